This is an optimization exercise on Yosys and OpenROAD, whose aim is small area, a short achievable clock period and few clock cycles, not a production implementation. RTL that was checked went through simulation tests only; none was proved equivalent to the original. The runs stand in the order in which they began. Some may have run side by side, so a run need not build on the results above it, and the first need not be the original design. Some runs may be left out. An edit can pass the tests and still lose a function that they never use. Function not checked in runs 3, 4, 8 to 15, 17, 18, 21, 24 to 30, 32, 40 and 41: the RTL went through the layout flow alone. No driver is modelled on the clock port, so clocking that relies on it looks cheaper here than on a real chip.

## flow/design.v

```verilog
package sys_array_pkg;
  localparam int unsigned DefaultRow  = 4;
  localparam int unsigned DefaultCol  = 4;
  localparam int unsigned DefaultEs   = 8;
  localparam int unsigned DefaultKMax = 64;
  typedef enum logic [1:0] {
    StIdle,
    StFeed,
    StFlush,
    StDrain
  } state_e;
endpackage
module pe_mac #(
  parameter int unsigned ES    = 8,
  parameter int unsigned ACC_W = 22
) (
  input  logic             clk,
  input  logic             rst_n,
  input  logic             i_clr,
  input  logic             i_signed,
  input  logic [ES-1:0]    i_a,
  input  logic             i_a_vld,
  input  logic [ES-1:0]    i_b,
  input  logic             i_b_vld,
  output logic [ES-1:0]    o_a,
  output logic             o_a_vld,
  output logic [ES-1:0]    o_b,
  output logic             o_b_vld,
  output logic [ACC_W-1:0] o_acc
);
  logic signed [ES:0]     w_a_ext;
  logic signed [ES:0]     w_b_ext;
  logic signed [2*ES+1:0] w_prod;
  logic [ACC_W-1:0]       w_prod_ext;
  logic [ES-1:0]          r_a;
  logic [ES-1:0]          r_b;
  logic                   r_a_vld;
  logic                   r_b_vld;
  logic [ACC_W-1:0]       r_acc;
  assign w_a_ext    = {i_signed & i_a[ES-1], i_a};
  assign w_b_ext    = {i_signed & i_b[ES-1], i_b};
  assign w_prod     = w_a_ext * w_b_ext;
  assign w_prod_ext = {{(ACC_W - 2 * ES - 2){w_prod[2*ES+1]}}, w_prod};
  always_ff @(posedge clk) begin
    if (!rst_n) begin
      r_a     <= '0;
      r_b     <= '0;
      r_a_vld <= 1'b0;
      r_b_vld <= 1'b0;
      r_acc   <= '0;
    end else begin
      r_a     <= i_a;
      r_b     <= i_b;
      r_a_vld <= i_a_vld;
      r_b_vld <= i_b_vld;
      if (i_clr) begin
        r_acc <= '0;
      end else if (i_a_vld && i_b_vld) begin
        r_acc <= r_acc + w_prod_ext;
      end
    end
  end
  assign o_a     = r_a;
  assign o_b     = r_b;
  assign o_a_vld = r_a_vld;
  assign o_b_vld = r_b_vld;
  assign o_acc   = r_acc;
endmodule
module systolic_array_os #(
  parameter int unsigned ROW   = sys_array_pkg::DefaultRow,
  parameter int unsigned COL   = sys_array_pkg::DefaultCol,
  parameter int unsigned ES    = sys_array_pkg::DefaultEs,
  parameter int unsigned K_MAX = sys_array_pkg::DefaultKMax,
  parameter int unsigned ACC_W = 2 * ES + $clog2(K_MAX)
) (
  input  logic                         clk,
  input  logic                         rst_n,
  input  logic                         start,
  input  logic [$clog2(K_MAX+1)-1:0]   k_len,
  input  logic                         signed_mode,
  input  logic                         in_vld,
  output logic                         in_rdy,
  input  logic [ROW*ES-1:0]            a_vec,
  input  logic [COL*ES-1:0]            b_vec,
  output logic                         out_vld,
  input  logic                         out_rdy,
  output logic [COL*ACC_W-1:0]         out_row,
  output logic [$clog2(ROW)-1:0]       out_row_idx,
  output logic                         out_last,
  output logic                         busy,
  output logic                         done
);
  localparam int unsigned KW = $clog2(K_MAX + 1);
  localparam int unsigned RW = $clog2(ROW);
  localparam int unsigned FW = $clog2(ROW + COL);
  sys_array_pkg::state_e               r_state, w_state_d;
  logic [KW-1:0]        r_k_tgt, r_k_cnt, w_k_clamp;
  logic [FW-1:0]        r_flush_cnt;
  logic [RW-1:0]        r_row_idx;
  logic                 r_signed;
  logic                 w_start, w_fire, w_in_rdy, w_out_vld, w_busy, w_done;
  logic [COL*ACC_W-1:0] w_row;
  logic                 w_unused_edge;
  logic [ES-1:0]    w_a   [ROW][COL+1];
  logic             w_av  [ROW][COL+1];
  logic [ES-1:0]    w_b   [ROW+1][COL];
  logic             w_bv  [ROW+1][COL];
  logic [ACC_W-1:0] w_acc [ROW][COL];
  assign w_k_clamp = (k_len > KW'(K_MAX)) ? KW'(K_MAX) : k_len;
  assign w_fire    = in_vld & w_in_rdy;
  always_comb begin
    w_state_d = r_state;
    w_in_rdy  = 1'b0;
    w_out_vld = 1'b0;
    w_busy    = 1'b1;
    w_done    = 1'b0;
    w_start   = 1'b0;
    unique case (r_state)
      sys_array_pkg::StIdle: begin
        w_busy = 1'b0;
        if (start) begin
          w_start   = 1'b1;
          w_state_d = (w_k_clamp == '0) ? sys_array_pkg::StDrain : sys_array_pkg::StFeed;
        end
      end
      sys_array_pkg::StFeed: begin
        w_in_rdy = 1'b1;
        if (w_fire && (r_k_cnt == r_k_tgt - KW'(1))) w_state_d = sys_array_pkg::StFlush;
      end
      sys_array_pkg::StFlush: begin
        if (r_flush_cnt == FW'(ROW + COL - 2)) w_state_d = sys_array_pkg::StDrain;
      end
      sys_array_pkg::StDrain: begin
        w_out_vld = 1'b1;
        if (out_rdy && (r_row_idx == RW'(ROW - 1))) begin
          w_done    = 1'b1;
          w_state_d = sys_array_pkg::StIdle;
        end
      end
      default: w_state_d = sys_array_pkg::StIdle;
    endcase
  end
  always_ff @(posedge clk) begin
    if (!rst_n) begin
      r_state     <= sys_array_pkg::StIdle;
      r_k_tgt     <= '0;
      r_k_cnt     <= '0;
      r_flush_cnt <= '0;
      r_row_idx   <= '0;
      r_signed    <= 1'b0;
    end else begin
      r_state <= w_state_d;
      if (w_start) begin
        r_k_tgt  <= w_k_clamp;
        r_k_cnt  <= '0;
        r_signed <= signed_mode;
      end else if (w_fire) begin
        r_k_cnt <= r_k_cnt + KW'(1);
      end
      r_flush_cnt <= (r_state == sys_array_pkg::StFlush) ? r_flush_cnt + FW'(1) : '0;
      if (r_state == sys_array_pkg::StIdle) begin
        r_row_idx <= '0;
      end else if (w_out_vld && out_rdy) begin
        r_row_idx <= r_row_idx + RW'(1);
      end
    end
  end
  for (genvar gr = 0; gr < ROW; gr++) begin : g_a_skew
    if (gr == 0) begin : g_direct
      assign w_a[0][0]  = a_vec[ES-1:0];
      assign w_av[0][0] = w_fire;
    end else begin : g_dly
      logic [ES-1:0] r_sh  [gr];
      logic          r_vsh [gr];
      always_ff @(posedge clk) begin
        if (!rst_n) begin
          for (int i = 0; i < gr; i++) begin
            r_sh[i]  <= '0;
            r_vsh[i] <= 1'b0;
          end
        end else begin
          r_sh[0]  <= a_vec[gr*ES +: ES];
          r_vsh[0] <= w_fire;
          for (int i = 1; i < gr; i++) begin
            r_sh[i]  <= r_sh[i-1];
            r_vsh[i] <= r_vsh[i-1];
          end
        end
      end
      assign w_a[gr][0]  = r_sh[gr-1];
      assign w_av[gr][0] = r_vsh[gr-1];
    end
  end
  for (genvar gc = 0; gc < COL; gc++) begin : g_b_skew
    if (gc == 0) begin : g_direct
      assign w_b[0][0]  = b_vec[ES-1:0];
      assign w_bv[0][0] = w_fire;
    end else begin : g_dly
      logic [ES-1:0] r_sh  [gc];
      logic          r_vsh [gc];
      always_ff @(posedge clk) begin
        if (!rst_n) begin
          for (int i = 0; i < gc; i++) begin
            r_sh[i]  <= '0;
            r_vsh[i] <= 1'b0;
          end
        end else begin
          r_sh[0]  <= b_vec[gc*ES +: ES];
          r_vsh[0] <= w_fire;
          for (int i = 1; i < gc; i++) begin
            r_sh[i]  <= r_sh[i-1];
            r_vsh[i] <= r_vsh[i-1];
          end
        end
      end
      assign w_b[0][gc]  = r_sh[gc-1];
      assign w_bv[0][gc] = r_vsh[gc-1];
    end
  end
  for (genvar gr = 0; gr < ROW; gr++) begin : g_row
    for (genvar gc = 0; gc < COL; gc++) begin : g_col
      pe_mac #(
        .ES   (ES),
        .ACC_W(ACC_W)
      ) u_pe (
        .clk     (clk),
        .rst_n   (rst_n),
        .i_clr   (w_start),
        .i_signed(r_signed),
        .i_a     (w_a[gr][gc]),
        .i_a_vld (w_av[gr][gc]),
        .i_b     (w_b[gr][gc]),
        .i_b_vld (w_bv[gr][gc]),
        .o_a     (w_a[gr][gc+1]),
        .o_a_vld (w_av[gr][gc+1]),
        .o_b     (w_b[gr+1][gc]),
        .o_b_vld (w_bv[gr+1][gc]),
        .o_acc   (w_acc[gr][gc])
      );
    end
  end
  always_comb begin
    w_unused_edge = 1'b0;
    for (int r = 0; r < ROW; r++) w_unused_edge = w_unused_edge ^ (^w_a[r][COL]) ^ w_av[r][COL];
    for (int c = 0; c < COL; c++) w_unused_edge = w_unused_edge ^ (^w_b[ROW][c]) ^ w_bv[ROW][c];
  end
  always_comb begin
    w_row = '0;
    if (r_state == sys_array_pkg::StDrain) begin
      for (int c = 0; c < COL; c++) w_row[c*ACC_W +: ACC_W] = w_acc[r_row_idx][c];
    end
  end
  assign in_rdy      = w_in_rdy;
  assign out_vld     = w_out_vld;
  assign out_row     = w_row;
  assign out_row_idx = r_row_idx;
  assign out_last    = w_out_vld && (r_row_idx == RW'(ROW - 1));
  assign busy        = w_busy;
  assign done        = w_done;
endmodule
```

## flow/run.sh

```bash
#!/bin/bash
# synth_recipe.tcl (not shown) runs the flow's synth.tcl, then flattens the netlist and writes it again
# the make line also repeats each setting of config.mk as NAME=value (left out here)
make -C /OpenROAD-flow-scripts/flow DESIGN_CONFIG=/design/flow/config.mk WORK_HOME=/design/flow/orfs CLKGATE_MAP_FILE= SYNTH_SCRIPT=/design/flow/synth_recipe.tcl finish
```

## flow/config.mk

```make
export PLATFORM = sky130hd
export DESIGN_NAME = systolic_array_os
export DESIGN_NICKNAME = systolic_array_os
export VERILOG_FILES = /design/flow/design.v
export SDC_FILE = /design/flow/constraint.sdc
export NUM_CORES = 4
export LEC_CHECK = 0
export CAP_MARGIN = 20
export CORE_MARGIN = 2
export CORE_UTILIZATION = 40
export SLEW_MARGIN = 20
```

## flow/constraint.sdc

```tcl
create_clock -name core_clock -period 10.0 [get_ports {clk}]
set_input_delay 2.0000 -clock core_clock [delete_from_list [all_inputs] [get_ports {clk}]]
set_output_delay 2.0000 -clock core_clock [all_outputs]
set_load 0.01 [all_outputs]
```

==> results of run 1 <==
[worst register-to-register path, delay by kind of cell, from the launching register on]
family	cells	cell delay [ns]
AO/OA/AOI/OAI	10	2.09
adder cells (fa/ha/maj)	7	3.06
AND/OR/NAND/NOR	5	1.41
XOR/XNOR	1	0.24
flip-flops	1	0.78
multiplexers	1	0.23
buffers and inverters	5	0.51
[logic make-up after synthesis]
group | Yosys count
AOI/OAI and AO/OA | 1501
xor gates and xnor gates | 586
adders and majority gates | 2137
buffers and inverters | 1860
DFF | 668
muxes | 208
and+or+nand+nor | 2894
[cell usage after synthesis (19+ instances only)]
cell      instances
and2_1          821
clkbuf_1        408
and3_1           71
or2_2            37
xnor2_1         477
nor2b_1          71
fa_1           1136
nand3_1          83
or3_1            21
nor2_1          683
nor3_1           61
o211ai_1         37
nand2_1         930
a21o_1          120
a21oi_1         425
mux2i_1         208
a31oi_1         103
inv_1          1427
o31a_1           31
o21ai_0         183
a211oi_1         71
dfxtp_1         668
xor2_1          107
a222oi_1         22
or4_1            19
o21a_1          116
o21ai_1          44
a22oi_1         134
buf_1            19
o21bai_1         46
nand2b_1         42
ha_1           1001
[sequential cells by signal, indices dropped and copies added, names as in the netlist]
signal                    count
g_row.g_col.u_pe.r_acc      352
g_row.g_col.u_pe.r_a         96
g_row.g_col.u_pe.r_b         96
g_a_skew.g_dly.r_sh          48
g_b_skew.g_dly.r_sh          48
r_k_cnt                       7
r_k_tgt                       7
g_row.g_col.u_pe.r_b_vld      4
r_flush_cnt                   3
g_row.g_col.u_pe.r_a_vld      2
r_row_idx                     2
r_state                       2
r_signed                      1
[final cells by class]
| type | instances | area (sq um) | share of cell area [%] |
|---|---|---|---|
| inverter | 1432 | 5380 | 5.72 |
| timing repair buffer | 222 | 2150 | 2.29 |
| clock buffer | 102 | 2290 | 2.44 |
| tap | 2838 | 3550 | 3.78 |
| clock inverter | 56 | 697 | 0.742 |
| multi-input combinational | 7326 | 66500 | 70.8 |
| sequential | 668 | 13400 | 14.3 |
| antenna | 8 | 20.0 | 0.0213 |
[path summary, 6_finish.rpt]
kind | from | end | slack (ns) | depth (start not counted)
worst min register to register | g_a_skew[2].g_dly.r_sh[0][7]$_SDFF_PN0_ | g_a_skew[2].g_dly.r_sh[1][7]$_SDFF_PN0_ | 0.43 | 1
worst min-delay path | g_a_skew[2].g_dly.r_sh[0][7]$_SDFF_PN0_ | g_a_skew[2].g_dly.r_sh[1][7]$_SDFF_PN0_ | 0.43 | 1
worst max register to register | r_signed$_SDFFE_PN0P_ | g_row[3].g_col[1].u_pe.r_acc[20]$_SDFFE_PP0P_ | 1.54 | 29
worst max-delay path | a_vec[7] | g_row[0].g_col[0].u_pe.r_acc[21]$_SDFFE_PP0P_ | 1.43 | 30
[per-layer routing]
layer  wire [microns]  up-vias  track usage [%]
li1                 -    31500                -
met1           104000    33300             28.4
met2           117000     1646             37.8
met3            11500      418             2.62
met4            12900        2             10.1
met5               13        -                0
[through the flow]
step                      instances  utilization (%)  cell area [sq um]
after floorplan                9854                -              86700
after global placement        12500             42.3              90900
after detailed placement      12500             42.3              90900
after CTS                     12600             43.7              93900
after global routing          12600             43.7              93900
final                         12700             43.7              94000
==> results.txt, run 1 <==
- Status: complete, no violations
- Post-DR vias/cell: about 5.3
- Syn avg cell area: 8.80 sq um
- Main combinational cell family by area after synthesis: adder cells
- Mapped Area: 86,700 sq um
- Root buf cell: clkbuf_16
- RSZ-0062 raised after global routing: no
- Cell taking the most area after synthesis: fa_1
- Largest net degree at the start of global routing: around 160
- CP bufs+invs: 5
- Setup Viol. Count Final: 0
- Antenna-violating nets left: 0
- Core Box Area: 215,000 sq um
- GPL Wtd Cong: approximately 0.91
- Peak Freq: 117 MHz
- Nets: between 10,000 and 15,000
- Crit path max-delay family: adder cells
- Simple-gate share of the synthesized area: between 15 and 20%
- Final wirelength: between 200,000 and 250,000 microns
- Congestion Overflow GR: 0
- Setup Buffers After CTS: 0
- Synth unique cells: a little under 90
- # port buffers: 171
- Hold Crit Class: reg2reg
- Most common cell after layout, fill and taps aside: inv_1
- CTS tree: done
- CTS Hold Bufs: 0
- Compound-Gate Fraction of Synth Area: a little under an eighth
- Die height: about 470 microns
- Row cnt: 170
- Layout Area Growth over Synthesis: 8.30%
- Asr flop ratio synth: 0%
- Slowest cell on crit path: fa_1
- Startpoint types: input pin
- H-tree depth: 3
- Number of CTS-inserted buffers: 85
- Most frequent cell on the critical path: fa_1
- CP arrival: about 9.2 ns
- Mux cell area share after synthesis: around 2.4%
- Syn Nets: around 12,000
- Yosys warns: 35
- I/O pin cnt: roughly 170
- Via count: approximately 67,000
- Residual DRC: 0
- Largest stage delay on the critical path: between 0.5 and 0.6 ns
- 1st-iter DRT viols: 4,294
- Ys flop type: dfxtp_1
- Post-synth EDFFs: 0
- Req. time, crit path: between 10 and 15 ns
- Clock-pin slew on the worst setup and hold paths: 0.07 ns
- Crit-path max FO: 7
- Die area: roughly 220,000 sq um
- Initial antenna violation count: 21
- Cells after Synth: about 10,000
- Drt wl/cell: about 19 microns
- Final worst setup slack: roughly 1.4 ns
- Final worst-path cycle share: approximately 86%
- Max-cap violations: 0
- GRT Total Usage: between 20% and 30%
- Drt pass-1 iters: 9
- Number of synthesized register bits: 668
- Setup Crit Path Kind: in2reg
- Share of cells above drive strength 1: about 3%
- Clock latency (worst-skew pair): around 0.7 ns
- Setup slack at placement: 0.730 ns
- Global-route wire length before repair: roughly 390,000 microns
- Setup tns final: 0 ns
- Least-Margin Pin Slew: about 1.2 ns
- Synth area leaders: fa_1, dfxtp_1, ha_1, inv_1, and2_1
- Max-slew violation count: 0
- Xor/xnor share of the synthesized area: 5.93%
- Clock Tree Buf Depth: 3
- CTS sink count: approximately 670
- Final Hold Viols: 0
- Initial Util: about two fifths
- CP Capture Type: flip-flop
- Max Clock Skew: ~0.032 ns
- Vias in the first global route: a little under 70,000
- Chip width: 470 microns
- Synth top area share: around a quarter
- Post-cts resize count: 0
- Slew headroom: approximately 18%
- Dpl hpwl: approximately 200,000 microns
- Most frequent cells in the layout: inv_1, fa_1, ha_1
- Adder-cell share of the synthesized area: around two fifths
- Number of fill cells: 21,100
- Register area share after synthesis: roughly 15%
- Hold_ws: 0.427 ns
- Min Tclk post-route: roughly 8.6 ns
Testbench counts, summed over its fixed seeds: cycles 14,561.
Power of run 1 is not shown: the default activity estimate is doubtful for this run.
==> run 2: changes to the inputs <==
==> flow/design.v (replaced) <==
package sys_array_pkg;
  localparam int unsigned DefaultRow  = 4;
  localparam int unsigned DefaultCol  = 4;
  localparam int unsigned DefaultEs   = 8;
  localparam int unsigned DefaultKMax = 64;
endpackage
module pe_mac #(
  parameter int unsigned ES    = 8,
  parameter int unsigned ACC_W = 22
) (
  input  logic             clk,
  input  logic             i_clr,
  input  logic             i_signed,
  input  logic [ES-1:0]    i_a,
  input  logic [ES-1:0]    i_b,
  output logic [ACC_W-1:0] o_acc
);
  localparam logic [ACC_W-1:0] SignFix = ACC_W'(-(2 * ((1 << (2 * ES - 2)) - (1 << (ES - 1)))));
  logic [ACC_W-1:0] r_acc;
  logic [ACC_W-1:0] w_sum;
  always_comb begin
    w_sum = i_clr ? '0 : r_acc;
    for (int i = 0; i < ES; i++) begin
      for (int j = 0; j < ES; j++) begin
        if ((i == ES - 1) != (j == ES - 1)) begin
          w_sum = w_sum + (ACC_W'((i_a[i] & i_b[j]) ^ i_signed) << (i + j));
        end else begin
          w_sum = w_sum + (ACC_W'(i_a[i] & i_b[j]) << (i + j));
        end
      end
    end
    w_sum = w_sum + (i_signed ? SignFix : '0);
  end
  always_ff @(posedge clk) begin
    r_acc <= w_sum;
  end
  assign o_acc = r_acc;
endmodule
module systolic_array_os #(
  parameter int unsigned ROW   = sys_array_pkg::DefaultRow,
  parameter int unsigned COL   = sys_array_pkg::DefaultCol,
  parameter int unsigned ES    = sys_array_pkg::DefaultEs,
  parameter int unsigned K_MAX = sys_array_pkg::DefaultKMax,
  parameter int unsigned ACC_W = 2 * ES + $clog2(K_MAX)
) (
  input  logic                         clk,
  input  logic                         rst_n,
  input  logic                         start,
  input  logic [$clog2(K_MAX+1)-1:0]   k_len,
  input  logic                         signed_mode,
  input  logic                         in_vld,
  output logic                         in_rdy,
  input  logic [ROW*ES-1:0]            a_vec,
  input  logic [COL*ES-1:0]            b_vec,
  output logic                         out_vld,
  input  logic                         out_rdy,
  output logic [COL*ACC_W-1:0]         out_row,
  output logic [$clog2(ROW)-1:0]       out_row_idx,
  output logic                         out_last,
  output logic                         busy,
  output logic                         done
);
  localparam int unsigned KW = $clog2(K_MAX + 1);
  localparam int unsigned RW = $clog2(ROW);
  logic          r_feed;       
  logic          r_zero;       
  logic          r_first;      
  logic [KW-1:0] r_k_rem;      
  logic          r_signed;
  logic [ES-1:0] r_a [ROW];
  logic [ES-1:0] r_b [COL];
  logic          r_clr;        
  logic          r_last;       
  logic          r_out_vld;
  logic [RW-1:0] r_row;
  logic          r_row_last;   
  logic [KW-1:0]    w_k_clamp;
  logic             w_start, w_acc_free, w_in_rdy, w_fire, w_issue, w_xfer;
  logic [ACC_W-1:0] w_acc [ROW][COL];
  assign w_k_clamp = (k_len > KW'(K_MAX)) ? KW'(K_MAX) : k_len;
  assign w_start   = start & ~busy;
  assign w_xfer    = r_out_vld & out_rdy;
  assign w_acc_free = ~r_last & (~r_out_vld | (r_row_last & out_rdy));
  assign w_in_rdy   = r_feed & (~r_first | w_acc_free);
  assign w_fire     = in_vld & w_in_rdy;
  assign w_issue    = w_fire | (r_zero & w_acc_free);
  always_ff @(posedge clk) begin
    if (!rst_n) begin
      r_feed     <= 1'b0;
      r_zero     <= 1'b0;
      r_first    <= 1'b0;
      r_clr      <= 1'b0;
      r_last     <= 1'b0;
      r_out_vld  <= 1'b0;
      r_row      <= '0;
      r_row_last <= 1'b0;
    end else begin
      if (w_start) begin
        r_feed  <= (w_k_clamp != '0);
        r_zero  <= (w_k_clamp == '0);
        r_first <= 1'b1;
      end else begin
        if (w_fire) begin
          r_first <= 1'b0;
          if (r_k_rem == KW'(1)) r_feed <= 1'b0;
        end
        if (r_zero && w_acc_free) r_zero <= 1'b0;
      end
      r_clr  <= w_issue & (r_first | r_zero);
      r_last <= w_issue & (r_zero | (r_k_rem == KW'(1)));
      if (r_last) begin
        r_out_vld  <= 1'b1;
        r_row      <= '0;
        r_row_last <= 1'b0;
      end else if (w_xfer) begin
        r_out_vld  <= ~r_row_last;
        r_row      <= r_row + RW'(1);
        r_row_last <= (r_row == RW'(ROW - 2));
      end
    end
  end
  always_ff @(posedge clk) begin
    if (w_start) begin
      r_k_rem  <= w_k_clamp;
      r_signed <= signed_mode;
    end else if (w_fire) begin
      r_k_rem <= r_k_rem - KW'(1);
    end
  end
  always_ff @(posedge clk) begin
    for (int r = 0; r < ROW; r++) r_a[r] <= w_fire ? a_vec[r*ES +: ES] : '0;
    for (int c = 0; c < COL; c++) r_b[c] <= b_vec[c*ES +: ES];
  end
  for (genvar gr = 0; gr < ROW; gr++) begin : g_row
    for (genvar gc = 0; gc < COL; gc++) begin : g_col
      pe_mac #(
        .ES   (ES),
        .ACC_W(ACC_W)
      ) u_pe (
        .clk     (clk),
        .i_clr   (r_clr),
        .i_signed(r_signed),
        .i_a     (r_a[gr]),
        .i_b     (r_b[gc]),
        .o_acc   (w_acc[gr][gc])
      );
    end
  end
  always_comb begin
    for (int c = 0; c < COL; c++) out_row[c*ACC_W +: ACC_W] = w_acc[r_row][c];
  end
  assign in_rdy      = w_in_rdy;
  assign out_vld     = r_out_vld;
  assign out_row_idx = r_row;
  assign out_last    = r_row_last;
  assign busy        = r_feed | r_zero;
  assign done        = r_row_last & out_rdy;
endmodule
==> run 2 against run 1 <==
Flip-flop and latch count decreased by 235; utilization grew 0.24 points; clock-buffer cell count fell by 22; sequential share of layout area shrank 1.3 points; non-clock buffer count increased by 22; cell count down 32%; synthesized cell count fell by 33%; global-route usage shrank 0.52 points; hold slack better by 0.081 ns; largest cell class unchanged; area after synthesis fell by 29%; worst setup slack better by 2.2 ns; still clean on timing, DRC and antenna; final area down 28%.
==> results.txt, run 2 <==
- Hold path depth: 2 (+1)
- Drt pass-1 iters: 6 (-3)
- Crit-path max FO: 34 (+27)
- Clock Tree Buf Depth: 3 (unchanged)
- # port buffers: 171 (unchanged)
- Synth unique cells: 70 (-21%)
- Synth top area share: 26.2% (about the same)
- Share of cells above drive strength 1: 3.26% (+0.31 points)
- Dpl hpwl: 123,000 microns (-37%)
- Global-route wire length before repair: 269,000 microns (-31%)
- Syn Nets: 8,437 (-30%)
- CTS Hold Bufs: 0 (unchanged)
- Hold_ws: 0.508 ns (+0.0811 ns)
- Min-Delay Endpoint: r_row_last$_SDFFE_PP0P_
- Largest regs: g_row.g_col.u_pe.r_acc (352), r_a (32), r_b (32)
- Setup Viol. Count Final: 0 (unchanged)
- Setup Crit Path Kind: in2out
- Number of synthesized register bits: 433 (-35%)
- Die height: 397 microns (-16%)
- Clock-pin slew on the worst setup and hold paths: 0.06 ns (about the same)
- Via count: 45,400 (-32%)
- Least-Margin Pin Slew: 1.17 ns (-0.0558 ns)
- Core Box Area: 154,000 sq um (-29%)
- Top-count cell post-synth: ha_1
- Register area: 8760 sq um (-35%)
- Congestion Overflow GR: 0 (unchanged)
- GRT Total Usage: 21.8% (-0.52 points)
- Reg2Reg Depth: 17 (-41%)
- Hold path startpoint: r_row_last$_SDFFE_PP0P_
- Slew headroom: 21.9% (+4.3 points)
- Setup Buffers After CTS: 0 (unchanged)
- Asr flop ratio synth: 0% (unchanged)
- Post-DR vias/cell: 5.25 (-0.66%)
- Min Tclk post-route: 6.41 ns (-2.16 ns)
- Req. time, crit path: 8.00 ns (-2.60 ns)
- Cells after Synth: 6,553 (-33%)
- Max Clock Skew: 0.0191 ns (-0.0125 ns)
- Drt wl/cell: 19.6 microns (+1.6%)
- Initial Util: 40.2% (-0.17 points)
- Final worst-path cycle share: 64.1% (-22 points)
- CP Capture Type: output port
- Inst Count DP: 8,528 (-32%)
- Root buf cell: clkbuf_16
- Yosys warns: 7 (-80%)
- I/O pin cnt: 172 (unchanged)
- 1st-iter DRT viols: 2,419 (-44%)
- Post-cts resize count: 0 (unchanged)
- H-tree depth: 2 (-1)
- Reg-to-reg critical path endpoint: g_row[1].g_col[0].u_pe.r_acc[20]$_DFF_P_
- Number of CTS-inserted buffers: 59 (-31%)
- Final wirelength: 170,000 microns (-31%)
- Most common cell after layout, fill and taps aside: ha_1
- Syn avg cell area: 9.42 sq um (+7.0%)
- Layout Cells excl Fill: 8,641 (-32%)
- Ys flop type: dfxtp_1
- RSZ-0062 raised after global routing: no
- Number of fill cells: 14,700 (-30%)
- Max-cap violations: 0 (unchanged)
- Die area: 157,000 sq um (-29%)
- Post-synth EDFFs: 8 (+8)
- Residual DRC: 0 (unchanged)
- Max reg flops: 352 (unchanged)
- Cell taking the most area after synthesis: fa_1
- Top cells by count, synth: ha_1, fa_1, inv_1, and2_1, nand2_1
- Hold Crit Class: reg2reg
- Status: complete, no violations
- Chip width: 397 microns (-16%)
- Row cnt: 144 (-15%)
- Antenna-violating nets left: 0 (unchanged)
- CP arrival: 4.41 ns (-4.76 ns)
- Layout Area Growth over Synthesis: 9.37%
- Synth area leaders: fa_1, ha_1, dfxtp_1, xnor2_1, and2_1
- Initial antenna violation count: 14 (-33%)
- Setup slack, reg-to-reg: 3.61 ns (+2.07 ns)
- Startpoint types: input pin
- CTS tree: done
- R2r startpoint: r_clr$_SDFF_PN0_
- Clock latency (worst-skew pair): 0.69 ns (-0.03 ns)
- Nets: 8,429 (-29%)
- Area occupied by multi-input gates: 49,000 sq um (-26%)
- Setup tns final: 0 ns (unchanged)
- Final Hold Viols: 0 (unchanged)
- Largest net degree at the start of global routing: 144 (-8.9%)
- Register area share after synthesis: 14.2% (-1.2 points)
- Mapped Area: 61,700 sq um (-29%)
- Vias in the first global route: 48,300 (-30%)
- GPL Wtd Cong: 0.857 (-6.2%)
- Most flops, register: g_row.g_col.u_pe.r_acc
- CTS sink count: 433 (-35%)
- Most frequent cells in the layout: ha_1, fa_1, inv_1
- Peak Freq: 156 MHz (+34%)
- Max-slew violation count: 0 (unchanged)
==> run 2: worst max path at each step <==
stage	from	slack [ns]	endpoint	depth (start not counted)
after floorplan	r_signed$_DFFE_PP_	2.21	g_row[2].g_col[3].u_pe.r_acc[21]$_DFF_P_	17
after global placement	out_rdy	3.72	in_rdy	5
after detailed placement	r_clr$_SDFF_PN0_	3.62	g_row[1].g_col[0].u_pe.r_acc[20]$_DFF_P_	17
after CTS	r_clr$_SDFF_PN0_	3.60	g_row[1].g_col[0].u_pe.r_acc[20]$_DFF_P_	17
after global routing	r_clr$_SDFF_PN0_	3.23	g_row[1].g_col[0].u_pe.r_acc[20]$_DFF_P_	17
final	out_rdy	3.59	in_rdy	5
==> run 2: cells by family after synthesis <==
group                      share of synthesized area, %
DFF                                                14.2
buffers and inverters                              6.47
xor gates and xnor gates                           7.59
and+or+nand+nor                                    16.7
adders and majority gates                          46.5
muxes                                             0.549
AOI/OAI and AO/OA                                  8.03
==> run 2: critical path: stages <==
cell and delay, ns:
clkdlybuf4s50_1 0.56, nand2_1 0.13, a21o_1 0.22, a21boi_2 0.79
clkdlybuf4s50_1 0.70
==> run 2: stage by stage <==
step	utilization [%]	area, sq um	setup slack [ns]
final	43.9	67500	3.59
after detailed placement	42.6	65500	3.62
after global routing	43.9	67500	3.23
after floorplan	-	61700	2.21
after CTS	43.9	67500	3.60
after global placement	42.6	65500	3.72
==> run 2: cell type report <==
type,count,share of cell area [%]
Inverter,751,4.18
Clock inverter,30,0.499
Clock buffer,80,2.50
Multi-Input combinational cell,5056,72.6
Timing Repair Buffer,244,3.40
Antenna cell,3,0.0111
Tap cell,2044,3.79
Sequential cell,433,13.0
==> run 2: per-layer routing <==
metal | routed length, microns | track usage, %
met5 | 13 | 0
met4 | 6380 | 7.79
met3 | 10100 | 3.30
met1 | 74000 | 28.5
met2 | 79300 | 36.3
Testbench counts for the RTL of run 2, summed over its fixed seeds: cycles 12,017.
Power of run 2 is not shown: the default activity estimate is doubtful for this run.
--- run 3: outline of the changes from run 2 ---
flow/design.v: 158 -> 465 lines; modules unchanged: 1
  pe_mac: edited, 32 -> 339 lines, not shown
--- a/flow/config.mk
+++ b/flow/config.mk
@@ -8,4 +8,5 @@
 export CAP_MARGIN = 20
 export CORE_MARGIN = 2
 export CORE_UTILIZATION = 40
+export SETUP_SLACK_MARGIN = 3
 export SLEW_MARGIN = 20
==> run 3 against run 2 <==
Now fails the layout checks on antenna rules; die area shrank 6.6%; register-to-register slack better by 0.34 ns; hold slack lost 0.011 ns; first-iteration DRC count increased by 14%; clock skew rose by 0.0039 ns; critical path depth rose by 1; cell count down 2.5%; synthesized cell count shrank 1.1%; flip-flop and latch count unchanged; largest cell class unchanged; final area fell by 6.1%; utilization increased by 0.30 points; fmax rose by 3.4%.
==> results.txt, run 3 <==
- Die area: 147,000 sq um (-6.6%)
- RSZ-0062 raised after global routing: no
- Slew headroom: 32.5% (+11 points)
- Clock latency (worst-skew pair): 0.70 ns (about the same)
- Max Clock Skew: 0.0230 ns (+0.00390 ns)
- Failed layout checks: antenna rules
- Mux cell area share after synthesis: 0.816% (+0.27 points)
- Chip width: 384 microns (-3.3%)
- Hold Crit Class: reg2reg
- Share of cells above drive strength 1: 3.80% (+0.54 points)
- Number of fill cells: 14,000 (-5.1%)
- Congestion Overflow GR: 0 (unchanged)
- CP arrival: 4.20 ns (-0.21 ns)
- Final worst-path cycle share: 62.0% (-2.1 points)
- Vias in the first global route: 47,200 (-2.3%)
- Clock Tree Buf Depth: 3 (unchanged)
- Root buf cell: clkbuf_16
- Final Hold Viols: 0 (unchanged)
- Register area: 8770 sq um (about the same)
- Crit-path max FO: 63 (+85%)
- Dpl hpwl: 124,000 microns (+0.43%)
- # port buffers: 171 (unchanged)
- Most flops, register: g_row.g_col.u_pe.r_acc
- Global-route wire length before repair: 270,000 microns (+0.34%)
- H-tree depth: 2 (unchanged)
- Syn avg cell area: 8.89 sq um (-5.6%)
- Row cnt: 139 (-3.5%)
- Setup Buffers After CTS: 0 (unchanged)
- Max reg flops: 352 (unchanged)
- M1 WL: 75,000 microns (+1.4%)
- Top sig layer: met4
- Post-synth EDFFs: 8 (unchanged)
- Setup slack, reg-to-reg: 3.95 ns (+0.34 ns)
- Met3 wire len: 10,400 microns (+3.2%)
- Number of CTS-inserted buffers: 60 (+1.7%)
- Adder-cell share of the synthesized area: 39.2% (-7.3 points)
- Peak Freq: 161 MHz (+3.4%)
- R2r startpoint: r_signed$_DFFE_PP_
- Min Tclk post-route: 6.20 ns (-0.214 ns)
- Drt pass-1 iters: 6 (unchanged)
- Min-Delay Endpoint: r_row_last$_SDFFE_PP0P_
- Number of synthesized register bits: 433 (unchanged)
- Largest net degree at the start of global routing: 154 (+6.9%)
- Synth unique cells: 86 (+23%)
- Nets: 7,877 (-6.5%)
- Least-Margin Pin Slew: 1.01 ns (-0.159 ns)
- Xor/xnor share of the synthesized area: 8.25% (+0.66 points)
- Final wirelength: 172,000 microns (+1.3%)
- Core Box Area: 143,000 sq um (-6.8%)
- Mapped Area: 57,600 sq um (-6.6%)
- Reg-to-reg critical path endpoint: g_row[3].g_col[3].u_pe.r_acc[21]$_DFF_P_
- Setup Crit Path Kind: reg2out
- Final instance area: 63,400 sq um (-6.1%)
- Hold path startpoint: r_row_last$_SDFFE_PP0P_
- DP Area: 61,200 sq um (-6.5%)
- Startpoint types: flip-flop
- Area occupied by multi-input gates: 45,000 sq um (-8.2%)
- CTS sink count: 433 (unchanged)
- Most frequent cells in the layout: nand2_1, fa_1, inv_1
- Drt wl/cell: 20.4 microns (+3.8%)
- Layout Area Growth over Synthesis: 9.98%
- CTS Hold Bufs: 0 (unchanged)
- 1st-iter DRT viols: 2,758 (+14%)
- Asr flop ratio synth: 0% (unchanged)
- GRT Total Usage: 23.5% (+1.7 points)
- CTS tree: done
- Status: complete, but fails checks
- Syn Nets: 7,893 (-6.4%)
- Hold_ws: 0.497 ns (-0.0105 ns)
- Cell taking the most area after synthesis: fa_1
- Antenna-violating nets left: 1 (+1)
==> run 3: cell count changes in the layout (fill, tap and decap cells not counted), moves of 25 or more <==
cell / change
o21ai_0: -39
xnor2_1: -107
o21ai_1: +54
a21oi_1: +75
and2_1: -215
fa_1: -25
nor2_1: +50
inv_1: -32
ha_1: -450
nand2_1: +253
xor2_1: +115
nand3_1: +43
a21o_1: +70
==> run 3: per-layer routing <==
| metal | vias to the layer above | track usage, % |
|---|---|---|
| met2 | 1215 | 38.5 |
| met5 | - | 0 |
| met4 | 0 | 9.52 |
| met3 | 268 | 3.32 |
| met1 | 22500 | 31.2 |
| li1 | 21000 | - |
==> run 3: how the worst max path moves through the flow <==
stage | from | depth (start not counted) | to
after floorplan | r_signed$_DFFE_PP_ | 20 | g_row[1].g_col[2].u_pe.r_acc[15]$_DFF_P_
after global placement | r_signed$_DFFE_PP_ | 15 | g_row[3].g_col[3].u_pe.r_acc[21]$_DFF_P_
after detailed placement | r_signed$_DFFE_PP_ | 15 | g_row[3].g_col[3].u_pe.r_acc[21]$_DFF_P_
after CTS | r_row[0]$_SDFFE_PP0P_ | 6 | out_row[3]
after global routing | r_signed$_DFFE_PP_ | 16 | g_row[1].g_col[0].u_pe.r_acc[19]$_DFF_P_
final | r_row[0]$_SDFFE_PP0P_ | 6 | out_row[3]
==> run 3: per-stage QoR <==
step / std cells / utilization [%] / setup slack [ns]
6_report: 8426 / 44.2 / 3.80
2_1_floorplan: 6482 / - / 2.96
4_1_cts: 8421 / 44.2 / 3.83
3_5_place_dp: 8307 / 42.7 / 4.00
5_1_grt: 8421 / 44.2 / 3.67
3_3_place_gp: 8307 / 42.7 / 4.03
==> run 3: cell type report <==
cell class | count | share of cell area [%]
multi-input combinational | 5001 | 71.0
sequential | 433 | 13.8
inverter | 719 | 4.26
tap | 1903 | 3.76
timing repair buffer | 251 | 3.71
clock buffer | 81 | 2.70
clock inverter | 33 | 0.681
antenna | 5 | 0.0197
==> run 3: worst max-delay path: stages, from the launching register on <==
cell	delay, ns
dfxtp_1	0.41
inv_1	0.23
ha_4	0.49
buf_4	0.70
a222oi_1	0.28
mux2i_1	0.56
clkdlybuf4s50_1	0.66
Power of run 3 is not shown: the default activity estimate is doubtful for this run.
==> run 4: changes to the inputs <==
--- a/flow/config.mk
+++ b/flow/config.mk
@@ -8,5 +8,5 @@
 export CAP_MARGIN = 20
 export CORE_MARGIN = 2
 export CORE_UTILIZATION = 40
-export SETUP_SLACK_MARGIN = 3
+export SETUP_SLACK_MARGIN = 4.5
 export SLEW_MARGIN = 20
==> run 4 against run 3 <==
The run now finishes clean; utilization rose by 0.73 points; clock-buffer cell count is 8 lower; via count rose by 0.45%; global-route usage increased by 0.27 points; critical path depth is 2 higher; fmax up 14%; synthesized cell count did not move; hold slack improved by 0.016 ns; final area is 1.7% higher; clock skew grew 0.021 ns; largest cell class unchanged.
==> results.txt, run 4 <==
- Status: complete, no violations
- Final Hold Viols: 0 (unchanged)
- Slowest cell on crit path: clkdlybuf4s50_1
- H-tree depth: 2 (unchanged)
- Max-cap violations: 0
- Asr flop ratio synth: 0% (unchanged)
- Final wirelength: 174,000 microns (+1.3%)
- Most flops, register: g_row.g_col.u_pe.r_acc
- Die area: 147,000 sq um (unchanged)
- Least-Margin Pin Slew: 1.16 ns (+0.146 ns)
- Cells after Synth: approximately 6,500
- Initial Util: between 40% and 50%
- CP bufs+invs: 4 (+1)
- CP arrival: 3.46 ns (-0.74 ns)
- Synth top area share: 27.2%
- Synth unique cells: 86 (unchanged)
- Top cells by count, synth: nand2_1, fa_1, inv_1, ha_1, dfxtp_1
- Crit path max-delay family: buffers and inverters
- Min Tclk post-route: 5.46 ns (-0.740 ns)
- Clock latency (worst-skew pair): 0.71 ns (about the same)
- Chip width: 384 microns (unchanged)
- CP Capture Type: output port
- # port buffers: 171 (unchanged)
- Drt wl/cell: 20.7 microns (+1.3%)
- Dpl hpwl: 124,000 microns (+0.21%)
- CTS sink count: 433 (unchanged)
- Final worst-path cycle share: 54.6% (-7.4 points)
- Syn avg cell area: 8.89 sq um (unchanged)
- Number of CTS-inserted buffers: 59 (-1.7%)
- Post-synth EDFFs: 8 (unchanged)
- CTS tree: done
- Die height: ~380 microns
- Synth area leaders: fa_1, dfxtp_1, ha_1, xnor2_1, nand2_1
- Share of cells above drive strength 1: 6.04% (+2.2 points)
- Antenna-violating nets left: 0 (-1)
- Vias in the first global route: 47,300 (+0.22%)
- CTS Hold Bufs: 0 (unchanged)
- RSZ-0062 raised after global routing: yes
- Max Clock Skew: 0.0439 ns (+0.0209 ns)
- Largest regs: g_row.g_col.u_pe.r_acc (352), r_a (32), r_b (32)
- Clock Tree Buf Depth: 3 (unchanged)
- Initial antenna violation count: 12
- Max reg flops: 352 (unchanged)
- Largest net degree at the start of global routing: 135 (-12%)
- Max-slew violation count: 0
- Most frequent cells in the layout: nand2_1, fa_1, inv_1
- Top-count cell post-synth: nand2_1
- Startpoint types: flip-flop
- Nets: 7,884 (+0.089%)
- Congestion Overflow GR: 0 (unchanged)
- Root buf cell: clkbuf_16
- Most common cell after layout, fill and taps aside: nand2_1
- Syn Nets: 7,893 (unchanged)
- Clock-pin slew on the worst setup and hold paths: approximately 0.060 ns
- Yosys warns: 7
- GPL Wtd Cong: 0.913
- Crit-path max FO: 24 (-62%)
- Row cnt: 139 (unchanged)
- Slew headroom: 22.8% (-9.7 points)
- 1st-iter DRT viols: 2,941 (+6.6%)
- Setup Viol. Count Final: 0
- Number of synthesized register bits: 433 (unchanged)
- Residual DRC: 0
- I/O pin cnt: about 170
- Largest stage delay on the critical path: 0.61 ns (-0.09 ns)
- Cell taking the most area after synthesis: fa_1
- Via count: 45,100
- Drt pass-1 iters: 6 (unchanged)
- Register area share after synthesis: approximately 15%
- Post-DR vias/cell: between 5 and 6
- Setup tns final: 0 ns
- Core Box Area: 143,000 sq um (unchanged)
- Peak Freq: 183 MHz (+14%)
- Layout Area Growth over Synthesis: 11.8%
- Global-route wire length before repair: 273,000 microns (+1.1%)
- Req. time, crit path: roughly 8 ns
- GRT Total Usage: 23.8% (+0.27 points)
- Mapped Area: 57,600 sq um (unchanged)
- CP Cell Sequence: inv_1, ha_4, nor4_4, buf_4, buf_6, nand2_1, nand3_1, clkdlybuf4s50_1
- Hold Crit Class: reg2reg
- Ys flop type: dfxtp_1
- Setup Crit Path Kind: reg2out
==> run 4: cell counts after synthesis <==
No cell type changed its count.
==> run 4: cells by family (layout without fill, tap and decap cells) <==
| family | count (synthesis) | count (layout) | share of synthesized area (%) |
|---|---|---|---|
| other | 0 | 1 | 0 |
| flip-flops | 433 | 433 | 15.2 |
| AND/OR/NAND/NOR | 2114 | 2114 | 18.4 |
| multiplexers | 45 | 45 | 0.816 |
| XOR/XNOR | 543 | 543 | 8.25 |
| AO/OA/AOI/OAI | 965 | 965 | 11.3 |
| buffers and inverters | 1048 | 1089 | 6.88 |
| adder cells (fa/ha/maj) | 1334 | 1334 | 39.2 |
==> run 4: stage by stage <==
step                      cell area [sq um]  instances  hold WS [ns]  worst slack (ns)  utilization [%]
after floorplan                       58500       6482         0.452              3.13                -
after global placement                61900       8304         0.472              4.20             43.2
after detailed placement              61900       8304         0.479              4.12             43.2
after CTS                             64300       8424         0.503              4.48             44.9
after global routing                  64400       8426         0.530              4.48             45.0
final                                 64400       8427         0.513              4.54             45.0
==> run 4: repair_timing <==
item,4_1_cts,5_1_grt
gates cloned,3,0
gates resized for setup,70,13
pin swaps,2,1
setup endpoints to repair,97,33
setup buffers,6,2
==> run 4: per-layer routing <==
metal / vias to the layer above / track usage, % / wire, microns
met2: 1270 / 38.9 / 80600
met1: 22600 / 31.7 / 74800
met3: 275 / 2.70 / 10100
met4: 8 / 10.5 / 8590
met5: - / 0 / 46
li1: 21000 / - / -
==> run 4: worst paths after layout <==
kind,from,depth (start not counted),slack (ns),end
setup / recovery,r_row[0]$_SDFFE_PP0P_,8,4.54,out_row[66]
hold / removal,r_row_last$_SDFFE_PP0P_,2,0.51,r_row_last$_SDFFE_PP0P_
setup reg to reg,r_signed$_DFFE_PP_,15,4.79,g_row[1].g_col[3].u_pe.r_acc[19]$_DFF_P_
hold reg to reg,r_row_last$_SDFFE_PP0P_,2,0.51,r_row_last$_SDFFE_PP0P_
==> run 4: cell type report <==
type                            count  area (sq um)
Tap cell                         1903          2380
Clock buffer                       73          1590
Sequential cell                   433          8780
Antenna cell                        1          2.50
Multi-Input combinational cell   5001         45900
Timing Repair Buffer              259          2550
Inverter                          719          2700
Fill cell                       13900         78900
Clock inverter                     38           484
Power of run 4 is not shown: the default activity estimate is doubtful for this run.
## Run 5: large edit since run 4, in outline
flow/design.v: 465 -> 512 lines; modules unchanged: 0
  pe_mac: edited, 339 -> 357 lines, not shown
  systolic_array_os: edited, 120 -> 149 lines, not shown
==> run 5 against run 4 <==
Still clean; wire length decreased by 7.7%; final area decreased by 0.41%; clock-buffer cell count increased by 2; largest cell class unchanged.
==> results.txt, run 5 <==
- Status: complete, no violations
- Nets: 7,840 (-0.56%)
- Largest net degree at the start of global routing: 86 (-36%)
- Core Box Area: 143,000 sq um (-0.12%)
- Setup tns final: 0 ns (unchanged)
- Slew headroom: 30.5% (+7.7 points)
- Ys flop type: dfxtp_1
- Register area: 8900 sq um (+1.4%)
- I/O pin cnt: 172 (unchanged)
- Setup Crit Path Kind: reg2reg
- Clock Tree Buf Depth: 3 (unchanged)
- 1st-iter DRT viols: 2,492 (-15%)
- GRT met3 Usage: 3.93% (+1.2 points)
- Syn avg cell area: 9.03 sq um (+1.5%)
- Most crowded layer after global routing: met2
- Least-Margin Pin Slew: 1.04 ns (-0.115 ns)
- Startpoint types: flip-flop
- CP bufs+invs: 3 (-1)
- Most frequent cells in the layout: inv_1, fa_1, nand2_1
- Max Clock Skew: 0.0408 ns (-0.00308 ns)
- Setup Viol. Count Final: 0 (unchanged)
- Die area: 147,000 sq um (-0.35%)
- Min Tclk post-route: 5.34 ns (-0.116 ns)
- Simple-gate share of the synthesized area: 16.8% (-1.6 points)
- H-tree depth: 2 (unchanged)
- Initial antenna violation count: 5 (-7)
- Post-DR vias/cell: 5.02 (-6.3%)
- Root buf cell: clkbuf_16
- Cell taking the most area after synthesis: fa_1
- Post-synth EDFFs: 8 (unchanged)
- Inst Count DP: 8,209 (-1.1%)
- GPL Wtd Cong: 0.848 (-7.1%)
- Via count: 41,800 (-7.3%)
- Max-cap violations: 0 (unchanged)
- Compound-Gate Fraction of Synth Area: 8.18% (-3.1 points)
- Synth top area share: 30.7% (+3.4 points)
- CP Cell Sequence: clkbuf_8, and2_1, ha_1, inv_1, fa_1, fa_1, inv_1, fa_1, fa_1, fa_1, a21o_1, o21ai_1, a31oi_2, a221oi_4, mux2_2
- Number of CTS-inserted buffers: 60 (+1.7%)
- Max reg flops: 352 (unchanged)
- Area occupied by multi-input gates: 43,900 sq um (-4.5%)
- Final worst-path cycle share: 53.4% (-1.2 points)
- Xor/xnor share of the synthesized area: 8.51% (+0.26 points)
- Largest stage delay on the critical path: 0.57 ns (-0.04 ns)
- CTS sink count: 439 (+1.4%)
- Yosys warns: 7 (unchanged)
- Hold Crit Class: reg2reg
- Drt wl/cell: 19.3 microns (-6.7%)
- Top cells by count, synth: inv_1, fa_1, nand2_1, and2_1, ha_1
- Register area share after synthesis: 15.4% (+0.26 points)
- Adder-cell share of the synthesized area: 41.5% (+2.4 points)
- CP Capture Type: flip-flop
- Number of fill cells: 13,700 (-1.7%)
- Final Hold Viols: 0 (unchanged)
- Cells after Synth: 6,362 (-1.9%)
- Congestion Overflow GR: 0 (unchanged)
- Met2 usage: 36.4% (-2.4 points)
- CTS tree: done
- DP Area: 61,600 sq um (-0.55%)
- Syn Nets: 7,818 (-0.95%)
- Residual DRC: 0 (unchanged)
- CTS Hold Bufs: 0 (unchanged)
- Crit-path max FO: 32 (+33%)
- CP arrival: 5.92 ns (+2.46 ns)
- Mux cell area share after synthesis: 0.218% (-0.60 points)
- Die height: 383 microns (-0.17%)
- GRT Total Usage: 22.3% (-1.5 points)
- Peak Freq: 187 MHz (+2.2%)
- Mapped Area: 57,400 sq um (-0.35%)
- Req. time, crit path: 10.58 ns (+2.58 ns)
- Global Route met1 Usage: 30.3% (-1.4 points)
- Synth unique cells: 67 (-22%)
## run 5: cell count changes in the layout (fill, tap and decap cells not counted), sizes merged, moves of 69 or more
| cell | delta |
|---|---|
| fa | +96 |
| xor2 | -97 |
| nand3 | -95 |
| xnor2 | +112 |
| nor2 | -74 |
| a21o | -69 |
| nand2 | -125 |
| inv | +386 |
| a21oi | -95 |
| and2 | +145 |
## run 5: timing repair
action                     4_1_cts  5_1_grt
pin swaps                        2        7
setup buffers                    3       10
setup endpoints to repair       83       64
gates resized for setup         18       41
gates cloned                     1        2
## run 5: metal layers
| layer | wire length (microns) | up-vias | part of all wire, % |
|---|---|---|---|
| li1 | - | 19600 | - |
| met1 | 71200 | 21100 | 44 |
| met2 | 74900 | 980 | 47 |
| met3 | 10400 | 181 | 6.5 |
| met4 | 4330 | 0 | 2.7 |
| met5 | 0 | - | 0 |
## run 5: metrics by stage
stage | hold slack [ns] | util, % | setup WS [ns]
floorplan | 0.443 | - | 3.38
global placement | 0.536 | 43.0 | 3.85
detailed placement | 0.539 | 43.0 | 3.79
CTS | 0.558 | 44.6 | 4.51
global route | 0.556 | 44.8 | 4.44
finish | 0.537 | 44.8 | 4.66
## run 5: worst paths after layout
check | from | cells past startpoint | slack, ns | to
worst max register to register | r_a[2][1]$_SDFF_PN0_ | 15 | 4.66 | g_row[2].g_col[2].u_pe.r_acc[17]$_DFF_P_
worst min-delay path | r_first$_SDFF_PN0_ | 2 | 0.54 | r_clr$_SDFF_PN0_
worst min register to register | r_first$_SDFF_PN0_ | 2 | 0.54 | r_clr$_SDFF_PN0_
worst max-delay path | r_a[2][1]$_SDFF_PN0_ | 15 | 4.66 | g_row[2].g_col[2].u_pe.r_acc[17]$_DFF_P_
## run 5: cell type report
cell class / instances / area share, %
diodes: 2 / 0.00780
clock buffers: 75 / 2.63
clock inverters: 37 / 0.807
inverters: 1104 / 6.50
multi-input cells: 4512 / 68.4
flip-flops and latches: 439 / 13.9
well taps: 1903 / 3.71
repair buffers: 266 / 4.04
repair inverters: 1 / 0.0137
Testbench counts for the RTL of run 5, summed over its fixed seeds: cycles 12,017.
Power of run 5 is not shown: the default activity estimate is doubtful for this run.
==> run 6: changes to the inputs <==
--- a/flow/config.mk
+++ b/flow/config.mk
@@ -8,5 +8,5 @@
 export CAP_MARGIN = 20
 export CORE_MARGIN = 2
 export CORE_UTILIZATION = 40
-export SETUP_SLACK_MARGIN = 4.5
+export SETUP_SLACK_MARGIN = 5
 export SLEW_MARGIN = 20
==> run 6 against run 5 <==
Still clean; clock skew increased by 0.0081 ns; die area unchanged; synthesized cell count unchanged; critical path type is now reg2out; critical endpoint is now out_row[4].
==> results.txt, run 6 <==
- Clock Tree Buf Depth: 3 (unchanged)
- Syn Nets: 7,818 (unchanged)
- Largest net degree at the start of global routing: 71 (-17%)
- CTS Hold Bufs: 0 (unchanged)
- Post-DR vias/cell: 5.07 (+1.0%)
- Hold path startpoint: r_first$_SDFF_PN0_
- CP bufs+invs: 2 (-1)
- Setup slack, reg-to-reg: 5.12 ns (+0.46 ns)
- GRT Total Usage: 23.0% (+0.73 points)
- Peak Freq: 201 MHz (+7.4%)
- Crit-path max FO: 42 (+31%)
- CP arrival: 2.97 ns (-2.95 ns)
- Reg2Reg Depth: 16 (+1)
- Reg-to-reg critical path endpoint: g_row[3].g_col[3].u_pe.r_acc[17]$_DFF_P_
- 1st-iter DRT viols: 2,598 (+4.3%)
- Final Hold Viols: 0 (unchanged)
- Mapped Area: 57,400 sq um (unchanged)
- CP Capture Type: output port
- Post-synth EDFFs: 8 (unchanged)
- Setup Buffers After CTS: 25 (+22)
- Yosys warns: 7 (unchanged)
- Die area: 147,000 sq um (unchanged)
- Ys flop type: dfxtp_1
- Least-Margin Pin Slew: 1.04 ns (-0.00200 ns)
- Min Tclk post-route: 4.97 ns (-0.370 ns)
- Min-Delay Endpoint: r_clr$_SDFF_PN0_
- Max reg flops: 352 (unchanged)
- Clock-pin slew on the worst setup and hold paths: around 0.06 ns
- Setup tns final: 0 ns (unchanged)
- H-tree depth: 2 (unchanged)
- Synth top area share: 30.7% (unchanged)
- Hold Crit Class: reg2reg
- Residual DRC: 0 (unchanged)
- Inst Count DP: 8,209 (unchanged)
- CTS tree: done
- Startpoint types: flip-flop
- GPL Wtd Cong: 0.841 (-0.86%)
- Post-cts resize count: 123 (+105)
- Number of fill cells: 13,600 (-0.18%)
- Area occupied by multi-input gates: 44,200 sq um (+0.68%)
- Drt wl/cell: 20.3 microns (+5.2%)
- Final worst-path cycle share: 49.7% (-3.7 points)
- Hold_ws: 0.513 ns (-0.0240 ns)
- Register area: 8930 sq um (+0.32%)
- Register area share after synthesis: 15.4% (unchanged)
- Via count: 42,500 (+1.7%)
- Congestion Overflow GR: 0 (unchanged)
- Final wirelength: about 170,000 microns
- CP Cell Sequence: buf_8, a22oi_1, nand2_1, clkdlybuf4s50_1
- Setup Crit Path Kind: reg2out
- Syn avg cell area: 9.03 sq um (unchanged)
- Synth unique cells: 67 (unchanged)
- I/O pin cnt: 172 (unchanged)
- Top cells by count, synth: inv_1, fa_1, nand2_1, and2_1, ha_1
- Largest stage delay on the critical path: 0.65 ns (+0.08 ns)
- Req. time, crit path: 8.00 ns (-2.58 ns)
- Final worst setup slack: 5.03 ns (+0.370 ns)
- CTS sink count: 439 (unchanged)
- Hold path depth: 2 (unchanged)
- Most frequent cells in the layout: inv_1, fa_1, nand2_1
- Number of CTS-inserted buffers: 60 (unchanged)
- Status: complete, no violations
- Initial antenna violation count: 9 (+4)
- Max-cap violations: 0 (unchanged)
- Slew headroom: 30.6% (+0.13 points)
- Setup slack at placement: 3.80 ns (+0.0136 ns)
- Max-slew violation count: 0
- Cells after Synth: 6,362 (unchanged)
- DP Area: 61,600 sq um (about the same)
- Die height: 383 microns (unchanged)
- R2r startpoint: r_b[3][3]$_DFF_P_
-- run 6: cell counts after synthesis --
No cell type changed its count.
-- run 6: per-layer routing --
layer	routed length, microns	GRT usage [%]	up-vias
met5	13	0	-
met4	5120	6.35	2
met3	12700	3.63	220
met2	77000	37.2	1255
met1	75300	31.9	21300
li1	-	-	19700
-- run 6: final cells by class --
| class | instances | area share (%) |
|---|---|---|
| flip-flops and latches | 439 | 13.6 |
| repair inverters | 3 | 0.0477 |
| repair buffers | 316 | 5.57 |
| well taps | 1903 | 3.63 |
| multi-input cells | 4512 | 67.4 |
| diodes | 4 | 0.0153 |
| clock buffers | 80 | 2.70 |
| clock inverters | 31 | 0.636 |
| inverters | 1104 | 6.36 |
-- run 6: worst max path at each step --
stage / startpoint / end / slack [ns] / cells past startpoint
after floorplan: r_signed$_DFFE_PP_ / g_row[1].g_col[2].u_pe.r_acc[17]$_DFF_P_ / 3.38 / 18
after CTS: r_a[3][0]$_SDFF_PN0_ / g_row[3].g_col[2].u_pe.r_acc[17]$_DFF_P_ / 4.91 / 16
after detailed placement: r_clr$_SDFF_PN0_ / g_row[3].g_col[2].u_pe.r_acc[17]$_DFF_P_ / 3.80 / 13
final: r_row_sel[0]$_SDFF_PN0_ / out_row[4] / 5.03 / 4
after global routing: r_a[2][1]$_SDFF_PN0_ / g_row[2].g_col[2].u_pe.r_acc[17]$_DFF_P_ / 4.98 / 16
after global placement: r_clr$_SDFF_PN0_ / g_row[3].g_col[2].u_pe.r_acc[17]$_DFF_P_ / 3.81 / 13
-- run 6: cell families (layout without fill, tap and decap cells) --
| logic type | Yosys count | count (layout) | share of synthesized area [%] |
|---|---|---|---|
| flip-flops | 439 | 439 | 15.4 |
| adder cells (fa/ha/maj) | 1379 | 1379 | 41.5 |
| XOR/XNOR | 558 | 558 | 8.51 |
| other | 0 | 4 | 0 |
| AO/OA/AOI/OAI | 693 | 693 | 8.18 |
| buffers and inverters | 1411 | 1534 | 9.27 |
| AND/OR/NAND/NOR | 1871 | 1871 | 16.8 |
| multiplexers | 11 | 11 | 0.218 |
Power of run 6 is not shown: the default activity estimate is doubtful for this run.
==> run 7: changes to the inputs <==
==> flow/flow/run.sh (new file) <==
#!/bin/bash
# Standard layout with a tighter repair target and faster port buffers.
bash standard.sh SETUP_SLACK_MARGIN=5.6 "BUFFER_PORTS_ARGS=-buffer_cell sky130_fd_sc_hd__buf_2" finish > standard.log 2>&1
==> flow/standard.sh (new file) <==
#!/bin/bash
# synth_recipe.tcl (not shown) runs the flow's synth.tcl, then flattens the netlist and writes it again
# the make line also repeats each setting of config.mk as NAME=value (left out here)
make -C /OpenROAD-flow-scripts/flow DESIGN_CONFIG=/design/flow/config.mk WORK_HOME=/design/flow/orfs CLKGATE_MAP_FILE= SYNTH_SCRIPT=/design/flow/synth_recipe.tcl "${@:-finish}"
--- a/flow/config.mk
+++ b/flow/config.mk
@@ -8,5 +8,4 @@
 export CAP_MARGIN = 20
 export CORE_MARGIN = 2
 export CORE_UTILIZATION = 40
-export SETUP_SLACK_MARGIN = 5
 export SLEW_MARGIN = 20
removed: flow/run.sh
==> run 7 against run 6 <==
Cell count is 3.7% higher; highest routed layer unchanged; flip-flop and latch count stayed put; via count is 7.1% higher; utilization is 4.1 points higher; still clean on timing, DRC and antenna; clock skew is 0.017 ns lower; critical path type is now reg2reg; area after synthesis stayed put; critical endpoint is now g_row[1].g_col[2].u_pe.r_acc[17]$_DFF_P_; hold slack worse by 0.035 ns; wire length is 16% higher; register-to-register slack better by 0.16 ns; fmax is 5.4% higher; clock-buffer cell count is 3 higher.
==> results.txt, run 7 <==
- GPL Wtd Cong: 0.848 (+0.82%)
- Final worst setup slack: 5.28 ns (+0.254 ns)
- Setup tns final: 0 ns (unchanged)
- CP Cell Sequence: buf_4, bufbuf_16, fa_1, fa_2, inv_2, fa_1, fa_1, inv_1, ha_2, or4_1, o22a_2, a311oi_4, buf_12, mux2_4
- Crit path depth: 14 (+10)
- Simple-gate share of the synthesized area: 16.8% (unchanged)
- Worst setup startpoint: r_signed$_DFFE_PP_
- Min Tclk post-route: 4.72 ns (-0.254 ns)
- Reg2Reg Depth: 14 (-2)
- Ys flop type: dfxtp_1
- DP Area: 60,700 sq um (-1.4%)
- Setup slack at placement: 3.85 ns (+0.0455 ns)
- Startpoint types: flip-flop
- Main combinational cell family by area after synthesis: adder cells
- Syn avg cell area: 9.03 sq um (unchanged)
- R2r startpoint: r_signed$_DFFE_PP_
- Least-Margin Pin Slew: 0.911 ns (-0.129 ns)
- Die area: 147,000 sq um (unchanged)
- Post-DR vias/cell: 5.24 (+3.3%)
- Slew headroom: 39.2% (+8.6 points)
- Crit path to: g_row[1].g_col[2].u_pe.r_acc[17]$_DFF_P_
- Xor/xnor share of the synthesized area: 8.51% (unchanged)
- H-tree depth: 2 (unchanged)
- Clock Tree Buf Depth: 3 (unchanged)
- Cell taking the most area after synthesis: fa_1
- Cells after Synth: 6,362 (unchanged)
- Most frequent cells in the layout: inv_1, fa_1, nand2_1
- Max-cap violations: 0 (unchanged)
- Setup slack, reg-to-reg: 5.28 ns (+0.16 ns)
- Setup Crit Path Kind: reg2reg
- Post-synth EDFFs: 8 (unchanged)
- Die height: 383 microns (unchanged)
- 1st-iter DRT viols: 3,194 (+23%)
- I/O pin cnt: 172 (unchanged)
- Req. time, crit path: 10.57 ns (+2.57 ns)
- GRT Total Usage: 26.6% (+3.5 points)
- Peak Freq: 212 MHz (+5.4%)
- Max-slew violation count: 0 (unchanged)
- Status: complete, no violations
- Largest stage delay on the critical path: 0.50 ns (-0.15 ns)
- Hold Crit Class: reg2reg
- Mux cell area share after synthesis: 0.218% (unchanged)
- CTS tree: done
- Max reg flops: 352 (unchanged)
- Syn Nets: 7,818 (unchanged)
- Number of CTS-inserted buffers: 61 (+1.7%)
- Mapped Area: 57,400 sq um (unchanged)
- Compound-Gate Fraction of Synth Area: 8.18% (unchanged)
- Drt wl/cell: 22.7 microns (+12%)
- CP Capture Type: flip-flop
- Congestion Overflow GR: 0 (unchanged)
- Final worst-path cycle share: 47.2% (-2.5 points)
- Residual DRC: 0 (unchanged)
- Most flops, register: g_row.g_col.u_pe.r_acc
- CTS sink count: 439 (unchanged)
- CP bufs+invs: 5 (+3)
- Final wirelength: 198,000 microns (+16%)
- Largest net degree at the start of global routing: 58 (-18%)
- Register area share after synthesis: 15.4% (unchanged)
- Synth top area share: 30.7% (unchanged)
- Clock-pin slew on the worst setup and hold paths: 0.06 ns (about the same)
- Crit-path max FO: 11 (-74%)
- Via count: 45,600 (+7.1%)
- Top cells by count, synth: inv_1, fa_1, nand2_1, and2_1, ha_1
- Yosys warns: 7 (unchanged)
- Final Hold Viols: 0 (unchanged)
- Initial antenna violation count: 18 (+9)
- Synth unique cells: 67 (unchanged)
- Adder-cell share of the synthesized area: 41.5% (unchanged)
- Reg-to-reg critical path endpoint: g_row[1].g_col[2].u_pe.r_acc[17]$_DFF_P_
- CP arrival: 5.29 ns (+2.32 ns)
-- run 7: final cells by class --
cell class	count	area, sq um
clock buffers	83	1750
repair buffers	619	6910
multi-input cells	4512	46700
clock inverters	33	478
repair inverters	7	140
diodes	3	7.51
flip-flops and latches	439	8980
inverters	1104	4160
fillers	12900	71700
well taps	1903	2380
-- run 7: cell families after synthesis --
logic type	count (synthesis)
muxes	11
buffers and inverters	1411
AOI/OAI and AO/OA	693
xor gates and xnor gates	558
DFF	439
and+or+nand+nor	1871
adders and majority gates	1379
-- run 7: what timing repair did --
item,4_1_cts,5_1_grt
hold buffers,0,0
setup buffers,228,90
gates resized for setup,624,320
hold endpoints to repair,0,0
cloned,49,8
endpoints found under the setup margin,280,170
pin swaps,205,194
-- run 7: metal layers --
metal | global-route usage [%] | share of wire (%) | routed length, microns
met2 | 43.1 | 46 | 90400
met5 | 0 | 0.028 | 56
met3 | 5.42 | 8.6 | 17000
met1 | 34.5 | 40 | 79000
met4 | 10.9 | 5.6 | 11100
-- run 7: worst register-to-register path, stage by stage (launching register included) --
cell and delay (ns):
edfxtp_1 0.46, buf_4 0.22, bufbuf_16 0.31, fa_1 0.50, fa_2 0.38, inv_2 0.06
fa_1 0.42, fa_1 0.50, inv_1 0.05, ha_2 0.20, or4_1 0.50, o22a_2 0.26
a311oi_4 0.26, buf_12 0.18, mux2_4 0.30
-- run 7: worst min path at each step --
stage | cells after the start | startpoint | to
floorplan | 2 | r_first$_SDFF_PN0_ | r_clr$_SDFF_PN0_
global placement | 2 | r_first$_SDFF_PN0_ | r_clr$_SDFF_PN0_
detailed placement | 2 | r_row_last$_SDFF_PN0_ | r_row_last$_SDFF_PN0_
CTS | 2 | r_first$_SDFF_PN0_ | r_clr$_SDFF_PN0_
global route | 2 | r_first$_SDFF_PN0_ | r_clr$_SDFF_PN0_
finish | 2 | r_first$_SDFF_PN0_ | r_clr$_SDFF_PN0_
-- run 7: through the flow --
stage               hold WS, ns  std cells  util, %
floorplan                 0.443       6362        -
global placement          0.523       8209     42.4
detailed placement        0.520       8209     42.4
CTS                       0.527       8602     48.3
global route              0.518       8701     49.9
finish                    0.479       8703     49.9
Power of run 7 is not shown: the default activity estimate is doubtful for this run.
==> run 8: changes to the inputs <==
--- a/flow/design.v
+++ b/flow/design.v
@@ -149,7 +149,56 @@
   logic w_s131, w_c132;
   logic w_s133, w_c134;
   logic [ACC_W-1:0] w_sum;
-  logic [12:0] w_mid;
+  logic w_g135, w_p136;
+  logic w_g137, w_p138;
+  logic w_g139, w_p140;
+  logic w_g141, w_p142;
+  logic w_g143, w_p144;
+  logic w_g145, w_p146;
+  logic w_g147, w_p148;
+  logic w_g149, w_p150;
+  logic w_g151, w_p152;
+  logic w_g153, w_p154;
+  logic w_g155, w_p156;
+  logic w_g157, w_p158;
+  logic w_g159;
+  logic w_gg160;
+  logic w_gg161;
+  logic w_pp162;
+  logic w_gg163;
+  logic w_pp164;
+  logic w_gg165;
+  logic w_pp166;
+  logic w_gg167;
+  logic w_pp168;
+  logic w_gg169;
+  logic w_pp170;
+  logic w_gg171;
+  logic w_gg172;
+  logic w_pp173;
+  logic w_gg174;
+  logic w_pp175;
+  logic w_gg176;
+  logic w_gg177;
+  logic w_gg178;
+  logic w_gg179;
+  logic w_gg180;
+  logic w_gg181;
+  logic w_gg182;
+  logic w_gg183;
+  logic w_gg184;
+  logic w_sm185;
+  logic w_sm186;
+  logic w_sm187;
+  logic w_sm188;
+  logic w_sm189;
+  logic w_sm190;
+  logic w_sm191;
+  logic w_sm192;
+  logic w_sm193;
+  logic w_sm194;
+  logic w_sm195;
+  logic w_sm196;
   logic [5:0] w_hi0, w_hi1;
   assign w_acc_q = i_clr ? '0 : r_acc;
   assign w_pp_0_0 = i_a[0] & i_b[0];
@@ -350,12 +399,73 @@
   assign w_c132 = (w_c86 & w_s87) | (w_c86 & w_c130) | (w_s87 & w_c130);
   assign w_s133 = w_c88 ^ w_s89 ^ w_c132;
   assign w_c134 = (w_c88 & w_s89) | (w_c88 & w_c132) | (w_s89 & w_c132);
+  assign w_g135 = w_c90 & w_s91;
+  assign w_p136 = w_c90 ^ w_s91;
+  assign w_g137 = w_c92 & w_s93;
+  assign w_p138 = w_c92 ^ w_s93;
+  assign w_g139 = w_c94 & w_s95;
+  assign w_p140 = w_c94 ^ w_s95;
+  assign w_g141 = w_c96 & w_s97;
+  assign w_p142 = w_c96 ^ w_s97;
+  assign w_g143 = w_c98 & w_s99;
+  assign w_p144 = w_c98 ^ w_s99;
+  assign w_g145 = w_c100 & w_s101;
+  assign w_p146 = w_c100 ^ w_s101;
+  assign w_g147 = w_c102 & w_s103;
+  assign w_p148 = w_c102 ^ w_s103;
+  assign w_g149 = w_c104 & w_s105;
+  assign w_p150 = w_c104 ^ w_s105;
+  assign w_g151 = w_c106 & w_s107;
+  assign w_p152 = w_c106 ^ w_s107;
+  assign w_g153 = w_c108 & w_s109;
+  assign w_p154 = w_c108 ^ w_s109;
+  assign w_g155 = w_c110 & w_s111;
+  assign w_p156 = w_c110 ^ w_s111;
+  assign w_g157 = w_c112 & w_s113;
+  assign w_p158 = w_c112 ^ w_s113;
+  assign w_g159 = w_g135 | (w_p136 & w_c134);
+  assign w_gg160 = w_g137 | (w_p138 & w_g159);
+  assign w_gg161 = w_g141 | (w_p142 & w_g139);
+  assign w_pp162 = w_p142 & w_p140;
+  assign w_gg163 = w_g145 | (w_p146 & w_g143);
+  assign w_pp164 = w_p146 & w_p144;
+  assign w_gg165 = w_g149 | (w_p150 & w_g147);
+  assign w_pp166 = w_p150 & w_p148;
+  assign w_gg167 = w_g153 | (w_p154 & w_g151);
+  assign w_pp168 = w_p154 & w_p152;
+  assign w_gg169 = w_g157 | (w_p158 & w_g155);
+  assign w_pp170 = w_p158 & w_p156;
+  assign w_gg171 = w_gg161 | (w_pp162 & w_gg160);
+  assign w_gg172 = w_gg165 | (w_pp166 & w_gg163);
+  assign w_pp173 = w_pp166 & w_pp164;
+  assign w_gg174 = w_gg169 | (w_pp170 & w_gg167);
+  assign w_pp175 = w_pp170 & w_pp168;
+  assign w_gg176 = w_gg172 | (w_pp173 & w_gg171);
+  assign w_gg177 = w_gg174 | (w_pp175 & w_gg176);
+  assign w_gg178 = w_gg163 | (w_pp164 & w_gg171);
+  assign w_gg179 = w_gg167 | (w_pp168 & w_gg176);
+  assign w_gg180 = w_g139 | (w_p140 & w_gg160);
+  assign w_gg181 = w_g143 | (w_p144 & w_gg171);
+  assign w_gg182 = w_g147 | (w_p148 & w_gg178);
+  assign w_gg183 = w_g151 | (w_p152 & w_gg176);
+  assign w_gg184 = w_g155 | (w_p156 & w_gg179);
+  assign w_sm185 = w_p136 ^ w_c134;
+  assign w_sm186 = w_p138 ^ w_g159;
+  assign w_sm187 = w_p140 ^ w_gg160;
+  assign w_sm188 = w_p142 ^ w_gg180;
+  assign w_sm189 = w_p144 ^ w_gg171;
+  assign w_sm190 = w_p146 ^ w_gg181;
+  assign w_sm191 = w_p148 ^ w_gg178;
+  assign w_sm192 = w_p150 ^ w_gg182;
+  assign w_sm193 = w_p152 ^ w_gg176;
+  assign w_sm194 = w_p154 ^ w_gg183;
+  assign w_sm195 = w_p156 ^ w_gg179;
+  assign w_sm196 = w_p158 ^ w_gg184;
   assign w_sum[3:0] = {w_s133, w_s131, w_s129, w_s127};
-  assign w_mid = {w_c112, w_c110, w_c108, w_c106, w_c104, w_c102, w_c100, w_c98, w_c96, w_c94, w_c92, w_c90} + {w_s113, w_s111, w_s109, w_s107, w_s105, w_s103, w_s101, w_s99, w_s97, w_s95, w_s93, w_s91} + w_c134;
-  assign w_sum[15:4] = w_mid[11:0];
+  assign w_sum[15:4] = {w_sm196, w_sm195, w_sm194, w_sm193, w_sm192, w_sm191, w_sm190, w_sm189, w_sm188, w_sm187, w_sm186, w_sm185};
   assign w_hi0 = {w_c124, w_c122, w_c120, w_c118, w_c116, w_c114} + {w_s125, w_s123, w_s121, w_s119, w_s117, w_s115};
   assign w_hi1 = {w_c124, w_c122, w_c120, w_c118, w_c116, w_c114} + {w_s125, w_s123, w_s121, w_s119, w_s117, w_s115} + 1'b1;
-  assign w_sum[21:16] = w_mid[12] ? w_hi1 : w_hi0;
+  assign w_sum[21:16] = w_gg177 ? w_hi1 : w_hi0;
   always_ff @(posedge clk) begin
     r_acc <= w_sum;
   end
==> flow/flow/run.sh (replaced) <==
#!/bin/bash
# Standard ORFS layout with three changes:
#  - synthesis skips Yosys's early "abc -fast", so full adders are extracted from the
#    RTL's own adder expressions (no inverters between adder cells); registers are
#    unchanged,
#  - ports are buffered with buf_2 instead of a delay buffer,
#  - repair_timing aims at a tighter setup margin.
set -u
sed -e 's/synth -nofsm -noshare/synth -nofsm -noshare -noabc/' synth_recipe.tcl > synth_noabc.tcl
bash standard.sh SYNTH_SCRIPT=$PWD/synth_noabc.tcl SETUP_SLACK_MARGIN=5.6 \
  "BUFFER_PORTS_ARGS=-buffer_cell sky130_fd_sc_hd__buf_2" finish > standard.log 2>&1
==> run 8 against run 7 <==
Clock skew increased by 0.0049 ns; non-clock buffer count fell by 93; global-route usage shrank 2.9 points; register-to-register slack better by 0.15 ns.
==> results.txt, run 8 <==
- Synth top area share: 35.8% (+5.1 points)
- Largest stage delay on the critical path: 0.20 ns (-0.30 ns)
- Status: complete, no violations
- Reg2Reg Depth: 13 (-1)
- Startpoint types: input pin
- Cells after Synth: 4,981 (-22%)
- Final wirelength: 175,000 microns (-12%)
- CTS tree: done
- Number of CTS-inserted buffers: 60 (-1.6%)
- Hold path startpoint: r_feed$_SDFF_PN0_
- Post-synth EDFFs: 8 (unchanged)
- Chip width: ~370 microns
- Via count: 38,300 (-16%)
- Final Util: 50.0% (+0.058 points)
- Adder-cell share of the synthesized area: 47.0% (+5.5 points)
- Met3 wire len: 13,800 microns (-19%)
- Final worst-path cycle share: 45.8% (-1.4 points)
- Top cells by count, synth: fa_1, and2_1, ha_1, dfxtp_1, nand2_1
- Synth unique cells: 66 (-1.5%)
- Min-Delay Endpoint: r_feed$_SDFF_PN0_
- Min Tclk post-route: 4.58 ns (-0.140 ns)
- Req. time, crit path: 8.00 ns (-2.57 ns)
- Clock Tree Buf Depth: 3 (unchanged)
- H-tree depth: 2 (unchanged)
- Syn Nets: 6,501 (-17%)
- Die height: 371 microns (-3.2%)
- GPL Wtd Cong: 0.810 (-4.5%)
- Vias in the first global route: between 40,000 and 50,000
- Cell taking the most area after synthesis: fa_1
- Peak Freq: 218 MHz (+3.1%)
- Max-cap violations: 0 (unchanged)
- CP Capture Type: output port
- Congestion Overflow GR: 0 (unchanged)
- Least-Margin Pin Slew: 0.785 ns (-0.126 ns)
- M1 WL: 73,500 microns (-6.9%)
- Ys flop type: dfxtp_1
- I/O pin cnt: 172 (unchanged)
- Syn avg cell area: 10.8 sq um (+20%)
- Largest net degree at the start of global routing: 67 (+16%)
- Xor/xnor share of the synthesized area: 7.81% (-0.70 points)
- Max-slew violation count: 0 (unchanged)
- CP Cell Sequence: buf_8, a21o_4, buf_12, buf_6
- Post-DR vias/cell: 5.40 (+3.1%)
- Yosys warns: 7 (unchanged)
- Hold Crit Class: reg2reg
- Setup Crit Path Kind: in2out
- Max reg flops: 352 (unchanged)
- Asr flop ratio synth: 0%
- Mapped Area: 53,700 sq um (-6.4%)
- Reg-to-reg critical path endpoint: g_row[1].g_col[1].u_pe.r_acc[13]$_DFF_P_
- R2r startpoint: r_a[1][1]$_SDFF_PN0_
- Mux cell area share after synthesis: 0.354% (+0.14 points)
- CTS sink count: 439 (unchanged)
- Initial antenna violation count: 18 (unchanged)
- Crit-path max FO: 3 (-8)
- Residual DRC: 0 (unchanged)
- CP arrival: 2.58 ns (-2.71 ns)
- Drt wl/cell: 24.6 microns (+8.3%)
- Main combinational cell family by area after synthesis: adder cells
- Wire length on met2: 81,900 microns (-9.5%)
- Simple-gate share of the synthesized area: 18.6% (+1.8 points)
- CTS Hold Bufs: 0 (unchanged)
- Setup slack, reg-to-reg: 5.43 ns (+0.15 ns)
- Most flops, register: g_row.g_col.u_pe.r_acc
- Die area: 137,000 sq um (-6.4%)
- Clock-pin slew on the worst setup and hold paths: 0.06 ns (about the same)
- 1st-iter DRT viols: 2,785 (-13%)
- Setup tns final: 0 ns (unchanged)
- GRT Total Usage: 23.7% (-2.9 points)
- Hold path depth: 2 (unchanged)
- Slew headroom: 47.7% (+8.4 points)
run 8: changes by cell type after synthesis, moves of 101 or more:
cell / before / now
nand2b_1: 153 / 12
xnor2_1: 473 / 343
nand2_1: 674 / 378
and2_1: 526 / 808
nor2b_1: 253 / 354
inv_1: 1103 / 15
run 8: worst max-delay path by stage:
stage | cells past startpoint | slack [ns] | start | endpoint
global placement | 15 | 4.23 | r_clr$_SDFF_PN0_ | g_row[3].g_col[2].u_pe.r_acc[13]$_DFF_P_
floorplan | 15 | 2.81 | r_signed$_DFFE_PP_ | g_row[2].g_col[3].u_pe.r_acc[15]$_DFF_P_
CTS | 4 | 5.41 | out_rdy | in_rdy
finish | 4 | 5.42 | out_rdy | in_rdy
global route | 15 | 5.31 | r_signed$_DFFE_PP_ | g_row[3].g_col[2].u_pe.r_acc[15]$_DFF_P_
detailed placement | 15 | 4.18 | r_clr$_SDFF_PN0_ | g_row[3].g_col[2].u_pe.r_acc[13]$_DFF_P_
run 8: repair_timing:
action	4_1_cts	5_1_grt
setup buffers	107	101
gates cloned	36	34
pin swaps	197	184
endpoints found under the setup margin	341	186
resized for setup	353	278
run 8: worst max-delay path, delay by kind of cell:
kind | cells | cell delay (ns)
buffers and inverters | 3 | 0.37
AO/OA/AOI/OAI | 1 | 0.20
run 8: metal layers:
metal | global-route usage (%) | up-vias
met5 | 0 | -
met4 | 7.09 | 2
met3 | 4.52 | 233
met2 | 38.4 | 1220
met1 | 32.1 | 20000
li1 | - | 16900
run 8: per-stage QoR:
step	cell area [sq um]	worst slack, ns	cells	hold WS [ns]
3_3_place_gp	57900	4.23	6692	0.515
4_1_cts	63500	5.41	6946	0.521
6_report	66700	5.42	7099	0.543
5_1_grt	66700	5.31	7081	0.606
3_5_place_dp	57900	4.18	6692	0.500
2_1_floorplan	55700	2.81	4981	0.433
run 8: layout make-up:
| class | instances | area [sq um] |
|---|---|---|
| inverter | 15 | 56.3 |
| sequential | 439 | 8990 |
| tap | 1768 | 2210 |
| fill | 12000 | 66700 |
| antenna | 18 | 45.0 |
| clock inverter | 25 | 345 |
| clock buffer | 86 | 1730 |
| timing repair buffer | 526 | 6230 |
| multi-input combinational | 4222 | 47100 |
Power of run 8 is not shown: the default activity estimate is doubtful for this run.
==> run 9: changes to the inputs <==
--- a/flow/flow/run.sh
+++ b/flow/flow/run.sh
@@ -7,5 +7,5 @@
 #  - repair_timing aims at a tighter setup margin.
 set -u
 sed -e 's/synth -nofsm -noshare/synth -nofsm -noshare -noabc/' synth_recipe.tcl > synth_noabc.tcl
-bash standard.sh SYNTH_SCRIPT=$PWD/synth_noabc.tcl SETUP_SLACK_MARGIN=5.6 \
+bash standard.sh SYNTH_SCRIPT=$PWD/synth_noabc.tcl SETUP_SLACK_MARGIN=5.0 \
   "BUFFER_PORTS_ARGS=-buffer_cell sky130_fd_sc_hd__buf_2" finish > standard.log 2>&1
==> run 9 against run 8 <==
Still clean; cell count shrank 3.5%; area after synthesis unchanged; global-route usage is 2.2 points lower; worst setup slack worse by 0.35 ns; final area decreased by 8.2%; clock skew fell by 0.0090 ns; highest routed layer is now met4.
==> results.txt, run 9 <==
- Crit path depth: 4 (unchanged)
- Clock latency (worst-skew pair): a little under 0.7 ns
- Max-cap violations: 0 (unchanged)
- Core Box Area: 133,000 sq um
- Top-count cell post-synth: fa_1
- Slowest cell on crit path: buf_4
- Setup Viol. Count Final: 0
- CTS sink count: 439 (unchanged)
- Syn Nets: 6,501 (unchanged)
- Row cnt: about 130
- Final Hold Viols: 0
- GPL Wtd Cong: 0.811 (+0.12%)
- Post-synth EDFFs: 8 (unchanged)
- Residual DRC: 0 (unchanged)
- M1 WL: 65,700 microns (-11%)
- Global-route wire length before repair: approximately 230,000 microns
- Top sig layer: met4
- Drt pass-1 iters: 5
- Slew headroom: 44.9% (-2.7 points)
- Max-slew violation count: 0 (unchanged)
- Root buf cell: clkbuf_16
- Congestion Overflow GR: 0 (unchanged)
- Final Util: 45.9% (-4.1 points)
- Dpl hpwl: 98,200 microns
- Largest net degree at the start of global routing: 75 (+12%)
- Crit path to: in_rdy
- Req. time, crit path: 8.00 ns (about the same)
- Final wirelength: 147,000 microns (-16%)
- Nets: approximately 6,500
- Most common cell after layout, fill and taps aside: fa_1
- Reg2Reg Depth: 13 (unchanged)
- 1st-iter DRT viols: 2,081 (-25%)
- Setup Crit Path Kind: in2out
- Register area share after synthesis: 16.5%
- Die height: 371 microns (unchanged)
- Setup tns final: 0 ns (unchanged)
- Ys flop type: dfxtp_1
- Most flops, register: g_row.g_col.u_pe.r_acc
- Startpoint types: input pin
- Max Clock Skew: roughly 0.028 ns
- Reg-to-reg critical path endpoint: g_row[2].g_col[0].u_pe.r_acc[13]$_DFF_P_
- Area occupied by multi-input gates: 45,400 sq um (-3.5%)
- Largest regs: g_row.g_col.u_pe.r_acc (352), r_a (32), r_b (32)
- Number of synthesized register bits: around 440
- Hold path startpoint: r_first$_SDFF_PN0_
- Number of CTS-inserted buffers: 58 (-3.3%)
- Peak Freq: 203 MHz (-7.1%)
- Drt wl/cell: 21.5 microns (-13%)
- CP Capture Type: output port
- Met3 wire len: 7520 microns (-45%)
- Setup slack, reg-to-reg: 5.11 ns (-0.32 ns)
- GRT Total Usage: 21.5% (-2.2 points)
- Layout Cells excl Fill: 6,851 (-3.5%)
- Crit-path max FO: 33 (+30)
- Synth top area share: 35.8% (unchanged)
- Least-Margin Pin Slew: 0.826 ns (+0.0408 ns)
- R2r startpoint: r_a[2][0]$_SDFF_PN0_
- Synth unique cells: 66 (unchanged)
- Antenna-violating nets left: 0
- Synth area leaders: fa_1, dfxtp_1, ha_1, and2_1, xnor2_1
- Hold_ws: 0.508 ns (-0.0348 ns)
- Layout Area Growth over Synthesis: 13.9%
- Asr flop ratio synth: 0% (unchanged)
- Largest stage delay on the critical path: 0.37 ns (+0.17 ns)
- Cell taking the most area after synthesis: fa_1
- I/O pin cnt: 172 (unchanged)
- RSZ-0062 raised after global routing: no
- Initial antenna violation count: 6 (-12)
- Syn avg cell area: 10.8 sq um (unchanged)
- Number of fill cells: 12,500 (+4.1%)
- Worst setup startpoint: out_rdy
- CP bufs+invs: 3 (unchanged)
- Share of cells above drive strength 1: 14.8%
- Crit path max-delay family: buffers and inverters
- H-tree depth: 2 (unchanged)
- Wire length on met2: 70,800 microns (-14%)
- Cells after Synth: 4,981 (unchanged)
- Clock-pin slew on the worst setup and hold paths: 0.06 ns (about the same)
- Most frequent cells in the layout: fa_1, and2_1, ha_1
- Mapped Area: 53,700 sq um (unchanged)
- Min Tclk post-route: 4.93 ns (+0.350 ns)
- Clock Tree Buf Depth: 3 (unchanged)
- CTS tree: done
- Inst Count DP: 6,692 (unchanged)
- Die area: 137,000 sq um (unchanged)
- Final worst-path cycle share: 49.3% (+3.5 points)
- CP arrival: 2.93 ns (+0.35 ns)
- Top cells by count, synth: fa_1, and2_1, ha_1, dfxtp_1, nand2_1
- CP Cell Sequence: buf_2, a21o_1, buf_4, buf_2
- Hold Crit Class: reg2reg
- Post-DR vias/cell: 5.23 (-3.1%)
- Register area: 8920 sq um (-0.82%)
- Status: complete, no violations
- Chip width: 371 microns (unchanged)
- Initial Util: approximately two fifths
- Max reg flops: 352 (unchanged)
- CTS Hold Bufs: 0 (unchanged)
- Via count: 35,800 (-6.5%)
- # port buffers: about 170
- Yosys warns: 7 (unchanged)
- Most frequent cell on the critical path: buf_2
- Vias in the first global route: 39,700 (-2.9%)
run 9: cell counts after synthesis:
Identical to the previous run, type by type.
run 9: final cells by class:
cell class	instances	share of cell area, %
clock buffers	73	2.77
inverters	15	0.0920
diodes	7	0.0286
repair buffers	291	3.97
multi-input cells	4222	74.2
well taps	1768	3.61
flip-flops and latches	439	14.6
clock inverters	36	0.758
run 9: cell families (layout without fill, tap and decap cells):
group / Yosys count / count (layout) / synth area share, %
other: 0 / 7 / 0
flip-flops: 439 / 439 / 16.5
AO/OA/AOI/OAI: 518 / 518 / 7.38
buffers and inverters: 320 / 415 / 2.34
multiplexers: 17 / 17 / 0.354
adder cells (fa/ha/maj): 1443 / 1443 / 47.0
XOR/XNOR: 479 / 479 / 7.81
AND/OR/NAND/NOR: 1765 / 1765 / 18.6
run 9: metal layers:
metal	track usage [%]	vias to the layer above
met4	5.21	0
met1	29.5	18600
met5	0	-
met3	3.10	156
met2	35.7	699
li1	-	16400
run 9: worst min-delay path by stage:
stage                        endpoint  slack (ns)  depth (start not counted)
detailed placement   r_clr$_SDFF_PN0_        0.50                          2
global placement    r_feed$_SDFF_PN0_        0.52                          2
finish               r_clr$_SDFF_PN0_        0.51                          2
global route         r_clr$_SDFF_PN0_        0.54                          2
floorplan            r_clr$_SDFF_PN0_        0.43                          2
CTS                  r_clr$_SDFF_PN0_        0.52                          2
run 9: repair_timing:
item / in CTS / in global routing
pin swaps: 2 / 21
resized for setup: 66 / 58
gates cloned: 5 / 9
setup buffers: 9 / 20
setup endpoints to repair: 214 / 72
run 9: stage by stage:
stage	worst slack, ns	instance area, sq um
6_report	5.07	61200
5_1_grt	4.98	61200
4_1_cts	5.00	60600
3_5_place_dp	4.19	57900
3_3_place_gp	4.26	57900
2_1_floorplan	2.81	55700
run 9: worst min-delay path, cell delays in order, from the launching register on:
cell,delay [ns]
dfxtp_1,0.31
nand2_1,0.05
a21oi_1,0.09
Power of run 9 is not shown: the default activity estimate is doubtful for this run.
==> run 10: changes to the inputs <==
--- a/flow/flow/run.sh
+++ b/flow/flow/run.sh
@@ -7,5 +7,5 @@
 #  - repair_timing aims at a tighter setup margin.
 set -u
 sed -e 's/synth -nofsm -noshare/synth -nofsm -noshare -noabc/' synth_recipe.tcl > synth_noabc.tcl
-bash standard.sh SYNTH_SCRIPT=$PWD/synth_noabc.tcl SETUP_SLACK_MARGIN=5.0 \
+bash standard.sh SYNTH_SCRIPT=$PWD/synth_noabc.tcl SETUP_SLACK_MARGIN=5.25 \
   "BUFFER_PORTS_ARGS=-buffer_cell sky130_fd_sc_hd__buf_2" finish > standard.log 2>&1
==> run 10 against run 9 <==
Synthesized cell count is the same; clock-buffer cell count is the same; final area grew 1.8%.
==> results.txt, run 10 <==
- Status: complete, no violations
- Crit path to: in_rdy
- Via count: 36,300 (+1.3%)
- Adder-cell share of the synthesized area: 47.0% (unchanged)
- Reg-to-reg critical path endpoint: g_row[3].g_col[1].u_pe.r_acc[17]$_DFF_P_
- Req. time, crit path: 8.00 ns (about the same)
- Most frequent cells in the layout: fa_1, and2_1, ha_1
- Max-cap violations: 0 (unchanged)
- R2r startpoint: r_a[3][0]$_SDFF_PN0_
- Number of CTS-inserted buffers: 58 (unchanged)
- Setup Viol. Count Final: 0 (unchanged)
- Most flops, register: g_row.g_col.u_pe.r_acc
- Least-Margin Pin Slew: 0.703 ns (-0.123 ns)
- Yosys warns: 7 (unchanged)
- Top cells by count, synth: fa_1, and2_1, ha_1, dfxtp_1, nand2_1
- 1st-iter DRT viols: 2,051 (-1.4%)
- Startpoint types: input pin
- Worst setup startpoint: out_rdy
- Setup Crit Path Kind: in2out
- Antenna-violating nets left: 0 (unchanged)
- Layout Cells excl Fill: 6,901 (+0.73%)
- Root buf cell: clkbuf_16
- Mapped Area: 53,700 sq um (unchanged)
- Synth area leaders: fa_1, dfxtp_1, ha_1, and2_1, xnor2_1
- Setup slack, reg-to-reg: 5.34 ns (+0.23 ns)
- Setup tns final: 0 ns (unchanged)
- I/O pin cnt: 172 (unchanged)
- Mux cell area share after synthesis: 0.354% (unchanged)
- Share of cells above drive strength 1: 16.4% (+1.7 points)
- Cell taking the most area after synthesis: fa_1
- Chip width: 371 microns (unchanged)
- Max Clock Skew: 0.0411 ns (+0.0129 ns)
- Crit path max-delay family: buffers and inverters
- Register area share after synthesis: 16.5% (unchanged)
- Min-Delay Endpoint: r_clr$_SDFF_PN0_
- Congestion Overflow GR: 0 (unchanged)
- Inst Count DP: 6,692 (unchanged)
- Post-DR vias/cell: 5.26 (+0.53%)
- Clock-pin slew on the worst setup and hold paths: 0.06 ns (about the same)
- Drt wl/cell: 21.9 microns (+2.1%)
- # port buffers: 171 (unchanged)
- Die height: 371 microns (unchanged)
- Hold Crit Class: reg2reg
- CP arrival: 2.70 ns (-0.23 ns)
- Min Tclk post-route: 4.70 ns (-0.233 ns)
- Nets: 6,594 (+0.72%)
- Layout Area Growth over Synthesis: 16.0%
- Final worst-path cycle share: 47.0% (-2.3 points)
- CP bufs+invs: 3 (unchanged)
- CP Cell Sequence: buf_2, a21o_4, buf_12, buf_2
- Final wirelength: 151,000 microns (+2.8%)
- Hold path startpoint: r_first$_SDFF_PN0_
- Xor/xnor share of the synthesized area: 7.81% (unchanged)
- Most frequent cell on the critical path: buf_2
- Peak Freq: 213 MHz (+5.0%)
- Syn avg cell area: 10.8 sq um (unchanged)
- RSZ-0062 raised after global routing: yes
- Core Box Area: 133,000 sq um (unchanged)
- Global-route wire length before repair: 234,000 microns (+2.2%)
- Die area: 137,000 sq um (unchanged)
- GPL Wtd Cong: 0.811 (unchanged)
- Slowest cell on crit path: a21o_4
- Slew headroom: 53.1% (+8.2 points)
- Compound-Gate Fraction of Synth Area: 7.38% (unchanged)
- Initial Util: 40.3% (unchanged)
- Crit-path max FO: 17 (-48%)
- Initial antenna violation count: 10 (+4)
- Largest stage delay on the critical path: 0.24 ns (-0.13 ns)
- CTS sink count: 439 (unchanged)
- CTS tree: done
- H-tree depth: 2 (unchanged)
run 10: changes by cell type in the layout (fill, tap and decap cells not counted), moves of 5 or more:
cell	before	now
buf_12	15	35
buf_6	10	30
buf_8	9	4
fa_1	850	817
buf_16	5	11
fa_2	110	143
dfxtp_4	11	16
run 10: through the flow:
stage	worst slack (ns)	instance area, sq um	hold slack [ns]	utilization [%]
after floorplan	2.81	55700	0.433	-
after global placement	4.26	57900	0.519	43.4
after detailed placement	4.19	57900	0.500	43.4
after CTS	5.19	61300	0.516	46.0
after global routing	5.23	62300	0.538	46.7
final	5.30	62300	0.506	46.7
run 10: logic make-up (layout without fill, tap and decap cells):
family | Yosys count | after routing
multiplexers | 17 | 17
buffers and inverters | 320 | 462
AND/OR/NAND/NOR | 1765 | 1765
other | 0 | 10
XOR/XNOR | 479 | 479
AO/OA/AOI/OAI | 518 | 518
adder cells (fa/ha/maj) | 1443 | 1443
flip-flops | 439 | 439
run 10: routing by layer:
metal / GRT usage (%) / up-vias / wire length (microns)
li1: - / 16500 / -
met2: 37.1 / 759 / 72900
met5: 0 / - / 0
met1: 30.1 / 18800 / 66000
met3: 3.26 / 163 / 8940
met4: 5.01 / 0 / 3470
run 10: timing repair:
action	4_1_cts	5_1_grt
setup buffers	33	32
pin swaps	44	66
gates resized for setup	141	112
endpoints found under the hold margin	0	0
cloned	13	12
setup endpoints to repair	262	111
run 10: worst reg2reg max path, cell delays in order (launching register included):
cell and delay, ns:
dfxtp_4 0.36, buf_12 0.16, and2_1 0.19, ha_1 0.29
fa_1 0.51, fa_1 0.53, fa_2 0.38, fa_1 0.44
fa_2 0.41, a211oi_4 0.37, o211ai_2 0.17, a41oi_4 0.26
buf_12 0.15, mux2_4 0.29
run 10: area by class of cell:
type,instances,area [sq um]
antenna,10,25.0
clock inverter,36,464
timing repair buffer,338,3350
fill,12400,71100
sequential,439,8930
clock buffer,73,1690
multi-input combinational,4222,45600
inverter,15,56.3
tap,1768,2210
Power of run 10 is not shown: the default activity estimate is doubtful for this run.
==> run 11: changes to the inputs <==
--- a/flow/flow/run.sh
+++ b/flow/flow/run.sh
@@ -7,5 +7,5 @@
 #  - repair_timing aims at a tighter setup margin.
 set -u
 sed -e 's/synth -nofsm -noshare/synth -nofsm -noshare -noabc/' synth_recipe.tcl > synth_noabc.tcl
-bash standard.sh SYNTH_SCRIPT=$PWD/synth_noabc.tcl SETUP_SLACK_MARGIN=5.25 \
+bash standard.sh SYNTH_SCRIPT=$PWD/synth_noabc.tcl SETUP_SLACK_MARGIN=5.0 \
   "BUFFER_PORTS_ARGS=-buffer_cell sky130_fd_sc_hd__buf_2" finish > standard.log 2>&1
--- a/flow/config.mk
+++ b/flow/config.mk
@@ -7,5 +7,5 @@
 export LEC_CHECK = 0
 export CAP_MARGIN = 20
 export CORE_MARGIN = 2
-export CORE_UTILIZATION = 40
+export CORE_UTILIZATION = 60
 export SLEW_MARGIN = 20
==> run 11 against run 10 <==
Synthesized cell count unchanged; flip-flop and latch count stayed put; area after synthesis stayed put; register-to-register slack worse by 0.23 ns; global-route usage grew 9.2 points; wire length is 6.8% lower; via count fell by 0.58%; critical endpoint unchanged.
==> results.txt, run 11 <==
- Status: complete, no violations
- Register area: 8910 sq um (-0.22%)
- RSZ-0062 raised after global routing: yes
- Initial Util: 60.7% (+20 points)
- Wire length on met2: 68,100 microns (-6.6%)
- Synth top area share: a little over a third
- Xor/xnor share of the synthesized area: 7.81% (unchanged)
- Antenna-violating nets left: 0 (unchanged)
- H-tree depth: 2 (unchanged)
- Max-slew violation count: 0
- Share of cells above drive strength 1: 14.6% (-1.9 points)
- Startpoint types: input pin
- Cells after Synth: 4,981
- Nets: 6,541 (-0.80%)
- Mux cell area share after synthesis: 0.354% (unchanged)
- Max Clock Skew: 0.0190 ns (-0.0221 ns)
- Peak Freq: 203 MHz (-4.4%)
- Post-DR vias/cell: 5.78 (+10%)
- Main combinational cell family by area after synthesis: adder cells
- Met3 wire len: 8110 microns (-9.3%)
- Most flops, register: g_row.g_col.u_pe.r_acc
- Final wirelength: 141,000 microns (-6.8%)
- Adder-cell share of the synthesized area: 47.0% (unchanged)
- Synth unique cells: 66
- Slew headroom: 43.2% (-9.9 points)
- Core Box Area: 88,500 sq um (-34%)
- Clock latency (worst-skew pair): 0.68 ns
- Number of synthesized register bits: between 400 and 500
- Post-synth EDFFs: 8
- CP arrival: 2.92 ns (+0.22 ns)
- Largest net degree at the start of global routing: 95
- Most frequent cells in the layout: fa_1, and2_1, ha_1
- Row cnt: ~110
- Setup Viol. Count Final: 0 (unchanged)
- GRT Total Usage: 31.3%
- I/O pin cnt: 172 (unchanged)
- Final worst setup slack: 5.08 ns (-0.218 ns)
- M1 WL: 60,800 microns (-7.9%)
- Max reg flops: about 350
- Min Tclk post-route: 4.92 ns (+0.218 ns)
- Top sig layer: met4
- Syn Nets: 6,501
- 1st-iter DRT viols: 2,250 (+9.7%)
- Max-cap violations: 0 (unchanged)
- CTS tree: done
- Crit-path max FO: 36 (+19)
- Top-count cell post-synth: fa_1
- Setup Crit Path Kind: in2out
- Drt pass-1 iters: 7
- Congestion Overflow GR: 0 (unchanged)
- Global-route wire length before repair: 221,000 microns (-5.7%)
- Least-Margin Pin Slew: 0.852 ns (+0.149 ns)
- CTS Hold Bufs: 0
- Ys flop type: dfxtp_1
- Most common cell after layout, fill and taps aside: fa_1
- Drt wl/cell: 22.6 microns (+3.1%)
- Mapped Area: 53,700 sq um (unchanged)
- Simple-gate share of the synthesized area: between 10% and 20%
- Final Hold Viols: 0
- Register area share after synthesis: 16.5% (unchanged)
- Initial antenna violation count: 10 (unchanged)
- Synth area leaders: fa_1, dfxtp_1, ha_1, and2_1, xnor2_1
- CP Capture Type: output port
- Residual DRC: 0
- Setup tns final: 0 ns (unchanged)
- Clock Tree Buf Depth: 3
- Req. time, crit path: 8.00 ns (about the same)
- Number of CTS-inserted buffers: 57 (-1.7%)
- Asr flop ratio synth: 0%
- Yosys warns: 7 (unchanged)
- # port buffers: 171 (unchanged)
- Final worst-path cycle share: 49.2% (+2.2 points)
- Root buf cell: clkbuf_16
- Cell taking the most area after synthesis: fa_1
- Area occupied by multi-input gates: 45,400 sq um (-0.41%)
- Largest regs: g_row.g_col.u_pe.r_acc (352), r_a (32), r_b (32)
- Top cells by count, synth: fa_1, and2_1, ha_1, dfxtp_1, nand2_1
- Die height: 303 microns (-18%)
- Clock-pin slew on the worst setup and hold paths: 0.06 ns (about the same)
- Number of fill cells: 6,847 (-45%)
- Chip width: 303 microns (-18%)
- Layout Area Growth over Synthesis: 11.9%
- Syn avg cell area: 10.8 sq um (unchanged)
- Setup slack at placement: 4.32 ns (+0.132 ns)
- Hold Crit Class: reg2reg
- Dpl hpwl: about 94,000 microns
- GPL Wtd Cong: 0.836 (+3.0%)
- Via count: 36,100 (-0.58%)
- Compound-Gate Fraction of Synth Area: 7.38% (unchanged)
- CTS sink count: 439 (unchanged)
- Die area: 92,000 sq um (-33%)
- Vias in the first global route: 39,300
==> run 11: changes by cell type in the layout (fill, tap and decap cells not counted), sizes merged <==
cell / delta
clkinv: +4
inv: -2
clkbuf: -10
buf: -41
bufinv: -3
diode: -6
clkinvlp: +3
bufbuf: -5
==> run 11: layer usage <==
metal / global-route usage, % / up-vias
met5: 0 / -
met1: 42.9 / 18700
met3: 4.47 / 182
met2: 52.4 / 858
met4: 8.41 / 0
li1: - / 16400
==> run 11: layout make-up <==
class	count	area share, %
inverters	15	0.0936
diodes	4	0.0166
well taps	1165	2.42
clock buffers	69	2.62
clock inverters	38	0.707
repair buffers	286	3.78
flip-flops and latches	439	14.8
multi-input cells	4222	75.5
==> run 11: worst paths after layout <==
| kind | to | startpoint | slack [ns] | cells past startpoint |
|---|---|---|---|---|
| worst min-delay path | r_clr$_SDFF_PN0_ | r_first$_SDFF_PN0_ | 0.49 | 2 |
| worst max register to register | g_row[0].g_col[3].u_pe.r_acc[15]$_DFF_P_ | r_a[0][1]$_SDFF_PN0_ | 5.11 | 14 |
| worst min register to register | r_clr$_SDFF_PN0_ | r_first$_SDFF_PN0_ | 0.49 | 2 |
| worst max-delay path | in_rdy | out_rdy | 5.08 | 4 |
==> run 11: critical path: stages <==
cell and delay [ns]:
buf_2 0.15, a21o_1 0.12, buf_4 0.37, buf_2 0.22
==> run 11: stage by stage <==
stage	cells	util, %	hold slack [ns]	instance area [sq um]
after global routing	6234	67.9	0.526	60100
after detailed placement	6091	64.6	0.472	57100
after global placement	6091	64.6	0.479	57100
after floorplan	4981	-	0.433	55700
after CTS	6215	67.4	0.485	59600
final	6238	67.9	0.488	60100
==> run 11: kinds of logic after synthesis <==
| kind of cell | Yosys count |
|---|---|
| compound gates | 518 |
| simple gates | 1765 |
| xor+xnor | 479 |
| flops | 439 |
| mux | 17 |
| fa+ha+maj | 1443 |
| buf+inv | 320 |
==> run 11: repair_timing <==
item | CTS | global route
setup buffers | 13 | 12
gates resized for setup | 58 | 54
setup endpoints to repair | 195 | 108
gates cloned | 4 | 7
pin swaps | 4 | 28
Power of run 11 is not shown: the default activity estimate is doubtful for this run.
==> run 12: changes to the inputs <==
--- a/flow/design.v
+++ b/flow/design.v
@@ -144,11 +144,11 @@
   logic w_s121, w_c122;
   logic w_s123, w_c124;
   logic w_s125, w_c126;
-  logic w_s127, w_c128;
-  logic w_s129, w_c130;
-  logic w_s131, w_c132;
-  logic w_s133, w_c134;
   logic [ACC_W-1:0] w_sum;
+  logic w_g127, w_p128;
+  logic w_g129, w_p130;
+  logic w_g131, w_p132;
+  logic w_g133, w_p134;
   logic w_g135, w_p136;
   logic w_g137, w_p138;
   logic w_g139, w_p140;
@@ -161,44 +161,59 @@
   logic w_g153, w_p154;
   logic w_g155, w_p156;
   logic w_g157, w_p158;
-  logic w_g159;
+  logic w_gg159;
   logic w_gg160;
-  logic w_gg161;
-  logic w_pp162;
-  logic w_gg163;
-  logic w_pp164;
-  logic w_gg165;
-  logic w_pp166;
-  logic w_gg167;
-  logic w_pp168;
-  logic w_gg169;
-  logic w_pp170;
-  logic w_gg171;
+  logic w_pp161;
+  logic w_gg162;
+  logic w_pp163;
+  logic w_gg164;
+  logic w_pp165;
+  logic w_gg166;
+  logic w_pp167;
+  logic w_gg168;
+  logic w_pp169;
+  logic w_gg170;
+  logic w_pp171;
   logic w_gg172;
   logic w_pp173;
   logic w_gg174;
-  logic w_pp175;
-  logic w_gg176;
+  logic w_gg175;
+  logic w_pp176;
   logic w_gg177;
-  logic w_gg178;
+  logic w_pp178;
   logic w_gg179;
-  logic w_gg180;
+  logic w_pp180;
   logic w_gg181;
   logic w_gg182;
-  logic w_gg183;
+  logic w_pp183;
   logic w_gg184;
-  logic w_sm185;
-  logic w_sm186;
-  logic w_sm187;
-  logic w_sm188;
-  logic w_sm189;
-  logic w_sm190;
-  logic w_sm191;
-  logic w_sm192;
-  logic w_sm193;
-  logic w_sm194;
-  logic w_sm195;
+  logic w_gg185;
+  logic w_gg186;
+  logic w_gg187;
+  logic w_gg188;
+  logic w_gg189;
+  logic w_gg190;
+  logic w_gg191;
+  logic w_gg192;
+  logic w_gg193;
+  logic w_gg194;
+  logic w_gg195;
   logic w_sm196;
+  logic w_sm197;
+  logic w_sm198;
+  logic w_sm199;
+  logic w_sm200;
+  logic w_sm201;
+  logic w_sm202;
+  logic w_sm203;
+  logic w_sm204;
+  logic w_sm205;
+  logic w_sm206;
+  logic w_sm207;
+  logic w_sm208;
+  logic w_sm209;
+  logic w_sm210;
+  logic w_sm211;
   logic [5:0] w_hi0, w_hi1;
   assign w_acc_q = i_clr ? '0 : r_acc;
   assign w_pp_0_0 = i_a[0] & i_b[0];
@@ -391,14 +406,14 @@
   assign w_c124 = i_signed & w_acc_q[20];
   assign w_s125 = i_signed ^ w_acc_q[21];
   assign w_c126 = i_signed & w_acc_q[21];
-  assign w_s127 = w_pp_0_0 ^ w_acc_q[0];
-  assign w_c128 = w_pp_0_0 & w_acc_q[0];
-  assign w_s129 = w_acc_q[1] ^ w_s85 ^ w_c128;
-  assign w_c130 = (w_acc_q[1] & w_s85) | (w_acc_q[1] & w_c128) | (w_s85 & w_c128);
-  assign w_s131 = w_c86 ^ w_s87 ^ w_c130;
-  assign w_c132 = (w_c86 & w_s87) | (w_c86 & w_c130) | (w_s87 & w_c130);
-  assign w_s133 = w_c88 ^ w_s89 ^ w_c132;
-  assign w_c134 = (w_c88 & w_s89) | (w_c88 & w_c132) | (w_s89 & w_c132);
+  assign w_g127 = w_pp_0_0 & w_acc_q[0];
+  assign w_p128 = w_pp_0_0 ^ w_acc_q[0];
+  assign w_g129 = w_acc_q[1] & w_s85;
+  assign w_p130 = w_acc_q[1] ^ w_s85;
+  assign w_g131 = w_c86 & w_s87;
+  assign w_p132 = w_c86 ^ w_s87;
+  assign w_g133 = w_c88 & w_s89;
+  assign w_p134 = w_c88 ^ w_s89;
   assign w_g135 = w_c90 & w_s91;
   assign w_p136 = w_c90 ^ w_s91;
   assign w_g137 = w_c92 & w_s93;
@@ -423,49 +438,63 @@
   assign w_p156 = w_c110 ^ w_s111;
   assign w_g157 = w_c112 & w_s113;
   assign w_p158 = w_c112 ^ w_s113;
-  assign w_g159 = w_g135 | (w_p136 & w_c134);
-  assign w_gg160 = w_g137 | (w_p138 & w_g159);
-  assign w_gg161 = w_g141 | (w_p142 & w_g139);
-  assign w_pp162 = w_p142 & w_p140;
-  assign w_gg163 = w_g145 | (w_p146 & w_g143);
-  assign w_pp164 = w_p146 & w_p144;
-  assign w_gg165 = w_g149 | (w_p150 & w_g147);
-  assign w_pp166 = w_p150 & w_p148;
-  assign w_gg167 = w_g153 | (w_p154 & w_g151);
-  assign w_pp168 = w_p154 & w_p152;
-  assign w_gg169 = w_g157 | (w_p158 & w_g155);
-  assign w_pp170 = w_p158 & w_p156;
-  assign w_gg171 = w_gg161 | (w_pp162 & w_gg160);
-  assign w_gg172 = w_gg165 | (w_pp166 & w_gg163);
-  assign w_pp173 = w_pp166 & w_pp164;
-  assign w_gg174 = w_gg169 | (w_pp170 & w_gg167);
-  assign w_pp175 = w_pp170 & w_pp168;
-  assign w_gg176 = w_gg172 | (w_pp173 & w_gg171);
-  assign w_gg177 = w_gg174 | (w_pp175 & w_gg176);
-  assign w_gg178 = w_gg163 | (w_pp164 & w_gg171);
-  assign w_gg179 = w_gg167 | (w_pp168 & w_gg176);
-  assign w_gg180 = w_g139 | (w_p140 & w_gg160);
-  assign w_gg181 = w_g143 | (w_p144 & w_gg171);
-  assign w_gg182 = w_g147 | (w_p148 & w_gg178);
-  assign w_gg183 = w_g151 | (w_p152 & w_gg176);
-  assign w_gg184 = w_g155 | (w_p156 & w_gg179);
-  assign w_sm185 = w_p136 ^ w_c134;
-  assign w_sm186 = w_p138 ^ w_g159;
-  assign w_sm187 = w_p140 ^ w_gg160;
-  assign w_sm188 = w_p142 ^ w_gg180;
-  assign w_sm189 = w_p144 ^ w_gg171;
-  assign w_sm190 = w_p146 ^ w_gg181;
-  assign w_sm191 = w_p148 ^ w_gg178;
-  assign w_sm192 = w_p150 ^ w_gg182;
-  assign w_sm193 = w_p152 ^ w_gg176;
-  assign w_sm194 = w_p154 ^ w_gg183;
-  assign w_sm195 = w_p156 ^ w_gg179;
-  assign w_sm196 = w_p158 ^ w_gg184;
-  assign w_sum[3:0] = {w_s133, w_s131, w_s129, w_s127};
-  assign w_sum[15:4] = {w_sm196, w_sm195, w_sm194, w_sm193, w_sm192, w_sm191, w_sm190, w_sm189, w_sm188, w_sm187, w_sm186, w_sm185};
+  assign w_gg159 = w_g129 | (w_p130 & w_g127);
+  assign w_gg160 = w_g133 | (w_p134 & w_g131);
+  assign w_pp161 = w_p134 & w_p132;
+  assign w_gg162 = w_g137 | (w_p138 & w_g135);
+  assign w_pp163 = w_p138 & w_p136;
+  assign w_gg164 = w_g141 | (w_p142 & w_g139);
+  assign w_pp165 = w_p142 & w_p140;
+  assign w_gg166 = w_g145 | (w_p146 & w_g143);
+  assign w_pp167 = w_p146 & w_p144;
+  assign w_gg168 = w_g149 | (w_p150 & w_g147);
+  assign w_pp169 = w_p150 & w_p148;
+  assign w_gg170 = w_g153 | (w_p154 & w_g151);
+  assign w_pp171 = w_p154 & w_p152;
+  assign w_gg172 = w_g157 | (w_p158 & w_g155);
+  assign w_pp173 = w_p158 & w_p156;
+  assign w_gg174 = w_gg160 | (w_pp161 & w_gg159);
+  assign w_gg175 = w_gg164 | (w_pp165 & w_gg162);
+  assign w_pp176 = w_pp165 & w_pp163;
+  assign w_gg177 = w_gg168 | (w_pp169 & w_gg166);
+  assign w_pp178 = w_pp169 & w_pp167;
+  assign w_gg179 = w_gg172 | (w_pp173 & w_gg170);
+  assign w_pp180 = w_pp173 & w_pp171;
+  assign w_gg181 = w_gg175 | (w_pp176 & w_gg174);
+  assign w_gg182 = w_gg179 | (w_pp180 & w_gg177);
+  assign w_pp183 = w_pp180 & w_pp178;
+  assign w_gg184 = w_gg182 | (w_pp183 & w_gg181);
+  assign w_gg185 = w_gg177 | (w_pp178 & w_gg181);
+  assign w_gg186 = w_gg162 | (w_pp163 & w_gg174);
+  assign w_gg187 = w_gg166 | (w_pp167 & w_gg181);
+  assign w_gg188 = w_gg170 | (w_pp171 & w_gg185);
+  assign w_gg189 = w_g131 | (w_p132 & w_gg159);
+  assign w_gg190 = w_g135 | (w_p136 & w_gg174);
+  assign w_gg191 = w_g139 | (w_p140 & w_gg186);
+  assign w_gg192 = w_g143 | (w_p144 & w_gg181);
+  assign w_gg193 = w_g147 | (w_p148 & w_gg187);
+  assign w_gg194 = w_g151 | (w_p152 & w_gg185);
+  assign w_gg195 = w_g155 | (w_p156 & w_gg188);
+  assign w_sm196 = w_p128 ^ 1'b0;
+  assign w_sm197 = w_p130 ^ w_g127;
+  assign w_sm198 = w_p132 ^ w_gg159;
+  assign w_sm199 = w_p134 ^ w_gg189;
+  assign w_sm200 = w_p136 ^ w_gg174;
+  assign w_sm201 = w_p138 ^ w_gg190;
+  assign w_sm202 = w_p140 ^ w_gg186;
+  assign w_sm203 = w_p142 ^ w_gg191;
+  assign w_sm204 = w_p144 ^ w_gg181;
+  assign w_sm205 = w_p146 ^ w_gg192;
+  assign w_sm206 = w_p148 ^ w_gg187;
+  assign w_sm207 = w_p150 ^ w_gg193;
+  assign w_sm208 = w_p152 ^ w_gg185;
+  assign w_sm209 = w_p154 ^ w_gg194;
+  assign w_sm210 = w_p156 ^ w_gg188;
+  assign w_sm211 = w_p158 ^ w_gg195;
+  assign w_sum[15:0] = {w_sm211, w_sm210, w_sm209, w_sm208, w_sm207, w_sm206, w_sm205, w_sm204, w_sm203, w_sm202, w_sm201, w_sm200, w_sm199, w_sm198, w_sm197, w_sm196};
   assign w_hi0 = {w_c124, w_c122, w_c120, w_c118, w_c116, w_c114} + {w_s125, w_s123, w_s121, w_s119, w_s117, w_s115};
   assign w_hi1 = {w_c124, w_c122, w_c120, w_c118, w_c116, w_c114} + {w_s125, w_s123, w_s121, w_s119, w_s117, w_s115} + 1'b1;
-  assign w_sum[21:16] = w_gg177 ? w_hi1 : w_hi0;
+  assign w_sum[21:16] = w_gg184 ? w_hi1 : w_hi0;
   always_ff @(posedge clk) begin
     r_acc <= w_sum;
   end
--- a/flow/flow/run.sh
+++ b/flow/flow/run.sh
@@ -7,5 +7,5 @@
 #  - repair_timing aims at a tighter setup margin.
 set -u
 sed -e 's/synth -nofsm -noshare/synth -nofsm -noshare -noabc/' synth_recipe.tcl > synth_noabc.tcl
-bash standard.sh SYNTH_SCRIPT=$PWD/synth_noabc.tcl SETUP_SLACK_MARGIN=5.0 \
+bash standard.sh SYNTH_SCRIPT=$PWD/synth_noabc.tcl SETUP_SLACK_MARGIN=5.3 \
   "BUFFER_PORTS_ARGS=-buffer_cell sky130_fd_sc_hd__buf_2" finish > standard.log 2>&1
==> run 12 against run 11 <==
Largest cell class unchanged; hold slack worse by 0.023 ns; non-clock buffer count up 144; still clean; area after synthesis up 1.1%; final area up 6.4%; global-route usage up 1.0 points; critical path depth up 13.
==> results.txt, run 12 <==
- Max reg flops: 352 (unchanged)
- Post-synth EDFFs: 8 (unchanged)
- Simple-gate share of the synthesized area: 18.5% (-0.13 points)
- Most common cell after layout, fill and taps aside: and2_1
- Drt pass-1 iters: 7 (unchanged)
- Final worst setup slack: 5.27 ns (+0.184 ns)
- Cells after Synth: 5,180 (+4.0%)
- CP bufs+invs: 4 (+1)
- 1st-iter DRT viols: 2,747 (+22%)
- Req. time, crit path: 10.56 ns (+2.56 ns)
- Nets: 6,915 (+5.7%)
- Global-route wire length before repair: 234,000 microns (+5.7%)
- Setup slack at placement: 4.38 ns (+0.0556 ns)
- Crit path max-delay family: adder cells
- Die height: 305 microns (+0.55%)
- Most frequent cell on the critical path: fa_2
- Clock Tree Buf Depth: 3 (unchanged)
- Register area share after synthesis: 16.3% (-0.18 points)
- Setup tns final: 0 ns (unchanged)
- Slew headroom: 50.4% (+7.3 points)
- CP Cell Sequence: buf_12, buf_16, buf_12, xnor2_2, fa_1, fa_2, fa_1, fa_2, ha_4, nand2_1, o21ai_0, a41oi_2, inv_2, a21oi_2, o21bai_2, fa_2, xor2_1
- Number of fill cells: 6,624 (-3.3%)
- Ys flop type: dfxtp_1
- Hold_ws: 0.465 ns (-0.0232 ns)
- Top-count cell post-synth: fa_1
- Largest stage delay on the critical path: 0.60 ns (+0.23 ns)
- CP Capture Type: flip-flop
- RSZ-0062 raised after global routing: yes
- Status: complete, no violations
- Cell taking the most area after synthesis: fa_1
- Largest net degree at the start of global routing: 55 (-42%)
- Mux cell area share after synthesis: 0.350% (-0.0039 points)
- Number of synthesized register bits: 439 (unchanged)
- Final instance area: 64,000 sq um (+6.4%)
- Post-DR vias/cell: 5.94 (+2.7%)
- Peak Freq: 211 MHz (+3.9%)
- Max-cap violations: 0 (unchanged)
- Synth top area share: 34.2% (-1.6 points)
- Min Tclk post-route: 4.73 ns (-0.184 ns)
- CP arrival: 5.30 ns (+2.38 ns)
- Yosys warns: 7 (unchanged)
- Mapped Area: 54,300 sq um (+1.1%)
- Setup Crit Path Kind: reg2reg
- Number of CTS-inserted buffers: 56 (-1.8%)
- Most frequent cells in the layout: and2_1, fa_1, ha_1
- Startpoint types: flip-flop
- Congestion Overflow GR: 0 (unchanged)
- Die area: 93,000 sq um (+1.1%)
- Core Box Area: 89,900 sq um (+1.5%)
- Dpl hpwl: 97,900 microns (+3.7%)
- Vias in the first global route: 41,100 (+4.7%)
- Slowest cell on crit path: fa_2
- Final worst-path cycle share: 47.3% (-1.8 points)
- Row cnt: 110 (+0.92%)
- Residual DRC: 0 (unchanged)
- Top cells by count, synth: fa_1, and2_1, ha_1, nand2_1, dfxtp_1
- GRT Total Usage: 32.4% (+1.0 points)
- GPL Wtd Cong: 0.814 (-2.6%)
- Xor/xnor share of the synthesized area: 8.35% (+0.54 points)
- Max Clock Skew: 0.0314 ns (+0.0124 ns)
- DP Area: 57,900 sq um (+1.4%)
- Adder-cell share of the synthesized area: 46.8% (-0.23 points)
- Synth area leaders: fa_1, dfxtp_1, ha_1, and2_1, xnor2_1
- Layout Cells excl Fill: 6,593 (+5.7%)
- Final Util: 71.2% (+3.3 points)
- Hold Crit Class: reg2reg
- Share of cells above drive strength 1: 17.8% (+3.3 points)
- Final Hold Viols: 0 (unchanged)
- Syn avg cell area: 10.5 sq um (-2.8%)
- Initial antenna violation count: 19 (+9)
- H-tree depth: 2 (unchanged)
run 12: cell count changes after synthesis, sizes merged, moves of 9 or more:
| cell | change |
|---|---|
| nand2 | +75 |
| a21oi | +66 |
| ha | +64 |
| fa | -32 |
| xor2 | +26 |
| o21ai | +23 |
| nor2 | -20 |
| inv | +17 |
| o211ai | +17 |
| o21a | -14 |
| xnor2 | +13 |
| nand4 | +12 |
| a31o | -9 |
| o31ai | -9 |
run 12: cells by family (layout without fill, tap and decap cells):
family | count (synthesis) | count (layout)
compound gates | 583 | 583
other cells | 0 | 9
mux | 17 | 17
buf+inv | 337 | 565
xor+xnor | 518 | 518
fa+ha+maj | 1475 | 1475
simple gates | 1811 | 1811
flops | 439 | 439
run 12: per-layer routing:
metal,vias up,GRT usage [%],share of wire [%]
met3,275,6.01,8.9
met1,20000,44.7,42
li1,17400,-,-
met2,1473,52.0,46
met5,-,0,0.014
met4,4,9.84,3.3
run 12: layout make-up:
type	instances	area, sq um	area share (%)
clock inverters	26	370	0.579
clock buffers	77	1620	2.54
diodes	9	22.5	0.0352
multi-input cells	4404	46800	73.2
inverters	32	120	0.188
repair buffers	430	4600	7.18
well taps	1176	1470	2.30
flip-flops and latches	439	8960	14.0
run 12: repair_timing:
action	in CTS	in global routing
endpoints found under the hold margin	0	0
gates cloned	14	28
setup endpoints to repair	171	92
pin swaps	44	154
setup buffers	31	104
resized for setup	142	225
hold buffers	0	0
run 12: final timing paths:
| path | from | to | slack, ns | cells after the start |
|---|---|---|---|---|
| setup / recovery | r_signed$_DFFE_PP_ | g_row[3].g_col[2].u_pe.r_acc[15]$_DFF_P_ | 5.27 | 17 |
| hold / removal | r_first$_SDFF_PN0_ | r_clr$_SDFF_PN0_ | 0.46 | 2 |
| setup reg to reg | r_signed$_DFFE_PP_ | g_row[3].g_col[2].u_pe.r_acc[15]$_DFF_P_ | 5.27 | 17 |
| hold reg to reg | r_first$_SDFF_PN0_ | r_clr$_SDFF_PN0_ | 0.46 | 2 |
run 12: worst min-delay path: stages, from the launching register on:
cell and delay [ns]:
dfxtp_1 0.31, nand2_1 0.05, a21boi_0 0.07
Power of run 12 is not shown: the default activity estimate is doubtful for this run.
--- run 13: outline of the changes from run 12 ---
flow/design.v: 651 -> 743 lines; modules unchanged: 1
  pe_mac: edited, 496 -> 588 lines, shown in part
==> module pe_mac, changes in run 13, first 74 of 281 lines <==
@@ -171,43 +171,89 @@
   logic w_gg172;
   logic w_pp173;
   logic w_gg174;
-  logic w_gg175;
-  logic w_pp176;
-  logic w_gg177;
-  logic w_pp178;
-  logic w_gg179;
-  logic w_pp180;
-  logic w_gg181;
+  logic w_pp175;
+  logic w_gg176;
+  logic w_pp177;
+  logic w_gg178;
+  logic w_pp179;
+  logic w_gg180;
+  logic w_pp181;
   logic w_gg182;
   logic w_pp183;
   logic w_gg184;
-  logic w_gg185;
+  logic w_pp185;
   logic w_gg186;
-  logic w_gg187;
+  logic w_pp187;
   logic w_gg188;
   logic w_gg189;
   logic w_gg190;
-  logic w_gg191;
+  logic w_pp191;
   logic w_gg192;
-  logic w_gg193;
+  logic w_pp193;
   logic w_gg194;
-  logic w_gg195;
-  logic w_sm196;
-  logic w_sm197;
-  logic w_sm198;
-  logic w_sm199;
-  logic w_sm200;
-  logic w_sm201;
-  logic w_sm202;
-  logic w_sm203;
-  logic w_sm204;
-  logic w_sm205;
-  logic w_sm206;
-  logic w_sm207;
-  logic w_sm208;
-  logic w_sm209;
-  logic w_sm210;
-  logic w_sm211;
+  logic w_pp195;
+  logic w_gg196;
+  logic w_pp197;
+  logic w_gg198;
+  logic w_pp199;
+  logic w_gg200;
+  logic w_pp201;
+  logic w_gg202;
+  logic w_pp203;
+  logic w_gg204;
+  logic w_pp205;
+  logic w_gg206;
+  logic w_pp207;
+  logic w_gg208;
+  logic w_pp209;
+  logic w_gg210;
+  logic w_pp211;
+  logic w_gg212;
+  logic w_pp213;
+  logic w_gg214;
+  logic w_gg215;
+  logic w_gg216;
==> run 13 against run 12 <==
Critical path depth fell by 3; cell count rose by 9.5%; clock skew barely moved; global-route usage rose by 1.4 points; register-to-register slack got worse by 0.05 ns; synthesized cell count rose by 12%; hold slack improved by 0.050 ns; sequential share of layout area fell by 0.31 points; fmax fell by 0.97%; largest cell class unchanged.
==> results.txt, run 13 <==
- Req. time, crit path: 10.55 ns (about the same)
- Ys flop type: dfxtp_1
- Top-count cell post-synth: and2_1
- M1 WL: 69,900 microns (+4.8%)
- Largest stage delay on the critical path: 0.58 ns (-0.02 ns)
- Core Box Area: 93,600 sq um (+4.2%)
- Crit path max-delay family: adder cells
- Adder-cell share of the synthesized area: 41.1% (-5.6 points)
- Dpl hpwl: 109,000 microns (+12%)
- GRT Total Usage: 33.8% (+1.4 points)
- RSZ-0062 raised after global routing: yes
- Die height: 312 microns (+2.2%)
- Nets: 7,373 (+6.6%)
- Wire length on met2: 79,600 microns (+7.7%)
- Die area: 97,200 sq um (+4.5%)
- Post-synth EDFFs: 8 (unchanged)
- Simple-gate share of the synthesized area: 20.1% (+1.6 points)
- CP Cell Sequence: buf_6, buf_16, buf_16, xnor2_4, fa_1, fa_2, fa_1, fa_1, ha_4, nand3_2, or4b_4, a21oi_4, o22a_4, mux2_4
- Crit-path max FO: 8
- Final worst-path cycle share: 47.8% (+0.46 points)
- Synth top area share: 28.8% (-5.4 points)
- Status: complete, no violations
- Startpoint types: flip-flop
- Cells after Synth: 5,814 (+12%)
- Number of CTS-inserted buffers: 57 (+1.8%)
- Slowest cell on crit path: or4b_4
- CP Capture Type: flip-flop
- Max Clock Skew: 0.0315 ns (+0.0000456 ns)
- 1st-iter DRT viols: 2,941 (+7.1%)
- Clock Tree Buf Depth: 3 (unchanged)
- Post-DR vias/cell: 5.99 (+0.87%)
- CTS Hold Bufs: 0 (unchanged)
- CP arrival: 5.33 ns (+0.03 ns)
- Vias in the first global route: 45,400 (+10%)
- Top sig layer: met4
- Drt wl/cell: 23.1 microns
- Max reg flops: 352 (unchanged)
- Row cnt: 112 (+1.8%)
- Max-cap violations: 0 (unchanged)
- CP bufs+invs: 3 (-1)
- Most crowded layer after global routing: met2
- Synth area leaders: fa_1, dfxtp_1, ha_1, and2_1, xnor2_1
- Most frequent cells in the layout: and2_1, fa_1, ha_1
- Setup Crit Path Kind: reg2reg
- Most common cell after layout, fill and taps aside: and2_1
- Final Util: 69.6% (-1.6 points)
- Slew headroom: 36.5% (-14 points)
- Largest net degree at the start of global routing: 62 (+13%)
- GRT met3 Usage: 4.57% (-1.4 points)
- Syn avg cell area: 9.77 sq um (-6.8%)
- Setup tns final: 0 ns (unchanged)
- Min Tclk post-route: 4.78 ns (+0.0462 ns)
- Top cells by count, synth: and2_1, fa_1, ha_1, xnor2_1, nand2_1
- Hold_ws: 0.514 ns (+0.0499 ns)
- Residual DRC: 0 (unchanged)
- Congestion Overflow GR: 0 (unchanged)
- Yosys warns: 7 (unchanged)
- H-tree depth: 2 (unchanged)
- Peak Freq: 209 MHz (-0.97%)
- Number of synthesized register bits: 439 (unchanged)
- Cell taking the most area after synthesis: fa_1
- Mux cell area share after synthesis: 0.388% (+0.038 points)
- GPL Wtd Cong: 0.889 (+9.2%)
- Most frequent cell on the critical path: fa_1
- Mapped Area: 56,800 sq um (+4.6%)
- Met2 usage: 56.6% (+4.6 points)
- Global Route met1 Usage: 45.1% (+0.43 points)
- Number of fill cells: 7,342 (+11%)
- Hold Crit Class: reg2reg
- Global-route wire length before repair: 257,000 microns (+10%)
- Setup slack, reg-to-reg: 5.22 ns (-0.05 ns)
run 13: cell count changes in the layout (fill, tap and decap cells not counted), sizes merged, moves of 26 or more:
cell,change
buf,-52
nand3,+32
fa,-112
a21o,+35
xnor2,+130
a21oi,+84
inv,+54
o21ai,+26
xor2,-64
nor2,+123
o21a,+30
o21bai,+36
run 13: worst paths after layout:
path	start	end	cells after the start
min reg2reg	r_first$_SDFF_PN0_	r_clr$_SDFF_PN0_	2
max	r_signed$_DFFE_PP_	g_row[1].g_col[2].u_pe.r_acc[17]$_DFF_P_	14
max reg2reg	r_signed$_DFFE_PP_	g_row[1].g_col[2].u_pe.r_acc[17]$_DFF_P_	14
min	r_first$_SDFF_PN0_	r_clr$_SDFF_PN0_	2
run 13: worst reg2reg max path, cell delays in order (launching register included):
cell	delay [ns]
edfxtp_1	0.47
buf_6	0.20
buf_16	0.16
buf_16	0.19
xnor2_4	0.18
fa_1	0.46
fa_2	0.37
fa_1	0.53
fa_1	0.46
ha_4	0.30
nand3_2	0.07
or4b_4	0.58
a21oi_4	0.16
o22a_4	0.22
mux2_4	0.31
run 13: metrics by stage:
step | area [sq um] | instances | setup slack [ns]
floorplan | 58600 | 5814 | 2.81
global placement | 60100 | 6997 | 4.39
detailed placement | 60100 | 6997 | 4.33
CTS | 63200 | 7146 | 5.19
global route | 65100 | 7219 | 5.14
finish | 65100 | 7221 | 5.22
run 13: final cells by class:
class                   instances  area, sq um  share of cell area, %
clock inverters                24          246                  0.378
clock buffers                  83         1670                   2.57
multi-input cells            4974        48900                   75.1
flip-flops and latches        439         8920                   13.7
inverters                      84          315                  0.484
well taps                    1254         1570                   2.41
repair buffers                361         3470                   5.33
diodes                          2         5.00                0.00768
run 13: timing repair:
item | 4_1_cts | 5_1_grt
setup buffers | 29 | 61
resized for setup | 91 | 216
cloned | 13 | 12
endpoints found under the setup margin | 210 | 110
pin swaps | 29 | 123
run 13: cells by family (layout without fill, tap and decap cells):
group                    Yosys count  count (layout)
AND/OR/NAND/NOR                 2080            2080
adder cells (fa/ha/maj)         1379            1379
AO/OA/AOI/OAI                    911             911
XOR/XNOR                         584             584
flip-flops                       439             439
buffers and inverters            401             552
multiplexers                      20              20
other                              0               2
Power of run 13 is not shown: the default activity estimate is doubtful for this run.
==> run 14: too many edits to list; what changed since run 13 <==
flow/design.v: 743 -> 675 lines; modules unchanged: 1
  pe_mac: edited, 588 -> 520 lines, shown in part
==> module pe_mac, changes in run 14, first 74 of 277 lines <==
@@ -171,7 +171,7 @@
   logic w_gg172;
   logic w_pp173;
   logic w_gg174;
-  logic w_pp175;
+  logic w_gg175;
   logic w_gg176;
   logic w_pp177;
   logic w_gg178;
@@ -187,7 +187,7 @@
   logic w_gg188;
   logic w_gg189;
   logic w_gg190;
-  logic w_pp191;
+  logic w_gg191;
   logic w_gg192;
   logic w_pp193;
   logic w_gg194;
@@ -197,63 +197,29 @@
   logic w_gg198;
   logic w_pp199;
   logic w_gg200;
-  logic w_pp201;
+  logic w_gg201;
   logic w_gg202;
-  logic w_pp203;
+  logic w_gg203;
   logic w_gg204;
-  logic w_pp205;
+  logic w_gg205;
   logic w_gg206;
-  logic w_pp207;
-  logic w_gg208;
-  logic w_pp209;
-  logic w_gg210;
-  logic w_pp211;
-  logic w_gg212;
-  logic w_pp213;
-  logic w_gg214;
-  logic w_gg215;
-  logic w_gg216;
-  logic w_gg217;
-  logic w_gg218;
-  logic w_pp219;
-  logic w_gg220;
-  logic w_pp221;
-  logic w_gg222;
-  logic w_pp223;
-  logic w_gg224;
-  logic w_pp225;
-  logic w_gg226;
-  logic w_pp227;
-  logic w_gg228;
-  logic w_pp229;
-  logic w_gg230;
-  logic w_pp231;
-  logic w_gg232;
-  logic w_pp233;
-  logic w_gg234;
-  logic w_gg235;
-  logic w_gg236;
-  logic w_gg237;
-  logic w_gg238;
-  logic w_gg239;
-  logic w_gg240;
-  logic w_gg241;
-  logic w_sm242;
-  logic w_sm243;
-  logic w_sm244;
-  logic w_sm245;
-  logic w_sm246;
-  logic w_sm247;
-  logic w_sm248;
-  logic w_sm249;
==> run 14 against run 13 <==
Hold slack improved by 0.019 ns; final area decreased by 5.6%; die area decreased by 4.4%; clock-buffer cell count increased by 1; clock skew increased by 0.015 ns; first-iteration DRC count decreased by 15%; worst setup slack improved by 0.0015 ns; wire length decreased by 8.7%; flip-flop and latch count unchanged; area after synthesis decreased by 4.5%; sequential share of layout area increased by 0.81 points; via count decreased by 10%; critical endpoint is now g_row[0].g_col[1].u_pe.r_acc[15]$_DFF_P_.
==> results.txt, run 14 <==
- Met2 usage: 52.6% (-4.0 points)
- Largest stage delay on the critical path: 0.53 ns (-0.05 ns)
- Synth unique cells: 61
- Slew headroom: 52.7% (+16 points)
- Chip width: 305 microns
- Clock latency (worst-skew pair): 0.69 ns
- Crit-path max FO: 7 (-1)
- Min Tclk post-route: 4.78 ns (-0.00145 ns)
- I/O pin cnt: approximately 170
- Top-count cell post-synth: fa_1
- Post-synth EDFFs: 8 (unchanged)
- Drt wl/cell: 23.0 microns (-0.39%)
- Setup Viol. Count Final: 0
- GRT met3 Usage: 4.51% (-0.059 points)
- Synth area leaders: fa_1, dfxtp_1, ha_1, and2_1, xnor2_1
- Global-route wire length before repair: 233,000 microns (-9.5%)
- Reg2Reg Depth: 17 (+3)
- Cell taking the most area after synthesis: fa_1
- Syn Nets: 6,791
- Via count: 38,800
- Status: complete, no violations
- Top sig layer: met5
- Register area share after synthesis: 16.3%
- Vias in the first global route: 41,100 (-9.4%)
- Final instance area: 61,500 sq um (-5.6%)
- Number of fill cells: 6,976 (-5.0%)
- Core Box Area: 89,900 sq um (-4.0%)
- CP Capture Type: flip-flop
- Cells after Synth: 5,303 (-8.8%)
- Slowest cell on crit path: fa_1
- Drt pass-1 iters: 5
- Global Route met1 Usage: 45.1% (-0.055 points)
- Area occupied by multi-input gates: 45,600 sq um (-6.9%)
- Max reg flops: 352 (unchanged)
- Wire length on met2: 71,400 microns (-10%)
- Share of cells above drive strength 1: 12.6%
- Syn avg cell area: 10.2 sq um (+4.7%)
- Layout Area Growth over Synthesis: 13.2%
- Final Hold Viols: 0
- RSZ-0062 raised after global routing: yes
- Setup tns final: 0 ns (unchanged)
- CTS sink count: 439
- Congestion Overflow GR: 0 (unchanged)
- Row cnt: 110 (-1.8%)
- CTS tree: done
- Final wirelength: between 150,000 and 200,000 microns
- Asr flop ratio synth: 0%
- Post-DR vias/cell: 5.86 (-2.1%)
- Initial Util: 60.4%
- Peak Freq: 209 MHz (about the same)
- Number of CTS-inserted buffers: 57 (unchanged)
- Met3 wire len: ~11,000 microns
- Startpoint types: flip-flop
- Least-Margin Pin Slew: about 0.71 ns
- Largest net degree at the start of global routing: 57 (-8.1%)
- Residual DRC: 0 (unchanged)
- Top cells by count, synth: fa_1, and2_1, ha_1, dfxtp_1, xnor2_1
- CP arrival: 5.38 ns (+0.05 ns)
- Final worst-path cycle share: 47.8% (about the same)
- Mapped Area: 54,300 sq um (-4.5%)
- Ys flop type: dfxtp_1
- Dpl hpwl: 96,100 microns (-12%)
- Antenna-violating nets left: 0
- Hold Crit Class: reg2reg
- Most frequent cells in the layout: fa_1, and2_1, ha_1
- Most frequent cell on the critical path: fa_1
- Die height: 305 microns (-2.2%)
- Initial antenna violation count: 13
- GRT Total Usage: 32.1% (-1.7 points)
- Hold path depth: 2 (unchanged)
- Max Clock Skew: 0.0462 ns (+0.0147 ns)
- Number of synthesized register bits: 439 (unchanged)
- Die area: 92,900 sq um (-4.4%)
- Largest regs: g_row.g_col.u_pe.r_acc (352), r_a (32), r_b (32)
- Synth top area share: 31.9% (+3.1 points)
- Setup Crit Path Kind: reg2reg
- Root buf cell: clkbuf_16
- Most flops, register: g_row.g_col.u_pe.r_acc
- Max-cap violations: 0 (unchanged)
- Register area: 8920 sq um (about the same)
- H-tree depth: 2 (unchanged)
- Most common cell after layout, fill and taps aside: fa_1
- DP Area: 56,800 sq um (-5.6%)
- Req. time, crit path: 10.60 ns (+0.05 ns)
- # port buffers: 171
- Yosys warns: 7 (unchanged)
- Max-slew violation count: 0
- Clock-pin slew on the worst setup and hold paths: 0.06 ns
- Most crowded layer after global routing: met2
- Nets: 6,879 (-6.7%)
- GPL Wtd Cong: 0.864 (-2.8%)
- Clock Tree Buf Depth: 3 (unchanged)
- M1 WL: 65,200 microns (-6.8%)
- 1st-iter DRT viols: 2,510 (-15%)
- CP Cell Sequence: buf_6, buf_16, buf_12, xnor2_2, fa_1, fa_2, fa_1, fa_1, ha_4, nor2b_1, o211ai_1, o211ai_4, buf_4, o21a_1, o21ai_2, nand2b_1, a22oi_1
==> run 14: kinds of logic after synthesis <==
family / share of synthesized area (%)
adder cells (fa/ha/maj): 44.5
flip-flops: 16.3
AO/OA/AOI/OAI: 8.25
buffers and inverters: 2.52
multiplexers: 0.332
XOR/XNOR: 8.88
AND/OR/NAND/NOR: 19.2
==> run 14: critical path, delay by kind of cell, from the launching register on <==
family	cells	cell delay [ns]
flops	1	0.44
fa+ha+maj	5	2.18
compound gates	5	0.99
buf+inv	4	0.68
xor+xnor	1	0.13
simple gates	2	0.22
==> run 14: per-stage QoR <==
stage	hold slack (ns)	instances	utilization (%)	setup WS [ns]
6_report	0.534	6619	68.4	5.22
4_1_cts	0.525	6547	66.3	5.26
5_1_grt	0.541	6612	68.4	5.09
3_3_place_gp	0.505	6424	63.2	4.47
3_5_place_dp	0.512	6424	63.2	4.36
2_1_floorplan	0.441	5303	-	2.82
==> run 14: layout make-up <==
| cell class | count | share of cell area (%) |
|---|---|---|
| Tap cell | 1176 | 2.39 |
| Clock inverter | 18 | 0.426 |
| Inverter | 51 | 0.312 |
| Antenna cell | 9 | 0.0366 |
| Timing Repair Buffer | 335 | 5.45 |
| Sequential cell | 439 | 14.5 |
| Clock buffer | 84 | 2.73 |
| Multi-Input combinational cell | 4507 | 74.1 |
==> run 14: path summary, 6_finish.rpt <==
| kind | start | to | slack [ns] |
|---|---|---|---|
| worst max register to register | r_signed$_DFFE_PP_ | g_row[0].g_col[1].u_pe.r_acc[15]$_DFF_P_ | 5.22 |
| worst min-delay path | r_first$_SDFF_PN0_ | r_clr$_SDFF_PN0_ | 0.53 |
| worst max-delay path | r_signed$_DFFE_PP_ | g_row[0].g_col[1].u_pe.r_acc[15]$_DFF_P_ | 5.22 |
| worst min register to register | r_first$_SDFF_PN0_ | r_clr$_SDFF_PN0_ | 0.53 |
==> run 14: what timing repair did <==
action	CTS	global route
cloned	12	14
setup buffers	9	49
endpoints found under the setup margin	154	107
hold endpoints to repair	0	0
resized for setup	84	228
pin swaps	14	78
hold buffers	0	0
Power of run 14 is not shown: the default activity estimate is doubtful for this run.
==> run 15: changes to the inputs <==
==> flow/design.v: back to that of run 8 <==
==> run 15 against run 14 <==
Critical path type is now in2out; critical endpoint is now in_rdy; die area decreased by 0.98%; worst setup slack improved by 0.092 ns; wire length decreased by 2.9%.
==> results.txt, run 15 <==
- Initial antenna violation count: 8 (-5)
- Root buf cell: clkbuf_16
- Status: complete, no violations
- Chip width: 303 microns (-0.49%)
- Final worst setup slack: 5.31 ns (+0.0917 ns)
- Drt pass-1 iters: 5 (unchanged)
- Largest net degree at the start of global routing: 61 (+7.0%)
- Initial Util: 60.7% (+0.32 points)
- Yosys warns: 7 (unchanged)
- Post-synth EDFFs: 8 (unchanged)
- Crit-path max FO: 9 (+2)
- Final Util: 69.5% (+1.2 points)
- Most common cell after layout, fill and taps aside: fa_1
- Clock-pin slew on the worst setup and hold paths: 0.06 ns (about the same)
- Final Hold Viols: 0 (unchanged)
- Via count: 36,600 (-5.7%)
- Register area share after synthesis: 16.5% (+0.16 points)
- Mapped Area: 53,700 sq um (-0.99%)
- Residual DRC: 0 (unchanged)
- Max reg flops: 352 (unchanged)
- Min Tclk post-route: 4.69 ns (-0.0917 ns)
- Drt wl/cell: 23.5 microns (+2.1%)
- CP arrival: 2.69 ns (-2.69 ns)
- Max-slew violation count: 0 (unchanged)
- Startpoint types: input pin
- Syn avg cell area: 10.8 sq um (+5.4%)
- Req. time, crit path: 8.00 ns (-2.60 ns)
- RSZ-0062 raised after global routing: yes
- 1st-iter DRT viols: 2,241 (-11%)
- Peak Freq: 213 MHz (+2.0%)
- Least-Margin Pin Slew: 0.778 ns (+0.0678 ns)
- Max Clock Skew: 0.0205 ns (-0.0257 ns)
- Top-count cell post-synth: fa_1
- Largest regs: g_row.g_col.u_pe.r_acc (352), r_a (32), r_b (32)
- Asr flop ratio synth: 0% (unchanged)
- Core Box Area: 88,500 sq um (-1.5%)
- Final worst-path cycle share: 46.9% (-0.92 points)
- Most flops, register: g_row.g_col.u_pe.r_acc
- Synth area leaders: fa_1, dfxtp_1, ha_1, and2_1, xnor2_1
- Post-DR vias/cell: 5.82 (-0.80%)
- Layout Area Growth over Synthesis: 14.6%
- Nets: 6,597 (-4.1%)
- Setup Crit Path Kind: in2out
- # port buffers: 171 (unchanged)
- Hold Crit Class: reg2reg
- Vias in the first global route: 39,700 (-3.5%)
- Dpl hpwl: 94,400 microns (-1.7%)
- Setup tns final: 0 ns (unchanged)
- GRT Total Usage: 32.0% (-0.095 points)
- Clock Tree Buf Depth: 3 (unchanged)
- Max-cap violations: 0 (unchanged)
- CTS Hold Bufs: 0 (unchanged)
- Synth unique cells: 66 (+8.2%)
- Synth top area share: 35.8% (+3.9 points)
- Row cnt: 109 (-0.91%)
- Syn Nets: 6,501 (-4.3%)
- Die area: 92,000 sq um (-0.98%)
- Cells after Synth: 4,981 (-6.1%)
- Clock latency (worst-skew pair): 0.69 ns (about the same)
- Final wirelength: 148,000 microns (-2.9%)
- CTS sink count: 439 (unchanged)
- Setup Viol. Count Final: 0 (unchanged)
- GPL Wtd Cong: 0.836 (-3.3%)
- Die height: 303 microns (-0.49%)
- Antenna-violating nets left: 0 (unchanged)
- CP Capture Type: output port
- Number of CTS-inserted buffers: 57 (unchanged)
- Top cells by count, synth: fa_1, and2_1, ha_1, dfxtp_1, nand2_1
- Congestion Overflow GR: 0 (unchanged)
- Setup slack at placement: 4.32 ns (-0.0394 ns)
- Share of cells above drive strength 1: 16.7% (+4.2 points)
- Slew headroom: 48.1% (-4.5 points)
- Ys flop type: dfxtp_1
- H-tree depth: 2 (unchanged)
- I/O pin cnt: 172 (unchanged)
- Cell taking the most area after synthesis: fa_1
- Most frequent cells in the layout: fa_1, and2_1, ha_1
- Hold_ws: 0.485 ns (-0.0487 ns)
- Number of synthesized register bits: 439 (unchanged)
- CTS tree: done
- Global-route wire length before repair: 225,000 microns (-3.4%)
[run 15: cell types whose count changed in the layout (fill, tap and decap cells not counted), moves of 21 or more]
cell / delta
nor2_1: -73
inv_1: -35
a21o_1: -31
a21oi_1: -75
fa_1: -25
fa_2: +121
nand2_1: -24
o21bai_1: -21
ha_1: -76
xnor2_1: -74
[run 15: per-layer routing]
layer / GRT usage, % / up-vias / share of wire [%]
met4: 9.69 / 0 / 3.4
met2: 53.3 / 960 / 48
met1: 43.4 / 19000 / 42
met3: 4.95 / 202 / 6.3
met5: 0 / - / 0
li1: - / 16500 / -
[run 15: layout make-up]
cell class / instances / area [sq um]
clock inverter: 38 / 425
antenna: 5 / 12.5
fill: 6676 / 27000
timing repair buffer: 342 / 3450
sequential: 439 / 8930
clock buffer: 69 / 1570
tap: 1165 / 1460
inverter: 15 / 56.3
multi-input combinational: 4222 / 45700
[run 15: kinds of logic after synthesis]
kind of cell             synth area share, %
AO/OA/AOI/OAI                           7.38
XOR/XNOR                                7.81
adder cells (fa/ha/maj)                 47.0
buffers and inverters                   2.34
flip-flops                              16.5
multiplexers                           0.354
AND/OR/NAND/NOR                         18.6
[run 15: timing repair]
action,4_1_cts,5_1_grt
pin swaps,65,100
cloned,11,14
setup buffers,33,34
endpoints found under the setup margin,275,114
gates resized for setup,152,131
[run 15: worst max-delay path: stages]
cell and delay (ns):
clkbuf_4 0.15, a21o_4 0.23, buf_12 0.15, buf_6 0.13
[run 15: worst paths after layout]
| check | start | endpoint | slack [ns] | depth (start not counted) |
|---|---|---|---|---|
| setup / recovery | out_rdy | in_rdy | 5.31 | 4 |
| hold / removal | r_first$_SDFF_PN0_ | r_clr$_SDFF_PN0_ | 0.49 | 2 |
| setup reg to reg | r_a[3][0]$_SDFF_PN0_ | g_row[3].g_col[3].u_pe.r_acc[13]$_DFF_P_ | 5.36 | 13 |
| hold reg to reg | r_first$_SDFF_PN0_ | r_clr$_SDFF_PN0_ | 0.49 | 2 |
[run 15: through the flow]
step,area [sq um],cells
2_1_floorplan,55700,4981
4_1_cts,60400,6242
3_5_place_dp,57100,6091
6_report,61600,6295
3_3_place_gp,57100,6091
5_1_grt,61500,6290
Power of run 15 is not shown: the default activity estimate is doubtful for this run.
==> run 16: changes to the inputs <==
--- a/flow/design.v
+++ b/flow/design.v
@@ -146,9 +146,9 @@
   logic w_s125, w_c126;
   logic w_s127, w_c128;
   logic w_s129, w_c130;
-  logic w_s131, w_c132;
-  logic w_s133, w_c134;
   logic [ACC_W-1:0] w_sum;
+  logic w_g131, w_p132;
+  logic w_g133, w_p134;
   logic w_g135, w_p136;
   logic w_g137, w_p138;
   logic w_g139, w_p140;
@@ -174,12 +174,12 @@
   logic w_gg169;
   logic w_pp170;
   logic w_gg171;
-  logic w_gg172;
-  logic w_pp173;
+  logic w_pp172;
+  logic w_gg173;
   logic w_gg174;
   logic w_pp175;
   logic w_gg176;
-  logic w_gg177;
+  logic w_pp177;
   logic w_gg178;
   logic w_gg179;
   logic w_gg180;
@@ -187,10 +187,10 @@
   logic w_gg182;
   logic w_gg183;
   logic w_gg184;
-  logic w_sm185;
-  logic w_sm186;
-  logic w_sm187;
-  logic w_sm188;
+  logic w_gg185;
+  logic w_gg186;
+  logic w_gg187;
+  logic w_gg188;
   logic w_sm189;
   logic w_sm190;
   logic w_sm191;
@@ -199,6 +199,12 @@
   logic w_sm194;
   logic w_sm195;
   logic w_sm196;
+  logic w_sm197;
+  logic w_sm198;
+  logic w_sm199;
+  logic w_sm200;
+  logic w_sm201;
+  logic w_sm202;
   logic [5:0] w_hi0, w_hi1;
   assign w_acc_q = i_clr ? '0 : r_acc;
   assign w_pp_0_0 = i_a[0] & i_b[0];
@@ -395,10 +401,10 @@
   assign w_c128 = w_pp_0_0 & w_acc_q[0];
   assign w_s129 = w_acc_q[1] ^ w_s85 ^ w_c128;
   assign w_c130 = (w_acc_q[1] & w_s85) | (w_acc_q[1] & w_c128) | (w_s85 & w_c128);
-  assign w_s131 = w_c86 ^ w_s87 ^ w_c130;
-  assign w_c132 = (w_c86 & w_s87) | (w_c86 & w_c130) | (w_s87 & w_c130);
-  assign w_s133 = w_c88 ^ w_s89 ^ w_c132;
-  assign w_c134 = (w_c88 & w_s89) | (w_c88 & w_c132) | (w_s89 & w_c132);
+  assign w_g131 = w_c86 & w_s87;
+  assign w_p132 = w_c86 ^ w_s87;
+  assign w_g133 = w_c88 & w_s89;
+  assign w_p134 = w_c88 ^ w_s89;
   assign w_g135 = w_c90 & w_s91;
   assign w_p136 = w_c90 ^ w_s91;
   assign w_g137 = w_c92 & w_s93;
@@ -423,49 +429,55 @@
   assign w_p156 = w_c110 ^ w_s111;
   assign w_g157 = w_c112 & w_s113;
   assign w_p158 = w_c112 ^ w_s113;
-  assign w_g159 = w_g135 | (w_p136 & w_c134);
-  assign w_gg160 = w_g137 | (w_p138 & w_g159);
-  assign w_gg161 = w_g141 | (w_p142 & w_g139);
-  assign w_pp162 = w_p142 & w_p140;
-  assign w_gg163 = w_g145 | (w_p146 & w_g143);
-  assign w_pp164 = w_p146 & w_p144;
-  assign w_gg165 = w_g149 | (w_p150 & w_g147);
-  assign w_pp166 = w_p150 & w_p148;
-  assign w_gg167 = w_g153 | (w_p154 & w_g151);
-  assign w_pp168 = w_p154 & w_p152;
-  assign w_gg169 = w_g157 | (w_p158 & w_g155);
-  assign w_pp170 = w_p158 & w_p156;
-  assign w_gg171 = w_gg161 | (w_pp162 & w_gg160);
-  assign w_gg172 = w_gg165 | (w_pp166 & w_gg163);
-  assign w_pp173 = w_pp166 & w_pp164;
-  assign w_gg174 = w_gg169 | (w_pp170 & w_gg167);
-  assign w_pp175 = w_pp170 & w_pp168;
-  assign w_gg176 = w_gg172 | (w_pp173 & w_gg171);
-  assign w_gg177 = w_gg174 | (w_pp175 & w_gg176);
-  assign w_gg178 = w_gg163 | (w_pp164 & w_gg171);
-  assign w_gg179 = w_gg167 | (w_pp168 & w_gg176);
-  assign w_gg180 = w_g139 | (w_p140 & w_gg160);
-  assign w_gg181 = w_g143 | (w_p144 & w_gg171);
-  assign w_gg182 = w_g147 | (w_p148 & w_gg178);
-  assign w_gg183 = w_g151 | (w_p152 & w_gg176);
-  assign w_gg184 = w_g155 | (w_p156 & w_gg179);
-  assign w_sm185 = w_p136 ^ w_c134;
-  assign w_sm186 = w_p138 ^ w_g159;
-  assign w_sm187 = w_p140 ^ w_gg160;
-  assign w_sm188 = w_p142 ^ w_gg180;
-  assign w_sm189 = w_p144 ^ w_gg171;
-  assign w_sm190 = w_p146 ^ w_gg181;
-  assign w_sm191 = w_p148 ^ w_gg178;
-  assign w_sm192 = w_p150 ^ w_gg182;
-  assign w_sm193 = w_p152 ^ w_gg176;
-  assign w_sm194 = w_p154 ^ w_gg183;
-  assign w_sm195 = w_p156 ^ w_gg179;
-  assign w_sm196 = w_p158 ^ w_gg184;
-  assign w_sum[3:0] = {w_s133, w_s131, w_s129, w_s127};
-  assign w_sum[15:4] = {w_sm196, w_sm195, w_sm194, w_sm193, w_sm192, w_sm191, w_sm190, w_sm189, w_sm188, w_sm187, w_sm186, w_sm185};
+  assign w_g159 = w_g131 | (w_p132 & w_c130);
+  assign w_gg160 = w_g133 | (w_p134 & w_g159);
+  assign w_gg161 = w_g137 | (w_p138 & w_g135);
+  assign w_pp162 = w_p138 & w_p136;
+  assign w_gg163 = w_g141 | (w_p142 & w_g139);
+  assign w_pp164 = w_p142 & w_p140;
+  assign w_gg165 = w_g145 | (w_p146 & w_g143);
+  assign w_pp166 = w_p146 & w_p144;
+  assign w_gg167 = w_g149 | (w_p150 & w_g147);
+  assign w_pp168 = w_p150 & w_p148;
+  assign w_gg169 = w_g153 | (w_p154 & w_g151);
+  assign w_pp170 = w_p154 & w_p152;
+  assign w_gg171 = w_g157 | (w_p158 & w_g155);
+  assign w_pp172 = w_p158 & w_p156;
+  assign w_gg173 = w_gg161 | (w_pp162 & w_gg160);
+  assign w_gg174 = w_gg165 | (w_pp166 & w_gg163);
+  assign w_pp175 = w_pp166 & w_pp164;
+  assign w_gg176 = w_gg169 | (w_pp170 & w_gg167);
+  assign w_pp177 = w_pp170 & w_pp168;
+  assign w_gg178 = w_gg174 | (w_pp175 & w_gg173);
+  assign w_gg179 = w_gg176 | (w_pp177 & w_gg178);
+  assign w_gg180 = w_gg163 | (w_pp164 & w_gg173);
+  assign w_gg181 = w_gg167 | (w_pp168 & w_gg178);
+  assign w_gg182 = w_gg171 | (w_pp172 & w_gg179);
+  assign w_gg183 = w_g135 | (w_p136 & w_gg160);
+  assign w_gg184 = w_g139 | (w_p140 & w_gg173);
+  assign w_gg185 = w_g143 | (w_p144 & w_gg180);
+  assign w_gg186 = w_g147 | (w_p148 & w_gg178);
+  assign w_gg187 = w_g151 | (w_p152 & w_gg181);
+  assign w_gg188 = w_g155 | (w_p156 & w_gg179);
+  assign w_sm189 = w_p132 ^ w_c130;
+  assign w_sm190 = w_p134 ^ w_g159;
+  assign w_sm191 = w_p136 ^ w_gg160;
+  assign w_sm192 = w_p138 ^ w_gg183;
+  assign w_sm193 = w_p140 ^ w_gg173;
+  assign w_sm194 = w_p142 ^ w_gg184;
+  assign w_sm195 = w_p144 ^ w_gg180;
+  assign w_sm196 = w_p146 ^ w_gg185;
+  assign w_sm197 = w_p148 ^ w_gg178;
+  assign w_sm198 = w_p150 ^ w_gg186;
+  assign w_sm199 = w_p152 ^ w_gg181;
+  assign w_sm200 = w_p154 ^ w_gg187;
+  assign w_sm201 = w_p156 ^ w_gg179;
+  assign w_sm202 = w_p158 ^ w_gg188;
+  assign w_sum[1:0] = {w_s129, w_s127};
+  assign w_sum[15:2] = {w_sm202, w_sm201, w_sm200, w_sm199, w_sm198, w_sm197, w_sm196, w_sm195, w_sm194, w_sm193, w_sm192, w_sm191, w_sm190, w_sm189};
   assign w_hi0 = {w_c124, w_c122, w_c120, w_c118, w_c116, w_c114} + {w_s125, w_s123, w_s121, w_s119, w_s117, w_s115};
   assign w_hi1 = {w_c124, w_c122, w_c120, w_c118, w_c116, w_c114} + {w_s125, w_s123, w_s121, w_s119, w_s117, w_s115} + 1'b1;
-  assign w_sum[21:16] = w_gg177 ? w_hi1 : w_hi0;
+  assign w_sum[21:16] = w_gg182 ? w_hi1 : w_hi0;
   always_ff @(posedge clk) begin
     r_acc <= w_sum;
   end
==> run 16 against run 15 <==
Clock-buffer cell count grew 12; hold slack improved by 0.023 ns; largest cell class unchanged; critical path depth unchanged; via count is 1.2% higher; flip-flop and latch count is the same; register-to-register slack about the same; global-route usage fell by 0.26 points; still clean; fmax up 0.71%; final area decreased by 0.32%; non-clock buffer count shrank 32.
==> results.txt, run 16 <==
- Ys flop type: dfxtp_1
- Top-count cell post-synth: fa_1
- Startpoint types: input pin
- Dpl hpwl: 96,400 microns (+2.1%)
- Worst setup startpoint: out_rdy
- CTS tree: done
- Crit-path max FO: 8 (-1)
- Most flops, register: g_row.g_col.u_pe.r_acc
- R2r startpoint: r_signed$_DFFE_PP_
- Root buf cell: clkbuf_16
- Largest stage delay on the critical path: 0.24 ns (about the same)
- Reg2Reg Depth: 17 (+4)
- Final instance area: 61,400 sq um (-0.32%)
- CTS Hold Bufs: 0 (unchanged)
- Final wirelength: 147,000 microns (-0.52%)
- Most common cell after layout, fill and taps aside: fa_1
- CP bufs+invs: 3 (unchanged)
- Core Box Area: 89,900 sq um (+1.5%)
- # port buffers: 171 (unchanged)
- GRT Total Usage: 31.8% (-0.26 points)
- Most frequent cells in the layout: fa_1, and2_1, ha_1
- GPL Wtd Cong: 0.820 (-1.8%)
- Setup Crit Path Kind: in2out
- Max-slew violation count: 0 (unchanged)
- Min Tclk post-route: 4.65 ns (-0.0329 ns)
- Die area: 92,900 sq um (+0.99%)
- Layout Area Growth over Synthesis: 13.1%
- Clock Tree Buf Depth: 3 (unchanged)
- Req. time, crit path: 8.00 ns (about the same)
- Share of cells above drive strength 1: 15.6% (-1.1 points)
- Post-synth EDFFs: 8 (unchanged)
- Register area: 8920 sq um (-0.18%)
- Max-cap violations: 0 (unchanged)
- Max reg flops: 352 (unchanged)
- Synth area leaders: fa_1, dfxtp_1, ha_1, and2_1, xnor2_1
- CTS sink count: 439 (unchanged)
- Vias in the first global route: 40,700 (+2.5%)
- Min-Delay Endpoint: r_clr$_SDFF_PN0_
- Mux cell area share after synthesis: 0.443% (+0.089 points)
- Compound-Gate Fraction of Synth Area: 7.44% (+0.063 points)
- Number of fill cells: 6,885 (+3.1%)
- 1st-iter DRT viols: 2,254 (+0.58%)
- Reg-to-reg critical path endpoint: g_row[0].g_col[0].u_pe.r_acc[15]$_DFF_P_
- Congestion Overflow GR: 0 (unchanged)
- Least-Margin Pin Slew: 0.779 ns (+0.000954 ns)
- Peak Freq: 215 MHz (+0.71%)
- RSZ-0062 raised after global routing: yes
- Hold path startpoint: r_first$_SDFF_PN0_
- Status: complete, no violations
- Drt wl/cell: 23.1 microns (-1.4%)
- Cell taking the most area after synthesis: fa_1
- Nets: 6,660 (+0.95%)
- Setup Viol. Count Final: 0 (unchanged)
- Adder-cell share of the synthesized area: 46.7% (-0.32 points)
- DP Area: 57,800 sq um (+1.2%)
- Number of CTS-inserted buffers: 57 (unchanged)
- Via count: 37,100 (+1.2%)
- Post-DR vias/cell: 5.83 (+0.28%)
- Number of synthesized register bits: 439 (unchanged)
- Hold Crit Class: reg2reg
- Setup slack, reg-to-reg: 5.36 ns (about the same)
- Residual DRC: 0 (unchanged)
- Top cells by count, synth: fa_1, and2_1, ha_1, dfxtp_1, nand2_1
- Final Hold Viols: 0 (unchanged)
- Global-route wire length before repair: 229,000 microns (+1.8%)
- Syn Nets: 6,597 (+1.5%)
- CP Cell Sequence: buf_2, a21o_4, buf_12, buf_2
- Register area share after synthesis: 16.3% (-0.16 points)
- Area occupied by multi-input gates: 45,800 sq um (+0.22%)
- Max Clock Skew: 0.0362 ns (+0.0157 ns)
- Largest net degree at the start of global routing: 63 (+3.3%)
run 16: tightest hold or removal path: stages, from the launching register on:
cell	delay (ns)
dfxtp_1	0.32
nand2_1	0.05
a21boi_0	0.09
run 16: layout make-up:
type                            instances  share of cell area [%]
Inverter                               65                   0.398
Clock buffer                           81                    2.72
Tap cell                             1176                    2.40
Sequential cell                       439                    14.5
Timing Repair Buffer                  310                    4.67
Antenna cell                            6                  0.0245
Multi-Input combinational cell       4251                    74.6
Clock inverter                         25                   0.693
run 16: kinds of logic (layout without fill, tap and decap cells):
kind of cell / Yosys count / after routing
and+or+nand+nor: 1772 / 1772
adders and majority gates: 1459 / 1459
AOI/OAI and AO/OA: 502 / 502
xor gates and xnor gates: 502 / 502
DFF: 439 / 439
buffers and inverters: 371 / 481
muxes: 16 / 16
other: 0 / 6
run 16: how the worst max path moves through the flow:
stage                                                     to  cells past startpoint
finish                                                in_rdy                      4
global route        g_row[0].g_col[0].u_pe.r_acc[15]$_DFF_P_                     17
CTS                 g_row[0].g_col[0].u_pe.r_acc[15]$_DFF_P_                     17
detailed placement  g_row[0].g_col[0].u_pe.r_acc[15]$_DFF_P_                     16
global placement    g_row[0].g_col[0].u_pe.r_acc[15]$_DFF_P_                     16
floorplan           g_row[1].g_col[2].u_pe.r_acc[15]$_DFF_P_                     18
run 16: routing by layer:
| metal | global-route usage [%] | part of all wire [%] |
|---|---|---|
| met5 | 0 | 0.0089 |
| met2 | 52.5 | 47 |
| met3 | 4.21 | 6.2 |
| met1 | 44.1 | 44 |
| met4 | 8.74 | 2.9 |
run 16: timing repair:
item,CTS,global route
pin swaps,1,21
gates cloned,8,10
resized for setup,53,122
setup buffers,8,33
setup endpoints to repair,203,47
run 16: stage by stage:
step	worst slack [ns]	cells	util [%]	hold slack (ns)
after global placement	4.41	6182	64.3	0.485
after detailed placement	4.32	6182	64.3	0.493
after CTS	5.28	6304	67.3	0.520
after global routing	5.23	6347	68.3	0.546
final	5.35	6353	68.3	0.508
after floorplan	2.84	5061	-	0.444
Testbench counts for the RTL of run 16, summed over its fixed seeds: cycles 12,017.
Power of run 16 is not shown: the default activity estimate is doubtful for this run.
==> run 17: changes to the inputs <==
==> flow/design.v: back to that of run 8 <==
--- a/flow/config.mk
+++ b/flow/config.mk
@@ -8,4 +8,5 @@
 export CAP_MARGIN = 20
 export CORE_MARGIN = 2
 export CORE_UTILIZATION = 60
+export CTS_BUF_LIST = sky130_fd_sc_hd__clkbuf_4
 export SLEW_MARGIN = 20
==> run 17 against run 16 <==
Still clean; hold slack lost 0.019 ns; area after synthesis shrank 0.99%; fmax shrank 0.64%; first-iteration DRC count shrank 2.6%; critical path depth is the same.
==> results.txt, run 17 <==
- Nets: 6,691 (+0.47%)
- Largest net degree at the start of global routing: 61 (-3.2%)
- R2r startpoint: r_b[2][2]$_DFF_P_
- Number of synthesized register bits: 439 (unchanged)
- Post-synth EDFFs: 8 (unchanged)
- Setup tns final: 0 ns
- Clock-pin slew on the worst setup and hold paths: approximately 0.07 ns
- Die area: 92,000 sq um (-0.98%)
- Final Hold Viols: 0 (unchanged)
- Largest stage delay on the critical path: 0.22 ns (-0.02 ns)
- Drt wl/cell: 23.2 microns (+0.17%)
- Hold_ws: 0.489 ns (-0.0185 ns)
- CTS sink count: 439 (unchanged)
- Largest regs: g_row.g_col.u_pe.r_acc (352), r_a (32), r_b (32)
- Root buf cell: clkbuf_4
- Status: complete, no violations
- Least-Margin Pin Slew: 0.764 ns (-0.0146 ns)
- Antenna-violating nets left: 0
- Global-route wire length before repair: 228,000 microns (-0.34%)
- I/O pin cnt: 172
- CP arrival: around 2.7 ns
- Layout Cells excl Fill: 6,468 (+1.8%)
- Max Clock Skew: 0.0673 ns (+0.0311 ns)
- Clock latency (worst-skew pair): between 1 and 1.5 ns
- DP Area: 57,100 sq um (-1.1%)
- Asr flop ratio synth: 0%
- Most flops, register: g_row.g_col.u_pe.r_acc
- Most common cell after layout, fill and taps aside: and2_1
- Residual DRC: 0 (unchanged)
- Register area share after synthesis: 16.5% (+0.16 points)
- Setup slack at placement: 4.32 ns (+0.00392 ns)
- Syn avg cell area: between 10 and 15 sq um
- Layout Area Growth over Synthesis: 14.6%
- Hold Crit Class: reg2reg
- Die height: 303 microns
- Slew headroom: around half
- Final Util: 69.6% (+1.3 points)
- GPL Wtd Cong: 0.836 (+1.9%)
- 1st-iter DRT viols: 2,195 (-2.6%)
- Slowest cell on crit path: a21o_4
- Peak Freq: 214 MHz (-0.64%)
- Yosys warns: 7
- Hold path startpoint: r_first$_SDFF_PN0_
- Congestion Overflow GR: 0 (unchanged)
- # port buffers: 171 (unchanged)
- Clock Tree Buf Depth: 3 (unchanged)
- Synth top area share: a little over a third
- CP Cell Sequence: clkbuf_4, a21o_4, buf_12, buf_6
- Row cnt: between 100 and 150
- CTS tree: done
- Vias in the first global route: 40,400 (-0.71%)
- Drt pass-1 iters: 5
- Final wirelength: 150,000 microns (+2.0%)
- Min Tclk post-route: 4.68 ns (+0.0300 ns)
- Most frequent cells in the layout: and2_1, fa_1, ha_1
- Dpl hpwl: 94,400 microns (-2.1%)
- Max-cap violations: 0 (unchanged)
- Setup Viol. Count Final: 0 (unchanged)
- Top-count cell post-synth: fa_1
- CP Capture Type: output port
- Synth area leaders: fa_1, dfxtp_1, ha_1, and2_1, xnor2_1
- Startpoint types: input pin
- Chip width: roughly 300 microns
- Initial antenna violation count: 15
- Number of CTS-inserted buffers: 142 (+150%)
- Max reg flops: 352 (unchanged)
- GRT Total Usage: 32.7% (+0.91 points)
- Final worst-path cycle share: between 40 and 50%
- Cell taking the most area after synthesis: fa_1
- Max-slew violation count: 0 (unchanged)
- Mapped Area: 53,700 sq um
- RSZ-0062 raised after global routing: yes
- Ys flop type: dfxtp_1
- Core Box Area: 88,500 sq um (-1.5%)
- Share of cells above drive strength 1: 18.7% (+3.0 points)
- Worst setup startpoint: out_rdy
- Final instance area: 61,600 sq um (+0.40%)
- Initial Util: ~61%
- Setup Crit Path Kind: in2out
- Top cells by count, synth: fa_1, and2_1, ha_1, dfxtp_1, nand2_1
- Crit-path max FO: 9 (+1)
- Number of fill cells: 6,770 (-1.7%)
- Synth unique cells: 66
- Via count: 37,500 (+1.2%)
- Inst Count DP: 6,091 (-1.5%)
- Final worst setup slack: 5.32 ns (-0.0300 ns)
- Post-DR vias/cell: 5.80 (-0.64%)
- H-tree depth: 4
- Req. time, crit path: 8.00 ns (about the same)
- Cells after Synth: 4,981
- Syn Nets: 6,501 (-1.5%)
==> run 17: worst paths after layout <==
path | slack (ns) | to | cells after the start
hold / removal | 0.49 | r_clr$_SDFF_PN0_ | 2
setup / recovery | 5.32 | in_rdy | 4
hold reg to reg | 0.49 | r_clr$_SDFF_PN0_ | 2
setup reg to reg | 5.34 | g_row[3].g_col[2].u_pe.r_acc[13]$_DFF_P_ | 15
==> run 17: critical path: cells and delay by family <==
kind / cells / cell delay (ns)
AO/OA/AOI/OAI: 1 / 0.22
buffers and inverters: 3 / 0.43
==> run 17: cell families (layout without fill, tap and decap cells) <==
logic type | after synthesis | count (layout) | synth area share, %
AND/OR/NAND/NOR | 1765 | 1765 | 18.6
adder cells (fa/ha/maj) | 1443 | 1443 | 47.0
AO/OA/AOI/OAI | 518 | 518 | 7.38
XOR/XNOR | 479 | 479 | 7.81
flip-flops | 439 | 439 | 16.5
buffers and inverters | 320 | 625 | 2.34
multiplexers | 17 | 17 | 0.354
other | 0 | 17 | 0
==> run 17: area by class of cell <==
class                           instances  area [sq um]  share of cell area [%]
Clock buffer                          196          1470                    2.39
Antenna cell                           17          42.5                  0.0691
Inverter                               15          56.3                  0.0914
Sequential cell                       439          8930                    14.5
Timing Repair Buffer                  351          3590                    5.83
Multi-Input combinational cell       4222         45700                    74.2
Clock inverter                         63           343                   0.556
Tap cell                             1165          1460                    2.37
==> run 17: what timing repair did <==
action / 4_1_cts / 5_1_grt
hold buffers: 0 / 0
pin swaps: 66 / 116
resized for setup: 153 / 147
setup buffers: 38 / 37
setup endpoints to repair: 326 / 116
gates cloned: 12 / 14
==> run 17: layer usage <==
metal	vias to the layer above	GRT usage, %	part of all wire (%)	wire, microns
li1	16800	-	-	-
met4	4	10.5	3.7	5600
met2	1086	54.2	48	71700
met1	19300	44.1	42	62700
met5	-	0	0.018	27
met3	269	5.15	6.5	9770
Power of run 17 is not shown: the default activity estimate is doubtful for this run.
==> run 18: changes to the inputs <==
--- a/flow/config.mk
+++ b/flow/config.mk
@@ -8,5 +8,5 @@
 export CAP_MARGIN = 20
 export CORE_MARGIN = 2
 export CORE_UTILIZATION = 60
-export CTS_BUF_LIST = sky130_fd_sc_hd__clkbuf_4
+export CTS_BUF_LIST = sky130_fd_sc_hd__clkbuf_8
 export SLEW_MARGIN = 20
==> run 18 against run 17 <==
Hold slack worse by 0.011 ns; first-iteration DRC count rose by 8.0%; die area is the same; worst setup slack worse by 0.0012 ns; wire length is 1.4% lower; synthesized cell count unchanged; register-to-register slack improved by 0.04 ns.
==> results.txt, run 18 <==
- Most frequent cells in the layout: and2_1, fa_1, ha_1
- Top cells by count, synth: fa_1, and2_1, ha_1, dfxtp_1, nand2_1
- Die area: 92,000 sq um (unchanged)
- Max reg flops: 352 (unchanged)
- Main combinational cell family by area after synthesis: adder cells
- Mux cell area share after synthesis: 0.354% (unchanged)
- Drt wl/cell: 23.2 microns (+0.38%)
- Core Box Area: 88,500 sq um (unchanged)
- Drt pass-1 iters: 5 (unchanged)
- GRT Total Usage: 32.3% (-0.35 points)
- Final Hold Viols: 0 (unchanged)
- Synth area leaders: fa_1, dfxtp_1, ha_1, and2_1, xnor2_1
- Largest net degree at the start of global routing: 61 (unchanged)
- Most flops, register: g_row.g_col.u_pe.r_acc
- Initial antenna violation count: 10 (-5)
- Top-count cell post-synth: fa_1
- Setup Viol. Count Final: 0 (unchanged)
- Number of CTS-inserted buffers: 89 (-37%)
- Largest regs: g_row.g_col.u_pe.r_acc (352), r_a (32), r_b (32)
- Cells after Synth: 4,981 (unchanged)
- # port buffers: 171 (unchanged)
- Residual DRC: 0 (unchanged)
- Ys flop type: dfxtp_1
- Xor/xnor share of the synthesized area: 7.81% (unchanged)
- Share of cells above drive strength 1: 17.5% (-1.1 points)
- Req. time, crit path: 8.00 ns (about the same)
- CP arrival: 2.68 ns (about the same)
- Simple-gate share of the synthesized area: 18.6% (unchanged)
- Initial Util: 60.7% (unchanged)
- Setup slack at placement: 4.32 ns (unchanged)
- Dpl hpwl: 94,400 microns (unchanged)
- Final worst setup slack: 5.32 ns (-0.00118 ns)
- Via count: 36,900 (-1.6%)
- Crit-path max FO: 9 (unchanged)
- Layout Area Growth over Synthesis: 14.4%
- RSZ-0062 raised after global routing: yes
- Post-synth EDFFs: 8 (unchanged)
- Row cnt: 109 (unchanged)
- Yosys warns: 7 (unchanged)
- CTS Hold Bufs: 0 (unchanged)
- Clock latency (worst-skew pair): 0.77 ns (-0.32 ns)
- Startpoint types: input pin
- Min Tclk post-route: 4.68 ns (+0.00118 ns)
- CTS tree: done
- Number of synthesized register bits: 439 (unchanged)
- Global-route wire length before repair: 226,000 microns (-0.95%)
- Post-DR vias/cell: 5.81 (+0.16%)
- GPL Wtd Cong: 0.836 (unchanged)
- Clock Tree Buf Depth: 3 (unchanged)
- Slew headroom: 47.0% (-2.0 points)
- Nets: 6,632 (-0.88%)
- Status: complete, no violations
- 1st-iter DRT viols: 2,370 (+8.0%)
- Synth top area share: 35.8% (unchanged)
- I/O pin cnt: 172 (unchanged)
- Peak Freq: 213 MHz (about the same)
- Cell taking the most area after synthesis: fa_1
- Chip width: 303 microns (unchanged)
- Least-Margin Pin Slew: 0.795 ns (+0.0307 ns)
- Hold Crit Class: reg2reg
- Most common cell after layout, fill and taps aside: and2_1
- Antenna-violating nets left: 0 (unchanged)
- Syn Nets: 6,501 (unchanged)
- Synth unique cells: 66 (unchanged)
- Max Clock Skew: 0.0361 ns (-0.0312 ns)
- H-tree depth: 3 (-1)
- Compound-Gate Fraction of Synth Area: 7.38% (unchanged)
- Register area share after synthesis: 16.5% (unchanged)
- Setup tns final: 0 ns (unchanged)
- Setup Crit Path Kind: in2out
- Final Util: 69.5% (-0.13 points)
- Max-cap violations: 0 (unchanged)
- Root buf cell: clkbuf_8
- Adder-cell share of the synthesized area: 47.0% (unchanged)
- Clock-pin slew on the worst setup and hold paths: 0.05 ns (-0.02 ns)
- Vias in the first global route: 39,900 (-1.2%)
- Congestion Overflow GR: 0 (unchanged)
- Final wirelength: 148,000 microns (-1.4%)
- Max-slew violation count: 0 (unchanged)
- Asr flop ratio synth: 0% (unchanged)
- Final worst-path cycle share: 46.8% (about the same)
- CTS sink count: 439 (unchanged)
- Mapped Area: 53,700 sq um (unchanged)
- CP Capture Type: output port
- Syn avg cell area: 10.8 sq um (unchanged)
- Die height: 303 microns (unchanged)
[run 18: critical path, cell delays in order]
cell	delay [ns]
buf_2	0.15
a21o_4	0.23
buf_12	0.15
buf_6	0.13
[run 18: layout make-up]
cell class / instances / area (sq um)
Clock buffer: 109 / 1500
Multi-Input combinational cell: 4222 / 45700
Inverter: 15 / 56.3
Timing Repair Buffer: 345 / 3390
Antenna cell: 7 / 17.5
Tap cell: 1165 / 1460
Sequential cell: 439 / 8940
Fill cell: 6742 / 27000
Clock inverter: 53 / 403
[run 18: path summary, 6_finish.rpt]
| kind | start | end | slack (ns) | cells after the start |
|---|---|---|---|---|
| max | out_rdy | in_rdy | 5.32 | 4 |
| min | r_first$_SDFF_PN0_ | r_clr$_SDFF_PN0_ | 0.48 | 2 |
| max reg2reg | r_a[0][1]$_SDFF_PN0_ | g_row[0].g_col[2].u_pe.r_acc[15]$_DFF_P_ | 5.38 | 14 |
| min reg2reg | r_first$_SDFF_PN0_ | r_clr$_SDFF_PN0_ | 0.48 | 2 |
[run 18: cells by family after synthesis]
kind of cell / Yosys count
flip-flops: 439
XOR/XNOR: 479
AO/OA/AOI/OAI: 518
buffers and inverters: 320
AND/OR/NAND/NOR: 1765
adder cells (fa/ha/maj): 1443
multiplexers: 17
[run 18: layer usage]
metal	vias to the layer above	routed length [microns]	share of wire [%]	global-route usage (%)
met3	240	9410	6.4	5.40
met2	1024	70800	48	53.2
li1	16600	-	-	-
met5	-	11	0.0074	0
met4	2	5130	3.5	10.6
met1	19000	62400	42	43.7
[run 18: repair_timing]
| item | CTS | global route |
|---|---|---|
| setup buffers | 40 | 30 |
| resized for setup | 153 | 137 |
| gates cloned | 12 | 13 |
| setup endpoints to repair | 313 | 134 |
| hold endpoints to repair | 0 | 0 |
| pin swaps | 67 | 103 |
[run 18: through the flow]
stage / cell area [sq um] / hold WS (ns) / cells
floorplan: 55700 / 0.433 / 4981
global placement: 57100 / 0.479 / 6091
detailed placement: 57100 / 0.472 / 6091
CTS: 60400 / 0.487 / 6305
global route: 61500 / 0.531 / 6350
finish: 61500 / 0.479 / 6355
Power of run 18 is not shown: the default activity estimate is doubtful for this run.
==> run 19: changes to the inputs <==
==> flow/design.v: back to that of run 16 <==
--- a/flow/flow/run.sh
+++ b/flow/flow/run.sh
@@ -7,5 +7,5 @@
 #  - repair_timing aims at a tighter setup margin.
 set -u
 sed -e 's/synth -nofsm -noshare/synth -nofsm -noshare -noabc/' synth_recipe.tcl > synth_noabc.tcl
-bash standard.sh SYNTH_SCRIPT=$PWD/synth_noabc.tcl SETUP_SLACK_MARGIN=5.3 \
+bash standard.sh SYNTH_SCRIPT=$PWD/synth_noabc.tcl SETUP_SLACK_MARGIN=5.3 RECOVER_POWER=100 \
   "BUFFER_PORTS_ARGS=-buffer_cell sky130_fd_sc_hd__buf_2" finish > standard.log 2>&1
--- a/flow/config.mk
+++ b/flow/config.mk
@@ -8,5 +8,4 @@
 export CAP_MARGIN = 20
 export CORE_MARGIN = 2
 export CORE_UTILIZATION = 60
-export CTS_BUF_LIST = sky130_fd_sc_hd__clkbuf_8
 export SLEW_MARGIN = 20
==> run 19 against run 18 <==
The layout now fails its checks (capacitance limit, slew limit); utilization decreased by 2.3 points; flip-flop and latch count unchanged; global-route usage is 0.56 points lower; clock-buffer cell count is 28 lower; critical path depth is 10 higher; area after synthesis grew 1.0%; die area is 0.99% higher; register-to-register slack got worse by 2.4 ns.
==> results.txt, run 19 <==
- Chip width: 305 microns (+0.49%)
- Status: complete, but fails checks
- Reg2Reg Depth: 14 (unchanged)
- Cell taking the most area after synthesis: fa_1
- Global-route wire length before repair: 229,000 microns (+1.3%)
- Setup Viol. Count Final: 0 (unchanged)
- Synth top area share: 34.8% (-0.94 points)
- Row cnt: 110 (+0.92%)
- Final Hold Viols: 0 (unchanged)
- Initial antenna violation count: 9 (-1)
- Asr flop ratio synth: 0% (unchanged)
- Syn Nets: 6,597 (+1.5%)
- Setup Crit Path Kind: reg2reg
- Hold Crit Class: reg2reg
- Max-slew violation count: 97 (+97)
- Drt pass-1 iters: 6 (+1)
- Adder-cell share of the synthesized area: 46.7% (-0.32 points)
- Yosys warns: 7 (unchanged)
- Failed layout checks: capacitance limit, slew limit
- Via count: 37,100 (+0.46%)
- Compound-Gate Fraction of Synth Area: 7.44% (+0.063 points)
- Clock-pin slew on the worst setup and hold paths: 0.07 ns (+0.02 ns)
- Dpl hpwl: 96,400 microns (+2.1%)
- Max reg flops: 352 (unchanged)
- GRT Total Usage: 31.8% (-0.56 points)
- Main combinational cell family by area after synthesis: adder cells
- 1st-iter DRT viols: 2,358 (-0.51%)
- Clock latency (worst-skew pair): 0.68 ns (-0.09 ns)
- GPL Wtd Cong: 0.820 (-1.8%)
- Most frequent cells in the layout: fa_1, and2_1, ha_1
- # port buffers: 171 (unchanged)
- Number of synthesized register bits: 439 (unchanged)
- Most flops, register: g_row.g_col.u_pe.r_acc
- Slew headroom: -95.5% (-140 points)
- Max-cap violations: 2 (+2)
- R2r startpoint: r_clr$_SDFF_PN0_
- Congestion Overflow GR: 0 (unchanged)
- Post-DR vias/cell: 5.84 (+0.55%)
- Peak Freq: 143 MHz (-33%)
- Ys flop type: dfxtp_1
- Number of fill cells: 7,067 (+4.8%)
- CTS tree: done
- Antenna-violating nets left: 0 (unchanged)
- Clock Tree Buf Depth: 3 (unchanged)
- Number of CTS-inserted buffers: 57 (-36%)
- Largest stage delay on the critical path: 2.12 ns (+1.89 ns)
- Simple-gate share of the synthesized area: 18.3% (-0.26 points)
- Min-Delay Endpoint: r_clr$_SDFF_PN0_
- Hold path depth: 2 (unchanged)
- Most common cell after layout, fill and taps aside: fa_1
- Mux cell area share after synthesis: 0.443% (+0.089 points)
- Most frequent cell on the critical path: fa_1
- Final wirelength: 147,000 microns (-0.31%)
- Xor/xnor share of the synthesized area: 8.10% (+0.29 points)
- Least-Margin Pin Slew: 2.93 ns (+2.14 ns)
- Largest net degree at the start of global routing: 63 (+3.3%)
- Setup slack, reg-to-reg: 3.00 ns (-2.38 ns)
- Min Tclk post-route: 7.00 ns (+2.31 ns)
- Crit path max-delay family: adder cells
- Top cells by count, synth: fa_1, and2_1, ha_1, dfxtp_1, nand2_1
- Syn avg cell area: 10.7 sq um (-0.60%)
- Cells after Synth: 5,061 (+1.6%)
- Core Box Area: 89,900 sq um (+1.5%)
- Synth area leaders: fa_1, dfxtp_1, ha_1, and2_1, xnor2_1
- Synth unique cells: 46 (-30%)
- Startpoint types: flip-flop
- Final worst-path cycle share: 70.0% (+23 points)
- H-tree depth: 2 (-1)
- Crit-path max FO: 50 (+41)
- Top-count cell post-synth: fa_1
- Req. time, crit path: 10.55 ns (+2.55 ns)
[run 19: how the worst max path moves through the flow]
stage | start | endpoint | slack, ns | depth (start not counted)
detailed placement | r_signed$_DFFE_PP_ | g_row[0].g_col[0].u_pe.r_acc[15]$_DFF_P_ | 4.32 | 16
global placement | r_signed$_DFFE_PP_ | g_row[0].g_col[0].u_pe.r_acc[15]$_DFF_P_ | 4.41 | 16
CTS | r_signed$_DFFE_PP_ | g_row[0].g_col[0].u_pe.r_acc[15]$_DFF_P_ | 5.28 | 17
global route | r_clr$_SDFF_PN0_ | g_row[3].g_col[0].u_pe.r_acc[15]$_DFF_P_ | 2.61 | 14
floorplan | r_signed$_DFFE_PP_ | g_row[1].g_col[2].u_pe.r_acc[15]$_DFF_P_ | 2.84 | 18
finish | r_clr$_SDFF_PN0_ | g_row[3].g_col[0].u_pe.r_acc[15]$_DFF_P_ | 3.00 | 14
[run 19: stage by stage]
| stage | hold WS [ns] | instances | util [%] | setup slack, ns | cell area [sq um] |
|---|---|---|---|---|---|
| after floorplan | 0.444 | 5061 | - | 2.84 | 56300 |
| after global placement | 0.485 | 6182 | 64.3 | 4.41 | 57800 |
| after detailed placement | 0.493 | 6182 | 64.3 | 4.32 | 57800 |
| after CTS | 0.520 | 6304 | 67.3 | 5.28 | 60500 |
| after global routing | 0.557 | 6347 | 67.2 | 2.61 | 60400 |
| final | 0.520 | 6349 | 67.2 | 3.00 | 60400 |
[run 19: timing repair]
item                       in CTS  in global routing
gates cloned                    8                 10
pin swaps                       1                 21
hold buffers                    0                  0
setup endpoints to repair     203                 47
resized for setup              53                122
setup buffers                   8                 33
hold endpoints to repair        0                  0
[run 19: area by class of cell]
class	instances	area [sq um]	share of cell area [%]
diodes	2	5.00	0.00828
flip-flops and latches	439	8910	14.7
multi-input cells	4251	45000	74.5
clock buffers	81	1670	2.76
clock inverters	25	425	0.704
inverters	65	244	0.404
repair buffers	310	2660	4.41
well taps	1176	1470	2.44
[run 19: layer usage]
metal | track usage, % | up-vias | wire length (microns)
met5 | 0 | - | 13
met4 | 8.74 | 2 | 4290
met3 | 4.21 | 231 | 10100
met2 | 52.5 | 1073 | 69500
met1 | 44.1 | 19100 | 63300
li1 | - | 16600 | -
Testbench counts for the RTL of run 19, summed over its fixed seeds: cycles 12,017.
Power of run 19 is not shown: the default activity estimate is doubtful for this run.
==> run 20: changes to the inputs <==
--- a/flow/flow/run.sh
+++ b/flow/flow/run.sh
@@ -7,5 +7,5 @@
 #  - repair_timing aims at a tighter setup margin.
 set -u
 sed -e 's/synth -nofsm -noshare/synth -nofsm -noshare -noabc/' synth_recipe.tcl > synth_noabc.tcl
-bash standard.sh SYNTH_SCRIPT=$PWD/synth_noabc.tcl SETUP_SLACK_MARGIN=5.3 RECOVER_POWER=100 \
+bash standard.sh SYNTH_SCRIPT=$PWD/synth_noabc.tcl SETUP_SLACK_MARGIN=5.4 \
   "BUFFER_PORTS_ARGS=-buffer_cell sky130_fd_sc_hd__buf_2" finish > standard.log 2>&1
==> run 20 against run 19 <==
The run now finishes clean; synthesized cell count unchanged; worst setup slack better by 2.4 ns; highest routed layer unchanged; area after synthesis unchanged; clock-buffer cell count down 3; critical endpoint is now g_row[3].g_col[1].u_pe.r_acc[15]$_DFF_P_; cell count up 1.1%; first-iteration DRC count up 13%.
==> results.txt, run 20 <==
- Cells after Synth: 5,061 (unchanged)
- Chip width: 305 microns (unchanged)
- Synth top area share: 34.8% (unchanged)
- Largest net degree at the start of global routing: 72 (+14%)
- Syn avg cell area: 10.7 sq um (unchanged)
- H-tree depth: 2 (unchanged)
- Final worst-path cycle share: 45.8% (-24 points)
- Crit path to: g_row[3].g_col[1].u_pe.r_acc[15]$_DFF_P_
- Startpoint types: flip-flop
- Cell taking the most area after synthesis: fa_1
- DP Area: 57,800 sq um (about the same)
- Ys flop type: dfxtp_1
- Number of fill cells: 6,757 (-4.4%)
- Most frequent cells in the layout: fa_1, and2_1, ha_1
- Clock-pin slew on the worst setup and hold paths: 0.06 ns (about the same)
- GPL Wtd Cong: 0.812 (-1.1%)
- Most common cell after layout, fill and taps aside: fa_1
- Area occupied by multi-input gates: 45,900 sq um (+1.9%)
- Via count: 37,900 (+2.3%)
- Least-Margin Pin Slew: 0.802 ns (-2.13 ns)
- Congestion Overflow GR: 0 (unchanged)
- Req. time, crit path: 10.55 ns (about the same)
- Initial Util: 60.4%
- Synth unique cells: 46 (unchanged)
- Layout Cells excl Fill: 6,417 (+1.1%)
- R2r startpoint: r_signed$_DFFE_PP_
- Drt pass-1 iters: 5 (-1)
- Crit-path max FO: 20 (-60%)
- Setup Viol. Count Final: 0 (unchanged)
- Number of synthesized register bits: 439 (unchanged)
- Min Tclk post-route: 4.58 ns (-2.41 ns)
- # port buffers: 171 (unchanged)
- Residual DRC: 0
- Hold_ws: 0.490 ns (-0.0306 ns)
- Crit path max-delay family: adder cells
- Vias in the first global route: 40,700
- Hold Crit Class: reg2reg
- Most flops, register: g_row.g_col.u_pe.r_acc
- Max-cap violations: 0 (-2)
- Setup Crit Path Kind: reg2reg
- Row cnt: 110 (unchanged)
- Clock latency (worst-skew pair): 0.69 ns (about the same)
- Slew headroom: 46.6% (+140 points)
- Number of CTS-inserted buffers: 57 (unchanged)
- Max reg flops: 352 (unchanged)
- Final Util: 69.6% (+2.4 points)
- Initial antenna violation count: 16 (+7)
- Status: complete, no violations
- Clock Tree Buf Depth: 3 (unchanged)
- Crit path depth: 15 (+1)
- Top-count cell post-synth: fa_1
- Largest stage delay on the critical path: 0.53 ns (-1.59 ns)
- Top cells by count, synth: fa_1, and2_1, ha_1, dfxtp_1, nand2_1
- Antenna-violating nets left: 0 (unchanged)
- Final worst setup slack: 5.42 ns (+2.41 ns)
- Final wirelength: 160,000 microns (+8.9%)
- CTS tree: done
- Global-route wire length before repair: 230,000 microns (+0.39%)
- Final Hold Viols: 0 (unchanged)
- 1st-iter DRT viols: 2,662 (+13%)
- Setup slack at placement: 4.37 ns (+0.0562 ns)
- Final instance area: 62,600 sq um (+3.6%)
- Max-slew violation count: 0 (-100%)
- Post-DR vias/cell: 5.91 (+1.2%)
- Asr flop ratio synth: 0% (unchanged)
- Setup slack, reg-to-reg: 5.42 ns (+2.41 ns)
- Synth area leaders: fa_1, dfxtp_1, ha_1, and2_1, xnor2_1
- CP bufs+invs: 3
- Dpl hpwl: 95,000 microns (-1.5%)
- Register area: 8970 sq um (+0.72%)
- CTS Hold Bufs: 0 (unchanged)
-- run 20: cell counts after synthesis --
No cell type changed its count.
-- run 20: timing repair --
action                     4_1_cts  5_1_grt
setup buffers                   14       63
gates cloned                    13       30
pin swaps                        4       64
resized for setup               87      149
setup endpoints to repair      279       86
-- run 20: cell type report --
cell class / count / area share (%)
clock buffers: 78 / 2.67
clock inverters: 28 / 0.558
inverters: 65 / 0.390
diodes: 15 / 0.0600
well taps: 1176 / 2.35
flip-flops and latches: 439 / 14.3
repair buffers: 365 / 6.34
multi-input cells: 4251 / 73.3
-- run 20: worst register-to-register path: stages (launching register included) --
cell and delay, ns:
edfxtp_1 0.42, clkbuf_16 0.23, buf_6 0.21, bufbuf_16 0.33
xnor2_2 0.16, ha_1 0.31, fa_2 0.35, fa_1 0.53
fa_1 0.46, ha_1 0.29, o311ai_4 0.40, nand2_2 0.11
nand3_1 0.10, nand2_1 0.08, fa_2 0.34, xor2_1 0.14
-- run 20: metal layers --
| metal | vias up | track usage (%) | wire, microns |
|---|---|---|---|
| met5 | - | 0 | 108 |
| met4 | 9 | 9.82 | 6090 |
| met3 | 286 | 5.79 | 13800 |
| met2 | 1341 | 52.0 | 74400 |
| met1 | 19500 | 43.9 | 66000 |
| li1 | 16800 | - | - |
-- run 20: kinds of logic (layout without fill, tap and decap cells) --
group,after synthesis,in the layout,share of synthesized area [%]
muxes,16,16,0.443
adders and majority gates,1459,1459,46.7
xor gates and xnor gates,502,502,8.10
and+or+nand+nor,1772,1772,18.3
other,0,15,0
buffers and inverters,371,536,2.64
AOI/OAI and AO/OA,502,502,7.44
DFF,439,439,16.3
-- run 20: how the worst min path moves through the flow --
stage	startpoint	to	slack [ns]	cells after the start
finish	r_first$_SDFF_PN0_	r_clr$_SDFF_PN0_	0.49	2
global route	r_first$_SDFF_PN0_	r_clr$_SDFF_PN0_	0.54	2
CTS	r_first$_SDFF_PN0_	r_clr$_SDFF_PN0_	0.50	2
detailed placement	r_first$_SDFF_PN0_	r_clr$_SDFF_PN0_	0.48	2
global placement	r_first$_SDFF_PN0_	r_clr$_SDFF_PN0_	0.47	2
floorplan	r_first$_SDFF_PN0_	r_clr$_SDFF_PN0_	0.44	2
Power of run 20 is not shown: the default activity estimate is doubtful for this run.
==> run 21: changes to the inputs <==
--- a/flow/design.v
+++ b/flow/design.v
@@ -516,7 +516,7 @@
   logic          r_signed;
   logic [ES-1:0] r_a [ROW];
   logic [ES-1:0] r_b [COL];
-  logic          r_clr;        
+  logic [ROW-1:0] r_clr;       
   logic          r_last;       
   logic          r_out_vld;
   logic [RW-1:0] r_row;
@@ -570,7 +570,7 @@
       r_feed     <= 1'b0;
       r_zero     <= 1'b0;
       r_first    <= 1'b0;
-      r_clr      <= 1'b0;
+      r_clr      <= '1;
       r_last     <= 1'b0;
       r_out_vld  <= 1'b0;
       r_row      <= '0;
@@ -582,7 +582,7 @@
       r_feed     <= w_feed_d;
       r_zero     <= w_zero_d;
       r_first    <= w_first_d;
-      r_clr      <= w_issue & (r_first | r_zero);
+      r_clr      <= {ROW{w_xfer}} & r_row_sel;
       r_last     <= w_last_d;
       r_out_vld  <= w_out_vld_d;
       r_row      <= w_row_d;
@@ -601,7 +601,7 @@
     end
   end
   always_ff @(posedge clk) begin
-    for (int r = 0; r < ROW; r++) r_a[r] <= w_fire ? a_vec[r*ES +: ES] : '0;
+    for (int r = 0; r < ROW; r++) r_a[r] <= (w_fire & rst_n) ? a_vec[r*ES +: ES] : '0;
     for (int c = 0; c < COL; c++) r_b[c] <= b_vec[c*ES +: ES];
   end
   for (genvar gr = 0; gr < ROW; gr++) begin : g_row
@@ -611,7 +611,7 @@
         .ACC_W(ACC_W)
       ) u_pe (
         .clk     (clk),
-        .i_clr   (r_clr),
+        .i_clr   (r_clr[gr]),
         .i_signed(r_signed),
         .i_a     (r_a[gr]),
         .i_b     (r_b[gc]),
--- a/flow/flow/run.sh
+++ b/flow/flow/run.sh
@@ -7,5 +7,5 @@
 #  - repair_timing aims at a tighter setup margin.
 set -u
 sed -e 's/synth -nofsm -noshare/synth -nofsm -noshare -noabc/' synth_recipe.tcl > synth_noabc.tcl
-bash standard.sh SYNTH_SCRIPT=$PWD/synth_noabc.tcl SETUP_SLACK_MARGIN=5.4 \
+bash standard.sh SYNTH_SCRIPT=$PWD/synth_noabc.tcl SETUP_SLACK_MARGIN=5.3 \
   "BUFFER_PORTS_ARGS=-buffer_cell sky130_fd_sc_hd__buf_2" finish > standard.log 2>&1
--- a/flow/config.mk
+++ b/flow/config.mk
@@ -5,7 +5,7 @@
 export SDC_FILE = /design/flow/constraint.sdc
 export NUM_CORES = 4
 export LEC_CHECK = 0
-export CAP_MARGIN = 20
+export CAP_MARGIN = 5
 export CORE_MARGIN = 2
 export CORE_UTILIZATION = 60
-export SLEW_MARGIN = 20
+export SLEW_MARGIN = 5
==> run 21 against run 20 <==
Area after synthesis down 0.53%; critical endpoint is now out_row[13]; register-to-register slack barely moved; global-route usage shrank 1.3 points; synthesized cell count decreased by 0.47%; still clean; sequential share of layout area up 0.55 points; fmax about the same; cell count down 1.6%; wire length fell by 11%; clock skew decreased by 0.024 ns; clock-buffer cell count is 11 lower.
==> results.txt, run 21 <==
- Row cnt: 110 (unchanged)
- Hold Crit Class: reg2reg
- Max-cap violations: 0 (unchanged)
- Asr flop ratio synth: 0% (unchanged)
- Hold path depth: 2 (unchanged)
- Met3 wire len: 8880 microns (-36%)
- Clock tree cell share of total cell area: 3.29% (+0.062 points)
- Synth unique cells: 46 (unchanged)
- Final Hold Viols: 0 (unchanged)
- Crit path max-delay family: flip-flops
- Clock latency (worst-skew pair): 0.66 ns (-0.03 ns)
- Slew headroom: 47.1% (+0.53 points)
- Wire length on met2: 67,500 microns (-9.3%)
- Cell taking the most area after synthesis: fa_1
- GRT met3 Usage: 4.30% (-1.5 points)
- Most flops, register: g_row.g_col.u_pe.r_acc
- Min-Delay Endpoint: r_row_last$_SDFF_PN0_
- Most common cell after layout, fill and taps aside: fa_1
- Cells after Synth: 5,037 (-0.47%)
- Max-slew violation count: 0 (unchanged)
- Synth top area share: 35.0% (+0.18 points)
- Drt pass-1 iters: 6 (+1)
- Final sequential cell count: 442 (+0.68%)
- R2r startpoint: r_a[0][1]$_SDFF_PN0_
- Via count: 36,500 (-3.6%)
- Congestion Overflow GR: 0 (unchanged)
- Final wirelength: 142,000 microns (-11%)
- Fraction of area in multi-input gates: 75.2% (+1.9 points)
- Register area: 8980 sq um (+0.14%)
- Crit-path max FO: 46 (+130%)
- Setup Viol. Count Final: 0 (unchanged)
- Number of CTS-inserted buffers: 55 (-3.5%)
- CTS Hold Bufs: 0 (unchanged)
- Final worst-path cycle share: 45.9% (about the same)
- Most crowded layer after global routing: met2
- Clock-pin slew on the worst setup and hold paths: 0.06 ns (about the same)
- CTS tree: done
- Hold_ws: 0.546 ns (+0.0568 ns)
- Global Route met1 Usage: 42.3% (-1.6 points)
- Status: complete, no violations
- Min Tclk post-route: 4.59 ns (+0.00379 ns)
- GPL Wtd Cong: 0.830 (+2.3%)
- Antenna-violating nets left: 0 (unchanged)
- Setup slack, reg-to-reg: 5.42 ns (about the same)
- Startpoint types: flip-flop
- Top-count cell post-synth: fa_1
- Initial Util: 60.3% (-0.13 points)
- CP bufs+invs: 2 (-1)
- M1 WL: 62,300 microns (-5.6%)
- Top class by area: multi-input combinational cells
- Vias in the first global route: 40,100 (-1.7%)
- Syn avg cell area: 10.7 sq um (about the same)
- Non-clk buf share: 4.09% (-2.3 points)
- Largest stage delay on the critical path: 0.74 ns (+0.21 ns)
- Setup Crit Path Kind: reg2out
- Number of synthesized register bits: 442 (+0.68%)
- Req. time, crit path: 8.00 ns (-2.55 ns)
- Number of fill cells: 6,943 (+2.8%)
- # port buffers: 171 (unchanged)
- Chip width: 304 microns (-0.26%)
- 1st-iter DRT viols: 1,914 (-28%)
- Top cells by count, synth: fa_1, and2_1, ha_1, dfxtp_1, nand2_1
- Nonclk inv count: 7 (-89%)
- Synth area leaders: fa_1, dfxtp_1, ha_1, and2_1, xnor2_1
- Hold path startpoint: r_row_last$_SDFF_PN0_
- Clock Tree Buf Depth: 3 (unchanged)
- Top sig layer: met5
- Antenna diode count: 16 (+1)
- Largest net degree at the start of global routing: 106 (+47%)
- Multi-Input Combinational: 4,288 (+0.87%)
- Max reg flops: 352 (unchanged)
run 21: cells by family (layout without fill, tap and decap cells):
kind of cell	count (synthesis)	after routing	synth area share (%)
and+or+nand+nor	1793	1793	18.6
adders and majority gates	1459	1459	46.9
AOI/OAI and AO/OA	518	518	7.26
xor gates and xnor gates	502	502	8.14
DFF	442	442	16.5
buffers and inverters	307	390	2.20
muxes	16	16	0.334
other	0	16	0
run 21: repair_timing:
| item | 4_1_cts | 5_1_grt |
|---|---|---|
| gates cloned | 0 | 12 |
| endpoints found under the setup margin | 213 | 77 |
| pin swaps | 0 | 10 |
| resized for setup | 32 | 117 |
| setup buffers | 5 | 14 |
run 21: worst reg2reg max path, cell delays in order (launching register included):
cell	delay [ns]
dfxtp_4	0.44
buf_12	0.21
and2_1	0.19
fa_1	0.46
fa_1	0.44
fa_1	0.53
fa_1	0.56
ha_4	0.32
o211ai_1	0.11
o21ai_2	0.32
o2111ai_4	0.17
nand2_1	0.13
nand3_1	0.08
nand2_1	0.10
fa_2	0.42
run 21: per-stage QoR:
step	utilization, %	std cells	instance area [sq um]	setup slack, ns
finish	67.4	6312	60400	5.41
global route	67.3	6297	60300	5.26
CTS	66.3	6270	59400	5.19
detailed placement	63.9	6162	57200	4.55
global placement	63.9	6162	57200	4.63
floorplan	-	5037	55800	2.84
run 21: worst max-delay path by stage:
stage | start | to | slack [ns] | cells after the start
floorplan | r_signed$_DFFE_PP_ | g_row[1].g_col[1].u_pe.r_acc[15]$_DFF_P_ | 2.84 | 17
global placement | r_signed$_DFFE_PP_ | g_row[2].g_col[3].u_pe.r_acc[14]$_DFF_P_ | 4.63 | 12
detailed placement | r_signed$_DFFE_PP_ | g_row[2].g_col[3].u_pe.r_acc[14]$_DFF_P_ | 4.55 | 12
CTS | r_signed$_DFFE_PP_ | g_row[1].g_col[0].u_pe.r_acc[15]$_DFF_P_ | 5.19 | 15
global route | r_signed$_DFFE_PP_ | g_row[3].g_col[2].u_pe.r_acc[15]$_DFF_P_ | 5.26 | 16
finish | r_row_sel[2]$_SDFF_PN0_ | out_row[13] | 5.41 | 4
Power of run 21 is not shown: the default activity estimate is doubtful for this run.
==> run 22: changes to the inputs <==
--- a/flow/design.v
+++ b/flow/design.v
@@ -516,7 +516,7 @@
   logic          r_signed;
   logic [ES-1:0] r_a [ROW];
   logic [ES-1:0] r_b [COL];
-  logic [ROW-1:0] r_clr;       
+  logic          r_clr;        
   logic          r_last;       
   logic          r_out_vld;
   logic [RW-1:0] r_row;
@@ -570,7 +570,7 @@
       r_feed     <= 1'b0;
       r_zero     <= 1'b0;
       r_first    <= 1'b0;
-      r_clr      <= '1;
+      r_clr      <= 1'b0;
       r_last     <= 1'b0;
       r_out_vld  <= 1'b0;
       r_row      <= '0;
@@ -582,7 +582,7 @@
       r_feed     <= w_feed_d;
       r_zero     <= w_zero_d;
       r_first    <= w_first_d;
-      r_clr      <= {ROW{w_xfer}} & r_row_sel;
+      r_clr      <= w_issue & (r_first | r_zero);
       r_last     <= w_last_d;
       r_out_vld  <= w_out_vld_d;
       r_row      <= w_row_d;
@@ -601,7 +601,7 @@
     end
   end
   always_ff @(posedge clk) begin
-    for (int r = 0; r < ROW; r++) r_a[r] <= (w_fire & rst_n) ? a_vec[r*ES +: ES] : '0;
+    for (int r = 0; r < ROW; r++) r_a[r] <= w_fire ? a_vec[r*ES +: ES] : '0;
     for (int c = 0; c < COL; c++) r_b[c] <= b_vec[c*ES +: ES];
   end
   for (genvar gr = 0; gr < ROW; gr++) begin : g_row
@@ -611,7 +611,7 @@
         .ACC_W(ACC_W)
       ) u_pe (
         .clk     (clk),
-        .i_clr   (r_clr[gr]),
+        .i_clr   (r_clr),
         .i_signed(r_signed),
         .i_a     (r_a[gr]),
         .i_b     (r_b[gc]),
--- a/flow/config.mk
+++ b/flow/config.mk
@@ -5,7 +5,8 @@
 export SDC_FILE = /design/flow/constraint.sdc
 export NUM_CORES = 4
 export LEC_CHECK = 0
-export CAP_MARGIN = 5
+export ABC_AREA = 1
+export CAP_MARGIN = 20
 export CORE_MARGIN = 2
 export CORE_UTILIZATION = 60
-export SLEW_MARGIN = 5
+export SLEW_MARGIN = 20
==> run 22 against run 21 <==
Via count up 28%; sequential share of layout area down 1.1 points; worst setup slack worse by 0.11 ns; non-clock buffer count down 22; synthesized cell count up 49%; area after synthesis up 8.7%; clock-buffer cell count up 4; flip-flop and latch count down 3; fmax down 2.4%; critical path type unchanged; critical endpoint is now out_row[32].
==> results.txt, run 22 <==
- Worst setup startpoint: r_row_sel[3]$_SDFF_PN0_
- Top-count cell post-synth: nand2_1
- Simple-gate share of the synthesized area: 20.4% (+1.9 points)
- Post-synth EDFFs: 8
- CTS sink count: ~440
- Startpoint types: flip-flop
- Most frequent cells in the layout: nand2_1, inv_1, fa_1
- Crit-path max FO: 19 (-59%)
- GRT Total Usage: between 30% and 40%
- Synth unique cells: 33 (-28%)
- Global-route wire length before repair: between 200,000 and 300,000 microns
- Initial Util: 60.6% (+0.36 points)
- Nets: between 9,000 and 10,000
- Main combinational cell family by area after synthesis: adder cells
- R2r startpoint: r_clr$_SDFF_PN0_
- Number of CTS-inserted buffers: 58 (+5.5%)
- I/O pin cnt: 172
- CTS Hold Bufs: 0 (unchanged)
- Peak Freq: ~210 MHz
- Status: complete, no violations
- Dpl hpwl: 112,000 microns
- Share of cells above drive strength 1: between 10% and 20%
- GPL Wtd Cong: 0.863 (+4.0%)
- Drt wl/cell: ~19 microns
- Setup Crit Path Kind: reg2out
- Cells after Synth: 7,523 (+49%)
- Number of synthesized register bits: 439 (-0.68%)
- Syn Nets: a little over 9,000
- Antenna-violating nets left: 0 (unchanged)
- Slowest cell on crit path: dfxtp_4
- Clock Tree Buf Depth: 3 (unchanged)
- Largest regs: g_row.g_col.u_pe.r_acc (352), r_a (32), r_b (32)
- Final Hold Viols: 0 (unchanged)
- Slew headroom: 34.8% (-12 points)
- Min Tclk post-route: 4.70 ns (+0.112 ns)
- Mux cell area share after synthesis: 0% (-0.33 points)
- Final worst-path cycle share: 47.0% (+1.1 points)
- Clock latency (worst-skew pair): 0.70 ns (+0.04 ns)
- H-tree depth: 2
- Max-slew violation count: 0 (unchanged)
- Drt pass-1 iters: 5 (-1)
- Compound-Gate Fraction of Synth Area: 4.13% (-3.1 points)
- Via count: 46,700 (+28%)
- Max-cap violations: 0 (unchanged)
- Synth area leaders: fa_1, dfxtp_1, nand2_1, ha_1, inv_1
- Largest net degree at the start of global routing: 110 (+3.8%)
- Syn avg cell area: 7.80 sq um (-27%)
- Hold path startpoint: r_zero$_SDFFE_PN0P_
- CP Cell Sequence: inv_2, buf_4, o21ai_1, buf_2
- Least-Margin Pin Slew: approximately 0.98 ns
- Synth top area share: 32.2% (-2.8 points)
- Mapped Area: roughly 59,000 sq um
- Root buf cell: clkbuf_16
- Hold Crit Class: reg2reg
- Xor/xnor share of the synthesized area: 5.04% (-3.1 points)
- Clock-pin slew on the worst setup and hold paths: 0.06 ns (about the same)
- Yosys warns: 7
- Chip width: 317 microns (+4.2%)
- Top cells by count, synth: nand2_1, inv_1, fa_1, nor2_1, ha_1
- Layout Area Growth over Synthesis: 10.1%
- CP arrival: approximately 2.7 ns
- CP Capture Type: output port
- Asr flop ratio synth: 0% (unchanged)
- Max reg flops: 352 (unchanged)
- Cell taking the most area after synthesis: fa_1
- Final Util: 66.8% (-0.63 points)
- RSZ-0062 raised after global routing: yes
- Ys flop type: dfxtp_1
- Adder-cell share of the synthesized area: 43.2% (-3.8 points)
- CTS tree: done
- # port buffers: 171 (unchanged)
- Post-DR vias/cell: about 5.3
- 1st-iter DRT viols: 3,097 (+62%)
- Most common cell after layout, fill and taps aside: nand2_1
- Max Clock Skew: between 0.02 and 0.025 ns
- Residual DRC: 0
- Congestion Overflow GR: 0 (unchanged)
- Initial antenna violation count: 2
- Setup Viol. Count Final: 0 (unchanged)
- Req. time, crit path: 8.00 ns (about the same)
- Register area share after synthesis: between 10% and 20%
- Row cnt: 114 (+3.6%)
- Largest stage delay on the critical path: 0.57 ns (-0.17 ns)
- Hold_ws: 0.484 ns (-0.0629 ns)
- Die height: about 320 microns
- Core Box Area: 96,900 sq um
- Most flops, register: g_row.g_col.u_pe.r_acc
- Die area: about 100,000 sq um
- Final wirelength: 165,000 microns (+16%)
- Vias in the first global route: 48,400 (+21%)
- Setup tns final: 0 ns
run 22: routing by layer:
layer / part of all wire, % / vias to the layer above / GRT usage, % / routed length, microns
li1: - / 22300 / - / -
met1: 43 / 22700 / 46.4 / 70900
met2: 46 / 1394 / 54.5 / 75800
met3: 7.1 / 258 / 4.85 / 11700
met4: 3.8 / 2 / 11.6 / 6180
met5: 0.0079 / - / 0 / 13
run 22: cell families after synthesis:
logic type | count (synthesis)
AO/OA/AOI/OAI | 422
adder cells (fa/ha/maj) | 1459
AND/OR/NAND/NOR | 3022
XOR/XNOR | 338
flip-flops | 439
buffers and inverters | 1843
run 22: cell type report:
cell class	count	area (sq um)
Multi-Input combinational cell	5241	44100
Fill cell	8291	32200
Sequential cell	439	8920
Inverter	1543	5850
Timing Repair Buffer	258	1970
Clock buffer	71	1620
Tap cell	1276	1600
Clock inverter	38	558
Timing Repair inverter	3	33.8
Antenna cell	2	5.00
run 22: final timing paths:
kind	depth (start not counted)	slack, ns	to
worst max-delay path	4	5.30	out_row[32]
worst min register to register	2	0.48	r_zero$_SDFFE_PN0P_
worst min-delay path	2	0.48	r_zero$_SDFFE_PN0P_
worst max register to register	15	5.45	g_row[0].g_col[1].u_pe.r_acc[15]$_DFF_P_
run 22: through the flow:
step | cells | instance area [sq um] | worst slack (ns)
final | 8871 | 64700 | 5.30
after global routing | 8869 | 64600 | 5.29
after global placement | 8744 | 61900 | 4.45
after CTS | 8860 | 64300 | 5.21
after detailed placement | 8744 | 61900 | 4.38
after floorplan | 7523 | 60300 | 3.12
run 22: worst max-delay path: cells and delay by family, from the launching register on:
kind | cells | cell delay, ns
flops | 1 | 0.57
buf+inv | 3 | 0.97
compound gates | 1 | 0.45
run 22: what timing repair did:
| item | CTS | global route |
|---|---|---|
| resized for setup | 41 | 72 |
| setup buffers | 3 | 4 |
| cloned | 4 | 5 |
| endpoints found under the setup margin | 278 | 152 |
Testbench counts for the RTL of run 22, summed over its fixed seeds: cycles 12,017.
Power of run 22 is not shown: the default activity estimate is doubtful for this run.
==> run 23: changes to the inputs <==
--- a/flow/config.mk
+++ b/flow/config.mk
@@ -5,8 +5,7 @@
 export SDC_FILE = /design/flow/constraint.sdc
 export NUM_CORES = 4
 export LEC_CHECK = 0
-export ABC_AREA = 1
 export CAP_MARGIN = 20
 export CORE_MARGIN = 2
-export CORE_UTILIZATION = 60
+export CORE_UTILIZATION = 70
 export SLEW_MARGIN = 20
==> run 23 against run 22 <==
Register-to-register slack worse by 0.11 ns; critical path type is now reg2reg; clock-buffer cell count is 2 lower; global-route usage grew 2.1 points; die area decreased by 21%; via count decreased by 19%; still clean on timing, DRC and antenna; fmax increased by 0.84%; final area is 4.8% lower.
==> results.txt, run 23 <==
- Die area: 79,800 sq um (-21%)
- Row cnt: 102 (-11%)
- Clock latency (worst-skew pair): 0.64 ns (-0.06 ns)
- Most common cell after layout, fill and taps aside: fa_1
- Final worst setup slack: 5.34 ns (+0.0390 ns)
- GRT Total Usage: 35.7% (+2.1 points)
- Max Clock Skew: 0.0256 ns (+0.00248 ns)
- Max reg flops: 352 (unchanged)
- I/O pin cnt: 172 (unchanged)
- Drt pass-1 iters: 5 (unchanged)
- Top sig layer: met5
- Req. time, crit path: 10.53 ns (+2.53 ns)
- Startpoint types: flip-flop
- Met3 wire len: 11,500 microns (-1.4%)
- Min-Delay Endpoint: r_clr$_SDFF_PN0_
- Min Tclk post-route: 4.66 ns (-0.0390 ns)
- M1 WL: 58,300 microns (-18%)
- Clock Tree Buf Depth: 3 (unchanged)
- Least-Margin Pin Slew: 0.819 ns (-0.159 ns)
- Setup Crit Path Kind: reg2reg
- Final worst-path cycle share: 46.6% (-0.39 points)
- Status: complete, no violations
- Ys flop type: dfxtp_1
- CTS sink count: 439 (unchanged)
- Largest regs: g_row.g_col.u_pe.r_acc (352), r_a (32), r_b (32)
- CP arrival: 5.19 ns (+2.49 ns)
- Initial antenna violation count: 10 (+8)
- H-tree depth: 2 (unchanged)
- Wire length on met2: 68,200 microns (-10%)
- Most crowded layer after global routing: met2
- Final Hold Viols: 0 (unchanged)
- Root buf cell: clkbuf_16
- Synth unique cells: 46 (+39%)
- Synth top area share: 34.8% (+2.6 points)
- Hold Crit Class: reg2reg
- Synth area leaders: fa_1, dfxtp_1, ha_1, and2_1, xnor2_1
- Slew headroom: 45.4% (+11 points)
- Setup tns final: 0 ns (unchanged)
- Number of synthesized register bits: 439 (unchanged)
- Chip width: 282 microns (-11%)
- Reg-to-reg critical path endpoint: g_row[3].g_col[2].u_pe.r_acc[15]$_DFF_P_
- R2r startpoint: r_signed$_DFFE_PP_
- Core Box Area: 77,100 sq um (-20%)
- Top cells by count, synth: fa_1, and2_1, ha_1, dfxtp_1, nand2_1
- Final wirelength: 144,000 microns (-12%)
- Crit path to: g_row[3].g_col[2].u_pe.r_acc[15]$_DFF_P_
- Peak Freq: 215 MHz (+0.84%)
- Post-DR vias/cell: 6.06 (+15%)
- 1st-iter DRT viols: 2,517 (-19%)
- Antenna-violating nets left: 0 (unchanged)
- Drt wl/cell: 23.1 microns (+25%)
- Layout Area Growth over Synthesis: 13.4%
- Number of CTS-inserted buffers: 56 (-3.4%)
- Mapped Area: 54,300 sq um (-7.5%)
- Via count: 37,800 (-19%)
- RSZ-0062 raised after global routing: yes
- Met2 usage: 58.6% (+4.1 points)
- Register area share after synthesis: 16.3% (+1.2 points)
- Post-synth EDFFs: 8 (unchanged)
- Largest net degree at the start of global routing: 71 (-35%)
- Setup slack at placement: 4.45 ns (+0.0723 ns)
- Residual DRC: 0 (unchanged)
- Nets: 6,680 (-26%)
- Clock-pin slew on the worst setup and hold paths: 0.06 ns (about the same)
- Setup Viol. Count Final: 0 (unchanged)
- Global-route wire length before repair: 220,000 microns (-16%)
- Syn avg cell area: 10.7 sq um (+37%)
- Worst setup startpoint: r_signed$_DFFE_PP_
- Setup slack, reg-to-reg: 5.34 ns (-0.11 ns)
- # port buffers: 171 (unchanged)
- Syn Nets: 6,597 (-27%)
==> run 23: cell types whose count changed after synthesis, moves of 45 or more <==
cell	before	now
nor2_1	533	37
inv_1	1532	65
xor2_1	337	132
nand2_2	70	0
a22oi_1	0	176
and3_1	0	48
nand2_1	2060	414
nand3_1	337	20
nand4_1	3	48
o22ai_1	85	0
and2_1	0	820
nor2b_1	0	355
xnor2_1	1	370
o21ai_0	100	40
==> run 23: cells by family (layout without fill, tap and decap cells) <==
kind of cell / count (synthesis) / after routing / share of synthesized area (%)
simple gates: 1772 / 1772 / 18.3
fa+ha+maj: 1459 / 1459 / 46.7
compound gates: 502 / 502 / 7.44
xor+xnor: 502 / 502 / 8.10
flops: 439 / 439 / 16.3
buf+inv: 371 / 502 / 2.64
mux: 16 / 16 / 0.443
other cells: 0 / 11 / 0
==> run 23: layout make-up <==
| type | instances | area [sq um] |
|---|---|---|
| Multi-Input combinational cell | 4251 | 45800 |
| Fill cell | 4930 | 15500 |
| Sequential cell | 439 | 8920 |
| Timing Repair Buffer | 331 | 3230 |
| Clock buffer | 69 | 1530 |
| Tap cell | 1040 | 1300 |
| Clock inverter | 37 | 502 |
| Inverter | 65 | 244 |
| Antenna cell | 11 | 27.5 |
==> run 23: timing repair <==
action | 4_1_cts | 5_1_grt
gates cloned | 9 | 13
pin swaps | 2 | 31
setup endpoints to repair | 199 | 51
hold buffers | 0 | 0
setup buffers | 8 | 50
hold endpoints to repair | 0 | 0
gates resized for setup | 52 | 131
==> run 23: worst max-delay path, cell delays in order, from the launching register on <==
cell and delay [ns]:
edfxtp_1 0.46, buf_6 0.17, buf_16 0.17, buf_16 0.18
xnor2_1 0.19, ha_1 0.28, fa_1 0.46, fa_1 0.49
fa_1 0.57, ha_2 0.29, o21ai_0 0.14, nand2b_1 0.14
o311ai_4 0.13, nand2_2 0.12, nand3_1 0.10, nand2_1 0.09
fa_2 0.39, xor2_1 0.15
==> run 23: per-stage QoR <==
step           std cells  instance area [sq um]  hold slack, ns
3_3_place_gp        6046                  57600           0.492
6_report            6243                  61600           0.503
4_1_cts             6169                  60200           0.514
2_1_floorplan       5061                  56300           0.444
3_5_place_dp        6046                  57600           0.500
5_1_grt             6232                  61500           0.540
Power of run 23 is not shown: the default activity estimate is doubtful for this run.
==> run 24: too many edits to list; what changed since run 23 <==
flow/design.v: 634 -> 664 lines; modules unchanged: 0
  pe_mac: edited, 479 -> 490 lines, shown in part
  systolic_array_os: edited, 149 -> 168 lines, not shown
==> module pe_mac, changes in run 24, first 49 of 550 lines <==
@@ -4,9 +4,12 @@
 ) (
   input  logic             clk,
   input  logic             i_clr,
-  input  logic             i_signed,
-  input  logic [ES-1:0]    i_a,
+  input  logic [ES-1:0]    i_a,       
   input  logic [ES-1:0]    i_b,
+  input  logic [ES-1:0]    i_ma,      
+  input  logic [ES-1:0]    i_mb,      
+  input  logic             i_sa7,     
+  input  logic             i_sb7,     
   output logic [ACC_W-1:0] o_acc
 );
   logic [ACC_W-1:0] r_acc;
@@ -18,7 +21,6 @@
   logic w_pp_0_4;
   logic w_pp_0_5;
   logic w_pp_0_6;
-  logic w_pp_0_7;
   logic w_pp_1_0;
   logic w_pp_1_1;
   logic w_pp_1_2;
@@ -26,7 +28,6 @@
   logic w_pp_1_4;
   logic w_pp_1_5;
   logic w_pp_1_6;
-  logic w_pp_1_7;
   logic w_pp_2_0;
   logic w_pp_2_1;
   logic w_pp_2_2;
@@ -34,7 +35,6 @@
   logic w_pp_2_4;
   logic w_pp_2_5;
   logic w_pp_2_6;
-  logic w_pp_2_7;
   logic w_pp_3_0;
   logic w_pp_3_1;
   logic w_pp_3_2;
@@ -42,7 +42,6 @@
   logic w_pp_3_4;
   logic w_pp_3_5;
   logic w_pp_3_6;
-  logic w_pp_3_7;
   logic w_pp_4_0;
   logic w_pp_4_1;
   logic w_pp_4_2;
@@ -50,7 +49,6 @@
   logic w_pp_4_4;
--- a/flow/config.mk
+++ b/flow/config.mk
@@ -7,5 +7,5 @@
 export LEC_CHECK = 0
 export CAP_MARGIN = 20
 export CORE_MARGIN = 2
-export CORE_UTILIZATION = 70
+export CORE_UTILIZATION = 60
 export SLEW_MARGIN = 20
==> run 24 against run 23 <==
Critical path type unchanged; wire length grew 23%; worst setup slack gained 0.026 ns; highest routed layer unchanged; global-route usage fell by 0.075 points; fmax up 0.57%; largest cell class unchanged.
==> results.txt, run 24 <==
- Status: complete, no violations
- Largest net degree at the start of global routing: 57 (-20%)
- Setup Buffers After CTS: 21 (+13)
- 1st-iter DRT viols: 3,058 (+21%)
- Final wirelength: 177,000 microns (+23%)
- Compound-Gate Fraction of Synth Area: 7.81% (+0.36 points)
- Slew headroom: 21.9% (-23 points)
- Setup tns final: 0 ns (unchanged)
- CP bufs+invs: 1 (-2)
- Most frequent cell on the critical path: fa_1
- Syn Nets: 6,652 (+0.83%)
- Chip width: 308 microns (+9.1%)
- Number of synthesized register bits: 506 (+15%)
- Main combinational cell family by area after synthesis: adder cells
- Antenna-violating nets left: 0 (unchanged)
- Core Box Area: 91,700 sq um (+19%)
- Final worst-path cycle share: 46.3% (-0.26 points)
- Setup Crit Path Kind: reg2reg
- Largest regs: g_row.g_col.u_pe.r_acc (352), r_a (32), r_b (32)
- Mapped Area: 55,500 sq um (+2.3%)
- Row cnt: 111 (+8.8%)
- Top cells by count, synth: and2_1, fa_1, ha_1, dfxtp_1, nor2b_1
- CP arrival: 5.18 ns (about the same)
- Clock latency (worst-skew pair): 0.66 ns (+0.02 ns)
- Clock-pin slew on the worst setup and hold paths: 0.06 ns (about the same)
- Register area: 10,400 sq um (+16%)
- Mux cell area share after synthesis: 0.325% (-0.12 points)
- Syn avg cell area: 10.9 sq um (+1.6%)
- Congestion Overflow GR: 0
- Nets: 6,810 (+1.9%)
- Initial antenna violation count: 36 (+26)
- CTS Hold Bufs: 0 (unchanged)
- Post-synth EDFFs: 8 (unchanged)
- RSZ-0062 raised after global routing: yes
- Peak Freq: 216 MHz (+0.57%)
- H-tree depth: 3 (+1)
- Crit path depth: 15 (-2)
- Global Route met1 Usage: between 40% and 50%
- # port buffers: 171 (unchanged)
- Number of fill cells: 7,011 (+42%)
- Adder-cell share of the synthesized area: 46.4% (-0.28 points)
- Req. time, crit path: 10.55 ns (+0.02 ns)
- Synth unique cells: 55 (+20%)
- I/O pin cnt: 172 (unchanged)
- Area occupied by multi-input gates: 44,800 sq um (-2.3%)
- Root buf cell: clkbuf_16
- CP Cell Sequence: buf_8, and2_1, fa_1, fa_1, fa_1, fa_1, ha_1, o21ai_0, nand2b_1, o2111ai_4, nand2_1, nand3_1, nand2_1, fa_1, xor2_1
- Post-cts resize count: 136 (+160%)
- Min-Delay Endpoint: r_feed$_SDFF_PN0_
- Synth area leaders: fa_1, dfxtp_1, and2_1, ha_1, nor2b_1
- Layout Area Growth over Synthesis: 12.5%
- Ys flop type: dfxtp_1
- Max reg flops: 352 (unchanged)
- Simple-gate share of the synthesized area: 20.3% (+2.0 points)
- M1 WL: 70,100 microns (+20%)
- Min Tclk post-route: 4.63 ns (-0.0263 ns)
- Slowest cell on crit path: fa_1
- Met2 usage: 54.9% (-3.6 points)
- Met3 wire len: 20,400 microns (+77%)
- Reg-to-reg critical path endpoint: g_row[3].g_col[2].u_pe.r_acc[15]$_DFF_P_
- Final Hold Viols: 0 (unchanged)
- Setup slack, reg-to-reg: 5.37 ns (+0.03 ns)
- Drt pass-1 iters: 5 (unchanged)
- Synth top area share: 34.6% (-0.20 points)
- Xor/xnor share of the synthesized area: 4.89% (-3.2 points)
- Most crowded layer after global routing: met2
- Residual DRC: 0 (unchanged)
- Crit path max-delay family: adder cells
- Max Clock Skew: 0.0235 ns (-0.00219 ns)
- Number of CTS-inserted buffers: 67 (+20%)
- Least-Margin Pin Slew: 1.17 ns (+0.351 ns)
## run 24: changes by cell type in the layout (fill, tap and decap cells not counted), sizes merged, moves of 32 or more
cell | before | now
a21o | 41 | 96
and2 | 820 | 1072
dfxtp | 431 | 498
diode | 11 | 58
inv | 67 | 31
nand2 | 414 | 238
nor2 | 37 | 78
o211ai | 16 | 48
xnor2 | 370 | 163
## run 24: final cells by class
| cell class | instances | area share, % |
|---|---|---|
| antenna | 58 | 0.232 |
| clock buffer | 86 | 3.01 |
| clock inverter | 37 | 0.645 |
| inverter | 28 | 0.168 |
| multi-input combinational | 4318 | 71.7 |
| sequential | 506 | 16.6 |
| tap | 1186 | 2.38 |
| timing repair buffer | 329 | 5.25 |
## run 24: stage by stage
stage | area (sq um) | hold WS (ns) | std cells | worst slack, ns | utilization, %
2_1_floorplan | 55500 | 0.466 | 5092 | 5.43 | -
3_3_place_gp | 57500 | 0.500 | 6275 | 4.74 | 62.7
3_5_place_dp | 57500 | 0.509 | 6275 | 4.73 | 62.7
4_1_cts | 60500 | 0.524 | 6419 | 5.28 | 66.1
5_1_grt | 62300 | 0.555 | 6493 | 5.25 | 68.0
6_report | 62400 | 0.529 | 6548 | 5.37 | 68.1
## run 24: kinds of logic after synthesis
kind of cell | Yosys count
AND/OR/NAND/NOR | 1926
adder cells (fa/ha/maj) | 1483
AO/OA/AOI/OAI | 583
flip-flops | 506
XOR/XNOR | 310
buffers and inverters | 268
multiplexers | 16
## run 24: worst max-delay path by stage
stage	from	end	slack, ns
2_1_floorplan	r_a[0][7]$_DFF_P_	g_row[0].g_col[3].u_pe.r_acc[15]$_DFF_P_	5.43
3_3_place_gp	r_a[2][0]$_DFF_P_	g_row[2].g_col[3].u_pe.r_acc[15]$_DFF_P_	4.74
3_5_place_dp	r_a[3][2]$_DFF_P_	g_row[3].g_col[2].u_pe.r_acc[15]$_DFF_P_	4.73
4_1_cts	r_b[2][7]$_DFF_P_	g_row[3].g_col[2].u_pe.r_acc[15]$_DFF_P_	5.28
5_1_grt	r_a[3][6]$_DFF_P_	g_row[3].g_col[2].u_pe.r_acc[15]$_DFF_P_	5.25
6_report	r_a[3][6]$_DFF_P_	g_row[3].g_col[2].u_pe.r_acc[15]$_DFF_P_	5.37
Power of run 24 is not shown: the default activity estimate is doubtful for this run.
==> run 25: changes to the inputs <==
==> flow/design.v: back to that of run 21 <==
==> run 25 against run 24 <==
Critical path type is now reg2out; via count decreased by 8.3%; critical endpoint is now out_row[13]; global-route usage shrank 4.9 points; wire length down 20%; sequential share of layout area down 1.7 points; final area decreased by 3.3%.
==> results.txt, run 25 <==
- Status: complete, no violations
- Crit-path max FO: 46
- Antenna-violating nets left: 0 (unchanged)
- Core Box Area: 89,600 sq um (-2.3%)
- CTS tree: done
- Layout Area Growth over Synthesis: 11.8%
- Syn Nets: 6,573 (-1.2%)
- H-tree depth: 2 (-1)
- Cells after Synth: 5,037
- # port buffers: 171 (unchanged)
- Reg-to-reg critical path endpoint: g_row[0].g_col[0].u_pe.r_acc[14]$_DFF_P_
- RSZ-0062 raised after global routing: yes
- Max Clock Skew: 0.0143 ns (-0.00916 ns)
- Max reg flops: 352 (unchanged)
- Via count: approximately 37,000
- Post-cts resize count: 32 (-76%)
- R2r startpoint: r_a[0][1]$_SDFF_PN0_
- Setup Crit Path Kind: reg2out
- Yosys warns: 7
- Final wirelength: 142,000 microns (-20%)
- Clock Tree Buf Depth: 3
- 1st-iter DRT viols: 1,914 (-37%)
- Worst setup startpoint: r_row_sel[2]$_SDFF_PN0_
- Largest net degree at the start of global routing: 106 (+86%)
- Least-Margin Pin Slew: 0.794 ns (-0.376 ns)
- Hold Crit Class: reg2reg
- Initial antenna violation count: 13 (-64%)
- Final worst-path cycle share: 45.9% (-0.47 points)
- Drt pass-1 iters: 6 (+1)
- Die height: ~300 microns
- Final Hold Viols: 0 (unchanged)
- Setup tns final: 0 ns (unchanged)
- Row cnt: 110 (-0.90%)
- Startpoint types: flip-flop
- Peak Freq: 218 MHz (+1.0%)
- Root buf cell: clkbuf_16
- Min Tclk post-route: 4.59 ns (-0.0466 ns)
- Die area: about 92,000 sq um
- Clock-pin slew on the worst setup and hold paths: 0.06 ns (about the same)
- Post-DR vias/cell: roughly 5.8
- GRT Total Usage: between 30% and 40%
- Most common cell after layout, fill and taps aside: fa_1
- Initial Util: between 60% and 70%
- Drt wl/cell: 22.6 microns
- Synth top area share: 35.0% (+0.38 points)
- Max-cap violations: 0
- Number of CTS-inserted buffers: 55 (-18%)
- Post-synth EDFFs: 8 (unchanged)
- Crit path to: out_row[13]
- Req. time, crit path: 8.00 ns (-2.55 ns)
- Setup slack, reg-to-reg: 5.42 ns (+0.05 ns)
- Most frequent cells in the layout: fa_1, and2_1, ha_1
- Max-slew violation count: 0
- Asr flop ratio synth: 0%
- Reg2Reg Depth: 14
- Residual DRC: 0 (unchanged)
- Chip width: 304 microns (-1.4%)
- Setup Viol. Count Final: 0
- Nets: 6,610 (-2.9%)
- Mapped Area: 54,000 sq um (-2.7%)
- Vias in the first global route: ~40,000
- Dpl hpwl: around 94,000 microns
- Syn avg cell area: 10.7 sq um (-1.7%)
- Ys flop type: dfxtp_1
- GPL Wtd Cong: between 0.8 and 0.9
- Setup Buffers After CTS: 5 (-76%)
- Number of synthesized register bits: 442 (-13%)
- Number of fill cells: 6,943 (-0.97%)
- CP arrival: 2.59 ns (-2.59 ns)
- Cell taking the most area after synthesis: fa_1
- CP Capture Type: output port
- CTS sink count: about 440
- Synth unique cells: 46 (-16%)
- Largest regs: g_row.g_col.u_pe.r_acc (352), r_a (32), r_b (32)
- Synth area leaders: fa_1, dfxtp_1, ha_1, and2_1, xnor2_1
- Top-count cell post-synth: fa_1
- Global-route wire length before repair: roughly 220,000 microns
- Register area share after synthesis: between 15 and 20%
- Most flops, register: g_row.g_col.u_pe.r_acc
- Share of cells above drive strength 1: between 10% and 20%
- CTS Hold Bufs: 0 (unchanged)
- Congestion Overflow GR: 0 (unchanged)
- Slew headroom: 47.1% (+25 points)
- Top cells by count, synth: fa_1, and2_1, ha_1, dfxtp_1, nand2_1
- Clock latency (worst-skew pair): 0.66 ns (about the same)
- I/O pin cnt: 172 (unchanged)
-- run 25: cell families after synthesis --
logic type / after synthesis / share of synthesized area [%]
AOI/OAI and AO/OA: 518 / 7.26
xor gates and xnor gates: 502 / 8.14
muxes: 16 / 0.334
DFF: 442 / 16.5
adders and majority gates: 1459 / 46.9
and+or+nand+nor: 1793 / 18.6
buffers and inverters: 307 / 2.20
-- run 25: per-layer routing --
layer  part of all wire [%]  track usage (%)
met5                  0.017                0
met4                    2.6             8.99
met3                    6.2             4.30
met2                     47             50.8
met1                     44             42.3
-- run 25: worst max-delay path, cell delays in order, from the launching register on --
cell     delay, ns
dfxtp_4       0.74
buf_6         0.47
a22oi_1       0.29
nand2_1       0.19
buf_2         0.15
-- run 25: worst min path at each step --
stage	start	endpoint	slack (ns)	cells past startpoint
6_report	r_row_last$_SDFF_PN0_	r_row_last$_SDFF_PN0_	0.55	2
3_3_place_gp	r_first$_SDFF_PN0_	r_first$_SDFF_PN0_	0.53	2
5_1_grt	r_row_last$_SDFF_PN0_	r_row_last$_SDFF_PN0_	0.61	2
4_1_cts	r_row_last$_SDFF_PN0_	r_row_last$_SDFF_PN0_	0.55	2
3_5_place_dp	r_row_last$_SDFF_PN0_	r_row_last$_SDFF_PN0_	0.53	2
2_1_floorplan	r_first$_SDFF_PN0_	r_first$_SDFF_PN0_	0.49	2
-- run 25: stage by stage --
stage	instance area (sq um)	setup slack (ns)	hold WS, ns	std cells	utilization, %
after global placement	57200	4.63	0.525	6162	63.9
after global routing	60300	5.26	0.606	6297	67.3
after floorplan	55800	2.84	0.489	5037	-
after CTS	59400	5.19	0.546	6270	66.3
after detailed placement	57200	4.55	0.534	6162	63.9
final	60400	5.41	0.546	6312	67.4
-- run 25: cell type report --
| type | instances | area, sq um | area share [%] |
|---|---|---|---|
| multi-input combinational | 4288 | 45400 | 75.2 |
| sequential | 442 | 8980 | 14.9 |
| timing repair buffer | 280 | 2470 | 4.09 |
| clock buffer | 67 | 1530 | 2.53 |
| tap | 1176 | 1470 | 2.44 |
| clock inverter | 36 | 459 | 0.761 |
| antenna | 16 | 40.0 | 0.0663 |
| inverter | 7 | 26.3 | 0.0435 |
Power of run 25 is not shown: the default activity estimate is doubtful for this run.
## Run 26: large edit since run 25, in outline
flow/design.v: 634 -> 664 lines; modules unchanged: 0
  pe_mac: edited, 479 -> 490 lines, shown in part
  systolic_array_os: edited, 149 -> 168 lines, not shown
==> module pe_mac, changes in run 26, first 45 of 550 lines <==
@@ -4,9 +4,12 @@
 ) (
   input  logic             clk,
   input  logic             i_clr,
-  input  logic             i_signed,
-  input  logic [ES-1:0]    i_a,
+  input  logic [ES-1:0]    i_a,       
   input  logic [ES-1:0]    i_b,
+  input  logic [ES-1:0]    i_ma,      
+  input  logic [ES-1:0]    i_mb,      
+  input  logic             i_sa7,     
+  input  logic             i_sb7,     
   output logic [ACC_W-1:0] o_acc
 );
   logic [ACC_W-1:0] r_acc;
@@ -18,7 +21,6 @@
   logic w_pp_0_4;
   logic w_pp_0_5;
   logic w_pp_0_6;
-  logic w_pp_0_7;
   logic w_pp_1_0;
   logic w_pp_1_1;
   logic w_pp_1_2;
@@ -26,7 +28,6 @@
   logic w_pp_1_4;
   logic w_pp_1_5;
   logic w_pp_1_6;
-  logic w_pp_1_7;
   logic w_pp_2_0;
   logic w_pp_2_1;
   logic w_pp_2_2;
@@ -34,7 +35,6 @@
   logic w_pp_2_4;
   logic w_pp_2_5;
   logic w_pp_2_6;
-  logic w_pp_2_7;
   logic w_pp_3_0;
   logic w_pp_3_1;
   logic w_pp_3_2;
@@ -42,7 +42,6 @@
   logic w_pp_3_4;
   logic w_pp_3_5;
   logic w_pp_3_6;
-  logic w_pp_3_7;
   logic w_pp_4_0;
--- a/flow/config.mk
+++ b/flow/config.mk
@@ -5,7 +5,7 @@
 export SDC_FILE = /design/flow/constraint.sdc
 export NUM_CORES = 4
 export LEC_CHECK = 0
-export CAP_MARGIN = 20
+export CAP_MARGIN = 5
 export CORE_MARGIN = 2
 export CORE_UTILIZATION = 60
-export SLEW_MARGIN = 20
+export SLEW_MARGIN = 5
==> run 26 against run 25 <==
Fmax shrank 1.8%; critical path depth did not move; first-iteration DRC count increased by 100%; sequential share of layout area grew 2.2 points; still clean on timing, DRC and antenna; final area up 0.69%; hold slack lost 0.045 ns; wire length up 20%.
==> results.txt, run 26 <==
- Status: complete, no violations
- CTS tree: done
- Max reg flops: 352 (unchanged)
- Peak Freq: 214 MHz (-1.8%)
- Startpoint types: flip-flop
- Drt wl/cell: 26.1 microns (+16%)
- Post-synth EDFFs: 8 (unchanged)
- CP Capture Type: output port
- CP arrival: 2.67 ns (+0.08 ns)
- Initial Util: 60.3% (about the same)
- Final Hold Viols: 0 (unchanged)
- Setup Crit Path Kind: reg2out
- Post-DR vias/cell: 6.05 (+4.6%)
- Setup Viol. Count Final: 0 (unchanged)
- Final wirelength: 171,000 microns (+20%)
- Synth area leaders: fa_1, dfxtp_1, ha_1, nor2_1, nor2b_1
- R2r startpoint: r_ma_n[2][2]$_DFF_P_
- CTS Hold Bufs: 0 (unchanged)
- Most crowded layer after global routing: met1
- Most frequent cells in the layout: nor2_1, fa_1, ha_1
- Setup slack, reg-to-reg: 5.33 ns (-0.09 ns)
- Syn Nets: 6,724 (+2.3%)
- Final instance area: 60,800 sq um (+0.69%)
- Clock latency (worst-skew pair): 0.65 ns (about the same)
- Chip width: 301 microns (-0.86%)
- Asr flop ratio synth: 0% (unchanged)
- Root buf cell: clkbuf_16
- CTS sink count: 506 (+14%)
- Setup tns final: 0 ns (unchanged)
- Worst setup startpoint: r_row_sel[2]$_SDFF_PN0_
- Most flops, register: g_row.g_col.u_pe.r_acc
- Ys flop type: dfxtp_1
- RSZ-0062 raised after global routing: yes
- Share of cells above drive strength 1: 13.3% (-0.63 points)
- Number of CTS-inserted buffers: 66 (+20%)
- Via count: 39,600 (+8.4%)
- Max Clock Skew: 0.0264 ns (+0.0121 ns)
- Vias in the first global route: 40,100 (-0.0075%)
- # port buffers: 171 (unchanged)
- Yosys warns: 17 (+10)
- Cell taking the most area after synthesis: fa_1
- Hold path depth: 2 (unchanged)
- Synth top area share: 36.2% (+1.2 points)
- Largest regs: g_row.g_col.u_pe.r_acc (352), r_ma_n (32), r_mb_n (32)
- H-tree depth: 3 (+1)
- Reg-to-reg critical path endpoint: g_row[2].g_col[1].u_pe.r_acc[15]$_DFF_P_
- Met2 usage: 48.8% (-2.0 points)
- Min Tclk post-route: 4.67 ns (+0.0838 ns)
- I/O pin cnt: 172 (unchanged)
- Number of fill cells: 6,743 (-2.9%)
- Number of synthesized register bits: 506 (+14%)
- Top cells by count, synth: nor2_1, fa_1, ha_1, dfxtp_1, nor2b_1
- GRT met3 Usage: 10.4% (+6.1 points)
- Crit-path max FO: 54 (+17%)
- Dpl hpwl: 106,000 microns (+13%)
- Global-route wire length before repair: 238,000 microns (+6.8%)
- Largest net degree at the start of global routing: 77 (-27%)
- Antenna-violating nets left: 0 (unchanged)
- DP Area: 54,900 sq um (-4.1%)
- GRT Total Usage: 35.0% (+4.3 points)
- Cells after Synth: 5,164 (+2.5%)
- Top-count cell post-synth: nor2_1
- Nets: 6,890 (+4.2%)
- Slew headroom: 36.2% (-11 points)
- Congestion Overflow GR: 0 (unchanged)
- Synth unique cells: 48 (+4.3%)
- Core Box Area: 88,000 sq um (-1.8%)
- Reg2Reg Depth: 13 (-1)
- Register area share after synthesis: 19.2% (+2.7 points)
- 1st-iter DRT viols: 3,838 (+100%)
- Clock Tree Buf Depth: 3 (unchanged)
- Hold Crit Class: reg2reg
- Die area: 90,800 sq um (-1.7%)
- Global Route met1 Usage: 52.9% (+11 points)
- Max-slew violation count: 0 (unchanged)
- Initial antenna violation count: 16 (+3)
- Final worst-path cycle share: 46.7% (+0.84 points)
- Drt pass-1 iters: 6 (unchanged)
- Most common cell after layout, fill and taps aside: nor2_1
- Syn avg cell area: 10.3 sq um (-4.1%)
- Residual DRC: 0 (unchanged)
- Min-Delay Endpoint: r_row_last$_SDFF_PN0_
- GPL Wtd Cong: 0.875 (+5.4%)
- Die height: 301 microns (-0.86%)
- Least-Margin Pin Slew: 0.957 ns (+0.163 ns)
- Mapped Area: 53,100 sq um (-1.7%)
- Row cnt: 109 (-0.91%)
- Hold path startpoint: r_row_last$_SDFF_PN0_
- Max-cap violations: 0 (unchanged)
- Req. time, crit path: 8.00 ns (about the same)
- Clock-pin slew on the worst setup and hold paths: 0.06 ns (about the same)
- Layout Area Growth over Synthesis: 14.6%
## run 26: cell families after synthesis
family / synth area share [%]
buffers and inverters: 2.49
and+or+nand+nor: 16.1
adders and majority gates: 48.6
DFF: 19.2
xor gates and xnor gates: 5.12
AOI/OAI and AO/OA: 8.08
muxes: 0.415
## run 26: metal layers
metal | share of wire, % | wire, microns
met5 | 0.13 | 230
met4 | 5.1 | 8690
met3 | 11 | 19300
met2 | 42 | 71200
met1 | 42 | 71100
## run 26: how the worst max path moves through the flow
stage,slack (ns),cells past startpoint,endpoint
floorplan,5.30,15,g_row[0].g_col[2].u_pe.r_acc[15]$_DFF_P_
global placement,4.71,15,g_row[1].g_col[1].u_pe.r_acc[15]$_DFF_P_
detailed placement,4.59,15,g_row[1].g_col[1].u_pe.r_acc[15]$_DFF_P_
finish,5.33,4,out_row[9]
global route,5.24,15,g_row[1].g_col[1].u_pe.r_acc[15]$_DFF_P_
CTS,5.25,14,g_row[1].g_col[1].u_pe.r_acc[15]$_DFF_P_
## run 26: cell type report
cell class	count	area (sq um)	area share, %
clock inverters	27	328	0.539
clock buffers	86	1850	3.04
repair buffers	391	4350	7.15
multi-input cells	4309	42200	69.4
diodes	4	10.0	0.0165
well taps	1165	1460	2.40
inverters	56	210	0.346
flip-flops and latches	506	10400	17.1
## run 26: timing repair
item | 4_1_cts | 5_1_grt
gates resized for setup | 159 | 222
setup buffers | 17 | 82
endpoints found under the setup margin | 138 | 66
cloned | 5 | 40
pin swaps | 3 | 37
## run 26: critical path, stage by stage, from the launching register on
cell and delay, ns:
dfxtp_4 0.71, buf_6 0.57, a22oi_1 0.22, nand2_1 0.28, buf_2 0.19
## run 26: per-stage QoR
stage	instances	worst slack (ns)	util [%]	hold WS, ns
after floorplan	5164	5.30	-	0.476
after global placement	6283	4.71	62.4	0.491
after detailed placement	6283	4.59	62.4	0.488
after CTS	6418	5.25	66.1	0.497
after global routing	6543	5.24	69.1	0.527
final	6544	5.33	69.1	0.502
Power of run 26 is not shown: the default activity estimate is doubtful for this run.
==> run 27: too many edits to list; what changed since run 26 <==
flow/design.v: 664 -> 634 lines; modules unchanged: 0
  pe_mac: edited, 490 -> 479 lines, shown in part
  systolic_array_os: edited, 168 -> 149 lines, not shown
==> module pe_mac, changes in run 27, first 60 of 550 lines <==
@@ -4,12 +4,9 @@
 ) (
   input  logic             clk,
   input  logic             i_clr,
-  input  logic [ES-1:0]    i_a,       
+  input  logic             i_signed,
+  input  logic [ES-1:0]    i_a,
   input  logic [ES-1:0]    i_b,
-  input  logic [ES-1:0]    i_ma,      
-  input  logic [ES-1:0]    i_mb,      
-  input  logic             i_sa7,     
-  input  logic             i_sb7,     
   output logic [ACC_W-1:0] o_acc
 );
   logic [ACC_W-1:0] r_acc;
@@ -21,6 +18,7 @@
   logic w_pp_0_4;
   logic w_pp_0_5;
   logic w_pp_0_6;
+  logic w_pp_0_7;
   logic w_pp_1_0;
   logic w_pp_1_1;
   logic w_pp_1_2;
@@ -28,6 +26,7 @@
   logic w_pp_1_4;
   logic w_pp_1_5;
   logic w_pp_1_6;
+  logic w_pp_1_7;
   logic w_pp_2_0;
   logic w_pp_2_1;
   logic w_pp_2_2;
@@ -35,6 +34,7 @@
   logic w_pp_2_4;
   logic w_pp_2_5;
   logic w_pp_2_6;
+  logic w_pp_2_7;
   logic w_pp_3_0;
   logic w_pp_3_1;
   logic w_pp_3_2;
@@ -42,6 +42,7 @@
   logic w_pp_3_4;
   logic w_pp_3_5;
   logic w_pp_3_6;
+  logic w_pp_3_7;
   logic w_pp_4_0;
   logic w_pp_4_1;
   logic w_pp_4_2;
@@ -49,6 +50,7 @@
   logic w_pp_4_4;
   logic w_pp_4_5;
   logic w_pp_4_6;
+  logic w_pp_4_7;
   logic w_pp_5_0;
   logic w_pp_5_1;
   logic w_pp_5_2;
@@ -56,6 +58,7 @@
   logic w_pp_5_4;
   logic w_pp_5_5;
   logic w_pp_5_6;
+  logic w_pp_5_7;
==> run 27 against run 26 <==
Sequential share of layout area is 1.9 points lower; register-to-register slack better by 0.06 ns; critical endpoint is now g_row[1].g_col[0].u_pe.r_acc[13]$_DFF_P_; critical path depth is 11 higher.
==> results.txt, run 27 <==
- Status: complete, no violations
- Final worst-path cycle share: 46.1% (-0.59 points)
- Layout Area Growth over Synthesis: 14.2%
- Inst Count DP: 6,170 (-1.8%)
- Final Hold Viols: 0 (unchanged)
- Startpoint types: flip-flop
- CP Cell Sequence: buf_6, buf_16, buf_16, xor2_2, fa_1, fa_2, fa_1, fa_1, ha_4, a21o_1, o2111ai_4, nand2_2, buf_4, fa_2, xor2_1
- Dpl hpwl: 94,300 microns (-11%)
- Row cnt: 108 (-0.92%)
- Xor/xnor share of the synthesized area: 8.45% (+3.3 points)
- Max reg flops: 352 (unchanged)
- Vias in the first global route: 40,400 (+0.79%)
- Compound-Gate Fraction of Synth Area: 7.49% (-0.59 points)
- Synth top area share: 36.3% (+0.080 points)
- Mux cell area share after synthesis: 0.346% (-0.069 points)
- Via count: 37,400 (-5.7%)
- Min Tclk post-route: 4.61 ns (-0.0591 ns)
- Number of fill cells: 6,725 (-0.27%)
- Register area: 9040 sq um (-13%)
- Register area share after synthesis: 17.2% (-2.1 points)
- Die height: 299 microns (-0.93%)
- Clock Tree Buf Depth: 3 (unchanged)
- Core Box Area: 86,300 sq um (-1.8%)
- CTS Hold Bufs: 0 (unchanged)
- Top-count cell post-synth: nor2_1
- Adder-cell share of the synthesized area: 48.7% (+0.12 points)
- Number of CTS-inserted buffers: 59 (-11%)
- Mapped Area: 52,100 sq um (-1.9%)
- Most frequent cells in the layout: nor2_1, fa_1, ha_1
- Initial Util: 60.3% (about the same)
- Slowest cell on crit path: fa_1
- Synth unique cells: 45 (-6.3%)
- Die area: 89,100 sq um (-1.9%)
- Yosys warns: 7 (-10)
- H-tree depth: 2 (-1)
- CTS sink count: 442 (-13%)
- Root buf cell: clkbuf_16
- Final wirelength: 148,000 microns (-13%)
- Largest stage delay on the critical path: 0.59 ns (-0.12 ns)
- Synth area leaders: fa_1, dfxtp_1, ha_1, nor2_1, xor2_1
- Most frequent cell on the critical path: fa_1
- Chip width: 299 microns (-0.93%)
- CP arrival: 5.17 ns (+2.50 ns)
- Largest regs: g_row.g_col.u_pe.r_acc (352), r_a_n (32), r_b_n (32)
- Syn Nets: 6,609 (-1.7%)
- CP bufs+invs: 4 (+2)
- Max-cap violations: 0 (unchanged)
- I/O pin cnt: 172 (unchanged)
- Setup tns final: 0 ns (unchanged)
- Area occupied by multi-input gates: 43,600 sq um (+3.3%)
- Setup Crit Path Kind: reg2reg
- Clock latency (worst-skew pair): 0.68 ns (+0.03 ns)
- Simple-gate share of the synthesized area: 15.3% (-0.76 points)
- Hold Crit Class: reg2reg
- Syn avg cell area: 10.3 sq um (-0.12%)
- 1st-iter DRT viols: 2,551 (-34%)
- RSZ-0062 raised after global routing: yes
- Top cells by count, synth: nor2_1, fa_1, ha_1, dfxtp_1, xor2_1
- Post-DR vias/cell: 5.87 (-3.0%)
- Ys flop type: dfxtp_1
- Slew headroom: 40.7% (+4.5 points)
- Congestion Overflow GR: 0 (unchanged)
- Max Clock Skew: 0.0184 ns (-0.00801 ns)
- Residual DRC: 0 (unchanged)
- Post-synth EDFFs: 8 (unchanged)
- Nets: 6,697 (-2.8%)
- CP Capture Type: flip-flop
- Most common cell after layout, fill and taps aside: nor2_1
- Most flops, register: g_row.g_col.u_pe.r_acc
- Crit-path max FO: 9 (-83%)
- Asr flop ratio synth: 0% (unchanged)
## run 27: routing by layer
metal  part of all wire [%]  global-route usage (%)  wire, microns
met2                     46                    52.3          68200
met5                      0                       0              0
met3                    8.2                    6.88          12200
met4                    3.2                    9.58           4780
met1                     42                    45.4          62800
## run 27: final cells by class
type | instances | share of cell area, %
Multi-Input combinational cell | 4288 | 73.4
Sequential cell | 442 | 15.2
Timing Repair Buffer | 329 | 5.19
Clock buffer | 78 | 2.86
Tap cell | 1155 | 2.43
Clock inverter | 30 | 0.697
Inverter | 41 | 0.259
Antenna cell | 1 | 0.00421
## run 27: worst min-delay path: cells and delay by family (launching register included)
family	cells	cell delay, ns
DFF	1	0.32
AOI/OAI and AO/OA	1	0.08
and+or+nand+nor	1	0.06
## run 27: timing repair
action	4_1_cts	5_1_grt
setup endpoints to repair	170	71
pin swaps	1	15
gates cloned	2	16
gates resized for setup	64	135
setup buffers	13	54
## run 27: final timing paths
kind | start | endpoint | slack (ns) | cells after the start
max reg2reg | r_signed$_DFFE_PP_ | g_row[1].g_col[0].u_pe.r_acc[13]$_DFF_P_ | 5.39 | 15
max | r_signed$_DFFE_PP_ | g_row[1].g_col[0].u_pe.r_acc[13]$_DFF_P_ | 5.39 | 15
min | r_row_last$_SDFF_PN0_ | r_row_last$_SDFF_PN0_ | 0.51 | 2
min reg2reg | r_row_last$_SDFF_PN0_ | r_row_last$_SDFF_PN0_ | 0.51 | 2
## run 27: cell families (layout without fill, tap and decap cells)
kind of cell               after synthesis  in the layout
adders and majority gates             1459           1459
buffers and inverters                  343            478
AOI/OAI and AO/OA                      517            517
muxes                                   16             16
xor gates and xnor gates               502            502
other                                    0              1
DFF                                    442            442
and+or+nand+nor                       1794           1794
## run 27: per-stage QoR
stage	cell area [sq um]	hold slack, ns
5_1_grt	59400	0.568
4_1_cts	58000	0.522
3_5_place_dp	55500	0.513
3_3_place_gp	55500	0.508
2_1_floorplan	54000	0.476
6_report	59400	0.514
Power of run 27 is not shown: the default activity estimate is doubtful for this run.
==> run 28: changes to the inputs <==
--- a/flow/flow/run.sh
+++ b/flow/flow/run.sh
@@ -7,5 +7,5 @@
 #  - repair_timing aims at a tighter setup margin.
 set -u
 sed -e 's/synth -nofsm -noshare/synth -nofsm -noshare -noabc/' synth_recipe.tcl > synth_noabc.tcl
-bash standard.sh SYNTH_SCRIPT=$PWD/synth_noabc.tcl SETUP_SLACK_MARGIN=5.3 \
+bash standard.sh SYNTH_SCRIPT=$PWD/synth_noabc.tcl SETUP_SLACK_MARGIN=5.45 \
   "BUFFER_PORTS_ARGS=-buffer_cell sky130_fd_sc_hd__buf_2" finish > standard.log 2>&1
==> run 28 against run 27 <==
Still clean; critical path depth up 1; flip-flop and latch count did not move; worst setup slack better by 0.047 ns; clock-buffer cell count unchanged; register-to-register slack improved by 0.05 ns; cell count rose by 2.2%; area after synthesis unchanged; sequential share of layout area down 0.46 points; first-iteration DRC count increased by 15%; non-clock buffer count increased by 138; utilization up 2.5 points; largest cell class unchanged.
==> results.txt, run 28 <==
- Status: complete, no violations
- Clock latency (worst-skew pair): 0.68 ns (about the same)
- CP Capture Type: flip-flop
- Largest regs: g_row.g_col.u_pe.r_acc (352), r_a_n (32), r_b_n (32)
- Max-cap violations: 0 (unchanged)
- Slew headroom: 38.7% (-1.9 points)
- Synth top area share: 36.3% (unchanged)
- Root buf cell: clkbuf_16
- Startpoint types: flip-flop
- Adder-cell share of the synthesized area: 48.7% (unchanged)
- Max Clock Skew: 0.0215 ns (+0.00309 ns)
- Die height: 299 microns (unchanged)
- Mapped Area: 52,100 sq um (unchanged)
- Most common cell after layout, fill and taps aside: nor2_1
- Post-synth EDFFs: 8 (unchanged)
- Compound-Gate Fraction of Synth Area: 7.49% (unchanged)
- Setup tns final: 0 ns (unchanged)
- Initial antenna violation count: 2
- Syn Nets: 6,609 (unchanged)
- Register area share after synthesis: 17.2% (unchanged)
- Residual DRC: 0 (unchanged)
- Final wirelength: 162,000 microns (+9.4%)
- CP arrival: 5.12 ns (-0.05 ns)
- Number of fill cells: 6,468 (-3.8%)
- RSZ-0062 raised after global routing: yes
- Syn avg cell area: 10.3 sq um (unchanged)
- Mux cell area share after synthesis: 0.346% (unchanged)
- Chip width: 299 microns (unchanged)
- Min Tclk post-route: 4.57 ns (-0.0474 ns)
- H-tree depth: 2 (unchanged)
- Hold_ws: 0.514 ns (-0.000706 ns)
- Post-DR vias/cell: 5.95 (+1.4%)
- Top cells by count, synth: nor2_1, fa_1, ha_1, dfxtp_1, xor2_1
- CTS sink count: 442 (unchanged)
- Nets: 6,835 (+2.1%)
- Synth unique cells: 45 (unchanged)
- Slowest cell on crit path: fa_1
- Asr flop ratio synth: 0% (unchanged)
- Core Box Area: 86,300 sq um (unchanged)
- Final instance area: 61,600 sq um (+3.6%)
- Ys flop type: dfxtp_1
- Simple-gate share of the synthesized area: 15.3% (unchanged)
- Number of CTS-inserted buffers: 59 (unchanged)
- Setup Crit Path Kind: reg2reg
- CP Cell Sequence: buf_6, buf_16, buf_16, xor2_2, fa_1, fa_2, fa_1, fa_1, ha_4, a21o_1, o2111ai_4, nand2_2, nand3_2, nand2_2, fa_2, xor2_1
- Clock Tree Buf Depth: 3 (unchanged)
- Final Hold Viols: 0 (unchanged)
- Cells after Synth: ~5,100
- Layout Area Growth over Synthesis: 18.2%
- Final worst-path cycle share: 45.7% (-0.47 points)
- Inst Count DP: 6,170 (unchanged)
- Congestion Overflow GR: 0 (unchanged)
- Xor/xnor share of the synthesized area: 8.45% (unchanged)
- Most frequent cells in the layout: nor2_1, fa_1, ha_1
- Vias in the first global route: 40,800 (+0.97%)
- Dpl hpwl: 94,300 microns (unchanged)
- Crit-path max FO: 6 (-3)
- Synth area leaders: fa_1, dfxtp_1, ha_1, nor2_1, xor2_1
- Initial Util: 60.3% (unchanged)
- Antenna diode count: 0 (-1)
- Max reg flops: 352 (unchanged)
- Hold Crit Class: reg2reg
- Clock-pin slew on the worst setup and hold paths: 0.06 ns
- Yosys warns: 7 (unchanged)
- Die area: 89,100 sq um (unchanged)
- Via count: 38,700 (+3.6%)
- Top-count cell post-synth: nor2_1
- Row cnt: 108 (unchanged)
- I/O pin cnt: 172 (unchanged)
- Most frequent cell on the critical path: fa_1
- DP Area: 55,500 sq um (unchanged)
-- run 28: cell families (layout without fill, tap and decap cells) --
kind of cell | Yosys count | in the layout
AOI/OAI and AO/OA | 517 | 517
xor gates and xnor gates | 502 | 502
adders and majority gates | 1459 | 1459
buffers and inverters | 343 | 616
DFF | 442 | 442
muxes | 16 | 16
and+or+nand+nor | 1794 | 1794
-- run 28: metal layers --
metal,vias up,part of all wire (%),wire (microns),GRT usage [%]
met5,-,0,0,0
met4,0,4.3,7020,9.37
met3,335,9.1,14700,5.40
met2,1608,46,73800,54.3
met1,19800,41,66300,47.1
li1,17000,-,-,-
-- run 28: worst max-delay path, delay by kind of cell (launching register included) --
kind	cells	cell delay [ns]
buffers and inverters	3	0.50
adders and majority gates	6	2.44
DFF	1	0.48
and+or+nand+nor	3	0.25
xor gates and xnor gates	2	0.33
AOI/OAI and AO/OA	2	0.46
-- run 28: layout make-up --
| type | count | area (sq um) | area share, % |
|---|---|---|---|
| Inverter | 41 | 154 | 0.250 |
| Clock buffer | 78 | 1700 | 2.76 |
| Sequential cell | 442 | 9070 | 14.7 |
| Clock inverter | 30 | 414 | 0.673 |
| Tap cell | 1155 | 1450 | 2.35 |
| Timing Repair Buffer | 467 | 4890 | 7.94 |
| Multi-Input combinational cell | 4288 | 43900 | 71.3 |
-- run 28: worst paths after layout --
kind,startpoint,endpoint,slack (ns),cells past startpoint
hold / removal,r_row_last$_SDFF_PN0_,r_row_last$_SDFF_PN0_,0.51,2
setup / recovery,r_signed$_DFFE_PP_,g_row[0].g_col[0].u_pe.r_acc[15]$_DFF_P_,5.44,16
hold reg to reg,r_row_last$_SDFF_PN0_,r_row_last$_SDFF_PN0_,0.51,2
setup reg to reg,r_signed$_DFFE_PP_,g_row[0].g_col[0].u_pe.r_acc[15]$_DFF_P_,5.44,16
-- run 28: what timing repair did --
action | in CTS | in global routing
pin swaps | 10 | 104
gates resized for setup | 135 | 173
setup buffers | 41 | 138
cloned | 7 | 37
endpoints found under the setup margin | 235 | 109
-- run 28: per-stage QoR --
stage	utilization [%]	worst slack [ns]
global placement	64.2	4.48
CTS	68.1	5.45
detailed placement	64.2	4.43
global route	71.3	5.29
finish	71.3	5.44
floorplan	-	2.82
Power of run 28 is not shown: the default activity estimate is doubtful for this run.
==> run 29: changes to the inputs <==
--- a/flow/flow/run.sh
+++ b/flow/flow/run.sh
@@ -7,5 +7,5 @@
 #  - repair_timing aims at a tighter setup margin.
 set -u
 sed -e 's/synth -nofsm -noshare/synth -nofsm -noshare -noabc/' synth_recipe.tcl > synth_noabc.tcl
-bash standard.sh SYNTH_SCRIPT=$PWD/synth_noabc.tcl SETUP_SLACK_MARGIN=5.45 \
+bash standard.sh SYNTH_SCRIPT=$PWD/synth_noabc.tcl SETUP_SLACK_MARGIN=5.6 \
   "BUFFER_PORTS_ARGS=-buffer_cell sky130_fd_sc_hd__buf_2" finish > standard.log 2>&1
==> run 29 against run 28 <==
Still clean on timing, DRC and antenna; global-route usage grew 1.4 points; hold slack gained 0.0021 ns; sequential share of layout area shrank 0.37 points; non-clock buffer count grew 73; cell count grew 1.1%.
==> results.txt, run 29 <==
- Global-route wire length before repair: around 240,000 microns
- Core Box Area: 86,300 sq um (unchanged)
- Reg2Reg Depth: 17 (+1)
- Syn avg cell area: 10.3 sq um (unchanged)
- Clock-pin slew on the worst setup and hold paths: 0.07 ns (about the same)
- Root buf cell: clkbuf_16
- H-tree depth: 2 (unchanged)
- Crit path to: g_row[0].g_col[0].u_pe.r_acc[15]$_DFF_P_
- Met2 usage: 56.3% (+2.0 points)
- Synth top area share: 36.3% (unchanged)
- Top sig layer: met4
- Slew headroom: 38.5% (-0.27 points)
- Setup tns final: 0 ns (unchanged)
- Max Clock Skew: 0.0193 ns (-0.00218 ns)
- CP Capture Type: flip-flop
- Number of CTS-inserted buffers: 59 (unchanged)
- Post-synth EDFFs: 8 (unchanged)
- Top cells by count, synth: nor2_1, fa_1, ha_1, dfxtp_1, xor2_1
- Cells after Synth: 5,073 (unchanged)
- Number of fill cells: 6,213 (-3.9%)
- M1 WL: 66,700 microns (+0.60%)
- Final worst setup slack: 5.41 ns (-0.0278 ns)
- Hold_ws: 0.516 ns (+0.00210 ns)
- Congestion Overflow GR: 0 (unchanged)
- Dpl hpwl: 94,300 microns (unchanged)
- Mapped Area: 52,100 sq um (unchanged)
- Row cnt: 108 (unchanged)
- Share of cells above drive strength 1: 22.5%
- Clock Tree Buf Depth: 3 (unchanged)
- Inst Count DP: 6,170 (unchanged)
- GRT Total Usage: 35.0%
- Layout Area Growth over Synthesis: 21.4%
- Worst setup startpoint: r_signed$_DFFE_PP_
- Initial Util: 60.3% (unchanged)
- Setup Buffers After CTS: 99 (+140%)
- Global Route met1 Usage: 47.7% (+0.58 points)
- Setup slack at placement: 4.43 ns (unchanged)
- Hold Crit Class: reg2reg
- Status: complete, no violations
- Most common cell after layout, fill and taps aside: nor2_1
- Final worst-path cycle share: 45.9% (+0.28 points)
- Via count: 39,200 (+1.1%)
- Yosys warns: 7 (unchanged)
- CP arrival: 5.15 ns (+0.03 ns)
- Die height: 299 microns (unchanged)
- I/O pin cnt: 172 (unchanged)
- Chip width: 299 microns (unchanged)
- Post-cts resize count: 205 (+52%)
- Crit-path max FO: 7 (+1)
- Residual DRC: 0 (unchanged)
- Synth area leaders: fa_1, dfxtp_1, ha_1, nor2_1, xor2_1
- Asr flop ratio synth: 0% (unchanged)
- Setup slack, reg-to-reg: 5.41 ns (-0.03 ns)
- Most crowded layer after global routing: met2
- R2r startpoint: r_signed$_DFFE_PP_
- CTS sink count: 442 (unchanged)
- Die area: 89,100 sq um (unchanged)
- Wire length on met2: 74,500 microns (+0.87%)
- Ys flop type: dfxtp_1
- Final instance area: 63,200 sq um (+2.7%)
- Initial antenna violation count: 3 (+1)
- Clock latency (worst-skew pair): 0.68 ns (about the same)
- Register area share after synthesis: 17.2% (unchanged)
- Most frequent cells in the layout: nor2_1, fa_1, ha_1
- Synth unique cells: 45 (unchanged)
- DP Area: 55,500 sq um (unchanged)
- Post-DR vias/cell: 5.96 (about the same)
- Met3 wire len: 15,200 microns (+3.4%)
- Top-count cell post-synth: nor2_1
- Min Tclk post-route: 4.59 ns (+0.0278 ns)
- Final Hold Viols: 0 (unchanged)
-- run 29: changes by cell type in the layout (fill, tap and decap cells not counted), moves of 19 or more --
cell,previous run,this run
nor2_2,9,30
buf_12,52,71
nor2_1,1072,1047
fa_2,130,154
nand2_1,199,177
fa_1,814,790
buf_6,23,62
-- run 29: how the worst min path moves through the flow --
| stage | start | endpoint | depth (start not counted) |
|---|---|---|---|
| finish | r_row_last$_SDFF_PN0_ | r_row_last$_SDFF_PN0_ | 2 |
| global route | r_row_last$_SDFF_PN0_ | r_row_last$_SDFF_PN0_ | 2 |
| CTS | r_row_last$_SDFF_PN0_ | r_row_last$_SDFF_PN0_ | 2 |
| detailed placement | r_row_last$_SDFF_PN0_ | r_row_last$_SDFF_PN0_ | 2 |
| global placement | r_row_last$_SDFF_PN0_ | r_row_last$_SDFF_PN0_ | 2 |
| floorplan | r_last$_SDFF_PN0_ | r_row_sel[0]$_SDFF_PN0_ | 2 |
-- run 29: layout make-up --
| type | instances | area [sq um] | area share, % |
|---|---|---|---|
| Multi-Input combinational cell | 4288 | 44400 | 70.3 |
| Sequential cell | 442 | 9080 | 14.4 |
| Timing Repair Buffer | 540 | 5980 | 9.46 |
| Clock buffer | 78 | 1700 | 2.69 |
| Tap cell | 1155 | 1450 | 2.29 |
| Clock inverter | 30 | 414 | 0.655 |
| Inverter | 41 | 154 | 0.244 |
| Antenna cell | 1 | 2.50 | 0.00396 |
-- run 29: cell families after synthesis --
family                   Yosys count  synth area share (%)
buffers and inverters            343                  2.56
XOR/XNOR                         502                  8.45
adder cells (fa/ha/maj)         1459                  48.7
AND/OR/NAND/NOR                 1794                  15.3
multiplexers                      16                 0.346
flip-flops                       442                  17.2
AO/OA/AOI/OAI                    517                  7.49
-- run 29: worst max-delay path: stages (launching register included) --
cell	delay, ns
edfxtp_1	0.45
buf_6	0.17
buf_16	0.14
buf_16	0.15
buf_8	0.13
buf_4	0.13
fa_1	0.46
fa_2	0.38
fa_1	0.45
fa_1	0.53
ha_4	0.22
a21o_1	0.22
o2111ai_4	0.23
nand2_2	0.11
nand3_2	0.08
nand2_1	0.07
fa_2	0.37
xor2_1	0.15
Power of run 29 is not shown: the default activity estimate is doubtful for this run.
==> run 30: changes to the inputs <==
--- a/flow/flow/run.sh
+++ b/flow/flow/run.sh
@@ -7,5 +7,5 @@
 #  - repair_timing aims at a tighter setup margin.
 set -u
 sed -e 's/synth -nofsm -noshare/synth -nofsm -noshare -noabc/' synth_recipe.tcl > synth_noabc.tcl
-bash standard.sh SYNTH_SCRIPT=$PWD/synth_noabc.tcl SETUP_SLACK_MARGIN=5.6 \
+bash standard.sh SYNTH_SCRIPT=$PWD/synth_noabc.tcl SETUP_SLACK_MARGIN=5.3 \
   "BUFFER_PORTS_ARGS=-buffer_cell sky130_fd_sc_hd__buf_2" finish > standard.log 2>&1
--- a/flow/config.mk
+++ b/flow/config.mk
@@ -8,4 +8,7 @@
 export CAP_MARGIN = 5
 export CORE_MARGIN = 2
 export CORE_UTILIZATION = 60
+export CTS_BUF_LIST = sky130_fd_sc_hd__clkbuf_8
+export CTS_CLUSTER_DIAMETER = 50
+export CTS_CLUSTER_SIZE = 20
 export SLEW_MARGIN = 5
==> run 30 against run 29 <==
Still clean; non-clock buffer count down 221; critical path depth fell by 2; utilization fell by 4.4 points; global-route usage fell by 2.0 points; fmax decreased by 0.84%.
==> results.txt, run 30 <==
- Status: complete, no violations
- Post-synth EDFFs: 8 (unchanged)
- Synth top area share: 36.3% (unchanged)
- Min-Delay Endpoint: r_row_sel[0]$_SDFF_PN0_
- Asr flop ratio synth: 0% (unchanged)
- Crit-path max FO: 24 (+17)
- Final worst-path cycle share: 46.3% (+0.39 points)
- H-tree depth: 3 (+1)
- Initial Util: 60.3% (unchanged)
- CP Capture Type: flip-flop
- Yosys warns: 7 (unchanged)
- Clock buffer count: 95 (+22%)
- Register area: 9040 sq um (-0.44%)
- Register area share after synthesis: 17.2% (unchanged)
- Number of fill cells: 6,707 (+8.0%)
- Residual DRC: 0 (unchanged)
- Syn avg cell area: 10.3 sq um (unchanged)
- Dpl hpwl: 94,300 microns (unchanged)
- Share of cells above drive strength 1: 16.9% (-5.5 points)
- Congestion Overflow GR: 0 (unchanged)
- Top class by area: multi-input combinational cells
- Clock Tree Buf Depth: 3 (unchanged)
- Setup slack, reg-to-reg: 5.37 ns (-0.04 ns)
- Clock latency (worst-skew pair): 0.78 ns (+0.10 ns)
- Setup tns final: 0 ns (unchanged)
- Antenna diode count: 2 (+1)
- Core Box Area: 86,300 sq um (unchanged)
- CTS sink count: 442 (unchanged)
- Most common cell after layout, fill and taps aside: nor2_1
- Final instance area: 59,400 sq um (-6.0%)
- Via count: 37,600 (-4.1%)
- Min Tclk post-route: 4.63 ns (+0.0388 ns)
- Slew headroom: 39.8% (+1.4 points)
- Final Hold Viols: 0 (unchanged)
- CP arrival: 5.27 ns (+0.12 ns)
- Top-count cell post-synth: nor2_1
- Final worst setup slack: 5.37 ns (-0.0388 ns)
- Synth unique cells: 45 (unchanged)
- Hold path startpoint: r_last$_SDFF_PN0_
- Clock tree cell share of total cell area: 3.57% (+0.23 points)
- Mapped Area: 52,100 sq um (unchanged)
- Inst Count DP: 6,170 (unchanged)
- Hold Crit Class: reg2reg
- Post-DR vias/cell: 5.86 (-1.5%)
- DP Area: 55,500 sq um (unchanged)
- Synth area leaders: fa_1, dfxtp_1, ha_1, nor2_1, xor2_1
- Final sequential cell count: 442 (unchanged)
- Cells after Synth: 5,073 (unchanged)
- Top cells by count, synth: nor2_1, fa_1, ha_1, dfxtp_1, xor2_1
- Area occupied by multi-input gates: 43,600 sq um (-1.9%)
- I/O pin cnt: 172 (unchanged)
- Hold_ws: 0.512 ns (-0.00355 ns)
- CTS Hold Bufs: 0
- Most frequent cells in the layout: nor2_1, fa_1, ha_1
- Ys flop type: dfxtp_1
- Row cnt: 108 (unchanged)
- Number of CTS-inserted buffers: 86 (+46%)
- Global-route wire length before repair: 227,000 microns (-4.8%)
- Seq/total area: 15.2% (+0.85 points)
- Initial antenna violation count: 4 (+1)
- Tap cells: 1,155 (unchanged)
- GPL Wtd Cong: approximately 0.83
- R2r startpoint: r_signed$_DFFE_PP_
- Layout Area Growth over Synthesis: 14.2%
- Reg2Reg Depth: 15 (-2)
- Setup slack at placement: 4.43 ns (unchanged)
- GRT Total Usage: 33.0% (-2.0 points)
- Clock-pin slew on the worst setup and hold paths: 0.10 ns (+0.03 ns)
- Die height: 299 microns (unchanged)
- Non-clk buf share: 5.15% (-4.3 points)
- Root buf cell: clkbuf_8
[run 30: cell counts after synthesis]
Identical to the previous run, type by type.
[run 30: logic make-up (layout without fill, tap and decap cells)]
| logic type | count (synthesis) | in the layout | synth area share [%] |
|---|---|---|---|
| AO/OA/AOI/OAI | 517 | 517 | 7.49 |
| flip-flops | 442 | 442 | 17.2 |
| other | 0 | 2 | 0 |
| buffers and inverters | 343 | 517 | 2.56 |
| AND/OR/NAND/NOR | 1794 | 1794 | 15.3 |
| XOR/XNOR | 502 | 502 | 8.45 |
| adder cells (fa/ha/maj) | 1459 | 1459 | 48.7 |
| multiplexers | 16 | 16 | 0.346 |
[run 30: worst max-delay path by stage]
stage / to / slack (ns) / cells after the start
after floorplan: g_row[2].g_col[3].u_pe.r_acc[15]$_DFF_P_ / 2.82 / 17
after global placement: g_row[1].g_col[0].u_pe.r_acc[15]$_DFF_P_ / 4.48 / 15
after detailed placement: g_row[1].g_col[0].u_pe.r_acc[15]$_DFF_P_ / 4.43 / 15
after CTS: g_row[2].g_col[3].u_pe.r_acc[14]$_DFF_P_ / 5.30 / 14
after global routing: g_row[1].g_col[2].u_pe.r_acc[15]$_DFF_P_ / 5.23 / 17
final: g_row[1].g_col[3].u_pe.r_acc[15]$_DFF_P_ / 5.37 / 15
[run 30: per-layer routing]
layer	vias up	global-route usage [%]	share of wire [%]
li1	16700	-	-
met1	19200	45.3	42
met2	1338	51.7	46
met3	282	7.97	8.3
met4	0	10.9	3.7
met5	-	0	0
[run 30: repair_timing]
item / in CTS / in global routing
resized for setup: 72 / 139
setup buffers: 13 / 44
gates cloned: 3 / 15
setup endpoints to repair: 193 / 78
pin swaps: 0 / 14
[run 30: worst max-delay path, cell delays in order (launching register included)]
cell,delay [ns]
edfxtp_1,0.42
buf_4,0.23
buf_16,0.21
xor2_2,0.23
fa_1,0.50
fa_2,0.35
fa_1,0.45
fa_1,0.54
ha_4,0.22
a21o_1,0.19
o2111ai_4,0.28
nand2_1,0.15
nand3_1,0.11
nand2_1,0.08
fa_2,0.34
xor2_1,0.15
Power of run 30 is not shown: the default activity estimate is doubtful for this run.
==> run 31: changes to the inputs <==
--- a/flow/design.v
+++ b/flow/design.v
@@ -594,13 +594,19 @@
   end
   always_ff @(posedge clk) begin
     if (w_start) begin
-      r_k_rem  <= w_k_clamp;
-      r_signed <= signed_mode;
+      r_k_rem <= w_k_clamp;
     end else if (w_fire) begin
       r_k_rem <= r_k_rem - KW'(1);
     end
   end
   always_ff @(posedge clk) begin
+    if (!rst_n) begin
+      r_signed <= 1'b0;
+    end else if (w_start) begin
+      r_signed <= signed_mode;
+    end
+  end
+  always_ff @(posedge clk) begin
     for (int r = 0; r < ROW; r++) r_a_n[r] <= ~((w_fire & rst_n) ? a_vec[r*ES +: ES] : '0);
     for (int c = 0; c < COL; c++) r_b_n[c] <= ~b_vec[c*ES +: ES];
   end
--- a/flow/config.mk
+++ b/flow/config.mk
@@ -8,7 +8,4 @@
 export CAP_MARGIN = 5
 export CORE_MARGIN = 2
 export CORE_UTILIZATION = 60
-export CTS_BUF_LIST = sky130_fd_sc_hd__clkbuf_8
-export CTS_CLUSTER_DIAMETER = 50
-export CTS_CLUSTER_SIZE = 20
 export SLEW_MARGIN = 5
==> run 31 against run 30 <==
Die area barely moved; critical endpoint is now out_row[9]; wire length rose by 2.4%; worst setup slack got worse by 0.035 ns; utilization fell by 0.42 points; register-to-register slack barely moved; critical path depth fell by 11; area after synthesis barely moved; flip-flop and latch count did not move; via count rose by 0.39%.
==> results.txt, run 31 <==
- Crit-path max FO: 45 (+88%)
- Ys flop type: dfxtp_1
- Nets: between 6,000 and 7,000
- Via count: 37,700 (+0.39%)
- Clock latency (worst-skew pair): 0.68 ns (-0.10 ns)
- Post-synth EDFFs: 7 (-1)
- Setup tns final: 0 ns (unchanged)
- Dpl hpwl: 96,700 microns (+2.5%)
- Setup slack at placement: 4.46 ns (+0.0273 ns)
- Cells after Synth: 5,074 (+0.020%)
- Number of fill cells: 6,768 (+0.91%)
- Reg2Reg Depth: 14 (-1)
- Congestion Overflow GR: 0 (unchanged)
- 1st-iter DRT viols: around 2,600
- Mapped Area: 52,100 sq um (about the same)
- Layout Area Growth over Synthesis: 13.5%
- Clock-pin slew on the worst setup and hold paths: 0.06 ns (-0.04 ns)
- Least-Margin Pin Slew: 0.927 ns
- Synth top area share: 36.3% (about the same)
- Root buf cell: clkbuf_16
- Final Hold Viols: 0 (unchanged)
- Largest net degree at the start of global routing: 90
- Vias in the first global route: a little over 40,000
- CP Capture Type: output port
- Status: complete, no violations
- Cell taking the most area after synthesis: fa_1
- Min Tclk post-route: 4.67 ns (+0.0346 ns)
- Row cnt: 108 (unchanged)
- Drt pass-1 iters: 7
- Min-Delay Endpoint: r_row_sel[1]$_SDFF_PN0_
- Initial Util: 60.3% (about the same)
- Wire length on met2: 70,600 microns (+3.9%)
- Max Clock Skew: about 0.031 ns
- Number of CTS-inserted buffers: 57 (-34%)
- Peak Freq: between 200 and 250 MHz
- Top-count cell post-synth: nor2_1
- Hold Crit Class: reg2reg
- RSZ-0062 raised after global routing: yes
- Req. time, crit path: about 8.0 ns
- Startpoint types: flip-flop
- Area occupied by multi-input gates: 43,300 sq um (-0.78%)
- Hold path startpoint: r_out_vld$_SDFF_PN0_
- Setup Crit Path Kind: reg2out
- Final worst-path cycle share: 46.7% (+0.35 points)
- Slew headroom: 38.2% (-1.7 points)
- Chip width: between 200 and 300 microns
- Synth area leaders: fa_1, dfxtp_1, ha_1, nor2_1, xor2_1
- Die height: 299 microns (about the same)
- Synth unique cells: 45 (unchanged)
- Final worst setup slack: 5.33 ns (-0.0346 ns)
- Most common cell after layout, fill and taps aside: nor2_1
- Clock Tree Buf Depth: 3 (unchanged)
- CTS sink count: 442 (unchanged)
- Setup slack, reg-to-reg: 5.38 ns (about the same)
- Syn Nets: 6,610
- Global-route wire length before repair: 229,000 microns (+1.1%)
- Max-slew violation count: 0
- Die area: 89,100 sq um
- Final instance area: 59,100 sq um (-0.61%)
- Top sig layer: met4
- Register area: 9060 sq um (+0.12%)
- Most flops, register: g_row.g_col.u_pe.r_acc
- H-tree depth: 2 (-1)
- Number of synthesized register bits: roughly 440
- M1 WL: 63,600 microns (+0.59%)
- GPL Wtd Cong: 0.826 (-0.86%)
- Residual DRC: 0 (unchanged)
- Hold path depth: 2
- Initial antenna violation count: 1 (-3)
- CTS tree: done
- I/O pin cnt: 172 (unchanged)
- Drt wl/cell: 23.9 microns
- CP arrival: 2.67 ns (-2.60 ns)
- Setup Viol. Count Final: 0
- R2r startpoint: r_signed$_SDFFE_PN0P_
- Syn avg cell area: 10.3 sq um (about the same)
- Met3 wire len: 12,100 microns (-2.4%)
- Post-DR vias/cell: 5.92 (+0.95%)
- Asr flop ratio synth: 0% (unchanged)
- GRT Total Usage: 33.1% (+0.097 points)
- Share of cells above drive strength 1: 15.3% (-1.6 points)
- Max-cap violations: 0
- Antenna-violating nets left: 0
- CTS Hold Bufs: 0 (unchanged)
- DP Area: 55,100 sq um (-0.69%)
- Most frequent cells in the layout: nor2_1, fa_1, ha_1
- Yosys warns: 7 (unchanged)
- Reg-to-reg critical path endpoint: g_row[1].g_col[3].u_pe.r_acc[15]$_DFF_P_
- Max reg flops: between 300 and 400
- Core Box Area: 86,300 sq um (unchanged)
- Top cells by count, synth: nor2_1, fa_1, ha_1, dfxtp_1, xor2_1
- Register area share after synthesis: 17.1% (-0.021 points)
- # port buffers: between 150 and 200
- Largest regs: g_row.g_col.u_pe.r_acc (352), r_a_n (32), r_b_n (32)
- Final wirelength: around 150,000 microns
run 31: through the flow:
stage / cells / hold slack [ns] / util, %
final: 6369 / 0.553 / 68.4
after global routing: 6366 / 0.607 / 68.4
after CTS: 6286 / 0.548 / 66.7
after detailed placement: 6167 / 0.533 / 63.8
after global placement: 6167 / 0.523 / 63.8
after floorplan: 5074 / 0.491 / -
run 31: final cells by class:
cell class | count | area share, %
tap | 1155 | 2.45
clock buffer | 75 | 2.75
timing repair buffer | 333 | 5.37
clock inverter | 31 | 0.606
multi-input combinational | 4291 | 73.2
inverter | 39 | 0.248
antenna | 3 | 0.0127
sequential | 442 | 15.3
run 31: worst max-delay path by stage:
stage,start,to,slack (ns),cells past startpoint
floorplan,r_signed$_SDFFE_PN0P_,g_row[1].g_col[3].u_pe.r_acc[15]$_DFF_P_,4.79,17
global placement,r_signed$_SDFFE_PN0P_,g_row[2].g_col[1].u_pe.r_acc[15]$_DFF_P_,4.52,15
detailed placement,r_signed$_SDFFE_PN0P_,g_row[2].g_col[1].u_pe.r_acc[15]$_DFF_P_,4.46,15
CTS,r_a_n[2][1]$_DFF_P_,g_row[2].g_col[1].u_pe.r_acc[15]$_DFF_P_,5.30,15
global route,r_signed$_SDFFE_PN0P_,g_row[1].g_col[3].u_pe.r_acc[15]$_DFF_P_,5.23,14
finish,r_row_sel[2]$_SDFF_PN0_,out_row[9],5.33,4
run 31: worst max-delay path: stages (launching register included):
cell and delay, ns:
dfxtp_4 0.75, buf_6 0.47, a22oi_1 0.28, nand2_1 0.24, buf_2 0.17
run 31: kinds of logic after synthesis:
family / synth area share, %
simple gates: 15.3
buf+inv: 2.57
mux: 0.346
compound gates: 7.53
fa+ha+maj: 48.7
flops: 17.1
xor+xnor: 8.45
run 31: timing repair:
item / in CTS / in global routing
setup buffers: 12 / 62
gates resized for setup: 76 / 110
pin swaps: 0 / 15
gates cloned: 1 / 18
endpoints found under the hold margin: 0 / 0
endpoints found under the setup margin: 194 / 86
run 31: metal layers:
metal  vias up  global-route usage [%]
met5         -                       0
met4         0                    10.2
met3       274                    5.92
met2      1340                    53.6
met1     19400                    45.6
li1      16700                       -
Testbench counts for the RTL of run 31, summed over its fixed seeds: cycles 12,017.
Power of run 31 is not shown: the default activity estimate is doubtful for this run.
==> run 32: changes to the inputs <==
--- a/flow/design.v
+++ b/flow/design.v
@@ -594,19 +594,13 @@
   end
   always_ff @(posedge clk) begin
     if (w_start) begin
-      r_k_rem <= w_k_clamp;
+      r_k_rem  <= w_k_clamp;
+      r_signed <= signed_mode;
     end else if (w_fire) begin
       r_k_rem <= r_k_rem - KW'(1);
     end
   end
   always_ff @(posedge clk) begin
-    if (!rst_n) begin
-      r_signed <= 1'b0;
-    end else if (w_start) begin
-      r_signed <= signed_mode;
-    end
-  end
-  always_ff @(posedge clk) begin
     for (int r = 0; r < ROW; r++) r_a_n[r] <= ~((w_fire & rst_n) ? a_vec[r*ES +: ES] : '0);
     for (int c = 0; c < COL; c++) r_b_n[c] <= ~b_vec[c*ES +: ES];
   end
--- a/flow/config.mk
+++ b/flow/config.mk
@@ -8,4 +8,6 @@
 export CAP_MARGIN = 5
 export CORE_MARGIN = 2
 export CORE_UTILIZATION = 60
+export CTS_CLUSTER_DIAMETER = 80
+export CTS_CLUSTER_SIZE = 30
 export SLEW_MARGIN = 5
==> run 32 against run 31 <==
Area after synthesis hardly changed; via count is 1.1% lower; hold slack worse by 0.035 ns; wire length is 3.9% lower; worst setup slack better by 0.051 ns; cell count is 0.72% lower; critical path depth stayed put; first-iteration DRC count is 11% lower; clock-buffer cell count is 28 lower; fmax is 1.1% higher; die area hardly changed; global-route usage is 0.49 points lower.
==> results.txt, run 32 <==
- Die height: 299 microns (about the same)
- Least-Margin Pin Slew: 0.908 ns (-0.0189 ns)
- Most flops, register: g_row.g_col.u_pe.r_acc
- Share of cells above drive strength 1: 15.7% (+0.38 points)
- DP Area: 55,500 sq um (+0.69%)
- Setup tns final: 0 ns (unchanged)
- Largest regs: g_row.g_col.u_pe.r_acc (352), r_a_n (32), r_b_n (32)
- Setup slack, reg-to-reg: 5.39 ns (about the same)
- Post-DR vias/cell: 5.90 (-0.38%)
- Final worst-path cycle share: 46.2% (-0.51 points)
- Via count: 37,300 (-1.1%)
- Residual DRC: 0 (unchanged)
- Top-count cell post-synth: nor2_1
- CTS Hold Bufs: 0 (unchanged)
- RSZ-0062 raised after global routing: yes
- Setup Crit Path Kind: reg2out
- I/O pin cnt: 172 (unchanged)
- Syn Nets: 6,609 (-0.015%)
- Root buf cell: clkbuf_16
- Min Tclk post-route: 4.62 ns (-0.0510 ns)
- Row cnt: 108 (unchanged)
- CP arrival: 2.62 ns (-0.05 ns)
- Mapped Area: 52,100 sq um (about the same)
- Status: complete, no violations
- Cells after Synth: 5,073 (-0.020%)
- Final Util: 68.1% (-0.32 points)
- Peak Freq: 217 MHz (+1.1%)
- Clock-pin slew on the worst setup and hold paths: 0.09 ns (+0.03 ns)
- Reg2Reg Depth: 15 (+1)
- Dpl hpwl: 94,300 microns (-2.5%)
- H-tree depth: 2 (unchanged)
- Drt wl/cell: 23.2 microns (-3.2%)
- Most frequent cells in the layout: nor2_1, fa_1, ha_1
- Antenna-violating nets left: 0 (unchanged)
- Final Hold Viols: 0 (unchanged)
- Startpoint types: flip-flop
- Clock latency (worst-skew pair): 0.65 ns (-0.03 ns)
- Max reg flops: 352 (unchanged)
- Slew headroom: 39.4% (+1.3 points)
- Largest stage delay on the critical path: 0.73 ns (-0.02 ns)
- Congestion Overflow GR: 0 (unchanged)
- Number of synthesized register bits: 442 (unchanged)
- Global-route wire length before repair: 225,000 microns (-1.8%)
- # port buffers: 171 (unchanged)
- GRT Total Usage: 32.6% (-0.49 points)
- Synth unique cells: 45 (unchanged)
- Max Clock Skew: 0.0283 ns (-0.00250 ns)
- Core Box Area: 86,300 sq um (unchanged)
- Ys flop type: dfxtp_1
- Crit path max-delay family: flip-flops
- Hold Crit Class: reg2reg
- CP Cell Sequence: buf_6, a22oi_1, nand2_1, buf_2
- Layout Area Growth over Synthesis: 12.9%
- Cell taking the most area after synthesis: fa_1
- R2r startpoint: r_signed$_DFFE_PP_
- Die area: 89,100 sq um (about the same)
- Setup Buffers After CTS: 9 (-3)
- Antenna diode count: 0 (-3)
- Drt pass-1 iters: 5 (-2)
- Number of fill cells: 6,800 (+0.47%)
- 1st-iter DRT viols: 2,299 (-11%)
- Req. time, crit path: 8.00 ns (about the same)
- CTS tree: done
- Final instance area: 58,800 sq um (-0.47%)
- Largest net degree at the start of global routing: 66 (-27%)
- Most common cell after layout, fill and taps aside: nor2_1
- CP Capture Type: output port
- Post-synth EDFFs: 8 (+1)
- GPL Wtd Cong: 0.833 (+0.87%)
- Min-Delay Endpoint: r_row_last$_SDFF_PN0_
- Initial Util: 60.3% (about the same)
[run 32: cells by family (layout without fill, tap and decap cells)]
family                   after synthesis  count (layout)  share of synthesized area [%]
XOR/XNOR                             502             502                           8.45
multiplexers                          16              16                          0.346
buffers and inverters                343             438                           2.56
adder cells (fa/ha/maj)             1459            1459                           48.7
AND/OR/NAND/NOR                     1794            1794                           15.3
AO/OA/AOI/OAI                        517             517                           7.49
flip-flops                           442             442                           17.2
[run 32: worst max path at each step]
| stage | end | slack [ns] | from | depth (start not counted) |
|---|---|---|---|---|
| final | out_row[51] | 5.38 | r_row_sel[3]$_SDFF_PN0_ | 4 |
| after global routing | g_row[3].g_col[2].u_pe.r_acc[15]$_DFF_P_ | 5.27 | r_a_n[3][4]$_DFF_P_ | 15 |
| after CTS | g_row[1].g_col[3].u_pe.r_acc[15]$_DFF_P_ | 5.26 | r_signed$_DFFE_PP_ | 15 |
| after detailed placement | g_row[1].g_col[0].u_pe.r_acc[15]$_DFF_P_ | 4.43 | r_signed$_DFFE_PP_ | 15 |
| after global placement | g_row[1].g_col[0].u_pe.r_acc[15]$_DFF_P_ | 4.48 | r_signed$_DFFE_PP_ | 15 |
| after floorplan | g_row[2].g_col[3].u_pe.r_acc[15]$_DFF_P_ | 2.82 | r_signed$_DFFE_PP_ | 17 |
[run 32: per-stage QoR]
step	cells	hold WS (ns)	setup WS (ns)
2_1_floorplan	5073	0.476	2.82
3_3_place_gp	6170	0.508	4.48
3_5_place_dp	6170	0.513	4.43
4_1_cts	6262	0.526	5.26
5_1_grt	6323	0.572	5.27
6_report	6323	0.517	5.38
[run 32: layer usage]
layer,GRT usage (%),share of wire (%),vias up,routed length [microns]
met3,6.33,7.9,219,11600
met2,52.4,47,1320,68400
met5,0,0,-,0
met4,9.54,2.9,0,4320
met1,45.1,43,19100,62300
li1,-,-,16600,-
[run 32: area by class of cell]
cell class	instances	area, sq um	area share (%)
inverter	41	154	0.262
sequential	442	9040	15.4
tap	1155	1450	2.46
timing repair buffer	316	2950	5.02
clock buffer	47	1140	1.95
clock inverter	34	452	0.768
multi-input combinational	4288	43600	74.2
Power of run 32 is not shown: the default activity estimate is doubtful for this run.
==> run 33: changes to the inputs <==
--- a/flow/design.v
+++ b/flow/design.v
@@ -594,13 +594,19 @@
   end
   always_ff @(posedge clk) begin
     if (w_start) begin
-      r_k_rem  <= w_k_clamp;
-      r_signed <= signed_mode;
+      r_k_rem <= w_k_clamp;
     end else if (w_fire) begin
       r_k_rem <= r_k_rem - KW'(1);
     end
   end
   always_ff @(posedge clk) begin
+    if (!rst_n) begin
+      r_signed <= 1'b0;
+    end else if (w_start) begin
+      r_signed <= signed_mode;
+    end
+  end
+  always_ff @(posedge clk) begin
     for (int r = 0; r < ROW; r++) r_a_n[r] <= ~((w_fire & rst_n) ? a_vec[r*ES +: ES] : '0);
     for (int c = 0; c < COL; c++) r_b_n[c] <= ~b_vec[c*ES +: ES];
   end
==> run 33 against run 32 <==
Final area down 0.48%; synthesized cell count about the same; die area barely moved; critical path depth grew 10; global-route usage rose by 0.25 points; first-iteration DRC count up 12%; critical endpoint is now g_row[1].g_col[3].u_pe.r_acc[15]$_DFF_P_.
==> results.txt, run 33 <==
- 1st-iter DRT viols: 2,566 (+12%)
- Peak Freq: 215 MHz (-0.58%)
- Drt pass-1 iters: 5 (unchanged)
- Setup tns final: 0 ns (unchanged)
- Setup slack, reg-to-reg: 5.36 ns (-0.03 ns)
- Global-route wire length before repair: 228,000 microns (+1.3%)
- Row cnt: 108 (unchanged)
- Most frequent cells in the layout: nor2_1, fa_1, ha_1
- Largest regs: g_row.g_col.u_pe.r_acc (352), r_a_n (32), r_b_n (32)
- Max reg flops: 352 (unchanged)
- CTS tree: done
- Mux cell area share after synthesis: 0.346% (about the same)
- Largest net degree at the start of global routing: 90 (+36%)
- Share of cells above drive strength 1: 14.8% (-0.88 points)
- Syn Nets: 6,610 (+0.015%)
- GPL Wtd Cong: 0.826 (-0.86%)
- Post-synth EDFFs: 7 (-1)
- Mapped Area: 52,100 sq um (about the same)
- R2r startpoint: r_signed$_SDFFE_PN0P_
- Die area: 89,100 sq um (about the same)
- Most flops, register: g_row.g_col.u_pe.r_acc
- Drt wl/cell: 24.0 microns (+3.6%)
- Ys flop type: dfxtp_1
- Number of synthesized register bits: 442 (unchanged)
- Clock latency (worst-skew pair): 0.62 ns (-0.03 ns)
- CP arrival: 5.15 ns (+2.53 ns)
- Hold_ws: 0.557 ns (+0.0396 ns)
- Number of fill cells: 6,833 (+0.49%)
- Congestion Overflow GR: 0 (unchanged)
- Setup Buffers After CTS: 10 (+1)
- Compound-Gate Fraction of Synth Area: 7.53% (+0.040 points)
- Final Hold Viols: 0 (unchanged)
- Startpoint types: flip-flop
- Synth unique cells: 45 (unchanged)
- Most common cell after layout, fill and taps aside: nor2_1
- Worst setup startpoint: r_signed$_SDFFE_PN0P_
- Via count: 37,500 (+0.59%)
- CP Cell Sequence: buf_16, xor2_2, fa_1, fa_2, fa_1, fa_1, ha_4, a21o_1, o2111ai_4, nand2_1, nand3_1, nand2_1, fa_2, xor2_1
- Reg2Reg Depth: 14 (-1)
- Cells after Synth: 5,074 (+0.020%)
- Yosys warns: 7
- H-tree depth: 2 (unchanged)
- I/O pin cnt: 172 (unchanged)
- Residual DRC: 0 (unchanged)
- Top-count cell post-synth: nor2_1
- Min Tclk post-route: 4.64 ns (+0.0267 ns)
- Hold Crit Class: reg2reg
- Simple-gate share of the synthesized area: 15.3% (-0.023 points)
- Cell taking the most area after synthesis: fa_1
- Post-DR vias/cell: 5.93 (+0.51%)
- Status: complete, no violations
- Adder-cell share of the synthesized area: 48.7% (about the same)
- # port buffers: 171 (unchanged)
- Clock-pin slew on the worst setup and hold paths: 0.08 ns (about the same)
- Main combinational cell family by area after synthesis: adder cells
- Crit path to: g_row[1].g_col[3].u_pe.r_acc[15]$_DFF_P_
- Max Clock Skew: 0.0325 ns (+0.00415 ns)
- Setup Crit Path Kind: reg2reg
- Dpl hpwl: 96,700 microns (+2.5%)
- Crit path max-delay family: adder cells
- Slew headroom: 39.0% (-0.41 points)
- Antenna-violating nets left: 0 (unchanged)
- Layout Area Growth over Synthesis: 12.4%
- Req. time, crit path: 10.50 ns (+2.50 ns)
- CP Capture Type: flip-flop
- Least-Margin Pin Slew: 0.915 ns (+0.00609 ns)
- Crit path depth: 14 (+10)
- Xor/xnor share of the synthesized area: 8.45% (about the same)
- Root buf cell: clkbuf_16
- Initial Util: 60.3% (about the same)
- Largest stage delay on the critical path: 0.53 ns (-0.20 ns)
-- run 33: cell count changes after synthesis, sizes merged, moves of 3 or more --
cell | before | now
nor3 | 6 | 1
clkbuf | 201 | 194
a21o | 79 | 83
nand2 | 219 | 224
a21oi | 91 | 88
nand3 | 17 | 22
buf | 101 | 108
nand3b | 6 | 0
-- run 33: metal layers --
layer / vias to the layer above / routed length [microns] / track usage (%)
met4: 0 / 6190 / 10.0
met1: 19300 / 63200 / 45.3
met3: 267 / 12200 / 5.97
met2: 1323 / 70300 / 53.1
li1: 16700 / - / -
met5: - / 0 / 0
-- run 33: through the flow --
step / worst slack, ns / utilization, % / instance area [sq um]
after global placement: 4.52 / 63.8 / 55100
after CTS: 5.30 / 66.0 / 57000
final: 5.36 / 67.8 / 58500
after floorplan: 4.79 / - / 53700
after global routing: 5.21 / 67.7 / 58500
after detailed placement: 4.46 / 63.8 / 55100
-- run 33: final cells by class --
| cell class | instances | area, sq um | area share [%] |
|---|---|---|---|
| antenna | 2 | 5.00 | 0.00856 |
| clock buffer | 42 | 1040 | 1.78 |
| clock inverter | 30 | 380 | 0.650 |
| inverter | 39 | 146 | 0.250 |
| multi-input combinational | 4291 | 43300 | 74.0 |
| sequential | 442 | 9060 | 15.5 |
| tap | 1155 | 1450 | 2.47 |
| timing repair buffer | 327 | 3160 | 5.39 |
-- run 33: worst min path at each step --
stage | startpoint | to | slack (ns)
CTS | r_row_last$_SDFF_PN0_ | r_row_last$_SDFF_PN0_ | 0.55
finish | r_first$_SDFF_PN0_ | r_first$_SDFF_PN0_ | 0.56
global placement | r_first$_SDFF_PN0_ | r_first$_SDFF_PN0_ | 0.52
detailed placement | r_first$_SDFF_PN0_ | r_first$_SDFF_PN0_ | 0.53
global route | r_first$_SDFF_PN0_ | r_first$_SDFF_PN0_ | 0.62
floorplan | r_first$_SDFF_PN0_ | r_first$_SDFF_PN0_ | 0.49
-- run 33: kinds of logic after synthesis --
family / after synthesis
mux: 16
xor+xnor: 502
simple gates: 1796
compound gates: 518
fa+ha+maj: 1459
buf+inv: 341
flops: 442
Testbench counts for the RTL of run 33, summed over its fixed seeds: cycles 12,017.
Power of run 33 is not shown: the default activity estimate is doubtful for this run.
==> run 34: changes to the inputs <==
--- a/flow/flow/run.sh
+++ b/flow/flow/run.sh
@@ -7,5 +7,5 @@
 #  - repair_timing aims at a tighter setup margin.
 set -u
 sed -e 's/synth -nofsm -noshare/synth -nofsm -noshare -noabc/' synth_recipe.tcl > synth_noabc.tcl
-bash standard.sh SYNTH_SCRIPT=$PWD/synth_noabc.tcl SETUP_SLACK_MARGIN=5.3 \
+bash standard.sh SYNTH_SCRIPT=$PWD/synth_noabc.tcl SETUP_SLACK_MARGIN=5.2 \
   "BUFFER_PORTS_ARGS=-buffer_cell sky130_fd_sc_hd__buf_2" finish > standard.log 2>&1
==> run 34 against run 33 <==
Still clean; hold slack worse by 0.016 ns; synthesized cell count stayed put; cell count is 1.0% lower; clock-buffer cell count is 1 lower; worst setup slack worse by 0.094 ns; flip-flop and latch count stayed put; via count is 1.7% lower; non-clock buffer count is 58 lower; wire length is 4.7% lower; register-to-register slack worse by 0.05 ns; critical endpoint is now out_row[77].
==> results.txt, run 34 <==
- Status: complete, no violations
- Share of cells above drive strength 1: 13.2% (-1.5 points)
- Hold Crit Class: reg2reg
- Antenna diode count: 0 (-2)
- Number of fill cells: 6,867 (+0.50%)
- Register area share after synthesis: 17.1%
- Max-slew violation count: 0
- CP Capture Type: output port
- 1st-iter DRT viols: 2,106 (-18%)
- Post-cts resize count: 33
- Mapped Area: 52,100 sq um (unchanged)
- Most frequent cells in the layout: nor2_1, fa_1, ha_1
- CTS tree: done
- Dpl hpwl: 96,200 microns (-0.46%)
- I/O pin cnt: 172 (unchanged)
- Initial Util: 60.3% (unchanged)
- Req. time, crit path: 8.00 ns (-2.50 ns)
- Setup Crit Path Kind: reg2out
- Core Box Area: 86,300 sq um
- Global-route wire length before repair: 226,000 microns (-0.80%)
- Synth area leaders: fa_1, dfxtp_1, ha_1, nor2_1, xor2_1
- Drt pass-1 iters: 5 (unchanged)
- M1 WL: 61,600 microns (-2.6%)
- Clock Tree Buf Depth: 3
- Global Route met1 Usage: 45.6% (+0.35 points)
- Layout Area Growth over Synthesis: 10.4%
- Setup Buffers After CTS: 6 (-4)
- Met3 wire len: 11,100 microns (-8.9%)
- Final Hold Viols: 0 (unchanged)
- Met2 usage: 51.7% (-1.5 points)
- Crit-path max FO: 45
- Asr flop ratio synth: 0%
- Register area: 9030 sq um (-0.28%)
- Residual DRC: 0 (unchanged)
- Max reg flops: 352 (unchanged)
- Min Tclk post-route: 4.74 ns (+0.0936 ns)
- Number of synthesized register bits: 442 (unchanged)
- Least-Margin Pin Slew: 0.921 ns (+0.00600 ns)
- Most common cell after layout, fill and taps aside: nor2_1
- Slowest cell on crit path: dfxtp_4
- Congestion Overflow GR: 0 (unchanged)
- Syn avg cell area: ~10 sq um
- Number of CTS-inserted buffers: 38
- Final wirelength: roughly 140,000 microns
- Ys flop type: dfxtp_1
- GRT met3 Usage: 5.90% (-0.065 points)
- Yosys warns: 7 (unchanged)
- Chip width: 299 microns
- Clock-pin slew on the worst setup and hold paths: 0.10 ns (+0.02 ns)
- Clock latency (worst-skew pair): 0.61 ns (about the same)
- Setup Viol. Count Final: 0
- Peak Freq: 211 MHz (-2.0%)
- Drt wl/cell: 23.1 microns (-3.7%)
- GRT Total Usage: 32.6%
- Synth top area share: 36.3%
- Via count: 36,900 (-1.7%)
- Top cells by count, synth: nor2_1, fa_1, ha_1, dfxtp_1, xor2_1
- Synth unique cells: 45 (unchanged)
- CP Cell Sequence: buf_4, a22oi_1, nand2_1, buf_2
- Nets: approximately 6,600
- Largest stage delay on the critical path: 0.74 ns (+0.21 ns)
- Die area: 89,100 sq um (unchanged)
- Most crowded layer after global routing: met2
- Startpoint types: flip-flop
- Cell taking the most area after synthesis: fa_1
- GPL Wtd Cong: 0.825 (about the same)
- CP arrival: 2.74 ns (-2.41 ns)
- Slew headroom: 38.6% (-0.40 points)
- Max-cap violations: 0
- Post-DR vias/cell: 5.88 (-0.74%)
- Top sig layer: met4
- Antenna-violating nets left: 0 (unchanged)
- Top-count cell post-synth: nor2_1
- Vias in the first global route: just over 40,000
- Max Clock Skew: 0.0285 ns (-0.00397 ns)
- H-tree depth: 2 (unchanged)
- Largest net degree at the start of global routing: 55 (-39%)
- Die height: roughly 300 microns
- Setup tns final: 0 ns (unchanged)
- CTS Hold Bufs: 0
- Row cnt: 108 (unchanged)
- CTS sink count: 442
- Most flops, register: g_row.g_col.u_pe.r_acc
- RSZ-0062 raised after global routing: yes
- Root buf cell: clkbuf_16
- Area occupied by multi-input gates: 43,100 sq um (-0.33%)
- Syn Nets: 6,610 (unchanged)
- Cells after Synth: 5,074 (unchanged)
- Largest regs: g_row.g_col.u_pe.r_acc (352), r_a_n (32), r_b_n (32)
- Wire length on met2: 66,500 microns (-5.4%)
- # port buffers: 171 (unchanged)
- Post-synth EDFFs: 7 (unchanged)
- Final worst-path cycle share: between 40% and 50%
- Initial antenna violation count: 0
## run 34: cell counts after synthesis
No cell type changed its count.
## run 34: layout make-up
cell class / count / area share, %
inverter: 39 / 0.255
timing repair buffer: 269 / 4.10
multi-input combinational: 4291 / 75.0
tap: 1155 / 2.51
clock buffer: 41 / 1.73
sequential: 442 / 15.7
clock inverter: 28 / 0.636
## run 34: cells by family (layout without fill, tap and decap cells)
| kind of cell | after synthesis | in the layout | synth area share [%] |
|---|---|---|---|
| compound gates | 518 | 518 | 7.53 |
| xor+xnor | 502 | 502 | 8.45 |
| fa+ha+maj | 1459 | 1459 | 48.7 |
| buf+inv | 341 | 377 | 2.57 |
| flops | 442 | 442 | 17.1 |
| mux | 16 | 16 | 0.346 |
| simple gates | 1796 | 1796 | 15.3 |
## run 34: worst max-delay path: cells and delay by family (launching register included)
| kind | cells | cell delay, ns |
|---|---|---|
| DFF | 1 | 0.74 |
| AOI/OAI and AO/OA | 1 | 0.26 |
| and+or+nand+nor | 1 | 0.21 |
| buffers and inverters | 2 | 0.81 |
## run 34: worst paths after layout
check        cells after the start                    start                                  endpoint  slack (ns)
min                              2    r_row_last$_SDFF_PN0_                     r_row_last$_SDFF_PN0_        0.54
max reg2reg                     14      r_b_n[0][5]$_DFF_P_  g_row[1].g_col[0].u_pe.r_acc[14]$_DFF_P_        5.31
min reg2reg                      2    r_row_last$_SDFF_PN0_                     r_row_last$_SDFF_PN0_        0.54
max                              4  r_row_sel[0]$_SDFF_PN0_                               out_row[77]        5.26
## run 34: through the flow
step | setup WS [ns] | instance area (sq um) | hold WS [ns] | util (%) | std cells
5_1_grt | 5.16 | 57500 | 0.575 | 66.6 | 6265
4_1_cts | 5.20 | 56700 | 0.545 | 65.6 | 6244
3_3_place_gp | 4.40 | 55000 | 0.536 | 63.7 | 6166
6_report | 5.26 | 57500 | 0.541 | 66.6 | 6265
3_5_place_dp | 4.31 | 55000 | 0.531 | 63.7 | 6166
2_1_floorplan | 4.79 | 53700 | 0.491 | - | 5074
Power of run 34 is not shown: the default activity estimate is doubtful for this run.
==> run 35: changes to the inputs <==
--- a/flow/flow/run.sh
+++ b/flow/flow/run.sh
@@ -7,5 +7,5 @@
 #  - repair_timing aims at a tighter setup margin.
 set -u
 sed -e 's/synth -nofsm -noshare/synth -nofsm -noshare -noabc/' synth_recipe.tcl > synth_noabc.tcl
-bash standard.sh SYNTH_SCRIPT=$PWD/synth_noabc.tcl SETUP_SLACK_MARGIN=5.2 \
+bash standard.sh SYNTH_SCRIPT=$PWD/synth_noabc.tcl SETUP_SLACK_MARGIN=5.3 \
   "BUFFER_PORTS_ARGS=-buffer_cell sky130_fd_sc_hd__buf_2" finish > standard.log 2>&1
--- a/flow/config.mk
+++ b/flow/config.mk
@@ -7,7 +7,7 @@
 export LEC_CHECK = 0
 export CAP_MARGIN = 5
 export CORE_MARGIN = 2
-export CORE_UTILIZATION = 60
+export CORE_UTILIZATION = 50
 export CTS_CLUSTER_DIAMETER = 80
 export CTS_CLUSTER_SIZE = 30
 export SLEW_MARGIN = 5
==> run 35 against run 34 <==
Still clean on timing, DRC and antenna; area after synthesis unchanged; flip-flop and latch count stayed put; hold slack gained 0.013 ns; fmax grew 2.9%; synthesized cell count stayed put; clock skew increased by 0.0086 ns; critical path depth unchanged; highest routed layer unchanged.
==> results.txt, run 35 <==
- Status: complete, no violations
- CTS tree: done
- Crit-path max FO: 50 (+11%)
- Most common cell after layout, fill and taps aside: nor2_1
- Global-route wire length before repair: 232,000 microns (+2.6%)
- Max-slew violation count: 0 (unchanged)
- Asr flop ratio synth: 0% (unchanged)
- Synth unique cells: 45 (unchanged)
- Drt pass-1 iters: 7 (+2)
- Largest regs: g_row.g_col.u_pe.r_acc (352), r_a_n (32), r_b_n (32)
- Clock-pin slew on the worst setup and hold paths: 0.08 ns (-0.02 ns)
- Least-Margin Pin Slew: 0.883 ns (-0.0374 ns)
- Syn Nets: 6,610 (unchanged)
- GPL Wtd Cong: 0.830 (+0.58%)
- Congestion Overflow GR: 0 (unchanged)
- CP Capture Type: output port
- Layout Area Growth over Synthesis: 14.1%
- Nets: 6,706 (+1.3%)
- Initial Util: 50.4% (-9.9 points)
- Setup slack at placement: 4.47 ns (+0.168 ns)
- Post-synth EDFFs: 7 (unchanged)
- Cell taking the most area after synthesis: fa_1
- Register area share after synthesis: 17.1% (unchanged)
- Req. time, crit path: 8.00 ns (about the same)
- Clock latency (worst-skew pair): 0.66 ns (+0.05 ns)
- GRT Total Usage: 28.1% (-4.5 points)
- Synth top area share: 36.3% (unchanged)
- M1 WL: 67,600 microns (+9.9%)
- Max reg flops: 352 (unchanged)
- I/O pin cnt: 172 (unchanged)
- Synth area leaders: fa_1, dfxtp_1, ha_1, nor2_1, xor2_1
- Largest stage delay on the critical path: 0.72 ns (-0.02 ns)
- Residual DRC: 0 (unchanged)
- Initial antenna violation count: 7 (+7)
- Ys flop type: dfxtp_1
- Hold Crit Class: reg2reg
- Share of cells above drive strength 1: 15.4% (+2.2 points)
- Mapped Area: 52,100 sq um (unchanged)
- Top cells by count, synth: nor2_1, fa_1, ha_1, dfxtp_1, xor2_1
- Slew headroom: 41.1% (+2.5 points)
- Clock Tree Buf Depth: 3 (unchanged)
- Met3 wire len: 12,100 microns (+8.8%)
- CP arrival: 2.60 ns (-0.14 ns)
- Largest net degree at the start of global routing: 53 (-3.6%)
- Wire length on met2: 74,400 microns (+12%)
- RSZ-0062 raised after global routing: yes
- Top sig layer: met4
- Startpoint types: flip-flop
- Final worst-path cycle share: 46.0% (-1.3 points)
- Most flops, register: g_row.g_col.u_pe.r_acc
- Syn avg cell area: 10.3 sq um (unchanged)
- Die area: 107,000 sq um (+20%)
- # port buffers: 171 (unchanged)
- Number of CTS-inserted buffers: 43 (+13%)
- Most frequent cells in the layout: nor2_1, fa_1, ha_1
- Setup tns final: 0 ns (unchanged)
- Row cnt: 118 (+9.3%)
- Post-DR vias/cell: 5.70 (-3.1%)
- Antenna-violating nets left: 0 (unchanged)
- Drt wl/cell: 24.4 microns (+5.4%)
- Final wirelength: 160,000 microns (+11%)
- Max-cap violations: 0 (unchanged)
- Top-count cell post-synth: nor2_1
- Yosys warns: 7 (unchanged)
- Die height: 327 microns (+9.4%)
- Core Box Area: 103,000 sq um (+20%)
- Dpl hpwl: 98,600 microns (+2.4%)
- Via count: 37,600 (+1.9%)
- CTS Hold Bufs: 0 (unchanged)
- Final worst setup slack: 5.40 ns (+0.135 ns)
- Cells after Synth: 5,074 (unchanged)
- Peak Freq: 217 MHz (+2.9%)
- Vias in the first global route: 40,400 (+0.025%)
- Number of synthesized register bits: 442 (unchanged)
- 1st-iter DRT viols: 2,667 (+27%)
- CP Cell Sequence: buf_6, a22oi_1, nand2_1, buf_2
- Setup Viol. Count Final: 0 (unchanged)
- Min Tclk post-route: 4.60 ns (-0.135 ns)
- Final Hold Viols: 0 (unchanged)
- CTS sink count: 442 (unchanged)
- Root buf cell: clkbuf_16
- Max Clock Skew: 0.0371 ns (+0.00861 ns)
- Setup Crit Path Kind: reg2out
- Chip width: 327 microns (+9.4%)
- H-tree depth: 2 (unchanged)
- Slowest cell on crit path: dfxtp_4
[run 35: cell counts after synthesis]
No cell type changed its count.
[run 35: worst paths after layout]
kind | from | end | slack [ns] | depth (start not counted)
worst max-delay path | r_row_sel[2]$_SDFF_PN0_ | out_row[12] | 5.40 | 4
worst min-delay path | r_row_last$_SDFF_PN0_ | r_row_last$_SDFF_PN0_ | 0.55 | 2
worst max register to register | r_a_n[3][1]$_DFF_P_ | g_row[3].g_col[1].u_pe.r_acc[15]$_DFF_P_ | 5.41 | 15
worst min register to register | r_row_last$_SDFF_PN0_ | r_row_last$_SDFF_PN0_ | 0.55 | 2
[run 35: timing repair]
action,in CTS,in global routing
gates resized for setup,75,139
setup buffers,13,64
pin swaps,1,16
cloned,3,27
endpoints found under the setup margin,219,76
[run 35: worst max-delay path: cells and delay by family, from the launching register on]
family,cells,cell delay (ns)
compound gates,1,0.31
simple gates,1,0.19
buf+inv,2,0.62
flops,1,0.72
[run 35: stage by stage]
stage,cell area [sq um],hold slack (ns),std cells,utilization [%]
after floorplan,53700,0.491,5074,-
after global routing,59400,0.577,6584,57.5
final,59400,0.554,6586,57.5
after CTS,57600,0.550,6493,55.7
after detailed placement,55400,0.535,6398,53.6
after global placement,55400,0.534,6398,53.6
[run 35: final cells by class]
cell class	count	area, sq um
Fill cell	8867	44000
Clock buffer	46	1140
Multi-Input combinational cell	4291	43300
Antenna cell	2	5.00
Tap cell	1380	1730
Clock inverter	33	495
Inverter	39	146
Timing Repair Buffer	353	3540
Sequential cell	442	9060
[run 35: routing by layer]
layer | vias to the layer above | GRT usage [%]
li1 | 16700 | -
met1 | 19300 | 39.3
met2 | 1267 | 45.8
met3 | 245 | 3.97
met4 | 0 | 7.99
met5 | - | 0
[run 35: kinds of logic after synthesis]
family / after synthesis / share of synthesized area [%]
compound gates: 518 / 7.53
xor+xnor: 502 / 8.45
fa+ha+maj: 1459 / 48.7
buf+inv: 341 / 2.57
flops: 442 / 17.1
mux: 16 / 0.346
simple gates: 1796 / 15.3
Power of run 35 is not shown: the default activity estimate is doubtful for this run.
==> run 36: changes to the inputs <==
--- a/flow/flow/run.sh
+++ b/flow/flow/run.sh
@@ -7,5 +7,5 @@
 #  - repair_timing aims at a tighter setup margin.
 set -u
 sed -e 's/synth -nofsm -noshare/synth -nofsm -noshare -noabc/' synth_recipe.tcl > synth_noabc.tcl
-bash standard.sh SYNTH_SCRIPT=$PWD/synth_noabc.tcl SETUP_SLACK_MARGIN=5.3 \
+bash standard.sh SYNTH_SCRIPT=$PWD/synth_noabc.tcl SETUP_SLACK_MARGIN=5.1 \
   "BUFFER_PORTS_ARGS=-buffer_cell sky130_fd_sc_hd__buf_2" finish > standard.log 2>&1
--- a/flow/config.mk
+++ b/flow/config.mk
@@ -7,7 +7,7 @@
 export LEC_CHECK = 0
 export CAP_MARGIN = 5
 export CORE_MARGIN = 2
-export CORE_UTILIZATION = 50
+export CORE_UTILIZATION = 60
 export CTS_CLUSTER_DIAMETER = 80
 export CTS_CLUSTER_SIZE = 30
 export SLEW_MARGIN = 5
==> run 36 against run 35 <==
Clock-buffer cell count grew 1; first-iteration DRC count down 19%; die area decreased by 16%; synthesized cell count stayed put; global-route usage grew 4.4 points; critical endpoint is now out_row[20]; via count down 1.9%; largest cell class unchanged; utilization rose by 8.8 points; fmax fell by 2.9%; hold slack got worse by 0.015 ns.
==> results.txt, run 36 <==
- Antenna-violating nets left: 0 (unchanged)
- Layout Cells excl Fill: 6,264 (-4.9%)
- Number of fill cells: 6,944 (-22%)
- Xor/xnor share of the synthesized area: 8.45% (unchanged)
- Initial Util: 60.3% (+9.9 points)
- CP Capture Type: output port
- Largest regs: g_row.g_col.u_pe.r_acc (352), r_a_n (32), r_b_n (32)
- Max Clock Skew: 0.0445 ns (+0.00740 ns)
- Slew headroom: 40.1% (-1.0 points)
- Drt wl/cell: 22.6 microns (-7.4%)
- Share of cells above drive strength 1: 12.7% (-2.7 points)
- Mux cell area share after synthesis: 0.346% (unchanged)
- Asr flop ratio synth: 0% (unchanged)
- Antenna diode count: 0 (-2)
- Setup Crit Path Kind: reg2out
- Final Hold Viols: 0 (unchanged)
- Synth area leaders: fa_1, dfxtp_1, ha_1, nor2_1, xor2_1
- Die height: 299 microns (-8.6%)
- Final wirelength: 141,000 microns (-12%)
- Vias in the first global route: 40,600 (+0.50%)
- 1st-iter DRT viols: 2,152 (-19%)
- # port buffers: 171 (unchanged)
- Met2 usage: 53.4% (+7.7 points)
- Hold Crit Class: reg2reg
- Drt pass-1 iters: 5 (-2)
- I/O pin cnt: 172 (unchanged)
- Global Route met1 Usage: 45.0% (+5.7 points)
- Via count: 36,900 (-1.9%)
- Inst Count DP: 6,167 (-3.6%)
- Startpoint types: flip-flop
- Peak Freq: 211 MHz (-2.9%)
- Top cells by count, synth: nor2_1, fa_1, ha_1, dfxtp_1, xor2_1
- Simple-gate share of the synthesized area: 15.3% (unchanged)
- Largest net degree at the start of global routing: 62 (+17%)
- Number of CTS-inserted buffers: 42 (-2.3%)
- Most common cell after layout, fill and taps aside: nor2_1
- Syn Nets: 6,610 (unchanged)
- Cell taking the most area after synthesis: fa_1
- CP arrival: 2.74 ns (+0.14 ns)
- H-tree depth: 2 (unchanged)
- Main combinational cell family by area after synthesis: adder cells
- Final Util: 66.3% (+8.8 points)
- Most frequent cells in the layout: nor2_1, fa_1, ha_1
- Chip width: 299 microns (-8.6%)
- Adder-cell share of the synthesized area: 48.7% (unchanged)
- Top-count cell post-synth: nor2_1
- Final worst-path cycle share: 47.4% (+1.4 points)
- GRT met3 Usage: 5.27% (+1.3 points)
- GPL Wtd Cong: 0.826 (-0.55%)
- Max-cap violations: 0 (unchanged)
- Die area: 89,100 sq um (-16%)
- Most flops, register: g_row.g_col.u_pe.r_acc
- Ys flop type: dfxtp_1
- RSZ-0062 raised after global routing: yes
- Residual DRC: 0 (unchanged)
- Min Tclk post-route: 4.74 ns (+0.139 ns)
- Congestion Overflow GR: 0 (unchanged)
- Yosys warns: 7 (unchanged)
- Crit-path max FO: 50 (unchanged)
- Core Box Area: 86,300 sq um (-16%)
- Register area share after synthesis: 17.1% (unchanged)
- Initial antenna violation count: 3 (-4)
- Nets: 6,611 (-1.4%)
- Syn avg cell area: 10.3 sq um (unchanged)
- Least-Margin Pin Slew: 0.898 ns (+0.0151 ns)
- Status: complete, no violations
- CTS sink count: 442 (unchanged)
- CTS tree: done
- Synth unique cells: 45 (unchanged)
- Layout Area Growth over Synthesis: 9.96%
- Req. time, crit path: 8.00 ns (about the same)
- Setup tns final: 0 ns (unchanged)
- Clock latency (worst-skew pair): 0.63 ns (-0.03 ns)
- Number of synthesized register bits: 442 (unchanged)
- Compound-Gate Fraction of Synth Area: 7.53% (unchanged)
- Row cnt: 108 (-8.5%)
- Mapped Area: 52,100 sq um (unchanged)
- Dpl hpwl: 95,600 microns (-3.0%)
- Max-slew violation count: 0 (unchanged)
- Most crowded layer after global routing: met2
- GRT Total Usage: 32.5% (+4.4 points)
- Setup Viol. Count Final: 0 (unchanged)
- Synth top area share: 36.3% (unchanged)
- Global-route wire length before repair: 226,000 microns (-2.4%)
- Cells after Synth: 5,074 (unchanged)
- Post-DR vias/cell: 5.88 (+3.2%)
- Hold_ws: 0.539 ns (-0.0150 ns)
- Clock Tree Buf Depth: 3 (unchanged)
- Post-synth EDFFs: 7 (unchanged)
- Max reg flops: 352 (unchanged)
- Clock-pin slew on the worst setup and hold paths: 0.09 ns (about the same)
- Root buf cell: clkbuf_16
==> run 36: cell counts after synthesis <==
No cell type changed its count.
==> run 36: stage by stage <==
step,setup slack [ns],area [sq um]
after CTS,5.10,56800
after floorplan,4.79,53500
after global routing,5.09,57200
final,5.26,57200
after detailed placement,4.44,54900
after global placement,4.50,54900
==> run 36: path summary, 6_finish.rpt <==
check,depth (start not counted),startpoint,to,slack [ns]
min,2,r_first$_SDFF_PN0_,r_first$_SDFF_PN0_,0.54
min reg2reg,2,r_first$_SDFF_PN0_,r_first$_SDFF_PN0_,0.54
max,4,r_row_sel[0]$_SDFF_PN0_,out_row[20],5.26
max reg2reg,16,r_signed$_SDFFE_PN0P_,g_row[2].g_col[0].u_pe.r_acc[15]$_DFF_P_,5.26
==> run 36: per-layer routing <==
layer	part of all wire [%]	vias up
met2	47	1238
met4	2.7	2
met3	7.3	211
met5	0.0092	-
li1	-	16500
met1	43	18900
==> run 36: area by class of cell <==
class                   instances  area [sq um]  share of cell area (%)
flip-flops and latches        442          9020                    15.8
clock buffers                  47          1130                    1.98
well taps                    1155          1450                    2.52
repair buffers                259          2030                    3.55
clock inverters                31           507                   0.885
multi-input cells            4291         43000                    75.0
inverters                      39           146                   0.256
==> run 36: kinds of logic (layout without fill, tap and decap cells) <==
| family | after synthesis | after routing |
|---|---|---|
| and+or+nand+nor | 1796 | 1796 |
| muxes | 16 | 16 |
| buffers and inverters | 341 | 376 |
| xor gates and xnor gates | 502 | 502 |
| AOI/OAI and AO/OA | 518 | 518 |
| DFF | 442 | 442 |
| adders and majority gates | 1459 | 1459 |
==> run 36: worst max-delay path, cell delays in order, from the launching register on <==
cell and delay, ns:
dfxtp_4 0.75, buf_4 0.66, a22oi_1 0.19, nand2_1 0.25, buf_2 0.18
==> run 36: timing repair <==
| item | CTS | global route |
|---|---|---|
| cloned | 2 | 2 |
| pin swaps | 0 | 2 |
| resized for setup | 23 | 75 |
| setup endpoints to repair | 188 | 62 |
| hold buffers | 0 | 0 |
| setup buffers | 3 | 12 |
Power of run 36 is not shown: the default activity estimate is doubtful for this run.
==> run 37: changes to the inputs <==
--- a/flow/flow/run.sh
+++ b/flow/flow/run.sh
@@ -7,5 +7,5 @@
 #  - repair_timing aims at a tighter setup margin.
 set -u
 sed -e 's/synth -nofsm -noshare/synth -nofsm -noshare -noabc/' synth_recipe.tcl > synth_noabc.tcl
-bash standard.sh SYNTH_SCRIPT=$PWD/synth_noabc.tcl SETUP_SLACK_MARGIN=5.1 \
+bash standard.sh SYNTH_SCRIPT=$PWD/synth_noabc.tcl SETUP_SLACK_MARGIN=5.0 \
   "BUFFER_PORTS_ARGS=-buffer_cell sky130_fd_sc_hd__buf_2" finish > standard.log 2>&1
==> run 37 against run 36 <==
Register-to-register slack got worse by 0.13 ns; fmax down 2.6%; hold slack improved by 0.015 ns; final area shrank 1.0%; still clean on timing, DRC and antenna; critical endpoint is now g_row[1].g_col[3].u_pe.r_acc[15]$_DFF_P_; critical path depth up 10; largest cell class unchanged; highest routed layer is now met4; worst setup slack lost 0.13 ns; global-route usage decreased by 0.27 points; wire length fell by 2.0%; area after synthesis did not move; via count is 0.71% lower.
==> results.txt, run 37 <==
- Core Box Area: 86,300 sq um (unchanged)
- Antenna-violating nets left: 0 (unchanged)
- H-tree depth: 2 (unchanged)
- CTS tree: done
- Initial antenna violation count: 0 (-3)
- # port buffers: 171 (unchanged)
- Crit-path max FO: 24 (-52%)
- Initial Util: 60.3% (unchanged)
- Synth area leaders: fa_1, dfxtp_1, ha_1, nor2_1, xor2_1
- Vias in the first global route: 40,500 (-0.081%)
- CP Capture Type: flip-flop
- Req. time, crit path: 10.52 ns (+2.52 ns)
- Antenna diode count: 0 (unchanged)
- Post-DR vias/cell: 5.84 (-0.73%)
- I/O pin cnt: 172 (unchanged)
- Slew headroom: 38.7% (-1.4 points)
- Hold path startpoint: r_row_last$_SDFF_PN0_
- Max reg flops: 352 (unchanged)
- Setup Crit Path Kind: reg2reg
- Least-Margin Pin Slew: 0.919 ns (+0.0207 ns)
- Drt wl/cell: 22.1 microns (-2.0%)
- Residual DRC: 0 (unchanged)
- CTS Hold Bufs: 0 (unchanged)
- Final Hold Viols: 0 (unchanged)
- DP Area: 54,800 sq um (-0.18%)
- Met3 wire len: 8210 microns (-20%)
- Cells after Synth: 5,074 (unchanged)
- Share of cells above drive strength 1: 12.2% (-0.51 points)
- Yosys warns: 7 (unchanged)
- Largest net degree at the start of global routing: 108 (+74%)
- Chip width: 299 microns (unchanged)
- Mapped Area: 52,100 sq um (unchanged)
- Drt pass-1 iters: 6 (+1)
- Final worst-path cycle share: 48.7% (+1.3 points)
- Most crowded layer after global routing: met2
- Clock-pin slew on the worst setup and hold paths: 0.08 ns (about the same)
- Hold path depth: 2 (unchanged)
- Reg2Reg Depth: 14 (-2)
- Final Util: 65.6% (-0.66 points)
- Top cells by count, synth: nor2_1, fa_1, ha_1, dfxtp_1, xor2_1
- Peak Freq: 205 MHz (-2.6%)
- CTS sink count: 442 (unchanged)
- Met2 usage: 53.3% (-0.088 points)
- Reg-to-reg critical path endpoint: g_row[1].g_col[3].u_pe.r_acc[15]$_DFF_P_
- Most common cell after layout, fill and taps aside: nor2_1
- GRT Total Usage: 32.2% (-0.27 points)
- Row cnt: 108 (unchanged)
- Status: complete, no violations
- Register area share after synthesis: 17.1% (unchanged)
- Number of CTS-inserted buffers: 44 (+4.8%)
- Largest regs: g_row.g_col.u_pe.r_acc (352), r_a_n (32), r_b_n (32)
- 1st-iter DRT viols: 2,210 (+2.7%)
- Syn Nets: 6,610 (unchanged)
- Final instance area: 56,700 sq um (-1.0%)
- Via count: 36,600 (-0.71%)
- Ys flop type: dfxtp_1
- Setup tns final: 0 ns (unchanged)
- Hold Crit Class: reg2reg
- Clock latency (worst-skew pair): 0.64 ns (about the same)
- Die height: 299 microns (unchanged)
- Syn avg cell area: 10.3 sq um (unchanged)
- GPL Wtd Cong: 0.836 (+1.2%)
- Startpoint types: flip-flop
- Synth unique cells: 45 (unchanged)
- Nets: 6,611 (unchanged)
- Max Clock Skew: 0.0359 ns (-0.00865 ns)
- Min Tclk post-route: 4.87 ns (+0.127 ns)
- Asr flop ratio synth: 0% (unchanged)
- CP arrival: 5.39 ns (+2.65 ns)
- Congestion Overflow GR: 0 (unchanged)
- Setup slack, reg-to-reg: 5.13 ns (-0.13 ns)
## run 37: cell counts after synthesis
No cell type changed its count.
## run 37: kinds of logic after synthesis
logic type,share of synthesized area (%)
mux,0.346
buf+inv,2.57
fa+ha+maj,48.7
simple gates,15.3
compound gates,7.53
xor+xnor,8.45
flops,17.1
## run 37: stage by stage
| stage | hold slack [ns] | worst slack, ns |
|---|---|---|
| floorplan | 0.491 | 4.79 |
| global placement | 0.533 | 4.28 |
| detailed placement | 0.536 | 4.22 |
| CTS | 0.552 | 5.01 |
| global route | 0.573 | 4.99 |
| finish | 0.554 | 5.13 |
## run 37: critical path, stage by stage (launching register included)
cell and delay, ns:
dfxtp_2 0.52, buf_4 0.43, nor2_1 0.12, fa_1 0.53, fa_1 0.52, fa_1 0.57
fa_1 0.45, ha_4 0.25, a21o_1 0.17, o2111ai_2 0.31, nand2_1 0.15, nand3_1 0.11
nand2_1 0.08, fa_2 0.35, xor2_1 0.14
## run 37: final cells by class
class	count	area (sq um)
clock inverters	29	347
flip-flops and latches	442	9010
inverters	39	146
repair buffers	257	1750
well taps	1155	1450
multi-input cells	4291	42800
clock buffers	52	1210
fillers	7019	29700
## run 37: worst max-delay path by stage
stage / from / to / slack [ns] / cells past startpoint
after detailed placement: r_signed$_SDFFE_PN0P_ / g_row[2].g_col[3].u_pe.r_acc[15]$_DFF_P_ / 4.22 / 15
after global placement: r_signed$_SDFFE_PN0P_ / g_row[2].g_col[3].u_pe.r_acc[15]$_DFF_P_ / 4.28 / 15
after CTS: r_a_n[3][1]$_DFF_P_ / g_row[3].g_col[3].u_pe.r_acc[15]$_DFF_P_ / 5.01 / 15
after global routing: r_a_n[2][2]$_DFF_P_ / g_row[2].g_col[1].u_pe.r_acc[15]$_DFF_P_ / 4.99 / 15
final: r_a_n[1][5]$_DFF_P_ / g_row[1].g_col[3].u_pe.r_acc[15]$_DFF_P_ / 5.13 / 14
after floorplan: r_signed$_SDFFE_PN0P_ / g_row[1].g_col[3].u_pe.r_acc[15]$_DFF_P_ / 4.79 / 17
## run 37: repair_timing
action	in CTS	in global routing
setup endpoints to repair	74	46
gates cloned	0	2
resized for setup	9	39
setup buffers	3	7
Power of run 37 is not shown: the default activity estimate is doubtful for this run.
==> run 38: changes to the inputs <==
--- a/flow/flow/run.sh
+++ b/flow/flow/run.sh
@@ -7,5 +7,5 @@
 #  - repair_timing aims at a tighter setup margin.
 set -u
 sed -e 's/synth -nofsm -noshare/synth -nofsm -noshare -noabc/' synth_recipe.tcl > synth_noabc.tcl
-bash standard.sh SYNTH_SCRIPT=$PWD/synth_noabc.tcl SETUP_SLACK_MARGIN=5.0 \
+bash standard.sh SYNTH_SCRIPT=$PWD/synth_noabc.tcl SETUP_SLACK_MARGIN=5.3 \
   "BUFFER_PORTS_ARGS=-buffer_cell sky130_fd_sc_hd__buf_2" finish > standard.log 2>&1
--- a/flow/config.mk
+++ b/flow/config.mk
@@ -8,6 +8,6 @@
 export CAP_MARGIN = 5
 export CORE_MARGIN = 2
 export CORE_UTILIZATION = 60
-export CTS_CLUSTER_DIAMETER = 80
-export CTS_CLUSTER_SIZE = 30
+export CTS_CLUSTER_DIAMETER = 100
+export CTS_CLUSTER_SIZE = 40
 export SLEW_MARGIN = 5
==> run 38 against run 37 <==
Register-to-register slack gained 0.29 ns; global-route usage grew 0.55 points; die area is the same; critical path depth shrank 10; utilization grew 2.1 points; largest cell class unchanged; synthesized cell count is the same; clock-buffer cell count shrank 14; sequential share of layout area shrank 0.41 points; critical path type is now reg2out; non-clock buffer count grew 77; area after synthesis is the same; cell count grew 0.91%; first-iteration DRC count grew 12%.
==> results.txt, run 38 <==
- Status: complete, no violations
- Max-cap violations: 0
- Max Clock Skew: 0.0677 ns (+0.0318 ns)
- Top-count cell post-synth: nor2_1
- Dpl hpwl: 96,700 microns
- H-tree depth: 2 (unchanged)
- Largest net degree at the start of global routing: 90 (-17%)
- Clock latency (worst-skew pair): 0.63 ns (about the same)
- Synth area leaders: fa_1, dfxtp_1, ha_1, nor2_1, xor2_1
- Drt wl/cell: 24.0 microns (+8.4%)
- CP Capture Type: output port
- Final worst-path cycle share: 45.8% (-2.9 points)
- Most frequent cells in the layout: nor2_1, fa_1, ha_1
- Min Tclk post-route: 4.58 ns (-0.288 ns)
- Largest regs: g_row.g_col.u_pe.r_acc (352), r_a_n (32), r_b_n (32)
- GRT Total Usage: 32.8% (+0.55 points)
- Ys flop type: dfxtp_1
- Nets: 6,678 (+1.0%)
- Post-synth EDFFs: 7
- Most crowded layer after global routing: met2
- Max-slew violation count: 0
- GPL Wtd Cong: 0.826 (-1.2%)
- Crit-path max FO: 48 (+100%)
- Row cnt: 108 (unchanged)
- Number of CTS-inserted buffers: 34 (-23%)
- Via count: 37,400 (+2.3%)
- Asr flop ratio synth: 0% (unchanged)
- Share of cells above drive strength 1: 14.7% (+2.5 points)
- Most flops, register: g_row.g_col.u_pe.r_acc
- Global-route wire length before repair: 228,000 microns
- Final wirelength: approximately 150,000 microns
- Setup slack, reg-to-reg: 5.42 ns (+0.29 ns)
- Hold Crit Class: reg2reg
- Setup Crit Path Kind: reg2out
- Register area share after synthesis: 17.1% (unchanged)
- Met2 usage: 53.0% (-0.33 points)
- Top sig layer: met4
- Post-DR vias/cell: 5.92 (+1.4%)
- Vias in the first global route: 40,400 (-0.31%)
- CP arrival: 2.58 ns (-2.81 ns)
- Root buf cell: clkbuf_16
- Layout Area Growth over Synthesis: 12.3%
- CTS Hold Bufs: 0 (unchanged)
- Cell taking the most area after synthesis: fa_1
- Req. time, crit path: 8.00 ns (-2.52 ns)
- CTS tree: done
- Clock-pin slew on the worst setup and hold paths: 0.10 ns (+0.02 ns)
- Antenna-violating nets left: 0 (unchanged)
- # port buffers: 171 (unchanged)
- Wire length on met2: roughly 70,000 microns
- Die height: 299 microns (unchanged)
- Slew headroom: 38.5% (-0.22 points)
- Met3 wire len: 12,100 microns (+48%)
- M1 WL: about 63,000 microns
- Number of synthesized register bits: 442
- Final Hold Viols: 0 (unchanged)
- Synth unique cells: 45 (unchanged)
- Mapped Area: 52,100 sq um (unchanged)
- Die area: between 80,000 and 90,000 sq um
- Most common cell after layout, fill and taps aside: nor2_1
- Antenna diode count: 0 (unchanged)
- Residual DRC: 0 (unchanged)
- Core Box Area: 86,300 sq um (unchanged)
- Syn avg cell area: 10.3 sq um (unchanged)
- Setup tns final: 0 ns (unchanged)
- Cells after Synth: 5,074 (unchanged)
- Synth top area share: between 30% and 40%
- Congestion Overflow GR: 0 (unchanged)
- Syn Nets: 6,610 (unchanged)
- 1st-iter DRT viols: 2,478 (+12%)
- Peak Freq: 218 MHz (+6.3%)
- I/O pin cnt: 172 (unchanged)
- GRT met3 Usage: about 6%
- CTS sink count: 442 (unchanged)
- Clock Tree Buf Depth: 3
- Initial Util: 60.3% (unchanged)
- Setup Viol. Count Final: 0
- Initial antenna violation count: 2 (+2)
- Yosys warns: 7 (unchanged)
- Max reg flops: 352 (unchanged)
- Least-Margin Pin Slew: 0.922 ns (+0.00336 ns)
- Startpoint types: flip-flop
- Top cells by count, synth: nor2_1, fa_1, ha_1, dfxtp_1, xor2_1
- RSZ-0062 raised after global routing: yes
- Global Route met1 Usage: between 40 and 50%
- Chip width: 299 microns (unchanged)
- Drt pass-1 iters: 7 (+1)
## run 38: metrics by stage
stage / std cells / hold WS, ns / worst slack (ns) / util [%] / area (sq um)
detailed placement: 6167 / 0.533 / 4.46 / 63.8 / 55100
global route: 6322 / 0.621 / 5.25 / 67.7 / 58500
finish: 6322 / 0.563 / 5.42 / 67.7 / 58500
CTS: 6240 / 0.557 / 5.30 / 65.9 / 56900
global placement: 6167 / 0.523 / 4.52 / 63.8 / 55100
floorplan: 5074 / 0.491 / 4.79 / - / 53700
## run 38: cell families (layout without fill, tap and decap cells)
family / count (synthesis) / in the layout / share of synthesized area (%)
multiplexers: 16 / 16 / 0.346
XOR/XNOR: 502 / 502 / 8.45
flip-flops: 442 / 442 / 17.1
AND/OR/NAND/NOR: 1796 / 1796 / 15.3
buffers and inverters: 341 / 434 / 2.57
adder cells (fa/ha/maj): 1459 / 1459 / 48.7
AO/OA/AOI/OAI: 518 / 518 / 7.53
## run 38: critical path: stages, from the launching register on
cell and delay [ns]:
dfxtp_4 0.85, buf_6 0.47, a22oi_1 0.17, nand2_1 0.24, buf_2 0.19
## run 38: repair_timing
item / 4_1_cts / 5_1_grt
setup endpoints to repair: 177 / 88
gates cloned: 1 / 16
setup buffers: 11 / 66
pin swaps: 0 / 23
resized for setup: 75 / 124
## run 38: cell type report
| class | count | area, sq um |
|---|---|---|
| inverter | 39 | 146 |
| tap | 1155 | 1450 |
| sequential | 442 | 9050 |
| clock buffer | 38 | 917 |
| timing repair buffer | 334 | 3240 |
| fill | 6817 | 27900 |
| multi-input combinational | 4291 | 43300 |
| clock inverter | 23 | 422 |
## run 38: final timing paths
path	startpoint	to	cells after the start
setup reg to reg	r_signed$_SDFFE_PN0P_	g_row[1].g_col[3].u_pe.r_acc[15]$_DFF_P_	14
hold / removal	r_first$_SDFF_PN0_	r_first$_SDFF_PN0_	2
setup / recovery	r_row_sel[1]$_SDFF_PN0_	out_row[66]	4
hold reg to reg	r_first$_SDFF_PN0_	r_first$_SDFF_PN0_	2
Power of run 38 is not shown: the default activity estimate is doubtful for this run.
==> run 39: changes to the inputs <==
--- a/flow/config.mk
+++ b/flow/config.mk
@@ -5,6 +5,7 @@
 export SDC_FILE = /design/flow/constraint.sdc
 export NUM_CORES = 4
 export LEC_CHECK = 0
+export ABC_CLOCK_PERIOD_IN_PS = 4500
 export CAP_MARGIN = 5
 export CORE_MARGIN = 2
 export CORE_UTILIZATION = 60
==> run 39 against run 38 <==
Still clean; clock-buffer cell count did not move; die area did not move; clock skew did not move; area after synthesis did not move; wire length did not move; hold slack did not move; critical path depth did not move; worst setup slack did not move; cell count did not move; fmax did not move; register-to-register slack barely moved; largest cell class unchanged.
==> results.txt, run 39 <==
- Max Clock Skew: 0.0677 ns (unchanged)
- Layout Area Growth over Synthesis: 12.3% (unchanged)
- Drt wl/cell: 24.0 microns (unchanged)
- Synth top area share: 36.3% (unchanged)
- Min Tclk post-route: 4.58 ns (unchanged)
- Area occupied by multi-input gates: 43,300 sq um (unchanged)
- H-tree depth: 2 (unchanged)
- Cells after Synth: 5,074 (unchanged)
- Die height: 299 microns (unchanged)
- I/O pin cnt: 172 (unchanged)
- Top-count cell post-synth: nor2_1
- Ys flop type: dfxtp_1
- Setup Crit Path Kind: reg2out
- Antenna-violating nets left: 0 (unchanged)
- Slew headroom: 38.5% (unchanged)
- Syn avg cell area: 10.3 sq um (unchanged)
- Yosys warns: 7 (unchanged)
- Root buf cell: clkbuf_16
- CP arrival: 2.58 ns (about the same)
- Clock-pin slew on the worst setup and hold paths: 0.10 ns (about the same)
- GPL Wtd Cong: 0.826 (unchanged)
- Mux cell area share after synthesis: 0.346% (unchanged)
- Peak Freq: 218 MHz (unchanged)
- Hold_ws: 0.563 ns (unchanged)
- Least-Margin Pin Slew: 0.922 ns (unchanged)
- Simple-gate share of the synthesized area: 15.3% (unchanged)
- Main combinational cell family by area after synthesis: adder cells
- Cell taking the most area after synthesis: fa_1
- GRT Total Usage: 32.8% (unchanged)
- Clock latency (worst-skew pair): 0.63 ns (about the same)
- Final Hold Viols: 0 (unchanged)
- Mapped Area: 52,100 sq um (unchanged)
- Largest regs: g_row.g_col.u_pe.r_acc (352), r_a_n (32), r_b_n (32)
- Die area: 89,100 sq um (unchanged)
- Core Box Area: 86,300 sq um (unchanged)
- Most flops, register: g_row.g_col.u_pe.r_acc
- Row cnt: 108 (unchanged)
- Most common cell after layout, fill and taps aside: nor2_1
- Status: complete, no violations
- Residual DRC: 0 (unchanged)
- Largest net degree at the start of global routing: 90 (unchanged)
- Number of synthesized register bits: 442 (unchanged)
- Max reg flops: 352 (unchanged)
- Final worst-path cycle share: 45.8% (unchanged)
- Most frequent cells in the layout: nor2_1, fa_1, ha_1
- Number of fill cells: 6,817 (unchanged)
- Post-DR vias/cell: 5.92 (unchanged)
- Drt pass-1 iters: 7 (unchanged)
- Chip width: 299 microns (unchanged)
- Final Util: 67.7% (unchanged)
- Dpl hpwl: 96,700 microns (unchanged)
- Adder-cell share of the synthesized area: 48.7% (unchanged)
- Post-synth EDFFs: 7 (unchanged)
- Setup tns final: 0 ns (unchanged)
- Compound-Gate Fraction of Synth Area: 7.53% (unchanged)
- Nets: 6,678 (unchanged)
- Clock Tree Buf Depth: 3 (unchanged)
- Hold Crit Class: reg2reg
- CP Capture Type: output port
- Synth unique cells: 45 (unchanged)
- Register area: 9050 sq um (unchanged)
- Share of cells above drive strength 1: 14.7% (unchanged)
- Number of CTS-inserted buffers: 34 (unchanged)
- Final wirelength: 152,000 microns (unchanged)
- Register area share after synthesis: 17.1% (unchanged)
- Xor/xnor share of the synthesized area: 8.45% (unchanged)
- Congestion Overflow GR: 0 (unchanged)
- Via count: 37,400 (unchanged)
- Max-slew violation count: 0 (unchanged)
- Initial Util: 60.3% (unchanged)
- CTS tree: done
- # port buffers: 171 (unchanged)
- Top cells by count, synth: nor2_1, fa_1, ha_1, dfxtp_1, xor2_1
- Syn Nets: 6,610 (unchanged)
- Crit-path max FO: 48 (unchanged)
- Vias in the first global route: 40,400 (unchanged)
- Synth area leaders: fa_1, dfxtp_1, ha_1, nor2_1, xor2_1
- Antenna diode count: 0 (unchanged)
- Asr flop ratio synth: 0% (unchanged)
- Startpoint types: flip-flop
- 1st-iter DRT viols: 2,478 (unchanged)
- RSZ-0062 raised after global routing: yes
- Setup Viol. Count Final: 0 (unchanged)
- CTS sink count: 442 (unchanged)
- Req. time, crit path: 8.00 ns (about the same)
- Initial antenna violation count: 2 (unchanged)
- Global-route wire length before repair: 228,000 microns (unchanged)
- Max-cap violations: 0 (unchanged)
run 39: routing by layer:
| metal | up-vias | track usage, % | routed length (microns) |
|---|---|---|---|
| met5 | - | 0 | 0 |
| met4 | 0 | 9.94 | 6190 |
| met3 | 230 | 6.00 | 12100 |
| met2 | 1242 | 53.0 | 70300 |
| met1 | 19300 | 45.2 | 62900 |
| li1 | 16600 | - | - |
run 39: critical path: stages, from the launching register on:
cell	delay [ns]
dfxtp_4	0.85
buf_6	0.47
a22oi_1	0.17
nand2_1	0.24
buf_2	0.19
run 39: area by class of cell:
class,count,area share [%]
clock inverter,23,0.721
multi-input combinational,4291,74.0
timing repair buffer,334,5.53
tap,1155,2.47
inverter,39,0.250
clock buffer,38,1.57
sequential,442,15.5
run 39: cells by family after synthesis:
| group | Yosys count |
|---|---|
| compound gates | 518 |
| xor+xnor | 502 |
| fa+ha+maj | 1459 |
| buf+inv | 341 |
| flops | 442 |
| mux | 16 |
| simple gates | 1796 |
run 39: final timing paths:
path / from / end / slack, ns / cells past startpoint
worst min-delay path: r_first$_SDFF_PN0_ / r_first$_SDFF_PN0_ / 0.56 / 2
worst max-delay path: r_row_sel[1]$_SDFF_PN0_ / out_row[66] / 5.42 / 4
worst min register to register: r_first$_SDFF_PN0_ / r_first$_SDFF_PN0_ / 0.56 / 2
worst max register to register: r_signed$_SDFFE_PN0P_ / g_row[1].g_col[3].u_pe.r_acc[15]$_DFF_P_ / 5.42 / 14
run 39: timing repair:
item	4_1_cts	5_1_grt
setup buffers	11	66
hold buffers	0	0
setup endpoints to repair	177	88
gates resized for setup	75	124
gates cloned	1	16
pin swaps	0	23
run 39: stage by stage:
stage	setup slack, ns	cell area, sq um	cells
2_1_floorplan	4.79	53700	5074
3_3_place_gp	4.52	55100	6167
3_5_place_dp	4.46	55100	6167
4_1_cts	5.30	56900	6240
6_report	5.42	58500	6322
5_1_grt	5.25	58500	6322
Power of run 39 is not shown: the default activity estimate is doubtful for this run.
==> run 40: changes to the inputs <==
--- a/flow/design.v
+++ b/flow/design.v
@@ -176,35 +176,75 @@
   logic w_gg171;
   logic w_pp172;
   logic w_gg173;
-  logic w_gg174;
-  logic w_pp175;
-  logic w_gg176;
-  logic w_pp177;
-  logic w_gg178;
+  logic w_pp174;
+  logic w_gg175;
+  logic w_pp176;
+  logic w_gg177;
+  logic w_pp178;
   logic w_gg179;
-  logic w_gg180;
+  logic w_pp180;
   logic w_gg181;
-  logic w_gg182;
+  logic w_pp182;
   logic w_gg183;
-  logic w_gg184;
+  logic w_pp184;
   logic w_gg185;
   logic w_gg186;
   logic w_gg187;
-  logic w_gg188;
-  logic w_sm189;
-  logic w_sm190;
-  logic w_sm191;
-  logic w_sm192;
-  logic w_sm193;
-  logic w_sm194;
-  logic w_sm195;
-  logic w_sm196;
-  logic w_sm197;
-  logic w_sm198;
-  logic w_sm199;
-  logic w_sm200;
-  logic w_sm201;
-  logic w_sm202;
+  logic w_pp188;
+  logic w_gg189;
+  logic w_pp190;
+  logic w_gg191;
+  logic w_pp192;
+  logic w_gg193;
+  logic w_pp194;
+  logic w_gg195;
+  logic w_pp196;
+  logic w_gg197;
+  logic w_pp198;
+  logic w_gg199;
+  logic w_pp200;
+  logic w_gg201;
+  logic w_pp202;
+  logic w_gg203;
+  logic w_pp204;
+  logic w_gg205;
+  logic w_pp206;
+  logic w_gg207;
+  logic w_gg208;
+  logic w_gg209;
+  logic w_gg210;
+  logic w_gg211;
+  logic w_pp212;
+  logic w_gg213;
+  logic w_pp214;
+  logic w_gg215;
+  logic w_pp216;
+  logic w_gg217;
+  logic w_pp218;
+  logic w_gg219;
+  logic w_pp220;
+  logic w_gg221;
+  logic w_pp222;
+  logic w_gg223;
+  logic w_gg224;
+  logic w_gg225;
+  logic w_gg226;
+  logic w_gg227;
+  logic w_gg228;
+  logic w_sm229;
+  logic w_sm230;
+  logic w_sm231;
+  logic w_sm232;
+  logic w_sm233;
+  logic w_sm234;
+  logic w_sm235;
+  logic w_sm236;
+  logic w_sm237;
+  logic w_sm238;
+  logic w_sm239;
+  logic w_sm240;
+  logic w_sm241;
+  logic w_sm242;
   logic [5:0] w_hi0, w_hi1;
   assign w_acc_q = i_clr ? '0 : r_acc;
   assign w_pp_0_0 = i_a[0] & i_b[0];
@@ -431,53 +471,93 @@
   assign w_p158 = w_c112 ^ w_s113;
   assign w_g159 = w_g131 | (w_p132 & w_c130);
   assign w_gg160 = w_g133 | (w_p134 & w_g159);
-  assign w_gg161 = w_g137 | (w_p138 & w_g135);
-  assign w_pp162 = w_p138 & w_p136;
-  assign w_gg163 = w_g141 | (w_p142 & w_g139);
-  assign w_pp164 = w_p142 & w_p140;
-  assign w_gg165 = w_g145 | (w_p146 & w_g143);
-  assign w_pp166 = w_p146 & w_p144;
-  assign w_gg167 = w_g149 | (w_p150 & w_g147);
-  assign w_pp168 = w_p150 & w_p148;
-  assign w_gg169 = w_g153 | (w_p154 & w_g151);
-  assign w_pp170 = w_p154 & w_p152;
-  assign w_gg171 = w_g157 | (w_p158 & w_g155);
-  assign w_pp172 = w_p158 & w_p156;
-  assign w_gg173 = w_gg161 | (w_pp162 & w_gg160);
-  assign w_gg174 = w_gg165 | (w_pp166 & w_gg163);
-  assign w_pp175 = w_pp166 & w_pp164;
-  assign w_gg176 = w_gg169 | (w_pp170 & w_gg167);
-  assign w_pp177 = w_pp170 & w_pp168;
-  assign w_gg178 = w_gg174 | (w_pp175 & w_gg173);
-  assign w_gg179 = w_gg176 | (w_pp177 & w_gg178);
-  assign w_gg180 = w_gg163 | (w_pp164 & w_gg173);
-  assign w_gg181 = w_gg167 | (w_pp168 & w_gg178);
-  assign w_gg182 = w_gg171 | (w_pp172 & w_gg179);
-  assign w_gg183 = w_g135 | (w_p136 & w_gg160);
-  assign w_gg184 = w_g139 | (w_p140 & w_gg173);
-  assign w_gg185 = w_g143 | (w_p144 & w_gg180);
-  assign w_gg186 = w_g147 | (w_p148 & w_gg178);
-  assign w_gg187 = w_g151 | (w_p152 & w_gg181);
-  assign w_gg188 = w_g155 | (w_p156 & w_gg179);
-  assign w_sm189 = w_p132 ^ w_c130;
-  assign w_sm190 = w_p134 ^ w_g159;
-  assign w_sm191 = w_p136 ^ w_gg160;
-  assign w_sm192 = w_p138 ^ w_gg183;
-  assign w_sm193 = w_p140 ^ w_gg173;
-  assign w_sm194 = w_p142 ^ w_gg184;
-  assign w_sm195 = w_p144 ^ w_gg180;
-  assign w_sm196 = w_p146 ^ w_gg185;
-  assign w_sm197 = w_p148 ^ w_gg178;
-  assign w_sm198 = w_p150 ^ w_gg186;
-  assign w_sm199 = w_p152 ^ w_gg181;
-  assign w_sm200 = w_p154 ^ w_gg187;
-  assign w_sm201 = w_p156 ^ w_gg179;
-  assign w_sm202 = w_p158 ^ w_gg188;
+  assign w_gg161 = w_g135 | (w_p136 & w_g133);
+  assign w_pp162 = w_p136 & w_p134;
+  assign w_gg163 = w_g137 | (w_p138 & w_g135);
+  assign w_pp164 = w_p138 & w_p136;
+  assign w_gg165 = w_g139 | (w_p140 & w_g137);
+  assign w_pp166 = w_p140 & w_p138;
+  assign w_gg167 = w_g141 | (w_p142 & w_g139);
+  assign w_pp168 = w_p142 & w_p140;
+  assign w_gg169 = w_g143 | (w_p144 & w_g141);
+  assign w_pp170 = w_p144 & w_p142;
+  assign w_gg171 = w_g145 | (w_p146 & w_g143);
+  assign w_pp172 = w_p146 & w_p144;
+  assign w_gg173 = w_g147 | (w_p148 & w_g145);
+  assign w_pp174 = w_p148 & w_p146;
+  assign w_gg175 = w_g149 | (w_p150 & w_g147);
+  assign w_pp176 = w_p150 & w_p148;
+  assign w_gg177 = w_g151 | (w_p152 & w_g149);
+  assign w_pp178 = w_p152 & w_p150;
+  assign w_gg179 = w_g153 | (w_p154 & w_g151);
+  assign w_pp180 = w_p154 & w_p152;
+  assign w_gg181 = w_g155 | (w_p156 & w_g153);
+  assign w_pp182 = w_p156 & w_p154;
+  assign w_gg183 = w_g157 | (w_p158 & w_g155);
+  assign w_pp184 = w_p158 & w_p156;
+  assign w_gg185 = w_gg161 | (w_pp162 & w_g159);
+  assign w_gg186 = w_gg163 | (w_pp164 & w_gg160);
+  assign w_gg187 = w_gg165 | (w_pp166 & w_gg161);
+  assign w_pp188 = w_pp166 & w_pp162;
+  assign w_gg189 = w_gg167 | (w_pp168 & w_gg163);
+  assign w_pp190 = w_pp168 & w_pp164;
+  assign w_gg191 = w_gg169 | (w_pp170 & w_gg165);
+  assign w_pp192 = w_pp170 & w_pp166;
+  assign w_gg193 = w_gg171 | (w_pp172 & w_gg167);
+  assign w_pp194 = w_pp172 & w_pp168;
+  assign w_gg195 = w_gg173 | (w_pp174 & w_gg169);
+  assign w_pp196 = w_pp174 & w_pp170;
+  assign w_gg197 = w_gg175 | (w_pp176 & w_gg171);
+  assign w_pp198 = w_pp176 & w_pp172;
+  assign w_gg199 = w_gg177 | (w_pp178 & w_gg173);
+  assign w_pp200 = w_pp178 & w_pp174;
+  assign w_gg201 = w_gg179 | (w_pp180 & w_gg175);
+  assign w_pp202 = w_pp180 & w_pp176;
+  assign w_gg203 = w_gg181 | (w_pp182 & w_gg177);
+  assign w_pp204 = w_pp182 & w_pp178;
+  assign w_gg205 = w_gg183 | (w_pp184 & w_gg179);
+  assign w_pp206 = w_pp184 & w_pp180;
+  assign w_gg207 = w_gg187 | (w_pp188 & w_g159);
+  assign w_gg208 = w_gg189 | (w_pp190 & w_gg160);
+  assign w_gg209 = w_gg191 | (w_pp192 & w_gg185);
+  assign w_gg210 = w_gg193 | (w_pp194 & w_gg186);
+  assign w_gg211 = w_gg195 | (w_pp196 & w_gg187);
+  assign w_pp212 = w_pp196 & w_pp188;
+  assign w_gg213 = w_gg197 | (w_pp198 & w_gg189);
+  assign w_pp214 = w_pp198 & w_pp190;
+  assign w_gg215 = w_gg199 | (w_pp200 & w_gg191);
+  assign w_pp216 = w_pp200 & w_pp192;
+  assign w_gg217 = w_gg201 | (w_pp202 & w_gg193);
+  assign w_pp218 = w_pp202 & w_pp194;
+  assign w_gg219 = w_gg203 | (w_pp204 & w_gg195);
+  assign w_pp220 = w_pp204 & w_pp196;
+  assign w_gg221 = w_gg205 | (w_pp206 & w_gg197);
+  assign w_pp222 = w_pp206 & w_pp198;
+  assign w_gg223 = w_gg211 | (w_pp212 & w_g159);
+  assign w_gg224 = w_gg213 | (w_pp214 & w_gg160);
+  assign w_gg225 = w_gg215 | (w_pp216 & w_gg185);
+  assign w_gg226 = w_gg217 | (w_pp218 & w_gg186);
+  assign w_gg227 = w_gg219 | (w_pp220 & w_gg207);
+  assign w_gg228 = w_gg221 | (w_pp222 & w_gg208);
+  assign w_sm229 = w_p132 ^ w_c130;
+  assign w_sm230 = w_p134 ^ w_g159;
+  assign w_sm231 = w_p136 ^ w_gg160;
+  assign w_sm232 = w_p138 ^ w_gg185;
+  assign w_sm233 = w_p140 ^ w_gg186;
+  assign w_sm234 = w_p142 ^ w_gg207;
+  assign w_sm235 = w_p144 ^ w_gg208;
+  assign w_sm236 = w_p146 ^ w_gg209;
+  assign w_sm237 = w_p148 ^ w_gg210;
+  assign w_sm238 = w_p150 ^ w_gg223;
+  assign w_sm239 = w_p152 ^ w_gg224;
+  assign w_sm240 = w_p154 ^ w_gg225;
+  assign w_sm241 = w_p156 ^ w_gg226;
+  assign w_sm242 = w_p158 ^ w_gg227;
   assign w_sum[1:0] = {w_s129, w_s127};
-  assign w_sum[15:2] = {w_sm202, w_sm201, w_sm200, w_sm199, w_sm198, w_sm197, w_sm196, w_sm195, w_sm194, w_sm193, w_sm192, w_sm191, w_sm190, w_sm189};
+  assign w_sum[15:2] = {w_sm242, w_sm241, w_sm240, w_sm239, w_sm238, w_sm237, w_sm236, w_sm235, w_sm234, w_sm233, w_sm232, w_sm231, w_sm230, w_sm229};
   assign w_hi0 = {w_c124, w_c122, w_c120, w_c118, w_c116, w_c114} + {w_s125, w_s123, w_s121, w_s119, w_s117, w_s115};
   assign w_hi1 = {w_c124, w_c122, w_c120, w_c118, w_c116, w_c114} + {w_s125, w_s123, w_s121, w_s119, w_s117, w_s115} + 1'b1;
-  assign w_sum[21:16] = w_gg182 ? w_hi1 : w_hi0;
+  assign w_sum[21:16] = w_gg228 ? w_hi1 : w_hi0;
   always_ff @(posedge clk) begin
     r_acc <= w_sum;
   end
--- a/flow/config.mk
+++ b/flow/config.mk
@@ -5,7 +5,6 @@
 export SDC_FILE = /design/flow/constraint.sdc
 export NUM_CORES = 4
 export LEC_CHECK = 0
-export ABC_CLOCK_PERIOD_IN_PS = 4500
 export CAP_MARGIN = 5
 export CORE_MARGIN = 2
 export CORE_UTILIZATION = 60
==> run 40 against run 39 <==
Sequential share of layout area is 0.31 points lower; flip-flop and latch count stayed put; hold slack worse by 0.027 ns; clock skew is 0.035 ns lower; clock-buffer cell count is 6 lower; fmax is 2.8% lower; first-iteration DRC count is 36% higher; worst setup slack worse by 0.13 ns; final area is 1.6% higher; cell count is 8.0% higher; register-to-register slack worse by 0.07 ns.
==> results.txt, run 40 <==
- Synth area leaders: fa_1, dfxtp_1, ha_1, nor2_1, xor2_1
- Status: complete, no violations
- Slew headroom: 38.3% (-0.26 points)
- Chip width: 303 microns (+1.4%)
- Max-cap violations: 0 (unchanged)
- Setup Crit Path Kind: reg2out
- Most frequent cells in the layout: nor2_1, fa_1, ha_1
- Top sig layer: met4
- Top-count cell post-synth: nor2_1
- GPL Wtd Cong: 0.896 (+8.5%)
- Max Clock Skew: 0.0330 ns (-0.0346 ns)
- Largest stage delay on the critical path: 0.63 ns (-0.22 ns)
- Top cells by count, synth: nor2_1, fa_1, ha_1, dfxtp_1, nor2b_1
- CTS sink count: 442 (unchanged)
- Adder-cell share of the synthesized area: 44.1% (-4.6 points)
- CP Capture Type: output port
- Initial antenna violation count: 4 (+2)
- Drt wl/cell: 23.5 microns (-2.0%)
- Mux cell area share after synthesis: 0.355% (+0.0087 points)
- I/O pin cnt: 172 (unchanged)
- Vias in the first global route: 42,600 (+5.5%)
- Setup tns final: 0 ns (unchanged)
- Largest regs: g_row.g_col.u_pe.r_acc (352), r_a_n (32), r_b_n (32)
- Most common cell after layout, fill and taps aside: nor2_1
- Core Box Area: 88,500 sq um (+2.5%)
- Drt pass-1 iters: 24 (+17)
- Compound-Gate Fraction of Synth Area: 9.95% (+2.4 points)
- Startpoint types: flip-flop
- Final Hold Viols: 0 (unchanged)
- Final wirelength: 160,000 microns (+5.8%)
- Most flops, register: g_row.g_col.u_pe.r_acc
- Peak Freq: 212 MHz (-2.8%)
- CTS tree: done
- Number of synthesized register bits: 442 (unchanged)
- Max-slew violation count: 0 (unchanged)
- Mapped Area: 53,600 sq um (+3.0%)
- Final worst-path cycle share: 47.1% (+1.3 points)
- Cell taking the most area after synthesis: fa_1
- Register area share after synthesis: 16.6% (-0.49 points)
- Row cnt: 109 (+0.93%)
- Largest net degree at the start of global routing: 56 (-38%)
- Met3 wire len: 14,400 microns (+19%)
- GRT Total Usage: 34.5% (+1.7 points)
- CP arrival: 2.71 ns (+0.13 ns)
- Global-route wire length before repair: 244,000 microns (+7.3%)
- Crit path max-delay family: buffers and inverters
- # port buffers: 171 (unchanged)
- Root buf cell: clkbuf_16
- Via count: 41,200 (+10%)
- Ys flop type: dfxtp_1
- Main combinational cell family by area after synthesis: adder cells
- Yosys warns: 7 (unchanged)
- Syn avg cell area: 9.54 sq um (-7.0%)
- Max reg flops: 352 (unchanged)
- Residual DRC: 0 (unchanged)
- Synth top area share: 31.7% (-4.6 points)
- Cells after Synth: 5,616 (+11%)
- Number of CTS-inserted buffers: 31 (-8.8%)
- Dpl hpwl: 107,000 microns (+11%)
- Slowest cell on crit path: dfxtp_4
- Post-DR vias/cell: 6.03 (+1.9%)
- Syn Nets: 7,072 (+7.0%)
- Crit-path max FO: 55 (+15%)
- Final Util: 67.1% (-0.60 points)
- Clock-pin slew on the worst setup and hold paths: 0.11 ns (about the same)
- Hold Crit Class: reg2reg
- Antenna diode count: 0 (unchanged)
- Nets: 7,093 (+6.2%)
- Antenna-violating nets left: 0 (unchanged)
- M1 WL: 66,800 microns (+6.2%)
- Initial Util: 60.6% (+0.26 points)
[run 40: cell types whose count changed after synthesis, moves of 34 or more]
| cell | previous run | this run |
|---|---|---|
| nor2_1 | 1083 | 1136 |
| nand2_1 | 224 | 258 |
| xnor2_1 | 132 | 248 |
| o21ai_0 | 23 | 119 |
| a21oi_1 | 88 | 213 |
| nor2b_1 | 356 | 394 |
| xor2_1 | 370 | 329 |
| o21ai_1 | 0 | 40 |
| inv_1 | 39 | 130 |
| fa_1 | 944 | 848 |
[run 40: layout make-up]
cell class / instances / area [sq um]
Clock buffer: 32 / 779
Clock inverter: 26 / 435
Fill cell: 7201 / 29100
Inverter: 130 / 488
Multi-Input combinational cell: 4737 / 44600
Sequential cell: 442 / 9020
Tap cell: 1165 / 1460
Timing Repair Buffer: 295 / 2690
[run 40: path summary, 6_finish.rpt]
check / startpoint / endpoint / slack, ns / cells past startpoint
min reg2reg: r_row_last$_SDFF_PN0_ / r_row_last$_SDFF_PN0_ / 0.54 / 2
max reg2reg: r_a_n[2][7]$_DFF_P_ / g_row[2].g_col[2].u_pe.r_acc[17]$_DFF_P_ / 5.35 / 13
max: r_row_sel[3]$_SDFF_PN0_ / out_row[36] / 5.29 / 4
min: r_row_last$_SDFF_PN0_ / r_row_last$_SDFF_PN0_ / 0.54 / 2
[run 40: per-stage QoR]
step	hold slack (ns)	setup slack, ns	area, sq um	cells
final	0.535	5.29	59400	6827
after global routing	0.550	5.24	59400	6827
after CTS	0.537	5.30	58500	6787
after detailed placement	0.514	4.54	56900	6716
after global placement	0.514	4.62	56900	6716
after floorplan	0.499	4.86	55500	5616
[run 40: cells by family (layout without fill, tap and decap cells)]
logic type / Yosys count / after routing
and+or+nand+nor: 1970 / 1970
adders and majority gates: 1379 / 1379
AOI/OAI and AO/OA: 794 / 794
xor gates and xnor gates: 577 / 577
DFF: 442 / 442
buffers and inverters: 437 / 483
muxes: 17 / 17
[run 40: timing repair]
item	4_1_cts	5_1_grt
endpoints found under the setup margin	223	94
pin swaps	0	13
resized for setup	32	99
setup buffers	10	33
gates cloned	3	7
[run 40: routing by layer]
metal	up-vias	track usage (%)
met3	277	5.82
met4	0	9.30
met2	1589	55.7
li1	18500	-
met1	20800	48.3
met5	-	0
Power of run 40 is not shown: the default activity estimate is doubtful for this run.
--- run 41: outline of the changes from run 40 ---
flow/design.v: 720 -> 657 lines; modules unchanged: 0
  pe_mac: edited, 559 -> 495 lines, shown in part
  systolic_array_os: edited, 155 -> 156 lines
==> module pe_mac, changes in run 41, first 47 of 239 lines <==
@@ -170,7 +170,7 @@
   logic w_gg171;
   logic w_pp172;
   logic w_gg173;
-  logic w_pp174;
+  logic w_gg174;
   logic w_gg175;
   logic w_pp176;
   logic w_gg177;
@@ -180,7 +180,7 @@
   logic w_gg181;
   logic w_pp182;
   logic w_gg183;
-  logic w_pp184;
+  logic w_gg184;
   logic w_gg185;
   logic w_gg186;
   logic w_gg187;
@@ -188,57 +188,25 @@
   logic w_gg189;
   logic w_pp190;
   logic w_gg191;
-  logic w_pp192;
+  logic w_gg192;
   logic w_gg193;
-  logic w_pp194;
+  logic w_gg194;
   logic w_gg195;
-  logic w_pp196;
-  logic w_gg197;
-  logic w_pp198;
-  logic w_gg199;
-  logic w_pp200;
-  logic w_gg201;
-  logic w_pp202;
-  logic w_gg203;
-  logic w_pp204;
-  logic w_gg205;
-  logic w_pp206;
-  logic w_gg207;
-  logic w_gg208;
-  logic w_gg209;
-  logic w_gg210;
-  logic w_gg211;
-  logic w_pp212;
-  logic w_gg213;
-  logic w_pp214;
==> module systolic_array_os, changes in run 41 <==
@@ -142,9 +142,10 @@
   end
   always_comb begin
     out_row = '0;
-    for (int r = 0; r < ROW; r++)
-      for (int c = 0; c < COL; c++)
+    for (int c = 0; c < COL / 2; c++)
+      for (int r = 0; r < ROW; r++)
         out_row[c*ACC_W +: ACC_W] = out_row[c*ACC_W +: ACC_W] | (w_acc[r][c] & {ACC_W{r_row_sel[r]}});
+    for (int c = COL / 2; c < COL; c++) out_row[c*ACC_W +: ACC_W] = w_acc[r_row][c];
   end
   assign in_rdy      = w_in_rdy;
   assign out_vld     = r_out_vld;
==> run 41 against run 40 <==
Register-to-register slack improved by 0.06 ns; flip-flop and latch count unchanged; cell count fell by 5.2%; via count shrank 5.0%; clock skew is 0.012 ns higher; hold slack worse by 0.040 ns; non-clock buffer count up 68; utilization rose by 1.7 points.
==> results.txt, run 41 <==
- Status: complete, no violations
- Most flops, register: g_row.g_col.u_pe.r_acc
- Vias in the first global route: 41,200 (-3.5%)
- I/O pin cnt: 172 (unchanged)
- Least-Margin Pin Slew: 0.996 ns
- CTS sink count: 442 (unchanged)
- Clock-pin slew on the worst setup and hold paths: 0.12 ns (about the same)
- Nets: 6,786 (-4.3%)
- Req. time, crit path: ~8.0 ns
- Core Box Area: 85,500 sq um (-3.3%)
- Most frequent cells in the layout: nor2_1, fa_1, ha_1
- Max-cap violations: 0 (unchanged)
- Die area: approximately 90,000 sq um
- Final wirelength: 164,000 microns (+2.5%)
- Largest net degree at the start of global routing: 59 (+5.4%)
- Root buf cell: clkbuf_16
- Residual DRC: 0 (unchanged)
- Drt pass-1 iters: 8 (-67%)
- Register area share after synthesis: 17.2% (+0.52 points)
- Number of CTS-inserted buffers: 36 (+16%)
- Syn Nets: 6,693 (-5.4%)
- Layout Cells excl Fill: 6,474 (-5.2%)
- Final worst-path cycle share: 46.5% (-0.63 points)
- Final Hold Viols: 0 (unchanged)
- Setup slack, reg-to-reg: 5.41 ns (+0.06 ns)
- Max Clock Skew: 0.0451 ns (+0.0120 ns)
- Clock Tree Buf Depth: 3
- Syn avg cell area: 9.99 sq um (+4.7%)
- Setup Crit Path Kind: reg2out
- Drt wl/cell: 25.4 microns (+8.1%)
- Mapped Area: 52,000 sq um (-3.0%)
- Chip width: 298 microns (-1.5%)
- Number of synthesized register bits: 442 (unchanged)
- Asr flop ratio synth: 0%
- Reg-to-reg critical path endpoint: g_row[3].g_col[3].u_pe.r_acc[17]$_DFF_P_
- Max reg flops: 352 (unchanged)
- Clock latency (worst-skew pair): slightly above 0.6 ns
- Synth area leaders: fa_1, dfxtp_1, ha_1, nor2_1, xor2_1
- GRT Total Usage: 34.9% (+0.36 points)
- Setup tns final: 0 ns (unchanged)
- Crit path to: out_row[80]
- Congestion Overflow GR: 0
- 1st-iter DRT viols: slightly above 3,000
- Worst setup startpoint: r_row[0]$_SDFF_PN0_
- Top cells by count, synth: nor2_1, fa_1, ha_1, dfxtp_1, nor2b_1
- Layout Area Growth over Synthesis: 13.3%
- Most common cell after layout, fill and taps aside: nor2_1
- Share of cells above drive strength 1: between 10 and 15%
- Max-slew violation count: 0 (unchanged)
- Die height: about 300 microns
- Cells after Synth: 5,202 (-7.4%)
- Inst Count DP: 6,295 (-6.3%)
- Min Tclk post-route: 4.65 ns
- Row cnt: 107 (-1.8%)
- Via count: 39,100 (-5.0%)
- Dpl hpwl: 104,000 microns (-3.3%)
- Yosys warns: 7 (unchanged)
- Hold path depth: 2 (unchanged)
- Cell taking the most area after synthesis: fa_1
- # port buffers: 171 (unchanged)
- Crit-path max FO: 45 (-18%)
- Top-count cell post-synth: nor2_1
- Initial Util: 60.8% (+0.21 points)
- Post-DR vias/cell: 6.05 (+0.23%)
- Reg2Reg Depth: 13 (unchanged)
- Initial antenna violation count: 13 (+9)
- CP arrival: 2.65 ns (-0.06 ns)
- Synth top area share: 34.5% (+2.8 points)
- Slew headroom: 33.4% (-4.8 points)
- Ys flop type: dfxtp_1
- Post-synth EDFFs: 7
- Peak Freq: 215 MHz (+1.4%)
- H-tree depth: 2
- Largest regs: g_row.g_col.u_pe.r_acc (352), r_a_n (32), r_b_n (32)
- Hold Crit Class: reg2reg
- GPL Wtd Cong: 0.879 (-1.8%)
- R2r startpoint: r_a_n[3][2]$_DFF_P_
- Final instance area: 58,900 sq um (-0.88%)
- Startpoint types: flip-flop
- DP Area: 54,700 sq um (-3.8%)
- Synth unique cells: about 60
- Global-route wire length before repair: 238,000 microns (-2.3%)
- Post-cts resize count: 159 (+400%)
- CTS Hold Bufs: 0
- Setup Buffers After CTS: 16 (+6)
- CTS tree: done
- RSZ-0062 raised after global routing: yes
- Setup Viol. Count Final: 0
- CP Capture Type: output port
- Antenna-violating nets left: 0 (unchanged)
[run 41: stage by stage]
stage | worst slack, ns | hold WS, ns | util [%]
final | 5.35 | 0.496 | 68.8
after CTS | 5.29 | 0.498 | 66.8
after global placement | 4.51 | 0.481 | 64.0
after global routing | 5.26 | 0.547 | 68.8
after detailed placement | 4.42 | 0.480 | 64.0
after floorplan | 4.73 | 0.457 | -
[run 41: kinds of logic (layout without fill, tap and decap cells)]
| group | Yosys count | in the layout | share of synthesized area [%] |
|---|---|---|---|
| other | 0 | 9 | 0 |
| multiplexers | 16 | 16 | 0.376 |
| XOR/XNOR | 541 | 541 | 9.12 |
| AO/OA/AOI/OAI | 581 | 581 | 7.63 |
| AND/OR/NAND/NOR | 1849 | 1849 | 16.1 |
| adder cells (fa/ha/maj) | 1414 | 1414 | 47.0 |
| buffers and inverters | 359 | 478 | 2.67 |
| flip-flops | 442 | 442 | 17.2 |
[run 41: how the worst min path moves through the flow]
stage                             startpoint                     to
after floorplan            r_feed$_SDFF_PN0_  r_rdy_last$_SDFF_PN0_
after global placement     r_feed$_SDFF_PN0_  r_rdy_last$_SDFF_PN0_
after detailed placement   r_feed$_SDFF_PN0_  r_rdy_last$_SDFF_PN0_
after CTS                  r_feed$_SDFF_PN0_  r_rdy_last$_SDFF_PN0_
after global routing      r_first$_SDFF_PN0_     r_first$_SDFF_PN0_
final                      r_feed$_SDFF_PN0_  r_rdy_last$_SDFF_PN0_
[run 41: routing by layer]
metal  vias up  share of wire (%)  routed length [microns]  global-route usage [%]
met2      1654                 46                    75500                    56.9
li1      17200                  -                        -                       -
met3       356                8.9                    14700                    5.13
met4         4                5.4                     8860                    13.6
met1     20000                 40                    65300                    47.2
met5         -              0.020                       33                       0
[run 41: critical path, cell delays in order, from the launching register on]
cell,delay [ns]
dfxtp_4,0.38
inv_1,0.07
ha_2,0.20
buf_12,0.17
nor4_4,0.30
buf_6,0.24
buf_12,0.17
nand2_2,0.17
nand3_2,0.17
buf_2,0.15
[run 41: layout make-up]
class                   count  area (sq um)
diodes                      9          22.5
well taps                1144          1430
clock buffers              41           961
flip-flops and latches    442          9040
multi-input cells        4401         43100
inverters                  51           191
fillers                  6685         26700
clock inverters            23           368
repair buffers            363          3810
Power of run 41 is not shown: the default activity estimate is doubtful for this run.
==> run 42: changes to the inputs <==
--- a/flow/design.v
+++ b/flow/design.v
@@ -643,10 +643,9 @@
   end
   always_comb begin
     out_row = '0;
-    for (int c = 0; c < COL / 2; c++)
-      for (int r = 0; r < ROW; r++)
+    for (int r = 0; r < ROW; r++)
+      for (int c = 0; c < COL; c++)
         out_row[c*ACC_W +: ACC_W] = out_row[c*ACC_W +: ACC_W] | (w_acc[r][c] & {ACC_W{r_row_sel[r]}});
-    for (int c = COL / 2; c < COL; c++) out_row[c*ACC_W +: ACC_W] = w_acc[r_row][c];
   end
   assign in_rdy      = w_in_rdy;
   assign out_vld     = r_out_vld;
--- a/flow/config.mk
+++ b/flow/config.mk
@@ -8,6 +8,6 @@
 export CAP_MARGIN = 5
 export CORE_MARGIN = 2
 export CORE_UTILIZATION = 60
-export CTS_CLUSTER_DIAMETER = 100
-export CTS_CLUSTER_SIZE = 40
+export CTS_CLUSTER_DIAMETER = 80
+export CTS_CLUSTER_SIZE = 30
 export SLEW_MARGIN = 5
==> run 42 against run 41 <==
Critical path depth down 5; clock skew down 0.020 ns; utilization down 0.86 points; via count down 2.4%; clock-buffer cell count up 7; critical endpoint is now out_row[4]; register-to-register slack worse by 0.06 ns; non-clock buffer count down 38; sequential share of layout area up 0.19 points; synthesized cell count down 0.46%; hold slack better by 0.011 ns; still clean on timing, DRC and antenna; area after synthesis down 0.61%.
==> results.txt, run 42 <==
- Status: complete, no violations
- Top cells by count, synth: nor2_1, fa_1, ha_1, dfxtp_1, xor2_1
- Nets: 6,733 (-0.78%)
- Number of fill cells: 6,763 (+1.2%)
- Layout Area Growth over Synthesis: 12.2%
- Peak Freq: 213 MHz (-1.1%)
- 1st-iter DRT viols: 2,602 (-15%)
- Post-DR vias/cell: 5.95 (-1.7%)
- Initial Util: 60.6% (-0.18 points)
- Largest stage delay on the critical path: 0.80 ns (+0.42 ns)
- Largest net degree at the start of global routing: 53 (-10%)
- Row cnt: 107 (unchanged)
- Drt wl/cell: 23.6 microns (-7.0%)
- Hold_ws: 0.507 ns (+0.0108 ns)
- Via count: 38,200 (-2.4%)
- CP Cell Sequence: buf_6, a22oi_1, nand2_1, buf_2
- Dpl hpwl: 100,000 microns (-3.4%)
- Crit-path max FO: 45 (unchanged)
- Final Hold Viols: 0 (unchanged)
- Most flops, register: g_row.g_col.u_pe.r_acc
- Final worst setup slack: 5.30 ns (-0.0525 ns)
- CP bufs+invs: 2 (-3)
- Synth top area share: 34.7% (+0.21 points)
- Number of synthesized register bits: 442 (unchanged)
- Initial antenna violation count: 3 (-10)
- CP arrival: 2.70 ns (+0.05 ns)
- CP Capture Type: output port
- Setup slack at placement: 4.10 ns (-0.322 ns)
- Max reg flops: 352 (unchanged)
- Req. time, crit path: 8.00 ns (about the same)
- Die area: 88,500 sq um (-0.61%)
- Startpoint types: flip-flop
- Layout Cells excl Fill: 6,423 (-0.79%)
- Antenna diode count: 0 (-9)
- Yosys warns: 7 (unchanged)
- Slowest cell on crit path: dfxtp_4
- Register area share after synthesis: 17.3% (+0.11 points)
- Number of CTS-inserted buffers: 42 (+17%)
- Compound-Gate Fraction of Synth Area: 7.42% (-0.20 points)
- M1 WL: 62,100 microns (-5.0%)
- Min Tclk post-route: 4.70 ns (+0.0525 ns)
- Area occupied by multi-input gates: 42,600 sq um (-1.1%)
- Share of cells above drive strength 1: 12.3% (-1.7 points)
- Mapped Area: 51,700 sq um (-0.61%)
- Top sig layer: met4
- Slew headroom: 46.3% (+13 points)
- Max-cap violations: 0 (unchanged)
- Max Clock Skew: 0.0247 ns (-0.0204 ns)
- Chip width: 297 microns (-0.30%)
- Met3 wire len: 11,300 microns (-23%)
- Most frequent cells in the layout: nor2_1, fa_1, ha_1
- Wire length on met2: 71,900 microns (-4.7%)
- Syn avg cell area: 9.98 sq um (-0.15%)
- CTS tree: done
- Main combinational cell family by area after synthesis: adder cells
- H-tree depth: 2 (unchanged)
- Asr flop ratio synth: 0% (unchanged)
- RSZ-0062 raised after global routing: yes
- Xor/xnor share of the synthesized area: 9.22% (+0.11 points)
- Clock latency (worst-skew pair): 0.62 ns (about the same)
- Antenna-violating nets left: 0 (unchanged)
- Max-slew violation count: 0 (unchanged)
- Root buf cell: clkbuf_16
- Most common cell after layout, fill and taps aside: nor2_1
- Post-synth EDFFs: 7 (unchanged)
- Drt pass-1 iters: 7 (-1)
- Synth area leaders: fa_1, dfxtp_1, ha_1, nor2_1, xor2_1
- Vias in the first global route: 40,000 (-2.9%)
- Final worst-path cycle share: 47.0% (+0.52 points)
- Global-route wire length before repair: 229,000 microns (-4.0%)
- Hold Crit Class: reg2reg
[run 42: cell types whose count changed after synthesis, moves of 4 or more]
cell	change
nor2_1	+4
a211oi_2	-6
nor2b_1	-4
o211ai_2	-4
nand2_1	+33
clkbuf_1	-4
nand3_1	-40
[run 42: area by class of cell]
cell class                 count  share of cell area [%]
clock inverter                30                   0.719
inverter                      48                   0.311
clock buffer                  48                    2.00
multi-input combinational   4386                    73.5
tap                         1144                    2.47
timing repair buffer         325                    5.50
sequential                   442                    15.5
[run 42: final timing paths]
kind / startpoint / cells after the start / end / slack (ns)
hold reg to reg: r_feed$_SDFF_PN0_ / 2 / r_feed$_SDFF_PN0_ / 0.51
setup / recovery: r_row_sel[2]$_SDFF_PN0_ / 4 / out_row[4] / 5.30
setup reg to reg: r_clr[1]$_SDFF_PN1_ / 13 / g_row[1].g_col[1].u_pe.r_acc[17]$_DFF_P_ / 5.35
hold / removal: r_feed$_SDFF_PN0_ / 2 / r_feed$_SDFF_PN0_ / 0.51
[run 42: cell families (layout without fill, tap and decap cells)]
family / after synthesis / in the layout
adder cells (fa/ha/maj): 1411 / 1411
buffers and inverters: 350 / 451
multiplexers: 16 / 16
AO/OA/AOI/OAI: 574 / 574
XOR/XNOR: 544 / 544
flip-flops: 442 / 442
AND/OR/NAND/NOR: 1841 / 1841
[run 42: tightest hold or removal path, stage by stage, from the launching register on]
cell     delay (ns)
dfxtp_1        0.32
nand2_1        0.07
a21oi_1        0.07
[run 42: metal layers]
layer,global-route usage [%],vias to the layer above
li1,-,17000
met1,44.8,19500
met2,55.9,1452
met3,4.77,316
met4,10.5,0
met5,0,-
[run 42: repair_timing]
item,4_1_cts,5_1_grt
gates resized for setup,93,145
endpoints found under the setup margin,209,94
cloned,5,16
pin swaps,4,19
setup buffers,12,43
hold buffers,0,0
[run 42: stage by stage]
step | utilization, % | cell area [sq um]
3_5_place_dp | 63.8 | 54400
2_1_floorplan | - | 52900
5_1_grt | 68.0 | 58000
3_3_place_gp | 63.8 | 54400
6_report | 68.0 | 58000
4_1_cts | 66.4 | 56700
Testbench counts for the RTL of run 42, summed over its fixed seeds: cycles 12,017.
Power of run 42 is not shown: the default activity estimate is doubtful for this run.
==> run 43: changes to the inputs <==
--- a/flow/flow/run.sh
+++ b/flow/flow/run.sh
@@ -7,5 +7,5 @@
 #  - repair_timing aims at a tighter setup margin.
 set -u
 sed -e 's/synth -nofsm -noshare/synth -nofsm -noshare -noabc/' synth_recipe.tcl > synth_noabc.tcl
-bash standard.sh SYNTH_SCRIPT=$PWD/synth_noabc.tcl SETUP_SLACK_MARGIN=5.3 \
+bash standard.sh SYNTH_SCRIPT=$PWD/synth_noabc.tcl SETUP_SLACK_MARGIN=5.2 \
   "BUFFER_PORTS_ARGS=-buffer_cell sky130_fd_sc_hd__buf_2" finish > standard.log 2>&1
==> run 43 against run 42 <==
Die area is the same; register-to-register slack lost 0.03 ns; synthesized cell count is the same; via count shrank 1.6%; worst setup slack lost 0.061 ns; flip-flop and latch count is the same; final area shrank 1.5%; global-route usage shrank 0.43 points; fmax shrank 1.3%; wire length shrank 3.9%; utilization shrank 1.0 points; critical endpoint is now out_row[34].
==> results.txt, run 43 <==
- Synth unique cells: 56
- Antenna diode count: 0 (unchanged)
- Most frequent cells in the layout: nor2_1, fa_1, ha_1
- Largest stage delay on the critical path: 0.79 ns (about the same)
- Req. time, crit path: 8.00 ns (about the same)
- Drt wl/cell: 22.9 microns (-3.2%)
- Root buf cell: clkbuf_16
- Number of synthesized register bits: 442 (unchanged)
- Status: complete, no violations
- Slowest cell on crit path: dfxtp_4
- Initial Util: 60.6% (unchanged)
- Hold Crit Class: reg2reg
- 1st-iter DRT viols: 2,504 (-3.8%)
- Max reg flops: 352 (unchanged)
- Share of cells above drive strength 1: 11.1% (-1.2 points)
- Chip width: 297 microns (unchanged)
- CP Cell Sequence: buf_6, a22oi_1, nand2_1, buf_2
- Row cnt: 107 (unchanged)
- Synth top area share: 34.7% (unchanged)
- Largest regs: g_row.g_col.u_pe.r_acc (352), r_a_n (32), r_b_n (32)
- Residual DRC: 0
- Max-cap violations: 0 (unchanged)
- Congestion Overflow GR: 0
- Peak Freq: 210 MHz (-1.3%)
- Number of CTS-inserted buffers: 40 (-4.8%)
- DP Area: 54,300 sq um (about the same)
- I/O pin cnt: between 150 and 200
- Yosys warns: 7 (unchanged)
- Least-Margin Pin Slew: about 0.73 ns
- Post-DR vias/cell: 5.89 (-0.89%)
- Dpl hpwl: 99,800 microns (-0.42%)
- Clock latency (worst-skew pair): 0.63 ns (about the same)
- Die area: 88,500 sq um (unchanged)
- Final instance area: 57,100 sq um (-1.5%)
- Clock Tree Buf Depth: 3
- Initial antenna violation count: 2 (-1)
- GRT Total Usage: 32.9%
- Mapped Area: 51,700 sq um (unchanged)
- Global-route wire length before repair: 226,000 microns (-1.2%)
- Startpoint types: flip-flop
- Die height: 297 microns
- Drt pass-1 iters: 8 (+1)
- CTS sink count: between 400 and 500
- Clock-pin slew on the worst setup and hold paths: 0.08 ns
- Top cells by count, synth: nor2_1, fa_1, ha_1, dfxtp_1, xor2_1
- Final Hold Viols: 0 (unchanged)
- GPL Wtd Cong: between 0.8 and 0.9
- Via count: 37,600 (-1.6%)
- Setup tns final: 0 ns
- Number of fill cells: 6,943 (+2.7%)
- Min Tclk post-route: 4.76 ns (+0.0613 ns)
- Core Box Area: 85,300 sq um
- Setup Viol. Count Final: 0
- Top-count cell post-synth: nor2_1
- Layout Area Growth over Synthesis: 10.5%
- Syn Nets: roughly 6,700
- Post-synth EDFFs: 7 (unchanged)
- Register area share after synthesis: 17.3% (unchanged)
- Setup Crit Path Kind: reg2out
- Slew headroom: 51.6% (+5.3 points)
- Final wirelength: between 100,000 and 150,000 microns
- Crit-path max FO: 49 (+8.9%)
- Cells after Synth: about 5,200
- Ys flop type: dfxtp_1
- Max Clock Skew: 0.0341 ns (+0.00940 ns)
- CP arrival: 2.76 ns (+0.06 ns)
- H-tree depth: 2 (unchanged)
- Synth area leaders: fa_1, dfxtp_1, ha_1, nor2_1, xor2_1
- Final Util: 67.0% (-1.0 points)
- Syn avg cell area: 9.98 sq um (unchanged)
- Final worst-path cycle share: 47.6% (+0.61 points)
- Most common cell after layout, fill and taps aside: nor2_1
- Antenna-violating nets left: 0 (unchanged)
- CTS tree: done
- Vias in the first global route: 40,500 (+1.4%)
- Asr flop ratio synth: 0% (unchanged)
- RSZ-0062 raised after global routing: no
- Max-slew violation count: 0 (unchanged)
- CP Capture Type: output port
- Nets: 6,692 (-0.61%)
- Most flops, register: g_row.g_col.u_pe.r_acc
- CTS Hold Bufs: 0 (unchanged)
- Largest net degree at the start of global routing: 63 (+19%)
- Cell taking the most area after synthesis: fa_1
- # port buffers: 171
run 43: cell counts after synthesis:
Identical to the previous run, type by type.
run 43: metrics by stage:
step	worst slack, ns	hold slack [ns]	instances
floorplan	4.74	0.469	5178
global placement	4.35	0.499	6267
detailed placement	4.30	0.510	6267
CTS	5.18	0.522	6347
global route	5.20	0.561	6378
finish	5.24	0.527	6378
run 43: path summary, 6_finish.rpt:
path | from | end | slack (ns) | cells past startpoint
max reg2reg | r_b_n[3][4]$_DFF_P_ | g_row[0].g_col[3].u_pe.r_acc[17]$_DFF_P_ | 5.32 | 14
max | r_row_sel[1]$_SDFF_PN0_ | out_row[34] | 5.24 | 4
min | r_row_last$_SDFF_PN0_ | r_row_last$_SDFF_PN0_ | 0.53 | 2
min reg2reg | r_row_last$_SDFF_PN0_ | r_row_last$_SDFF_PN0_ | 0.53 | 2
run 43: worst max-delay path, delay by kind of cell, from the launching register on:
kind | cells | cell delay, ns
flip-flops | 1 | 0.79
AND/OR/NAND/NOR | 1 | 0.32
buffers and inverters | 2 | 0.71
AO/OA/AOI/OAI | 1 | 0.27
run 43: layout make-up:
type | count | area (sq um) | area share, %
multi-input combinational | 4386 | 42500 | 74.4
clock inverter | 31 | 492 | 0.861
tap | 1144 | 1430 | 2.51
timing repair buffer | 286 | 2510 | 4.40
clock buffer | 41 | 1030 | 1.80
inverter | 48 | 180 | 0.316
sequential | 442 | 9000 | 15.8
run 43: cells by family after synthesis:
kind of cell    after synthesis  share of synthesized area [%]
compound gates              574                           7.42
xor+xnor                    544                           9.22
fa+ha+maj                  1411                           47.2
buf+inv                     350                           2.62
flops                       442                           17.3
mux                          16                          0.356
simple gates               1841                           15.9
run 43: metal layers:
| metal | GRT usage, % | part of all wire (%) | up-vias |
|---|---|---|---|
| li1 | - | - | 16900 |
| met1 | 43.3 | 41 | 19300 |
| met2 | 56.0 | 49 | 1216 |
| met3 | 5.00 | 6.8 | 240 |
| met4 | 10.4 | 3.5 | 0 |
| met5 | 0 | 0 | - |
run 43: repair_timing:
action,CTS,global route
setup buffers,6,26
endpoints found under the hold margin,0,0
pin swaps,1,10
gates cloned,2,5
endpoints found under the setup margin,169,92
resized for setup,47,131
Power of run 43 is not shown: the default activity estimate is doubtful for this run.
==> run 44: changes to the inputs <==
==> flow/flow/run.sh (replaced) <==
#!/bin/bash
# Standard ORFS layout with these changes:
#  - synthesis skips Yosys's early "abc -fast", so full adders are extracted from the
#    RTL's own adder expressions (no inverters between adder cells); registers are
#    unchanged,
#  - ports are buffered with buf_2 instead of a delay buffer,
#  - repair_timing aims at a tighter setup margin, set per stage.
set -u
sed -e 's/synth -nofsm -noshare/synth -nofsm -noshare -noabc/' synth_recipe.tcl > synth_noabc.tcl
A=(SYNTH_SCRIPT=$PWD/synth_noabc.tcl "BUFFER_PORTS_ARGS=-buffer_cell sky130_fd_sc_hd__buf_2")
bash standard.sh "${A[@]}" SETUP_SLACK_MARGIN=4.5 floorplan > standard_1.log 2>&1
bash standard.sh "${A[@]}" SETUP_SLACK_MARGIN=5.3 finish > standard_2.log 2>&1
--- a/flow/config.mk
+++ b/flow/config.mk
@@ -8,6 +8,6 @@
 export CAP_MARGIN = 5
 export CORE_MARGIN = 2
 export CORE_UTILIZATION = 60
-export CTS_CLUSTER_DIAMETER = 80
-export CTS_CLUSTER_SIZE = 30
+export CTS_CLUSTER_DIAMETER = 100
+export CTS_CLUSTER_SIZE = 40
 export SLEW_MARGIN = 5
==> run 44 against run 43 <==
Cell count up 0.67%; via count is 0.96% higher; clock skew is 0.00069 ns lower; fmax increased by 3.0%; critical path depth is the same; wire length rose by 4.0%; sequential share of layout area decreased by 0.080 points; largest cell class unchanged.
==> results.txt, run 44 <==
- Status: complete, no violations
- Final Hold Viols: 0 (unchanged)
- Crit path max-delay family: buffers and inverters
- Hold path depth: 2 (unchanged)
- Most frequent cells in the layout: nor2_1, fa_1, ha_1
- Hold path startpoint: r_feed$_SDFF_PN0_
- Syn avg cell area: 9.98 sq um (unchanged)
- Antenna-violating nets left: 0 (unchanged)
- I/O pin cnt: 172 (unchanged)
- Top cells by count, synth: nor2_1, fa_1, ha_1, dfxtp_1, xor2_1
- Initial antenna violation count: 1 (-1)
- Via count: 37,900 (+0.96%)
- Synth unique cells: 56 (unchanged)
- Inst Count DP: 6,268 (+0.016%)
- Adder-cell share of the synthesized area: 47.2% (unchanged)
- Hold Crit Class: reg2reg
- Max-slew violation count: 0 (unchanged)
- Reg2Reg Depth: 15 (+1)
- Least-Margin Pin Slew: 0.687 ns (-0.0384 ns)
- Initial Util: 60.6% (unchanged)
- Drt wl/cell: 23.6 microns (+3.3%)
- Number of CTS-inserted buffers: 31 (-23%)
- Chip width: 297 microns (unchanged)
- Clock-pin slew on the worst setup and hold paths: 0.10 ns (+0.02 ns)
- Xor/xnor share of the synthesized area: 9.22% (unchanged)
- Congestion Overflow GR: 0 (unchanged)
- Min-Delay Endpoint: r_feed$_SDFF_PN0_
- Startpoint types: flip-flop
- Nets: 6,738 (+0.69%)
- H-tree depth: 1 (-1)
- Min Tclk post-route: 4.62 ns (-0.138 ns)
- Post-synth EDFFs: 7 (unchanged)
- Peak Freq: 216 MHz (+3.0%)
- CP bufs+invs: 2 (unchanged)
- GRT Total Usage: 33.4% (+0.51 points)
- Final wirelength: 152,000 microns (+4.0%)
- CP arrival: 2.62 ns (-0.14 ns)
- Register area share after synthesis: 17.3% (unchanged)
- CP Capture Type: output port
- Largest regs: g_row.g_col.u_pe.r_acc (352), r_a_n (32), r_b_n (32)
- Max Clock Skew: 0.0334 ns (-0.000694 ns)
- Mux cell area share after synthesis: 0.356% (unchanged)
- Slowest cell on crit path: dfxtp_4
- R2r startpoint: r_signed$_SDFFE_PN0P_
- Layout Cells excl Fill: 6,421 (+0.67%)
- CTS sink count: 442 (unchanged)
- Die height: 297 microns (unchanged)
- Most common cell after layout, fill and taps aside: nor2_1
- Max reg flops: 352 (unchanged)
- Simple-gate share of the synthesized area: 15.9% (unchanged)
- Req. time, crit path: 8.00 ns (about the same)
- # port buffers: 171 (unchanged)
- Syn Nets: 6,666 (unchanged)
- Clock latency (worst-skew pair): 0.68 ns (+0.05 ns)
- Number of synthesized register bits: 442 (unchanged)
- Root buf cell: clkbuf_16
- 1st-iter DRT viols: 2,795 (+12%)
- RSZ-0062 raised after global routing: yes
- CP Cell Sequence: buf_6, a22oi_1, nand2_1, buf_2
- Row cnt: 107 (unchanged)
- Vias in the first global route: 40,200 (-0.85%)
- Dpl hpwl: 97,400 microns (-2.4%)
- Core Box Area: 85,300 sq um (unchanged)
- Ys flop type: dfxtp_1
- Global-route wire length before repair: 229,000 microns (+1.4%)
- GPL Wtd Cong: 0.861 (+1.8%)
- Setup tns final: 0 ns (unchanged)
- Reg-to-reg critical path endpoint: g_row[0].g_col[3].u_pe.r_acc[17]$_DFF_P_
- Slew headroom: 54.1% (+2.4 points)
- Synth top area share: 34.7% (unchanged)
- CTS tree: done
run 44: cell counts after synthesis:
Identical to the previous run, type by type.
run 44: per-stage QoR:
step	util, %	area, sq um	worst slack, ns	hold WS [ns]
after floorplan	-	51800	4.41	0.469
after global placement	62.7	53500	4.17	0.490
after detailed placement	62.7	53500	4.09	0.493
after CTS	65.4	55800	5.25	0.506
after global routing	67.4	57500	5.22	0.548
final	67.4	57500	5.38	0.505
run 44: worst register-to-register path, delay by kind of cell, from the launching register on:
family	cells	cell delay, ns
xor+xnor	1	0.20
fa+ha+maj	5	2.21
buf+inv	2	0.36
mux	1	0.29
flops	1	0.42
compound gates	3	0.50
simple gates	3	0.56
run 44: routing by layer:
layer  wire, microns  track usage, %  part of all wire, %
met1           62400            45.4                   41
met2           70800            55.2                   47
met3           11700            4.78                  7.7
met4            6670            11.0                  4.4
met5               0               0                    0
run 44: worst max-delay path by stage:
stage                            start                                  endpoint  slack [ns]  depth (start not counted)
6_report       r_row_sel[2]$_SDFF_PN0_                               out_row[66]        5.38                          4
5_1_grt          r_signed$_SDFFE_PN0P_  g_row[0].g_col[3].u_pe.r_acc[17]$_DFF_P_        5.22                         15
2_1_floorplan    r_signed$_SDFFE_PN0P_  g_row[0].g_col[3].u_pe.r_acc[17]$_DFF_P_        4.41                         18
3_5_place_dp     r_signed$_SDFFE_PN0P_  g_row[3].g_col[0].u_pe.r_acc[21]$_DFF_P_        4.09                         13
4_1_cts          r_signed$_SDFFE_PN0P_  g_row[0].g_col[0].u_pe.r_acc[20]$_DFF_P_        5.25                         15
3_3_place_gp     r_signed$_SDFFE_PN0P_  g_row[3].g_col[0].u_pe.r_acc[20]$_DFF_P_        4.17                         12
run 44: repair_timing:
action / in CTS / in global routing
setup buffers: 26 / 45
pin swaps: 7 / 57
resized for setup: 123 / 198
endpoints found under the setup margin: 237 / 134
cloned: 6 / 16
run 44: area by class of cell:
class	instances	area (sq um)
Antenna cell	3	7.51
Clock buffer	33	783
Clock inverter	24	414
Fill cell	6840	27800
Inverter	48	180
Multi-Input combinational cell	4386	42100
Sequential cell	442	9010
Tap cell	1144	1430
Timing Repair Buffer	341	3550
Power of run 44 is not shown: the default activity estimate is doubtful for this run.
==> run 45: changes to the inputs <==
--- a/flow/flow/run.sh
+++ b/flow/flow/run.sh
@@ -8,5 +8,5 @@
 set -u
 sed -e 's/synth -nofsm -noshare/synth -nofsm -noshare -noabc/' synth_recipe.tcl > synth_noabc.tcl
 A=(SYNTH_SCRIPT=$PWD/synth_noabc.tcl "BUFFER_PORTS_ARGS=-buffer_cell sky130_fd_sc_hd__buf_2")
-bash standard.sh "${A[@]}" SETUP_SLACK_MARGIN=4.5 floorplan > standard_1.log 2>&1
-bash standard.sh "${A[@]}" SETUP_SLACK_MARGIN=5.3 finish > standard_2.log 2>&1
+bash standard.sh "${A[@]}" SETUP_SLACK_MARGIN=5.0 cts > standard_1.log 2>&1
+bash standard.sh "${A[@]}" SETUP_SLACK_MARGIN=5.4 finish > standard_2.log 2>&1
==> run 45 against run 44 <==
Area after synthesis unchanged; sequential share of layout area down 0.43 points; clock-buffer cell count down 2; die area did not move; wire length up 11%; highest routed layer is now met5; non-clock buffer count rose by 103; critical path depth is 11 higher; synthesized cell count unchanged; critical path type is now reg2reg.
==> results.txt, run 45 <==
- Status: complete, no violations
- Slew headroom: 50.2% (-3.8 points)
- Nets: 6,841 (+1.5%)
- Mapped Area: between 50,000 and 60,000 sq um
- Layout Cells excl Fill: 6,524 (+1.6%)
- Antenna-violating nets left: 0 (unchanged)
- Setup tns final: 0 ns (unchanged)
- Chip width: 297 microns (unchanged)
- Crit path max-delay family: adder cells
- Register area share after synthesis: 17.3% (unchanged)
- Core Box Area: 85,300 sq um (unchanged)
- Asr flop ratio synth: 0%
- Most flops, register: g_row.g_col.u_pe.r_acc
- # port buffers: 171 (unchanged)
- Final worst-path cycle share: about 46%
- Clock Tree Buf Depth: 3
- Synth top area share: 34.7% (unchanged)
- Cells after Synth: about 5,200
- Root buf cell: clkbuf_16
- CTS Hold Bufs: 0
- Largest regs: g_row.g_col.u_pe.r_acc (352), r_a_n (32), r_b_n (32)
- GPL Wtd Cong: 0.844 (-2.0%)
- RSZ-0062 raised after global routing: yes
- Max reg flops: 352 (unchanged)
- Row cnt: 107 (unchanged)
- Min Tclk post-route: 4.60 ns (-0.0221 ns)
- Initial antenna violation count: 5 (+4)
- Largest net degree at the start of global routing: 67
- Via count: 39,600 (+4.3%)
- Post-DR vias/cell: between 6 and 7
- Residual DRC: 0
- Congestion Overflow GR: 0 (unchanged)
- Die height: 297 microns (unchanged)
- Layout Area Growth over Synthesis: 15.4%
- Setup Viol. Count Final: 0
- Most frequent cells in the layout: nor2_1, fa_1, ha_1
- Startpoint types: flip-flop
- Post-synth EDFFs: 7 (unchanged)
- Hold Crit Class: reg2reg
- Syn avg cell area: 9.98 sq um (unchanged)
- Drt pass-1 iters: 5
- Setup Crit Path Kind: reg2reg
- Top-count cell post-synth: nor2_1
- Ys flop type: dfxtp_1
- Max-cap violations: 0
- Slowest cell on crit path: fa_1
- CP bufs+invs: 3 (+1)
- Most frequent cell on the critical path: fa_1
- Number of synthesized register bits: 442 (unchanged)
- Number of CTS-inserted buffers: 31 (unchanged)
- GRT Total Usage: 32.5% (-0.84 points)
- Drt wl/cell: 25.9 microns (+9.5%)
- Dpl hpwl: 99,100 microns (+1.7%)
- Inst Count DP: 6,268 (unchanged)
- 1st-iter DRT viols: 2,943 (+5.3%)
- CP arrival: 5.18 ns (+2.56 ns)
- Yosys warns: 7
- Largest stage delay on the critical path: ~0.52 ns
- Clock-pin slew on the worst setup and hold paths: 0.10 ns (about the same)
- Cell taking the most area after synthesis: fa_1
- CP Capture Type: flip-flop
- Least-Margin Pin Slew: 0.746 ns (+0.0589 ns)
- Number of fill cells: 6,537 (-4.4%)
- Global-route wire length before repair: 226,000 microns (-1.5%)
- Crit-path max FO: 23
- Req. time, crit path: 10.58 ns (+2.58 ns)
- Most common cell after layout, fill and taps aside: nor2_1
- CP Cell Sequence: buf_12, clkbuf_16, xor2_1, ha_1, fa_1, fa_1, fa_1, ha_1, nand3_1, a21oi_2, a211oi_2, nor3_4, nand4_1, buf_4, xnor2_1
- Synth unique cells: 56 (unchanged)
- Max Clock Skew: 0.0347 ns (+0.00125 ns)
- Final wirelength: 169,000 microns (+11%)
- CTS tree: done
- Top cells by count, synth: nor2_1, fa_1, ha_1, dfxtp_1, xor2_1
- Die area: 88,500 sq um
- Initial Util: 60.6% (unchanged)
- Max-slew violation count: 0 (unchanged)
- Hold_ws: 0.517 ns (+0.0120 ns)
- CTS sink count: 442 (unchanged)
- Syn Nets: 6,666 (unchanged)
- Clock latency (worst-skew pair): 0.71 ns (+0.03 ns)
- Share of cells above drive strength 1: ~15%
- Final Hold Viols: 0 (unchanged)
- Peak Freq: 217 MHz (+0.48%)
- Vias in the first global route: 40,200 (+0.087%)
- I/O pin cnt: 172 (unchanged)
- Synth area leaders: fa_1, dfxtp_1, ha_1, nor2_1, xor2_1
- H-tree depth: 1 (unchanged)
==> run 45: logic make-up (layout without fill, tap and decap cells) <==
logic type,after synthesis,count (layout),share of synthesized area [%]
AO/OA/AOI/OAI,574,574,7.42
XOR/XNOR,544,544,9.22
adder cells (fa/ha/maj),1411,1411,47.2
buffers and inverters,350,550,2.62
flip-flops,442,442,17.3
multiplexers,16,16,0.356
other,0,2,0
AND/OR/NAND/NOR,1841,1841,15.9
==> run 45: repair_timing <==
| action | 4_1_cts | 5_1_grt |
|---|---|---|
| gates cloned | 2 | 46 |
| pin swaps | 0 | 82 |
| setup endpoints to repair | 135 | 266 |
| gates resized for setup | 17 | 410 |
| setup buffers | 8 | 140 |
==> run 45: layout make-up <==
class / instances / area (sq um) / area share [%]
clock inverters: 27 / 394 / 0.661
flip-flops and latches: 442 / 9090 / 15.2
clock buffers: 31 / 776 / 1.30
repair buffers: 444 / 4960 / 8.32
inverters: 48 / 180 / 0.302
diodes: 2 / 5.00 / 0.00840
multi-input cells: 4386 / 42800 / 71.8
well taps: 1144 / 1430 / 2.40
==> run 45: stage by stage <==
stage	instance area, sq um	setup WS, ns	util [%]
CTS	55500	5.00	65.1
global route	59600	5.29	69.9
finish	59600	5.40	69.9
detailed placement	54100	4.35	63.4
floorplan	52600	4.74	-
global placement	54100	4.42	63.4
==> run 45: path summary, 6_finish.rpt <==
path,start,end,slack [ns],depth (start not counted)
setup / recovery,r_signed$_SDFFE_PN0P_,g_row[0].g_col[0].u_pe.r_acc[19]$_DFF_P_,5.40,15
hold / removal,r_feed$_SDFF_PN0_,r_feed$_SDFF_PN0_,0.52,2
setup reg to reg,r_signed$_SDFFE_PN0P_,g_row[0].g_col[0].u_pe.r_acc[19]$_DFF_P_,5.40,15
hold reg to reg,r_feed$_SDFF_PN0_,r_feed$_SDFF_PN0_,0.52,2
==> run 45: routing by layer <==
metal	up-vias	global-route usage [%]	wire, microns
li1	17200	-	-
met1	20100	43.2	63300
met2	1780	55.4	78100
met3	522	4.78	16700
met4	4	9.85	10600
met5	-	0	36
Power of run 45 is not shown: the default activity estimate is doubtful for this run.
==> run 46: changes to the inputs <==
==> flow/flow/run.sh (replaced) <==
#!/bin/bash
# Standard ORFS layout with three changes:
#  - synthesis skips Yosys's early "abc -fast", so full adders are extracted from the
#    RTL's own adder expressions (no inverters between adder cells); registers are
#    unchanged,
#  - ports are buffered with buf_2 instead of a delay buffer,
#  - repair_timing aims at a tighter setup margin.
set -u
sed -e 's/synth -nofsm -noshare/synth -nofsm -noshare -noabc/' synth_recipe.tcl > synth_noabc.tcl
bash standard.sh SYNTH_SCRIPT=$PWD/synth_noabc.tcl SETUP_SLACK_MARGIN=5.3 \
  "BUFFER_PORTS_ARGS=-buffer_cell sky130_fd_sc_hd__buf_2" finish > standard.log 2>&1
==> run 46 against run 45 <==
Wire length is 10% lower; synthesized cell count unchanged; critical path depth shrank 2; cell count is 2.0% lower; global-route usage grew 1.1 points; register-to-register slack worse by 0.02 ns; via count shrank 3.9%; highest routed layer is now met4; flip-flop and latch count unchanged; still clean.
==> results.txt, run 46 <==
- Syn Nets: 6,666 (unchanged)
- Nets: 6,712 (-1.9%)
- Simple-gate share of the synthesized area: 15.9% (unchanged)
- Main combinational cell family by area after synthesis: adder cells
- Number of synthesized register bits: 442 (unchanged)
- Least-Margin Pin Slew: 0.840 ns (+0.0934 ns)
- Row cnt: 107 (unchanged)
- Synth unique cells: 56 (unchanged)
- Yosys warns: 7 (unchanged)
- Hold path depth: 2 (unchanged)
- Setup slack, reg-to-reg: 5.38 ns (-0.02 ns)
- # port buffers: 171 (unchanged)
- Layout Cells excl Fill: 6,392 (-2.0%)
- Core Box Area: 85,300 sq um (unchanged)
- Xor/xnor share of the synthesized area: 9.22% (unchanged)
- CTS tree: done
- GRT Total Usage: 33.6% (+1.1 points)
- CP arrival: 5.18 ns (about the same)
- Reg-to-reg critical path endpoint: g_row[1].g_col[1].u_pe.r_acc[17]$_DFF_P_
- Initial antenna violation count: 3 (-2)
- Final Hold Viols: 0 (unchanged)
- Most flops, register: g_row.g_col.u_pe.r_acc
- I/O pin cnt: 172 (unchanged)
- Drt wl/cell: 23.7 microns (-8.3%)
- Req. time, crit path: 10.56 ns (-0.02 ns)
- Hold Crit Class: reg2reg
- Compound-Gate Fraction of Synth Area: 7.42% (unchanged)
- CP Capture Type: flip-flop
- Status: complete, no violations
- Synth area leaders: fa_1, dfxtp_1, ha_1, nor2_1, xor2_1
- Antenna-violating nets left: 0 (unchanged)
- Max reg flops: 352 (unchanged)
- Largest regs: g_row.g_col.u_pe.r_acc (352), r_a_n (32), r_b_n (32)
- Min-Delay Endpoint: r_feed$_SDFF_PN0_
- Setup Crit Path Kind: reg2reg
- Global-route wire length before repair: 230,000 microns (+2.0%)
- Congestion Overflow GR: 0 (unchanged)
- Ys flop type: dfxtp_1
- Top cells by count, synth: nor2_1, fa_1, ha_1, dfxtp_1, xor2_1
- Syn avg cell area: 9.98 sq um (unchanged)
- Final worst setup slack: 5.38 ns (-0.0189 ns)
- Most common cell after layout, fill and taps aside: nor2_1
- Root buf cell: clkbuf_16
- Clock Tree Buf Depth: 3 (unchanged)
- Via count: 38,000 (-3.9%)
- Min Tclk post-route: 4.62 ns (+0.0189 ns)
- Initial Util: 60.6% (unchanged)
- Mapped Area: 51,700 sq um (unchanged)
- GPL Wtd Cong: 0.849 (+0.64%)
- Inst Count DP: 6,269 (+0.016%)
- Setup tns final: 0 ns (unchanged)
- Chip width: 297 microns (unchanged)
- Mux cell area share after synthesis: 0.356% (unchanged)
- Most frequent cells in the layout: nor2_1, fa_1, ha_1
- Cells after Synth: 5,178 (unchanged)
- Max-cap violations: 0 (unchanged)
- Final Util: 67.3% (-2.5 points)
- Top-count cell post-synth: nor2_1
- Max-slew violation count: 0 (unchanged)
- CTS sink count: 442 (unchanged)
- RSZ-0062 raised after global routing: yes
- R2r startpoint: r_a_n[1][2]$_DFF_P_
- Post-DR vias/cell: 5.95 (-1.9%)
- Die height: 297 microns (unchanged)
- Final wirelength: 152,000 microns (-10%)
- CTS Hold Bufs: 0 (unchanged)
- Dpl hpwl: 100,000 microns (+1.2%)
- Clock latency (worst-skew pair): 0.66 ns (-0.05 ns)
- Crit-path max FO: 15 (-35%)
- Hold_ws: 0.513 ns (-0.00394 ns)
- Die area: 88,500 sq um (unchanged)
## run 46: repair_timing
| item | CTS | global route |
|---|---|---|
| hold endpoints to repair | 0 | 0 |
| setup buffers | 17 | 31 |
| cloned | 9 | 10 |
| endpoints found under the setup margin | 222 | 99 |
| resized for setup | 105 | 139 |
| pin swaps | 7 | 19 |
## run 46: per-layer routing
layer,global-route usage [%],part of all wire [%],vias to the layer above
met5,0,0,-
met4,10.1,4.1,0
met3,4.40,7.2,291
met2,57.0,48,1340
met1,45.2,41,19500
li1,-,-,16900
## run 46: critical path: stages (launching register included)
cell,delay (ns)
dfxtp_4,0.45
buf_12,0.21
nor2_1,0.09
fa_1,0.51
fa_1,0.46
fa_1,0.50
fa_1,0.50
ha_1,0.42
nand3_1,0.14
a21oi_2,0.16
a21oi_2,0.06
a21oi_2,0.27
o41a_1,0.35
mux2_1,0.35
## run 46: worst max path at each step
| stage | from | to | slack (ns) | depth (start not counted) |
|---|---|---|---|---|
| 2_1_floorplan | r_signed$_SDFFE_PN0P_ | g_row[0].g_col[3].u_pe.r_acc[17]$_DFF_P_ | 4.74 | 18 |
| 3_3_place_gp | r_signed$_SDFFE_PN0P_ | g_row[0].g_col[0].u_pe.r_acc[21]$_DFF_P_ | 4.20 | 14 |
| 3_5_place_dp | r_signed$_SDFFE_PN0P_ | g_row[0].g_col[0].u_pe.r_acc[20]$_DFF_P_ | 4.10 | 14 |
| 4_1_cts | r_signed$_SDFFE_PN0P_ | g_row[0].g_col[0].u_pe.r_acc[20]$_DFF_P_ | 5.23 | 15 |
| 5_1_grt | r_b_n[1][6]$_DFF_P_ | g_row[0].g_col[1].u_pe.r_acc[11]$_DFF_P_ | 5.25 | 13 |
| 6_report | r_a_n[1][2]$_DFF_P_ | g_row[1].g_col[1].u_pe.r_acc[17]$_DFF_P_ | 5.38 | 13 |
## run 46: cell type report
| class | count | area (sq um) |
|---|---|---|
| clock buffer | 32 | 779 |
| clock inverter | 24 | 342 |
| fill | 6839 | 27800 |
| inverter | 48 | 180 |
| multi-input combinational | 4386 | 42600 |
| sequential | 442 | 9010 |
| tap | 1144 | 1430 |
| timing repair buffer | 316 | 3110 |
Power of run 46 is not shown: the default activity estimate is doubtful for this run.
==> run 47: changes to the inputs <==
==> flow/flow/run.sh (replaced) <==
#!/bin/bash
# Standard ORFS layout with these changes:
#  - synthesis skips Yosys's early "abc -fast", so full adders are extracted from the
#    RTL's own adder expressions (no inverters between adder cells); registers are
#    unchanged,
#  - ports are buffered with buf_2 instead of a delay buffer,
#  - repair_timing aims at a tighter setup margin, set per stage.
set -u
sed -e 's/synth -nofsm -noshare/synth -nofsm -noshare -noabc/' synth_recipe.tcl > synth_noabc.tcl
A=(SYNTH_SCRIPT=$PWD/synth_noabc.tcl "BUFFER_PORTS_ARGS=-buffer_cell sky130_fd_sc_hd__buf_2")
bash standard.sh "${A[@]}" SETUP_SLACK_MARGIN=0 floorplan > standard_1.log 2>&1
bash standard.sh "${A[@]}" SETUP_SLACK_MARGIN=5.4 finish > standard_2.log 2>&1
==> run 47 against run 46 <==
Utilization is 2.5 points higher; first-iteration DRC count is 34% higher; still clean; non-clock buffer count is 130 higher; worst setup slack worse by 0.022 ns; area after synthesis stayed put; register-to-register slack better by 0.04 ns; largest cell class unchanged; final area is 3.7% higher.
==> results.txt, run 47 <==
- Status: complete, no violations
- 1st-iter DRT viols: 3,346
- Setup slack at placement: between 4 and 5 ns
- Setup slack, reg-to-reg: 5.42 ns (+0.04 ns)
- Asr flop ratio synth: 0%
- Row cnt: 107 (unchanged)
- CTS sink count: 442 (unchanged)
- Hold_ws: 0.530 ns (+0.0173 ns)
- Antenna-violating nets left: 0 (unchanged)
- Final worst setup slack: 5.36 ns (-0.0217 ns)
- CP Capture Type: output port
- Dpl hpwl: 97,500 microns (-2.8%)
- CTS tree: done
- Synth top area share: about a third
- Top cells by count, synth: nor2_1, fa_1, ha_1, dfxtp_1, xor2_1
- Root buf cell: clkbuf_16
- Final worst-path cycle share: 46.4%
- Drt wl/cell: 25.5 microns (+7.4%)
- I/O pin cnt: 172 (unchanged)
- Initial antenna violation count: 3 (unchanged)
- Register area share after synthesis: 17.3%
- Core Box Area: 85,300 sq um (unchanged)
- Antenna diode count: 0
- Reg2Reg Depth: 14
- Congestion Overflow GR: 0 (unchanged)
- Number of synthesized register bits: 442 (unchanged)
- Cell taking the most area after synthesis: fa_1
- Max Clock Skew: approximately 0.033 ns
- Largest regs: g_row.g_col.u_pe.r_acc (352), r_a_n (32), r_b_n (32)
- Global-route wire length before repair: 235,000 microns (+2.1%)
- Yosys warns: 7 (unchanged)
- Die area: 88,500 sq um (unchanged)
- Number of CTS-inserted buffers: 29
- Final wirelength: 166,000 microns (+9.5%)
- Clock-pin slew on the worst setup and hold paths: around 0.11 ns
- Via count: 39,400 (+3.7%)
- Synth area leaders: fa_1, dfxtp_1, ha_1, nor2_1, xor2_1
- # port buffers: 171 (unchanged)
- Setup Viol. Count Final: 0
- Die height: 297 microns (unchanged)
- Slew headroom: approximately two fifths
- Post-synth EDFFs: 7
- CP arrival: 2.64 ns (-2.54 ns)
- Chip width: 297 microns (unchanged)
- Final Hold Viols: 0 (unchanged)
- Least-Margin Pin Slew: 0.874 ns (+0.0340 ns)
- Startpoint types: flip-flop
- Crit-path max FO: 44 (+29)
- Nets: 6,841 (+1.9%)
- Most flops, register: g_row.g_col.u_pe.r_acc
- RSZ-0062 raised after global routing: yes
- Mapped Area: 51,700 sq um (unchanged)
- Drt pass-1 iters: 8
- Max-cap violations: 0 (unchanged)
- GPL Wtd Cong: 0.850 (+0.13%)
- Min Tclk post-route: 4.64 ns (+0.0217 ns)
- Hold Crit Class: reg2reg
- Layout Area Growth over Synthesis: 15.3%
- Syn avg cell area: 9.98 sq um (unchanged)
- Most frequent cells in the layout: nor2_1, fa_1, ha_1
- Peak Freq: about 220 MHz
- Setup tns final: 0 ns (unchanged)
- Residual DRC: 0
- Clock Tree Buf Depth: 3 (unchanged)
- Setup Crit Path Kind: reg2out
- Hold path depth: 2 (unchanged)
- Most common cell after layout, fill and taps aside: nor2_1
- Vias in the first global route: between 40,000 and 50,000
- Max reg flops: 352 (unchanged)
- H-tree depth: 1
- Top-count cell post-synth: nor2_1
- Number of fill cells: 6,517 (-4.7%)
- Initial Util: 60.6% (unchanged)
- Largest net degree at the start of global routing: between 60 and 70
- Clock latency (worst-skew pair): 0.68 ns (+0.02 ns)
- Synth unique cells: 56 (unchanged)
- Max-slew violation count: 0 (unchanged)
- Post-DR vias/cell: 6.05 (+1.7%)
- Req. time, crit path: 8.00 ns (-2.56 ns)
- Cells after Synth: 5,178 (unchanged)
- GRT Total Usage: 34.4% (+0.77 points)
- Ys flop type: dfxtp_1
- Syn Nets: 6,666 (unchanged)
- Share of cells above drive strength 1: between 10% and 20%
## run 47: cell counts after synthesis
Identical to the previous run, type by type.
## run 47: metrics by stage
step	cells	area [sq um]	utilization [%]
2_1_floorplan	5178	51700	-
3_3_place_gp	6266	53400	62.7
3_5_place_dp	6266	53400	62.7
4_1_cts	6376	56400	66.1
5_1_grt	6518	59600	69.8
6_report	6518	59600	69.8
## run 47: cell type report
| class | instances | area (sq um) | share of cell area [%] |
|---|---|---|---|
| flip-flops and latches | 442 | 9100 | 15.3 |
| well taps | 1144 | 1430 | 2.40 |
| repair buffers | 446 | 5170 | 8.68 |
| multi-input cells | 4386 | 42500 | 71.3 |
| inverters | 48 | 180 | 0.302 |
| clock buffers | 29 | 726 | 1.22 |
| clock inverters | 23 | 462 | 0.775 |
## run 47: routing by layer
layer  part of all wire [%]  GRT usage (%)  vias up
met5                  0.019              0        -
met4                    6.0           11.1        6
met3                    9.2           4.81      387
met2                     45           56.3     1739
met1                     40           47.4    20100
li1                       -              -    17200
## run 47: worst max-delay path, cell delays in order (launching register included)
cell	delay (ns)
dfxtp_4	0.67
buf_6	0.44
a22oi_1	0.21
nand2_1	0.35
buf_2	0.24
## run 47: cells by family after synthesis
| logic type | count (synthesis) | share of synthesized area [%] |
|---|---|---|
| AO/OA/AOI/OAI | 574 | 7.42 |
| XOR/XNOR | 544 | 9.22 |
| adder cells (fa/ha/maj) | 1411 | 47.2 |
| buffers and inverters | 350 | 2.62 |
| flip-flops | 442 | 17.3 |
| multiplexers | 16 | 0.356 |
| AND/OR/NAND/NOR | 1841 | 15.9 |
## run 47: timing repair
action	4_1_cts	5_1_grt
hold buffers	0	0
endpoints found under the setup margin	248	147
cloned	14	36
setup buffers	44	106
pin swaps	21	102
gates resized for setup	185	302
## run 47: worst paths after layout
kind                                start                                  endpoint
setup / recovery  r_row_sel[3]$_SDFF_PN0_                               out_row[15]
hold / removal      r_row_last$_SDFF_PN0_                     r_row_last$_SDFF_PN0_
setup reg to reg      r_a_n[3][0]$_DFF_P_  g_row[3].g_col[2].u_pe.r_acc[11]$_DFF_P_
hold reg to reg     r_row_last$_SDFF_PN0_                     r_row_last$_SDFF_PN0_
Power of run 47 is not shown: the default activity estimate is doubtful for this run.
==> run 48: changes to the inputs <==
--- a/flow/flow/run.sh
+++ b/flow/flow/run.sh
@@ -8,5 +8,5 @@
 set -u
 sed -e 's/synth -nofsm -noshare/synth -nofsm -noshare -noabc/' synth_recipe.tcl > synth_noabc.tcl
 A=(SYNTH_SCRIPT=$PWD/synth_noabc.tcl "BUFFER_PORTS_ARGS=-buffer_cell sky130_fd_sc_hd__buf_2")
-bash standard.sh "${A[@]}" SETUP_SLACK_MARGIN=0 floorplan > standard_1.log 2>&1
-bash standard.sh "${A[@]}" SETUP_SLACK_MARGIN=5.4 finish > standard_2.log 2>&1
+bash standard.sh "${A[@]}" SETUP_SLACK_MARGIN=4.5 floorplan > standard_1.log 2>&1
+bash standard.sh "${A[@]}" SETUP_SLACK_MARGIN=5.45 finish > standard_2.log 2>&1
==> run 48 against run 47 <==
Fmax grew 2.2%; area after synthesis unchanged; hold slack lost 0.023 ns; clock skew fell by 0.0054 ns; flip-flop and latch count is the same; cell count increased by 0.35%; synthesized cell count is the same; register-to-register slack improved by 0.03 ns; sequential share of layout area decreased by 0.12 points; final area rose by 0.87%.
==> results.txt, run 48 <==
- Nets: 6,860 (+0.28%)
- Seq/total area: 15.2% (-0.12 points)
- Crit-path max FO: 10 (-77%)
- Clock-pin slew on the worst setup and hold paths: 0.10 ns (about the same)
- Via count: 39,400 (+0.081%)
- Final worst setup slack: 5.45 ns (+0.0982 ns)
- I/O pin cnt: 172 (unchanged)
- Register area share after synthesis: 17.3% (unchanged)
- Max-slew violation count: 0 (unchanged)
- Mapped Area: 51,700 sq um (unchanged)
- Status: complete, no violations
- Ys flop type: dfxtp_1
- Root buf cell: clkbuf_16
- Least-Margin Pin Slew: 0.655 ns (-0.219 ns)
- CTS sink count: 442 (unchanged)
- Post-DR vias/cell: 6.03 (-0.27%)
- Number of synthesized register bits: 442 (unchanged)
- Global-route wire length before repair: 233,000 microns (-1.0%)
- Layout Area Growth over Synthesis: 16.3%
- Multi-Input Combinational: 4,386 (unchanged)
- Yosys warns: 7 (unchanged)
- 1st-iter DRT viols: 3,073 (-8.2%)
- Drt pass-1 iters: 5 (-3)
- Synth area leaders: fa_1, dfxtp_1, ha_1, nor2_1, xor2_1
- RSZ-0062 raised after global routing: yes
- Most frequent cells in the layout: nor2_1, fa_1, ha_1
- Post-synth EDFFs: 7 (unchanged)
- Syn avg cell area: 9.98 sq um (unchanged)
- Antenna-violating nets left: 0 (unchanged)
- Number of CTS-inserted buffers: 31 (+6.9%)
- Cells after Synth: 5,178 (unchanged)
- GPL Wtd Cong: 0.861 (+1.2%)
- Max Clock Skew: 0.0278 ns (-0.00544 ns)
- Core Box Area: 85,300 sq um (unchanged)
- Die height: 297 microns (unchanged)
- Clock latency (worst-skew pair): 0.68 ns (about the same)
- Min Tclk post-route: 4.55 ns (-0.0982 ns)
- CP Capture Type: flip-flop
- Slew headroom: 56.3% (+15 points)
- Largest net degree at the start of global routing: 57 (-17%)
- Non-clk buf share: 9.03% (+0.34 points)
- Setup tns final: 0 ns (unchanged)
- Top cells by count, synth: nor2_1, fa_1, ha_1, dfxtp_1, xor2_1
- Chip width: 297 microns (unchanged)
- Peak Freq: 220 MHz (+2.2%)
- Area occupied by multi-input gates: 42,700 sq um (+0.58%)
- Number of fill cells: 6,478 (-0.60%)
- Clock tree cell share of total cell area: 1.99% (about the same)
- Hold Crit Class: reg2reg
- Most common cell after layout, fill and taps aside: nor2_1
- Tap cells: 1,144 (unchanged)
- Final Hold Viols: 0 (unchanged)
- Setup Crit Path Kind: reg2reg
- Max-cap violations: 0 (unchanged)
- Row cnt: 107 (unchanged)
- Cell taking the most area after synthesis: fa_1
- Clock Tree Buf Depth: 3 (unchanged)
- Register area: 9100 sq um (about the same)
- CTS tree: done
- Setup slack at placement: 4.09 ns (-0.0777 ns)
- # port buffers: 171 (unchanged)
- GRT Total Usage: 34.0% (-0.35 points)
- Synth unique cells: 56 (unchanged)
- Max reg flops: 352 (unchanged)
- Final wirelength: 168,000 microns (+1.3%)
- H-tree depth: 1 (unchanged)
- Initial Util: 60.6% (unchanged)
- Fraction of area in multi-input gates: 71.1% (-0.20 points)
- Congestion Overflow GR: 0 (unchanged)
- Startpoint types: flip-flop
- Antenna diode count: 1 (+1)
-- run 48: worst max-delay path, stage by stage, from the launching register on --
cell and delay, ns:
dfxtp_4 0.39, buf_12 0.14, clkbuf_16 0.16, buf_4 0.14
clkbuf_16 0.18, xor2_1 0.17, ha_1 0.30, fa_1 0.45
fa_1 0.51, fa_1 0.50, ha_1 0.36, o21a_1 0.17
o211ai_1 0.15, and4b_2 0.28, o21bai_4 0.22, mux2_1 0.34
-- run 48: metal layers --
| metal | GRT usage (%) | routed length (microns) | up-vias | part of all wire (%) |
|---|---|---|---|---|
| met5 | 0 | 11 | - | 0.0065 |
| met4 | 12.2 | 10900 | 2 | 6.5 |
| met3 | 5.56 | 16400 | 440 | 9.8 |
| met2 | 56.2 | 75900 | 1733 | 45 |
| met1 | 45.5 | 64800 | 20000 | 39 |
| li1 | - | - | 17200 | - |
-- run 48: worst paths after layout --
kind,to,from,cells after the start,slack (ns)
worst max-delay path,g_row[3].g_col[1].u_pe.r_acc[17]$_DFF_P_,r_signed$_SDFFE_PN0P_,15,5.45
worst min-delay path,r_feed$_SDFF_PN0_,r_feed$_SDFF_PN0_,2,0.51
worst max register to register,g_row[3].g_col[1].u_pe.r_acc[17]$_DFF_P_,r_signed$_SDFFE_PN0P_,15,5.45
worst min register to register,r_feed$_SDFF_PN0_,r_feed$_SDFF_PN0_,2,0.51
-- run 48: cells by family (layout without fill, tap and decap cells) --
family,count (synthesis),after routing,share of synthesized area (%)
xor gates and xnor gates,544,544,9.22
other,0,1,0
adders and majority gates,1411,1411,47.2
AOI/OAI and AO/OA,574,574,7.42
and+or+nand+nor,1841,1841,15.9
buffers and inverters,350,568,2.62
DFF,442,442,17.3
muxes,16,16,0.356
-- run 48: what timing repair did --
action                     in CTS  in global routing
hold endpoints to repair        0                  0
gates resized for setup       213                341
setup buffers                  43                118
cloned                         10                 44
pin swaps                      32                126
setup endpoints to repair     269                148
hold buffers                    0                  0
-- run 48: per-stage QoR --
step,instances,util (%),hold WS [ns]
CTS,6378,66.2,0.506
global route,6540,70.4,0.548
finish,6541,70.5,0.508
detailed placement,6268,62.7,0.493
floorplan,5178,-,0.469
global placement,6268,62.7,0.490
Power of run 48 is not shown: the default activity estimate is doubtful for this run.
==> run 49: changes to the inputs <==
==> flow/flow/run.sh (replaced) <==
#!/bin/bash
# Standard ORFS layout with these changes:
#  - synthesis skips Yosys's early "abc -fast", so full adders are extracted from the
#    RTL's own adder expressions (no inverters between adder cells); registers are
#    unchanged,
#  - ports are buffered with buf_2 instead of a delay buffer,
#  - repair_timing aims at a tighter setup margin,
#  - after clock tree synthesis, the operand and per-job control registers are clocked
#    from a short branch of buffers on the clock port (flow/early_clock.tcl): their
#    clock arrives
#    earlier, which helps only their paths into the accumulators (internal paths).
set -u
sed -e 's/synth -nofsm -noshare/synth -nofsm -noshare -noabc/' synth_recipe.tcl > synth_noabc.tcl
A=(SYNTH_SCRIPT=$PWD/synth_noabc.tcl "BUFFER_PORTS_ARGS=-buffer_cell sky130_fd_sc_hd__buf_2" SETUP_SLACK_MARGIN=5.5)
bash standard.sh "${A[@]}" cts > standard_cts.log 2>&1
ODB=$PWD/orfs/results/sky130hd/systolic_array_os/base/4_cts.odb openroad -exit flow/early_clock.tcl > early_clock.log 2>&1
bash standard.sh "${A[@]}" finish > standard_finish.log 2>&1
==> flow/flow/early_clock.tcl (new file) <==
# Give the operand and per-job control registers an earlier clock. After clock tree
# synthesis they are moved from the tree's leaves to a shorter branch: one buffer on the
# clock port feeding a few leaf buffers, each placed at the centre of a group of nearby
# registers. Only these registers' paths into the accumulators gain; paths from the
# inputs into them lose.
# usage: openroad -exit early_clock2.tcl   (env: ODB = the CTS database, edited in place)
read_db $::env(ODB)
set db [ord::get_db]
set block [ord::get_db_block]
set clk [$block findNet clk]
set top_master [$db findMaster sky130_fd_sc_hd__clkbuf_16]
set leaf_master [$db findMaster sky130_fd_sc_hd__clkbuf_16]
set ngroups 8
set sinks {}
foreach inst [$block getInsts] {
  if {[regexp {^(r_a_n|r_b_n|r_signed|r_clr)} [$inst getName]]} {
    set it [$inst findITerm CLK]
    if {$it ne "NULL" && $it ne ""} { lappend sinks $inst }
  }
}
puts "early-clock sinks: [llength $sinks]"
# k-means on the register locations
set pts {}
foreach inst $sinks { lappend pts [$inst getLocation] }
set cent {}
for {set g 0} {$g < $ngroups} {incr g} {
  lappend cent [lindex $pts [expr {($g * [llength $pts]) / $ngroups}]]
}
for {set iter 0} {$iter < 20} {incr iter} {
  set assign {}
  foreach p $pts {
    set best 0; set bd 1e30
    for {set g 0} {$g < $ngroups} {incr g} {
      lassign [lindex $cent $g] cx cy
      lassign $p px py
      set d [expr {abs($px - $cx) + abs($py - $cy)}]
      if {$d < $bd} { set bd $d; set best $g }
    }
    lappend assign $best
  }
  set newc {}
  for {set g 0} {$g < $ngroups} {incr g} {
    set sx 0; set sy 0; set n 0
    foreach p $pts a $assign { if {$a == $g} { lassign $p px py; set sx [expr {$sx + $px}]; set sy [expr {$sy + $py}]; incr n } }
    if {$n > 0} { lappend newc [list [expr {$sx / $n}] [expr {$sy / $n}]] } else { lappend newc [lindex $cent $g] }
  }
  set cent $newc
}
# top buffer on the clock port, at the centre of the leaf buffers
set top [odb::dbInst_create $block $top_master clkbuf_early_top]
set topnet [odb::dbNet_create $block clknet_early_top]
$topnet setSigType CLOCK
[$top findITerm A] connect $clk
[$top findITerm X] connect $topnet
set tx 0; set ty 0; set nc 0
for {set g 0} {$g < $ngroups} {incr g} {
  set members {}
  foreach inst $sinks a $assign { if {$a == $g} { lappend members $inst } }
  if {[llength $members] == 0} { continue }
  set buf [odb::dbInst_create $block $leaf_master clkbuf_early_$g]
  set net [odb::dbNet_create $block clknet_early_$g]
  $net setSigType CLOCK
  [$buf findITerm A] connect $topnet
  [$buf findITerm X] connect $net
  foreach inst $members {
    set it [$inst findITerm CLK]
    $it disconnect
    $it connect $net
  }
  lassign [lindex $cent $g] cx cy
  $buf setLocation $cx $cy
  $buf setPlacementStatus PLACED
  set tx [expr {$tx + $cx}]; set ty [expr {$ty + $cy}]; incr nc
  puts "clkbuf_early_$g drives [llength $members] registers"
}
$top setLocation [expr {$tx / $nc}] [expr {$ty / $nc}]
$top setPlacementStatus PLACED
detailed_placement
check_placement
write_db $::env(ODB)
==> run 49 against run 48 <==
Cell count is 1.1% lower; fmax rose by 1.6%; clock-buffer cell count rose by 6; die area unchanged; critical path type is now in2out; critical endpoint is now in_rdy.
==> results.txt, run 49 <==
- Worst setup startpoint: out_rdy
- 1st-iter DRT viols: 2,764 (-10%)
- Most flops, register: g_row.g_col.u_pe.r_acc
- Residual DRC: 0
- RSZ-0062 raised after global routing: yes
- R2r startpoint: r_signed$_SDFFE_PN0P_
- Yosys warns: 7 (unchanged)
- CP Capture Type: output port
- Share of cells above drive strength 1: approximately 14%
- Clock latency (worst-skew pair): 0.61 ns (-0.07 ns)
- Reg2Reg Depth: 14 (-1)
- Chip width: 297 microns (unchanged)
- GPL Wtd Cong: 0.863 (+0.34%)
- H-tree depth: 2 (+1)
- CP arrival: approximately 2.5 ns
- Hold path depth: 2 (unchanged)
- Layout Area Growth over Synthesis: 14.5%
- Startpoint types: input pin
- Global-route wire length before repair: 253,000 microns (+8.5%)
- Hold path startpoint: r_feed$_SDFF_PN0_
- Setup tns final: 0 ns (unchanged)
- Setup Viol. Count Final: 0
- Number of synthesized register bits: 442 (unchanged)
- Post-DR vias/cell: 6.07 (+0.67%)
- Syn Nets: between 6,000 and 7,000
- Max-cap violations: 0 (unchanged)
- Largest net degree at the start of global routing: 70 (+23%)
- Status: complete, no violations
- CTS Hold Bufs: 0 (unchanged)
- Setup Crit Path Kind: in2out
- Die height: 297 microns (unchanged)
- Number of CTS-inserted buffers: 34 (+9.7%)
- Hold Crit Class: reg2reg
- Largest regs: g_row.g_col.u_pe.r_acc (352), r_a_n (32), r_b_n (32)
- Slowest cell on crit path: a21o_1
- Row cnt: 107 (unchanged)
- Antenna-violating nets left: 0 (unchanged)
- Register area share after synthesis: 17.3% (unchanged)
- Reg-to-reg critical path endpoint: g_row[1].g_col[2].u_pe.r_acc[17]$_DFF_P_
- Cells after Synth: 5,178 (unchanged)
- Largest stage delay on the critical path: 0.20 ns (-0.31 ns)
- Initial antenna violation count: 7
- Min Tclk post-route: 4.47 ns (-0.0732 ns)
- Synth area leaders: fa_1, dfxtp_1, ha_1, nor2_1, xor2_1
- Min-Delay Endpoint: r_feed$_SDFF_PN0_
- Crit-path max FO: 4 (-6)
- Drt pass-1 iters: 6 (+1)
- Nets: 6,791 (-1.0%)
- Die area: just under 90,000 sq um
- CP Cell Sequence: buf_2, a21o_1, buf_2
- CTS sink count: 442 (unchanged)
- Top cells by count, synth: nor2_1, fa_1, ha_1, dfxtp_1, xor2_1
- Slew headroom: 36.0% (-20 points)
- Cell taking the most area after synthesis: fa_1
- Congestion Overflow GR: 0 (unchanged)
- Synth unique cells: 56 (unchanged)
- Crit path to: in_rdy
- Final worst-path cycle share: between 40% and 50%
- Mapped Area: 51,700 sq um (unchanged)
- Most frequent cell on the critical path: buf_2
- Final Hold Viols: 0 (unchanged)
- Peak Freq: 224 MHz (+1.6%)
- Core Box Area: 85,300 sq um (unchanged)
- Clock Tree Buf Depth: 3 (unchanged)
- Post-synth EDFFs: 7 (unchanged)
- Asr flop ratio synth: 0%
- # port buffers: 171 (unchanged)
- Vias in the first global route: between 40,000 and 50,000
- Drt wl/cell: 25.6 microns
- Least-Margin Pin Slew: 0.959 ns (+0.304 ns)
- Most frequent cells in the layout: nor2_1, fa_1, ha_1
- Setup slack, reg-to-reg: 5.58 ns (+0.13 ns)
- Final wirelength: 165,000 microns (-1.6%)
- Max reg flops: 352 (unchanged)
- Root buf cell: clkbuf_16
- Synth top area share: a little over a third
- Dpl hpwl: 102,000 microns
- Most common cell after layout, fill and taps aside: nor2_1
- Max-slew violation count: 0 (unchanged)
- Clock-pin slew on the worst setup and hold paths: 0.09 ns (about the same)
- Syn avg cell area: 9.98 sq um (unchanged)
- Via count: 39,300 (-0.40%)
- GRT Total Usage: 37.9% (+3.8 points)
- CTS tree: done
- I/O pin cnt: 172 (unchanged)
- Initial Util: 60.6% (unchanged)
- Top-count cell post-synth: nor2_1
- Req. time, crit path: 8.00 ns
- Ys flop type: dfxtp_1
- Max Clock Skew: 0.194 ns (+0.166 ns)
==> run 49: cell type report <==
| cell class | count | area (sq um) |
|---|---|---|
| multi-input combinational | 4386 | 42800 |
| fill | 6602 | 26100 |
| sequential | 442 | 9040 |
| timing repair buffer | 382 | 4250 |
| tap | 1144 | 1430 |
| clock buffer | 39 | 911 |
| clock inverter | 21 | 340 |
| buffer | 9 | 225 |
| inverter | 48 | 180 |
| antenna | 1 | 2.50 |
==> run 49: logic make-up (layout without fill, tap and decap cells) <==
family	count (synthesis)	in the layout	synth area share [%]
XOR/XNOR	544	544	9.22
AO/OA/AOI/OAI	574	574	7.42
flip-flops	442	442	17.3
other	0	1	0
buffers and inverters	350	499	2.62
adder cells (fa/ha/maj)	1411	1411	47.2
AND/OR/NAND/NOR	1841	1841	15.9
multiplexers	16	16	0.356
==> run 49: per-layer routing <==
metal	share of wire (%)	vias up	wire length, microns	GRT usage [%]
li1	-	17100	-	-
met2	47	1736	77700	62.8
met4	7.3	12	12100	21.8
met3	9.1	583	15000	8.71
met5	0.054	-	90	0
met1	37	19900	60500	45.3
==> run 49: stage by stage <==
step	hold slack, ns	area, sq um	cells	util [%]	setup WS, ns
6_report	0.513	59100	6472	69.3	5.53
5_1_grt	0.565	59100	6471	69.3	5.47
4_1_cts	0.519	58600	6450	68.8	5.41
3_5_place_dp	0.503	54400	6269	63.8	4.82
3_3_place_gp	0.498	54400	6269	63.8	4.84
2_1_floorplan	0.469	52900	5178	-	4.74
==> run 49: timing repair <==
item,4_1_cts,5_1_grt
setup buffers,92,9
gates resized for setup,263,30
cloned,29,3
endpoints found under the setup margin,228,48
pin swaps,45,16
==> run 49: critical path: cells and delay by family <==
family / cells / cell delay, ns
buffers and inverters: 2 / 0.27
AOI/OAI and AO/OA: 1 / 0.20
Power of run 49 is not shown: the default activity estimate is doubtful for this run.
==> run 50: changes to the inputs <==
--- a/flow/flow/run.sh
+++ b/flow/flow/run.sh
@@ -11,7 +11,7 @@
 #    earlier, which helps only their paths into the accumulators (internal paths).
 set -u
 sed -e 's/synth -nofsm -noshare/synth -nofsm -noshare -noabc/' synth_recipe.tcl > synth_noabc.tcl
-A=(SYNTH_SCRIPT=$PWD/synth_noabc.tcl "BUFFER_PORTS_ARGS=-buffer_cell sky130_fd_sc_hd__buf_2" SETUP_SLACK_MARGIN=5.5)
+A=(SYNTH_SCRIPT=$PWD/synth_noabc.tcl "BUFFER_PORTS_ARGS=-buffer_cell sky130_fd_sc_hd__buf_2" SETUP_SLACK_MARGIN=5.4)
 bash standard.sh "${A[@]}" cts > standard_cts.log 2>&1
 ODB=$PWD/orfs/results/sky130hd/systolic_array_os/base/4_cts.odb openroad -exit flow/early_clock.tcl > early_clock.log 2>&1
 bash standard.sh "${A[@]}" finish > standard_finish.log 2>&1
==> run 50 against run 49 <==
Hold slack better by 0.0015 ns; critical endpoint is now out_row[34]; critical path type is now reg2out; still clean; clock-buffer cell count is 2 higher; flip-flop and latch count unchanged; synthesized cell count unchanged; critical path depth up 1; sequential share of layout area is 0.31 points higher; clock skew is 0.0013 ns higher; wire length shrank 5.3%.
==> results.txt, run 50 <==
- Number of synthesized register bits: 442 (unchanged)
- H-tree depth: 2 (unchanged)
- Status: complete, no violations
- # port buffers: 171 (unchanged)
- GRT Total Usage: 36.1% (-1.8 points)
- Setup tns final: 0 ns (unchanged)
- Max-cap violations: 0 (unchanged)
- Core Box Area: 85,300 sq um (unchanged)
- Clock Tree Buf Depth: 3 (unchanged)
- Least-Margin Pin Slew: 0.858 ns (-0.102 ns)
- CTS sink count: 442 (unchanged)
- Die height: 297 microns (unchanged)
- RSZ-0062 raised after global routing: yes
- Drt wl/cell: 24.5 microns (-4.3%)
- Inst Count DP: 6,269 (unchanged)
- Number of CTS-inserted buffers: 34 (unchanged)
- Max Clock Skew: 0.195 ns (+0.00126 ns)
- Die area: 88,500 sq um (unchanged)
- Chip width: 297 microns (unchanged)
- Root buf cell: clkbuf_16
- Area occupied by multi-input gates: 42,500 sq um (-0.60%)
- Synth top area share: 34.7% (unchanged)
- Final worst-path cycle share: 45.7% (+0.95 points)
- Top cells by count, synth: nor2_1, fa_1, ha_1, dfxtp_1, xor2_1
- Hold path startpoint: r_feed$_SDFF_PN0_
- Vias in the first global route: 41,400 (-2.7%)
- Clock-pin slew on the worst setup and hold paths: 0.09 ns (about the same)
- Antenna-violating nets left: 0 (unchanged)
- Post-DR vias/cell: 6.02 (-0.78%)
- Congestion Overflow GR: 0 (unchanged)
- Register area share after synthesis: 17.3% (unchanged)
- Final Util: 67.6% (-1.8 points)
- Syn avg cell area: 9.98 sq um (unchanged)
- CP Capture Type: output port
- Hold Crit Class: reg2reg
- Most frequent cells in the layout: nor2_1, fa_1, ha_1
- Largest net degree at the start of global routing: 62 (-11%)
- Number of fill cells: 6,739 (+2.1%)
- CP arrival: 2.57 ns (+0.10 ns)
- Mapped Area: 51,700 sq um (unchanged)
- Initial antenna violation count: 8 (+1)
- Share of cells above drive strength 1: 11.6% (-2.2 points)
- Cells after Synth: 5,178 (unchanged)
- I/O pin cnt: 172 (unchanged)
- Layout Area Growth over Synthesis: 11.5%
- Drt pass-1 iters: 6 (unchanged)
- Req. time, crit path: 8.00 ns (about the same)
- Yosys warns: 7 (unchanged)
- Max reg flops: 352 (unchanged)
- CTS tree: done
- Largest regs: g_row.g_col.u_pe.r_acc (352), r_a_n (32), r_b_n (32)
- Ys flop type: dfxtp_1
- Synth area leaders: fa_1, dfxtp_1, ha_1, nor2_1, xor2_1
- DP Area: 54,400 sq um (about the same)
- 1st-iter DRT viols: 2,547 (-7.9%)
- Asr flop ratio synth: 0% (unchanged)
- Final instance area: 57,600 sq um (-2.5%)
- Startpoint types: flip-flop
- Syn Nets: 6,666 (unchanged)
- Via count: 38,600 (-1.8%)
- Worst setup startpoint: r_row_sel[1]$_SDFF_PN0_
- Slew headroom: 42.8% (+6.8 points)
- Max-slew violation count: 0 (unchanged)
- Register area: 8990 sq um (-0.57%)
- Row cnt: 107 (unchanged)
- Final Hold Viols: 0 (unchanged)
- Peak Freq: 219 MHz (-2.1%)
- Residual DRC: 0 (unchanged)
- Global-route wire length before repair: 242,000 microns (-4.1%)
- Crit-path max FO: 46 (+42)
- Synth unique cells: 56 (unchanged)
- Min Tclk post-route: 4.57 ns (+0.0953 ns)
- Post-synth EDFFs: 7 (unchanged)
- Final wirelength: 157,000 microns (-5.3%)
- R2r startpoint: r_a_n[1][2]$_DFF_P_
- Layout Cells excl Fill: 6,407 (-1.0%)
- GPL Wtd Cong: 0.860 (-0.35%)
- Most common cell after layout, fill and taps aside: nor2_1
- Clock latency (worst-skew pair): 0.61 ns (about the same)
- Setup Viol. Count Final: 0 (unchanged)
- Most flops, register: g_row.g_col.u_pe.r_acc
- Setup Crit Path Kind: reg2out
- Top-count cell post-synth: nor2_1
- Initial Util: 60.6% (unchanged)
- Dpl hpwl: 102,000 microns (+0.36%)
- Cell taking the most area after synthesis: fa_1
- Nets: 6,724 (-0.99%)
run 50: cell types whose count changed in the layout (fill, tap and decap cells not counted), sizes merged, moves of 2 or more:
cell	change
bufbuf	-11
buf	-55
clkinv	-2
bufinv	+2
inv	-2
run 50: final timing paths:
kind / depth (start not counted) / slack [ns] / end
worst max-delay path: 4 / 5.43 / out_row[34]
worst min register to register: 2 / 0.51 / r_feed$_SDFF_PN0_
worst max register to register: 13 / 5.55 / g_row[1].g_col[3].u_pe.r_acc[17]$_DFF_P_
worst min-delay path: 2 / 0.51 / r_feed$_SDFF_PN0_
run 50: critical path, cell delays in order, from the launching register on:
cell     delay (ns)
dfxtp_4        0.73
buf_6          0.47
a22oi_1        0.22
nand2_1        0.32
buf_2          0.20
run 50: layout make-up:
class	instances	share of cell area, %
antenna	2	0.00868
clock buffer	41	1.67
timing repair buffer	315	5.20
buffer	9	0.391
tap	1144	2.48
clock inverter	20	0.597
multi-input combinational	4386	73.7
inverter	48	0.313
sequential	442	15.6
run 50: kinds of logic (layout without fill, tap and decap cells):
kind of cell / count (synthesis) / count (layout) / synth area share, %
other cells: 0 / 2 / 0
compound gates: 574 / 574 / 7.42
xor+xnor: 544 / 544 / 9.22
mux: 16 / 16 / 0.356
buf+inv: 350 / 433 / 2.62
flops: 442 / 442 / 17.3
fa+ha+maj: 1411 / 1411 / 47.2
simple gates: 1841 / 1841 / 15.9
run 50: per-stage QoR:
step	hold WS [ns]	worst slack (ns)
floorplan	0.469	4.74
global placement	0.498	4.41
detailed placement	0.506	4.35
CTS	0.519	5.37
global route	0.557	5.38
finish	0.514	5.43
run 50: what timing repair did:
item,CTS,global route
hold buffers,0,0
gates cloned,12,1
resized for setup,156,15
pin swaps,10,7
setup buffers,47,6
setup endpoints to repair,224,24
run 50: metal layers:
metal / routed length (microns) / track usage [%] / vias to the layer above
met5: 49 / 0 / -
met4: 10100 / 18.8 / 8
met3: 10800 / 5.18 / 437
met2: 76800 / 62.3 / 1501
met1: 58900 / 44.0 / 19700
li1: - / - / 16900
Power of run 50 is not shown: the default activity estimate is doubtful for this run.
==> run 51: changes to the inputs <==
--- a/flow/flow/run.sh
+++ b/flow/flow/run.sh
@@ -7,8 +7,8 @@
 #  - repair_timing aims at a tighter setup margin,
 #  - after clock tree synthesis, the operand and per-job control registers are clocked
 #    from a short branch of buffers on the clock port (flow/early_clock.tcl): their
-#    clock arrives
-#    earlier, which helps only their paths into the accumulators (internal paths).
+#    clock arrives earlier, which helps only their paths into the accumulators (paths
+#    between registers); their paths from the inputs lose the same time.
 set -u
 sed -e 's/synth -nofsm -noshare/synth -nofsm -noshare -noabc/' synth_recipe.tcl > synth_noabc.tcl
 A=(SYNTH_SCRIPT=$PWD/synth_noabc.tcl "BUFFER_PORTS_ARGS=-buffer_cell sky130_fd_sc_hd__buf_2" SETUP_SLACK_MARGIN=5.4)
==> run 51 against run 50 <==
Worst setup slack did not move; hold slack did not move; area after synthesis did not move; cell count did not move; flip-flop and latch count did not move; critical path depth did not move; fmax did not move; highest routed layer unchanged.
==> results.txt, run 51 <==
- CTS sink count: 442 (unchanged)
- Nets: 6,724 (unchanged)
- Cell taking the most area after synthesis: fa_1
- CP Capture Type: output port
- Number of CTS-inserted buffers: 34 (unchanged)
- GPL Wtd Cong: 0.860 (unchanged)
- Syn Nets: 6,666 (unchanged)
- Drt wl/cell: 24.5 microns (unchanged)
- Hold_ws: 0.514 ns (unchanged)
- Global-route wire length before repair: 242,000 microns (unchanged)
- Least-Margin Pin Slew: 0.858 ns (unchanged)
- Main combinational cell family by area after synthesis: adder cells
- Most crowded layer after global routing: met2
- Final Util: 67.6% (unchanged)
- Startpoint types: flip-flop
- Status: complete, no violations
- Chip width: 297 microns (unchanged)
- Cells after Synth: 5,178 (unchanged)
- Number of synthesized register bits: 442 (unchanged)
- Post-synth EDFFs: 7 (unchanged)
- Core Box Area: 85,300 sq um (unchanged)
- Mapped Area: 51,700 sq um (unchanged)
- Simple-gate share of the synthesized area: 15.9% (unchanged)
- Yosys warns: 7 (unchanged)
- Max reg flops: 352 (unchanged)
- Slowest cell on crit path: dfxtp_4
- Vias in the first global route: 41,400 (unchanged)
- Final instance area: 57,600 sq um (unchanged)
- CTS tree: done
- Synth top area share: 34.7% (unchanged)
- Initial Util: 60.6% (unchanged)
- Congestion Overflow GR: 0 (unchanged)
- Register area share after synthesis: 17.3% (unchanged)
- Most frequent cells in the layout: nor2_1, fa_1, ha_1
- Synth unique cells: 56 (unchanged)
- Setup tns final: 0 ns (unchanged)
- Most common cell after layout, fill and taps aside: nor2_1
- Syn avg cell area: 9.98 sq um (unchanged)
- Compound-Gate Fraction of Synth Area: 7.42% (unchanged)
- Peak Freq: 219 MHz (unchanged)
- Layout Area Growth over Synthesis: 11.5% (unchanged)
- Final Hold Viols: 0 (unchanged)
- Xor/xnor share of the synthesized area: 9.22% (unchanged)
- Synth area leaders: fa_1, dfxtp_1, ha_1, nor2_1, xor2_1
- Final wirelength: 157,000 microns (unchanged)
- GRT Total Usage: 36.1% (unchanged)
- Final worst setup slack: 5.43 ns (unchanged)
- Clock latency (worst-skew pair): 0.61 ns (about the same)
- Dpl hpwl: 102,000 microns (unchanged)
- Most flops, register: g_row.g_col.u_pe.r_acc
- Top cells by count, synth: nor2_1, fa_1, ha_1, dfxtp_1, xor2_1
- CP arrival: 2.57 ns (about the same)
- Largest stage delay on the critical path: 0.73 ns (about the same)
- Die height: 297 microns (unchanged)
- Via count: 38,600 (unchanged)
- CP Cell Sequence: buf_6, a22oi_1, nand2_1, buf_2
- H-tree depth: 2 (unchanged)
- Asr flop ratio synth: 0% (unchanged)
- GRT met3 Usage: 5.18% (unchanged)
- Drt pass-1 iters: 6 (unchanged)
- Residual DRC: 0 (unchanged)
- Global Route met1 Usage: 44.0% (unchanged)
- Ys flop type: dfxtp_1
- Mux cell area share after synthesis: 0.356% (unchanged)
- Clock Tree Buf Depth: 3 (unchanged)
- Clock-pin slew on the worst setup and hold paths: 0.09 ns (about the same)
- Root buf cell: clkbuf_16
- Crit-path max FO: 46 (unchanged)
- Req. time, crit path: 8.00 ns (about the same)
- Largest net degree at the start of global routing: 62 (unchanged)
- Share of cells above drive strength 1: 11.6% (unchanged)
- Slew headroom: 42.8% (unchanged)
- Inst Count DP: 6,269 (unchanged)
- Final worst-path cycle share: 45.7% (unchanged)
- Hold Crit Class: reg2reg
- Setup Crit Path Kind: reg2out
- I/O pin cnt: 172 (unchanged)
- Largest regs: g_row.g_col.u_pe.r_acc (352), r_a_n (32), r_b_n (32)
- 1st-iter DRT viols: 2,547 (unchanged)
- Min Tclk post-route: 4.57 ns (unchanged)
- Met2 usage: 62.3% (unchanged)
- Setup Viol. Count Final: 0 (unchanged)
- RSZ-0062 raised after global routing: yes
- Adder-cell share of the synthesized area: 47.2% (unchanged)
- Antenna-violating nets left: 0 (unchanged)
- # port buffers: 171 (unchanged)
- Layout Cells excl Fill: 6,407 (unchanged)
- Row cnt: 107 (unchanged)
- Max-cap violations: 0 (unchanged)
- DP Area: 54,400 sq um (unchanged)
- Initial antenna violation count: 8 (unchanged)
- Die area: 88,500 sq um (unchanged)
- Setup slack at placement: 4.35 ns (unchanged)
- Max Clock Skew: 0.195 ns (unchanged)
- Top-count cell post-synth: nor2_1
- Max-slew violation count: 0 (unchanged)
- Post-DR vias/cell: 6.02 (unchanged)
==> run 51: cell families (layout without fill, tap and decap cells) <==
logic type / count (synthesis) / after routing
AND/OR/NAND/NOR: 1841 / 1841
adder cells (fa/ha/maj): 1411 / 1411
other: 0 / 2
AO/OA/AOI/OAI: 574 / 574
flip-flops: 442 / 442
buffers and inverters: 350 / 433
XOR/XNOR: 544 / 544
multiplexers: 16 / 16
==> run 51: per-layer routing <==
metal	part of all wire (%)	vias to the layer above
met3	6.9	437
met5	0.031	-
met4	6.4	8
met2	49	1501
li1	-	16900
met1	38	19700
==> run 51: worst max-delay path, delay by kind of cell (launching register included) <==
| family | cells | cell delay (ns) |
|---|---|---|
| AOI/OAI and AO/OA | 1 | 0.22 |
| and+or+nand+nor | 1 | 0.32 |
| buffers and inverters | 2 | 0.67 |
| DFF | 1 | 0.73 |
==> run 51: timing repair <==
| action | CTS | global route |
|---|---|---|
| gates resized for setup | 156 | 15 |
| setup buffers | 47 | 6 |
| gates cloned | 12 | 1 |
| setup endpoints to repair | 224 | 24 |
| hold buffers | 0 | 0 |
| pin swaps | 10 | 7 |
==> run 51: path summary, 6_finish.rpt <==
| kind | slack [ns] | from | to | cells past startpoint |
|---|---|---|---|---|
| worst max-delay path | 5.43 | r_row_sel[1]$_SDFF_PN0_ | out_row[34] | 4 |
| worst min-delay path | 0.51 | r_feed$_SDFF_PN0_ | r_feed$_SDFF_PN0_ | 2 |
| worst max register to register | 5.55 | r_a_n[1][2]$_DFF_P_ | g_row[1].g_col[3].u_pe.r_acc[17]$_DFF_P_ | 13 |
| worst min register to register | 0.51 | r_feed$_SDFF_PN0_ | r_feed$_SDFF_PN0_ | 2 |
==> run 51: cell type report <==
class / count / area [sq um]
antenna: 2 / 5.00
buffer: 9 / 225
clock buffer: 41 / 961
clock inverter: 20 / 344
fill: 6739 / 27700
inverter: 48 / 180
multi-input combinational: 4386 / 42500
sequential: 442 / 8990
tap: 1144 / 1430
timing repair buffer: 315 / 3000
Power of run 51 is not shown: the default activity estimate is doubtful for this run.
==> run 52: changes to the inputs <==
--- a/flow/flow/run.sh
+++ b/flow/flow/run.sh
@@ -11,7 +11,7 @@
 #    between registers); their paths from the inputs lose the same time.
 set -u
 sed -e 's/synth -nofsm -noshare/synth -nofsm -noshare -noabc/' synth_recipe.tcl > synth_noabc.tcl
-A=(SYNTH_SCRIPT=$PWD/synth_noabc.tcl "BUFFER_PORTS_ARGS=-buffer_cell sky130_fd_sc_hd__buf_2" SETUP_SLACK_MARGIN=5.4)
+A=(SYNTH_SCRIPT=$PWD/synth_noabc.tcl "BUFFER_PORTS_ARGS=-buffer_cell sky130_fd_sc_hd__buf_2" SETUP_SLACK_MARGIN=5.45)
 bash standard.sh "${A[@]}" cts > standard_cts.log 2>&1
 ODB=$PWD/orfs/results/sky130hd/systolic_array_os/base/4_cts.odb openroad -exit flow/early_clock.tcl > early_clock.log 2>&1
 bash standard.sh "${A[@]}" finish > standard_finish.log 2>&1
==> run 52 against run 51 <==
Wire length is 5.7% higher; register-to-register slack worse by 0.03 ns; critical path type unchanged; critical path depth stayed put; sequential share of layout area is 0.39 points lower; first-iteration DRC count is 9.7% higher; non-clock buffer count is 103 higher; flip-flop and latch count stayed put; clock skew is 0.035 ns lower; synthesized cell count stayed put; area after synthesis stayed put; final area is 3.2% higher; highest routed layer unchanged; clock-buffer cell count is 4 lower.
==> results.txt, run 52 <==
- Status: complete, no violations
- Setup Viol. Count Final: 0 (unchanged)
- Vias in the first global route: 42,200 (+2.0%)
- Number of fill cells: 6,598 (-2.1%)
- GPL Wtd Cong: 0.861 (about the same)
- Layout Area Growth over Synthesis: 15.1%
- Req. time, crit path: 8.00 ns (about the same)
- CTS sink count: 442 (unchanged)
- Initial antenna violation count: 8 (unchanged)
- Most frequent cells in the layout: nor2_1, fa_1, ha_1
- Slowest cell on crit path: dfxtp_4
- Clock latency (worst-skew pair): 0.61 ns (about the same)
- Top-count cell post-synth: nor2_1
- Mux cell area share after synthesis: 0.356% (unchanged)
- Max-cap violations: 0 (unchanged)
- Via count: 39,300 (+1.8%)
- Mapped Area: 51,700 sq um (unchanged)
- R2r startpoint: r_a_n[2][5]$_DFF_P_
- CTS tree: done
- # port buffers: 171 (unchanged)
- Syn avg cell area: 9.98 sq um (unchanged)
- Synth area leaders: fa_1, dfxtp_1, ha_1, nor2_1, xor2_1
- Row cnt: 107 (unchanged)
- GRT Total Usage: 37.0% (+0.90 points)
- Die height: 297 microns (unchanged)
- Dpl hpwl: 101,000 microns (-0.84%)
- Simple-gate share of the synthesized area: 15.9% (unchanged)
- Synth top area share: 34.7% (unchanged)
- Crit path max-delay family: buffers and inverters
- Yosys warns: 7 (unchanged)
- Min-Delay Endpoint: r_row_last$_SDFF_PN0_
- Max Clock Skew: 0.161 ns (-0.0348 ns)
- Setup tns final: 0 ns (unchanged)
- Post-DR vias/cell: 6.03 (+0.16%)
- CP arrival: 2.57 ns (about the same)
- Residual DRC: 0 (unchanged)
- Hold path startpoint: r_row_last$_SDFF_PN0_
- Final worst-path cycle share: 45.7% (about the same)
- Top cells by count, synth: nor2_1, fa_1, ha_1, dfxtp_1, xor2_1
- Core Box Area: 85,300 sq um (unchanged)
- Largest regs: g_row.g_col.u_pe.r_acc (352), r_a_n (32), r_b_n (32)
- CP Cell Sequence: buf_8, a22oi_1, nand2_1, buf_2
- Antenna-violating nets left: 0 (unchanged)
- Global-route wire length before repair: 248,000 microns (+2.3%)
- Drt pass-1 iters: 5 (-1)
- Number of synthesized register bits: 442 (unchanged)
- Setup slack at placement: 3.96 ns (-0.391 ns)
- Largest stage delay on the critical path: 0.64 ns (-0.09 ns)
- Reg-to-reg critical path endpoint: g_row[2].g_col[2].u_pe.r_acc[17]$_DFF_P_
- Adder-cell share of the synthesized area: 47.2% (unchanged)
- Setup Crit Path Kind: reg2out
- Number of CTS-inserted buffers: 34 (unchanged)
- Least-Margin Pin Slew: 0.843 ns (-0.0149 ns)
- Register area share after synthesis: 17.3% (unchanged)
- Nets: 6,827 (+1.5%)
- Compound-Gate Fraction of Synth Area: 7.42% (unchanged)
- CP Capture Type: output port
- Crit path depth: 4 (unchanged)
- Min Tclk post-route: 4.57 ns (+0.00422 ns)
- Worst setup startpoint: r_row_sel[3]$_SDFF_PN0_
- Largest net degree at the start of global routing: 65 (+4.8%)
- Most flops, register: g_row.g_col.u_pe.r_acc
- Synth unique cells: 56 (unchanged)
- Final wirelength: 166,000 microns (+5.7%)
- Die area: 88,500 sq um (unchanged)
- Drt wl/cell: 25.4 microns (+3.9%)
- Chip width: 297 microns (unchanged)
- Clock Tree Buf Depth: 3 (unchanged)
- Max reg flops: 352 (unchanged)
- Cells after Synth: 5,178 (unchanged)
- Max-slew violation count: 0 (unchanged)
## run 52: changes by cell type in the layout (fill, tap and decap cells not counted), sizes merged
cell      before  now
buf          302  388
bufbuf        10   18
bufinv         4    1
clkbuf        53   58
clkinv         5   10
clkinvlp       1    0
diode          2    7
inv           58   60
## run 52: cell type report
type,count,area share (%)
plain buffers,9,0.379
clock buffers,37,1.52
flip-flops and latches,442,15.2
multi-input cells,4386,71.9
diodes,7,0.0295
well taps,1144,2.41
clock inverters,23,0.570
inverters,48,0.303
repair buffers,418,7.66
## run 52: stage by stage
| step | util [%] | std cells | instance area (sq um) | hold slack, ns |
|---|---|---|---|---|
| global route | 69.7 | 6508 | 59500 | 0.553 |
| CTS | 68.3 | 6439 | 58300 | 0.512 |
| floorplan | - | 5178 | 52900 | 0.469 |
| global placement | 63.8 | 6272 | 54400 | 0.499 |
| finish | 69.7 | 6514 | 59500 | 0.507 |
| detailed placement | 63.8 | 6272 | 54400 | 0.496 |
## run 52: worst reg2reg max path, delay by kind of cell, from the launching register on
family / cells / cell delay [ns]
muxes: 1 / 0.33
AOI/OAI and AO/OA: 3 / 0.53
and+or+nand+nor: 2 / 0.46
buffers and inverters: 2 / 0.46
DFF: 1 / 0.34
adders and majority gates: 5 / 2.36
## run 52: layer usage
metal	global-route usage [%]	vias up	share of wire, %
met1	44.8	19900	37
met5	0	-	0.048
met4	20.3	12	6.6
met2	62.0	1683	48
met3	7.56	561	8.8
li1	-	17200	-
## run 52: kinds of logic (layout without fill, tap and decap cells)
family | after synthesis | count (layout)
flip-flops | 442 | 442
adder cells (fa/ha/maj) | 1411 | 1411
AO/OA/AOI/OAI | 574 | 574
XOR/XNOR | 544 | 544
multiplexers | 16 | 16
other | 0 | 7
AND/OR/NAND/NOR | 1841 | 1841
buffers and inverters | 350 | 535
## run 52: repair_timing
item                                    4_1_cts  5_1_grt
cloned                                       19       11
pin swaps                                    38       24
gates resized for setup                     239       64
hold buffers                                  0        0
setup buffers                                88       48
endpoints found under the setup margin      272       38
Power of run 52 is not shown: the default activity estimate is doubtful for this run.
==> run 53: changes to the inputs <==
--- a/flow/flow/run.sh
+++ b/flow/flow/run.sh
@@ -11,7 +11,7 @@
 #    between registers); their paths from the inputs lose the same time.
 set -u
 sed -e 's/synth -nofsm -noshare/synth -nofsm -noshare -noabc/' synth_recipe.tcl > synth_noabc.tcl
-A=(SYNTH_SCRIPT=$PWD/synth_noabc.tcl "BUFFER_PORTS_ARGS=-buffer_cell sky130_fd_sc_hd__buf_2" SETUP_SLACK_MARGIN=5.45)
+A=(SYNTH_SCRIPT=$PWD/synth_noabc.tcl "BUFFER_PORTS_ARGS=-buffer_cell sky130_fd_sc_hd__buf_2" SETUP_SLACK_MARGIN=5.4)
 bash standard.sh "${A[@]}" cts > standard_cts.log 2>&1
 ODB=$PWD/orfs/results/sky130hd/systolic_array_os/base/4_cts.odb openroad -exit flow/early_clock.tcl > early_clock.log 2>&1
 bash standard.sh "${A[@]}" finish > standard_finish.log 2>&1
--- a/flow/config.mk
+++ b/flow/config.mk
@@ -8,6 +8,6 @@
 export CAP_MARGIN = 5
 export CORE_MARGIN = 2
 export CORE_UTILIZATION = 60
-export CTS_CLUSTER_DIAMETER = 100
-export CTS_CLUSTER_SIZE = 40
+export CTS_CLUSTER_DIAMETER = 80
+export CTS_CLUSTER_SIZE = 30
 export SLEW_MARGIN = 5
==> run 53 against run 52 <==
Die area did not move; wire length decreased by 4.7%; hold slack improved by 0.0066 ns; critical path depth stayed put; via count is 1.8% lower; cell count shrank 1.5%; clock-buffer cell count grew 8; clock skew increased by 0.059 ns; register-to-register slack better by 0.03 ns; highest routed layer unchanged.
==> results.txt, run 53 <==
- Setup tns final: 0 ns (unchanged)
- Largest net degree at the start of global routing: 62 (-4.6%)
- Final wirelength: 158,000 microns (-4.7%)
- Share of cells above drive strength 1: 11.7%
- Row cnt: 107 (unchanged)
- Number of fill cells: 6,735 (+2.1%)
- Syn Nets: ~6,700
- I/O pin cnt: 172
- Largest regs: g_row.g_col.u_pe.r_acc (352), r_a_n (32), r_b_n (32)
- Core Box Area: 85,300 sq um (unchanged)
- Max Clock Skew: 0.220 ns (+0.0595 ns)
- Most common cell after layout, fill and taps aside: nor2_1
- Max reg flops: 352 (unchanged)
- 1st-iter DRT viols: ~2,500
- Synth top area share: 34.7% (unchanged)
- H-tree depth: 2
- Ys flop type: dfxtp_1
- Root buf cell: clkbuf_16
- Synth unique cells: 56 (unchanged)
- Clock-pin slew on the worst setup and hold paths: around 0.1 ns
- CTS tree: done
- Post-synth EDFFs: 7
- Initial antenna violation count: 3 (-5)
- RSZ-0062 raised after global routing: yes
- Wire length on met2: 75,800 microns (-3.9%)
- Top cells by count, synth: nor2_1, fa_1, ha_1, dfxtp_1, xor2_1
- Syn avg cell area: 9.98 sq um (unchanged)
- Global-route wire length before repair: 244,000 microns (-1.6%)
- Slew headroom: 43.3%
- # port buffers: 171 (unchanged)
- Top-count cell post-synth: nor2_1
- Peak Freq: roughly 220 MHz
- CTS sink count: 442 (unchanged)
- Antenna-violating nets left: 0 (unchanged)
- Startpoint types: flip-flop
- Dpl hpwl: 102,000 microns (+0.85%)
- Synth area leaders: fa_1, dfxtp_1, ha_1, nor2_1, xor2_1
- Die area: 88,500 sq um (unchanged)
- Req. time, crit path: 8.00 ns (about the same)
- Status: complete, no violations
- CTS Hold Bufs: 0 (unchanged)
- Clock Tree Buf Depth: 3 (unchanged)
- Chip width: 297 microns (unchanged)
- Most flops, register: g_row.g_col.u_pe.r_acc
- Final worst-path cycle share: 45.6% (-0.076 points)
- Asr flop ratio synth: 0%
- Min Tclk post-route: 4.56 ns (-0.00757 ns)
- Most frequent cells in the layout: nor2_1, fa_1, ha_1
- Crit-path max FO: 47
- Vias in the first global route: 41,700 (-1.2%)
- Setup Crit Path Kind: reg2out
- Register area share after synthesis: 17.3% (unchanged)
- CP arrival: 2.56 ns (about the same)
- Setup Viol. Count Final: 0 (unchanged)
- Number of CTS-inserted buffers: 43 (+26%)
- Top sig layer: met5
- Max-cap violations: 0 (unchanged)
- Least-Margin Pin Slew: 0.851 ns (+0.00766 ns)
- Initial Util: about three fifths
- Layout Area Growth over Synthesis: 11.9%
- Residual DRC: 0 (unchanged)
- Die height: 297 microns (unchanged)
- Max-slew violation count: 0 (unchanged)
- Drt pass-1 iters: 5 (unchanged)
- Via count: 38,600 (-1.8%)
- Met3 wire len: 11,600 microns (-21%)
- R2r startpoint: r_a_n[3][0]$_DFF_P_
- Mapped Area: 51,700 sq um (unchanged)
- GPL Wtd Cong: 0.860 (about the same)
- Worst setup startpoint: r_row_sel[0]$_SDFF_PN0_
- Nets: 6,725 (-1.5%)
- Cell taking the most area after synthesis: fa_1
- GRT Total Usage: 36.4% (-0.63 points)
- Post-DR vias/cell: 6.02 (-0.26%)
- Clock latency (worst-skew pair): 0.63 ns (+0.02 ns)
- CP Capture Type: output port
- Hold path startpoint: r_feed$_SDFF_PN0_
- Drt wl/cell: 24.6 microns (-3.2%)
- Yosys warns: 7 (unchanged)
- M1 WL: 58,700 microns (-3.7%)
- Number of synthesized register bits: 442 (unchanged)
- Cells after Synth: 5,178 (unchanged)
- Final Hold Viols: 0
- Hold Crit Class: reg2reg
- Congestion Overflow GR: 0
run 53: final timing paths:
check / slack [ns] / depth (start not counted) / to
hold / removal: 0.51 / 2 / r_feed$_SDFF_PN0_
hold reg to reg: 0.51 / 2 / r_feed$_SDFF_PN0_
setup reg to reg: 5.55 / 12 / g_row[3].g_col[2].u_pe.r_acc[17]$_DFF_P_
setup / recovery: 5.44 / 4 / out_row[34]
run 53: through the flow:
stage,instance area (sq um),hold slack [ns],utilization [%],setup WS (ns),std cells
6_report,57800,0.514,67.8,5.44,6415
5_1_grt,57800,0.558,67.8,5.38,6414
4_1_cts,57400,0.519,67.4,5.36,6403
3_5_place_dp,54400,0.506,63.8,4.35,6269
3_3_place_gp,54400,0.498,63.8,4.41,6269
2_1_floorplan,52900,0.469,-,4.74,5178
run 53: repair_timing:
action | in CTS | in global routing
cloned | 12 | 1
setup endpoints to repair | 237 | 22
resized for setup | 143 | 21
pin swaps | 10 | 3
setup buffers | 44 | 1
run 53: area by class of cell:
| type | instances | area (sq um) | area share [%] |
|---|---|---|---|
| Antenna cell | 1 | 2.50 | 0.00433 |
| Buffer | 9 | 225 | 0.390 |
| Clock buffer | 45 | 1130 | 1.95 |
| Clock inverter | 33 | 445 | 0.771 |
| Inverter | 48 | 180 | 0.312 |
| Multi-Input combinational cell | 4386 | 42500 | 73.5 |
| Sequential cell | 442 | 8980 | 15.5 |
| Tap cell | 1144 | 1430 | 2.48 |
| Timing Repair Buffer | 307 | 2920 | 5.05 |
run 53: metal layers:
layer,GRT usage [%],vias to the layer above
met3,6.43,490
met4,22.0,2
met2,61.4,1465
met5,0,-
li1,-,17000
met1,43.5,19700
run 53: logic make-up (layout without fill, tap and decap cells):
logic type                 count (synthesis)  count (layout)  share of synthesized area (%)
AOI/OAI and AO/OA                        574             574                           7.42
xor gates and xnor gates                 544             544                           9.22
adders and majority gates               1411            1411                           47.2
buffers and inverters                    350             442                           2.62
DFF                                      442             442                           17.3
muxes                                     16              16                          0.356
other                                      0               1                              0
and+or+nand+nor                         1841            1841                           15.9
run 53: critical path, cell delays in order, from the launching register on:
cell	delay (ns)
dfxtp_4	0.73
buf_6	0.47
a22oi_1	0.19
nand2_1	0.31
buf_2	0.20
Power of run 53 is not shown: the default activity estimate is doubtful for this run.
==> run 54: changes to the inputs <==
--- a/flow/flow/run.sh
+++ b/flow/flow/run.sh
@@ -13,5 +13,5 @@
 sed -e 's/synth -nofsm -noshare/synth -nofsm -noshare -noabc/' synth_recipe.tcl > synth_noabc.tcl
 A=(SYNTH_SCRIPT=$PWD/synth_noabc.tcl "BUFFER_PORTS_ARGS=-buffer_cell sky130_fd_sc_hd__buf_2" SETUP_SLACK_MARGIN=5.4)
 bash standard.sh "${A[@]}" cts > standard_cts.log 2>&1
-ODB=$PWD/orfs/results/sky130hd/systolic_array_os/base/4_cts.odb openroad -exit flow/early_clock.tcl > early_clock.log 2>&1
+ODB=$PWD/orfs/results/sky130hd/systolic_array_os/base/4_cts.odb NGROUPS=4 openroad -exit flow/early_clock.tcl > early_clock.log 2>&1
 bash standard.sh "${A[@]}" finish > standard_finish.log 2>&1
--- a/flow/flow/early_clock.tcl
+++ b/flow/flow/early_clock.tcl
@@ -9,8 +9,9 @@
 set block [ord::get_db_block]
 set clk [$block findNet clk]
 set top_master [$db findMaster sky130_fd_sc_hd__clkbuf_16]
-set leaf_master [$db findMaster sky130_fd_sc_hd__clkbuf_16]
-set ngroups 8
+set leaf_master [$db findMaster [expr {[info exists ::env(LEAF)] ? $::env(LEAF) : "sky130_fd_sc_hd__clkbuf_16"}]]
+set ngroups [expr {[info exists ::env(NGROUPS)] ? $::env(NGROUPS) : 8}]
+set onelevel [expr {[info exists ::env(ONELEVEL)] ? $::env(ONELEVEL) : 0}]
 set sinks {}
 foreach inst [$block getInsts] {
   if {[regexp {^(r_a_n|r_b_n|r_signed|r_clr)} [$inst getName]]} {
@@ -47,11 +48,15 @@
   set cent $newc
 }
 # top buffer on the clock port, at the centre of the leaf buffers
-set top [odb::dbInst_create $block $top_master clkbuf_early_top]
-set topnet [odb::dbNet_create $block clknet_early_top]
-$topnet setSigType CLOCK
-[$top findITerm A] connect $clk
-[$top findITerm X] connect $topnet
+if {$onelevel} {
+  set topnet $clk
+} else {
+  set top [odb::dbInst_create $block $top_master clkbuf_early_top]
+  set topnet [odb::dbNet_create $block clknet_early_top]
+  $topnet setSigType CLOCK
+  [$top findITerm A] connect $clk
+  [$top findITerm X] connect $topnet
+}
 set tx 0; set ty 0; set nc 0
 for {set g 0} {$g < $ngroups} {incr g} {
   set members {}
@@ -73,8 +78,10 @@
   set tx [expr {$tx + $cx}]; set ty [expr {$ty + $cy}]; incr nc
   puts "clkbuf_early_$g drives [llength $members] registers"
 }
-$top setLocation [expr {$tx / $nc}] [expr {$ty / $nc}]
-$top setPlacementStatus PLACED
+if {!$onelevel} {
+  $top setLocation [expr {$tx / $nc}] [expr {$ty / $nc}]
+  $top setPlacementStatus PLACED
+}
 detailed_placement
 check_placement
 write_db $::env(ODB)
--- a/flow/config.mk
+++ b/flow/config.mk
@@ -8,6 +8,6 @@
 export CAP_MARGIN = 5
 export CORE_MARGIN = 2
 export CORE_UTILIZATION = 60
-export CTS_CLUSTER_DIAMETER = 80
-export CTS_CLUSTER_SIZE = 30
+export CTS_CLUSTER_DIAMETER = 100
+export CTS_CLUSTER_SIZE = 40
 export SLEW_MARGIN = 5
==> run 54 against run 53 <==
Die area did not move; global-route usage is 0.35 points lower; still clean on timing, DRC and antenna; largest cell class unchanged; utilization fell by 0.41 points; critical path depth unchanged; wire length fell by 0.86%; highest routed layer unchanged; synthesized cell count did not move; area after synthesis stayed put; fmax decreased by 0.33%; flip-flop and latch count stayed put; final area fell by 0.61%.
==> results.txt, run 54 <==
- Post-synth EDFFs: 7 (unchanged)
- Drt pass-1 iters: 5 (unchanged)
- Min Tclk post-route: 4.58 ns (+0.0153 ns)
- Vias in the first global route: 41,400 (-0.75%)
- Synth area leaders: fa_1, dfxtp_1, ha_1, nor2_1, xor2_1
- Final wirelength: 156,000 microns (-0.86%)
- Inst Count DP: 6,269 (unchanged)
- H-tree depth: 2 (unchanged)
- CTS sink count: 442 (unchanged)
- Setup tns final: 0 ns (unchanged)
- Most flops, register: g_row.g_col.u_pe.r_acc
- Slowest cell on crit path: dfxtp_4
- Initial antenna violation count: 6 (+3)
- Max reg flops: 352 (unchanged)
- Number of CTS-inserted buffers: 34 (-21%)
- Setup Crit Path Kind: reg2out
- Setup slack at placement: 4.35 ns (unchanged)
- Register area share after synthesis: 17.3% (unchanged)
- Crit path max-delay family: flip-flops
- Max-cap violations: 0 (unchanged)
- Via count: 38,600 (-0.098%)
- Number of synthesized register bits: 442 (unchanged)
- Max Clock Skew: 0.239 ns (+0.0187 ns)
- Core Box Area: 85,300 sq um (unchanged)
- Final worst setup slack: 5.42 ns (-0.0153 ns)
- Top-count cell post-synth: nor2_1
- Die area: 88,500 sq um (unchanged)
- Syn Nets: 6,666 (unchanged)
- Slew headroom: 43.0% (-0.29 points)
- Setup Viol. Count Final: 0 (unchanged)
- CP bufs+invs: 2 (unchanged)
- Ys flop type: dfxtp_1
- Startpoint types: flip-flop
- Synth unique cells: 56 (unchanged)
- Mapped Area: 51,700 sq um (unchanged)
- Clock Tree Buf Depth: 3 (unchanged)
- Clock-pin slew on the worst setup and hold paths: 0.09 ns (about the same)
- Post-DR vias/cell: 6.03 (+0.18%)
- Drt wl/cell: 24.4 microns (-0.58%)
- Largest regs: g_row.g_col.u_pe.r_acc (352), r_a_n (32), r_b_n (32)
- Req. time, crit path: 8.00 ns (about the same)
- Max-slew violation count: 0 (unchanged)
- Dpl hpwl: 102,000 microns (unchanged)
- Cells after Synth: 5,178 (unchanged)
- Yosys warns: 7 (unchanged)
- Least-Margin Pin Slew: 0.855 ns (+0.00439 ns)
- Asr flop ratio synth: 0% (unchanged)
- Synth top area share: 34.7% (unchanged)
- GRT Total Usage: 36.0% (-0.35 points)
- Largest net degree at the start of global routing: 62 (unchanged)
- Largest stage delay on the critical path: 0.72 ns (about the same)
- RSZ-0062 raised after global routing: no
- Nets: 6,716 (-0.13%)
- Initial Util: 60.6% (unchanged)
- Root buf cell: clkbuf_16
- Layout Cells excl Fill: 6,397 (-0.28%)
- Clock latency (worst-skew pair): 0.62 ns (about the same)
- Chip width: 297 microns (unchanged)
- Number of fill cells: 6,762 (+0.40%)
- Register area: 8990 sq um (about the same)
- Hold Crit Class: reg2reg
- Area occupied by multi-input gates: 42,500 sq um (unchanged)
- Setup slack, reg-to-reg: 5.56 ns (about the same)
- Peak Freq: 218 MHz (-0.33%)
- CTS Hold Bufs: 0 (unchanged)
- CP Cell Sequence: buf_6, a22oi_1, nand2_1, buf_2
- Row cnt: 107 (unchanged)
- Share of cells above drive strength 1: 11.4% (-0.25 points)
- Cell taking the most area after synthesis: fa_1
- Status: complete, no violations
- CP Capture Type: output port
- 1st-iter DRT viols: 2,694 (+6.0%)
- Crit-path max FO: 46 (-2.1%)
- Most frequent cells in the layout: nor2_1, fa_1, ha_1
- Final Hold Viols: 0 (unchanged)
- Residual DRC: 0 (unchanged)
- Global-route wire length before repair: 242,000 microns (-0.86%)
- Top cells by count, synth: nor2_1, fa_1, ha_1, dfxtp_1, xor2_1
- Antenna-violating nets left: 0 (unchanged)
- I/O pin cnt: 172 (unchanged)
- Die height: 297 microns (unchanged)
- # port buffers: 171 (unchanged)
- CTS tree: done
- Congestion Overflow GR: 0 (unchanged)
- Layout Area Growth over Synthesis: 11.2%
- Most common cell after layout, fill and taps aside: nor2_1
- Final worst-path cycle share: 45.8% (+0.15 points)
- GPL Wtd Cong: 0.860 (unchanged)
- Antenna diode count: 0 (-1)
- Syn avg cell area: 9.98 sq um (unchanged)
- CP arrival: 2.58 ns (+0.02 ns)
## run 54: logic make-up after synthesis
group / Yosys count / share of synthesized area, %
AOI/OAI and AO/OA: 574 / 7.42
xor gates and xnor gates: 544 / 9.22
adders and majority gates: 1411 / 47.2
buffers and inverters: 350 / 2.62
DFF: 442 / 17.3
muxes: 16 / 0.356
and+or+nand+nor: 1841 / 15.9
## run 54: final timing paths
kind / cells past startpoint / startpoint / end
max: 4 / r_row_sel[1]$_SDFF_PN0_ / out_row[34]
min: 2 / r_row_last$_SDFF_PN0_ / r_row_last$_SDFF_PN0_
max reg2reg: 13 / r_a_n[1][4]$_DFF_P_ / g_row[1].g_col[1].u_pe.r_acc[17]$_DFF_P_
min reg2reg: 2 / r_row_last$_SDFF_PN0_ / r_row_last$_SDFF_PN0_
## run 54: per-layer routing
metal  track usage [%]  vias up  routed length, microns
li1                  -    16900                       -
met1              44.0    19700                   58900
met2              61.9     1475                   76700
met3              5.00      452                   10400
met4              19.5        8                   10300
met5                 0        -                      49
## run 54: final cells by class
class                           instances  area share (%)
Buffer                                  5           0.218
Clock buffer                           41            1.67
Clock inverter                         20           0.599
Inverter                               48           0.314
Timing Repair Buffer                  311            5.11
Sequential cell                       442            15.6
Multi-Input combinational cell       4386            73.9
Tap cell                             1144            2.49
## run 54: through the flow
stage	utilization, %	hold WS, ns	cell area, sq um
global placement	63.8	0.498	54400
finish	67.3	0.522	57400
floorplan	-	0.469	52900
detailed placement	63.8	0.506	54400
CTS	67.1	0.519	57200
global route	67.3	0.557	57400
## run 54: repair_timing
item	in CTS	in global routing
pin swaps	10	2
setup buffers	47	2
gates resized for setup	156	6
setup endpoints to repair	224	13
cloned	12	1
## run 54: worst register-to-register path, stage by stage (launching register included)
cell,delay (ns)
dfxtp_1,0.40
buf_12,0.25
nor2_1,0.17
fa_1,0.51
fa_1,0.52
fa_1,0.56
fa_1,0.45
ha_4,0.26
a21oi_2,0.12
nor2_1,0.07
a211oi_2,0.24
a21oi_2,0.13
o41a_1,0.50
mux2_1,0.34
Power of run 54 is not shown: the default activity estimate is doubtful for this run.
==> run 55: changes to the inputs <==
--- a/flow/design.v
+++ b/flow/design.v
@@ -538,6 +538,7 @@
   logic [RW-1:0] r_row;
   logic          r_row_last;   
   logic [ROW-1:0] r_row_sel;   
+  logic [ROW-1:0] r_row_sel_n;  
   logic          r_rdy_any;    
   logic          r_rdy_last;   
   logic [KW-1:0]    w_k_clamp;
@@ -592,6 +593,7 @@
       r_row      <= '0;
       r_row_last <= 1'b0;
       r_row_sel  <= '0;
+      r_row_sel_n <= '1;
       r_rdy_any  <= 1'b0;
       r_rdy_last <= 1'b0;
     end else begin
@@ -604,6 +606,7 @@
       r_row      <= w_row_d;
       r_row_last <= w_row_last_d;
       for (int r = 0; r < ROW; r++) r_row_sel[r] <= w_out_vld_d & (w_row_d == RW'(r));
+      for (int r = 0; r < ROW; r++) r_row_sel_n[r] <= ~(w_out_vld_d & (w_row_d == RW'(r)));
       r_rdy_any  <= w_feed_d & (~w_first_d | (~w_last_d & ~w_out_vld_d));
       r_rdy_last <= w_feed_d & w_first_d & ~w_last_d & w_row_last_d;
     end
@@ -643,9 +646,12 @@
   end
   always_comb begin
     out_row = '0;
-    for (int r = 0; r < ROW; r++)
-      for (int c = 0; c < COL; c++)
+    for (int r = 0; r < ROW; r++) begin
+      for (int c = 0; c < COL / 2; c++)
         out_row[c*ACC_W +: ACC_W] = out_row[c*ACC_W +: ACC_W] | (w_acc[r][c] & {ACC_W{r_row_sel[r]}});
+      for (int c = COL / 2; c < COL; c++)
+        out_row[c*ACC_W +: ACC_W] = out_row[c*ACC_W +: ACC_W] | (w_acc[r][c] & ~{ACC_W{r_row_sel_n[r]}});
+    end
   end
   assign in_rdy      = w_in_rdy;
   assign out_vld     = r_out_vld;
--- a/flow/flow/run.sh
+++ b/flow/flow/run.sh
@@ -11,7 +11,7 @@
 #    between registers); their paths from the inputs lose the same time.
 set -u
 sed -e 's/synth -nofsm -noshare/synth -nofsm -noshare -noabc/' synth_recipe.tcl > synth_noabc.tcl
-A=(SYNTH_SCRIPT=$PWD/synth_noabc.tcl "BUFFER_PORTS_ARGS=-buffer_cell sky130_fd_sc_hd__buf_2" SETUP_SLACK_MARGIN=5.4)
+A=(SYNTH_SCRIPT=$PWD/synth_noabc.tcl "BUFFER_PORTS_ARGS=-buffer_cell sky130_fd_sc_hd__buf_2" SETUP_SLACK_MARGIN=5.45)
 bash standard.sh "${A[@]}" cts > standard_cts.log 2>&1
 ODB=$PWD/orfs/results/sky130hd/systolic_array_os/base/4_cts.odb NGROUPS=4 openroad -exit flow/early_clock.tcl > early_clock.log 2>&1
 bash standard.sh "${A[@]}" finish > standard_finish.log 2>&1
--- a/flow/config.mk
+++ b/flow/config.mk
@@ -8,6 +8,6 @@
 export CAP_MARGIN = 5
 export CORE_MARGIN = 2
 export CORE_UTILIZATION = 60
-export CTS_CLUSTER_DIAMETER = 100
-export CTS_CLUSTER_SIZE = 40
+export CTS_CLUSTER_DIAMETER = 80
+export CTS_CLUSTER_SIZE = 30
 export SLEW_MARGIN = 5
==> run 55 against run 54 <==
Still clean; first-iteration DRC count fell by 5.5%; global-route usage is 2.3 points lower; clock-buffer cell count did not move; area after synthesis increased by 0.22%; wire length fell by 7.1%; utilization decreased by 0.23 points; flip-flop and latch count rose by 4; critical endpoint is now in_rdy; largest cell class unchanged.
==> results.txt, run 55 <==
- RSZ-0062 raised after global routing: yes
- Number of synthesized register bits: 446 (+0.90%)
- Layout Area Growth over Synthesis: 10.5%
- Number of fill cells: 6,838 (+1.1%)
- Top-count cell post-synth: nor2_1
- Max-cap violations: 0 (unchanged)
- Congestion Overflow GR: 0 (unchanged)
- Initial antenna violation count: 3 (-3)
- CP bufs+invs: 2 (unchanged)
- Mapped Area: 51,800 sq um (+0.22%)
- Most common cell after layout, fill and taps aside: nor2_1
- Final wirelength: 145,000 microns (-7.1%)
- Most frequent cells in the layout: nor2_1, fa_1, ha_1
- Die area: 88,700 sq um (+0.22%)
- Drt pass-1 iters: 5 (unchanged)
- Cell taking the most area after synthesis: fa_1
- Slew headroom: 23.1% (-20 points)
- Asr flop ratio synth: 0% (unchanged)
- Antenna diode count: 0 (unchanged)
- CP arrival: 2.51 ns (-0.07 ns)
- Xor/xnor share of the synthesized area: 9.17% (-0.054 points)
- Compound-Gate Fraction of Synth Area: 7.52% (+0.097 points)
- Drt wl/cell: 22.6 microns (-7.6%)
- Die height: 298 microns (+0.11%)
- Peak Freq: 222 MHz (+1.6%)
- Req. time, crit path: 8.00 ns (about the same)
- Layout Cells excl Fill: 6,426 (+0.45%)
- Inst Count DP: 6,315 (+0.73%)
- Post-DR vias/cell: 5.88 (-2.4%)
- Top cells by count, synth: nor2_1, fa_1, ha_1, dfxtp_1, xor2_1
- # port buffers: 171 (unchanged)
- Share of cells above drive strength 1: 11.4% (-0.044 points)
- Row cnt: 107 (unchanged)
- Synth top area share: 34.6% (-0.077 points)
- Clock Tree Buf Depth: 3 (unchanged)
- H-tree depth: 2 (unchanged)
- Startpoint types: input pin
- Hold Crit Class: reg2reg
- I/O pin cnt: 172 (unchanged)
- CP Capture Type: output port
- Synth unique cells: 55 (-1.8%)
- GPL Wtd Cong: 0.868 (+0.83%)
- Adder-cell share of the synthesized area: 47.1% (-0.10 points)
- Final worst setup slack: 5.49 ns (+0.0710 ns)
- Residual DRC: 0 (unchanged)
- CTS sink count: 446 (+0.90%)
- Most flops, register: g_row.g_col.u_pe.r_acc
- Final worst-path cycle share: 45.1% (-0.71 points)
- Largest stage delay on the critical path: 0.20 ns (-0.52 ns)
- Crit path max-delay family: buffers and inverters
- Max-slew violation count: 0 (unchanged)
- Crit-path max FO: 4 (-91%)
- CP Cell Sequence: buf_2, a21o_1, buf_2
- Synth area leaders: fa_1, dfxtp_1, ha_1, nor2_1, xor2_1
- Hold_ws: 0.546 ns (+0.0242 ns)
- Simple-gate share of the synthesized area: 15.2% (-0.75 points)
- CTS Hold Bufs: 0 (unchanged)
- Largest regs: g_row.g_col.u_pe.r_acc (352), r_a_n (32), r_b_n (32)
- Clock-pin slew on the worst setup and hold paths: 0.09 ns (about the same)
- 1st-iter DRT viols: 2,545 (-5.5%)
- Status: complete, no violations
- Least-Margin Pin Slew: 1.15 ns (+0.298 ns)
- Setup slack at placement: 4.75 ns (+0.402 ns)
- Register area: 9090 sq um (+1.1%)
- Final Util: 67.1% (-0.23 points)
- Final Hold Viols: 0 (unchanged)
- Clock latency (worst-skew pair): 0.61 ns (about the same)
- Max reg flops: 352 (unchanged)
- Slowest cell on crit path: a21o_1
- Register area share after synthesis: 17.4% (+0.12 points)
- Syn avg cell area: 9.90 sq um (-0.81%)
[run 55: cell types whose count changed in the layout (fill, tap and decap cells not counted), moves of 7 or more]
cell,before,now
inv_1,47,137
nor2_1,1084,1171
nor2b_1,366,283
nand2_1,237,183
a22oi_1,176,132
o221ai_1,0,43
buf_4,52,37
buf_12,35,23
dfxtp_2,7,15
fa_1,854,846
fa_2,42,50
dfxtp_1,412,405
[run 55: kinds of logic after synthesis]
group / Yosys count
and+or+nand+nor: 1795
adders and majority gates: 1411
AOI/OAI and AO/OA: 577
xor gates and xnor gates: 542
DFF: 446
buffers and inverters: 445
muxes: 16
[run 55: worst reg2reg max path, stage by stage (launching register included)]
cell	delay (ns)
dfxtp_2	0.35
buf_6	0.29
nor2_1	0.15
fa_1	0.40
fa_1	0.52
fa_1	0.54
fa_1	0.49
ha_1	0.35
o211ai_1	0.14
o21ai_2	0.23
o211ai_1	0.13
and4b_1	0.26
o21bai_2	0.27
mux2_1	0.36
[run 55: cell type report]
cell class | instances | share of cell area, %
repair buffers | 279 | 4.30
inverters | 141 | 0.929
multi-input cells | 4341 | 73.7
clock inverters | 29 | 0.693
plain buffers | 5 | 0.219
clock buffers | 41 | 1.79
flip-flops and latches | 446 | 15.9
well taps | 1144 | 2.50
[run 55: what timing repair did]
item | in CTS | in global routing
setup endpoints to repair | 192 | 14
cloned | 9 | 0
resized for setup | 124 | 10
setup buffers | 26 | 1
pin swaps | 4 | 1
endpoints found under the hold margin | 0 | 0
[run 55: path summary, 6_finish.rpt]
check                                          from                                  endpoint  slack (ns)  depth (start not counted)
worst max-delay path                        out_rdy                                    in_rdy        5.49                          3
worst min register to register   r_first$_SDFF_PN0_                        r_first$_SDFF_PN0_        0.55                          2
worst max register to register  r_a_n[1][0]$_DFF_P_  g_row[1].g_col[0].u_pe.r_acc[17]$_DFF_P_        5.59                         13
worst min-delay path             r_first$_SDFF_PN0_                        r_first$_SDFF_PN0_        0.55                          2
[run 55: per-layer routing]
metal | GRT usage, % | part of all wire [%]
met5 | 0 | 0.0083
met4 | 8.68 | 2.8
met3 | 5.54 | 7.4
met2 | 53.6 | 46
met1 | 48.3 | 44
Testbench counts for the RTL of run 55, summed over its fixed seeds: cycles 12,017.
Power of run 55 is not shown: the default activity estimate is doubtful for this run.
==> run 56: changes to the inputs <==
--- a/flow/design.v
+++ b/flow/design.v
@@ -538,7 +538,6 @@
   logic [RW-1:0] r_row;
   logic          r_row_last;   
   logic [ROW-1:0] r_row_sel;   
-  logic [ROW-1:0] r_row_sel_n;  
   logic          r_rdy_any;    
   logic          r_rdy_last;   
   logic [KW-1:0]    w_k_clamp;
@@ -593,7 +592,6 @@
       r_row      <= '0;
       r_row_last <= 1'b0;
       r_row_sel  <= '0;
-      r_row_sel_n <= '1;
       r_rdy_any  <= 1'b0;
       r_rdy_last <= 1'b0;
     end else begin
@@ -606,7 +604,6 @@
       r_row      <= w_row_d;
       r_row_last <= w_row_last_d;
       for (int r = 0; r < ROW; r++) r_row_sel[r] <= w_out_vld_d & (w_row_d == RW'(r));
-      for (int r = 0; r < ROW; r++) r_row_sel_n[r] <= ~(w_out_vld_d & (w_row_d == RW'(r)));
       r_rdy_any  <= w_feed_d & (~w_first_d | (~w_last_d & ~w_out_vld_d));
       r_rdy_last <= w_feed_d & w_first_d & ~w_last_d & w_row_last_d;
     end
@@ -646,12 +643,9 @@
   end
   always_comb begin
     out_row = '0;
-    for (int r = 0; r < ROW; r++) begin
-      for (int c = 0; c < COL / 2; c++)
+    for (int r = 0; r < ROW; r++)
+      for (int c = 0; c < COL; c++)
         out_row[c*ACC_W +: ACC_W] = out_row[c*ACC_W +: ACC_W] | (w_acc[r][c] & {ACC_W{r_row_sel[r]}});
-      for (int c = COL / 2; c < COL; c++)
-        out_row[c*ACC_W +: ACC_W] = out_row[c*ACC_W +: ACC_W] | (w_acc[r][c] & ~{ACC_W{r_row_sel_n[r]}});
-    end
   end
   assign in_rdy      = w_in_rdy;
   assign out_vld     = r_out_vld;
--- a/flow/flow/run.sh
+++ b/flow/flow/run.sh
@@ -11,7 +11,7 @@
 #    between registers); their paths from the inputs lose the same time.
 set -u
 sed -e 's/synth -nofsm -noshare/synth -nofsm -noshare -noabc/' synth_recipe.tcl > synth_noabc.tcl
-A=(SYNTH_SCRIPT=$PWD/synth_noabc.tcl "BUFFER_PORTS_ARGS=-buffer_cell sky130_fd_sc_hd__buf_2" SETUP_SLACK_MARGIN=5.45)
+A=(SYNTH_SCRIPT=$PWD/synth_noabc.tcl "BUFFER_PORTS_ARGS=-buffer_cell sky130_fd_sc_hd__buf_2" SETUP_SLACK_MARGIN=5.4)
 bash standard.sh "${A[@]}" cts > standard_cts.log 2>&1
 ODB=$PWD/orfs/results/sky130hd/systolic_array_os/base/4_cts.odb NGROUPS=4 openroad -exit flow/early_clock.tcl > early_clock.log 2>&1
 bash standard.sh "${A[@]}" finish > standard_finish.log 2>&1
==> run 56 against run 55 <==
Via count increased by 1.8%; synthesized cell count shrank 1.0%; non-clock buffer count rose by 27; register-to-register slack worse by 0.07 ns; sequential share of layout area down 0.29 points; clock-buffer cell count up 4; final area grew 0.70%; wire length up 8.3%.
==> results.txt, run 56 <==
- Status: complete, no violations
- Max-cap violations: 0 (unchanged)
- Syn avg cell area: 9.98 sq um (+0.82%)
- RSZ-0062 raised after global routing: yes
- Post-DR vias/cell: 6.00 (+2.1%)
- Adder-cell share of the synthesized area: 47.2% (+0.10 points)
- Chip width: around 300 microns
- Worst setup startpoint: r_row_sel[0]$_SDFF_PN0_
- Most common cell after layout, fill and taps aside: nor2_1
- Drt wl/cell: 24.5 microns (+8.6%)
- # port buffers: 171 (unchanged)
- Final Hold Viols: 0 (unchanged)
- Nets: 6,720
- Final wirelength: 157,000 microns (+8.3%)
- Main combinational cell family by area after synthesis: adder cells
- Slowest cell on crit path: dfxtp_4
- Initial Util: roughly three fifths
- Req. time, crit path: 8.00 ns (about the same)
- Register area share after synthesis: 17.3% (-0.12 points)
- Top-count cell post-synth: nor2_1
- Crit-path max FO: 47 (+43)
- CTS sink count: 442 (-0.90%)
- Dpl hpwl: a little over 100,000 microns
- Number of CTS-inserted buffers: 43
- Top cells by count, synth: nor2_1, fa_1, ha_1, dfxtp_1, xor2_1
- Yosys warns: 7
- Mux cell area share after synthesis: 0.356%
- CP arrival: 2.59 ns (+0.08 ns)
- Startpoint types: flip-flop
- Global-route wire length before repair: about 240,000 microns
- Via count: 38,500
- Number of synthesized register bits: 442 (-0.90%)
- Vias in the first global route: around 42,000
- Row cnt: 107 (unchanged)
- R2r startpoint: r_a_n[3][0]$_DFF_P_
- Setup tns final: 0 ns
- Die area: 88,500 sq um (-0.22%)
- Synth top area share: 34.7% (+0.077 points)
- Max Clock Skew: roughly 0.24 ns
- Cells after Synth: 5,178
- Setup Viol. Count Final: 0
- Simple-gate share of the synthesized area: 15.9% (+0.75 points)
- Post-synth EDFFs: 7
- CTS Hold Bufs: 0 (unchanged)
- Hold path startpoint: r_feed$_SDFF_PN0_
- Max reg flops: 352 (unchanged)
- Cell taking the most area after synthesis: fa_1
- Synth area leaders: fa_1, dfxtp_1, ha_1, nor2_1, xor2_1
- Largest stage delay on the critical path: 0.72 ns (+0.52 ns)
- Largest net degree at the start of global routing: 62
- Setup Buffers After CTS: 44 (+69%)
- Slew headroom: 43.3% (+20 points)
- I/O pin cnt: 172 (unchanged)
- Core Box Area: about 85,000 sq um
- Layout Cells excl Fill: 6,409 (-0.26%)
- Clock latency (worst-skew pair): 0.63 ns (+0.02 ns)
- Synth unique cells: 56 (+1.8%)
- Antenna diode count: 0 (unchanged)
- GPL Wtd Cong: 0.860 (-0.82%)
- GRT Total Usage: between 30% and 40%
- Final worst-path cycle share: 45.9% (+0.78 points)
- Layout Area Growth over Synthesis: 11.6%
- Most flops, register: g_row.g_col.u_pe.r_acc
- Number of fill cells: 6,751 (-1.3%)
- Most frequent cells in the layout: nor2_1, fa_1, ha_1
- Largest regs: g_row.g_col.u_pe.r_acc (352), r_a_n (32), r_b_n (32)
- Min Tclk post-route: around 4.6 ns
- CTS tree: done
- Ys flop type: dfxtp_1
- Least-Margin Pin Slew: 0.851 ns (-0.303 ns)
- Asr flop ratio synth: 0% (unchanged)
- H-tree depth: 2 (unchanged)
- CP bufs+invs: 2 (unchanged)
- Root buf cell: clkbuf_16
- Final Util: 67.6% (+0.47 points)
- Post-cts resize count: 143 (+15%)
- Clock Tree Buf Depth: 3 (unchanged)
- Die height: 297 microns (-0.11%)
- Syn Nets: ~6,700
- Max-slew violation count: 0 (unchanged)
- Hold Crit Class: reg2reg
- Peak Freq: 218 MHz (-1.7%)
- 1st-iter DRT viols: 2,347 (-7.8%)
- Inst Count DP: 6,269 (-0.73%)
- Residual DRC: 0 (unchanged)
- Share of cells above drive strength 1: 11.5% (+0.15 points)
- Antenna-violating nets left: 0
- Mapped Area: 51,700 sq um (-0.22%)
- Setup Crit Path Kind: reg2out
- Drt pass-1 iters: 5 (unchanged)
- Crit path max-delay family: flip-flops
- Compound-Gate Fraction of Synth Area: 7.42% (-0.097 points)
- Initial antenna violation count: 3 (unchanged)
- Congestion Overflow GR: 0 (unchanged)
- Clock-pin slew on the worst setup and hold paths: 0.10 ns (about the same)
- Xor/xnor share of the synthesized area: 9.22% (+0.054 points)
- CP Cell Sequence: buf_6, a22oi_1, nand2_1, buf_2
- CP Capture Type: output port
==> run 56: changes by cell type after synthesis, sizes merged, moves of 4 or more <==
| cell | previous run | this run |
|---|---|---|
| nor3 | 7 | 13 |
| dfxtp | 439 | 435 |
| nand3b | 0 | 6 |
| nor2b | 283 | 366 |
| buf | 114 | 107 |
| o221ai | 44 | 0 |
| a22oi | 132 | 176 |
| nor2 | 1171 | 1087 |
| nand2 | 186 | 238 |
| clkbuf | 190 | 195 |
| a21oi | 160 | 155 |
| inv | 139 | 48 |
==> run 56: metal layers <==
| layer | up-vias | track usage, % | wire, microns |
|---|---|---|---|
| met5 | - | 0 | 13 |
| met4 | 2 | 22.0 | 11700 |
| met3 | 494 | 6.08 | 10400 |
| met2 | 1413 | 61.3 | 75700 |
| met1 | 19600 | 43.6 | 59500 |
| li1 | 17000 | - | - |
==> run 56: cells by family (layout without fill, tap and decap cells) <==
kind of cell,Yosys count,in the layout
flops,442,442
simple gates,1841,1841
xor+xnor,544,544
compound gates,574,574
buf+inv,350,437
mux,16,16
fa+ha+maj,1411,1411
==> run 56: final timing paths <==
kind | to | slack [ns] | cells past startpoint
worst max-delay path | out_row[34] | 5.41 | 4
worst max register to register | g_row[3].g_col[2].u_pe.r_acc[11]$_DFF_P_ | 5.52 | 13
worst min-delay path | r_feed$_SDFF_PN0_ | 0.52 | 2
worst min register to register | r_feed$_SDFF_PN0_ | 0.52 | 2
==> run 56: metrics by stage <==
| step | cell area, sq um | setup WS [ns] | hold slack [ns] |
|---|---|---|---|
| after detailed placement | 54400 | 4.35 | 0.506 |
| after floorplan | 52900 | 4.74 | 0.469 |
| after CTS | 57400 | 5.36 | 0.519 |
| after global routing | 57600 | 5.39 | 0.558 |
| after global placement | 54400 | 4.41 | 0.498 |
| final | 57600 | 5.41 | 0.516 |
==> run 56: cell type report <==
class	instances	area (sq um)	area share (%)
tap	1144	1430	2.48
sequential	442	8980	15.6
timing repair buffer	306	2890	5.01
inverter	48	180	0.313
multi-input combinational	4386	42500	73.7
clock inverter	33	445	0.773
clock buffer	45	1130	1.95
buffer	5	125	0.217
Testbench counts for the RTL of run 56, summed over its fixed seeds: cycles 12,017.
Power of run 56 is not shown: the default activity estimate is doubtful for this run.
==> run 57: changes to the inputs <==
--- a/flow/design.v
+++ b/flow/design.v
@@ -538,6 +538,7 @@
   logic [RW-1:0] r_row;
   logic          r_row_last;   
   logic [ROW-1:0] r_row_sel;   
+  logic [ROW-1:0] r_row_sel_n;  
   logic          r_rdy_any;    
   logic          r_rdy_last;   
   logic [KW-1:0]    w_k_clamp;
@@ -592,6 +593,7 @@
       r_row      <= '0;
       r_row_last <= 1'b0;
       r_row_sel  <= '0;
+      r_row_sel_n <= '1;
       r_rdy_any  <= 1'b0;
       r_rdy_last <= 1'b0;
     end else begin
@@ -604,6 +606,7 @@
       r_row      <= w_row_d;
       r_row_last <= w_row_last_d;
       for (int r = 0; r < ROW; r++) r_row_sel[r] <= w_out_vld_d & (w_row_d == RW'(r));
+      for (int r = 0; r < ROW; r++) r_row_sel_n[r] <= ~(w_out_vld_d & (w_row_d == RW'(r)));
       r_rdy_any  <= w_feed_d & (~w_first_d | (~w_last_d & ~w_out_vld_d));
       r_rdy_last <= w_feed_d & w_first_d & ~w_last_d & w_row_last_d;
     end
@@ -643,9 +646,12 @@
   end
   always_comb begin
     out_row = '0;
-    for (int r = 0; r < ROW; r++)
-      for (int c = 0; c < COL; c++)
+    for (int r = 0; r < ROW; r++) begin
+      for (int c = 0; c < COL / 2; c++)
         out_row[c*ACC_W +: ACC_W] = out_row[c*ACC_W +: ACC_W] | (w_acc[r][c] & {ACC_W{r_row_sel[r]}});
+      for (int c = COL / 2; c < COL; c++)
+        out_row[c*ACC_W +: ACC_W] = out_row[c*ACC_W +: ACC_W] | (w_acc[r][c] & ~{ACC_W{r_row_sel_n[r]}});
+    end
   end
   assign in_rdy      = w_in_rdy;
   assign out_vld     = r_out_vld;
--- a/flow/flow/run.sh
+++ b/flow/flow/run.sh
@@ -11,7 +11,7 @@
 #    between registers); their paths from the inputs lose the same time.
 set -u
 sed -e 's/synth -nofsm -noshare/synth -nofsm -noshare -noabc/' synth_recipe.tcl > synth_noabc.tcl
-A=(SYNTH_SCRIPT=$PWD/synth_noabc.tcl "BUFFER_PORTS_ARGS=-buffer_cell sky130_fd_sc_hd__buf_2" SETUP_SLACK_MARGIN=5.4)
+A=(SYNTH_SCRIPT=$PWD/synth_noabc.tcl "BUFFER_PORTS_ARGS=-buffer_cell sky130_fd_sc_hd__buf_2" SETUP_SLACK_MARGIN=5.45)
 bash standard.sh "${A[@]}" cts > standard_cts.log 2>&1
 ODB=$PWD/orfs/results/sky130hd/systolic_array_os/base/4_cts.odb NGROUPS=4 openroad -exit flow/early_clock.tcl > early_clock.log 2>&1
 bash standard.sh "${A[@]}" finish > standard_finish.log 2>&1
--- a/flow/flow/early_clock.tcl
+++ b/flow/flow/early_clock.tcl
@@ -3,7 +3,7 @@
 # clock port feeding a few leaf buffers, each placed at the centre of a group of nearby
 # registers. Only these registers' paths into the accumulators gain; paths from the
 # inputs into them lose.
-# usage: openroad -exit early_clock2.tcl   (env: ODB = the CTS database, edited in place)
+# usage: [NGROUPS=n] openroad -exit early_clock.tcl   (env: ODB = the CTS database, edited in place)
 read_db $::env(ODB)
 set db [ord::get_db]
 set block [ord::get_db_block]
==> run 57 against run 56 <==
Critical path type is now in2out; largest cell class unchanged; first-iteration DRC count rose by 8.4%; via count fell by 1.8%; sequential share of layout area rose by 0.29 points; still clean on timing, DRC and antenna; highest routed layer unchanged; register-to-register slack better by 0.07 ns; clock-buffer cell count decreased by 4.
==> results.txt, run 57 <==
- Largest stage delay on the critical path: 0.20 ns (-0.52 ns)
- Met3 wire len: 10,800 microns (+3.6%)
- Most crowded layer after global routing: met2
- Root buf cell: clkbuf_16
- Synth area leaders: fa_1, dfxtp_1, ha_1, nor2_1, xor2_1
- Yosys warns: 7 (unchanged)
- Reg-to-reg critical path endpoint: g_row[1].g_col[0].u_pe.r_acc[17]$_DFF_P_
- Residual DRC: 0 (unchanged)
- CTS sink count: 446 (+0.90%)
- Global Route met1 Usage: 48.3% (+4.7 points)
- Slowest cell on crit path: a21o_1
- Max reg flops: 352 (unchanged)
- Hold path startpoint: r_first$_SDFF_PN0_
- CP Capture Type: output port
- Setup Crit Path Kind: in2out
- GRT Total Usage: 33.7% (-2.6 points)
- Post-synth EDFFs: 7 (unchanged)
- RSZ-0062 raised after global routing: yes
- Die height: 298 microns (+0.11%)
- Cells after Synth: 5,232 (+1.0%)
- Via count: 37,800 (-1.8%)
- Number of CTS-inserted buffers: 38 (-12%)
- M1 WL: 63,900 microns (+7.5%)
- Register area share after synthesis: 17.4% (+0.12 points)
- Compound-Gate Fraction of Synth Area: 7.52% (+0.097 points)
- Syn avg cell area: 9.90 sq um (-0.81%)
- H-tree depth: 2 (unchanged)
- Hold Crit Class: reg2reg
- Global-route wire length before repair: 231,000 microns (-5.0%)
- Clock-pin slew on the worst setup and hold paths: 0.09 ns (about the same)
- Final instance area: 57,200 sq um (-0.70%)
- CTS Hold Bufs: 0 (unchanged)
- Setup tns final: 0 ns (unchanged)
- Syn Nets: 6,720 (+0.81%)
- Setup Viol. Count Final: 0 (unchanged)
- CP arrival: 2.51 ns (-0.08 ns)
- R2r startpoint: r_a_n[1][0]$_DFF_P_
- Setup slack, reg-to-reg: 5.59 ns (+0.07 ns)
- Layout Cells excl Fill: 6,426 (+0.27%)
- Drt wl/cell: 22.6 microns (-7.9%)
- Most common cell after layout, fill and taps aside: nor2_1
- Setup slack at placement: 4.75 ns (+0.402 ns)
- GRT met3 Usage: 5.54% (-0.53 points)
- Synth unique cells: 55 (-1.8%)
- Row cnt: 107 (unchanged)
- Hold_ws: 0.546 ns (+0.0298 ns)
- Min-Delay Endpoint: r_first$_SDFF_PN0_
- Least-Margin Pin Slew: 1.15 ns (+0.303 ns)
- Status: complete, no violations
- Top sig layer: met5
- Inst Count DP: 6,315 (+0.73%)
- Startpoint types: input pin
- CP Cell Sequence: buf_2, a21o_1, buf_2
- Layout Area Growth over Synthesis: 10.5%
- Reg2Reg Depth: 13 (unchanged)
- Final Util: 67.1% (-0.47 points)
- Drt pass-1 iters: 5 (unchanged)
- Met2 usage: 53.6% (-7.8 points)
- Vias in the first global route: 40,200 (-3.2%)
- Synth top area share: 34.6% (-0.077 points)
- Initial antenna violation count: 3 (unchanged)
- DP Area: 54,600 sq um (+0.33%)
- Ys flop type: dfxtp_1
- Top-count cell post-synth: nor2_1
- Adder-cell share of the synthesized area: 47.1% (-0.10 points)
- CTS tree: done
- Mapped Area: 51,800 sq um (+0.22%)
- # port buffers: 171 (unchanged)
- Max-slew violation count: 0 (unchanged)
- Congestion Overflow GR: 0 (unchanged)
- Most flops, register: g_row.g_col.u_pe.r_acc
## run 57: cell count changes after synthesis, sizes merged, moves of 4 or more
cell	before	now
clkbuf	195	190
dfxtp	435	439
a21oi	155	160
buf	107	114
a22oi	176	132
nand2	238	186
nor2b	366	283
o221ai	0	44
nor3	13	7
nand3b	6	0
nor2	1087	1171
inv	48	139
## run 57: repair_timing
item | in CTS | in global routing
setup buffers | 26 | 1
setup endpoints to repair | 192 | 14
gates cloned | 9 | 0
gates resized for setup | 124 | 10
pin swaps | 4 | 1
## run 57: kinds of logic (layout without fill, tap and decap cells)
| logic type | after synthesis | count (layout) |
|---|---|---|
| mux | 16 | 16 |
| flops | 446 | 446 |
| fa+ha+maj | 1411 | 1411 |
| buf+inv | 445 | 495 |
| compound gates | 577 | 577 |
| simple gates | 1795 | 1795 |
| xor+xnor | 542 | 542 |
## run 57: how the worst max path moves through the flow
stage                          startpoint                                        to  slack [ns]  cells past startpoint
finish                            out_rdy                                    in_rdy        5.49                      3
global route          r_b_n[0][6]$_DFF_P_  g_row[0].g_col[0].u_pe.r_acc[21]$_DFF_P_        5.44                     14
CTS                 r_signed$_SDFFE_PN0P_  g_row[0].g_col[1].u_pe.r_acc[17]$_DFF_P_        5.42                     11
detailed placement  r_signed$_SDFFE_PN0P_  g_row[2].g_col[1].u_pe.r_acc[17]$_DFF_P_        4.75                     12
global placement    r_signed$_SDFFE_PN0P_  g_row[2].g_col[1].u_pe.r_acc[17]$_DFF_P_        4.87                     12
floorplan           r_signed$_SDFFE_PN0P_  g_row[0].g_col[3].u_pe.r_acc[17]$_DFF_P_        4.74                     18
## run 57: final cells by class
class / count / area, sq um / area share, %
Buffer: 5 / 125 / 0.219
Clock buffer: 41 / 1030 / 1.79
Sequential cell: 446 / 9090 / 15.9
Multi-Input combinational cell: 4341 / 42200 / 73.7
Tap cell: 1144 / 1430 / 2.50
Timing Repair Buffer: 279 / 2460 / 4.30
Inverter: 141 / 532 / 0.929
Clock inverter: 29 / 397 / 0.693
## run 57: critical path, delay by kind of cell
kind                   cells  cell delay, ns
AO/OA/AOI/OAI              1            0.20
buffers and inverters      2            0.31
Testbench counts for the RTL of run 57, summed over its fixed seeds: cycles 12,017.
Power of run 57 is not shown: the default activity estimate is doubtful for this run.

==> what the ideal ports hide <==
No port has a modelled driver above. Below, the same layouts with a new extraction and two added sets of constraints.
Step 1, drivers: a clkbuf_16 drives clk and a buf_2 each remaining input, both assumed.
Step 2 also shifts input and output timing later by t, the mid clock arrival at the registers, as if the neighbouring blocks saw the same clock.
a / b / c = ideal ports / drivers / drivers and shift; a / b = the first two.
| run | shift t [ns] | setup WS [ns] | worst hold slack (ns) | worst setup path after step 2 | cell pins on the clock port's net |
|---|---|---|---|---|---|
| run 1 | 0.798 | 1.425 / 1.493 / 0.694 | 0.427 / 0.427 / 0.427 | input to register | 1 |
| run 2 | 0.765 | 3.586 / 3.564 / 3.564 | 0.508 / 0.508 / 0.508 | input to output | 1 |
| run 3 | 0.771 | 3.800 / 3.720 / 3.945 | 0.497 / 0.497 / 0.497 | register to register | 1 |
| run 4 | 0.774 | 4.539 / 4.460 / 4.790 | 0.513 / 0.513 / 0.513 | register to register | 1 |
| run 5 | 0.744 | 4.655 / 4.613 / 4.655 | 0.537 / 0.537 / 0.537 | register to register | 1 |
| run 6 | 0.750 | 5.025 / 4.944 / 5.084 | 0.513 / 0.513 / 0.513 | input to output | 1 |
| run 7 | 0.788 | 5.279 / 5.279 / 4.905 | 0.479 / 0.479 / 0.479 | input to register | 1 |
| run 8 | 0.756 | 5.419 / 5.381 / 5.381 | 0.543 / 0.543 / 0.543 | input to output | 1 |
| run 9 | 0.746 | 5.069 / 5.047 / 5.047 | 0.508 / 0.508 / 0.508 | input to output | 1 |
| run 10 | 0.744 | 5.301 / 5.282 / 5.282 | 0.506 / 0.506 / 0.506 | input to output | 1 |
| run 11 | 0.739 | 5.084 / 5.063 / 5.063 | 0.488 / 0.488 / 0.488 | input to output | 1 |
| run 12 | 0.736 | 5.267 / 5.267 / 5.267 | 0.465 / 0.465 / 0.465 | register to register | 1 |
| run 13 | 0.741 | 5.221 / 5.221 / 5.221 | 0.514 / 0.514 / 0.514 | register to register | 1 |
| run 14 | 0.746 | 5.223 / 5.223 / 5.223 | 0.534 / 0.534 / 0.534 | register to register | 1 |
| run 15 | 0.744 | 5.314 / 5.295 / 5.295 | 0.485 / 0.485 / 0.485 | input to output | 1 |
| run 16 | 0.742 | 5.347 / 5.275 / 5.321 | 0.508 / 0.508 / 0.508 | input to output | 1 |
| run 17 | 1.131 | 5.317 / 5.298 / 5.298 | 0.489 / 0.489 / 0.489 | input to output | 1 |
| run 18 | 0.824 | 5.316 / 5.298 / 5.298 | 0.479 / 0.479 / 0.479 | input to output | 1 |
| run 19 | 0.742 | 3.004 / 3.004 / 3.004 | 0.520 / 0.520 / 0.520 | register to register | 1 |
| run 20 | 0.748 | 5.416 / 5.387 / 5.387 | 0.490 / 0.490 / 0.490 | input to output | 1 |
| run 21 | 0.726 | 5.412 / 5.339 / 5.420 | 0.546 / 0.546 / 0.546 | register to register | 1 |
| run 22 | 0.760 | 5.300 / 5.227 / 5.455 | 0.484 / 0.484 / 0.484 | register to register | 1 |
| run 23 | 0.703 | 5.339 / 5.334 / 5.334 | 0.503 / 0.503 / 0.503 | input to output | 1 |
| run 24 | 0.716 | 5.366 / 5.344 / 5.366 | 0.529 / 0.529 / 0.529 | register to register | 1 |
| run 25 | 0.726 | 5.412 / 5.339 / 5.420 | 0.546 / 0.546 / 0.546 | register to register | 1 |
| run 26 | 0.704 | 5.329 / 5.257 / 5.329 | 0.502 / 0.502 / 0.502 | register to register | 1 |
| run 27 | 0.734 | 5.388 / 5.329 / 5.388 | 0.514 / 0.514 / 0.514 | register to register | 1 |
| run 28 | 0.744 | 5.435 / 5.435 / 5.435 | 0.514 / 0.514 / 0.514 | register to register | 1 |
| run 29 | 0.736 | 5.407 / 5.407 / 5.407 | 0.516 / 0.516 / 0.516 | register to register | 1 |
| run 30 | 0.815 | 5.368 / 5.366 / 5.368 | 0.512 / 0.512 / 0.512 | register to register | 1 |
| run 31 | 0.727 | 5.334 / 5.270 / 5.383 | 0.553 / 0.553 / 0.553 | register to register | 1 |
| run 32 | 0.700 | 5.385 / 5.317 / 5.386 | 0.517 / 0.517 / 0.517 | register to register | 1 |
| run 33 | 0.667 | 5.358 / 5.325 / 5.358 | 0.557 / 0.557 / 0.557 | register to register | 1 |
| run 34 | 0.664 | 5.264 / 5.197 / 5.314 | 0.541 / 0.541 / 0.541 | register to register | 1 |
| run 35 | 0.712 | 5.399 / 5.332 / 5.410 | 0.554 / 0.554 / 0.554 | register to register | 1 |
| run 36 | 0.686 | 5.260 / 5.184 / 5.264 | 0.539 / 0.539 / 0.539 | register to register | 1 |
| run 37 | 0.691 | 5.133 / 5.118 / 5.133 | 0.554 / 0.554 / 0.554 | register to register | 1 |
| run 38 | 0.665 | 5.421 / 5.357 / 5.425 | 0.563 / 0.563 / 0.563 | register to register | 1 |
| run 39 | 0.665 | 5.421 / 5.357 / 5.425 | 0.563 / 0.563 / 0.563 | register to register | 1 |
| run 40 | 0.734 | 5.288 / 5.215 / 5.350 | 0.535 / 0.535 / 0.535 | register to register | 1 |
| run 41 | 0.669 | 5.351 / 5.278 / 5.413 | 0.496 / 0.496 / 0.496 | register to register | 1 |
| run 42 | 0.675 | 5.299 / 5.230 / 5.354 | 0.507 / 0.507 / 0.507 | register to register | 1 |
| run 43 | 0.678 | 5.237 / 5.167 / 5.322 | 0.527 / 0.527 / 0.527 | register to register | 1 |
| run 44 | 0.736 | 5.375 / 5.303 / 5.378 | 0.505 / 0.505 / 0.505 | register to register | 1 |
| run 45 | 0.759 | 5.397 / 5.330 / 5.397 | 0.517 / 0.517 / 0.517 | register to register | 1 |
| run 46 | 0.722 | 5.378 / 5.306 / 5.378 | 0.513 / 0.513 / 0.513 | register to register | 1 |
| run 47 | 0.740 | 5.357 / 5.279 / 5.417 | 0.530 / 0.530 / 0.530 | register to register | 1 |
| run 48 | 0.740 | 5.455 / 5.455 / 5.455 | 0.508 / 0.508 / 0.508 | register to register | 1 |
| run 49 | 0.600 | 5.528 / 5.466 / 5.506 | 0.513 / 0.513 / 0.513 | input to output | 2 |
| run 50 | 0.591 | 5.433 / 5.355 / 5.536 | 0.514 / 0.514 / 0.514 | input to output | 2 |
| run 51 | 0.591 | 5.433 / 5.355 / 5.536 | 0.514 / 0.514 / 0.514 | input to output | 2 |
| run 52 | 0.610 | 5.429 / 5.345 / 5.518 | 0.507 / 0.507 / 0.507 | register to register | 2 |
| run 53 | 0.601 | 5.436 / 5.356 / 5.540 | 0.514 / 0.514 / 0.514 | input to output | 2 |
| run 54 | 0.577 | 5.421 / 5.344 / 5.542 | 0.522 / 0.522 / 0.522 | input to output | 2 |
| run 55 | 0.574 | 5.492 / 5.420 / 5.469 | 0.546 / 0.546 / 0.546 | input to output | 2 |
| run 56 | 0.590 | 5.414 / 5.333 / 5.522 | 0.516 / 0.516 / 0.516 | register to register | 2 |
| run 57 | 0.574 | 5.492 / 5.420 / 5.469 | 0.546 / 0.546 / 0.546 | input to output | 2 |
The setup slack of run 1, which loses most, moves by +0.068 ns with the drivers and by -0.731 ns with both steps.
